Background: an optimization exercise with open tools, aiming at small area. Do not read the settings as production practice. Only simulation tests tie the RTL to the original design; equivalence was not proved. Order is by start time. A run may have started before the one above it ended, and the first run may already hold edits. Not every run is shown, and edits may drop behaviour that the tests do not exercise. The clock cells of runs 16, 17, 19 to 22 and 24 to 26 come from the design's own scripts or RTL, not from TritonCTS. The clock input has no modelled driver; a real chip could not lean on it and would need a root buffer or a full tree. Power is estimated from default activity; no workload was simulated.

### flow/run.sh
#!/bin/bash
# synth_recipe.tcl (not shown) runs the flow's synth.tcl, then flattens the netlist and writes it again
# the make line also repeats each setting of config.mk as NAME=value (left out here)
make -C /OpenROAD-flow-scripts/flow DESIGN_CONFIG=/design/flow/config.mk WORK_HOME=/design/flow/orfs CLKGATE_MAP_FILE= SYNTH_SCRIPT=/design/flow/synth_recipe.tcl finish
### flow/constraint.sdc
create_clock -name core_clock -period 14.0 [get_ports {clk}]
set_input_delay 2.8000 -clock core_clock [delete_from_list [all_inputs] [get_ports {clk}]]
set_output_delay 2.8000 -clock core_clock [all_outputs]
set_load 0.01 [all_outputs]
### flow/config.mk
export PLATFORM = sky130hd
export DESIGN_NAME = walk_sound_top
export DESIGN_NICKNAME = walk_sound_top
export VERILOG_FILES = /design/flow/design.v
export SDC_FILE = /design/flow/constraint.sdc
export NUM_CORES = 4
export LEC_CHECK = 0
export CAP_MARGIN = 20
export CORE_MARGIN = 2
export CORE_UTILIZATION = 40
export SLEW_MARGIN = 20
### flow/design.v
package walk_snd_pkg;
    localparam int sample_w = 16;         
    localparam int q15_one  = 32768;      
    localparam logic signed [sample_w-1:0] five_volt_level = 16'sd6826;  
    localparam logic signed [sample_w-1:0] vco_gate_level  = 16'sd1000;
    localparam logic [7:0] default_tick_div = 8'd21;    
    localparam logic [7:0] min_tick_div     = 8'd2;
    localparam int         integ_shift      = 3;        
    localparam int sq_half_period = 2270;
    localparam int lp_ctrl_k = 171;       
    localparam int hp_env_k  = 165;       
    localparam int hp_band_k = 26;        
    localparam int lp_band_k = 2403;      
    localparam int vco_charge_k    = 280;
    localparam int vco_discharge_k = 766;
    localparam int q15_third       = 10923;
    localparam int q15_two_thirds  = 21845;
    localparam int mix_en_k = 17873;      
    localparam int mix_sq_k = 14895;      
    typedef enum logic [1:0] {
        addr_ctrl     = 2'd0,
        addr_volume   = 2'd1,
        addr_tick_div = 2'd2,
        addr_reserved = 2'd3
    } reg_addr_e;
    typedef enum logic {
        level_low  = 1'b0,
        level_high = 1'b1
    } osc_state_e;
endpackage
`timescale 1ns/1ps
module sample_tick_gen (
    input  logic       clk,
    input  logic       rst_n,
    input  logic [7:0] tick_div,
    output logic       audio_en,
    output logic       integ_en
);
    localparam int cnt_w = walk_snd_pkg::integ_shift;
    logic [7:0]       cnt;         
    logic [cnt_w-1:0] sample_cnt;
    logic             expire;
    assign expire = (cnt <= 8'd1);
    always_ff @(posedge clk) begin
        if (!rst_n) begin
            cnt        <= walk_snd_pkg::default_tick_div;
            sample_cnt <= '0;
            audio_en   <= 1'b0;
            integ_en   <= 1'b0;
        end else begin
            audio_en <= expire;
            integ_en <= expire && (sample_cnt == '0);  
            if (expire) begin
                cnt        <= tick_div;
                sample_cnt <= sample_cnt + cnt_w'(1);
            end else begin
                cnt <= cnt - 8'd1;
            end
        end
    end
endmodule
`timescale 1ns/1ps
module square_osc #(
    parameter int                                           half_period = walk_snd_pkg::sq_half_period,
    parameter logic signed [walk_snd_pkg::sample_w-1:0] high_level  = walk_snd_pkg::five_volt_level,
    parameter logic signed [walk_snd_pkg::sample_w-1:0] low_level   = '0
) (
    input  logic                                      clk,
    input  logic                                      rst_n,
    input  logic                                      audio_en,
    output logic signed [walk_snd_pkg::sample_w-1:0] out
);
    localparam int cnt_w = $clog2(half_period + 1);
    walk_snd_pkg::osc_state_e state;
    walk_snd_pkg::osc_state_e state_next;
    logic [cnt_w-1:0]         cnt;        
    logic                     flip;
    assign flip = (cnt == cnt_w'(half_period - 1));
    always_comb begin
        state_next = state;
        if (flip) begin
            state_next = (state == walk_snd_pkg::level_high) ? walk_snd_pkg::level_low
                                                              : walk_snd_pkg::level_high;
        end
    end
    always_ff @(posedge clk) begin
        if (!rst_n) begin
            state <= walk_snd_pkg::level_low;
            cnt   <= '0;
            out   <= low_level;
        end else if (audio_en) begin
            state <= state_next;
            cnt   <= flip ? '0 : cnt + cnt_w'(1);
            out   <= (state_next == walk_snd_pkg::level_high) ? high_level : low_level;
        end
    end
endmodule
`timescale 1ns/1ps
module rc_filter #(
    parameter int coef      = walk_snd_pkg::lp_ctrl_k,  
    parameter bit high_pass = 1'b0
) (
    input  logic                                      clk,
    input  logic                                      rst_n,
    input  logic                                      en,
    input  logic signed [walk_snd_pkg::sample_w-1:0] in,
    output logic signed [walk_snd_pkg::sample_w-1:0] out
);
    localparam int w = walk_snd_pkg::sample_w;
    logic signed [w-1:0]  state;        
    logic signed [w-1:0]  state_next;
    logic signed [w:0]    diff;
    logic signed [w+16:0] prod;
    logic signed [w:0]    step;
    logic signed [w:0]    hp_raw;
    logic signed [w-1:0]  hp_sat;
    logic signed [w-1:0]  y_next;
    always_comb begin
        diff = (w + 1)'(in) - (w + 1)'(state);
        prod = (w + 17)'(diff) * (w + 17)'(coef);
        step = (w + 1)'(prod / (w + 17)'(walk_snd_pkg::q15_one));  
        if (step == '0 && diff != '0) begin
            step = (diff > 0) ? (w + 1)'(1) : -((w + 1)'(1));
        end
        state_next = w'((w + 1)'(state) + step);
        hp_raw = (w + 1)'(in) - (w + 1)'(state);
        if (hp_raw > (w + 1)'(32767)) begin
            hp_sat = 16'sh7fff;
        end else if (hp_raw < -((w + 1)'(32768))) begin
            hp_sat = 16'sh8000;
        end else begin
            hp_sat = w'(hp_raw);
        end
        y_next = high_pass ? hp_sat : state_next;
    end
    always_ff @(posedge clk) begin
        if (!rst_n) begin
            state <= '0;
            out   <= '0;
        end else if (en) begin
            state <= state_next;
            out   <= y_next;
        end
    end
endmodule
`timescale 1ns/1ps
module vco_555 #(
    parameter int charge_k    = walk_snd_pkg::vco_charge_k,
    parameter int discharge_k = walk_snd_pkg::vco_discharge_k,
    parameter logic signed [walk_snd_pkg::sample_w-1:0] high_level = walk_snd_pkg::five_volt_level
) (
    input  logic                                      clk,
    input  logic                                      rst_n,
    input  logic                                      audio_en,
    input  logic signed [walk_snd_pkg::sample_w-1:0] v_control,
    output logic signed [walk_snd_pkg::sample_w-1:0] out
);
    localparam int w = walk_snd_pkg::sample_w;
    walk_snd_pkg::osc_state_e state;       
    walk_snd_pkg::osc_state_e state_next;
    logic signed [w-1:0]      v_cap;
    logic signed [w-1:0]      v_cap_next;
    logic signed [w-1:0]      v_upper;
    logic signed [w-1:0]      v_lower;
    logic signed [w+16:0]     upper_prod;
    logic signed [w+16:0]     lower_prod;
    logic signed [w:0]        diff;
    logic signed [w+16:0]     prod;
    logic signed [w:0]        step;
    always_comb begin
        upper_prod = (w + 17)'(v_control) * (w + 17)'(walk_snd_pkg::q15_two_thirds);
        lower_prod = (w + 17)'(v_control) * (w + 17)'(walk_snd_pkg::q15_third);
        v_upper    = w'(upper_prod >>> 15);
        v_lower    = w'(lower_prod >>> 15);
        if (state == walk_snd_pkg::level_high) begin
            diff = (w + 1)'(high_level) - (w + 1)'(v_cap);  
            prod = (w + 17)'(diff) * (w + 17)'(charge_k);
        end else begin
            diff = -((w + 1)'(v_cap));                         
            prod = (w + 17)'(diff) * (w + 17)'(discharge_k);
        end
        step = (w + 1)'(prod / (w + 17)'(walk_snd_pkg::q15_one));
        if (step == '0 && diff != '0) begin
            step = (diff > 0) ? (w + 1)'(1) : -((w + 1)'(1));
        end
        v_cap_next = w'((w + 1)'(v_cap) + step);
        state_next = state;
        if (state == walk_snd_pkg::level_high && v_cap_next >= v_upper) begin
            state_next = walk_snd_pkg::level_low;
        end else if (state == walk_snd_pkg::level_low && v_cap_next <= v_lower) begin
            state_next = walk_snd_pkg::level_high;
        end
    end
    always_ff @(posedge clk) begin
        if (!rst_n) begin
            state <= walk_snd_pkg::level_high;
            v_cap <= '0;
            out   <= '0;
        end else if (audio_en) begin
            state <= state_next;
            v_cap <= v_cap_next;
            out   <= (state_next == walk_snd_pkg::level_high) ? high_level : '0;
        end
    end
endmodule
`timescale 1ns/1ps
module walk_cfg_regs (
    input  logic        clk,
    input  logic        rst_n,
    input  logic        reg_wr,
    input  logic [1:0]  reg_addr,
    input  logic [15:0] reg_wdata,
    output logic [15:0] reg_rdata,
    output logic        walk_en,
    output logic [3:0]  vol_shift,
    output logic [7:0]  tick_div
);
    walk_snd_pkg::reg_addr_e addr;
    assign addr = walk_snd_pkg::reg_addr_e'(reg_addr);
    always_ff @(posedge clk) begin
        if (!rst_n) begin
            walk_en   <= 1'b0;
            vol_shift <= 4'd0;
            tick_div  <= walk_snd_pkg::default_tick_div;
        end else if (reg_wr) begin
            case (addr)
                walk_snd_pkg::addr_ctrl:   walk_en   <= reg_wdata[0];
                walk_snd_pkg::addr_volume: vol_shift <= reg_wdata[3:0];
                walk_snd_pkg::addr_tick_div: begin
                    if (reg_wdata[7:0] < walk_snd_pkg::min_tick_div) begin
                        tick_div <= walk_snd_pkg::min_tick_div;
                    end else begin
                        tick_div <= reg_wdata[7:0];
                    end
                end
                default: ;  
            endcase
        end
    end
    always_comb begin
        case (addr)
            walk_snd_pkg::addr_ctrl:     reg_rdata = {15'd0, walk_en};
            walk_snd_pkg::addr_volume:   reg_rdata = {12'd0, vol_shift};
            walk_snd_pkg::addr_tick_div: reg_rdata = {8'd0, tick_div};
            default:                     reg_rdata = 16'd0;
        endcase
    end
endmodule
`timescale 1ns/1ps
module dk_walk (
    input  logic                                      clk,
    input  logic                                      rst_n,
    input  logic                                      audio_en,
    input  logic                                      integ_en,
    input  logic                                      walk_en,
    output logic signed [walk_snd_pkg::sample_w-1:0] out
);
    localparam int w = walk_snd_pkg::sample_w;
    logic signed [w-1:0]  en_level;      
    logic signed [w-1:0]  sq_out;
    logic signed [w+16:0] mix_prod;
    logic signed [w-1:0]  v_mix;
    logic signed [w-1:0]  v_ctrl;
    logic signed [w-1:0]  vco_out;
    logic                 gate_open;
    logic signed [w-1:0]  env_hp;
    logic signed [w-1:0]  enveloped;
    logic signed [w-1:0]  band_hp;
    logic signed [w-1:0]  band_lp;
    assign en_level = walk_en ? walk_snd_pkg::five_volt_level : '0;
    square_osc u_square (.clk(clk), .rst_n(rst_n), .audio_en(audio_en), .out(sq_out));
    assign mix_prod = (w + 17)'(en_level) * (w + 17)'(walk_snd_pkg::mix_en_k)
                    + (w + 17)'(sq_out) * (w + 17)'(walk_snd_pkg::mix_sq_k);
    assign v_mix    = w'(mix_prod >>> 15);
    rc_filter #(.coef(walk_snd_pkg::lp_ctrl_k), .high_pass(1'b0)) u_lp_ctrl (
        .clk(clk), .rst_n(rst_n), .en(audio_en), .in(v_mix), .out(v_ctrl)
    );
    vco_555 u_vco (
        .clk(clk), .rst_n(rst_n), .audio_en(audio_en), .v_control(v_ctrl), .out(vco_out)
    );
    assign gate_open = (vco_out > walk_snd_pkg::vco_gate_level);
    rc_filter #(.coef(walk_snd_pkg::hp_env_k), .high_pass(1'b1)) u_hp_env (
        .clk(clk), .rst_n(rst_n), .en(integ_en && gate_open), .in(en_level), .out(env_hp)
    );
    assign enveloped = gate_open ? env_hp : '0;
    rc_filter #(.coef(walk_snd_pkg::hp_band_k), .high_pass(1'b1)) u_hp_band (
        .clk(clk), .rst_n(rst_n), .en(audio_en), .in(enveloped), .out(band_hp)
    );
    rc_filter #(.coef(walk_snd_pkg::lp_band_k), .high_pass(1'b0)) u_lp_band (
        .clk(clk), .rst_n(rst_n), .en(audio_en), .in(band_hp), .out(band_lp)
    );
    always_ff @(posedge clk) begin
        if (!rst_n) begin
            out <= '0;
        end else if (audio_en) begin
            out <= band_lp;  
        end
    end
endmodule
`timescale 1ns/1ps
module walk_sound_top (
    input  logic                                      clk,
    input  logic                                      rst_n,
    input  logic                                      reg_wr,
    input  logic [1:0]                                reg_addr,
    input  logic [15:0]                               reg_wdata,
    output logic [15:0]                               reg_rdata,
    output logic                                      sample_valid,
    output logic signed [walk_snd_pkg::sample_w-1:0] sample_out
);
    logic                                      walk_en;
    logic [3:0]                                vol_shift;
    logic [7:0]                                tick_div;
    logic                                      audio_en;
    logic                                      integ_en;
    logic signed [walk_snd_pkg::sample_w-1:0] walk_out;
    logic signed [walk_snd_pkg::sample_w-1:0] scaled;
    walk_cfg_regs u_regs (
        .clk(clk), .rst_n(rst_n), .reg_wr(reg_wr), .reg_addr(reg_addr),
        .reg_wdata(reg_wdata), .reg_rdata(reg_rdata), .walk_en(walk_en),
        .vol_shift(vol_shift), .tick_div(tick_div)
    );
    sample_tick_gen u_tick (
        .clk(clk), .rst_n(rst_n), .tick_div(tick_div), .audio_en(audio_en), .integ_en(integ_en)
    );
    dk_walk u_walk (
        .clk(clk), .rst_n(rst_n), .audio_en(audio_en), .integ_en(integ_en),
        .walk_en(walk_en), .out(walk_out)
    );
    assign scaled = (vol_shift == 4'hf) ? '0 : (walk_out >>> vol_shift);
    always_ff @(posedge clk) begin
        if (!rst_n) begin
            sample_valid <= 1'b0;
            sample_out   <= '0;
        end else begin
            sample_valid <= audio_en;
            if (audio_en) begin
                sample_out <= scaled;  
            end
        end
    end
endmodule
==> results by group, run 1 <==
Clock network
  – CTS tree: built
  – Clock-pin slew of the registers on the worst-case setup and hold paths: 80 ps
  – Worst skew pair latency: 510 ps
  – Bufs on Longest Clock Path: 2
  – Number of hold-repair buffers added at the cts stage: 0
  – Max H-tree Level: 4
  – CTS buffer count: 17
  – Cts repair resizes: 0
  – Post-CTS Setup Repair Bufs: 0
  – CTS Root Cell: sky130_fd_sc_hd__clkbuf_16
  – Number of clock sinks: 186

STA
  – Hold Slack: 476 ps
  – Fmax: 76.5 MHz
  – Max-Slew Margin vs Limit: 28.0%
  – Setup-violating endpoint count in the final report: 0
  – Post-route clock skew: 15.8 ps
  – Slew @ Worst Pin: 1070 ps
  – Unrepaired setup endpoints after global routing: no
  – Worst setup margin: 929 ps
  – Max Slew Vio Count: 0
  – Clock period minus final worst setup slack: 13070 ps
  – Fin crit share: 93.4%
  – Post-route setup TNS: 0 ps
  – Count of endpoints failing hold in the final timing report: 0

Outcome
  – Result of the run: complete, no violations

Setup path
  – Most used cell along the critical path: sky130_fd_sc_hd__inv_1
  – Worst R2R Path Depth: 59
  – Element type at the critical path end: flip-flop
  – Critical path fanouts, max: 7
  – Required time of the critical path: 14430 ps
  – Critical path type: flip-flop to flip-flop
  – Worst path max stage delay: 550 ps
  – Setup crit start kind: flip-flop
  – Cell with the largest stage delay on the worst path: sky130_fd_sc_hd__fa_1
  – Endpoint arrival time on the critical path: 13500 ps

Synthesis
  – Mean instance size in the synthesized netlist: 8.30 sq um
  – Number of distinct library cell variants in the gate-level netlist after synthesis: 106
  – Cell type contributing the most total cell area after synthesis: sky130_fd_sc_hd__ha_1
  – Post-synthesis register bit count: 186
  – Area fraction of the dominant cell type after synthesis: 23.0%
  – Netlist area before placement: 42700 sq um
  – Syn. warnings: 10
  – Number of standard cells after synthesis: 5137
  – Main area contributors after synthesis: sky130_fd_sc_hd__ha_1, sky130_fd_sc_hd__fa_1, sky130_fd_sc_hd__dfxtp_1, sky130_fd_sc_hd__inv_1, sky130_fd_sc_hd__xnor2_1
  – Number of enable flip-flop cells after synthesis: 0
  – Async S/R FF share, synth: 0%
  – Primary flip-flop cell chosen by synthesis mapping: sky130_fd_sc_hd__dfxtp_1
  – Sequential area share after synthesis: 8.73%

Route
  – DR DRC count: 0
  – Number of search-and-repair iterations in the first detailed-routing pass: 7
  – Detailed Route Iter0 Violations: 1723
  – Total vias in the final route: 34300
  – Post-Route WL: 101000 microns
  – Mean number of vias per cell: 5.23
  – Routed wire length per instance: 15.5 microns
  – Final ANT Viol Nets: 0

Place
  – Worst setup slack after placement: 372 ps
  – Final weighted congestion in routability-driven placement: 0.891
  – IO buf count: 37
  – Detailed placer's ending HPWL: 85300 microns

Power
  – Total power density per cell area: 106 nW/um^2
  – Peak supply drop: 139 uV
  – Overall power: 0.00484 W
  – Standby leakage power: 23.8 nW

Floorplan
  – Overall die area: 109000 sq um
  – Initial Utilization: 40.4%
  – Placement row count: 119
  – Overall die width: 331 microns
  – Vertical extent of the die: 331 microns
  – Core ar.: 106000 sq um
  – Top-Level Pins: 54

Flow run
  – Number of violations of the max-capacitance limit: 0

Cells and area
  – Area growth syn-to-layout: 6.82%
  – Final core utilization: 43.2%
  – Count of nets after finishing: 6368
  – Ratio of cells with drive above 1 in the final layout: 4.22%
  – Fill cell instance count of the final layout: 10600
  – ANT cells: 0

GRT
  – Wire length of the first global-routing pass: 170000 microns
  – Antenna violations before repair: 0
  – Number of global-route vias before repair: 33800
  – Aggregate global-route resource usage: 18.9%
  – Grt total ovfl: 0
  – Largest net degree at the start of global routing: 56

Min path
  – Worst hold path class: flip-flop to flip-flop
  – Hold Path Depth: 2
==> critical path: cells and delay by family, from the launching register on <==
| kind | cells | cell delay [ps] |
|---|---|---|
| AO/OA/AOI/OAI | 21 | 3650 |
| buffers and inverters | 8 | 690 |
| XOR/XNOR | 4 | 760 |
| multiplexers | 1 | 250 |
| adder cells (fa/ha/maj) | 11 | 4270 |
| AND/OR/NAND/NOR | 14 | 3040 |
| flip-flops | 1 | 310 |
==> path summary, 6_finish.rpt <==
check,slack (ps),to,start
min,480,u_walk.u_hp_env.state[11],u_walk.u_hp_env.state[11]
max,930,u_walk.u_vco.state,u_walk.u_vco.v_cap[1]
max reg2reg,930,u_walk.u_vco.state,u_walk.u_vco.v_cap[1]
min reg2reg,480,u_walk.u_hp_env.state[11],u_walk.u_hp_env.state[11]
==> cell type report <==
cell class	count	area [sq um]	share of cell area [%]
Multi-Input combinational cell	3944	35200	77.3
Clock inverter	15	199	0.437
Inverter	890	3340	7.34
Timing Repair Buffer	110	913	2.00
Sequential cell	186	3730	8.18
Clock buffer	17	425	0.934
Tap cell	1391	1740	3.82
==> metal layers <==
metal	GRT usage, %	routed length (microns)	vias to the layer above	share of wire, %
li1	-	-	17400	-
met1	27.1	50800	16300	50
met2	30.8	45700	453	45
met3	2.28	3350	92	3.3
met4	3.57	1600	0	1.6
met5	0	0	-	0
==> cell usage in the layout (no fill, tap or decap), drive strengths merged, types with 13 or more instances in the layout <==
| cell | count |
|---|---|
| a2111oi | 13 |
| a211o | 16 |
| a211oi | 64 |
| a21boi | 13 |
| a21o | 76 |
| a21oi | 319 |
| a31oi | 28 |
| and2 | 51 |
| and3 | 30 |
| buf | 74 |
| clkbuf | 17 |
| clkdlybuf4s50 | 36 |
| dfxtp | 186 |
| fa | 414 |
| ha | 784 |
| inv | 893 |
| mux2i | 95 |
| nand2 | 300 |
| nand2b | 51 |
| nand3 | 101 |
| nand3b | 14 |
| nand4 | 46 |
| nor2 | 391 |
| nor2b | 44 |
| nor3 | 86 |
| nor3b | 16 |
| nor4 | 28 |
| o211ai | 36 |
| o21a | 59 |
| o21ai | 198 |
| o21bai | 44 |
| o221a | 26 |
| o31ai | 16 |
| or2 | 25 |
| or3 | 33 |
| or4 | 14 |
| xnor2 | 201 |
| xor2 | 117 |
==> logic make-up after synthesis <==
kind of cell / share of synthesized area [%]
fa+ha+maj: 42.4
other cells: 0.00879
flops: 8.73
compound gates: 16.2
buf+inv: 9.04
simple gates: 14.4
xor+xnor: 6.58
mux: 2.55
==> synth_stat cells, types with 9 or more instances <==
cell / count
sky130_fd_sc_hd__nand2_1: 298
sky130_fd_sc_hd__or3_1: 32
sky130_fd_sc_hd__o31a_1: 12
sky130_fd_sc_hd__o21ai_1: 9
sky130_fd_sc_hd__o21ai_0: 189
sky130_fd_sc_hd__nor3b_1: 15
sky130_fd_sc_hd__a31oi_1: 28
sky130_fd_sc_hd__or2_2: 23
sky130_fd_sc_hd__a21boi_0: 13
sky130_fd_sc_hd__clkbuf_1: 88
sky130_fd_sc_hd__fa_1: 414
sky130_fd_sc_hd__dfxtp_1: 186
sky130_fd_sc_hd__and4_1: 10
sky130_fd_sc_hd__a2111oi_0: 11
sky130_fd_sc_hd__and2_1: 50
sky130_fd_sc_hd__and3_1: 30
sky130_fd_sc_hd__mux2_2: 12
sky130_fd_sc_hd__or4_1: 12
sky130_fd_sc_hd__xor2_1: 117
sky130_fd_sc_hd__o21a_1: 59
sky130_fd_sc_hd__xnor2_1: 201
sky130_fd_sc_hd__a21o_1: 76
sky130_fd_sc_hd__nor3_1: 84
sky130_fd_sc_hd__ha_1: 784
sky130_fd_sc_hd__mux2i_1: 94
sky130_fd_sc_hd__buf_1: 16
sky130_fd_sc_hd__o221a_2: 26
sky130_fd_sc_hd__nand4_1: 46
sky130_fd_sc_hd__a211o_1: 16
sky130_fd_sc_hd__o31ai_1: 14
sky130_fd_sc_hd__a21oi_1: 319
sky130_fd_sc_hd__o21bai_1: 44
sky130_fd_sc_hd__o211ai_1: 36
sky130_fd_sc_hd__nand2b_1: 51
sky130_fd_sc_hd__nor4_1: 26
sky130_fd_sc_hd__nand3_1: 101
sky130_fd_sc_hd__o22ai_1: 10
sky130_fd_sc_hd__buf_2: 11
sky130_fd_sc_hd__nor2b_1: 44
sky130_fd_sc_hd__nor2_1: 391
sky130_fd_sc_hd__inv_1: 886
sky130_fd_sc_hd__nand3b_1: 14
sky130_fd_sc_hd__a211oi_1: 63
sky130_fd_sc_hd__o2111ai_1: 10
==> registers in the layout (all words and copies together), names as in the netlist, 8 cells and up <==
name and flops:
u_walk.u_lp_band.out 16, u_walk.u_lp_ctrl.out 16, sample_out 16, u_walk.u_hp_band.out 16
u_walk.u_square.cnt 12, u_tick.cnt 8, u_walk.u_hp_env.state 16, u_walk.out 16
u_regs.tick_div 8, u_walk.u_hp_band.state 16, u_walk.u_hp_env.out 16, u_walk.u_vco.v_cap 16
==> where the power goes <==
part           switching (W)  leakage, nW  internal (W)
sequential         0.0000108         1.50      0.000534
combinational        0.00225         22.0       0.00152
clock               0.000269        0.304      0.000259
total                0.00253         23.8       0.00231
==> per-stage QoR <==
stage / cell area, sq um / std cells
6_report: 45600 / 6553
4_1_cts: 45500 / 6553
3_5_place_dp: 44800 / 6521
5_1_grt: 45600 / 6553
2_1_floorplan: 42700 / 5144
3_3_place_gp: 44800 / 6520
==> run 2, diff against run 1 <==
==> flow/design.v (replaced) <==
package walk_snd_pkg;
    localparam int sample_w = 16;         
    localparam int five_volt_level = 6826;   
    localparam int mix_sq_only = 3102;
    localparam int mix_en_only = 3723;
    localparam int mix_both    = 6826;
    localparam logic [7:0] default_tick_div = 8'd21;    
    localparam logic [7:0] min_tick_div     = 8'd2;
    localparam int         integ_shift      = 3;        
    localparam int sq_half_period = 2270;
    localparam int lp_ctrl_k = 171;       
    localparam int hp_env_k  = 165;       
    localparam int hp_band_k = 26;        
    localparam int lp_band_k = 2403;      
    localparam int vco_charge_k    = 280;
    localparam int vco_discharge_k = 766;
    typedef enum logic [1:0] {
        addr_ctrl     = 2'd0,
        addr_volume   = 2'd1,
        addr_tick_div = 2'd2,
        addr_reserved = 2'd3
    } reg_addr_e;
endpackage
`timescale 1ns/1ps
module sample_tick_gen (
    input  logic       clk,
    input  logic       rst_n,
    input  logic [7:0] tick_div,
    output logic       audio_en,
    output logic [2:0] sample_cnt
);
    logic [7:0] cnt;         
    logic       expire;
    assign expire = (cnt <= 8'd1);
    always_ff @(posedge clk) begin
        if (!rst_n) begin
            cnt        <= walk_snd_pkg::default_tick_div;
            sample_cnt <= '0;
            audio_en   <= 1'b0;
        end else begin
            audio_en <= expire;
            if (expire) begin
                cnt        <= tick_div;
                sample_cnt <= sample_cnt + 3'd1;
            end else begin
                cnt <= cnt - 8'd1;
            end
        end
    end
endmodule
`timescale 1ns/1ps
module square_osc (
    input  logic clk,
    input  logic rst_n,
    input  logic audio_en,
    output logic state
);
    logic [11:0] cnt;
    logic        flip;
    assign flip = (cnt == 12'(walk_snd_pkg::sq_half_period - 1));
    always_ff @(posedge clk) begin
        if (!rst_n) begin
            state <= 1'b0;
            cnt   <= '0;
        end else if (audio_en) begin
            state <= state ^ flip;
            cnt   <= flip ? '0 : cnt + 12'd1;
        end
    end
endmodule
`timescale 1ns/1ps
module lpc_calc (
    input  logic [12:0] s,
    input  logic we,
    input  logic sq,
    input  logic en,
    output logic [12:0] s_new
);
    wire n0 = (we & ~sq);
    wire n1 = (~we & sq) | (we & ~sq) | (we & sq);
    wire n2 = (~we & sq);
    wire n3 = (~we & sq) | (we & ~sq) | (we & sq);
    wire n4 = (~we & sq);
    wire n5 = (we & sq);
    wire n6 = (we & ~sq) | (we & sq);
    wire n7 = (we & ~sq) | (we & sq);
    wire n8 = (~we & sq) | (we & ~sq);
    wire n9 = (~we & sq) | (we & ~sq) | (we & sq);
    wire n10 = (we & sq);
    wire n11 = ~(n0 ^ ~s[0]);
    wire n12 = n0 | ~s[0];
    wire n13 = n1 ^ ~s[1] ^ n12;
    wire n14 = (n1 & ~s[1]) | (n1 & n12) | (~s[1] & n12);
    wire n15 = n2 ^ ~s[2] ^ n14;
    wire n16 = (n2 & ~s[2]) | (n2 & n14) | (~s[2] & n14);
    wire n17 = n3 ^ ~s[3] ^ n16;
    wire n18 = (n3 & ~s[3]) | (n3 & n16) | (~s[3] & n16);
    wire n19 = n4 ^ ~s[4] ^ n18;
    wire n20 = (n4 & ~s[4]) | (n4 & n18) | (~s[4] & n18);
    wire n21 = n5 ^ ~s[5] ^ n20;
    wire n22 = (n5 & ~s[5]) | (n5 & n20) | (~s[5] & n20);
    wire n23 = ~s[6] ^ n22;
    wire n24 = ~s[6] & n22;
    wire n25 = n6 ^ ~s[7] ^ n24;
    wire n26 = (n6 & ~s[7]) | (n6 & n24) | (~s[7] & n24);
    wire n27 = ~s[8] ^ n26;
    wire n28 = ~s[8] & n26;
    wire n29 = n7 ^ ~s[9] ^ n28;
    wire n30 = (n7 & ~s[9]) | (n7 & n28) | (~s[9] & n28);
    wire n31 = n8 ^ ~s[10] ^ n30;
    wire n32 = (n8 & ~s[10]) | (n8 & n30) | (~s[10] & n30);
    wire n33 = n9 ^ ~s[11] ^ n32;
    wire n34 = (n9 & ~s[11]) | (n9 & n32) | (~s[11] & n32);
    wire n35 = n10 ^ ~s[12] ^ n34;
    wire n36 = (n10 & ~s[12]) | (n10 & n34) | (~s[12] & n34);
    wire [13:0] d;
    assign d[0] = n11;
    assign d[1] = n13;
    assign d[2] = n15;
    assign d[3] = n17;
    assign d[4] = n19;
    assign d[5] = n21;
    assign d[6] = n23;
    assign d[7] = n25;
    assign d[8] = n27;
    assign d[9] = n29;
    assign d[10] = n31;
    assign d[11] = n33;
    assign d[12] = n35;
    assign d[13] = ~n36;
    wire n37 = |d;
    wire n38 = d[3] ^ d[0];
    wire n39 = d[3] & d[0];
    wire n40 = d[4] ^ d[1] ^ n39;
    wire n41 = (d[4] & d[1]) | (d[4] & n39) | (d[1] & n39);
    wire n42 = d[5] ^ d[2] ^ n41;
    wire n43 = (d[5] & d[2]) | (d[5] & n41) | (d[2] & n41);
    wire n44 = d[6] ^ d[3] ^ n43;
    wire n45 = (d[6] & d[3]) | (d[6] & n43) | (d[3] & n43);
    wire n46 = d[7] ^ d[4] ^ n45;
    wire n47 = (d[7] & d[4]) | (d[7] & n45) | (d[4] & n45);
    wire n48 = d[8] ^ d[5] ^ n47;
    wire n49 = (d[8] & d[5]) | (d[8] & n47) | (d[5] & n47);
    wire n50 = d[9] ^ d[6] ^ n49;
    wire n51 = (d[9] & d[6]) | (d[9] & n49) | (d[6] & n49);
    wire n52 = d[10] ^ d[7] ^ n51;
    wire n53 = (d[10] & d[7]) | (d[10] & n51) | (d[7] & n51);
    wire n54 = d[11] ^ d[8] ^ n53;
    wire n55 = (d[11] & d[8]) | (d[11] & n53) | (d[8] & n53);
    wire n56 = d[12] ^ d[9] ^ n55;
    wire n57 = (d[12] & d[9]) | (d[12] & n55) | (d[9] & n55);
    wire n58 = ~(~d[13] ^ d[10]);
    wire n59 = ~d[13] | d[10];
    wire n60 = n58 ^ n57;
    wire n61 = n58 & n57;
    wire n62 = ~(d[11] ^ n59);
    wire n63 = d[11] | n59;
    wire n64 = n62 ^ n61;
    wire n65 = n62 & n61;
    wire n66 = ~(d[12] ^ n63);
    wire n67 = d[12] | n63;
    wire n68 = n66 ^ n65;
    wire n69 = n66 & n65;
    wire n70 = ~d[13] ^ n67 ^ n69;
    wire n71 = (~d[13] & n67) | (~d[13] & n69) | (n67 & n69);
    wire [16:0] t;
    assign t[0] = d[0];
    assign t[1] = d[1];
    assign t[2] = d[2];
    assign t[3] = n38;
    assign t[4] = n40;
    assign t[5] = n42;
    assign t[6] = n44;
    assign t[7] = n46;
    assign t[8] = n48;
    assign t[9] = n50;
    assign t[10] = n52;
    assign t[11] = n54;
    assign t[12] = n56;
    assign t[13] = n60;
    assign t[14] = n64;
    assign t[15] = n68;
    assign t[16] = n70;
    wire n72 = t[1] ^ t[0];
    wire n73 = t[1] & t[0];
    wire n74 = t[2] ^ t[1] ^ n73;
    wire n75 = (t[2] & t[1]) | (t[2] & n73) | (t[1] & n73);
    wire n76 = t[3] ^ t[2] ^ n75;
    wire n77 = (t[3] & t[2]) | (t[3] & n75) | (t[2] & n75);
    wire n78 = t[4] ^ t[3] ^ t[0];
    wire n79 = (t[4] & t[3]) | (t[4] & t[0]) | (t[3] & t[0]);
    wire n80 = n78 ^ n77;
    wire n81 = n78 & n77;
    wire n82 = t[5] ^ t[4] ^ t[1];
    wire n83 = (t[5] & t[4]) | (t[5] & t[1]) | (t[4] & t[1]);
    wire n84 = n79 ^ n82 ^ n81;
    wire n85 = (n79 & n82) | (n79 & n81) | (n82 & n81);
    wire n86 = t[6] ^ t[5] ^ t[2];
    wire n87 = (t[6] & t[5]) | (t[6] & t[2]) | (t[5] & t[2]);
    wire n88 = n83 ^ n86 ^ n85;
    wire n89 = (n83 & n86) | (n83 & n85) | (n86 & n85);
    wire n90 = t[7] ^ t[6] ^ t[3];
    wire n91 = (t[7] & t[6]) | (t[7] & t[3]) | (t[6] & t[3]);
    wire n92 = n87 ^ n90 ^ n89;
    wire n93 = (n87 & n90) | (n87 & n89) | (n90 & n89);
    wire n94 = t[8] ^ t[7] ^ t[4];
    wire n95 = (t[8] & t[7]) | (t[8] & t[4]) | (t[7] & t[4]);
    wire n96 = n91 ^ n94 ^ n93;
    wire n97 = (n91 & n94) | (n91 & n93) | (n94 & n93);
    wire n98 = t[9] ^ t[8] ^ t[5];
    wire n99 = (t[9] & t[8]) | (t[9] & t[5]) | (t[8] & t[5]);
    wire n100 = n95 ^ n98 ^ n97;
    wire n101 = (n95 & n98) | (n95 & n97) | (n98 & n97);
    wire n102 = t[10] ^ t[9] ^ t[6];
    wire n103 = (t[10] & t[9]) | (t[10] & t[6]) | (t[9] & t[6]);
    wire n104 = n99 ^ n102 ^ n101;
    wire n105 = (n99 & n102) | (n99 & n101) | (n102 & n101);
    wire n106 = t[11] ^ t[10] ^ t[7];
    wire n107 = (t[11] & t[10]) | (t[11] & t[7]) | (t[10] & t[7]);
    wire n108 = n103 ^ n106 ^ n105;
    wire n109 = (n103 & n106) | (n103 & n105) | (n106 & n105);
    wire n110 = t[12] ^ t[11] ^ t[8];
    wire n111 = (t[12] & t[11]) | (t[12] & t[8]) | (t[11] & t[8]);
    wire n112 = n107 ^ n110 ^ n109;
    wire n113 = (n107 & n110) | (n107 & n109) | (n110 & n109);
    wire n114 = t[13] ^ t[12] ^ t[9];
    wire n115 = (t[13] & t[12]) | (t[13] & t[9]) | (t[12] & t[9]);
    wire n116 = n111 ^ n114 ^ n113;
    wire n117 = (n111 & n114) | (n111 & n113) | (n114 & n113);
    wire n118 = t[14] ^ t[13] ^ t[10];
    wire n119 = (t[14] & t[13]) | (t[14] & t[10]) | (t[13] & t[10]);
    wire n120 = n115 ^ n118 ^ n117;
    wire n121 = (n115 & n118) | (n115 & n117) | (n118 & n117);
    wire n122 = t[15] ^ t[14] ^ t[11];
    wire n123 = (t[15] & t[14]) | (t[15] & t[11]) | (t[14] & t[11]);
    wire n124 = n119 ^ n122 ^ n121;
    wire n125 = (n119 & n122) | (n119 & n121) | (n122 & n121);
    wire n126 = ~(~t[16] ^ t[15]);
    wire n127 = ~t[16] | t[15];
    wire n128 = t[12] ^ n123 ^ n126;
    wire n129 = (t[12] & n123) | (t[12] & n126) | (n123 & n126);
    wire n130 = n128 ^ n125;
    wire n131 = n128 & n125;
    wire n132 = ~t[16] ^ t[13] ^ n127;
    wire n133 = (~t[16] & t[13]) | (~t[16] & n127) | (t[13] & n127);
    wire n134 = n129 ^ n132 ^ n131;
    wire n135 = (n129 & n132) | (n129 & n131) | (n132 & n131);
    wire n136 = ~(t[14] ^ n133);
    wire n137 = t[14] | n133;
    wire n138 = n136 ^ n135;
    wire n139 = n136 & n135;
    wire n140 = ~(t[15] ^ n137);
    wire n141 = t[15] | n137;
    wire n142 = n140 ^ n139;
    wire n143 = n140 & n139;
    wire n144 = ~t[16] ^ n141 ^ n143;
    wire n145 = (~t[16] & n141) | (~t[16] & n143) | (n141 & n143);
    wire n146 = (n124 & n130 & n134 & n138 & n142 & n144 & ~n145) | ~(n124 | n130 | n134 | n138 | n142 | n144 | ~n145);
    wire n147 = en & (~n145 ? ~n146 : (n146 & n37));
    wire n148 = en & n124;
    wire n149 = en & n130;
    wire n150 = en & n134;
    wire n151 = en & n138;
    wire n152 = en & n142;
    wire n153 = en & n144;
    wire n154 = en & ~n145;
    wire n155 = s[0] ^ n148 ^ n147;
    wire n156 = (s[0] & n148) | (s[0] & n147) | (n148 & n147);
    wire n157 = s[1] ^ n149 ^ n156;
    wire n158 = (s[1] & n149) | (s[1] & n156) | (n149 & n156);
    wire n159 = s[2] ^ n150 ^ n158;
    wire n160 = (s[2] & n150) | (s[2] & n158) | (n150 & n158);
    wire n161 = s[3] ^ n151 ^ n160;
    wire n162 = (s[3] & n151) | (s[3] & n160) | (n151 & n160);
    wire n163 = s[4] ^ n152 ^ n162;
    wire n164 = (s[4] & n152) | (s[4] & n162) | (n152 & n162);
    wire n165 = s[5] ^ n153 ^ n164;
    wire n166 = (s[5] & n153) | (s[5] & n164) | (n153 & n164);
    wire n167 = ~(s[6] ^ ~n154);
    wire n168 = s[6] | ~n154;
    wire n169 = n167 ^ n166;
    wire n170 = n167 & n166;
    wire n171 = ~(s[7] ^ n168);
    wire n172 = s[7] | n168;
    wire n173 = n171 ^ n170;
    wire n174 = n171 & n170;
    wire n175 = ~(s[8] ^ n172);
    wire n176 = s[8] | n172;
    wire n177 = n175 ^ n174;
    wire n178 = n175 & n174;
    wire n179 = ~(s[9] ^ n176);
    wire n180 = s[9] | n176;
    wire n181 = n179 ^ n178;
    wire n182 = n179 & n178;
    wire n183 = ~(s[10] ^ n180);
    wire n184 = s[10] | n180;
    wire n185 = n183 ^ n182;
    wire n186 = n183 & n182;
    wire n187 = ~(s[11] ^ n184);
    wire n188 = s[11] | n184;
    wire n189 = n187 ^ n186;
    wire n190 = n187 & n186;
    wire n191 = ~(s[12] ^ n188);
    wire n192 = s[12] | n188;
    wire n193 = n191 ^ n190;
    wire n194 = n191 & n190;
    assign s_new[0] = n155;
    assign s_new[1] = n157;
    assign s_new[2] = n159;
    assign s_new[3] = n161;
    assign s_new[4] = n163;
    assign s_new[5] = n165;
    assign s_new[6] = n169;
    assign s_new[7] = n173;
    assign s_new[8] = n177;
    assign s_new[9] = n181;
    assign s_new[10] = n185;
    assign s_new[11] = n189;
    assign s_new[12] = n193;
endmodule
module vco_calc (
    input  logic [12:0] v,
    input  logic st,
    input  logic [12:0] vc,
    input  logic en,
    output logic [12:0] v_new,
    output logic st_new
);
    wire n0 = st & v[0];
    wire n1 = st & v[1];
    wire n2 = st & v[2];
    wire n3 = st & v[3];
    wire n4 = st & v[4];
    wire n5 = st ? v[5] : v[0];
    wire n6 = st ? v[6] : v[1];
    wire n7 = st ? v[7] : v[2];
    wire n8 = st ? v[8] : v[3];
    wire n9 = st ? v[9] : v[4];
    wire n10 = st ? v[10] : v[5];
    wire n11 = st ? v[11] : v[6];
    wire n12 = st ? v[12] : v[7];
    wire n13 = ~st & v[8];
    wire n14 = ~st & v[9];
    wire n15 = ~st & v[10];
    wire n16 = ~st & v[11];
    wire n17 = ~st & v[12];
    wire n18 = ~st & v[0];
    wire n19 = ~st & v[1];
    wire n20 = st ? ~v[0] : v[2];
    wire n21 = st ? ~v[1] : v[3];
    wire n22 = st ? ~v[2] : v[4];
    wire n23 = st ? ~v[3] : v[5];
    wire n24 = st ? ~v[4] : v[6];
    wire n25 = st ? ~v[5] : v[7];
    wire n26 = st ? ~v[6] : v[8];
    wire n27 = st ? ~v[7] : v[9];
    wire n28 = st ? ~v[8] : v[10];
    wire n29 = st ? ~v[9] : v[11];
    wire n30 = st ? ~v[10] : v[12];
    wire n31 = st & ~v[11];
    wire n32 = st & ~v[12];
    wire n33 = n20 ^ st;
    wire n34 = n20 & st;
    wire n35 = ~(~n0 ^ n21);
    wire n36 = ~n0 | n21;
    wire n37 = st ^ n34 ^ n35;
    wire n38 = (st & n34) | (st & n35) | (n34 & n35);
    wire n39 = ~n1 ^ n22 ^ st;
    wire n40 = (~n1 & n22) | (~n1 & st) | (n22 & st);
    wire n41 = n36 ^ n39 ^ n38;
    wire n42 = (n36 & n39) | (n36 & n38) | (n39 & n38);
    wire n43 = ~n2 ^ n23 ^ st;
    wire n44 = (~n2 & n23) | (~n2 & st) | (n23 & st);
    wire n45 = n40 ^ n43 ^ n42;
    wire n46 = (n40 & n43) | (n40 & n42) | (n43 & n42);
    wire n47 = ~n3 ^ n24 ^ st;
    wire n48 = (~n3 & n24) | (~n3 & st) | (n24 & st);
    wire n49 = n44 ^ n47 ^ n46;
    wire n50 = (n44 & n47) | (n44 & n46) | (n47 & n46);
    wire n51 = ~(~v[0] ^ ~n4);
    wire n52 = ~v[0] | ~n4;
    wire n53 = n25 ^ st ^ n48;
    wire n54 = (n25 & st) | (n25 & n48) | (st & n48);
    wire n55 = n51 ^ n53 ^ n50;
    wire n56 = (n51 & n53) | (n51 & n50) | (n53 & n50);
    wire n57 = ~v[1] ^ ~n5 ^ n26;
    wire n58 = (~v[1] & ~n5) | (~v[1] & n26) | (~n5 & n26);
    wire n59 = n52 ^ n57 ^ n54;
    wire n60 = (n52 & n57) | (n52 & n54) | (n57 & n54);
    wire n61 = n59 ^ n56;
    wire n62 = n59 & n56;
    wire n63 = ~v[2] ^ ~n6 ^ n27;
    wire n64 = (~v[2] & ~n6) | (~v[2] & n27) | (~n6 & n27);
    wire n65 = n58 ^ n63 ^ n60;
    wire n66 = (n58 & n63) | (n58 & n60) | (n63 & n60);
    wire n67 = n65 ^ n62;
    wire n68 = n65 & n62;
    wire n69 = ~v[3] ^ ~n7 ^ n28;
    wire n70 = (~v[3] & ~n7) | (~v[3] & n28) | (~n7 & n28);
    wire n71 = st ^ n64 ^ n69;
    wire n72 = (st & n64) | (st & n69) | (n64 & n69);
    wire n73 = n71 ^ n66 ^ n68;
    wire n74 = (n71 & n66) | (n71 & n68) | (n66 & n68);
    wire n75 = ~v[4] ^ ~n8 ^ n29;
    wire n76 = (~v[4] & ~n8) | (~v[4] & n29) | (~n8 & n29);
    wire n77 = n70 ^ n75 ^ n72;
    wire n78 = (n70 & n75) | (n70 & n72) | (n75 & n72);
    wire n79 = n77 ^ n74;
    wire n80 = n77 & n74;
    wire n81 = ~v[5] ^ ~n9 ^ n30;
    wire n82 = (~v[5] & ~n9) | (~v[5] & n30) | (~n9 & n30);
    wire n83 = st ^ n76 ^ n81;
    wire n84 = (st & n76) | (st & n81) | (n76 & n81);
    wire n85 = n83 ^ n78 ^ n80;
    wire n86 = (n83 & n78) | (n83 & n80) | (n78 & n80);
    wire n87 = ~v[6] ^ ~n10 ^ n31;
    wire n88 = (~v[6] & ~n10) | (~v[6] & n31) | (~n10 & n31);
    wire n89 = n82 ^ n87 ^ n84;
    wire n90 = (n82 & n87) | (n82 & n84) | (n87 & n84);
    wire n91 = n89 ^ n86;
    wire n92 = n89 & n86;
    wire n93 = ~v[7] ^ ~n11 ^ n32;
    wire n94 = (~v[7] & ~n11) | (~v[7] & n32) | (~n11 & n32);
    wire n95 = n88 ^ n93 ^ n90;
    wire n96 = (n88 & n93) | (n88 & n90) | (n93 & n90);
    wire n97 = n95 ^ n92;
    wire n98 = n95 & n92;
    wire n99 = ~v[8] ^ ~n12 ^ n94;
    wire n100 = (~v[8] & ~n12) | (~v[8] & n94) | (~n12 & n94);
    wire n101 = n99 ^ n96 ^ n98;
    wire n102 = (n99 & n96) | (n99 & n98) | (n96 & n98);
    wire n103 = ~v[9] ^ ~n13 ^ n100;
    wire n104 = (~v[9] & ~n13) | (~v[9] & n100) | (~n13 & n100);
    wire n105 = n103 ^ n102;
    wire n106 = n103 & n102;
    wire n107 = ~v[10] ^ ~n14 ^ st;
    wire n108 = (~v[10] & ~n14) | (~v[10] & st) | (~n14 & st);
    wire n109 = n107 ^ n104 ^ n106;
    wire n110 = (n107 & n104) | (n107 & n106) | (n104 & n106);
    wire n111 = ~v[11] ^ ~n15 ^ st;
    wire n112 = (~v[11] & ~n15) | (~v[11] & st) | (~n15 & st);
    wire n113 = n108 ^ n111 ^ n110;
    wire n114 = (n108 & n111) | (n108 & n110) | (n111 & n110);
    wire n115 = ~v[12] ^ ~n16 ^ st;
    wire n116 = (~v[12] & ~n16) | (~v[12] & st) | (~n16 & st);
    wire n117 = n112 ^ n115 ^ n114;
    wire n118 = (n112 & n115) | (n112 & n114) | (n115 & n114);
    wire n119 = ~(~n17 ^ n116);
    wire n120 = ~n17 | n116;
    wire n121 = n119 ^ n118;
    wire n122 = n119 & n118;
    wire n123 = n120 ^ n122;
    wire n124 = n120 & n122;
    wire n125 = st ? (v != 13'd6826) : (v != 13'd0);
    wire [12:0] vn;
    wire n126 = (n97 & n101 & n105 & n109 & n113 & n117 & n121 & n123 & ~n124) | ~(n97 | n101 | n105 | n109 | n113 | n117 | n121 | n123 | ~n124);
    wire n127 = en & (~n124 ? ~n126 : (n126 & n125));
    wire n128 = en & n97;
    wire n129 = en & n101;
    wire n130 = en & n105;
    wire n131 = en & n109;
    wire n132 = en & n113;
    wire n133 = en & n117;
    wire n134 = en & n121;
    wire n135 = en & n123;
    wire n136 = en & ~n124;
    wire n137 = v[0] ^ n128 ^ n127;
    wire n138 = (v[0] & n128) | (v[0] & n127) | (n128 & n127);
    wire n139 = v[1] ^ n129 ^ n138;
    wire n140 = (v[1] & n129) | (v[1] & n138) | (n129 & n138);
    wire n141 = v[2] ^ n130 ^ n140;
    wire n142 = (v[2] & n130) | (v[2] & n140) | (n130 & n140);
    wire n143 = v[3] ^ n131 ^ n142;
    wire n144 = (v[3] & n131) | (v[3] & n142) | (n131 & n142);
    wire n145 = v[4] ^ n132 ^ n144;
    wire n146 = (v[4] & n132) | (v[4] & n144) | (n132 & n144);
    wire n147 = v[5] ^ n133 ^ n146;
    wire n148 = (v[5] & n133) | (v[5] & n146) | (n133 & n146);
    wire n149 = v[6] ^ n134 ^ n148;
    wire n150 = (v[6] & n134) | (v[6] & n148) | (n134 & n148);
    wire n151 = v[7] ^ n135 ^ n150;
    wire n152 = (v[7] & n135) | (v[7] & n150) | (n135 & n150);
    wire n153 = ~(v[8] ^ ~n136);
    wire n154 = v[8] | ~n136;
    wire n155 = n153 ^ n152;
    wire n156 = n153 & n152;
    wire n157 = ~(v[9] ^ n154);
    wire n158 = v[9] | n154;
    wire n159 = n157 ^ n156;
    wire n160 = n157 & n156;
    wire n161 = ~(v[10] ^ n158);
    wire n162 = v[10] | n158;
    wire n163 = n161 ^ n160;
    wire n164 = n161 & n160;
    wire n165 = ~(v[11] ^ n162);
    wire n166 = v[11] | n162;
    wire n167 = n165 ^ n164;
    wire n168 = n165 & n164;
    wire n169 = ~(v[12] ^ n166);
    wire n170 = v[12] | n166;
    wire n171 = n169 ^ n168;
    wire n172 = n169 & n168;
    assign vn[0] = n137;
    assign vn[1] = n139;
    assign vn[2] = n141;
    assign vn[3] = n143;
    assign vn[4] = n145;
    assign vn[5] = n147;
    assign vn[6] = n149;
    assign vn[7] = n151;
    assign vn[8] = n155;
    assign vn[9] = n159;
    assign vn[10] = n163;
    assign vn[11] = n167;
    assign vn[12] = n171;
    assign v_new = vn;
    wire n173 = vn[1] ^ vn[0];
    wire n174 = vn[1] & vn[0];
    wire n175 = vn[2] ^ vn[1] ^ n174;
    wire n176 = (vn[2] & vn[1]) | (vn[2] & n174) | (vn[1] & n174);
    wire n177 = vn[3] ^ vn[2] ^ n176;
    wire n178 = (vn[3] & vn[2]) | (vn[3] & n176) | (vn[2] & n176);
    wire n179 = vn[4] ^ vn[3] ^ n178;
    wire n180 = (vn[4] & vn[3]) | (vn[4] & n178) | (vn[3] & n178);
    wire n181 = vn[5] ^ vn[4] ^ n180;
    wire n182 = (vn[5] & vn[4]) | (vn[5] & n180) | (vn[4] & n180);
    wire n183 = vn[6] ^ vn[5] ^ n182;
    wire n184 = (vn[6] & vn[5]) | (vn[6] & n182) | (vn[5] & n182);
    wire n185 = vn[7] ^ vn[6] ^ n184;
    wire n186 = (vn[7] & vn[6]) | (vn[7] & n184) | (vn[6] & n184);
    wire n187 = vn[8] ^ vn[7] ^ n186;
    wire n188 = (vn[8] & vn[7]) | (vn[8] & n186) | (vn[7] & n186);
    wire n189 = vn[9] ^ vn[8] ^ n188;
    wire n190 = (vn[9] & vn[8]) | (vn[9] & n188) | (vn[8] & n188);
    wire n191 = vn[10] ^ vn[9] ^ n190;
    wire n192 = (vn[10] & vn[9]) | (vn[10] & n190) | (vn[9] & n190);
    wire n193 = vn[11] ^ vn[10] ^ n192;
    wire n194 = (vn[11] & vn[10]) | (vn[11] & n192) | (vn[10] & n192);
    wire n195 = vn[12] ^ vn[11] ^ n194;
    wire n196 = (vn[12] & vn[11]) | (vn[12] & n194) | (vn[11] & n194);
    wire n197 = vn[12] ^ n196;
    wire n198 = vn[12] & n196;
    wire [14:0] w3;
    assign w3[0] = vn[0];
    assign w3[1] = n173;
    assign w3[2] = n175;
    assign w3[3] = n177;
    assign w3[4] = n179;
    assign w3[5] = n181;
    assign w3[6] = n183;
    assign w3[7] = n185;
    assign w3[8] = n187;
    assign w3[9] = n189;
    assign w3[10] = n191;
    assign w3[11] = n193;
    assign w3[12] = n195;
    assign w3[13] = n197;
    assign w3[14] = n198;
    wire n199 = w3[1] ^ ~vc[0] ^ w3[0];
    wire n200 = (w3[1] & ~vc[0]) | (w3[1] & w3[0]) | (~vc[0] & w3[0]);
    wire n201 = ~(w3[2] ^ ~vc[1]);
    wire n202 = w3[2] | ~vc[1];
    wire n203 = n200 ^ n201;
    wire n204 = n200 & n201;
    wire n205 = w3[3] ^ ~vc[2] ^ n202;
    wire n206 = (w3[3] & ~vc[2]) | (w3[3] & n202) | (~vc[2] & n202);
    wire n207 = n204 ^ n205;
    wire n208 = n204 & n205;
    wire n209 = w3[4] ^ ~vc[3] ^ n206;
    wire n210 = (w3[4] & ~vc[3]) | (w3[4] & n206) | (~vc[3] & n206);
    wire n211 = n208 ^ n209;
    wire n212 = n208 & n209;
    wire n213 = w3[5] ^ ~vc[4] ^ n210;
    wire n214 = (w3[5] & ~vc[4]) | (w3[5] & n210) | (~vc[4] & n210);
    wire n215 = n212 ^ n213;
    wire n216 = n212 & n213;
    wire n217 = w3[6] ^ ~vc[5] ^ n214;
    wire n218 = (w3[6] & ~vc[5]) | (w3[6] & n214) | (~vc[5] & n214);
    wire n219 = n216 ^ n217;
    wire n220 = n216 & n217;
    wire n221 = w3[7] ^ ~vc[6] ^ n218;
    wire n222 = (w3[7] & ~vc[6]) | (w3[7] & n218) | (~vc[6] & n218);
    wire n223 = n220 ^ n221;
    wire n224 = n220 & n221;
    wire n225 = w3[8] ^ ~vc[7] ^ n222;
    wire n226 = (w3[8] & ~vc[7]) | (w3[8] & n222) | (~vc[7] & n222);
    wire n227 = n224 ^ n225;
    wire n228 = n224 & n225;
    wire n229 = w3[9] ^ ~vc[8] ^ n226;
    wire n230 = (w3[9] & ~vc[8]) | (w3[9] & n226) | (~vc[8] & n226);
    wire n231 = n228 ^ n229;
    wire n232 = n228 & n229;
    wire n233 = w3[10] ^ ~vc[9] ^ n230;
    wire n234 = (w3[10] & ~vc[9]) | (w3[10] & n230) | (~vc[9] & n230);
    wire n235 = n232 ^ n233;
    wire n236 = n232 & n233;
    wire n237 = w3[11] ^ ~vc[10] ^ n234;
    wire n238 = (w3[11] & ~vc[10]) | (w3[11] & n234) | (~vc[10] & n234);
    wire n239 = n236 ^ n237;
    wire n240 = n236 & n237;
    wire n241 = w3[12] ^ ~vc[11] ^ n238;
    wire n242 = (w3[12] & ~vc[11]) | (w3[12] & n238) | (~vc[11] & n238);
    wire n243 = n240 ^ n241;
    wire n244 = n240 & n241;
    wire n245 = w3[13] ^ ~vc[12] ^ n242;
    wire n246 = (w3[13] & ~vc[12]) | (w3[13] & n242) | (~vc[12] & n242);
    wire n247 = n244 ^ n245;
    wire n248 = n244 & n245;
    wire n249 = ~(w3[14] ^ n246);
    wire n250 = w3[14] | n246;
    wire n251 = n248 ^ n249;
    wire n252 = n248 & n249;
    wire n253 = ~(n250 ^ n252);
    wire n254 = n250 | n252;
    wire n255 = ~(vc[0] ^ ~w3[0]);
    wire n256 = vc[0] | ~w3[0];
    wire n257 = vc[1] ^ ~w3[1] ^ n256;
    wire n258 = (vc[1] & ~w3[1]) | (vc[1] & n256) | (~w3[1] & n256);
    wire n259 = vc[2] ^ ~w3[2] ^ n258;
    wire n260 = (vc[2] & ~w3[2]) | (vc[2] & n258) | (~w3[2] & n258);
    wire n261 = vc[3] ^ ~w3[3] ^ n260;
    wire n262 = (vc[3] & ~w3[3]) | (vc[3] & n260) | (~w3[3] & n260);
    wire n263 = vc[4] ^ ~w3[4] ^ n262;
    wire n264 = (vc[4] & ~w3[4]) | (vc[4] & n262) | (~w3[4] & n262);
    wire n265 = vc[5] ^ ~w3[5] ^ n264;
    wire n266 = (vc[5] & ~w3[5]) | (vc[5] & n264) | (~w3[5] & n264);
    wire n267 = vc[6] ^ ~w3[6] ^ n266;
    wire n268 = (vc[6] & ~w3[6]) | (vc[6] & n266) | (~w3[6] & n266);
    wire n269 = vc[7] ^ ~w3[7] ^ n268;
    wire n270 = (vc[7] & ~w3[7]) | (vc[7] & n268) | (~w3[7] & n268);
    wire n271 = vc[8] ^ ~w3[8] ^ n270;
    wire n272 = (vc[8] & ~w3[8]) | (vc[8] & n270) | (~w3[8] & n270);
    wire n273 = vc[9] ^ ~w3[9] ^ n272;
    wire n274 = (vc[9] & ~w3[9]) | (vc[9] & n272) | (~w3[9] & n272);
    wire n275 = vc[10] ^ ~w3[10] ^ n274;
    wire n276 = (vc[10] & ~w3[10]) | (vc[10] & n274) | (~w3[10] & n274);
    wire n277 = vc[11] ^ ~w3[11] ^ n276;
    wire n278 = (vc[11] & ~w3[11]) | (vc[11] & n276) | (~w3[11] & n276);
    wire n279 = vc[12] ^ ~w3[12] ^ n278;
    wire n280 = (vc[12] & ~w3[12]) | (vc[12] & n278) | (~w3[12] & n278);
    wire n281 = ~w3[13] ^ n280;
    wire n282 = ~w3[13] & n280;
    wire n283 = ~w3[14] ^ n282;
    wire n284 = ~w3[14] & n282;
    assign st_new = st ? n253 : ~~n284;
endmodule
module chain_calc (
    input  logic [12:0] ae,
    input  logic xl,
    input  logic gd,
    input  logic upd,
    input  logic en,
    input  logic signed [13:0] ah,
    input  logic signed [14:0] l,
    output logic [12:0] ae_new,
    output logic [13:0] ah_new,
    output logic [14:0] l_new
);
    wire n0 = ~ae[1] ^ xl ^ ~ae[0];
    wire n1 = (~ae[1] & xl) | (~ae[1] & ~ae[0]) | (xl & ~ae[0]);
    wire n2 = ~(~ae[2] ^ ~ae[0]);
    wire n3 = ~ae[2] | ~ae[0];
    wire n4 = n1 ^ n2;
    wire n5 = n1 & n2;
    wire n6 = ~ae[3] ^ ~ae[1] ^ n3;
    wire n7 = (~ae[3] & ~ae[1]) | (~ae[3] & n3) | (~ae[1] & n3);
    wire n8 = n5 ^ n6;
    wire n9 = n5 & n6;
    wire n10 = ~ae[4] ^ ~ae[2] ^ xl;
    wire n11 = (~ae[4] & ~ae[2]) | (~ae[4] & xl) | (~ae[2] & xl);
    wire n12 = n10 ^ n7 ^ n9;
    wire n13 = (n10 & n7) | (n10 & n9) | (n7 & n9);
    wire n14 = ~(~ae[5] ^ ~ae[3]);
    wire n15 = ~ae[5] | ~ae[3];
    wire n16 = ~ae[0] ^ n11 ^ n14;
    wire n17 = (~ae[0] & n11) | (~ae[0] & n14) | (n11 & n14);
    wire n18 = n16 ^ n13;
    wire n19 = n16 & n13;
    wire n20 = ~ae[6] ^ ~ae[4] ^ ~ae[1];
    wire n21 = (~ae[6] & ~ae[4]) | (~ae[6] & ~ae[1]) | (~ae[4] & ~ae[1]);
    wire n22 = n15 ^ n20 ^ n17;
    wire n23 = (n15 & n20) | (n15 & n17) | (n20 & n17);
    wire n24 = n22 ^ n19;
    wire n25 = n22 & n19;
    wire n26 = ~(~ae[7] ^ ~ae[5]);
    wire n27 = ~ae[7] | ~ae[5];
    wire n28 = ~ae[2] ^ ~ae[0] ^ xl;
    wire n29 = (~ae[2] & ~ae[0]) | (~ae[2] & xl) | (~ae[0] & xl);
    wire n30 = n21 ^ n26 ^ n28;
    wire n31 = (n21 & n26) | (n21 & n28) | (n26 & n28);
    wire n32 = n30 ^ n23 ^ n25;
    wire n33 = (n30 & n23) | (n30 & n25) | (n23 & n25);
    wire n34 = ~ae[8] ^ ~ae[6] ^ ~ae[3];
    wire n35 = (~ae[8] & ~ae[6]) | (~ae[8] & ~ae[3]) | (~ae[6] & ~ae[3]);
    wire n36 = ~ae[1] ^ xl ^ n27;
    wire n37 = (~ae[1] & xl) | (~ae[1] & n27) | (xl & n27);
    wire n38 = n29 ^ n34 ^ n31;
    wire n39 = (n29 & n34) | (n29 & n31) | (n34 & n31);
    wire n40 = n36 ^ n38 ^ n33;
    wire n41 = (n36 & n38) | (n36 & n33) | (n38 & n33);
    wire n42 = ~ae[9] ^ ~ae[7] ^ ~ae[4];
    wire n43 = (~ae[9] & ~ae[7]) | (~ae[9] & ~ae[4]) | (~ae[7] & ~ae[4]);
    wire n44 = ~ae[2] ^ xl ^ n35;
    wire n45 = (~ae[2] & xl) | (~ae[2] & n35) | (xl & n35);
    wire n46 = n42 ^ n37 ^ n44;
    wire n47 = (n42 & n37) | (n42 & n44) | (n37 & n44);
    wire n48 = n39 ^ n46 ^ n41;
    wire n49 = (n39 & n46) | (n39 & n41) | (n46 & n41);
    wire n50 = ~ae[10] ^ ~ae[8] ^ ~ae[5];
    wire n51 = (~ae[10] & ~ae[8]) | (~ae[10] & ~ae[5]) | (~ae[8] & ~ae[5]);
    wire n52 = ~ae[3] ^ xl ^ n43;
    wire n53 = (~ae[3] & xl) | (~ae[3] & n43) | (xl & n43);
    wire n54 = n50 ^ n45 ^ n52;
    wire n55 = (n50 & n45) | (n50 & n52) | (n45 & n52);
    wire n56 = n47 ^ n54 ^ n49;
    wire n57 = (n47 & n54) | (n47 & n49) | (n54 & n49);
    wire n58 = ~ae[11] ^ ~ae[9] ^ ~ae[6];
    wire n59 = (~ae[11] & ~ae[9]) | (~ae[11] & ~ae[6]) | (~ae[9] & ~ae[6]);
    wire n60 = ~ae[4] ^ xl ^ n51;
    wire n61 = (~ae[4] & xl) | (~ae[4] & n51) | (xl & n51);
    wire n62 = n58 ^ n53 ^ n60;
    wire n63 = (n58 & n53) | (n58 & n60) | (n53 & n60);
    wire n64 = n55 ^ n62 ^ n57;
    wire n65 = (n55 & n62) | (n55 & n57) | (n62 & n57);
    wire n66 = ~ae[12] ^ ~ae[10] ^ ~ae[7];
    wire n67 = (~ae[12] & ~ae[10]) | (~ae[12] & ~ae[7]) | (~ae[10] & ~ae[7]);
    wire n68 = ~ae[5] ^ n59 ^ n66;
    wire n69 = (~ae[5] & n59) | (~ae[5] & n66) | (n59 & n66);
    wire n70 = n61 ^ n68 ^ n63;
    wire n71 = (n61 & n68) | (n61 & n63) | (n68 & n63);
    wire n72 = n70 ^ n65;
    wire n73 = n70 & n65;
    wire n74 = ~(~ae[11] ^ ~ae[8]);
    wire n75 = ~ae[11] | ~ae[8];
    wire n76 = ~ae[6] ^ xl ^ n67;
    wire n77 = (~ae[6] & xl) | (~ae[6] & n67) | (xl & n67);
    wire n78 = n74 ^ n69 ^ n76;
    wire n79 = (n74 & n69) | (n74 & n76) | (n69 & n76);
    wire n80 = n78 ^ n71 ^ n73;
    wire n81 = (n78 & n71) | (n78 & n73) | (n71 & n73);
    wire n82 = ~(~ae[12] ^ ~ae[9]);
    wire n83 = ~ae[12] | ~ae[9];
    wire n84 = ~ae[7] ^ n75 ^ n82;
    wire n85 = (~ae[7] & n75) | (~ae[7] & n82) | (n75 & n82);
    wire n86 = n77 ^ n84 ^ n79;
    wire n87 = (n77 & n84) | (n77 & n79) | (n84 & n79);
    wire n88 = n86 ^ n81;
    wire n89 = n86 & n81;
    wire n90 = ~ae[10] ^ ~ae[8] ^ n83;
    wire n91 = (~ae[10] & ~ae[8]) | (~ae[10] & n83) | (~ae[8] & n83);
    wire n92 = n85 ^ n90 ^ n87;
    wire n93 = (n85 & n90) | (n85 & n87) | (n90 & n87);
    wire n94 = n92 ^ n89;
    wire n95 = n92 & n89;
    wire n96 = ~(~ae[11] ^ ~ae[9]);
    wire n97 = ~ae[11] | ~ae[9];
    wire n98 = xl ^ n96 ^ n91;
    wire n99 = (xl & n96) | (xl & n91) | (n96 & n91);
    wire n100 = n98 ^ n93 ^ n95;
    wire n101 = (n98 & n93) | (n98 & n95) | (n93 & n95);
    wire n102 = ~(~ae[12] ^ ~ae[10]);
    wire n103 = ~ae[12] | ~ae[10];
    wire n104 = n97 ^ n102 ^ n99;
    wire n105 = (n97 & n102) | (n97 & n99) | (n102 & n99);
    wire n106 = n104 ^ n101;
    wire n107 = n104 & n101;
    wire n108 = ~ae[11] ^ n103 ^ n105;
    wire n109 = (~ae[11] & n103) | (~ae[11] & n105) | (n103 & n105);
    wire n110 = n108 ^ n107;
    wire n111 = n108 & n107;
    wire n112 = ~(~ae[12] ^ n109);
    wire n113 = ~ae[12] | n109;
    wire n114 = n112 ^ n111;
    wire n115 = n112 & n111;
    wire n116 = xl ^ n113 ^ n115;
    wire n117 = (xl & n113) | (xl & n115) | (n113 & n115);
    wire n118 = xl ? (ae != 13'd6826) : (ae != 13'd0);
    wire n119 = (n94 & n100 & n106 & n110 & n114 & n116 & ~n117) | ~(n94 | n100 | n106 | n110 | n114 | n116 | ~n117);
    wire n120 = upd & (~n117 ? ~n119 : (n119 & n118));
    wire n121 = upd & n94;
    wire n122 = upd & n100;
    wire n123 = upd & n106;
    wire n124 = upd & n110;
    wire n125 = upd & n114;
    wire n126 = upd & n116;
    wire n127 = upd & ~n117;
    wire n128 = ae[0] ^ n121 ^ n120;
    wire n129 = (ae[0] & n121) | (ae[0] & n120) | (n121 & n120);
    wire n130 = ae[1] ^ n122 ^ n129;
    wire n131 = (ae[1] & n122) | (ae[1] & n129) | (n122 & n129);
    wire n132 = ae[2] ^ n123 ^ n131;
    wire n133 = (ae[2] & n123) | (ae[2] & n131) | (n123 & n131);
    wire n134 = ae[3] ^ n124 ^ n133;
    wire n135 = (ae[3] & n124) | (ae[3] & n133) | (n124 & n133);
    wire n136 = ae[4] ^ n125 ^ n135;
    wire n137 = (ae[4] & n125) | (ae[4] & n135) | (n125 & n135);
    wire n138 = ae[5] ^ n126 ^ n137;
    wire n139 = (ae[5] & n126) | (ae[5] & n137) | (n126 & n137);
    wire n140 = ~(ae[6] ^ ~n127);
    wire n141 = ae[6] | ~n127;
    wire n142 = n140 ^ n139;
    wire n143 = n140 & n139;
    wire n144 = ~(ae[7] ^ n141);
    wire n145 = ae[7] | n141;
    wire n146 = n144 ^ n143;
    wire n147 = n144 & n143;
    wire n148 = ~(ae[8] ^ n145);
    wire n149 = ae[8] | n145;
    wire n150 = n148 ^ n147;
    wire n151 = n148 & n147;
    wire n152 = ~(ae[9] ^ n149);
    wire n153 = ae[9] | n149;
    wire n154 = n152 ^ n151;
    wire n155 = n152 & n151;
    wire n156 = ~(ae[10] ^ n153);
    wire n157 = ae[10] | n153;
    wire n158 = n156 ^ n155;
    wire n159 = n156 & n155;
    wire n160 = ~(ae[11] ^ n157);
    wire n161 = ae[11] | n157;
    wire n162 = n160 ^ n159;
    wire n163 = n160 & n159;
    wire n164 = ~(ae[12] ^ n161);
    wire n165 = ae[12] | n161;
    wire n166 = n164 ^ n163;
    wire n167 = n164 & n163;
    assign ae_new[0] = n128;
    assign ae_new[1] = n130;
    assign ae_new[2] = n132;
    assign ae_new[3] = n134;
    assign ae_new[4] = n136;
    assign ae_new[5] = n138;
    assign ae_new[6] = n142;
    assign ae_new[7] = n146;
    assign ae_new[8] = n150;
    assign ae_new[9] = n154;
    assign ae_new[10] = n158;
    assign ae_new[11] = n162;
    assign ae_new[12] = n166;
    wire n168 = gd & ae[0];
    wire n169 = gd & ae[1];
    wire n170 = gd & ae[2];
    wire n171 = gd & ae[3];
    wire n172 = gd & ae[4];
    wire n173 = gd & ae[5];
    wire n174 = gd & ae[6];
    wire n175 = gd & ae[7];
    wire n176 = gd & ae[8];
    wire n177 = gd & ae[9];
    wire n178 = gd & ae[10];
    wire n179 = gd & ae[11];
    wire n180 = gd & ae[12];
    wire n181 = gd & xl;
    wire n182 = ~n168 ^ ~ah[0];
    wire n183 = ~n168 & ~ah[0];
    wire n184 = ~(~n169 ^ n181);
    wire n185 = ~n169 | n181;
    wire n186 = ~ah[1] ^ n183 ^ n184;
    wire n187 = (~ah[1] & n183) | (~ah[1] & n184) | (n183 & n184);
    wire n188 = ~n170 ^ ~ah[2] ^ n185;
    wire n189 = (~n170 & ~ah[2]) | (~n170 & n185) | (~ah[2] & n185);
    wire n190 = n187 ^ n188;
    wire n191 = n187 & n188;
    wire n192 = ~n171 ^ n181 ^ ~ah[3];
    wire n193 = (~n171 & n181) | (~n171 & ~ah[3]) | (n181 & ~ah[3]);
    wire n194 = n192 ^ n189 ^ n191;
    wire n195 = (n192 & n189) | (n192 & n191) | (n189 & n191);
    wire n196 = ~n172 ^ ~ah[4] ^ n193;
    wire n197 = (~n172 & ~ah[4]) | (~n172 & n193) | (~ah[4] & n193);
    wire n198 = n196 ^ n195;
    wire n199 = n196 & n195;
    wire n200 = ~n173 ^ n181 ^ ~ah[5];
    wire n201 = (~n173 & n181) | (~n173 & ~ah[5]) | (n181 & ~ah[5]);
    wire n202 = n200 ^ n197 ^ n199;
    wire n203 = (n200 & n197) | (n200 & n199) | (n197 & n199);
    wire n204 = ~n174 ^ ~ah[6] ^ n201;
    wire n205 = (~n174 & ~ah[6]) | (~n174 & n201) | (~ah[6] & n201);
    wire n206 = n204 ^ n203;
    wire n207 = n204 & n203;
    wire n208 = ~n175 ^ n181 ^ ~ah[7];
    wire n209 = (~n175 & n181) | (~n175 & ~ah[7]) | (n181 & ~ah[7]);
    wire n210 = n208 ^ n205 ^ n207;
    wire n211 = (n208 & n205) | (n208 & n207) | (n205 & n207);
    wire n212 = ~n176 ^ ~ah[8] ^ n209;
    wire n213 = (~n176 & ~ah[8]) | (~n176 & n209) | (~ah[8] & n209);
    wire n214 = n212 ^ n211;
    wire n215 = n212 & n211;
    wire n216 = ~n177 ^ n181 ^ ~ah[9];
    wire n217 = (~n177 & n181) | (~n177 & ~ah[9]) | (n181 & ~ah[9]);
    wire n218 = n216 ^ n213 ^ n215;
    wire n219 = (n216 & n213) | (n216 & n215) | (n213 & n215);
    wire n220 = ~n178 ^ ~ah[10] ^ n217;
    wire n221 = (~n178 & ~ah[10]) | (~n178 & n217) | (~ah[10] & n217);
    wire n222 = n220 ^ n219;
    wire n223 = n220 & n219;
    wire n224 = ~n179 ^ n181 ^ ~ah[11];
    wire n225 = (~n179 & n181) | (~n179 & ~ah[11]) | (n181 & ~ah[11]);
    wire n226 = n224 ^ n221 ^ n223;
    wire n227 = (n224 & n221) | (n224 & n223) | (n221 & n223);
    wire n228 = ~n180 ^ n181 ^ ~ah[12];
    wire n229 = (~n180 & n181) | (~n180 & ~ah[12]) | (n181 & ~ah[12]);
    wire n230 = n225 ^ n228 ^ n227;
    wire n231 = (n225 & n228) | (n225 & n227) | (n228 & n227);
    wire n232 = ah[13] ^ n229 ^ n231;
    wire n233 = (ah[13] & n229) | (ah[13] & n231) | (n229 & n231);
    wire [14:0] h;
    assign h[0] = n182;
    assign h[1] = n186;
    assign h[2] = n190;
    assign h[3] = n194;
    assign h[4] = n198;
    assign h[5] = n202;
    assign h[6] = n206;
    assign h[7] = n210;
    assign h[8] = n214;
    assign h[9] = n218;
    assign h[10] = n222;
    assign h[11] = n226;
    assign h[12] = n230;
    assign h[13] = n232;
    assign h[14] = ~n233;
    wire n234 = |h;
    wire n235 = h[2] ^ h[0];
    wire n236 = h[2] & h[0];
    wire n237 = h[3] ^ h[1] ^ h[0];
    wire n238 = (h[3] & h[1]) | (h[3] & h[0]) | (h[1] & h[0]);
    wire n239 = n236 ^ n237;
    wire n240 = n236 & n237;
    wire n241 = h[4] ^ h[2] ^ h[1];
    wire n242 = (h[4] & h[2]) | (h[4] & h[1]) | (h[2] & h[1]);
    wire n243 = n238 ^ n241 ^ n240;
    wire n244 = (n238 & n241) | (n238 & n240) | (n241 & n240);
    wire n245 = h[5] ^ h[3] ^ h[2];
    wire n246 = (h[5] & h[3]) | (h[5] & h[2]) | (h[3] & h[2]);
    wire n247 = n242 ^ n245 ^ n244;
    wire n248 = (n242 & n245) | (n242 & n244) | (n245 & n244);
    wire n249 = h[6] ^ h[4] ^ h[3];
    wire n250 = (h[6] & h[4]) | (h[6] & h[3]) | (h[4] & h[3]);
    wire n251 = n246 ^ n249 ^ n248;
    wire n252 = (n246 & n249) | (n246 & n248) | (n249 & n248);
    wire n253 = h[7] ^ h[5] ^ h[4];
    wire n254 = (h[7] & h[5]) | (h[7] & h[4]) | (h[5] & h[4]);
    wire n255 = n250 ^ n253 ^ n252;
    wire n256 = (n250 & n253) | (n250 & n252) | (n253 & n252);
    wire n257 = h[8] ^ h[6] ^ h[5];
    wire n258 = (h[8] & h[6]) | (h[8] & h[5]) | (h[6] & h[5]);
    wire n259 = n254 ^ n257 ^ n256;
    wire n260 = (n254 & n257) | (n254 & n256) | (n257 & n256);
    wire n261 = h[9] ^ h[7] ^ h[6];
    wire n262 = (h[9] & h[7]) | (h[9] & h[6]) | (h[7] & h[6]);
    wire n263 = n258 ^ n261 ^ n260;
    wire n264 = (n258 & n261) | (n258 & n260) | (n261 & n260);
    wire n265 = h[10] ^ h[8] ^ h[7];
    wire n266 = (h[10] & h[8]) | (h[10] & h[7]) | (h[8] & h[7]);
    wire n267 = n262 ^ n265 ^ n264;
    wire n268 = (n262 & n265) | (n262 & n264) | (n265 & n264);
    wire n269 = h[11] ^ h[9] ^ h[8];
    wire n270 = (h[11] & h[9]) | (h[11] & h[8]) | (h[9] & h[8]);
    wire n271 = n266 ^ n269 ^ n268;
    wire n272 = (n266 & n269) | (n266 & n268) | (n269 & n268);
    wire n273 = h[12] ^ h[10] ^ h[9];
    wire n274 = (h[12] & h[10]) | (h[12] & h[9]) | (h[10] & h[9]);
    wire n275 = n270 ^ n273 ^ n272;
    wire n276 = (n270 & n273) | (n270 & n272) | (n273 & n272);
    wire n277 = h[13] ^ h[11] ^ h[10];
    wire n278 = (h[13] & h[11]) | (h[13] & h[10]) | (h[11] & h[10]);
    wire n279 = n274 ^ n277 ^ n276;
    wire n280 = (n274 & n277) | (n274 & n276) | (n277 & n276);
    wire n281 = ~(~h[14] ^ h[12]);
    wire n282 = ~h[14] | h[12];
    wire n283 = h[11] ^ n278 ^ n281;
    wire n284 = (h[11] & n278) | (h[11] & n281) | (n278 & n281);
    wire n285 = n283 ^ n280;
    wire n286 = n283 & n280;
    wire n287 = ~(h[13] ^ h[12]);
    wire n288 = h[13] | h[12];
    wire n289 = n282 ^ n287 ^ n284;
    wire n290 = (n282 & n287) | (n282 & n284) | (n287 & n284);
    wire n291 = n289 ^ n286;
    wire n292 = n289 & n286;
    wire n293 = ~h[14] ^ h[13] ^ n288;
    wire n294 = (~h[14] & h[13]) | (~h[14] & n288) | (h[13] & n288);
    wire n295 = n293 ^ n290 ^ n292;
    wire n296 = (n293 & n290) | (n293 & n292) | (n290 & n292);
    wire n297 = ~h[14] ^ n294 ^ n296;
    wire n298 = (~h[14] & n294) | (~h[14] & n296) | (n294 & n296);
    wire n299 = (n285 & n291 & n295 & n297 & ~n298) | ~(n285 | n291 | n295 | n297 | ~n298);
    wire n300 = en & (~n298 ? ~n299 : (n299 & n234));
    wire n301 = en & n285;
    wire n302 = en & n291;
    wire n303 = en & n295;
    wire n304 = en & n297;
    wire n305 = en & ~n298;
    wire n306 = ah[0] ^ n301 ^ n300;
    wire n307 = (ah[0] & n301) | (ah[0] & n300) | (n301 & n300);
    wire n308 = ah[1] ^ n302 ^ n307;
    wire n309 = (ah[1] & n302) | (ah[1] & n307) | (n302 & n307);
    wire n310 = ah[2] ^ n303 ^ n309;
    wire n311 = (ah[2] & n303) | (ah[2] & n309) | (n303 & n309);
    wire n312 = ah[3] ^ n304 ^ n311;
    wire n313 = (ah[3] & n304) | (ah[3] & n311) | (n304 & n311);
    wire n314 = ~(ah[4] ^ ~n305);
    wire n315 = ah[4] | ~n305;
    wire n316 = n314 ^ n313;
    wire n317 = n314 & n313;
    wire n318 = ~(ah[5] ^ n315);
    wire n319 = ah[5] | n315;
    wire n320 = n318 ^ n317;
    wire n321 = n318 & n317;
    wire n322 = ~(ah[6] ^ n319);
    wire n323 = ah[6] | n319;
    wire n324 = n322 ^ n321;
    wire n325 = n322 & n321;
    wire n326 = ~(ah[7] ^ n323);
    wire n327 = ah[7] | n323;
    wire n328 = n326 ^ n325;
    wire n329 = n326 & n325;
    wire n330 = ~(ah[8] ^ n327);
    wire n331 = ah[8] | n327;
    wire n332 = n330 ^ n329;
    wire n333 = n330 & n329;
    wire n334 = ~(ah[9] ^ n331);
    wire n335 = ah[9] | n331;
    wire n336 = n334 ^ n333;
    wire n337 = n334 & n333;
    wire n338 = ~(ah[10] ^ n335);
    wire n339 = ah[10] | n335;
    wire n340 = n338 ^ n337;
    wire n341 = n338 & n337;
    wire n342 = ~(ah[11] ^ n339);
    wire n343 = ah[11] | n339;
    wire n344 = n342 ^ n341;
    wire n345 = n342 & n341;
    wire n346 = ~(ah[12] ^ n343);
    wire n347 = ah[12] | n343;
    wire n348 = n346 ^ n345;
    wire n349 = n346 & n345;
    wire n350 = ~(ah[13] ^ n347);
    wire n351 = ah[13] | n347;
    wire n352 = n350 ^ n349;
    wire n353 = n350 & n349;
    assign ah_new[0] = n306;
    assign ah_new[1] = n308;
    assign ah_new[2] = n310;
    assign ah_new[3] = n312;
    assign ah_new[4] = n316;
    assign ah_new[5] = n320;
    assign ah_new[6] = n324;
    assign ah_new[7] = n328;
    assign ah_new[8] = n332;
    assign ah_new[9] = n336;
    assign ah_new[10] = n340;
    assign ah_new[11] = n344;
    assign ah_new[12] = n348;
    assign ah_new[13] = n352;
    wire n354 = ~(h[0] ^ ~l[0]);
    wire n355 = h[0] | ~l[0];
    wire n356 = h[1] ^ ~l[1] ^ n355;
    wire n357 = (h[1] & ~l[1]) | (h[1] & n355) | (~l[1] & n355);
    wire n358 = h[2] ^ ~l[2] ^ n357;
    wire n359 = (h[2] & ~l[2]) | (h[2] & n357) | (~l[2] & n357);
    wire n360 = h[3] ^ ~l[3] ^ n359;
    wire n361 = (h[3] & ~l[3]) | (h[3] & n359) | (~l[3] & n359);
    wire n362 = h[4] ^ ~l[4] ^ n361;
    wire n363 = (h[4] & ~l[4]) | (h[4] & n361) | (~l[4] & n361);
    wire n364 = h[5] ^ ~l[5] ^ n363;
    wire n365 = (h[5] & ~l[5]) | (h[5] & n363) | (~l[5] & n363);
    wire n366 = h[6] ^ ~l[6] ^ n365;
    wire n367 = (h[6] & ~l[6]) | (h[6] & n365) | (~l[6] & n365);
    wire n368 = h[7] ^ ~l[7] ^ n367;
    wire n369 = (h[7] & ~l[7]) | (h[7] & n367) | (~l[7] & n367);
    wire n370 = h[8] ^ ~l[8] ^ n369;
    wire n371 = (h[8] & ~l[8]) | (h[8] & n369) | (~l[8] & n369);
    wire n372 = h[9] ^ ~l[9] ^ n371;
    wire n373 = (h[9] & ~l[9]) | (h[9] & n371) | (~l[9] & n371);
    wire n374 = h[10] ^ ~l[10] ^ n373;
    wire n375 = (h[10] & ~l[10]) | (h[10] & n373) | (~l[10] & n373);
    wire n376 = h[11] ^ ~l[11] ^ n375;
    wire n377 = (h[11] & ~l[11]) | (h[11] & n375) | (~l[11] & n375);
    wire n378 = h[12] ^ ~l[12] ^ n377;
    wire n379 = (h[12] & ~l[12]) | (h[12] & n377) | (~l[12] & n377);
    wire n380 = h[13] ^ ~l[13] ^ n379;
    wire n381 = (h[13] & ~l[13]) | (h[13] & n379) | (~l[13] & n379);
    wire n382 = ~h[14] ^ l[14] ^ n381;
    wire n383 = (~h[14] & l[14]) | (~h[14] & n381) | (l[14] & n381);
    wire [15:0] d;
    assign d[0] = n354;
    assign d[1] = n356;
    assign d[2] = n358;
    assign d[3] = n360;
    assign d[4] = n362;
    assign d[5] = n364;
    assign d[6] = n366;
    assign d[7] = n368;
    assign d[8] = n370;
    assign d[9] = n372;
    assign d[10] = n374;
    assign d[11] = n376;
    assign d[12] = n378;
    assign d[13] = n380;
    assign d[14] = n382;
    assign d[15] = ~n383;
    wire n384 = |d;
    wire n385 = d[1] ^ d[0];
    wire n386 = d[1] & d[0];
    wire n387 = d[2] ^ d[1] ^ n386;
    wire n388 = (d[2] & d[1]) | (d[2] & n386) | (d[1] & n386);
    wire n389 = d[3] ^ d[2] ^ n388;
    wire n390 = (d[3] & d[2]) | (d[3] & n388) | (d[2] & n388);
    wire n391 = d[4] ^ d[3] ^ n390;
    wire n392 = (d[4] & d[3]) | (d[4] & n390) | (d[3] & n390);
    wire n393 = d[5] ^ d[4] ^ n392;
    wire n394 = (d[5] & d[4]) | (d[5] & n392) | (d[4] & n392);
    wire n395 = d[6] ^ d[5] ^ n394;
    wire n396 = (d[6] & d[5]) | (d[6] & n394) | (d[5] & n394);
    wire n397 = d[7] ^ d[6] ^ n396;
    wire n398 = (d[7] & d[6]) | (d[7] & n396) | (d[6] & n396);
    wire n399 = d[8] ^ d[7] ^ n398;
    wire n400 = (d[8] & d[7]) | (d[8] & n398) | (d[7] & n398);
    wire n401 = d[9] ^ d[8] ^ n400;
    wire n402 = (d[9] & d[8]) | (d[9] & n400) | (d[8] & n400);
    wire n403 = d[10] ^ d[9] ^ n402;
    wire n404 = (d[10] & d[9]) | (d[10] & n402) | (d[9] & n402);
    wire n405 = d[11] ^ d[10] ^ n404;
    wire n406 = (d[11] & d[10]) | (d[11] & n404) | (d[10] & n404);
    wire n407 = d[12] ^ d[11] ^ n406;
    wire n408 = (d[12] & d[11]) | (d[12] & n406) | (d[11] & n406);
    wire n409 = d[13] ^ d[12] ^ n408;
    wire n410 = (d[13] & d[12]) | (d[13] & n408) | (d[12] & n408);
    wire n411 = d[14] ^ d[13] ^ n410;
    wire n412 = (d[14] & d[13]) | (d[14] & n410) | (d[13] & n410);
    wire n413 = ~(~d[15] ^ d[14]);
    wire n414 = ~d[15] | d[14];
    wire n415 = n413 ^ n412;
    wire n416 = n413 & n412;
    wire n417 = ~d[15] ^ n414 ^ n416;
    wire n418 = (~d[15] & n414) | (~d[15] & n416) | (n414 & n416);
    wire [17:0] a;
    assign a[0] = d[0];
    assign a[1] = n385;
    assign a[2] = n387;
    assign a[3] = n389;
    assign a[4] = n391;
    assign a[5] = n393;
    assign a[6] = n395;
    assign a[7] = n397;
    assign a[8] = n399;
    assign a[9] = n401;
    assign a[10] = n403;
    assign a[11] = n405;
    assign a[12] = n407;
    assign a[13] = n409;
    assign a[14] = n411;
    assign a[15] = n415;
    assign a[16] = n417;
    assign a[17] = ~n418;
    wire n419 = a[5] ^ a[0];
    wire n420 = a[5] & a[0];
    wire n421 = a[6] ^ a[1] ^ n420;
    wire n422 = (a[6] & a[1]) | (a[6] & n420) | (a[1] & n420);
    wire n423 = a[7] ^ a[2] ^ n422;
    wire n424 = (a[7] & a[2]) | (a[7] & n422) | (a[2] & n422);
    wire n425 = a[8] ^ a[3] ^ a[0];
    wire n426 = (a[8] & a[3]) | (a[8] & a[0]) | (a[3] & a[0]);
    wire n427 = n425 ^ n424;
    wire n428 = n425 & n424;
    wire n429 = a[9] ^ a[4] ^ a[1];
    wire n430 = (a[9] & a[4]) | (a[9] & a[1]) | (a[4] & a[1]);
    wire n431 = a[0] ^ n426 ^ n429;
    wire n432 = (a[0] & n426) | (a[0] & n429) | (n426 & n429);
    wire n433 = n431 ^ n428;
    wire n434 = n431 & n428;
    wire n435 = a[10] ^ a[5] ^ a[2];
    wire n436 = (a[10] & a[5]) | (a[10] & a[2]) | (a[5] & a[2]);
    wire n437 = a[1] ^ n430 ^ n435;
    wire n438 = (a[1] & n430) | (a[1] & n435) | (n430 & n435);
    wire n439 = n432 ^ n437 ^ n434;
    wire n440 = (n432 & n437) | (n432 & n434) | (n437 & n434);
    wire n441 = a[11] ^ a[6] ^ a[3];
    wire n442 = (a[11] & a[6]) | (a[11] & a[3]) | (a[6] & a[3]);
    wire n443 = a[2] ^ n436 ^ n441;
    wire n444 = (a[2] & n436) | (a[2] & n441) | (n436 & n441);
    wire n445 = n438 ^ n443 ^ n440;
    wire n446 = (n438 & n443) | (n438 & n440) | (n443 & n440);
    wire n447 = a[12] ^ a[7] ^ a[4];
    wire n448 = (a[12] & a[7]) | (a[12] & a[4]) | (a[7] & a[4]);
    wire n449 = a[3] ^ n442 ^ n447;
    wire n450 = (a[3] & n442) | (a[3] & n447) | (n442 & n447);
    wire n451 = n444 ^ n449 ^ n446;
    wire n452 = (n444 & n449) | (n444 & n446) | (n449 & n446);
    wire n453 = a[13] ^ a[8] ^ a[5];
    wire n454 = (a[13] & a[8]) | (a[13] & a[5]) | (a[8] & a[5]);
    wire n455 = a[4] ^ n448 ^ n453;
    wire n456 = (a[4] & n448) | (a[4] & n453) | (n448 & n453);
    wire n457 = n450 ^ n455 ^ n452;
    wire n458 = (n450 & n455) | (n450 & n452) | (n455 & n452);
    wire n459 = a[14] ^ a[9] ^ a[6];
    wire n460 = (a[14] & a[9]) | (a[14] & a[6]) | (a[9] & a[6]);
    wire n461 = a[5] ^ n454 ^ n459;
    wire n462 = (a[5] & n454) | (a[5] & n459) | (n454 & n459);
    wire n463 = n456 ^ n461 ^ n458;
    wire n464 = (n456 & n461) | (n456 & n458) | (n461 & n458);
    wire n465 = a[15] ^ a[10] ^ a[7];
    wire n466 = (a[15] & a[10]) | (a[15] & a[7]) | (a[10] & a[7]);
    wire n467 = a[6] ^ n460 ^ n465;
    wire n468 = (a[6] & n460) | (a[6] & n465) | (n460 & n465);
    wire n469 = n462 ^ n467 ^ n464;
    wire n470 = (n462 & n467) | (n462 & n464) | (n467 & n464);
    wire n471 = a[16] ^ a[11] ^ a[8];
    wire n472 = (a[16] & a[11]) | (a[16] & a[8]) | (a[11] & a[8]);
    wire n473 = a[7] ^ n466 ^ n471;
    wire n474 = (a[7] & n466) | (a[7] & n471) | (n466 & n471);
    wire n475 = n468 ^ n473 ^ n470;
    wire n476 = (n468 & n473) | (n468 & n470) | (n473 & n470);
    wire n477 = ~(~a[17] ^ a[12]);
    wire n478 = ~a[17] | a[12];
    wire n479 = a[9] ^ a[8] ^ n472;
    wire n480 = (a[9] & a[8]) | (a[9] & n472) | (a[8] & n472);
    wire n481 = n477 ^ n474 ^ n479;
    wire n482 = (n477 & n474) | (n477 & n479) | (n474 & n479);
    wire n483 = n481 ^ n476;
    wire n484 = n481 & n476;
    wire n485 = ~(a[13] ^ a[10]);
    wire n486 = a[13] | a[10];
    wire n487 = a[9] ^ n478 ^ n485;
    wire n488 = (a[9] & n478) | (a[9] & n485) | (n478 & n485);
    wire n489 = n480 ^ n487 ^ n482;
    wire n490 = (n480 & n487) | (n480 & n482) | (n487 & n482);
    wire n491 = n489 ^ n484;
    wire n492 = n489 & n484;
    wire n493 = ~(a[14] ^ a[11]);
    wire n494 = a[14] | a[11];
    wire n495 = a[10] ^ n486 ^ n493;
    wire n496 = (a[10] & n486) | (a[10] & n493) | (n486 & n493);
    wire n497 = n488 ^ n495 ^ n490;
    wire n498 = (n488 & n495) | (n488 & n490) | (n495 & n490);
    wire n499 = n497 ^ n492;
    wire n500 = n497 & n492;
    wire n501 = ~(a[15] ^ a[12]);
    wire n502 = a[15] | a[12];
    wire n503 = a[11] ^ n494 ^ n501;
    wire n504 = (a[11] & n494) | (a[11] & n501) | (n494 & n501);
    wire n505 = n496 ^ n503 ^ n498;
    wire n506 = (n496 & n503) | (n496 & n498) | (n503 & n498);
    wire n507 = n505 ^ n500;
    wire n508 = n505 & n500;
    wire n509 = ~(a[16] ^ a[13]);
    wire n510 = a[16] | a[13];
    wire n511 = a[12] ^ n502 ^ n509;
    wire n512 = (a[12] & n502) | (a[12] & n509) | (n502 & n509);
    wire n513 = n504 ^ n511 ^ n506;
    wire n514 = (n504 & n511) | (n504 & n506) | (n511 & n506);
    wire n515 = n513 ^ n508;
    wire n516 = n513 & n508;
    wire n517 = ~a[17] ^ a[14] ^ a[13];
    wire n518 = (~a[17] & a[14]) | (~a[17] & a[13]) | (a[14] & a[13]);
    wire n519 = n510 ^ n517 ^ n512;
    wire n520 = (n510 & n517) | (n510 & n512) | (n517 & n512);
    wire n521 = n519 ^ n514 ^ n516;
    wire n522 = (n519 & n514) | (n519 & n516) | (n514 & n516);
    wire n523 = ~(a[15] ^ a[14]);
    wire n524 = a[15] | a[14];
    wire n525 = n518 ^ n523 ^ n520;
    wire n526 = (n518 & n523) | (n518 & n520) | (n523 & n520);
    wire n527 = n525 ^ n522;
    wire n528 = n525 & n522;
    wire n529 = ~(a[16] ^ a[15]);
    wire n530 = a[16] | a[15];
    wire n531 = n524 ^ n529 ^ n526;
    wire n532 = (n524 & n529) | (n524 & n526) | (n529 & n526);
    wire n533 = n531 ^ n528;
    wire n534 = n531 & n528;
    wire n535 = ~a[17] ^ a[16] ^ n530;
    wire n536 = (~a[17] & a[16]) | (~a[17] & n530) | (a[16] & n530);
    wire n537 = n535 ^ n532 ^ n534;
    wire n538 = (n535 & n532) | (n535 & n534) | (n532 & n534);
    wire n539 = ~a[17] ^ n536 ^ n538;
    wire n540 = (~a[17] & n536) | (~a[17] & n538) | (n536 & n538);
    wire n541 = (n469 & n475 & n483 & n491 & n499 & n507 & n515 & n521 & n527 & n533 & n537 & n539) | ~(n469 | n475 | n483 | n491 | n499 | n507 | n515 | n521 | n527 | n533 | n537 | n539);
    wire n542 = en & (n539 ? ~n541 : (n541 & n384));
    wire n543 = en & n469;
    wire n544 = en & n475;
    wire n545 = en & n483;
    wire n546 = en & n491;
    wire n547 = en & n499;
    wire n548 = en & n507;
    wire n549 = en & n515;
    wire n550 = en & n521;
    wire n551 = en & n527;
    wire n552 = en & n533;
    wire n553 = en & n537;
    wire n554 = en & n539;
    wire n555 = l[0] ^ n543 ^ n542;
    wire n556 = (l[0] & n543) | (l[0] & n542) | (n543 & n542);
    wire n557 = l[1] ^ n544 ^ n556;
    wire n558 = (l[1] & n544) | (l[1] & n556) | (n544 & n556);
    wire n559 = l[2] ^ n545 ^ n558;
    wire n560 = (l[2] & n545) | (l[2] & n558) | (n545 & n558);
    wire n561 = l[3] ^ n546 ^ n560;
    wire n562 = (l[3] & n546) | (l[3] & n560) | (n546 & n560);
    wire n563 = l[4] ^ n547 ^ n562;
    wire n564 = (l[4] & n547) | (l[4] & n562) | (n547 & n562);
    wire n565 = l[5] ^ n548 ^ n564;
    wire n566 = (l[5] & n548) | (l[5] & n564) | (n548 & n564);
    wire n567 = l[6] ^ n549 ^ n566;
    wire n568 = (l[6] & n549) | (l[6] & n566) | (n549 & n566);
    wire n569 = l[7] ^ n550 ^ n568;
    wire n570 = (l[7] & n550) | (l[7] & n568) | (n550 & n568);
    wire n571 = l[8] ^ n551 ^ n570;
    wire n572 = (l[8] & n551) | (l[8] & n570) | (n551 & n570);
    wire n573 = l[9] ^ n552 ^ n572;
    wire n574 = (l[9] & n552) | (l[9] & n572) | (n552 & n572);
    wire n575 = l[10] ^ n553 ^ n574;
    wire n576 = (l[10] & n553) | (l[10] & n574) | (n553 & n574);
    wire n577 = ~(l[11] ^ ~n554);
    wire n578 = l[11] | ~n554;
    wire n579 = n577 ^ n576;
    wire n580 = n577 & n576;
    wire n581 = ~(l[12] ^ n578);
    wire n582 = l[12] | n578;
    wire n583 = n581 ^ n580;
    wire n584 = n581 & n580;
    wire n585 = ~(l[13] ^ n582);
    wire n586 = l[13] | n582;
    wire n587 = n585 ^ n584;
    wire n588 = n585 & n584;
    wire n589 = ~(l[14] ^ n586);
    wire n590 = l[14] | n586;
    wire n591 = n589 ^ n588;
    wire n592 = n589 & n588;
    assign l_new[0] = n555;
    assign l_new[1] = n557;
    assign l_new[2] = n559;
    assign l_new[3] = n561;
    assign l_new[4] = n563;
    assign l_new[5] = n565;
    assign l_new[6] = n567;
    assign l_new[7] = n569;
    assign l_new[8] = n571;
    assign l_new[9] = n573;
    assign l_new[10] = n575;
    assign l_new[11] = n579;
    assign l_new[12] = n583;
    assign l_new[13] = n587;
    assign l_new[14] = n591;
endmodule
`timescale 1ns/1ps
module vco_555 (
    input  logic        clk,
    input  logic        rst_n,
    input  logic        audio_en,
    input  logic [12:0] v_control,
    output logic        out
);
    logic        state;       
    logic        state_next;
    logic [12:0] v_cap;
    logic [12:0] v_cap_next;
    vco_calc u_calc (
        .v(v_cap), .st(state), .vc(v_control), .en(audio_en),
        .v_new(v_cap_next), .st_new(state_next)
    );
    always_ff @(posedge clk) begin
        if (!rst_n) begin
            state <= 1'b1;
            v_cap <= '0;
            out   <= 1'b0;
        end else begin
            v_cap <= v_cap_next;   
            if (audio_en) begin
                state <= state_next;
                out   <= state_next;
            end
        end
    end
endmodule
`timescale 1ns/1ps
module walk_cfg_regs (
    input  logic        clk,
    input  logic        rst_n,
    input  logic        reg_wr,
    input  logic [1:0]  reg_addr,
    input  logic [15:0] reg_wdata,
    output logic [15:0] reg_rdata,
    output logic        walk_en,
    output logic [3:0]  vol_shift,
    output logic [7:0]  tick_div
);
    walk_snd_pkg::reg_addr_e addr;
    assign addr = walk_snd_pkg::reg_addr_e'(reg_addr);
    always_ff @(posedge clk) begin
        if (!rst_n) begin
            walk_en   <= 1'b0;
            vol_shift <= 4'd0;
            tick_div  <= walk_snd_pkg::default_tick_div;
        end else if (reg_wr) begin
            case (addr)
                walk_snd_pkg::addr_ctrl:   walk_en   <= reg_wdata[0];
                walk_snd_pkg::addr_volume: vol_shift <= reg_wdata[3:0];
                walk_snd_pkg::addr_tick_div: begin
                    if (reg_wdata[7:0] < walk_snd_pkg::min_tick_div) begin
                        tick_div <= walk_snd_pkg::min_tick_div;
                    end else begin
                        tick_div <= reg_wdata[7:0];
                    end
                end
                default: ;  
            endcase
        end
    end
    always_comb begin
        case (addr)
            walk_snd_pkg::addr_ctrl:     reg_rdata = {15'd0, walk_en};
            walk_snd_pkg::addr_volume:   reg_rdata = {12'd0, vol_shift};
            walk_snd_pkg::addr_tick_div: reg_rdata = {8'd0, tick_div};
            default:                     reg_rdata = 16'd0;
        endcase
    end
endmodule
`timescale 1ns/1ps
module dk_walk (
    input  logic               clk,
    input  logic               rst_n,
    input  logic               audio_en,
    input  logic [2:0]         sample_cnt,
    input  logic               walk_en,
    output logic signed [14:0] out         
);
    logic        sq;
    logic [12:0] v_ctrl;
    logic [12:0] v_ctrl_next;
    logic        vco_out;
    square_osc u_square (.clk(clk), .rst_n(rst_n), .audio_en(audio_en), .state(sq));
    lpc_calc u_lp_ctrl (
        .s(v_ctrl), .we(walk_en), .sq(sq), .en(audio_en), .s_new(v_ctrl_next)
    );
    vco_555 u_vco (
        .clk(clk), .rst_n(rst_n), .audio_en(audio_en), .v_control(v_ctrl), .out(vco_out)
    );
    logic [2:0] en_d;    
    logic [2:0] gate_d;  
    logic       integ;   
    logic       env_upd;
    assign integ   = (sample_cnt == 3'd4);
    assign env_upd = audio_en && integ && gate_d[2];
    logic [12:0]        env_a;      
    logic               env_x;      
    logic [12:0]        env_a_next;
    logic signed [13:0] hp_a;       
    logic signed [13:0] hp_a_next;
    logic signed [14:0] out_next;
    chain_calc u_chain (
        .ae(env_a), .xl(env_x), .gd(gate_d[2]), .upd(env_upd), .en(audio_en),
        .ah(hp_a), .l(out), .ae_new(env_a_next), .ah_new(hp_a_next), .l_new(out_next)
    );
    always_ff @(posedge clk) begin
        if (!rst_n) begin
            v_ctrl <= '0;
            en_d   <= '0;
            gate_d <= '0;
            env_a  <= '0;
            env_x  <= 1'b0;
            hp_a   <= '0;
            out    <= '0;
        end else begin
            v_ctrl <= v_ctrl_next;
            env_a  <= env_a_next;
            hp_a   <= hp_a_next;
            out    <= out_next;
            if (audio_en) begin
                en_d   <= {en_d[1:0], walk_en};
                gate_d <= {gate_d[1:0], vco_out};
            end
            if (env_upd) begin
                env_x <= en_d[2];
            end
        end
    end
endmodule
`timescale 1ns/1ps
module walk_sound_top (
    input  logic                                      clk,
    input  logic                                      rst_n,
    input  logic                                      reg_wr,
    input  logic [1:0]                                reg_addr,
    input  logic [15:0]                               reg_wdata,
    output logic [15:0]                               reg_rdata,
    output logic                                      sample_valid,
    output logic signed [walk_snd_pkg::sample_w-1:0] sample_out
);
    logic               walk_en;
    logic [3:0]         vol_shift;
    logic [7:0]         tick_div;
    logic               audio_en;
    logic [2:0]         sample_cnt;
    logic signed [14:0] walk_next;   
    logic [3:0]         shift_q;     
    walk_cfg_regs u_regs (
        .clk(clk), .rst_n(rst_n), .reg_wr(reg_wr), .reg_addr(reg_addr),
        .reg_wdata(reg_wdata), .reg_rdata(reg_rdata), .walk_en(walk_en),
        .vol_shift(vol_shift), .tick_div(tick_div)
    );
    sample_tick_gen u_tick (
        .clk(clk), .rst_n(rst_n), .tick_div(tick_div), .audio_en(audio_en),
        .sample_cnt(sample_cnt)
    );
    dk_walk u_walk (
        .clk(clk), .rst_n(rst_n), .audio_en(audio_en), .sample_cnt(sample_cnt),
        .walk_en(walk_en), .out(walk_next)
    );
    assign sample_out = (shift_q == 4'hf) ? '0 : (16'(walk_next) >>> shift_q);
    always_ff @(posedge clk) begin
        if (!rst_n) begin
            sample_valid <= 1'b0;
            shift_q      <= '0;
        end else begin
            sample_valid <= audio_en;
            if (audio_en) begin
                shift_q <= vol_shift;
            end
        end
    end
endmodule
==> run 2 against run 1 <==
Effect of this change: the layout now fails its checks (negative setup slack); die area fell by 65%; power fell by 66%; combinational power fell by 78%; sequential cell count fell by 66; sequential power fell by 36%; register-to-register slack got worse by 4000 ps; critical path type unchanged; largest cell class unchanged.
==> results by group, run 2 <==
Outcome
  – Result of the run: failed layout checks
  – Blocking Checks: negative setup slack

Clock network
  – Worst skew pair latency: 420 ps
  – Bufs on Longest Clock Path: 2
  – Number of hold-repair buffers added at the cts stage: 0
  – Clock-pin slew of the registers on the worst-case setup and hold paths: 60 ps
  – Number of clock sinks: 120
  – Max H-tree Level: 4
  – CTS Root Cell: sky130_fd_sc_hd__clkbuf_16
  – CTS buffer count: 17
  – CTS tree: built

Cells and area
  – Multi-input gate area: 11300 sq um
  – Cell Count, Final, Fillers Out: 2214
  – Fill cell instance count of the final layout: 3411
  – Ratio of cells with drive above 1 in the final layout: 16.2%
  – Commonest non-fill, non-tap cell in the layout: sky130_fd_sc_hd__inv_1
  – ANT cells: 0
  – Final core utilization: 47.8%
  – Area taken by flip-flops and latches: 2410 sq um
  – Count of nets after finishing: 2129
  – Area growth syn-to-layout: 18.1%
  – Design area: 17400 sq um
  – Register with the most flip-flops: u_walk.out
  – Largest registers: u_walk.out: 15 flops, u_walk.hp_a: 14 flops
  – Largest register FFs: 15
  – Highest-count cells in the layout ignoring fill and taps: sky130_fd_sc_hd__inv_1, sky130_fd_sc_hd__fa_1, sky130_fd_sc_hd__ha_1

Floorplan
  – Top-Level Pins: 54
  – Core ar.: 36400 sq um
  – Initial Utilization: 40.5%
  – Overall die width: 196 microns
  – Placement row count: 70
  – Vertical extent of the die: 196 microns
  – Overall die area: 38400 sq um

GRT
  – Antenna violations before repair: 0
  – Grt total ovfl: 0
  – Largest net degree at the start of global routing: 49
  – Number of global-route vias before repair: 11600
  – Aggregate global-route resource usage: 18.2%
  – Wire length of the first global-routing pass: 56600 microns

STA
  – Max Slew Vio Count: 0
  – Slew @ Worst Pin: 1030 ps
  – Fin crit share: 122%
  – Setup-violating endpoint count in the final report: 11
  – Post-route clock skew: 9.54 ps
  – Fmax: 58.6 MHz
  – Max-Slew Margin vs Limit: 31.5%
  – Count of endpoints failing hold in the final timing report: 0
  – Unrepaired setup endpoints after global routing: yes
  – Clock period minus final worst setup slack: 17060 ps
  – Worst setup margin: -3060 ps

Setup path
  – Cell with the largest stage delay on the worst path: sky130_fd_sc_hd__fa_2
  – Endpoint arrival time on the critical path: 17350 ps
  – Kind of cell adding the most delay to the critical path: adder cells
  – Critical path fanouts, max: 6
  – Setup crit start kind: flip-flop
  – Worst path max stage delay: 640 ps
  – Setup slack, reg-to-reg: -3060 ps
  – Element type at the critical path end: flip-flop
  – Total buffers and inverters traversed by the critical path: 4
  – Most used cell along the critical path: sky130_fd_sc_hd__fa_2
  – Critical path type: flip-flop to flip-flop
  – Required time of the critical path: 14290 ps

Power
  – Fraction of power consumed by the clock network: 27.9%
  – Peak supply drop: 194 uV
  – Fraction of power consumed by combinational cells: 50.6%
  – Overall power: 0.00163 W
  – Fraction of power consumed by sequential logic: 21.4%
  – Int Pwr: 0.00105 W
  – Net load switching power: 0.000577 W
  – Net switching fraction of the power: 35.4%
  – Total power density per cell area: 93.4 nW/um^2
  – Standby leakage power: 7.96 nW

Route
  – DR DRC count: 0
  – Uppermost layer routed: met4
  – Final ANT Viol Nets: 0
  – Detailed Route Iter0 Violations: 532
  – Metal1 wirelength: 15700 microns
  – Met3 wire length: 854 microns
  – Total vias in the final route: 10900
  – Routed wire length per instance: 14.7 microns
  – Mean number of vias per cell: 4.93
  – Post-Route WL: 32500 microns
  – Number of search-and-repair iterations in the first detailed-routing pass: 5
  – Length of routed met2 wiring: 15700 microns

Place
  – Detailed placer's ending HPWL: 27200 microns
  – Final weighted congestion in routability-driven placement: 0.853
  – Cell count after placement: 2169
  – Worst setup slack after placement: -3460 ps
  – IO buf count: 37
  – Cell area after placement: 16500 sq um

Min path
  – Worst hold path class: flip-flop to flip-flop

Synthesis
  – Netlist area before placement: 14800 sq um
  – Top cells by count, synth: sky130_fd_sc_hd__inv_1, sky130_fd_sc_hd__fa_1, sky130_fd_sc_hd__ha_1
  – Number of standard cells after synthesis: 1598
  – Primary flip-flop cell chosen by synthesis mapping: sky130_fd_sc_hd__dfxtp_1
  – Syn. warnings: 6
  – Number of distinct library cell variants in the gate-level netlist after synthesis: 81
  – Most frequent cell after synthesis: sky130_fd_sc_hd__inv_1
  – Number of enable flip-flop cells after synthesis: 0
  – Mean instance size in the synthesized netlist: 9.23 sq um
  – Post-synthesis register bit count: 120
  – Async S/R FF share, synth: 0%
  – Area fraction of the dominant cell type after synthesis: 30.8%
  – Main area contributors after synthesis: sky130_fd_sc_hd__fa_1, sky130_fd_sc_hd__dfxtp_1, sky130_fd_sc_hd__ha_1, sky130_fd_sc_hd__inv_1, sky130_fd_sc_hd__and2_1
  – Sequential area share after synthesis: 16.3%
  – Cell type contributing the most total cell area after synthesis: sky130_fd_sc_hd__fa_1

Flow run
  – Number of violations of the max-capacitance limit: 0
run 2: cell types whose count changed after synthesis, sizes merged, moves of 79 or more:
cell   delta
inv     -580
a21oi   -269
nand2   -200
fa      -187
nor2    -276
nand3    -79
o21ai   -160
xnor2   -163
ha      -636
xor2     -95
run 2: repair_timing:
action	4_1_cts	5_1_grt
endpoints found under the setup margin	12	18
setup buffers	6	7
pin swaps	3	17
resized for setup	13	34
hold endpoints to repair	0	0
run 2: power groups by stage:
stage | Clock (W) | Combinational, W | Sequential [W]
global placement | 0 | 0.000706 | 0.000356
CTS | 0.000463 | 0.000825 | 0.000349
global route | 0.000482 | 0.000940 | 0.000349
finish | 0.000455 | 0.000824 | 0.000349
detailed placement | 0 | 0.000726 | 0.000356
floorplan | 0 | 0.000510 | 0.000355
run 2: worst paths after layout:
check,endpoint,cells after the start,start
setup / recovery,u_walk.out[14],59,u_walk.gate_d[2]
hold / removal,u_regs.tick_div[5],2,u_regs.tick_div[5]
setup reg to reg,u_walk.out[14],59,u_walk.gate_d[2]
hold reg to reg,u_regs.tick_div[5],2,u_regs.tick_div[5]
run 2: logic make-up after synthesis:
group | after synthesis | share of synthesized area (%)
AND/OR/NAND/NOR | 439 | 15.0
multiplexers | 31 | 2.47
XOR/XNOR | 60 | 3.74
buffers and inverters | 367 | 9.56
flip-flops | 120 | 16.3
adder cells (fa/ha/maj) | 386 | 44.1
other | 1 | 0.0254
AO/OA/AOI/OAI | 194 | 8.85
run 2: metrics by stage:
step | hold WS (ps) | TNS (ps)
4_1_cts | 470 | -22250
6_report | 468 | -20090
3_5_place_dp | 461 | -24400
2_1_floorplan | 421 | -22270
5_1_grt | 507 | -25850
3_3_place_gp | 465 | -21590
run 2: worst reg2reg max path, delay by kind of cell (launching register included):
kind                     cells  cell delay (ps)
flip-flops                   1              360
buffers and inverters        4              170
AND/OR/NAND/NOR              4              420
XOR/XNOR                     4              620
AO/OA/AOI/OAI                4              770
adder cells (fa/ha/maj)     43            14600
run 2: layer usage:
| layer | vias to the layer above | global-route usage (%) |
|---|---|---|
| met1 | 5365 | 25.0 |
| met2 | 134 | 31.3 |
| met5 | - | 0 |
| met3 | 22 | 2.48 |
| li1 | 5405 | - |
| met4 | 0 | 2.69 |
run 2: cell type report:
class / instances / area share, %
inverter: 307 / 6.66
multi-input combinational: 1118 / 64.8
clock inverter: 14 / 0.991
sequential: 120 / 13.8
timing repair buffer: 169 / 7.79
tap: 468 / 3.36
clock buffer: 18 / 2.52
==> run 3: too many edits to list; what changed since run 2 <==
flow/design.v: 1523 -> 1321 lines; modules unchanged: 4
  walk_core: new, 1146 lines, shown in part
  dk_walk: edited, 59 -> 15 lines
  removed: lpc_calc, vco_calc, chain_calc, vco_555
==> module walk_core as of run 3, first 51 of 1146 lines <==
module walk_core (
    input  logic clk,
    input  logic rst_n,
    input  logic en,
    input  logic we,
    input  logic sq,
    input  logic integ,
    output logic [14:0] walk
);
    logic [12:0] lpc_s;
    logic [12:0] vco_v;
    logic vco_st;
    logic vco_out;
    logic [2:0] en_d;
    logic [2:0] gate_d;
    logic [12:0] env_a;
    logic env_x;
    logic [13:0] hp_a;
    logic [14:0] lp_s;
    wire n0 = (we & ~sq);
    wire n1 = (~we & sq) | (we & ~sq) | (we & sq);
    wire n2 = (~we & sq);
    wire n3 = (~we & sq) | (we & ~sq) | (we & sq);
    wire n4 = (~we & sq);
    wire n5 = (we & sq);
    wire n6 = (we & ~sq) | (we & sq);
    wire n7 = (we & ~sq) | (we & sq);
    wire n8 = (~we & sq) | (we & ~sq);
    wire n9 = (~we & sq) | (we & ~sq) | (we & sq);
    wire n10 = (we & sq);
    wire n11 = lpc_s[0] ^ n0;
    wire n12 = ~lpc_s[0] | n0;
    wire n13 = n1 ^ n12 ^ ~lpc_s[1];
    wire n14 = (n1 & n12) | (n1 & ~lpc_s[1]) | (n12 & ~lpc_s[1]);
    wire n15 = n2 ^ ~lpc_s[2] ^ n14;
    wire n16 = (n2 & ~lpc_s[2]) | (n2 & n14) | (~lpc_s[2] & n14);
    wire n17 = n3 ^ ~lpc_s[3] ^ n16;
    wire n18 = (n3 & ~lpc_s[3]) | (n3 & n16) | (~lpc_s[3] & n16);
    wire n19 = n4 ^ ~lpc_s[4] ^ n18;
    wire n20 = (n4 & ~lpc_s[4]) | (n4 & n18) | (~lpc_s[4] & n18);
    wire n21 = n5 ^ ~lpc_s[5] ^ n20;
    wire n22 = (n5 & ~lpc_s[5]) | (n5 & n20) | (~lpc_s[5] & n20);
    wire n23 = lpc_s[6] ^ n22;
    wire n24 = ~lpc_s[6] & n22;
    wire n25 = n6 ^ ~lpc_s[7] ^ n24;
    wire n26 = (n6 & ~lpc_s[7]) | (n6 & n24) | (~lpc_s[7] & n24);
    wire n27 = lpc_s[8] ^ n26;
    wire n28 = ~lpc_s[8] & n26;
    wire n29 = n7 ^ ~lpc_s[9] ^ n28;
    wire n30 = (n7 & ~lpc_s[9]) | (n7 & n28) | (~lpc_s[9] & n28);
    wire n31 = n8 ^ ~lpc_s[10] ^ n30;
==> module dk_walk as of run 3 <==
module dk_walk (
    input  logic               clk,
    input  logic               rst_n,
    input  logic               audio_en,
    input  logic [2:0]         sample_cnt,
    input  logic               walk_en,
    output logic signed [14:0] out         
);
    logic sq;
    square_osc u_square (.clk(clk), .rst_n(rst_n), .audio_en(audio_en), .state(sq));
    walk_core u_core (
        .clk(clk), .rst_n(rst_n), .en(audio_en), .we(walk_en), .sq(sq),
        .integ(sample_cnt == 3'd4), .walk(out)
    );
endmodule
==> run 3 against run 2 <==
Effect of this change: now clean on timing, DRC and antenna; synthesized cell count decreased by 2.8%; synthesized area is 2.5% lower; non-clock buffer count is 93 lower; count of clock-buffer cells in the layout rose by 5; global-route usage decreased by 1.2 points; sequential cell count unchanged; critical path type unchanged; highest routed layer is now met5.
==> results by group, run 3 <==
Synthesis
  – Netlist area before placement: 14400 sq um
  – Primary flip-flop cell chosen by synthesis mapping: sky130_fd_sc_hd__dfxtp_1
  – Area fraction of the dominant cell type after synthesis: 31.2%
  – Number of enable flip-flop cells after synthesis: 0
  – Number of distinct library cell variants in the gate-level netlist after synthesis: 64
  – Post-synthesis register bit count: 120
  – Multiplexer fraction of the synthesized cell area: 2.97%
  – Xor/xnor cell area share of the yosys netlist: 3.81%
  – Main area contributors after synthesis: sky130_fd_sc_hd__fa_1, sky130_fd_sc_hd__dfxtp_1, sky130_fd_sc_hd__ha_1, sky130_fd_sc_hd__inv_1, sky130_fd_sc_hd__and2_1
  – Sequential area share after synthesis: 16.7%
  – Async S/R FF share, synth: 0%
  – Most frequent cell after synthesis: sky130_fd_sc_hd__inv_1
  – Main combinational cell family by area after synthesis: adder cells
  – Mean instance size in the synthesized netlist: 9.26 sq um
  – Area share of and/or/nand/nor cells after synthesis: 14.0%
  – Syn. warnings: 5
  – Cell type contributing the most total cell area after synthesis: sky130_fd_sc_hd__fa_1
  – Synthesized-area fraction occupied by ao, oa, aoi and oai cells: 8.23%
  – Top cells by count, synth: sky130_fd_sc_hd__inv_1, sky130_fd_sc_hd__fa_1, sky130_fd_sc_hd__ha_1
  – Number of standard cells after synthesis: 1554
  – Adder-Cell Fraction of Synth Area: 44.7%

GRT
  – Wire length of the first global-routing pass: 52400 microns
  – Global-route track usage on met2: 28.9%
  – Number of global-route vias before repair: 10800
  – Routing usage on met1: 22.9%
  – Grt total ovfl: 0
  – Global-route met3 utilization: 2.87%
  – Largest net degree at the start of global routing: 69
  – Layer with the highest usage after global routing: met2
  – Aggregate global-route resource usage: 17.0%
  – Antenna violations before repair: 1

Route
  – Detailed Route Iter0 Violations: 417
  – Routed wire length per instance: 14.6 microns
  – Number of search-and-repair iterations in the first detailed-routing pass: 5
  – Total vias in the final route: 10200
  – Final ANT Viol Nets: 0
  – Post-Route WL: 30300 microns
  – DR DRC count: 0
  – Mean number of vias per cell: 4.91

Cells and area
  – Largest register FFs: 15
  – Ratio of cells with drive above 1 in the final layout: 7.51%
  – Area growth syn-to-layout: 12.3%
  – Highest-count cells in the layout ignoring fill and taps: sky130_fd_sc_hd__inv_1, sky130_fd_sc_hd__fa_1, sky130_fd_sc_hd__ha_1
  – Cell Count, Final, Fillers Out: 2072
  – Largest registers: u_walk.u_core.lp_s: 15 flops, u_walk.u_core.hp_a: 14 flops
  – ANT cells: 0
  – Design area: 16200 sq um
  – Register with the most flip-flops: u_walk.u_core.lp_s
  – Count of nets after finishing: 1991
  – Commonest non-fill, non-tap cell in the layout: sky130_fd_sc_hd__inv_1
  – Fill cell instance count of the final layout: 3387

Setup path
  – End of the worst register-to-register path: u_walk.u_core.lp_s[14]
  – Worst R2R Path Depth: 45
  – Element type at the critical path end: flip-flop
  – Critical path fanouts, max: 3
  – Source of the critical timing path: u_walk.u_core.gate_d[2]
  – Setup crit start kind: flip-flop
  – Setup slack, reg-to-reg: 360 ps
  – Endpoint arrival time on the critical path: 13940 ps
  – Required time of the critical path: 14290 ps
  – Worst path max stage delay: 570 ps
  – End of the critical path: u_walk.u_core.lp_s[14]
  – Cell with the largest stage delay on the worst path: sky130_fd_sc_hd__fa_1
  – Start of the worst register-to-register path: u_walk.u_core.gate_d[2]
  – Critical path type: flip-flop to flip-flop
  – Most used cell along the critical path: sky130_fd_sc_hd__fa_2

Clock network
  – CTS Root Cell: sky130_fd_sc_hd__clkbuf_16
  – Number of clock sinks: 120
  – CTS tree: built
  – Max H-tree Level: 4
  – Bufs on Longest Clock Path: 2
  – Clock-pin slew of the registers on the worst-case setup and hold paths: 60 ps
  – Worst skew pair latency: 420 ps
  – CTS buffer count: 17

STA
  – Fmax: 73.3 MHz
  – Hold Slack: 474 ps
  – Unrepaired setup endpoints after global routing: no
  – Fin crit share: 97.5%
  – Clock period minus final worst setup slack: 13640 ps
  – Count of endpoints failing hold in the final timing report: 0
  – Max-Slew Margin vs Limit: 33.9%
  – Max Slew Vio Count: 0
  – Slew @ Worst Pin: 990 ps
  – Post-route clock skew: 14.7 ps
  – Setup-violating endpoint count in the final report: 0

Place
  – Detailed placer's ending HPWL: 25300 microns
  – Cell area after placement: 15500 sq um
  – Final weighted congestion in routability-driven placement: 0.818
  – IO buf count: 37
  – Cell count after placement: 2039

Floorplan
  – Core ar.: 35500 sq um
  – Initial Utilization: 40.6%
  – Overall die area: 37500 sq um
  – Overall die width: 194 microns
  – Vertical extent of the die: 194 microns
  – Placement row count: 69
  – Top-Level Pins: 54

Outcome
  – Result of the run: complete, no violations

Flow run
  – Number of violations of the max-capacitance limit: 0

Min path
  – Worst hold path class: flip-flop to flip-flop
==> run 3: cell types whose count changed in the layout (fill, tap and decap cells not counted), sizes merged, moves of 7 or more <==
cell | previous run | this run
and2 | 96 | 78
nand2b | 7 | 19
inv | 308 | 297
nor2b | 6 | 18
buf | 133 | 40
nor4 | 21 | 13
a2111oi | 8 | 1
nor3 | 23 | 14
o21ai | 38 | 45
==> run 3: stage by stage <==
step | setup WS, ps | utilization, % | setup TNS [ps]
floorplan | 37.2 | - | 0
global placement | -106 | 43.6 | -106
detailed placement | -166 | 43.6 | -166
CTS | 41.5 | 45.5 | 0
global route | 55.0 | 45.5 | 0
finish | 355 | 45.5 | 0
==> run 3: repair_timing <==
action,in CTS,in global routing
hold buffers,0,0
pin swaps,3,13
endpoints found under the hold margin,0,0
setup buffers,0,2
gates resized for setup,6,6
endpoints found under the setup margin,2,2
==> run 3: layout make-up <==
| class | instances | area, sq um | area share (%) |
|---|---|---|---|
| clock buffer | 23 | 478 | 2.96 |
| clock inverter | 8 | 144 | 0.890 |
| inverter | 299 | 1120 | 6.94 |
| multi-input combinational | 1085 | 10800 | 66.7 |
| sequential | 120 | 2410 | 14.9 |
| tap | 461 | 577 | 3.57 |
| timing repair buffer | 76 | 658 | 4.07 |
==> run 3: how the worst min path moves through the flow <==
stage / start / to / slack [ps] / cells past startpoint
6_report: u_regs.tick_div[6] / u_regs.tick_div[6] / 470 / 2
5_1_grt: u_regs.tick_div[6] / u_regs.tick_div[6] / 500 / 2
4_1_cts: u_regs.tick_div[5] / u_regs.tick_div[5] / 480 / 2
3_5_place_dp: u_regs.tick_div[5] / u_regs.tick_div[5] / 470 / 2
3_3_place_gp: u_regs.tick_div[5] / u_regs.tick_div[5] / 460 / 2
2_1_floorplan: u_walk.u_core.en_d[2] / u_walk.u_core.env_x / 420 / 2
==> run 3: logic make-up after synthesis <==
kind of cell	Yosys count
flip-flops	120
buffers and inverters	356
AO/OA/AOI/OAI	185
adder cells (fa/ha/maj)	382
other	1
multiplexers	35
AND/OR/NAND/NOR	414
XOR/XNOR	61
==> run 3: metal layers <==
layer / share of wire [%] / up-vias
met2: 48 / 125
met1: 47 / 4976
met5: 0.023 / -
met4: 1.5 / 2
met3: 3.4 / 32
li1: - / 5037
==> run 3: critical path: cells and delay by family, from the launching register on <==
kind	cells	cell delay (ps)
xor gates and xnor gates	2	340
DFF	1	330
and+or+nand+nor	3	280
adders and majority gates	34	12110
buffers and inverters	6	450
Power of run 3 is not shown: default switching activity piles up to over one toggle a cycle in this logic, so the estimate is an artifact.
==> run 4, diff against run 3 <==
--- a/flow/config.mk
+++ b/flow/config.mk
@@ -9,3 +9,6 @@
 export CORE_MARGIN = 2
 export CORE_UTILIZATION = 40
+export CTS_BUF_LIST = sky130_fd_sc_hd__clkbuf_4
+export CTS_CLUSTER_DIAMETER = 100
+export CTS_CLUSTER_SIZE = 40
 export SLEW_MARGIN = 20
==> run 4 against run 3 <==
Effect of this change: count of clock-buffer cells in the layout down 3; first-iteration DRC count shrank 5.5%; core utilization decreased by 0.89 points; sequential share of layout area up 0.30 points; via count fell by 0.52%.
==> results by group, run 4 <==
Cells and area
  – Largest registers: u_walk.u_core.lp_s: 15 flops, u_walk.u_core.hp_a: 14 flops
  – Area growth syn-to-layout: 10.1%
  – ANT cells: 0
  – Final core utilization: 44.7%
  – Commonest non-fill, non-tap cell in the layout: sky130_fd_sc_hd__inv_1
  – Highest-count cells in the layout ignoring fill and taps: sky130_fd_sc_hd__inv_1, sky130_fd_sc_hd__fa_1, sky130_fd_sc_hd__ha_1
  – Largest register FFs: 15
  – Register with the most flip-flops: u_walk.u_core.lp_s
  – Count of nets after finishing: 1991
  – Fill cell instance count of the final layout: 3434
  – Ratio of cells with drive above 1 in the final layout: 7.51%

Place
  – Worst setup slack after placement: -166 ps
  – Detailed placer's ending HPWL: 25300 microns
  – IO buf count: 37
  – Final weighted congestion in routability-driven placement: 0.818

Clock network
  – CTS tree: built
  – Clock-pin slew of the registers on the worst-case setup and hold paths: 110 ps
  – CTS buffer count: 17
  – CTS Root Cell: sky130_fd_sc_hd__clkbuf_4
  – Number of hold-repair buffers added at the cts stage: 0
  – Number of clock sinks: 120
  – Worst skew pair latency: 540 ps
  – Max H-tree Level: 4
  – Bufs on Longest Clock Path: 2

GRT
  – Grt total ovfl: 0
  – Aggregate global-route resource usage: 16.9%
  – Largest net degree at the start of global routing: 69
  – Antenna violations before repair: 1
  – Wire length of the first global-routing pass: 52000 microns
  – Number of global-route vias before repair: 10700

Synthesis
  – Number of enable flip-flop cells after synthesis: 0
  – Sequential area share after synthesis: 16.7%
  – Top cells by count, synth: sky130_fd_sc_hd__inv_1, sky130_fd_sc_hd__fa_1, sky130_fd_sc_hd__ha_1
  – Number of distinct library cell variants in the gate-level netlist after synthesis: 64
  – Cell type contributing the most total cell area after synthesis: sky130_fd_sc_hd__fa_1
  – Main area contributors after synthesis: sky130_fd_sc_hd__fa_1, sky130_fd_sc_hd__dfxtp_1, sky130_fd_sc_hd__ha_1, sky130_fd_sc_hd__inv_1, sky130_fd_sc_hd__and2_1
  – Area fraction of the dominant cell type after synthesis: 31.2%
  – Most frequent cell after synthesis: sky130_fd_sc_hd__inv_1
  – Post-synthesis register bit count: 120
  – Number of standard cells after synthesis: 1554
  – Async S/R FF share, synth: 0%
  – Primary flip-flop cell chosen by synthesis mapping: sky130_fd_sc_hd__dfxtp_1
  – Mean instance size in the synthesized netlist: 9.26 sq um
  – Syn. warnings: 5
  – Netlist area before placement: 14400 sq um

Floorplan
  – Placement row count: 69
  – Overall die area: 37500 sq um
  – Initial Utilization: 40.6%
  – Vertical extent of the die: 194 microns
  – Overall die width: 194 microns
  – Core ar.: 35500 sq um
  – Top-Level Pins: 54

Route
  – Mean number of vias per cell: 4.88
  – Number of search-and-repair iterations in the first detailed-routing pass: 6
  – Detailed Route Iter0 Violations: 394
  – Routed wire length per instance: 14.6 microns
  – Total vias in the final route: 10100
  – Post-Route WL: 30200 microns
  – Final ANT Viol Nets: 0
  – DR DRC count: 0

STA
  – Fmax: 73.3 MHz
  – Max-Slew Margin vs Limit: 35.1%
  – Post-route setup TNS: 0 ps
  – Fin crit share: 97.5%
  – Hold Slack: 482 ps
  – Count of endpoints failing hold in the final timing report: 0
  – Post-route clock skew: 23.9 ps
  – Setup-violating endpoint count in the final report: 0
  – Unrepaired setup endpoints after global routing: no
  – Worst setup margin: 349 ps
  – Clock period minus final worst setup slack: 13650 ps
  – Slew @ Worst Pin: 972 ps
  – Max Slew Vio Count: 0

Setup path
  – Setup slack, reg-to-reg: 350 ps
  – Element type at the critical path end: flip-flop
  – Critical path fanouts, max: 3
  – Critical path type: flip-flop to flip-flop
  – Cell with the largest stage delay on the worst path: sky130_fd_sc_hd__fa_1
  – Required time of the critical path: 14410 ps
  – Most used cell along the critical path: sky130_fd_sc_hd__fa_2
  – Setup crit start kind: flip-flop
  – Endpoint arrival time on the critical path: 14060 ps
  – Worst path max stage delay: 570 ps

Flow run
  – Number of violations of the max-capacitance limit: 0

Min path
  – Worst hold path class: flip-flop to flip-flop

Outcome
  – Result of the run: complete, no violations
-- run 4: worst max-delay path: cells and delay by family, from the launching register on --
family / cells / cell delay, ps
DFF: 1 / 350
buffers and inverters: 6 / 460
xor gates and xnor gates: 2 / 340
adders and majority gates: 34 / 12100
and+or+nand+nor: 3 / 280
-- run 4: through the flow --
| stage | area (sq um) | cells |
|---|---|---|
| final | 15800 | 2072 |
| after global routing | 15800 | 2072 |
| after CTS | 15800 | 2070 |
| after detailed placement | 15500 | 2039 |
| after global placement | 15500 | 2039 |
| after floorplan | 14500 | 1561 |
-- run 4: logic make-up after synthesis --
group | count (synthesis) | share of synthesized area (%)
buffers and inverters | 356 | 9.50
adder cells (fa/ha/maj) | 382 | 44.7
multiplexers | 35 | 2.97
AO/OA/AOI/OAI | 185 | 8.23
AND/OR/NAND/NOR | 414 | 14.0
flip-flops | 120 | 16.7
other | 1 | 0.0261
XOR/XNOR | 61 | 3.81
-- run 4: metal layers --
metal	vias to the layer above	track usage [%]	share of wire (%)
met5	-	0	0.023
met2	124	28.8	48
met4	2	3.22	1.5
met3	32	3.03	3.5
li1	5031	-	-
met1	4930	22.8	47
-- run 4: repair_timing --
action | in CTS | in global routing
setup buffers | 0 | 2
setup endpoints to repair | 2 | 2
resized for setup | 6 | 6
pin swaps | 3 | 13
-- run 4: area by class of cell --
cell class	count	area, sq um	area share, %
well taps	461	577	3.64
flip-flops and latches	120	2410	15.2
inverters	299	1120	7.08
multi-input cells	1085	10800	68.0
clock buffers	20	150	0.948
clock inverters	11	155	0.979
repair buffers	76	658	4.15
-- run 4: path summary, 6_finish.rpt --
path                                start                     end  cells past startpoint
setup / recovery  u_walk.u_core.gate_d[2]  u_walk.u_core.lp_s[14]                     45
hold / removal         u_regs.tick_div[6]      u_regs.tick_div[6]                      2
setup reg to reg  u_walk.u_core.gate_d[2]  u_walk.u_core.lp_s[14]                     45
hold reg to reg        u_regs.tick_div[6]      u_regs.tick_div[6]                      2
Power of run 4 is left out for the same reason.
--- run 5: outline of the changes from run 4 ---
flow/design.v: 1321 -> 1256 lines; modules unchanged: 5
  walk_core: edited, 1146 -> 1062 lines, shown in part
  walk_fa: new, 10 lines
  walk_ha: new, 9 lines
==> module walk_core, changes in run 5, first 34 of 1903 lines <==
@@ -29,52 +29,52 @@
     wire n9 = (~we & sq) | (we & ~sq) | (we & sq);
     wire n10 = (we & sq);
-    wire n11 = lpc_s[0] ^ n0;
-    wire n12 = ~lpc_s[0] | n0;
-    wire n13 = n1 ^ n12 ^ ~lpc_s[1];
-    wire n14 = (n1 & n12) | (n1 & ~lpc_s[1]) | (n12 & ~lpc_s[1]);
-    wire n15 = n2 ^ ~lpc_s[2] ^ n14;
-    wire n16 = (n2 & ~lpc_s[2]) | (n2 & n14) | (~lpc_s[2] & n14);
-    wire n17 = n3 ^ ~lpc_s[3] ^ n16;
-    wire n18 = (n3 & ~lpc_s[3]) | (n3 & n16) | (~lpc_s[3] & n16);
-    wire n19 = n4 ^ ~lpc_s[4] ^ n18;
-    wire n20 = (n4 & ~lpc_s[4]) | (n4 & n18) | (~lpc_s[4] & n18);
-    wire n21 = n5 ^ ~lpc_s[5] ^ n20;
-    wire n22 = (n5 & ~lpc_s[5]) | (n5 & n20) | (~lpc_s[5] & n20);
-    wire n23 = lpc_s[6] ^ n22;
-    wire n24 = ~lpc_s[6] & n22;
-    wire n25 = n6 ^ ~lpc_s[7] ^ n24;
-    wire n26 = (n6 & ~lpc_s[7]) | (n6 & n24) | (~lpc_s[7] & n24);
-    wire n27 = lpc_s[8] ^ n26;
-    wire n28 = ~lpc_s[8] & n26;
-    wire n29 = n7 ^ ~lpc_s[9] ^ n28;
-    wire n30 = (n7 & ~lpc_s[9]) | (n7 & n28) | (~lpc_s[9] & n28);
-    wire n31 = n8 ^ ~lpc_s[10] ^ n30;
-    wire n32 = (n8 & ~lpc_s[10]) | (n8 & n30) | (~lpc_s[10] & n30);
-    wire n33 = n9 ^ ~lpc_s[11] ^ n32;
-    wire n34 = (n9 & ~lpc_s[11]) | (n9 & n32) | (~lpc_s[11] & n32);
-    wire n35 = n10 ^ ~lpc_s[12] ^ n34;
-    wire n36 = (n10 & ~lpc_s[12]) | (n10 & n34) | (~lpc_s[12] & n34);
-    wire n37 = n11 | n13 | n15 | n17 | n19 | n21 | ~n23 | n25 | ~n27 | n29 | n31 | n33 | n35 | ~n36;
-    wire n38 = ((n36 & (~n35 & (~n33 & (~n31 & (~n29 & (n27 & (~n25 | (n23 & 1'b1)))))))) | (~n36 & (n35 & (n33 & (n31 & (n29 & (~n27 & (n25 | (~n23 & (n21 | (n19 | (n17 | (n15 | (n13 | n11))))))))))))));
+    wire n11 = n0 ^ lpc_s[0];
+    wire n12 = n0 | lpc_s[0];
+    wire n13, n14;
==> module walk_fa as of run 5 <==
module walk_fa (
    input  logic a,
    input  logic b,
    input  logic c,
    output logic s,
    output logic co
);
    assign s  = a ^ b ^ c;
    assign co = (a & b) | (a & c) | (b & c);
endmodule
==> module walk_ha as of run 5 <==
module walk_ha (
    input  logic a,
    input  logic b,
    output logic s,
    output logic co
);
    assign s  = a ^ b;
    assign co = a & b;
endmodule
--- a/flow/config.mk
+++ b/flow/config.mk
@@ -9,6 +9,5 @@
 export CORE_MARGIN = 2
 export CORE_UTILIZATION = 40
-export CTS_BUF_LIST = sky130_fd_sc_hd__clkbuf_4
-export CTS_CLUSTER_DIAMETER = 100
-export CTS_CLUSTER_SIZE = 40
 export SLEW_MARGIN = 20
+export SYNTH_HIERARCHICAL = 1
+export SYNTH_MINIMUM_KEEP_SIZE = 0
==> run 5 against run 4 <==
Effect of this change: synthesized cell count decreased by 12%; clock skew shrank 5.1 ps; non-clock buffer count grew 5; critical path depth down 3; sequential share of layout area is essentially flat; largest cell class unchanged.
==> results by group, run 5 <==
GRT
  – Number of global-route vias before repair: 10100
  – Largest net degree at the start of global routing: 108
  – Antenna violations before repair: 0
  – Aggregate global-route resource usage: 16.9%
  – Wire length of the first global-routing pass: 49700 microns
  – Grt total ovfl: 0

Clock network
  – Number of hold-repair buffers added at the cts stage: 0
  – Max H-tree Level: 4
  – Bufs on Longest Clock Path: 2
  – CTS Root Cell: sky130_fd_sc_hd__clkbuf_16
  – Number of clock sinks: 120
  – CTS buffer count: 17
  – Worst skew pair latency: 420 ps
  – CTS tree: built
  – Clock-pin slew of the registers on the worst-case setup and hold paths: 70 ps

STA
  – Post-route clock skew: 18.8 ps
  – Slew @ Worst Pin: 1060 ps
  – Max Slew Vio Count: 0
  – Fin crit share: 97.3%
  – Count of endpoints failing hold in the final timing report: 0
  – Clock period minus final worst setup slack: 13630 ps
  – Post-route setup TNS: 0 ps
  – Max-Slew Margin vs Limit: 28.4%
  – Setup-violating endpoint count in the final report: 0
  – Fmax: 73.4 MHz

Setup path
  – Critical path type: flip-flop to flip-flop
  – End of the worst register-to-register path: u_walk.u_core.lp_s[14]
  – Start of the worst register-to-register path: u_walk.u_core.gate_d[2]
  – Cell with the largest stage delay on the worst path: sky130_fd_sc_hd__fa_2
  – Element type at the critical path end: flip-flop
  – Setup slack, reg-to-reg: 370 ps
  – End of the critical path: u_walk.u_core.lp_s[14]
  – Required time of the critical path: 14320 ps
  – Stages on worst setup path: 42
  – Most used cell along the critical path: sky130_fd_sc_hd__fa_2
  – Setup crit start kind: flip-flop
  – Worst path max stage delay: 610 ps
  – Critical path fanouts, max: 4
  – Source of the critical timing path: u_walk.u_core.gate_d[2]
  – Worst R2R Path Depth: 42
  – Endpoint arrival time on the critical path: 13950 ps
  – Kind of cell adding the most delay to the critical path: adder cells
  – Total buffers and inverters traversed by the critical path: 1

Place
  – Detailed placer's ending HPWL: 23300 microns
  – Final weighted congestion in routability-driven placement: 0.834
  – IO buf count: 37

Synthesis
  – Top cells by count, synth: sky130_fd_sc_hd__fa_1, sky130_fd_sc_hd__inv_1, sky130_fd_sc_hd__ha_1
  – Syn. warnings: 11
  – Netlist area before placement: 14100 sq um
  – Number of enable flip-flop cells after synthesis: 0
  – Most frequent cell after synthesis: sky130_fd_sc_hd__fa_1
  – Main combinational cell family by area after synthesis: adder cells
  – Sequential area share after synthesis: 17.1%
  – Xor/xnor cell area share of the yosys netlist: 1.81%
  – Mean instance size in the synthesized netlist: 10.3 sq um
  – Number of distinct library cell variants in the gate-level netlist after synthesis: 81
  – Number of standard cells after synthesis: 1364
  – Multiplexer fraction of the synthesized cell area: 3.83%
  – Post-synthesis register bit count: 120
  – Synthesized-area fraction occupied by ao, oa, aoi and oai cells: 8.36%
  – Cell type contributing the most total cell area after synthesis: sky130_fd_sc_hd__fa_1
  – Main area contributors after synthesis: sky130_fd_sc_hd__fa_1, sky130_fd_sc_hd__dfxtp_1, sky130_fd_sc_hd__ha_1, sky130_fd_sc_hd__inv_1, sky130_fd_sc_hd__and2_1
  – Adder-Cell Fraction of Synth Area: 48.4%
  – Async S/R FF share, synth: 0%
  – Primary flip-flop cell chosen by synthesis mapping: sky130_fd_sc_hd__dfxtp_1
  – Area fraction of the dominant cell type after synthesis: 35.9%
  – Area share of and/or/nand/nor cells after synthesis: 13.9%

Cells and area
  – Ratio of cells with drive above 1 in the final layout: 10.4%
  – Largest register FFs: 15
  – Highest-count cells in the layout ignoring fill and taps: sky130_fd_sc_hd__fa_1, sky130_fd_sc_hd__inv_1, sky130_fd_sc_hd__ha_1
  – Register with the most flip-flops: u_walk.u_core.lp_s
  – ANT cells: 0
  – Commonest non-fill, non-tap cell in the layout: sky130_fd_sc_hd__fa_1
  – Count of nets after finishing: 1829
  – Largest registers: u_walk.u_core.lp_s: 15 flops, u_walk.u_core.hp_a: 14 flops
  – Area growth syn-to-layout: 12.7%

Min path
  – Worst hold path class: flip-flop to flip-flop

Floorplan
  – Overall die area: 36700 sq um
  – Overall die width: 191 microns
  – Initial Utilization: 40.7%
  – Core ar.: 34500 sq um
  – Placement row count: 68
  – Vertical extent of the die: 191 microns
  – Top-Level Pins: 54

Route
  – DR DRC count: 0
  – Routed wire length per instance: 15.0 microns
  – Detailed Route Iter0 Violations: 372
  – Final ANT Viol Nets: 0
  – Total vias in the final route: 9527
  – Number of search-and-repair iterations in the first detailed-routing pass: 4
  – Mean number of vias per cell: 5.04
  – Post-Route WL: 28300 microns

Outcome
  – Result of the run: complete, no violations

Flow run
  – Number of violations of the max-capacitance limit: 0
==> run 5: cell count changes after synthesis, moves of 9 or more <==
cell                       previous run  this run
sky130_fd_sc_hd__mux2i_1             28        38
sky130_fd_sc_hd__clkbuf_1            45        26
sky130_fd_sc_hd__fa_1               224       252
sky130_fd_sc_hd__a21oi_1             50        30
sky130_fd_sc_hd__ha_1               147       132
sky130_fd_sc_hd__inv_1              297       182
sky130_fd_sc_hd__nand2b_1            19         7
sky130_fd_sc_hd__nor2_1             115        55
sky130_fd_sc_hd__o21ai_0             44        22
sky130_fd_sc_hd__nor2b_1             18        27
sky130_fd_sc_hd__xnor2_1             42        18
==> run 5: modules after synthesis, one instance, submodules excluded <==
| module | cells inside | flops+latches | area (sq um) | times used |
|---|---|---|---|---|
| dk_walk | 1 | 0 | 12.5 | 1 |
| sample_tick_gen | 73 | 12 | 637 | 1 |
| square_osc | 66 | 13 | 616 | 1 |
| walk_cfg_regs | 81 | 13 | 686 | 1 |
| walk_core | 744 | 77 | 5600 | 1 |
| walk_fa | 1 | 0 | 20.0 | 252 |
| walk_ha | 1 | 0 | 12.5 | 48 |
| walk_sound_top | 99 | 5 | 862 | 1 |
==> run 5: kinds of logic (layout without fill, tap and decap cells) <==
group                    after synthesis  after routing
AO/OA/AOI/OAI                        171            171
XOR/XNOR                              29             29
adder cells (fa/ha/maj)              394            394
buffers and inverters                230            296
flip-flops                           120            120
multiplexers                          47             47
other                                  1              8
AND/OR/NAND/NOR                      372            372
==> run 5: layer usage <==
layer / wire length [microns] / vias to the layer above / GRT usage, %
li1: - / 4666 / -
met5: 0 / - / 0
met2: 14400 / 107 / 30.0
met3: 775 / 25 / 2.39
met1: 12700 / 4729 / 21.7
met4: 377 / 0 / 4.05
==> run 5: final cells by class <==
class / count / area (sq um)
well taps: 455 / 569
clock buffers: 18 / 429
multi-input cells: 1021 / 10900
clock inverters: 14 / 184
flip-flops and latches: 120 / 2410
fillers: 3298 / 18700
repair buffers: 81 / 702
inverters: 183 / 687
==> run 5: through the flow <==
stage / instances / setup WS, ps / instance area, sq um / utilization, % / hold slack [ps]
floorplan: 1371 / 14.9 / 14100 / - / 430
global placement: 1858 / -132 / 15100 / 43.9 / 450
detailed placement: 1858 / -217 / 15100 / 43.9 / 447
CTS: 1890 / 22.7 / 15800 / 45.7 / 455
global route: 1892 / -7.06 / 15800 / 45.9 / 491
finish: 1892 / 373 / 15800 / 45.9 / 453
==> run 5: how the worst min path moves through the flow <==
stage                     startpoint              endpoint  slack [ps]  cells past startpoint
6_report       u_walk.u_core.en_d[2]   u_walk.u_core.env_x         450                      2
5_1_grt         u_tick.sample_cnt[2]  u_tick.sample_cnt[2]         490                      2
4_1_cts        u_walk.u_core.en_d[2]   u_walk.u_core.env_x         460                      2
3_5_place_dp   u_walk.u_core.en_d[2]   u_walk.u_core.env_x         450                      2
3_3_place_gp    u_tick.sample_cnt[2]  u_tick.sample_cnt[2]         450                      2
2_1_floorplan  u_walk.u_core.en_d[2]   u_walk.u_core.env_x         430                      2
==> run 5: timing repair <==
action,in CTS,in global routing
setup buffers,0,2
setup endpoints to repair,2,4
resized for setup,12,15
pin swaps,3,14
endpoints found under the hold margin,0,0
gates cloned,0,0
==> run 5: worst reg2reg max path, delay by kind of cell (launching register included) <==
kind	cells	cell delay (ps)
adders and majority gates	33	11950
and+or+nand+nor	3	450
AOI/OAI and AO/OA	3	440
DFF	1	350
xor gates and xnor gates	2	260
buffers and inverters	1	80
Power of run 5 is left out for the same reason.
==> run 6, diff against run 5 <==
==> flow/design.v (replaced) <==
package walk_snd_pkg;
    localparam int sample_w = 16;         
    localparam int five_volt_level = 6826;   
    localparam int mix_sq_only = 3102;
    localparam int mix_en_only = 3723;
    localparam int mix_both    = 6826;
    localparam logic [7:0] default_tick_div = 8'd21;    
    localparam logic [7:0] min_tick_div     = 8'd2;
    localparam int         integ_shift      = 3;        
    localparam int sq_half_period = 2270;
    localparam int lp_ctrl_k = 171;       
    localparam int hp_env_k  = 165;       
    localparam int hp_band_k = 26;        
    localparam int lp_band_k = 2403;      
    localparam int vco_charge_k    = 280;
    localparam int vco_discharge_k = 766;
    typedef enum logic [1:0] {
        addr_ctrl     = 2'd0,
        addr_volume   = 2'd1,
        addr_tick_div = 2'd2,
        addr_reserved = 2'd3
    } reg_addr_e;
endpackage
`timescale 1ns/1ps
module sample_tick_gen (
    input  logic       clk,
    input  logic       rst_n,
    input  logic [7:0] tick_div,
    output logic       audio_en,
    output logic [2:0] sample_cnt
);
    logic [7:0] cnt;         
    logic       expire;
    assign expire = (cnt <= 8'd1);
    always_ff @(posedge clk) begin
        if (!rst_n) begin
            cnt        <= walk_snd_pkg::default_tick_div;
            sample_cnt <= '0;
            audio_en   <= 1'b0;
        end else begin
            audio_en <= expire;
            if (expire) begin
                cnt        <= tick_div;
                sample_cnt <= sample_cnt + 3'd1;
            end else begin
                cnt <= cnt - 8'd1;
            end
        end
    end
endmodule
`timescale 1ns/1ps
module square_osc (
    input  logic clk,
    input  logic rst_n,
    input  logic audio_en,
    output logic state
);
    logic [11:0] cnt;
    logic        flip;
    assign flip = (cnt == 12'(walk_snd_pkg::sq_half_period - 1));
    always_ff @(posedge clk) begin
        if (!rst_n) begin
            state <= 1'b0;
            cnt   <= '0;
        end else if (audio_en) begin
            state <= state ^ flip;
            cnt   <= flip ? '0 : cnt + 12'd1;
        end
    end
endmodule
`timescale 1ns/1ps
module walk_core (
    input  logic clk,
    input  logic rst_n,
    input  logic en,
    input  logic we,
    input  logic sq,
    input  logic integ,
    output logic [14:0] walk
);
    logic [12:0] lpc_s;
    logic [12:0] vco_v;
    logic vco_st;
    logic vco_out;
    logic [2:0] en_d;
    logic [2:0] gate_d;
    logic [12:0] env_a;
    logic env_x;
    logic [13:0] hp_a;
    logic [14:0] lp_s;
    wire n0 = (we & ~sq);
    wire n1 = (~we & sq) | (we & ~sq) | (we & sq);
    wire n2 = (~we & sq);
    wire n3 = (~we & sq) | (we & ~sq) | (we & sq);
    wire n4 = (~we & sq);
    wire n5 = (we & sq);
    wire n6 = (we & ~sq) | (we & sq);
    wire n7 = (we & ~sq) | (we & sq);
    wire n8 = (~we & sq) | (we & ~sq);
    wire n9 = (~we & sq) | (we & ~sq) | (we & sq);
    wire n10 = (we & sq);
    wire n11 = n0 ^ lpc_s[0];
    wire n12 = n0 | lpc_s[0];
    wire n13, n14;
    walk_fa u_n13 (.a(n1), .b(lpc_s[1]), .c(n12), .s(n13), .co(n14));
    wire n15, n16;
    walk_fa u_n15 (.a(n2), .b(lpc_s[2]), .c(n14), .s(n15), .co(n16));
    wire n17, n18;
    walk_fa u_n17 (.a(n3), .b(lpc_s[3]), .c(n16), .s(n17), .co(n18));
    wire n19, n20;
    walk_fa u_n19 (.a(n4), .b(lpc_s[4]), .c(n18), .s(n19), .co(n20));
    wire n21, n22;
    walk_fa u_n21 (.a(n5), .b(lpc_s[5]), .c(n20), .s(n21), .co(n22));
    wire n23, n24;
    walk_ha u_n23 (.a(lpc_s[6]), .b(n22), .s(n23), .co(n24));
    wire n25, n26;
    walk_fa u_n25 (.a(n6), .b(lpc_s[7]), .c(n24), .s(n25), .co(n26));
    wire n27, n28;
    walk_ha u_n27 (.a(lpc_s[8]), .b(n26), .s(n27), .co(n28));
    wire n29, n30;
    walk_fa u_n29 (.a(n7), .b(lpc_s[9]), .c(n28), .s(n29), .co(n30));
    wire n31, n32;
    walk_fa u_n31 (.a(n8), .b(lpc_s[10]), .c(n30), .s(n31), .co(n32));
    wire n33, n34;
    walk_fa u_n33 (.a(n9), .b(lpc_s[11]), .c(n32), .s(n33), .co(n34));
    wire n35, n36;
    walk_fa u_n35 (.a(n10), .b(lpc_s[12]), .c(n34), .s(n35), .co(n36));
    wire n37 = en & ~n11;
    wire n38 = en & n13;
    wire n39 = en & n15;
    wire n40 = en & n17;
    wire n41 = en & n19;
    wire n42 = en & n21;
    wire n43 = en & n23;
    wire n44 = en & n25;
    wire n45 = en & n27;
    wire n46 = en & n29;
    wire n47 = en & n31;
    wire n48 = en & n33;
    wire n49 = en & n35;
    wire n50 = en & ~n36;
    wire n51 = n37 | n38 | n39 | n40 | n41 | n42 | n43 | n44 | n45 | n46 | n47 | n48 | n49 | n50;
    wire n52 = ((~n50 & (~n49 & (~n48 & (~n47 & (~n46 & (~n45 & (~n44 | (~n43 & 1'b1)))))))) | (n50 & (n49 & (n48 & (n47 & (n46 & (n45 & (n44 | (n43 & (n42 | (n41 | (n40 | (n39 | (n38 | n37))))))))))))));
    wire n53, n54;
    walk_ha u_n53 (.a(n40), .b(n37), .s(n53), .co(n54));
    wire n55, n56;
    walk_fa u_n55 (.a(n41), .b(n38), .c(n54), .s(n55), .co(n56));
    wire n57, n58;
    walk_fa u_n57 (.a(n42), .b(n39), .c(n56), .s(n57), .co(n58));
    wire n59, n60;
    walk_fa u_n59 (.a(n43), .b(n40), .c(n58), .s(n59), .co(n60));
    wire n61, n62;
    walk_fa u_n61 (.a(n44), .b(n41), .c(n60), .s(n61), .co(n62));
    wire n63, n64;
    walk_fa u_n63 (.a(n45), .b(n42), .c(n62), .s(n63), .co(n64));
    wire n65, n66;
    walk_fa u_n65 (.a(n46), .b(n43), .c(n64), .s(n65), .co(n66));
    wire n67, n68;
    walk_fa u_n67 (.a(n47), .b(n44), .c(n66), .s(n67), .co(n68));
    wire n69, n70;
    walk_fa u_n69 (.a(n48), .b(n45), .c(n68), .s(n69), .co(n70));
    wire n71, n72;
    walk_fa u_n71 (.a(n49), .b(n46), .c(n70), .s(n71), .co(n72));
    wire n73 = n47 ^ n72;
    wire n74 = n47 | n72;
    wire n75 = n50 ^ n73;
    wire n76 = n50 | n73;
    wire n77 = n48 ^ n74;
    wire n78 = n48 | n74;
    wire n79 = n76 ^ n77;
    wire n80 = n76 | n77;
    wire n81 = n49 ^ n78;
    wire n82 = n49 | n78;
    wire n83 = n80 ^ n81;
    wire n84 = n80 | n81;
    wire n85 = n50 ^ ~n82 ^ n84;
    wire n87 = n50 ? ~n52 : (n52 & n51);
    wire n89 = n38 & n37;
    wire n91 = (n39 & n38) | (n39 & n89) | (n38 & n89);
    wire n93 = (n39 & n53) | (n39 & n91) | (n53 & n91);
    wire n94, n95;
    walk_fa u_n94 (.a(n37), .b(n53), .c(n55), .s(n94), .co(n95));
    wire n97 = n93 & n94;
    wire n98, n99;
    walk_fa u_n98 (.a(n38), .b(n55), .c(n57), .s(n98), .co(n99));
    wire n101 = (n95 & n97) | (n95 & n98) | (n97 & n98);
    wire n102, n103;
    walk_fa u_n102 (.a(n39), .b(n57), .c(n59), .s(n102), .co(n103));
    wire n105 = (n99 & n101) | (n99 & n102) | (n101 & n102);
    wire n106, n107;
    walk_fa u_n106 (.a(n53), .b(n59), .c(n61), .s(n106), .co(n107));
    wire n109 = (n103 & n105) | (n103 & n106) | (n105 & n106);
    wire n110, n111;
    walk_fa u_n110 (.a(n55), .b(n61), .c(n63), .s(n110), .co(n111));
    wire n113 = (n107 & n109) | (n107 & n110) | (n109 & n110);
    wire n114, n115;
    walk_fa u_n114 (.a(n57), .b(n63), .c(n65), .s(n114), .co(n115));
    wire n117 = (n111 & n113) | (n111 & n114) | (n113 & n114);
    wire n118, n119;
    walk_fa u_n118 (.a(n59), .b(n65), .c(n67), .s(n118), .co(n119));
    wire n121 = (n115 & n117) | (n115 & n118) | (n117 & n118);
    wire n122, n123;
    walk_fa u_n122 (.a(n61), .b(n67), .c(n69), .s(n122), .co(n123));
    wire n125 = (n119 & n121) | (n119 & n122) | (n121 & n122);
    wire n126, n127;
    walk_fa u_n126 (.a(n63), .b(n69), .c(n71), .s(n126), .co(n127));
    wire n129 = (n123 & n125) | (n123 & n126) | (n125 & n126);
    wire n130, n131;
    walk_fa u_n130 (.a(n65), .b(n71), .c(n127), .s(n130), .co(n131));
    wire n133 = (n75 & n129) | (n75 & n130) | (n129 & n130);
    wire n134, n135;
    walk_fa u_n134 (.a(n67), .b(n75), .c(n131), .s(n134), .co(n135));
    wire n137 = (n79 & n133) | (n79 & n134) | (n133 & n134);
    wire n138, n139;
    walk_fa u_n138 (.a(~lpc_s[0]), .b(n87), .c(n69), .s(n138), .co(n139));
    wire n140, n141;
    walk_fa u_n140 (.a(n138), .b(n79), .c(n135), .s(n140), .co(n141));
    wire n142, n143;
    walk_fa u_n142 (.a(n83), .b(n137), .c(n140), .s(n142), .co(n143));
    wire n144 = n71 ^ n139;
    wire n145 = n71 | n139;
    wire n146, n147;
    walk_fa u_n146 (.a(lpc_s[1]), .b(n144), .c(~n83), .s(n146), .co(n147));
    wire n148, n149;
    walk_fa u_n148 (.a(n141), .b(n85), .c(n143), .s(n148), .co(n149));
    wire n150 = n146 ^ n148;
    wire n151 = ~n146 & n148;
    wire n152, n153;
    walk_fa u_n152 (.a(~lpc_s[2]), .b(n145), .c(n75), .s(n152), .co(n153));
    wire n154, n155;
    walk_fa u_n154 (.a(n152), .b(n85), .c(~n147), .s(n154), .co(n155));
    wire n156, n157;
    walk_fa u_n156 (.a(n149), .b(n154), .c(n151), .s(n156), .co(n157));
    wire n158 = n79 ^ n153;
    wire n159 = n79 | n153;
    wire n160, n161;
    walk_fa u_n160 (.a(lpc_s[3]), .b(n158), .c(~n155), .s(n160), .co(n161));
    wire n162 = n160 ^ n157;
    wire n163 = ~n160 & n157;
    wire n164, n165;
    walk_ha u_n164 (.a(lpc_s[4]), .b(n161), .s(n164), .co(n165));
    wire n166, n167;
    walk_fa u_n166 (.a(n83), .b(n159), .c(~n164), .s(n166), .co(n167));
    wire n168, n169;
    walk_ha u_n168 (.a(n163), .b(n166), .s(n168), .co(n169));
    wire n170, n171;
    walk_fa u_n170 (.a(lpc_s[5]), .b(~n85), .c(n165), .s(n170), .co(n171));
    wire n172, n173;
    walk_fa u_n172 (.a(n167), .b(n169), .c(~n170), .s(n172), .co(n173));
    wire n174, n175;
    walk_ha u_n174 (.a(lpc_s[6]), .b(n171), .s(n174), .co(n175));
    wire n176 = n174 ^ n173;
    wire n177 = ~n174 & n173;
    wire n178, n179;
    walk_ha u_n178 (.a(lpc_s[7]), .b(n175), .s(n178), .co(n179));
    wire n180 = n178 ^ n177;
    wire n181 = ~n178 & n177;
    wire n182, n183;
    walk_ha u_n182 (.a(lpc_s[8]), .b(n179), .s(n182), .co(n183));
    wire n184 = n182 ^ n181;
    wire n185 = ~n182 & n181;
    wire n186, n187;
    walk_ha u_n186 (.a(lpc_s[9]), .b(n183), .s(n186), .co(n187));
    wire n188 = n186 ^ n185;
    wire n189 = ~n186 & n185;
    wire n190, n191;
    walk_ha u_n190 (.a(lpc_s[10]), .b(n187), .s(n190), .co(n191));
    wire n192 = n190 ^ n189;
    wire n193 = ~n190 & n189;
    wire n194, n195;
    walk_ha u_n194 (.a(lpc_s[11]), .b(n191), .s(n194), .co(n195));
    wire n196 = n194 ^ n193;
    wire n197 = ~n194 & n193;
    wire n198 = lpc_s[12] ^ n195;
    wire n200 = n198 ^ n197;
    wire n201 = ~n198 & n197;
    wire n202 = en & ~vco_v[0];
    wire n203 = en & ~vco_v[1];
    wire n204 = en & ~vco_v[2];
    wire n205 = en & ~vco_v[3];
    wire n206 = en & ~vco_v[4];
    wire n207 = en & ~vco_v[5];
    wire n208 = en & ~vco_v[6];
    wire n209 = en & ~vco_v[7];
    wire n210 = en & ~vco_v[8];
    wire n211 = en & ~vco_v[9];
    wire n212 = en & ~vco_v[10];
    wire n213 = en & ~vco_v[11];
    wire n214 = en & ~vco_v[12];
    wire n215 = en & vco_st;
    wire n216 = n215 & n202;
    wire n217 = n215 & n203;
    wire n218 = n215 & n204;
    wire n219 = n215 & n205;
    wire n220 = n215 & n206;
    wire n221 = n215 ? ~n207 : ~n202;
    wire n222 = n215 ? ~n208 : ~n203;
    wire n223 = n215 ? ~n209 : ~n204;
    wire n224 = n215 ? ~n210 : ~n205;
    wire n225 = n215 ? ~n211 : ~n206;
    wire n226 = n215 ? ~n212 : ~n207;
    wire n227 = n215 ? ~n213 : ~n208;
    wire n228 = n215 ? ~n214 : ~n209;
    wire n229 = ~n215 & n210;
    wire n230 = ~n215 & n211;
    wire n231 = ~n215 & n212;
    wire n232 = ~n215 & n213;
    wire n233 = ~n215 & n214;
    wire n234 = ~n215 & n202;
    wire n235 = ~n215 & n203;
    wire n236 = n215 ? ~n202 : n204;
    wire n237 = n215 ? ~n203 : n205;
    wire n238 = n215 ? ~n204 : n206;
    wire n239 = n215 ? ~n205 : n207;
    wire n240 = n215 ? ~n206 : n208;
    wire n241 = n215 ? ~n207 : n209;
    wire n242 = n215 ? ~n208 : n210;
    wire n243 = n215 ? ~n209 : n211;
    wire n244 = n215 ? ~n210 : n212;
    wire n245 = n215 ? ~n211 : n213;
    wire n246 = n215 ? ~n212 : n214;
    wire n247 = n215 & ~n213;
    wire n248 = n215 & ~n214;
    wire n249 = n215 ? ~((n214 & (n213 & (n212 | (n211 & (n210 | (n209 & (n208 | (n207 & (n206 | (n205 & (n204 | (n203 & 1'b1))))))))))))) : ~((~n214 & (~n213 & (~n212 & (~n211 & (~n210 & (~n209 & (~n208 & (~n207 & (~n206 & (~n205 & (~n204 & (~n203 & ~n202)))))))))))));
    wire n250 = n215 ? ((n214 & (n213 & (n212 | (n211 & (n210 | (n209 | (n208 | (n207 & (n206 & (n205 | (n204 & (n203 | n202))))))))))))) : ((~n214 & (~n213 & (~n212 & (~n211 & (~n210 & (~n209 & (~n208 & (~n207 | (~n206 & (~n205 | (~n204 & (~n203 | ~n202)))))))))))));
    wire n251 = ~n215 & ~((~n214 & (~n213 & (~n212 & (~n211 & (~n210 & (~n209 & (~n208 & (~n207 & (~n206 & (~n205 & (~n204 & (~n203 & ~n202)))))))))))));
    wire n252 = n251 ? ~n250 : (n250 & n249);
    wire n254 = n236 & n215;
    wire n255 = n237 ^ n215;
    wire n256 = n237 | n215;
    wire n258 = (n216 & n255) | (n216 & ~n254) | (n255 & ~n254);
    wire n259, n260;
    walk_fa u_n259 (.a(n238), .b(n215), .c(n256), .s(n259), .co(n260));
    wire n262 = (n217 & n258) | (n217 & ~n259) | (n258 & ~n259);
    wire n263, n264;
    walk_fa u_n263 (.a(~n218), .b(n239), .c(n215), .s(n263), .co(n264));
    wire n266 = (n263 & n260) | (n263 & ~n262) | (n260 & ~n262);
    wire n267, n268;
    walk_fa u_n267 (.a(n240), .b(n215), .c(n264), .s(n267), .co(n268));
    wire n270 = (~n219 & n267) | (~n219 & n266) | (n267 & n266);
    wire n271, n272;
    walk_ha u_n271 (.a(n202), .b(n220), .s(n271), .co(n272));
    wire n273, n274;
    walk_fa u_n273 (.a(n241), .b(n215), .c(~n271), .s(n273), .co(n274));
    wire n276 = (n268 & n273) | (n268 & n270) | (n273 & n270);
    wire n277, n278;
    walk_fa u_n277 (.a(n203), .b(n272), .c(~n221), .s(n277), .co(n278));
    wire n279, n280;
    walk_fa u_n279 (.a(n242), .b(n274), .c(~n277), .s(n279), .co(n280));
    wire n282 = n279 & n276;
    wire n283, n284;
    walk_fa u_n283 (.a(~n204), .b(n222), .c(n243), .s(n283), .co(n284));
    wire n285, n286;
    walk_fa u_n285 (.a(n283), .b(~n278), .c(n280), .s(n285), .co(n286));
    wire n288 = n285 & n282;
    wire n289, n290;
    walk_fa u_n289 (.a(n223), .b(n244), .c(n215), .s(n289), .co(n290));
    wire n291, n292;
    walk_fa u_n291 (.a(~n205), .b(n284), .c(n289), .s(n291), .co(n292));
    wire n294 = (n291 & n286) | (n291 & n288) | (n286 & n288);
    wire n295, n296;
    walk_fa u_n295 (.a(n224), .b(n245), .c(n290), .s(n295), .co(n296));
    wire n297, n298;
    walk_fa u_n297 (.a(~n206), .b(n292), .c(n295), .s(n297), .co(n298));
    wire n300 = n297 & n294;
    wire n301, n302;
    walk_fa u_n301 (.a(n225), .b(n246), .c(n215), .s(n301), .co(n302));
    wire n303, n304;
    walk_fa u_n303 (.a(~n207), .b(n301), .c(n296), .s(n303), .co(n304));
    wire n306 = (n298 & n303) | (n298 & n300) | (n303 & n300);
    wire n307, n308;
    walk_fa u_n307 (.a(n226), .b(n247), .c(n302), .s(n307), .co(n308));
    wire n309, n310;
    walk_fa u_n309 (.a(~n208), .b(n307), .c(n304), .s(n309), .co(n310));
    wire n312 = n309 & n306;
    wire n313, n314;
    walk_fa u_n313 (.a(n227), .b(n248), .c(n252), .s(n313), .co(n314));
    wire n315, n316;
    walk_fa u_n315 (.a(vco_v[0]), .b(n209), .c(~n313), .s(n315), .co(n316));
    wire n317, n318;
    walk_fa u_n317 (.a(n308), .b(~n315), .c(n310), .s(n317), .co(n318));
    wire n319, n320;
    walk_ha u_n319 (.a(n317), .b(n312), .s(n319), .co(n320));
    wire n321, n322;
    walk_fa u_n321 (.a(vco_v[1]), .b(n210), .c(~n228), .s(n321), .co(n322));
    wire n323, n324;
    walk_fa u_n323 (.a(~n314), .b(n321), .c(n316), .s(n323), .co(n324));
    wire n325, n326;
    walk_fa u_n325 (.a(~n323), .b(n318), .c(n320), .s(n325), .co(n326));
    wire n327, n328;
    walk_fa u_n327 (.a(vco_v[2]), .b(n211), .c(n229), .s(n327), .co(n328));
    wire n329, n330;
    walk_fa u_n329 (.a(n322), .b(n327), .c(n324), .s(n329), .co(n330));
    wire n331 = n329 ^ n326;
    wire n332 = ~n329 & n326;
    wire n333, n334;
    walk_fa u_n333 (.a(vco_v[3]), .b(n212), .c(n230), .s(n333), .co(n334));
    wire n335, n336;
    walk_fa u_n335 (.a(~n215), .b(n328), .c(n333), .s(n335), .co(n336));
    wire n337, n338;
    walk_fa u_n337 (.a(n335), .b(n330), .c(~n332), .s(n337), .co(n338));
    wire n339, n340;
    walk_fa u_n339 (.a(vco_v[4]), .b(n213), .c(n231), .s(n339), .co(n340));
    wire n341, n342;
    walk_fa u_n341 (.a(~n215), .b(n334), .c(n339), .s(n341), .co(n342));
    wire n343, n344;
    walk_fa u_n343 (.a(n336), .b(n341), .c(n338), .s(n343), .co(n344));
    wire n345, n346;
    walk_fa u_n345 (.a(vco_v[5]), .b(n214), .c(n232), .s(n345), .co(n346));
    wire n347, n348;
    walk_fa u_n347 (.a(~n215), .b(n340), .c(n345), .s(n347), .co(n348));
    wire n349, n350;
    walk_fa u_n349 (.a(n342), .b(n347), .c(n344), .s(n349), .co(n350));
    wire n351, n352;
    walk_ha u_n351 (.a(vco_v[6]), .b(n233), .s(n351), .co(n352));
    wire n353, n354;
    walk_fa u_n353 (.a(n346), .b(n351), .c(n348), .s(n353), .co(n354));
    wire n355 = n353 ^ n350;
    wire n356 = n353 | n350;
    wire n357, n358;
    walk_fa u_n357 (.a(vco_v[7]), .b(n352), .c(n354), .s(n357), .co(n358));
    wire n359 = n357 ^ n356;
    wire n360 = n357 | n356;
    wire n361, n362;
    walk_ha u_n361 (.a(vco_v[8]), .b(n358), .s(n361), .co(n362));
    wire n363 = n361 ^ n360;
    wire n364 = n361 | n360;
    wire n365, n366;
    walk_ha u_n365 (.a(vco_v[9]), .b(n362), .s(n365), .co(n366));
    wire n367 = n365 ^ n364;
    wire n368 = n365 | n364;
    wire n369, n370;
    walk_ha u_n369 (.a(vco_v[10]), .b(n366), .s(n369), .co(n370));
    wire n371 = n369 ^ n368;
    wire n372 = n369 | n368;
    wire n373, n374;
    walk_ha u_n373 (.a(vco_v[11]), .b(n370), .s(n373), .co(n374));
    wire n375 = n373 ^ n372;
    wire n376 = n373 | n372;
    wire n377 = vco_v[12] ^ n374;
    wire n379 = n377 ^ n376;
    wire n380 = n377 | n376;
    wire n381, n382;
    walk_ha u_n381 (.a(n319), .b(n325), .s(n381), .co(n382));
    wire n383, n384;
    walk_fa u_n383 (.a(n325), .b(n382), .c(~n331), .s(n383), .co(n384));
    wire n385, n386;
    walk_fa u_n385 (.a(n331), .b(n337), .c(~n384), .s(n385), .co(n386));
    wire n387, n388;
    walk_fa u_n387 (.a(n337), .b(n343), .c(n386), .s(n387), .co(n388));
    wire n389, n390;
    walk_fa u_n389 (.a(n343), .b(n349), .c(n388), .s(n389), .co(n390));
    wire n391, n392;
    walk_fa u_n391 (.a(n349), .b(n390), .c(~n355), .s(n391), .co(n392));
    wire n393, n394;
    walk_fa u_n393 (.a(n355), .b(n359), .c(~n392), .s(n393), .co(n394));
    wire n395, n396;
    walk_fa u_n395 (.a(n359), .b(n363), .c(n394), .s(n395), .co(n396));
    wire n397, n398;
    walk_fa u_n397 (.a(n363), .b(n367), .c(n396), .s(n397), .co(n398));
    wire n399, n400;
    walk_fa u_n399 (.a(n367), .b(n371), .c(n398), .s(n399), .co(n400));
    wire n401, n402;
    walk_fa u_n401 (.a(n371), .b(n375), .c(n400), .s(n401), .co(n402));
    wire n403, n404;
    walk_fa u_n403 (.a(n375), .b(n379), .c(n402), .s(n403), .co(n404));
    wire n405, n406;
    walk_ha u_n405 (.a(n379), .b(n404), .s(n405), .co(n406));
    wire n408 = (lpc_s[0] & n319) | (lpc_s[0] & n381) | (n319 & n381);
    wire n409 = lpc_s[1] ^ n383;
    wire n410 = lpc_s[1] | n383;
    wire n411 = n408 ^ n409;
    wire n412 = n408 & ~n409;
    wire n413, n414;
    walk_fa u_n413 (.a(lpc_s[2]), .b(~n385), .c(n410), .s(n413), .co(n414));
    wire n416 = n412 & n413;
    wire n417, n418;
    walk_fa u_n417 (.a(lpc_s[3]), .b(~n387), .c(n414), .s(n417), .co(n418));
    wire n420 = n416 & n417;
    wire n421, n422;
    walk_fa u_n421 (.a(lpc_s[4]), .b(~n389), .c(n418), .s(n421), .co(n422));
    wire n424 = n420 & n421;
    wire n425, n426;
    walk_fa u_n425 (.a(lpc_s[5]), .b(~n391), .c(n422), .s(n425), .co(n426));
    wire n428 = n424 & n425;
    wire n429, n430;
    walk_fa u_n429 (.a(lpc_s[6]), .b(n393), .c(n426), .s(n429), .co(n430));
    wire n432 = n428 & n429;
    wire n433, n434;
    walk_fa u_n433 (.a(lpc_s[7]), .b(n395), .c(n430), .s(n433), .co(n434));
    wire n436 = n432 & n433;
    wire n437, n438;
    walk_fa u_n437 (.a(lpc_s[8]), .b(n397), .c(n434), .s(n437), .co(n438));
    wire n440 = n436 & n437;
    wire n441, n442;
    walk_fa u_n441 (.a(lpc_s[9]), .b(n399), .c(n438), .s(n441), .co(n442));
    wire n444 = n440 & n441;
    wire n445, n446;
    walk_fa u_n445 (.a(lpc_s[10]), .b(n401), .c(n442), .s(n445), .co(n446));
    wire n448 = n444 & n445;
    wire n449, n450;
    walk_fa u_n449 (.a(lpc_s[11]), .b(n403), .c(n446), .s(n449), .co(n450));
    wire n452 = n448 & n449;
    wire n453, n454;
    walk_fa u_n453 (.a(lpc_s[12]), .b(n405), .c(n450), .s(n453), .co(n454));
    wire n456 = n452 & n453;
    wire n457 = n406 ^ n454;
    wire n458 = n406 | n454;
    wire n459 = n456 ^ n457;
    wire n460 = n456 & ~n457;
    wire n461 = n458 ^ n460;
    wire n462 = n458 | n460;
    wire n464 = lpc_s[0] & n319;
    wire n466 = (lpc_s[1] & n464) | (lpc_s[1] & n381) | (n464 & n381);
    wire n468 = (lpc_s[2] & n383) | (lpc_s[2] & n466) | (n383 & n466);
    wire n470 = (lpc_s[3] & ~n385) | (lpc_s[3] & n468) | (~n385 & n468);
    wire n472 = (lpc_s[4] & ~n387) | (lpc_s[4] & n470) | (~n387 & n470);
    wire n474 = (lpc_s[5] & ~n389) | (lpc_s[5] & n472) | (~n389 & n472);
    wire n476 = (lpc_s[6] & ~n391) | (lpc_s[6] & n474) | (~n391 & n474);
    wire n478 = (lpc_s[7] & n393) | (lpc_s[7] & n476) | (n393 & n476);
    wire n480 = (lpc_s[8] & n395) | (lpc_s[8] & n478) | (n395 & n478);
    wire n482 = (lpc_s[9] & n397) | (lpc_s[9] & n480) | (n397 & n480);
    wire n484 = (lpc_s[10] & n399) | (lpc_s[10] & n482) | (n399 & n482);
    wire n486 = (lpc_s[11] & n401) | (lpc_s[11] & n484) | (n401 & n484);
    wire n488 = (lpc_s[12] & n403) | (lpc_s[12] & n486) | (n403 & n486);
    wire n489 = n405 ^ n488;
    wire n490 = n405 | n488;
    wire n491 = n406 ^ n490;
    wire n492 = n406 | n490;
    wire n493 = vco_st ? ~n461 : ~n492;
    wire n494 = en ? n493 : vco_st;
    wire n495 = en ? n493 : vco_out;
    wire n496 = en ? we : en_d[0];
    wire n497 = en ? en_d[0] : en_d[1];
    wire n498 = en ? en_d[1] : en_d[2];
    wire n499 = en ? vco_out : gate_d[0];
    wire n500 = en ? gate_d[0] : gate_d[1];
    wire n501 = en ? gate_d[1] : gate_d[2];
    wire n502 = en & integ & gate_d[2];
    wire n503 = n502 ? en_d[2] : env_x;
    wire n504 = n502 & env_a[0];
    wire n505 = n502 & env_a[1];
    wire n506 = n502 & env_a[2];
    wire n507 = n502 & env_a[3];
    wire n508 = n502 & env_a[4];
    wire n509 = n502 & env_a[5];
    wire n510 = n502 & env_a[6];
    wire n511 = n502 & env_a[7];
    wire n512 = n502 & env_a[8];
    wire n513 = n502 & env_a[9];
    wire n514 = n502 & env_a[10];
    wire n515 = n502 & env_a[11];
    wire n516 = n502 & env_a[12];
    wire n517 = n502 & env_x;
    wire n518, n519;
    walk_ha u_n518 (.a(n506), .b(n504), .s(n518), .co(n519));
    wire n520, n521;
    walk_fa u_n520 (.a(n507), .b(n505), .c(n519), .s(n520), .co(n521));
    wire n522, n523;
    walk_fa u_n522 (.a(n508), .b(n506), .c(n521), .s(n522), .co(n523));
    wire n524, n525;
    walk_fa u_n524 (.a(n509), .b(n507), .c(n523), .s(n524), .co(n525));
    wire n526, n527;
    walk_fa u_n526 (.a(n510), .b(n508), .c(n525), .s(n526), .co(n527));
    wire n528, n529;
    walk_fa u_n528 (.a(n511), .b(n509), .c(n527), .s(n528), .co(n529));
    wire n530, n531;
    walk_fa u_n530 (.a(n512), .b(n510), .c(n529), .s(n530), .co(n531));
    wire n532, n533;
    walk_fa u_n532 (.a(n513), .b(n511), .c(n531), .s(n532), .co(n533));
    wire n534, n535;
    walk_fa u_n534 (.a(n514), .b(n512), .c(n533), .s(n534), .co(n535));
    wire n536, n537;
    walk_fa u_n536 (.a(n515), .b(n513), .c(n535), .s(n536), .co(n537));
    wire n538, n539;
    walk_fa u_n538 (.a(n516), .b(n514), .c(n537), .s(n538), .co(n539));
    wire n540, n541;
    walk_ha u_n540 (.a(n515), .b(n539), .s(n540), .co(n541));
    wire n542, n543;
    walk_ha u_n542 (.a(n516), .b(n541), .s(n542), .co(n543));
    wire n544 = n517 ? ~((n516 & (n515 & (n514 | (n513 & (n512 | (n511 & (n510 | (n509 & (n508 | (n507 & (n506 | (n505 & 1'b1))))))))))))) : ~((~n516 & (~n515 & (~n514 & (~n513 & (~n512 & (~n511 & (~n510 & (~n509 & (~n508 & (~n507 & (~n506 & (~n505 & ~n504)))))))))))));
    wire n545 = n517 ? ((n516 & (n515 & (n514 | (n513 | (n512 & (n511 & (n510 & (n509 & (n508 | (n507 | (n506 & 1'b1)))))))))))) : ((~n516 & (~n515 & (~n514 & (~n513 & (~n512 & (~n511 | (~n510 | (~n509 & (~n508 & (~n507 & (~n506 | (~n505 | ~n504)))))))))))));
    wire n546 = ~n517 & ~((~n516 & (~n515 & (~n514 & (~n513 & (~n512 & (~n511 & (~n510 & (~n509 & (~n508 & (~n507 & (~n506 & (~n505 & ~n504)))))))))))));
    wire n547 = n546 ? ~n545 : (n545 & n544);
    wire n549 = (n505 & n504) | (n505 & ~n517) | (n504 & ~n517);
    wire n550 = n518 ^ n549;
    wire n551 = n518 | n549;
    wire n552 = n520 ^ n551;
    wire n553 = n520 | n551;
    wire n555 = (~n517 & n522) | (~n517 & n553) | (n522 & n553);
    wire n556, n557;
    walk_ha u_n556 (.a(n504), .b(n524), .s(n556), .co(n557));
    wire n558 = n555 ^ n556;
    wire n559 = n555 | n556;
    wire n560, n561;
    walk_fa u_n560 (.a(n505), .b(n526), .c(n557), .s(n560), .co(n561));
    wire n562 = n559 ^ n560;
    wire n563 = n559 | n560;
    wire n564, n565;
    walk_fa u_n564 (.a(~n517), .b(n518), .c(n528), .s(n564), .co(n565));
    wire n567 = (n561 & n563) | (n561 & n564) | (n563 & n564);
    wire n568, n569;
    walk_fa u_n568 (.a(~n517), .b(n520), .c(n530), .s(n568), .co(n569));
    wire n571 = (n565 & n567) | (n565 & n568) | (n567 & n568);
    wire n572, n573;
    walk_fa u_n572 (.a(~n517), .b(n522), .c(n532), .s(n572), .co(n573));
    wire n575 = (n569 & n571) | (n569 & n572) | (n571 & n572);
    wire n576, n577;
    walk_fa u_n576 (.a(~n517), .b(n524), .c(n534), .s(n576), .co(n577));
    wire n579 = (n573 & n575) | (n573 & n576) | (n575 & n576);
    wire n580, n581;
    walk_fa u_n580 (.a(~n517), .b(n526), .c(n536), .s(n580), .co(n581));
    wire n583 = (n577 & n579) | (n577 & n580) | (n579 & n580);
    wire n584, n585;
    walk_fa u_n584 (.a(n528), .b(n538), .c(n581), .s(n584), .co(n585));
    wire n586 = n583 ^ n584;
    wire n587 = n583 | n584;
    wire n588, n589;
    walk_fa u_n588 (.a(~n517), .b(n530), .c(n540), .s(n588), .co(n589));
    wire n591 = (n585 & n587) | (n585 & n588) | (n587 & n588);
    wire n592, n593;
    walk_fa u_n592 (.a(n532), .b(n542), .c(n589), .s(n592), .co(n593));
    wire n594 = n591 ^ n592;
    wire n595 = n591 | n592;
    wire n596, n597;
    walk_fa u_n596 (.a(env_a[0]), .b(n547), .c(~n534), .s(n596), .co(n597));
    wire n598, n599;
    walk_fa u_n598 (.a(~n596), .b(n543), .c(n593), .s(n598), .co(n599));
    wire n600 = n595 ^ n598;
    wire n601 = n595 | n598;
    wire n602, n603;
    walk_ha u_n602 (.a(n536), .b(n599), .s(n602), .co(n603));
    wire n604, n605;
    walk_fa u_n604 (.a(env_a[1]), .b(n517), .c(n597), .s(n604), .co(n605));
    wire n606, n607;
    walk_fa u_n606 (.a(~n604), .b(n601), .c(n602), .s(n606), .co(n607));
    wire n608, n609;
    walk_ha u_n608 (.a(n538), .b(n603), .s(n608), .co(n609));
    wire n610, n611;
    walk_fa u_n610 (.a(env_a[2]), .b(n605), .c(~n607), .s(n610), .co(n611));
    wire n612 = n608 ^ n610;
    wire n613 = ~n608 & n610;
    wire n614, n615;
    walk_ha u_n614 (.a(n540), .b(n609), .s(n614), .co(n615));
    wire n616, n617;
    walk_fa u_n616 (.a(env_a[3]), .b(n611), .c(~n614), .s(n616), .co(n617));
    wire n618, n619;
    walk_ha u_n618 (.a(n613), .b(n616), .s(n618), .co(n619));
    wire n620, n621;
    walk_ha u_n620 (.a(n542), .b(n615), .s(n620), .co(n621));
    wire n622, n623;
    walk_fa u_n622 (.a(env_a[4]), .b(n617), .c(~n620), .s(n622), .co(n623));
    wire n624, n625;
    walk_ha u_n624 (.a(n619), .b(n622), .s(n624), .co(n625));
    wire n626, n627;
    walk_ha u_n626 (.a(n543), .b(n621), .s(n626), .co(n627));
    wire n628, n629;
    walk_fa u_n628 (.a(env_a[5]), .b(n517), .c(n623), .s(n628), .co(n629));
    wire n630, n631;
    walk_fa u_n630 (.a(~n626), .b(n625), .c(n628), .s(n630), .co(n631));
    wire n632, n633;
    walk_fa u_n632 (.a(env_a[6]), .b(~n627), .c(n629), .s(n632), .co(n633));
    wire n634, n635;
    walk_ha u_n634 (.a(n631), .b(n632), .s(n634), .co(n635));
    wire n636 = env_a[7] ^ n633;
    wire n637 = env_a[7] | n633;
    wire n638 = n635 ^ n636;
    wire n639 = n635 & ~n636;
    wire n640 = env_a[8] ^ n637;
    wire n641 = env_a[8] | n637;
    wire n642 = n639 ^ n640;
    wire n643 = n639 & ~n640;
    wire n644 = env_a[9] ^ n641;
    wire n645 = env_a[9] | n641;
    wire n646 = n643 ^ n644;
    wire n647 = n643 & ~n644;
    wire n648 = env_a[10] ^ n645;
    wire n649 = env_a[10] | n645;
    wire n650 = n647 ^ n648;
    wire n651 = n647 & ~n648;
    wire n652 = env_a[11] ^ n649;
    wire n653 = env_a[11] | n649;
    wire n654 = n651 ^ n652;
    wire n655 = n651 & ~n652;
    wire n656 = env_a[12] ^ n653;
    wire n657 = env_a[12] | n653;
    wire n658 = n655 ^ n656;
    wire n659 = n655 & ~n656;
    wire n660 = ~(gate_d[2] & env_a[0]);
    wire n661 = ~(gate_d[2] & env_a[1]);
    wire n662 = ~(gate_d[2] & env_a[2]);
    wire n663 = ~(gate_d[2] & env_a[3]);
    wire n664 = ~(gate_d[2] & env_a[4]);
    wire n665 = ~(gate_d[2] & env_a[5]);
    wire n666 = ~(gate_d[2] & env_a[6]);
    wire n667 = ~(gate_d[2] & env_a[7]);
    wire n668 = ~(gate_d[2] & env_a[8]);
    wire n669 = ~(gate_d[2] & env_a[9]);
    wire n670 = ~(gate_d[2] & env_a[10]);
    wire n671 = ~(gate_d[2] & env_a[11]);
    wire n672 = ~(gate_d[2] & env_a[12]);
    wire n673 = gate_d[2] & env_x;
    wire n674, n675;
    walk_ha u_n674 (.a(n660), .b(hp_a[0]), .s(n674), .co(n675));
    wire n676 = n661 ^ n673;
    wire n677 = n661 | n673;
    wire n678, n679;
    walk_fa u_n678 (.a(hp_a[1]), .b(n675), .c(~n676), .s(n678), .co(n679));
    wire n680, n681;
    walk_fa u_n680 (.a(n662), .b(hp_a[2]), .c(n677), .s(n680), .co(n681));
    wire n682, n683;
    walk_ha u_n682 (.a(n679), .b(n680), .s(n682), .co(n683));
    wire n684, n685;
    walk_fa u_n684 (.a(n663), .b(n673), .c(hp_a[3]), .s(n684), .co(n685));
    wire n686, n687;
    walk_fa u_n686 (.a(n684), .b(n681), .c(n683), .s(n686), .co(n687));
    wire n688, n689;
    walk_fa u_n688 (.a(n664), .b(hp_a[4]), .c(n685), .s(n688), .co(n689));
    wire n690, n691;
    walk_ha u_n690 (.a(n688), .b(n687), .s(n690), .co(n691));
    wire n692, n693;
    walk_fa u_n692 (.a(n665), .b(n673), .c(hp_a[5]), .s(n692), .co(n693));
    wire n694, n695;
    walk_fa u_n694 (.a(n692), .b(n689), .c(n691), .s(n694), .co(n695));
    wire n696, n697;
    walk_fa u_n696 (.a(n666), .b(hp_a[6]), .c(n693), .s(n696), .co(n697));
    wire n698, n699;
    walk_ha u_n698 (.a(n696), .b(n695), .s(n698), .co(n699));
    wire n700, n701;
    walk_fa u_n700 (.a(n667), .b(n673), .c(hp_a[7]), .s(n700), .co(n701));
    wire n702, n703;
    walk_fa u_n702 (.a(n700), .b(n697), .c(n699), .s(n702), .co(n703));
    wire n704, n705;
    walk_fa u_n704 (.a(n668), .b(hp_a[8]), .c(n701), .s(n704), .co(n705));
    wire n706, n707;
    walk_ha u_n706 (.a(n704), .b(n703), .s(n706), .co(n707));
    wire n708, n709;
    walk_fa u_n708 (.a(n669), .b(n673), .c(hp_a[9]), .s(n708), .co(n709));
    wire n710, n711;
    walk_fa u_n710 (.a(n708), .b(n705), .c(n707), .s(n710), .co(n711));
    wire n712, n713;
    walk_fa u_n712 (.a(n670), .b(hp_a[10]), .c(n709), .s(n712), .co(n713));
    wire n714, n715;
    walk_ha u_n714 (.a(n712), .b(n711), .s(n714), .co(n715));
    wire n716, n717;
    walk_fa u_n716 (.a(n671), .b(n673), .c(hp_a[11]), .s(n716), .co(n717));
    wire n718, n719;
    walk_fa u_n718 (.a(n716), .b(n713), .c(n715), .s(n718), .co(n719));
    wire n720, n721;
    walk_fa u_n720 (.a(n672), .b(n673), .c(hp_a[12]), .s(n720), .co(n721));
    wire n722, n723;
    walk_fa u_n722 (.a(n717), .b(n720), .c(n719), .s(n722), .co(n723));
    wire n724, n725;
    walk_fa u_n724 (.a(~hp_a[13]), .b(n721), .c(n723), .s(n724), .co(n725));
    wire n726 = en & n674;
    wire n727 = en & n678;
    wire n728 = en & n682;
    wire n729 = en & n686;
    wire n730 = en & n690;
    wire n731 = en & n694;
    wire n732 = en & n698;
    wire n733 = en & n702;
    wire n734 = en & n706;
    wire n735 = en & n710;
    wire n736 = en & n714;
    wire n737 = en & n718;
    wire n738 = en & n722;
    wire n739 = en & n724;
    wire n740 = en & ~n725;
    wire n741 = n726 | n727 | n728 | n729 | n730 | n731 | n732 | n733 | n734 | n735 | n736 | n737 | n738 | n739 | n740;
    wire n742 = ((~n740 & (~n739 & (~n738 & (~n737 & (~n736 | (~n735 & (~n734 & (~n733 | (~n732 | (~n731 | (~n730 & (~n729 | (~n728 | (~n727 & ~n726)))))))))))))) | (n740 & (n739 & (n738 & (n737 & (n736 | (n735 & (n734 & (n733 | (n732 | (n731 | (n730 & (n729 | (n728 & 1'b1))))))))))))));
    wire n743 = n740 ? ~n742 : (n742 & n741);
    wire n745 = n728 & n726;
    wire n746, n747;
    walk_fa u_n746 (.a(n729), .b(n727), .c(n726), .s(n746), .co(n747));
    wire n749 = n745 & n746;
    wire n750, n751;
    walk_fa u_n750 (.a(n730), .b(n728), .c(n727), .s(n750), .co(n751));
    wire n753 = (n747 & n750) | (n747 & n749) | (n750 & n749);
    wire n754, n755;
    walk_fa u_n754 (.a(n731), .b(n729), .c(n728), .s(n754), .co(n755));
    wire n757 = (n751 & n754) | (n751 & n753) | (n754 & n753);
    wire n758, n759;
    walk_fa u_n758 (.a(n732), .b(n730), .c(n729), .s(n758), .co(n759));
    wire n761 = (n755 & n758) | (n755 & n757) | (n758 & n757);
    wire n762, n763;
    walk_fa u_n762 (.a(n733), .b(n731), .c(n730), .s(n762), .co(n763));
    wire n765 = (n759 & n762) | (n759 & n761) | (n762 & n761);
    wire n766, n767;
    walk_fa u_n766 (.a(n734), .b(n732), .c(n731), .s(n766), .co(n767));
    wire n769 = (n763 & n766) | (n763 & n765) | (n766 & n765);
    wire n770, n771;
    walk_fa u_n770 (.a(n735), .b(n733), .c(n732), .s(n770), .co(n771));
    wire n773 = (n767 & n770) | (n767 & n769) | (n770 & n769);
    wire n774, n775;
    walk_fa u_n774 (.a(n736), .b(n734), .c(n733), .s(n774), .co(n775));
    wire n777 = (n771 & n774) | (n771 & n773) | (n774 & n773);
    wire n778, n779;
    walk_fa u_n778 (.a(n737), .b(n735), .c(n734), .s(n778), .co(n779));
    wire n781 = (n775 & n778) | (n775 & n777) | (n778 & n777);
    wire n782, n783;
    walk_fa u_n782 (.a(n738), .b(n736), .c(n735), .s(n782), .co(n783));
    wire n785 = (n779 & n782) | (n779 & n781) | (n782 & n781);
    wire n786, n787;
    walk_fa u_n786 (.a(n739), .b(n737), .c(n736), .s(n786), .co(n787));
    wire n789 = (n783 & n786) | (n783 & n785) | (n786 & n785);
    wire n790, n791;
    walk_ha u_n790 (.a(hp_a[0]), .b(n740), .s(n790), .co(n791));
    wire n792, n793;
    walk_fa u_n792 (.a(n738), .b(n737), .c(n743), .s(n792), .co(n793));
    wire n794, n795;
    walk_fa u_n794 (.a(n787), .b(n792), .c(~n790), .s(n794), .co(n795));
    wire n796, n797;
    walk_ha u_n796 (.a(n794), .b(n789), .s(n796), .co(n797));
    wire n798, n799;
    walk_ha u_n798 (.a(hp_a[1]), .b(n791), .s(n798), .co(n799));
    wire n800, n801;
    walk_fa u_n800 (.a(n739), .b(n738), .c(n793), .s(n800), .co(n801));
    wire n802, n803;
    walk_fa u_n802 (.a(n795), .b(n800), .c(~n798), .s(n802), .co(n803));
    wire n804, n805;
    walk_ha u_n804 (.a(n802), .b(n797), .s(n804), .co(n805));
    wire n806, n807;
    walk_fa u_n806 (.a(hp_a[2]), .b(n740), .c(~n739), .s(n806), .co(n807));
    wire n808, n809;
    walk_fa u_n808 (.a(n806), .b(n799), .c(~n801), .s(n808), .co(n809));
    wire n810, n811;
    walk_fa u_n810 (.a(n803), .b(~n808), .c(n805), .s(n810), .co(n811));
    wire n812, n813;
    walk_fa u_n812 (.a(hp_a[3]), .b(n740), .c(n807), .s(n812), .co(n813));
    wire n814, n815;
    walk_fa u_n814 (.a(n812), .b(n809), .c(~n811), .s(n814), .co(n815));
    wire n816, n817;
    walk_ha u_n816 (.a(hp_a[4]), .b(n813), .s(n816), .co(n817));
    wire n818 = n816 ^ n815;
    wire n819 = n816 | n815;
    wire n820, n821;
    walk_ha u_n820 (.a(hp_a[5]), .b(n817), .s(n820), .co(n821));
    wire n822 = n820 ^ n819;
    wire n823 = n820 | n819;
    wire n824, n825;
    walk_ha u_n824 (.a(hp_a[6]), .b(n821), .s(n824), .co(n825));
    wire n826 = n824 ^ n823;
    wire n827 = n824 | n823;
    wire n828, n829;
    walk_ha u_n828 (.a(hp_a[7]), .b(n825), .s(n828), .co(n829));
    wire n830 = n828 ^ n827;
    wire n831 = n828 | n827;
    wire n832, n833;
    walk_ha u_n832 (.a(hp_a[8]), .b(n829), .s(n832), .co(n833));
    wire n834 = n832 ^ n831;
    wire n835 = n832 | n831;
    wire n836, n837;
    walk_ha u_n836 (.a(hp_a[9]), .b(n833), .s(n836), .co(n837));
    wire n838 = n836 ^ n835;
    wire n839 = n836 | n835;
    wire n840, n841;
    walk_ha u_n840 (.a(hp_a[10]), .b(n837), .s(n840), .co(n841));
    wire n842 = n840 ^ n839;
    wire n843 = n840 | n839;
    wire n844, n845;
    walk_ha u_n844 (.a(hp_a[11]), .b(n841), .s(n844), .co(n845));
    wire n846 = n844 ^ n843;
    wire n847 = n844 | n843;
    wire n848, n849;
    walk_ha u_n848 (.a(hp_a[12]), .b(n845), .s(n848), .co(n849));
    wire n850 = n848 ^ n847;
    wire n851 = n848 | n847;
    wire n852 = hp_a[13] ^ n849;
    wire n854 = n852 ^ n851;
    wire n855 = n852 | n851;
    wire n856 = lp_s[0] ^ n674;
    wire n857 = ~lp_s[0] | n674;
    wire n858, n859;
    walk_fa u_n858 (.a(~lp_s[1]), .b(n678), .c(n857), .s(n858), .co(n859));
    wire n860, n861;
    walk_fa u_n860 (.a(~lp_s[2]), .b(n682), .c(n859), .s(n860), .co(n861));
    wire n862, n863;
    walk_fa u_n862 (.a(~lp_s[3]), .b(n686), .c(n861), .s(n862), .co(n863));
    wire n864, n865;
    walk_fa u_n864 (.a(~lp_s[4]), .b(n690), .c(n863), .s(n864), .co(n865));
    wire n866, n867;
    walk_fa u_n866 (.a(~lp_s[5]), .b(n694), .c(n865), .s(n866), .co(n867));
    wire n868, n869;
    walk_fa u_n868 (.a(~lp_s[6]), .b(n698), .c(n867), .s(n868), .co(n869));
    wire n870, n871;
    walk_fa u_n870 (.a(~lp_s[7]), .b(n702), .c(n869), .s(n870), .co(n871));
    wire n872, n873;
    walk_fa u_n872 (.a(~lp_s[8]), .b(n706), .c(n871), .s(n872), .co(n873));
    wire n874, n875;
    walk_fa u_n874 (.a(~lp_s[9]), .b(n710), .c(n873), .s(n874), .co(n875));
    wire n876, n877;
    walk_fa u_n876 (.a(~lp_s[10]), .b(n714), .c(n875), .s(n876), .co(n877));
    wire n878, n879;
    walk_fa u_n878 (.a(~lp_s[11]), .b(n718), .c(n877), .s(n878), .co(n879));
    wire n880, n881;
    walk_fa u_n880 (.a(~lp_s[12]), .b(n722), .c(n879), .s(n880), .co(n881));
    wire n882, n883;
    walk_fa u_n882 (.a(~lp_s[13]), .b(n724), .c(n881), .s(n882), .co(n883));
    wire n884, n885;
    walk_fa u_n884 (.a(lp_s[14]), .b(n725), .c(n883), .s(n884), .co(n885));
    wire n886 = en & n856;
    wire n887 = en & n858;
    wire n888 = en & n860;
    wire n889 = en & n862;
    wire n890 = en & n864;
    wire n891 = en & n866;
    wire n892 = en & n868;
    wire n893 = en & n870;
    wire n894 = en & n872;
    wire n895 = en & n874;
    wire n896 = en & n876;
    wire n897 = en & n878;
    wire n898 = en & n880;
    wire n899 = en & n882;
    wire n900 = en & n884;
    wire n901 = en & ~n885;
    wire n902 = n886 | n887 | n888 | n889 | n890 | n891 | n892 | n893 | n894 | n895 | n896 | n897 | n898 | n899 | n900 | n901;
    wire n903 = ((~n901 & (~n900 & (~n899 & (~n898 & (~n897 & (~n896 & (~n895 & (~n894 & (~n893 & (~n892 & (~n891 & (~n890 & (~n889 | (~n888 | (~n887 & 1'b1))))))))))))))) | (n901 & (n900 & (n899 & (n898 & (n897 & (n896 & (n895 & (n894 & (n893 & (n892 & (n891 & (n890 & (n889 | (n888 | (n887 & n886))))))))))))))));
    wire n904, n905;
    walk_ha u_n904 (.a(n887), .b(n886), .s(n904), .co(n905));
    wire n906, n907;
    walk_fa u_n906 (.a(n888), .b(n887), .c(n905), .s(n906), .co(n907));
    wire n908, n909;
    walk_fa u_n908 (.a(n889), .b(n888), .c(n907), .s(n908), .co(n909));
    wire n910, n911;
    walk_fa u_n910 (.a(n890), .b(n889), .c(n909), .s(n910), .co(n911));
    wire n912, n913;
    walk_fa u_n912 (.a(n891), .b(n890), .c(n911), .s(n912), .co(n913));
    wire n914, n915;
    walk_fa u_n914 (.a(n892), .b(n891), .c(n913), .s(n914), .co(n915));
    wire n916, n917;
    walk_fa u_n916 (.a(n893), .b(n892), .c(n915), .s(n916), .co(n917));
    wire n918, n919;
    walk_fa u_n918 (.a(n894), .b(n893), .c(n917), .s(n918), .co(n919));
    wire n920, n921;
    walk_fa u_n920 (.a(n895), .b(n894), .c(n919), .s(n920), .co(n921));
    wire n922, n923;
    walk_fa u_n922 (.a(n896), .b(n895), .c(n921), .s(n922), .co(n923));
    wire n924, n925;
    walk_fa u_n924 (.a(n897), .b(n896), .c(n923), .s(n924), .co(n925));
    wire n926, n927;
    walk_fa u_n926 (.a(n898), .b(n897), .c(n925), .s(n926), .co(n927));
    wire n928, n929;
    walk_fa u_n928 (.a(n899), .b(n898), .c(n927), .s(n928), .co(n929));
    wire n930, n931;
    walk_fa u_n930 (.a(n900), .b(n899), .c(n929), .s(n930), .co(n931));
    wire n932 = n900 ^ n931;
    wire n933 = n900 | n931;
    wire n934 = n901 ^ n932;
    wire n935 = n901 | n932;
    wire n936, n937;
    walk_fa u_n936 (.a(n901), .b(~n933), .c(n935), .s(n936), .co(n937));
    wire n938 = n901 ? ~n903 : (n903 & n902);
    wire n940 = n886 & n912;
    wire n942 = (n904 & n914) | (n904 & n940) | (n914 & n940);
    wire n944 = (n906 & n916) | (n906 & n942) | (n916 & n942);
    wire n945, n946;
    walk_fa u_n945 (.a(n886), .b(n908), .c(n918), .s(n945), .co(n946));
    wire n948 = n944 & n945;
    wire n949, n950;
    walk_fa u_n949 (.a(n886), .b(n904), .c(n910), .s(n949), .co(n950));
    wire n951, n952;
    walk_fa u_n951 (.a(n949), .b(n920), .c(n946), .s(n951), .co(n952));
    wire n954 = n948 & n951;
    wire n955, n956;
    walk_fa u_n955 (.a(n904), .b(n906), .c(n912), .s(n955), .co(n956));
    wire n957, n958;
    walk_fa u_n957 (.a(n950), .b(n955), .c(n922), .s(n957), .co(n958));
    wire n960 = (n952 & n954) | (n952 & n957) | (n954 & n957);
    wire n961, n962;
    walk_fa u_n961 (.a(n906), .b(n908), .c(n914), .s(n961), .co(n962));
    wire n963, n964;
    walk_fa u_n963 (.a(n956), .b(n961), .c(n924), .s(n963), .co(n964));
    wire n966 = (n958 & n960) | (n958 & n963) | (n960 & n963);
    wire n967, n968;
    walk_fa u_n967 (.a(n908), .b(n910), .c(n916), .s(n967), .co(n968));
    wire n969, n970;
    walk_fa u_n969 (.a(n962), .b(n967), .c(n926), .s(n969), .co(n970));
    wire n972 = (n964 & n966) | (n964 & n969) | (n966 & n969);
    wire n973, n974;
    walk_fa u_n973 (.a(n910), .b(n912), .c(n918), .s(n973), .co(n974));
    wire n975, n976;
    walk_fa u_n975 (.a(n968), .b(n973), .c(n928), .s(n975), .co(n976));
    wire n978 = (n970 & n972) | (n970 & n975) | (n972 & n975);
    wire n979, n980;
    walk_fa u_n979 (.a(n912), .b(n914), .c(n920), .s(n979), .co(n980));
    wire n981, n982;
    walk_fa u_n981 (.a(n974), .b(n979), .c(n930), .s(n981), .co(n982));
    wire n984 = (n976 & n978) | (n976 & n981) | (n978 & n981);
    wire n985, n986;
    walk_fa u_n985 (.a(lp_s[0]), .b(n938), .c(n914), .s(n985), .co(n986));
    wire n987, n988;
    walk_fa u_n987 (.a(n916), .b(n985), .c(n922), .s(n987), .co(n988));
    wire n989, n990;
    walk_fa u_n989 (.a(n980), .b(n987), .c(n982), .s(n989), .co(n990));
    wire n991, n992;
    walk_fa u_n991 (.a(n934), .b(n984), .c(n989), .s(n991), .co(n992));
    wire n993, n994;
    walk_fa u_n993 (.a(lp_s[1]), .b(n916), .c(n986), .s(n993), .co(n994));
    wire n995, n996;
    walk_fa u_n995 (.a(n918), .b(n993), .c(n924), .s(n995), .co(n996));
    wire n997, n998;
    walk_fa u_n997 (.a(n988), .b(n995), .c(n990), .s(n997), .co(n998));
    wire n999, n1000;
    walk_fa u_n999 (.a(~n936), .b(n992), .c(n997), .s(n999), .co(n1000));
    wire n1001 = lp_s[2] ^ n918;
    wire n1002 = lp_s[2] | n918;
    wire n1003, n1004;
    walk_fa u_n1003 (.a(n994), .b(n920), .c(~n1001), .s(n1003), .co(n1004));
    wire n1005, n1006;
    walk_fa u_n1005 (.a(n1003), .b(n926), .c(n996), .s(n1005), .co(n1006));
    wire n1007, n1008;
    walk_fa u_n1007 (.a(n1005), .b(~n937), .c(n998), .s(n1007), .co(n1008));
    wire n1009, n1010;
    walk_ha u_n1009 (.a(n1000), .b(n1007), .s(n1009), .co(n1010));
    wire n1011 = lp_s[3] ^ n920;
    wire n1012 = lp_s[3] | n920;
    wire n1013, n1014;
    walk_fa u_n1013 (.a(n1002), .b(n922), .c(n1004), .s(n1013), .co(n1014));
    wire n1015, n1016;
    walk_fa u_n1015 (.a(~n1011), .b(n1013), .c(n928), .s(n1015), .co(n1016));
    wire n1017, n1018;
    walk_fa u_n1017 (.a(n1006), .b(n1015), .c(n1008), .s(n1017), .co(n1018));
    wire n1019, n1020;
    walk_ha u_n1019 (.a(n1010), .b(n1017), .s(n1019), .co(n1020));
    wire n1021 = lp_s[4] ^ n922;
    wire n1022 = lp_s[4] | n922;
    wire n1023, n1024;
    walk_fa u_n1023 (.a(n1012), .b(n924), .c(n1014), .s(n1023), .co(n1024));
    wire n1025, n1026;
    walk_fa u_n1025 (.a(~n1021), .b(n1023), .c(n930), .s(n1025), .co(n1026));
    wire n1027, n1028;
    walk_fa u_n1027 (.a(n1016), .b(n1025), .c(n1018), .s(n1027), .co(n1028));
    wire n1029, n1030;
    walk_ha u_n1029 (.a(n1020), .b(n1027), .s(n1029), .co(n1030));
    wire n1031 = lp_s[5] ^ n924;
    wire n1032 = lp_s[5] | n924;
    wire n1033, n1034;
    walk_fa u_n1033 (.a(n1022), .b(n926), .c(n1024), .s(n1033), .co(n1034));
    wire n1035, n1036;
    walk_fa u_n1035 (.a(~n1031), .b(n1033), .c(n1026), .s(n1035), .co(n1036));
    wire n1037, n1038;
    walk_fa u_n1037 (.a(n934), .b(n1035), .c(n1028), .s(n1037), .co(n1038));
    wire n1039, n1040;
    walk_ha u_n1039 (.a(n1030), .b(n1037), .s(n1039), .co(n1040));
    wire n1041 = lp_s[6] ^ n926;
    wire n1042 = lp_s[6] | n926;
    wire n1043, n1044;
    walk_fa u_n1043 (.a(n1032), .b(n928), .c(n1034), .s(n1043), .co(n1044));
    wire n1045, n1046;
    walk_fa u_n1045 (.a(~n1041), .b(n1043), .c(n1036), .s(n1045), .co(n1046));
    wire n1047, n1048;
    walk_fa u_n1047 (.a(~n936), .b(n1045), .c(n1038), .s(n1047), .co(n1048));
    wire n1049, n1050;
    walk_ha u_n1049 (.a(n1040), .b(n1047), .s(n1049), .co(n1050));
    wire n1051, n1052;
    walk_fa u_n1051 (.a(lp_s[7]), .b(n928), .c(n1042), .s(n1051), .co(n1052));
    wire n1053, n1054;
    walk_fa u_n1053 (.a(n930), .b(n1044), .c(n1051), .s(n1053), .co(n1054));
    wire n1055, n1056;
    walk_fa u_n1055 (.a(n1053), .b(~n937), .c(n1046), .s(n1055), .co(n1056));
    wire n1057, n1058;
    walk_fa u_n1057 (.a(n1055), .b(n1048), .c(n1050), .s(n1057), .co(n1058));
    wire n1059 = lp_s[8] ^ n930;
    wire n1060 = lp_s[8] | n930;
    wire n1061, n1062;
    walk_fa u_n1061 (.a(n1052), .b(n1054), .c(~n1059), .s(n1061), .co(n1062));
    wire n1063, n1064;
    walk_fa u_n1063 (.a(n934), .b(n1061), .c(n1056), .s(n1063), .co(n1064));
    wire n1065, n1066;
    walk_ha u_n1065 (.a(n1063), .b(n1058), .s(n1065), .co(n1066));
    wire n1067 = lp_s[9] ^ n1060;
    wire n1068 = lp_s[9] | n1060;
    wire n1069, n1070;
    walk_fa u_n1069 (.a(n934), .b(n1062), .c(~n1067), .s(n1069), .co(n1070));
    wire n1071, n1072;
    walk_fa u_n1071 (.a(~n936), .b(n1069), .c(n1064), .s(n1071), .co(n1072));
    wire n1073, n1074;
    walk_ha u_n1073 (.a(n1071), .b(n1066), .s(n1073), .co(n1074));
    wire n1075, n1076;
    walk_fa u_n1075 (.a(lp_s[10]), .b(n1068), .c(~n937), .s(n1075), .co(n1076));
    wire n1077, n1078;
    walk_fa u_n1077 (.a(~n936), .b(n1070), .c(n1075), .s(n1077), .co(n1078));
    wire n1079, n1080;
    walk_fa u_n1079 (.a(n1077), .b(n1072), .c(n1074), .s(n1079), .co(n1080));
    wire n1081, n1082;
    walk_fa u_n1081 (.a(lp_s[11]), .b(~n937), .c(n1076), .s(n1081), .co(n1082));
    wire n1083, n1084;
    walk_fa u_n1083 (.a(n1078), .b(n1081), .c(n1080), .s(n1083), .co(n1084));
    wire n1085 = lp_s[12] ^ n1082;
    wire n1086 = lp_s[12] | n1082;
    wire n1087 = n1085 ^ n1084;
    wire n1088 = ~n1085 & n1084;
    wire n1089 = lp_s[13] ^ n1086;
    wire n1090 = lp_s[13] | n1086;
    wire n1091 = n1089 ^ n1088;
    wire n1092 = ~n1089 & n1088;
    wire n1093 = lp_s[14] ^ n1090;
    wire n1094 = lp_s[14] | n1090;
    wire n1095 = n1093 ^ n1092;
    wire n1096 = ~n1093 & n1092;
    assign walk[0] = lp_s[0];
    assign walk[1] = lp_s[1];
    assign walk[2] = lp_s[2];
    assign walk[3] = lp_s[3];
    assign walk[4] = lp_s[4];
    assign walk[5] = lp_s[5];
    assign walk[6] = lp_s[6];
    assign walk[7] = lp_s[7];
    assign walk[8] = lp_s[8];
    assign walk[9] = lp_s[9];
    assign walk[10] = lp_s[10];
    assign walk[11] = lp_s[11];
    assign walk[12] = lp_s[12];
    assign walk[13] = lp_s[13];
    assign walk[14] = lp_s[14];
    always_ff @(posedge clk) begin
        if (!rst_n) begin
            lpc_s <= 13'd8191;
            vco_v <= 13'd8191;
            vco_st <= 1'd1;
            vco_out <= 1'd0;
            en_d <= 3'd0;
            gate_d <= 3'd0;
            env_a <= 13'd0;
            env_x <= 1'd0;
            hp_a <= 14'd16383;
            lp_s <= 15'd0;
        end else begin
            lpc_s <= {n200, n196, n192, n188, n184, n180, n176, ~n172, ~n168, n162, ~n156, n150, ~n142};
            vco_v <= {~n379, ~n375, ~n371, ~n367, ~n363, ~n359, ~n355, n349, n343, n337, n331, ~n325, ~n319};
            vco_st <= n494;
            vco_out <= n495;
            en_d <= {n498, n497, n496};
            gate_d <= {n501, n500, n499};
            env_a <= {~n658, ~n654, ~n650, ~n646, ~n642, ~n638, n634, n630, n624, n618, ~n612, ~n606, n600};
            env_x <= n503;
            hp_a <= {~n854, ~n850, ~n846, ~n842, ~n838, ~n834, ~n830, ~n826, ~n822, ~n818, n814, ~n810, ~n804, ~n796};
            lp_s <= {~n1095, ~n1091, ~n1087, n1083, n1079, n1073, n1065, n1057, n1049, n1039, n1029, n1019, n1009, n999, n991};
        end
    end
endmodule
module walk_fa (
    input  logic a,
    input  logic b,
    input  logic c,
    output logic s,
    output logic co
);
    assign s  = a ^ b ^ c;
    assign co = (a & b) | (a & c) | (b & c);
endmodule
module walk_ha (
    input  logic a,
    input  logic b,
    output logic s,
    output logic co
);
    assign s  = a ^ b;
    assign co = a & b;
endmodule
`timescale 1ns/1ps
`timescale 1ns/1ps
module walk_cfg_regs (
    input  logic        clk,
    input  logic        rst_n,
    input  logic        reg_wr,
    input  logic [1:0]  reg_addr,
    input  logic [15:0] reg_wdata,
    output logic [15:0] reg_rdata,
    output logic        walk_en,
    output logic [3:0]  vol_shift,
    output logic [7:0]  tick_div
);
    walk_snd_pkg::reg_addr_e addr;
    assign addr = walk_snd_pkg::reg_addr_e'(reg_addr);
    always_ff @(posedge clk) begin
        if (!rst_n) begin
            walk_en   <= 1'b0;
            vol_shift <= 4'd0;
            tick_div  <= walk_snd_pkg::default_tick_div;
        end else if (reg_wr) begin
            case (addr)
                walk_snd_pkg::addr_ctrl:   walk_en   <= reg_wdata[0];
                walk_snd_pkg::addr_volume: vol_shift <= reg_wdata[3:0];
                walk_snd_pkg::addr_tick_div: begin
                    if (reg_wdata[7:0] < walk_snd_pkg::min_tick_div) begin
                        tick_div <= walk_snd_pkg::min_tick_div;
                    end else begin
                        tick_div <= reg_wdata[7:0];
                    end
                end
                default: ;  
            endcase
        end
    end
    always_comb begin
        case (addr)
            walk_snd_pkg::addr_ctrl:     reg_rdata = {15'd0, walk_en};
            walk_snd_pkg::addr_volume:   reg_rdata = {12'd0, vol_shift};
            walk_snd_pkg::addr_tick_div: reg_rdata = {8'd0, tick_div};
            default:                     reg_rdata = 16'd0;
        endcase
    end
endmodule
`timescale 1ns/1ps
module dk_walk (
    input  logic               clk,
    input  logic               rst_n,
    input  logic               audio_en,
    input  logic [2:0]         sample_cnt,
    input  logic               walk_en,
    output logic signed [14:0] out         
);
    logic sq;
    square_osc u_square (.clk(clk), .rst_n(rst_n), .audio_en(audio_en), .state(sq));
    walk_core u_core (
        .clk(clk), .rst_n(rst_n), .en(audio_en), .we(walk_en), .sq(sq),
        .integ(sample_cnt == 3'd4), .walk(out)
    );
endmodule
`timescale 1ns/1ps
module walk_sound_top (
    input  logic                                      clk,
    input  logic                                      rst_n,
    input  logic                                      reg_wr,
    input  logic [1:0]                                reg_addr,
    input  logic [15:0]                               reg_wdata,
    output logic [15:0]                               reg_rdata,
    output logic                                      sample_valid,
    output logic signed [walk_snd_pkg::sample_w-1:0] sample_out
);
    logic               walk_en;
    logic [3:0]         vol_shift;
    logic [7:0]         tick_div;
    logic               audio_en;
    logic [2:0]         sample_cnt;
    logic signed [14:0] walk_next;   
    logic [3:0]         shift_q;     
    walk_cfg_regs u_regs (
        .clk(clk), .rst_n(rst_n), .reg_wr(reg_wr), .reg_addr(reg_addr),
        .reg_wdata(reg_wdata), .reg_rdata(reg_rdata), .walk_en(walk_en),
        .vol_shift(vol_shift), .tick_div(tick_div)
    );
    sample_tick_gen u_tick (
        .clk(clk), .rst_n(rst_n), .tick_div(tick_div), .audio_en(audio_en),
        .sample_cnt(sample_cnt)
    );
    dk_walk u_walk (
        .clk(clk), .rst_n(rst_n), .audio_en(audio_en), .sample_cnt(sample_cnt),
        .walk_en(walk_en), .out(walk_next)
    );
    assign sample_out = (shift_q == 4'hf) ? '0 : (16'(walk_next) >>> shift_q);
    always_ff @(posedge clk) begin
        if (!rst_n) begin
            sample_valid <= 1'b0;
            shift_q      <= '0;
        end else begin
            sample_valid <= audio_en;
            if (audio_en) begin
                shift_q <= vol_shift;
            end
        end
    end
endmodule
==> run 6 against run 5 <==
Effect of this change: still clean; count of clock-buffer cells in the layout unchanged; worst setup slack improved by 110 ps; clock skew decreased by 9.4 ps; core utilization decreased by 1.0 points; sequential share of layout area increased by 0.35 points; register-to-register slack improved by 110 ps; sequential cell count unchanged; maximum frequency increased by 0.79%; largest cell class unchanged; highest routed layer unchanged.
==> results by group, run 6 <==
Clock network
  – Worst skew pair latency: 430 ps
  – Bufs on Longest Clock Path: 2
  – CTS buffer count: 17
  – Clock-pin slew of the registers on the worst-case setup and hold paths: 60 ps
  – Cts repair resizes: 0
  – Number of clock sinks: 120
  – CTS tree: built
  – CTS Root Cell: sky130_fd_sc_hd__clkbuf_16
  – Number of hold-repair buffers added at the cts stage: 0
  – Max H-tree Level: 4
  – Post-CTS Setup Repair Bufs: 0

STA
  – Max-Slew Margin vs Limit: 26.2%
  – Fmax: 74.0 MHz
  – Count of endpoints failing hold in the final timing report: 0
  – Fin crit share: 96.6%
  – Max Slew Vio Count: 0
  – Post-route setup TNS: 0 ps
  – Hold Slack: 466 ps
  – Clock period minus final worst setup slack: 13520 ps
  – Unrepaired setup endpoints after global routing: no
  – Slew @ Worst Pin: 1100 ps
  – Setup-violating endpoint count in the final report: 0
  – Post-route clock skew: 9.37 ps

Setup path
  – Setup slack, reg-to-reg: 480 ps
  – Worst R2R Path Depth: 41
  – Element type at the critical path end: flip-flop
  – Cell with the largest stage delay on the worst path: sky130_fd_sc_hd__fa_1
  – Endpoint arrival time on the critical path: 13830 ps
  – End of the worst register-to-register path: u_walk.u_core.lp_s[14]
  – Critical path type: flip-flop to flip-flop
  – Setup crit start kind: flip-flop
  – Critical path fanouts, max: 7
  – Kind of cell adding the most delay to the critical path: adder cells
  – Worst path max stage delay: 520 ps
  – Start of the worst register-to-register path: u_walk.u_core.gate_d[2]
  – Total buffers and inverters traversed by the critical path: 1
  – Required time of the critical path: 14310 ps
  – Most used cell along the critical path: sky130_fd_sc_hd__fa_1

Cells and area
  – Largest register FFs: 15
  – Fill cell instance count of the final layout: 3274
  – Area growth syn-to-layout: 10.1%
  – Register with the most flip-flops: u_walk.u_core.lp_s
  – Commonest non-fill, non-tap cell in the layout: sky130_fd_sc_hd__fa_1
  – Largest registers: u_walk.u_core.lp_s: 15 flops, u_walk.u_core.hp_a: 14 flops
  – Ratio of cells with drive above 1 in the final layout: 6.52%
  – ANT cells: 0
  – Cell Count, Final, Fillers Out: 1881
  – Final core utilization: 44.8%
  – Count of nets after finishing: 1808
  – Highest-count cells in the layout ignoring fill and taps: sky130_fd_sc_hd__fa_1, sky130_fd_sc_hd__inv_1, sky130_fd_sc_hd__ha_1

Route
  – Length of routed met2 wiring: 13600 microns
  – Post-Route WL: 27900 microns
  – Number of search-and-repair iterations in the first detailed-routing pass: 5
  – Routed wire length per instance: 14.8 microns
  – Detailed Route Iter0 Violations: 476
  – Metal1 wirelength: 13500 microns
  – Total vias in the final route: 9569
  – Uppermost layer routed: met4
  – DR DRC count: 0
  – Met3 wire length: 622 microns
  – Mean number of vias per cell: 5.09
  – Final ANT Viol Nets: 0

GRT
  – Antenna violations before repair: 0
  – Wire length of the first global-routing pass: 48600 microns
  – Grt total ovfl: 0
  – Aggregate global-route resource usage: 16.5%
  – Largest net degree at the start of global routing: 108
  – Number of global-route vias before repair: 10000

Synthesis
  – Number of enable flip-flop cells after synthesis: 0
  – Main area contributors after synthesis: sky130_fd_sc_hd__fa_1, sky130_fd_sc_hd__dfxtp_1, sky130_fd_sc_hd__ha_1, sky130_fd_sc_hd__inv_1, sky130_fd_sc_hd__and2_1
  – Syn. warnings: 11
  – Netlist area before placement: 14100 sq um
  – Mean instance size in the synthesized netlist: 10.1 sq um
  – Cell type contributing the most total cell area after synthesis: sky130_fd_sc_hd__fa_1
  – Top cells by count, synth: sky130_fd_sc_hd__fa_1, sky130_fd_sc_hd__inv_1, sky130_fd_sc_hd__ha_1
  – Most frequent cell after synthesis: sky130_fd_sc_hd__fa_1
  – Number of standard cells after synthesis: 1391
  – Post-synthesis register bit count: 120
  – Number of distinct library cell variants in the gate-level netlist after synthesis: 74
  – Async S/R FF share, synth: 0%
  – Primary flip-flop cell chosen by synthesis mapping: sky130_fd_sc_hd__dfxtp_1
  – Area fraction of the dominant cell type after synthesis: 34.7%
  – Sequential area share after synthesis: 17.1%

Floorplan
  – Core ar.: 34500 sq um
  – Overall die area: 36700 sq um
  – Overall die width: 192 microns
  – Placement row count: 68
  – Initial Utilization: 40.7%
  – Vertical extent of the die: 192 microns
  – Top-Level Pins: 54

Outcome
  – Result of the run: complete, no violations

Flow run
  – Number of violations of the max-capacitance limit: 0

Power
  – Total power density per cell area: 204 nW/um^2
  – Standby leakage power: 6.77 nW
  – Peak supply drop: 540 uV

Min path
  – Endpoint of the worst hold-timing path: u_tick.sample_cnt[2]
  – Hold wc startpoint: u_tick.sample_cnt[2]
  – Hold Path Depth: 2
  – Worst hold path class: flip-flop to flip-flop

Place
  – IO buf count: 37
  – Cell count after placement: 1849
  – Detailed placer's ending HPWL: 22800 microns
  – Final weighted congestion in routability-driven placement: 0.861
run 6: cell types whose count changed in the layout (fill, tap and decap cells not counted), moves of 8 or more:
cell,previous run,this run
sky130_fd_sc_hd__a31oi_1,8,17
sky130_fd_sc_hd__and2_1,70,78
sky130_fd_sc_hd__buf_4,44,12
sky130_fd_sc_hd__fa_1,212,235
sky130_fd_sc_hd__fa_2,40,9
sky130_fd_sc_hd__inv_1,181,170
sky130_fd_sc_hd__nand2b_1,7,20
sky130_fd_sc_hd__nor2_1,55,77
sky130_fd_sc_hd__o21ai_0,22,32
run 6: modules after synthesis, one instance, submodules excluded:
module | area [sq um] | cells
walk_sound_top | 862 | 99
walk_ha | 12.5 | 1
walk_cfg_regs | 686 | 81
square_osc | 616 | 66
walk_core | 5630 | 768
sample_tick_gen | 637 | 73
dk_walk | 12.5 | 1
walk_fa | 20.0 | 1
run 6: cell families after synthesis:
logic type	after synthesis	synth area share [%]
simple gates	412	15.4
fa+ha+maj	382	46.9
buf+inv	222	6.45
compound gates	181	8.68
flops	120	17.1
mux	46	3.76
xor+xnor	27	1.68
other cells	1	0.0267
run 6: worst min-delay path, cell delays in order (launching register included):
cell and delay (ps):
sky130_fd_sc_hd__dfxtp_1 310, sky130_fd_sc_hd__nand2_1 50, sky130_fd_sc_hd__mux2i_1 50
run 6: metrics by stage:
step | power (W) | worst slack (ps) | instance area (sq um)
floorplan | 0.00216 | 345 | 14100
global placement | 0.00262 | 186 | 14800
detailed placement | 0.00272 | 45.9 | 14800
CTS | 0.00318 | 34.0 | 15400
global route | 0.00356 | 46.8 | 15500
finish | 0.00316 | 481 | 15500
run 6: power breakdown:
group	internal, W	switching (W)	leakage (nW)
sequential	0.000405	0.0000882	0.982
clock	0.000267	0.000176	0.283
combinational	0.00104	0.00118	5.50
run 6: final cells by class:
cell class	count	area (sq um)	area share, %
clock inverter	14	150	0.970
tap	455	569	3.68
multi-input combinational	1056	10800	69.9
inverter	170	638	4.12
timing repair buffer	48	450	2.91
clock buffer	18	439	2.84
sequential	120	2410	15.6
run 6: how the worst max path moves through the flow:
stage                             from                      to  slack (ps)  cells after the start
2_1_floorplan  u_walk.u_core.gate_d[2]  u_walk.u_core.lp_s[14]         350                     41
3_3_place_gp   u_walk.u_core.gate_d[2]  u_walk.u_core.lp_s[14]         190                     40
3_5_place_dp   u_walk.u_core.gate_d[2]  u_walk.u_core.lp_s[14]          50                     40
4_1_cts        u_walk.u_core.gate_d[2]  u_walk.u_core.lp_s[14]          30                     40
5_1_grt        u_walk.u_core.gate_d[2]  u_walk.u_core.lp_s[14]          50                     41
6_report       u_walk.u_core.gate_d[2]  u_walk.u_core.lp_s[14]         480                     41
run 6: routing by layer:
metal	vias up	global-route usage, %
met1	4770	22.5
met2	108	27.8
met5	-	0
met4	0	3.20
met3	23	2.37
li1	4668	-
==> run 7: too many edits to list; what changed since run 6 <==
flow/design.v: 1266 -> 1332 lines; modules unchanged: 5
  walk_core: edited, 1072 -> 1157 lines, shown in part
  removed: walk_fa, walk_ha
==> module walk_core, changes in run 7, first 41 of 1789 lines <==
@@ -29,31 +29,31 @@
     wire n9 = (~we & sq) | (we & ~sq) | (we & sq);
     wire n10 = (we & sq);
-    wire n11 = n0 ^ lpc_s[0];
-    wire n12 = n0 | lpc_s[0];
-    wire n13, n14;
-    walk_fa u_n13 (.a(n1), .b(lpc_s[1]), .c(n12), .s(n13), .co(n14));
-    wire n15, n16;
-    walk_fa u_n15 (.a(n2), .b(lpc_s[2]), .c(n14), .s(n15), .co(n16));
-    wire n17, n18;
-    walk_fa u_n17 (.a(n3), .b(lpc_s[3]), .c(n16), .s(n17), .co(n18));
-    wire n19, n20;
-    walk_fa u_n19 (.a(n4), .b(lpc_s[4]), .c(n18), .s(n19), .co(n20));
-    wire n21, n22;
-    walk_fa u_n21 (.a(n5), .b(lpc_s[5]), .c(n20), .s(n21), .co(n22));
-    wire n23, n24;
-    walk_ha u_n23 (.a(lpc_s[6]), .b(n22), .s(n23), .co(n24));
-    wire n25, n26;
-    walk_fa u_n25 (.a(n6), .b(lpc_s[7]), .c(n24), .s(n25), .co(n26));
-    wire n27, n28;
-    walk_ha u_n27 (.a(lpc_s[8]), .b(n26), .s(n27), .co(n28));
-    wire n29, n30;
-    walk_fa u_n29 (.a(n7), .b(lpc_s[9]), .c(n28), .s(n29), .co(n30));
-    wire n31, n32;
-    walk_fa u_n31 (.a(n8), .b(lpc_s[10]), .c(n30), .s(n31), .co(n32));
-    wire n33, n34;
-    walk_fa u_n33 (.a(n9), .b(lpc_s[11]), .c(n32), .s(n33), .co(n34));
-    wire n35, n36;
-    walk_fa u_n35 (.a(n10), .b(lpc_s[12]), .c(n34), .s(n35), .co(n36));
-    wire n37 = en & ~n11;
+    wire n11 = lpc_s[0] ^ n0;
+    wire n12 = ~lpc_s[0] | n0;
+    wire n13 = n1 ^ n12 ^ ~lpc_s[1];
+    wire n14 = (n1 & n12) | (n1 & ~lpc_s[1]) | (n12 & ~lpc_s[1]);
+    wire n15 = n2 ^ ~lpc_s[2] ^ n14;
+    wire n16 = (n2 & ~lpc_s[2]) | (n2 & n14) | (~lpc_s[2] & n14);
+    wire n17 = n3 ^ ~lpc_s[3] ^ n16;
+    wire n18 = (n3 & ~lpc_s[3]) | (n3 & n16) | (~lpc_s[3] & n16);
+    wire n19 = n4 ^ ~lpc_s[4] ^ n18;
+    wire n20 = (n4 & ~lpc_s[4]) | (n4 & n18) | (~lpc_s[4] & n18);
+    wire n21 = n5 ^ ~lpc_s[5] ^ n20;
--- a/flow/config.mk
+++ b/flow/config.mk
@@ -10,4 +10,2 @@
 export CORE_UTILIZATION = 40
 export SLEW_MARGIN = 20
-export SYNTH_HIERARCHICAL = 1
-export SYNTH_MINIMUM_KEEP_SIZE = 0
==> run 7 against run 6 <==
Effect of this change: still clean on timing, DRC and antenna; final cell count up 11%; first-iteration DRC count up 2.1%; worst setup slack better by 120 ps; cell area up 4.2%; hold slack better by 7.0 ps; non-clock buffer count up 17; maximum frequency up 0.90%; global-route usage up 0.40 points; highest routed layer unchanged.
==> results by group, run 7 <==
Clock network
  – Max H-tree Level: 4
  – Bufs on Longest Clock Path: 2
  – Worst skew pair latency: 430 ps
  – Number of hold-repair buffers added at the cts stage: 0
  – CTS buffer count: 17
  – CTS tree: built
  – CTS Root Cell: sky130_fd_sc_hd__clkbuf_16
  – Number of clock sinks: 120
  – Clock-pin slew of the registers on the worst-case setup and hold paths: 60 ps

Route
  – Post-Route WL: 30200 microns
  – Number of search-and-repair iterations in the first detailed-routing pass: 5
  – Detailed Route Iter0 Violations: 486
  – Mean number of vias per cell: 4.97
  – Routed wire length per instance: 14.5 microns
  – Final ANT Viol Nets: 0
  – Total vias in the final route: 10400
  – DR DRC count: 0

Cells and area
  – Commonest non-fill, non-tap cell in the layout: sky130_fd_sc_hd__inv_1
  – Multi-input gate area: 10700 sq um
  – Fill cell instance count of the final layout: 3444
  – Area growth syn-to-layout: 11.2%
  – Largest register FFs: 15
  – Highest-count cells in the layout ignoring fill and taps: sky130_fd_sc_hd__inv_1, sky130_fd_sc_hd__fa_1, sky130_fd_sc_hd__ha_1
  – ANT cells: 0
  – Register with the most flip-flops: u_walk.u_core.lp_s
  – Area taken by flip-flops and latches: 2410 sq um
  – Ratio of cells with drive above 1 in the final layout: 6.03%
  – Largest registers: u_walk.u_core.lp_s: 15 flops, u_walk.u_core.hp_a: 14 flops
  – Count of nets after finishing: 2004
  – Final core utilization: 45.3%

Setup path
  – End of the worst register-to-register path: u_walk.u_core.lp_s[14]
  – Critical path type: flip-flop to flip-flop
  – Required time of the critical path: 14280 ps
  – Element type at the critical path end: flip-flop
  – Setup slack, reg-to-reg: 600 ps
  – Most used cell along the critical path: sky130_fd_sc_hd__fa_1
  – Setup crit start kind: flip-flop
  – Kind of cell adding the most delay to the critical path: adder cells
  – Total buffers and inverters traversed by the critical path: 9
  – Start of the worst register-to-register path: u_walk.u_core.gate_d[2]
  – Worst R2R Path Depth: 51
  – Worst path max stage delay: 550 ps
  – Critical path fanouts, max: 4
  – Endpoint arrival time on the critical path: 13680 ps
  – Source of the critical timing path: u_walk.u_core.gate_d[2]
  – Cell with the largest stage delay on the worst path: sky130_fd_sc_hd__fa_1

STA
  – Post-route clock skew: 9.23 ps
  – Max Slew Vio Count: 0
  – Max-Slew Margin vs Limit: 32.8%
  – Setup-violating endpoint count in the final report: 0
  – Clock period minus final worst setup slack: 13400 ps
  – Unrepaired setup endpoints after global routing: no
  – Fmax: 74.6 MHz
  – Fin crit share: 95.7%
  – Slew @ Worst Pin: 1010 ps
  – Count of endpoints failing hold in the final timing report: 0

Synthesis
  – Xor/xnor cell area share of the yosys netlist: 2.63%
  – Mean instance size in the synthesized netlist: 9.21 sq um
  – Syn. warnings: 5
  – Netlist area before placement: 14500 sq um
  – Post-synthesis register bit count: 120
  – Number of standard cells after synthesis: 1576
  – Multiplexer fraction of the synthesized cell area: 2.65%
  – Top cells by count, synth: sky130_fd_sc_hd__inv_1, sky130_fd_sc_hd__fa_1, sky130_fd_sc_hd__ha_1
  – Main combinational cell family by area after synthesis: adder cells
  – Async S/R FF share, synth: 0%
  – Primary flip-flop cell chosen by synthesis mapping: sky130_fd_sc_hd__dfxtp_1
  – Synthesized-area fraction occupied by ao, oa, aoi and oai cells: 8.09%
  – Most frequent cell after synthesis: sky130_fd_sc_hd__inv_1
  – Cell type contributing the most total cell area after synthesis: sky130_fd_sc_hd__fa_1
  – Area fraction of the dominant cell type after synthesis: 31.6%
  – Number of enable flip-flop cells after synthesis: 0
  – Area share of and/or/nand/nor cells after synthesis: 15.3%
  – Main area contributors after synthesis: sky130_fd_sc_hd__fa_1, sky130_fd_sc_hd__dfxtp_1, sky130_fd_sc_hd__ha_1, sky130_fd_sc_hd__inv_1, sky130_fd_sc_hd__and2_1
  – Adder-Cell Fraction of Synth Area: 44.2%
  – Number of distinct library cell variants in the gate-level netlist after synthesis: 77
  – Sequential area share after synthesis: 16.6%

Min path
  – Hold wc startpoint: u_regs.tick_div[6]
  – Hold Path Depth: 2
  – Worst hold path class: flip-flop to flip-flop
  – Endpoint of the worst hold-timing path: u_regs.tick_div[6]

Floorplan
  – Initial Utilization: 40.7%
  – Placement row count: 69
  – Top-Level Pins: 54
  – Overall die width: 194 microns
  – Vertical extent of the die: 194 microns
  – Overall die area: 37800 sq um
  – Core ar.: 35700 sq um

Flow run
  – Number of violations of the max-capacitance limit: 0

Place
  – Final weighted congestion in routability-driven placement: 0.848
  – Detailed placer's ending HPWL: 24800 microns
  – IO buf count: 37

GRT
  – Aggregate global-route resource usage: 16.8%
  – Number of global-route vias before repair: 10600
  – Grt total ovfl: 0
  – Wire length of the first global-routing pass: 52100 microns
  – Antenna violations before repair: 0
  – Largest net degree at the start of global routing: 69

Outcome
  – Result of the run: complete, no violations
## run 7: cell types whose count changed in the layout (fill, tap and decap cells not counted), moves of 10 or more
cell / before / now
sky130_fd_sc_hd__fa_1: 235 / 217
sky130_fd_sc_hd__mux2i_1: 36 / 26
sky130_fd_sc_hd__ha_1: 130 / 141
sky130_fd_sc_hd__inv_1: 170 / 336
sky130_fd_sc_hd__nor2_1: 77 / 100
sky130_fd_sc_hd__a31oi_1: 17 / 4
sky130_fd_sc_hd__buf_4: 12 / 28
sky130_fd_sc_hd__nand2b_1: 20 / 45
sky130_fd_sc_hd__a21oi_1: 35 / 45
sky130_fd_sc_hd__nand2_1: 104 / 115
## run 7: layer usage
metal / vias up / share of wire, % / GRT usage (%)
met2: 207 / 48 / 28.5
met4: 0 / 1.2 / 3.59
met3: 22 / 3.8 / 2.33
met5: - / 0 / 0
li1: 5039 / - / -
met1: 5106 / 47 / 23.0
## run 7: final cells by class
type	count	share of cell area, %
clock inverter	13	1.19
tap	461	3.57
sequential	120	14.9
inverter	338	7.86
multi-input combinational	1071	66.1
clock buffer	19	2.81
timing repair buffer	65	3.57
## run 7: cells by family (layout without fill, tap and decap cells)
group / count (synthesis) / count (layout)
AND/OR/NAND/NOR: 441 / 441
buffers and inverters: 392 / 435
adder cells (fa/ha/maj): 376 / 376
AO/OA/AOI/OAI: 171 / 171
flip-flops: 120 / 120
XOR/XNOR: 42 / 42
multiplexers: 33 / 33
other: 1 / 8
## run 7: metrics by stage
step           setup TNS, ps  std cells  cell area (sq um)  worst slack (ps)  hold WS [ps]
6_report                   0       2087              16100               601           473
5_1_grt                    0       2087              16100              16.2           487
4_1_cts                    0       2086              16100              10.8           476
3_5_place_dp            -463       2054              15400              -336           464
3_3_place_gp            -305       2054              15400              -245           471
2_1_floorplan              0       1583              14500              59.0           431
## run 7: worst max-delay path by stage
stage | to | slack (ps) | cells past startpoint
6_report | u_walk.u_core.lp_s[14] | 600 | 51
5_1_grt | u_walk.u_core.lp_s[14] | 20 | 51
4_1_cts | u_walk.u_core.lp_s[14] | 10 | 51
3_5_place_dp | u_walk.u_core.lp_s[14] | -340 | 51
3_3_place_gp | u_walk.u_core.lp_s[14] | -240 | 51
2_1_floorplan | u_walk.u_core.lp_s[14] | 60 | 52
## run 7: repair_timing
action	CTS	global route
cloned	0	0
pin swaps	1	7
setup buffers	0	1
setup endpoints to repair	2	3
gates resized for setup	7	11
## run 7: worst min-delay path, stage by stage, from the launching register on
cell and delay (ps):
sky130_fd_sc_hd__dfxtp_1 320, sky130_fd_sc_hd__nand2_1 50, sky130_fd_sc_hd__a21oi_1 50
Power of run 7 is not shown: the default activity estimate is doubtful for this run.
==> run 8, diff against run 7 <==
==> flow/design.v: back to that of run 6 <==
--- a/flow/config.mk
+++ b/flow/config.mk
@@ -9,3 +9,8 @@
 export CORE_MARGIN = 2
 export CORE_UTILIZATION = 40
+export CTS_BUF_LIST = sky130_fd_sc_hd__clkbuf_8
+export CTS_CLUSTER_DIAMETER = 80
+export CTS_CLUSTER_SIZE = 30
 export SLEW_MARGIN = 20
+export SYNTH_HIERARCHICAL = 1
+export SYNTH_MINIMUM_KEEP_SIZE = 0
==> run 8 against run 7 <==
Effect of this change: still clean; first-iteration DRC count grew 2.1%; routed wire length decreased by 7.7%; hold slack got worse by 3.8 ps; critical path type unchanged; critical endpoint unchanged.
==> results by group, run 8 <==
Outcome
  – Result of the run: complete, no violations

Route
  – DR DRC count: 0
  – Length of routed met2 wiring: 13600 microns
  – Routed wire length per instance: 14.8 microns
  – Detailed Route Iter0 Violations: 496
  – Post-Route WL: 27900 microns
  – Metal1 wirelength: 13500 microns
  – Mean number of vias per cell: 5.10
  – Uppermost layer routed: met4
  – Number of search-and-repair iterations in the first detailed-routing pass: 5
  – Met3 wire length: 558 microns
  – Total vias in the final route: 9588
  – Final ANT Viol Nets: 0

Setup path
  – Start of the worst register-to-register path: u_walk.u_core.gate_d[2]
  – Setup slack, reg-to-reg: 470 ps
  – End of the worst register-to-register path: u_walk.u_core.lp_s[14]
  – Setup crit start kind: flip-flop
  – Required time of the critical path: 14340 ps
  – Critical path type: flip-flop to flip-flop
  – Most used cell along the critical path: sky130_fd_sc_hd__fa_1
  – Cell with the largest stage delay on the worst path: sky130_fd_sc_hd__fa_1
  – Element type at the critical path end: flip-flop
  – Worst R2R Path Depth: 41
  – Worst path max stage delay: 520 ps
  – Endpoint arrival time on the critical path: 13870 ps
  – Critical path fanouts, max: 7

Synthesis
  – Top cells by count, synth: sky130_fd_sc_hd__fa_1, sky130_fd_sc_hd__inv_1, sky130_fd_sc_hd__ha_1
  – Syn. warnings: 11
  – Mean instance size in the synthesized netlist: 10.1 sq um
  – Number of distinct library cell variants in the gate-level netlist after synthesis: 74
  – Number of standard cells after synthesis: 1391
  – Sequential area share after synthesis: 17.1%
  – Netlist area before placement: 14100 sq um
  – Most frequent cell after synthesis: sky130_fd_sc_hd__fa_1
  – Primary flip-flop cell chosen by synthesis mapping: sky130_fd_sc_hd__dfxtp_1
  – Async S/R FF share, synth: 0%
  – Main area contributors after synthesis: sky130_fd_sc_hd__fa_1, sky130_fd_sc_hd__dfxtp_1, sky130_fd_sc_hd__ha_1, sky130_fd_sc_hd__inv_1, sky130_fd_sc_hd__and2_1
  – Area fraction of the dominant cell type after synthesis: 34.7%
  – Number of enable flip-flop cells after synthesis: 0
  – Post-synthesis register bit count: 120
  – Cell type contributing the most total cell area after synthesis: sky130_fd_sc_hd__fa_1

Floorplan
  – Overall die area: 36700 sq um
  – Vertical extent of the die: 192 microns
  – Initial Utilization: 40.7%
  – Core ar.: 34500 sq um
  – Placement row count: 68
  – Top-Level Pins: 54
  – Overall die width: 192 microns

Min path
  – Hold wc startpoint: u_tick.sample_cnt[2]
  – Endpoint of the worst hold-timing path: u_tick.sample_cnt[2]
  – Hold Path Depth: 2
  – Worst hold path class: flip-flop to flip-flop

STA
  – Unrepaired setup endpoints after global routing: no
  – Max Slew Vio Count: 0
  – Fmax: 73.9 MHz
  – Post-route clock skew: 13.8 ps
  – Slew @ Worst Pin: 1080 ps
  – Max-Slew Margin vs Limit: 27.0%
  – Clock period minus final worst setup slack: 13530 ps
  – Post-route setup TNS: 0 ps
  – Count of endpoints failing hold in the final timing report: 0
  – Fin crit share: 96.7%
  – Hold Slack: 469 ps
  – Setup-violating endpoint count in the final report: 0

Cells and area
  – Commonest non-fill, non-tap cell in the layout: sky130_fd_sc_hd__fa_1
  – Register with the most flip-flops: u_walk.u_core.lp_s
  – Area growth syn-to-layout: 8.76%
  – Count of nets after finishing: 1808
  – Largest register FFs: 15
  – Ratio of cells with drive above 1 in the final layout: 6.52%
  – Largest registers: u_walk.u_core.lp_s: 15 flops, u_walk.u_core.hp_a: 14 flops
  – ANT cells: 0
  – Design area: 15300 sq um
  – Highest-count cells in the layout ignoring fill and taps: sky130_fd_sc_hd__fa_1, sky130_fd_sc_hd__inv_1, sky130_fd_sc_hd__ha_1

Place
  – Cell area after placement: 14800 sq um
  – Final weighted congestion in routability-driven placement: 0.861
  – Detailed placer's ending HPWL: 22800 microns
  – IO buf count: 37

GRT
  – Aggregate global-route resource usage: 16.4%
  – Grt total ovfl: 0
  – Number of global-route vias before repair: 10100
  – Largest net degree at the start of global routing: 108
  – Wire length of the first global-routing pass: 48500 microns
  – Antenna violations before repair: 0

Power
  – Total power density per cell area: 199 nW/um^2
  – Standby leakage power: 6.68 nW
  – Peak supply drop: 543 uV

Clock network
  – CTS buffer count: 17
  – Bufs on Longest Clock Path: 2
  – Max H-tree Level: 4
  – CTS tree: built
  – Worst skew pair latency: 460 ps
  – CTS Root Cell: sky130_fd_sc_hd__clkbuf_8
  – Clock-pin slew of the registers on the worst-case setup and hold paths: 80 ps
  – Number of clock sinks: 120

Flow run
  – Number of violations of the max-capacitance limit: 0
-- run 8: per-module statistics from Yosys (local to each module, per instance) --
module	flip-flops and latches	cell area, sq um	times used
dk_walk	0	12.5	1
walk_core	77	5630	1
square_osc	13	616	1
walk_cfg_regs	13	686	1
walk_ha	0	12.5	59
walk_fa	0	20.0	244
walk_sound_top	5	862	1
sample_tick_gen	12	637	1
-- run 8: worst max path at each step --
stage                                 start                      to  slack, ps  cells past startpoint
floorplan           u_walk.u_core.gate_d[2]  u_walk.u_core.lp_s[14]        350                     41
global placement    u_walk.u_core.gate_d[2]  u_walk.u_core.lp_s[14]        190                     40
detailed placement  u_walk.u_core.gate_d[2]  u_walk.u_core.lp_s[14]         50                     40
CTS                 u_walk.u_core.gate_d[2]  u_walk.u_core.lp_s[14]         30                     40
global route        u_walk.u_core.gate_d[2]  u_walk.u_core.lp_s[14]         40                     41
finish              u_walk.u_core.gate_d[2]  u_walk.u_core.lp_s[14]        470                     41
-- run 8: kinds of logic (layout without fill, tap and decap cells) --
kind of cell	after synthesis	in the layout	synth area share (%)
flops	120	120	17.1
compound gates	181	181	8.68
fa+ha+maj	382	382	46.9
mux	46	46	3.76
xor+xnor	27	27	1.68
simple gates	412	412	15.4
other cells	1	8	0.0267
buf+inv	222	250	6.45
-- run 8: area by class of cell --
| class | count | area (sq um) |
|---|---|---|
| clock inverters | 14 | 150 |
| flip-flops and latches | 120 | 2410 |
| well taps | 455 | 569 |
| multi-input cells | 1056 | 10800 |
| inverters | 170 | 638 |
| repair buffers | 48 | 450 |
| clock buffers | 18 | 248 |
| fillers | 3309 | 19200 |
-- run 8: per-layer routing --
metal	global-route usage [%]	up-vias
met4	3.73	0
li1	-	4669
met5	0	-
met1	22.5	4806
met3	2.06	16
met2	27.7	97
-- run 8: repair_timing --
item,CTS,global route
setup buffers,0,0
endpoints found under the setup margin,0,3
endpoints found under the hold margin,0,0
gates resized for setup,0,18
hold buffers,0,0
-- run 8: worst max-delay path: cells and delay by family (launching register included) --
family                     cells  cell delay (ps)
DFF                            1              370
buffers and inverters          1               90
xor gates and xnor gates       2              260
adders and majority gates     33            12090
AOI/OAI and AO/OA              1               50
and+or+nand+nor                4              540
-- run 8: where the power goes --
group	internal [W]	switching (W)	total, W
registers	0.000404	0.0000885	0.000493
logic	0.00104	0.00119	0.00223
clock network	0.000164	0.000159	0.000323
total	0.00161	0.00144	0.00304
-- run 8: per-stage QoR --
| step | setup slack, ps | total power [W] | util [%] | instances |
|---|---|---|---|---|
| 6_report | 468 | 0.00304 | 44.3 | 1881 |
| 5_1_grt | 40.1 | 0.00346 | 44.3 | 1881 |
| 4_1_cts | 29.4 | 0.00308 | 44.1 | 1881 |
| 3_5_place_dp | 45.9 | 0.00272 | 43.0 | 1849 |
| 3_3_place_gp | 186 | 0.00262 | 43.0 | 1849 |
| 2_1_floorplan | 345 | 0.00216 | - | 1398 |
==> run 9, diff against run 8 <==
--- a/flow/config.mk
+++ b/flow/config.mk
@@ -8,8 +8,6 @@
 export CAP_MARGIN = 20
 export CORE_MARGIN = 2
-export CORE_UTILIZATION = 40
-export CTS_BUF_LIST = sky130_fd_sc_hd__clkbuf_8
-export CTS_CLUSTER_DIAMETER = 80
-export CTS_CLUSTER_SIZE = 30
+export CORE_UTILIZATION = 65
+export CTS_BUF_LIST = sky130_fd_sc_hd__clkbuf_4 sky130_fd_sc_hd__clkbuf_8
 export SLEW_MARGIN = 20
 export SYNTH_HIERARCHICAL = 1
==> run 9 against run 8 <==
Effect of this change: sequential cell count stayed put; synthesized area stayed put; via count increased by 0.91%; count of clock-buffer cells in the layout down 1; cell area decreased by 1.5%; worst setup slack got worse by 88 ps; critical path type unchanged; largest power group unchanged.
==> results by group, run 9 <==
Outcome
  – Result of the run: complete, no violations

Setup path
  – Most used cell along the critical path: sky130_fd_sc_hd__fa_1
  – Worst path max stage delay: 510 ps
  – Cell with the largest stage delay on the worst path: sky130_fd_sc_hd__fa_1
  – Endpoint arrival time on the critical path: 13960 ps
  – Element type at the critical path end: flip-flop
  – Start of the worst register-to-register path: u_walk.u_core.gate_d[2]
  – Setup crit start kind: flip-flop
  – Required time of the critical path: 14340 ps
  – Critical path type: flip-flop to flip-flop
  – Worst R2R Path Depth: 41
  – Source of the critical timing path: u_walk.u_core.gate_d[2]
  – Critical path fanouts, max: 6

STA
  – Count of endpoints failing hold in the final timing report: 0
  – Clock period minus final worst setup slack: 13620 ps
  – Fmax: 73.4 MHz
  – Slew @ Worst Pin: 982 ps
  – Worst setup margin: 380 ps
  – Max Slew Vio Count: 0
  – Max-Slew Margin vs Limit: 34.4%
  – Fin crit share: 97.3%
  – Post-route clock skew: 25.6 ps
  – Setup-violating endpoint count in the final report: 0

Route
  – Mean number of vias per cell: 5.69
  – Detailed Route Iter0 Violations: 379
  – DR DRC count: 0
  – Post-Route WL: 28100 microns
  – Number of search-and-repair iterations in the first detailed-routing pass: 5
  – Final ANT Viol Nets: 0
  – Routed wire length per instance: 16.6 microns
  – Total vias in the final route: 9675

Power
  – Total power density per cell area: 204 nW/um^2
  – Int Pwr: 0.00158 W
  – Fraction of power consumed by sequential logic: 16.1%
  – Net load switching power: 0.00149 W
  – Overall power: 0.00307 W
  – Net switching fraction of the power: 48.5%
  – Fraction of power consumed by combinational cells: 73.4%
  – Standby leakage power: 6.67 nW
  – Peak supply drop: 244 uV
  – Fraction of power consumed by the clock network: 10.6%

Cells and area
  – Area growth syn-to-layout: 7.13%
  – Largest registers: u_walk.u_core.lp_s: 15 flops, u_walk.u_core.hp_a: 14 flops
  – Ratio of cells with drive above 1 in the final layout: 6.32%
  – Largest register FFs: 15
  – Commonest non-fill, non-tap cell in the layout: sky130_fd_sc_hd__fa_1
  – Register with the most flip-flops: u_walk.u_core.lp_s
  – Count of nets after finishing: 1806
  – Highest-count cells in the layout ignoring fill and taps: sky130_fd_sc_hd__fa_1, sky130_fd_sc_hd__inv_1, sky130_fd_sc_hd__ha_1
  – Design area: 15100 sq um
  – Final core utilization: 71.2%
  – ANT cells: 0

GRT
  – Layer with the highest usage after global routing: met2
  – Antenna violations before repair: 0
  – Grt total ovfl: 0
  – Largest net degree at the start of global routing: 108
  – Aggregate global-route resource usage: 27.0%
  – Global-route track usage on met2: 44.5%
  – Routing usage on met1: 38.0%
  – Wire length of the first global-routing pass: 48300 microns
  – Global-route met3 utilization: 4.40%
  – Number of global-route vias before repair: 9901

Synthesis
  – Primary flip-flop cell chosen by synthesis mapping: sky130_fd_sc_hd__dfxtp_1
  – Main area contributors after synthesis: sky130_fd_sc_hd__fa_1, sky130_fd_sc_hd__dfxtp_1, sky130_fd_sc_hd__ha_1, sky130_fd_sc_hd__inv_1, sky130_fd_sc_hd__and2_1
  – Area fraction of the dominant cell type after synthesis: 34.7%
  – Syn. warnings: 11
  – Top cells by count, synth: sky130_fd_sc_hd__fa_1, sky130_fd_sc_hd__inv_1, sky130_fd_sc_hd__ha_1
  – Cell type contributing the most total cell area after synthesis: sky130_fd_sc_hd__fa_1
  – Sequential area share after synthesis: 17.1%
  – Most frequent cell after synthesis: sky130_fd_sc_hd__fa_1
  – Number of distinct library cell variants in the gate-level netlist after synthesis: 74
  – Mean instance size in the synthesized netlist: 10.1 sq um
  – Async S/R FF share, synth: 0%
  – Post-synthesis register bit count: 120
  – Number of standard cells after synthesis: 1391
  – Number of enable flip-flop cells after synthesis: 0
  – Netlist area before placement: 14100 sq um

Place
  – Worst setup slack after placement: 89.0 ps
  – Detailed placer's ending HPWL: 22600 microns
  – Cell area after placement: 14600 sq um
  – IO buf count: 37
  – Final weighted congestion in routability-driven placement: 0.858

Floorplan
  – Vertical extent of the die: 151 microns
  – Placement row count: 53
  – Core ar.: 21200 sq um
  – Top-Level Pins: 54
  – Overall die width: 151 microns
  – Initial Utilization: 66.5%
  – Overall die area: 22800 sq um

Clock network
  – Clock-pin slew of the registers on the worst-case setup and hold paths: 90 ps
  – Number of hold-repair buffers added at the cts stage: 0
  – CTS Root Cell: sky130_fd_sc_hd__clkbuf_8
  – CTS buffer count: 17
  – Max H-tree Level: 4
  – Number of clock sinks: 120
  – Bufs on Longest Clock Path: 2
  – Worst skew pair latency: 460 ps
  – CTS tree: built

Min path
  – Worst hold path class: flip-flop to flip-flop
  – Hold wc startpoint: u_tick.sample_cnt[2]
  – Hold Path Depth: 2

Flow run
  – Number of violations of the max-capacitance limit: 0
## run 9: cell counts after synthesis
Identical to the previous run, type by type.
## run 9: cell type report
type | instances | area [sq um]
Tap cell | 275 | 344
Clock buffer | 17 | 234
Sequential cell | 120 | 2410
Timing Repair Buffer | 46 | 435
Inverter | 170 | 638
Fill cell | 1645 | 6090
Clock inverter | 15 | 174
Multi-Input combinational cell | 1056 | 10800
## run 9: per-module statistics from Yosys, one instance, submodules excluded
module           flops+latches  cells inside
sample_tick_gen             12            73
square_osc                  13            66
walk_fa                      0             1
dk_walk                      0             1
walk_core                   77           768
walk_ha                      0             1
walk_cfg_regs               13            81
walk_sound_top               5            99
## run 9: worst paths after layout
path / endpoint / slack, ps
hold reg to reg: u_tick.sample_cnt[2] / 480
hold / removal: u_tick.sample_cnt[2] / 480
setup / recovery: u_walk.u_core.lp_s[14] / 380
setup reg to reg: u_walk.u_core.lp_s[14] / 380
## run 9: repair_timing
item	in CTS	in global routing
gates resized for setup	0	17
setup buffers	0	0
setup endpoints to repair	0	2
## run 9: worst max-delay path, delay by kind of cell, from the launching register on
kind	cells	cell delay, ps
fa+ha+maj	32	11700
simple gates	4	740
flops	1	380
compound gates	2	370
xor+xnor	2	270
buf+inv	1	50
## run 9: power by group through the flow
stage | registers (W) | logic (W) | clock network (W)
5_1_grt | 0.000505 | 0.00264 | 0.000350
6_report | 0.000494 | 0.00225 | 0.000325
3_3_place_gp | 0.000502 | 0.00213 | 0
3_5_place_dp | 0.000503 | 0.00219 | 0
4_1_cts | 0.000495 | 0.00225 | 0.000335
2_1_floorplan | 0.000469 | 0.00169 | 0
## run 9: stage by stage
| step | setup TNS [ps] | cells | hold WS, ps |
|---|---|---|---|
| 5_1_grt | -19.1 | 1699 | 522 |
| 6_report | 0 | 1699 | 480 |
| 2_1_floorplan | 0 | 1398 | 440 |
| 4_1_cts | 0 | 1699 | 483 |
| 3_5_place_dp | 0 | 1667 | 471 |
| 3_3_place_gp | 0 | 1667 | 447 |
## run 9: per-layer routing
metal  share of wire, %  routed length [microns]
met1                 45                    12700
met4                1.3                      357
met2                 50                    14000
met3                3.7                     1050
met5                  0                        0
## run 9: kinds of logic after synthesis
| family | count (synthesis) | synth area share [%] |
|---|---|---|
| buffers and inverters | 222 | 6.45 |
| AO/OA/AOI/OAI | 181 | 8.68 |
| multiplexers | 46 | 3.76 |
| adder cells (fa/ha/maj) | 382 | 46.9 |
| AND/OR/NAND/NOR | 412 | 15.4 |
| other | 1 | 0.0267 |
| XOR/XNOR | 27 | 1.68 |
| flip-flops | 120 | 17.1 |
==> run 10, diff against run 9 <==
--- a/flow/config.mk
+++ b/flow/config.mk
@@ -8,6 +8,8 @@
 export CAP_MARGIN = 20
 export CORE_MARGIN = 2
-export CORE_UTILIZATION = 65
-export CTS_BUF_LIST = sky130_fd_sc_hd__clkbuf_4 sky130_fd_sc_hd__clkbuf_8
+export CORE_UTILIZATION = 40
+export CTS_BUF_LIST = sky130_fd_sc_hd__clkbuf_16
+export CTS_CLUSTER_DIAMETER = 500
+export CTS_CLUSTER_SIZE = 100
 export SLEW_MARGIN = 20
 export SYNTH_HIERARCHICAL = 1
==> run 10 against run 9 <==
Effect of this change: still clean; cell area rose by 2.7%; sequential cell count did not move; die area is 61% higher; power grew 2.6%; sequential power about the same; maximum frequency grew 0.73%; synthesized area is the same; critical path type unchanged.
==> results by group, run 10 <==
Outcome
  – Result of the run: complete, no violations

Cells and area
  – Area growth syn-to-layout: 10.0%
  – Ratio of cells with drive above 1 in the final layout: 6.45%
  – Fill cell instance count of the final layout: 3278
  – Area taken by flip-flops and latches: 2410 sq um
  – Register with the most flip-flops: u_walk.u_core.lp_s
  – Multi-input gate area: 10800 sq um
  – Commonest non-fill, non-tap cell in the layout: sky130_fd_sc_hd__fa_1
  – Highest-count cells in the layout ignoring fill and taps: sky130_fd_sc_hd__fa_1, sky130_fd_sc_hd__inv_1, sky130_fd_sc_hd__ha_1
  – Count of nets after finishing: 1808
  – ANT cells: 0
  – Largest registers: u_walk.u_core.lp_s: 15 flops, u_walk.u_core.hp_a: 14 flops
  – Largest register FFs: 15
  – Design area: 15500 sq um

Flow run
  – Number of violations of the max-capacitance limit: 0

Setup path
  – Kind of cell adding the most delay to the critical path: adder cells
  – Worst path max stage delay: 520 ps
  – Total buffers and inverters traversed by the critical path: 1
  – Cell with the largest stage delay on the worst path: sky130_fd_sc_hd__fa_1
  – Most used cell along the critical path: sky130_fd_sc_hd__fa_1
  – Setup crit start kind: flip-flop
  – Critical path fanouts, max: 7
  – Endpoint arrival time on the critical path: 13830 ps
  – Required time of the critical path: 14310 ps
  – Critical path type: flip-flop to flip-flop
  – Element type at the critical path end: flip-flop

Route
  – Number of search-and-repair iterations in the first detailed-routing pass: 5
  – Total vias in the final route: 9578
  – Final ANT Viol Nets: 0
  – Post-Route WL: 28000 microns
  – Detailed Route Iter0 Violations: 479
  – Mean number of vias per cell: 5.09
  – DR DRC count: 0
  – Routed wire length per instance: 14.9 microns

Clock network
  – Post-CTS Setup Repair Bufs: 0
  – CTS Root Cell: sky130_fd_sc_hd__clkbuf_16
  – Clock-pin slew of the registers on the worst-case setup and hold paths: 60 ps
  – Max H-tree Level: 4
  – Worst skew pair latency: 430 ps
  – Cts repair resizes: 0
  – Number of hold-repair buffers added at the cts stage: 0
  – CTS tree: built
  – CTS buffer count: 17
  – Number of clock sinks: 120
  – Bufs on Longest Clock Path: 2

GRT
  – Number of global-route vias before repair: 10100
  – Wire length of the first global-routing pass: 48600 microns
  – Aggregate global-route resource usage: 16.5%
  – Antenna violations before repair: 0
  – Grt total ovfl: 0
  – Largest net degree at the start of global routing: 108

STA
  – Hold Slack: 468 ps
  – Fin crit share: 96.6%
  – Post-route clock skew: 9.66 ps
  – Count of endpoints failing hold in the final timing report: 0
  – Unrepaired setup endpoints after global routing: no
  – Max Slew Vio Count: 0
  – Worst setup margin: 480 ps
  – Max-Slew Margin vs Limit: 26.8%
  – Fmax: 74.0 MHz
  – Clock period minus final worst setup slack: 13520 ps
  – Slew @ Worst Pin: 1090 ps
  – Setup-violating endpoint count in the final report: 0
  – Post-route setup TNS: 0 ps

Min path
  – Worst hold path class: flip-flop to flip-flop

Synthesis
  – Area fraction of the dominant cell type after synthesis: 34.7%
  – Number of enable flip-flop cells after synthesis: 0
  – Sequential area share after synthesis: 17.1%
  – Main area contributors after synthesis: sky130_fd_sc_hd__fa_1, sky130_fd_sc_hd__dfxtp_1, sky130_fd_sc_hd__ha_1, sky130_fd_sc_hd__inv_1, sky130_fd_sc_hd__and2_1
  – Number of distinct library cell variants in the gate-level netlist after synthesis: 74
  – Post-synthesis register bit count: 120
  – Number of standard cells after synthesis: 1391
  – Netlist area before placement: 14100 sq um
  – Mean instance size in the synthesized netlist: 10.1 sq um
  – Top cells by count, synth: sky130_fd_sc_hd__fa_1, sky130_fd_sc_hd__inv_1, sky130_fd_sc_hd__ha_1
  – Cell type contributing the most total cell area after synthesis: sky130_fd_sc_hd__fa_1
  – Most frequent cell after synthesis: sky130_fd_sc_hd__fa_1
  – Primary flip-flop cell chosen by synthesis mapping: sky130_fd_sc_hd__dfxtp_1
  – Async S/R FF share, synth: 0%
  – Syn. warnings: 11

Place
  – Worst setup slack after placement: 45.9 ps
  – Cell area after placement: 14800 sq um
  – Final weighted congestion in routability-driven placement: 0.861
  – IO buf count: 37
  – Detailed placer's ending HPWL: 22800 microns

Floorplan
  – Overall die width: 192 microns
  – Top-Level Pins: 54
  – Vertical extent of the die: 192 microns
  – Initial Utilization: 40.7%
  – Overall die area: 36700 sq um
  – Core ar.: 34500 sq um
  – Placement row count: 68

Power
  – Standby leakage power: 6.76 nW
  – Peak supply drop: 543 uV
  – Total power density per cell area: 204 nW/um^2
[run 10: cell counts after synthesis]
No cell type changed its count.
[run 10: area by class of cell]
class / count / area share (%)
clock inverter: 15 / 0.995
timing repair buffer: 48 / 2.91
sequential: 120 / 15.6
clock buffer: 17 / 2.75
tap: 455 / 3.68
multi-input combinational: 1056 / 70.0
inverter: 170 / 4.12
[run 10: per-layer routing]
layer / wire length, microns / vias up / track usage, %
met5: 0 / - / 0
met4: 213 / 0 / 3.20
met3: 555 / 19 / 2.37
met2: 13600 / 99 / 27.9
met1: 13600 / 4792 / 22.5
li1: - / 4668 / -
[run 10: Yosys stat by module (local to each module, per instance)]
module / flops+latches / cell area, sq um
dk_walk: 0 / 12.5
sample_tick_gen: 12 / 637
walk_ha: 0 / 12.5
walk_sound_top: 5 / 862
square_osc: 13 / 616
walk_core: 77 / 5630
walk_fa: 0 / 20.0
walk_cfg_regs: 13 / 686
[run 10: tightest hold or removal path: stages, from the launching register on]
cell and delay (ps):
sky130_fd_sc_hd__dfxtp_1 310, sky130_fd_sc_hd__nand2_1 50, sky130_fd_sc_hd__mux2i_1 50
[run 10: cell families (layout without fill, tap and decap cells)]
logic type / after synthesis / count (layout) / share of synthesized area [%]
flip-flops: 120 / 120 / 17.1
buffers and inverters: 222 / 250 / 6.45
adder cells (fa/ha/maj): 382 / 382 / 46.9
other: 1 / 8 / 0.0267
AO/OA/AOI/OAI: 181 / 181 / 8.68
multiplexers: 46 / 46 / 3.76
AND/OR/NAND/NOR: 412 / 412 / 15.4
XOR/XNOR: 27 / 27 / 1.68
[run 10: stage by stage]
step	std cells	power [W]	utilization, %
floorplan	1398	0.00216	-
global placement	1849	0.00262	43.0
detailed placement	1849	0.00272	43.0
CTS	1881	0.00318	44.6
global route	1881	0.00356	44.8
finish	1881	0.00315	44.8
[run 10: worst paths after layout]
| kind | depth (start not counted) | endpoint | from | slack (ps) |
|---|---|---|---|---|
| setup / recovery | 41 | u_walk.u_core.lp_s[14] | u_walk.u_core.gate_d[2] | 480 |
| hold / removal | 2 | u_tick.sample_cnt[2] | u_tick.sample_cnt[2] | 470 |
| setup reg to reg | 41 | u_walk.u_core.lp_s[14] | u_walk.u_core.gate_d[2] | 480 |
| hold reg to reg | 2 | u_tick.sample_cnt[2] | u_tick.sample_cnt[2] | 470 |
[run 10: report_power, final]
group	switching, W	internal (W)
logic	0.00118	0.00104
clock network	0.000176	0.000262
registers	0.0000883	0.000405
total	0.00145	0.00170
==> run 11, diff against run 10 <==
--- a/flow/config.mk
+++ b/flow/config.mk
@@ -9,5 +9,5 @@
 export CORE_MARGIN = 2
 export CORE_UTILIZATION = 40
-export CTS_BUF_LIST = sky130_fd_sc_hd__clkbuf_16
+export CTS_BUF_LIST = sky130_fd_sc_hd__clkbuf_8
 export CTS_CLUSTER_DIAMETER = 500
 export CTS_CLUSTER_SIZE = 100
==> run 11 against run 10 <==
Effect of this change: still clean; non-clock buffer count unchanged; final cell count stayed put; core utilization fell by 0.53 points; global-route usage down 0.067 points; sequential power about the same; critical endpoint unchanged.
==> results by group, run 11 <==
Outcome
  – Result of the run: complete, no violations

Floorplan
  – Overall die area: 36700 sq um
  – Initial Utilization: 40.7%
  – Top-Level Pins: 54
  – Placement row count: 68
  – Overall die width: 192 microns
  – Core ar.: 34500 sq um
  – Vertical extent of the die: 192 microns

Setup path
  – Total buffers and inverters traversed by the critical path: 1
  – Worst path max stage delay: 520 ps
  – Element type at the critical path end: flip-flop
  – Endpoint arrival time on the critical path: 13870 ps
  – Kind of cell adding the most delay to the critical path: adder cells
  – Cell with the largest stage delay on the worst path: sky130_fd_sc_hd__fa_1
  – Most used cell along the critical path: sky130_fd_sc_hd__fa_1
  – Critical path type: flip-flop to flip-flop
  – Critical path fanouts, max: 7
  – Setup crit start kind: flip-flop
  – Required time of the critical path: 14340 ps

Power
  – Fraction of power consumed by combinational cells: 73.2%
  – Peak supply drop: 543 uV
  – Int Pwr: 0.00161 W
  – Total power density per cell area: 199 nW/um^2
  – Fraction of power consumed by the clock network: 10.6%
  – Net load switching power: 0.00144 W
  – Fraction of power consumed by sequential logic: 16.2%
  – Net switching fraction of the power: 47.2%
  – Standby leakage power: 6.68 nW

Cells and area
  – ANT cells: 0
  – Commonest non-fill, non-tap cell in the layout: sky130_fd_sc_hd__fa_1
  – Largest registers: u_walk.u_core.lp_s: 15 flops, u_walk.u_core.hp_a: 14 flops
  – Largest register FFs: 15
  – Register with the most flip-flops: u_walk.u_core.lp_s
  – Highest-count cells in the layout ignoring fill and taps: sky130_fd_sc_hd__fa_1, sky130_fd_sc_hd__inv_1, sky130_fd_sc_hd__ha_1
  – Count of nets after finishing: 1808
  – Area growth syn-to-layout: 8.76%
  – Cell Count, Final, Fillers Out: 1881
  – Ratio of cells with drive above 1 in the final layout: 6.52%

Synthesis
  – Syn. warnings: 11
  – Multiplexer fraction of the synthesized cell area: 3.76%
  – Adder-Cell Fraction of Synth Area: 46.9%
  – Sequential area share after synthesis: 17.1%
  – Most frequent cell after synthesis: sky130_fd_sc_hd__fa_1
  – Area share of and/or/nand/nor cells after synthesis: 15.4%
  – Primary flip-flop cell chosen by synthesis mapping: sky130_fd_sc_hd__dfxtp_1
  – Top cells by count, synth: sky130_fd_sc_hd__fa_1, sky130_fd_sc_hd__inv_1, sky130_fd_sc_hd__ha_1
  – Number of enable flip-flop cells after synthesis: 0
  – Async S/R FF share, synth: 0%
  – Number of distinct library cell variants in the gate-level netlist after synthesis: 74
  – Main combinational cell family by area after synthesis: adder cells
  – Main area contributors after synthesis: sky130_fd_sc_hd__fa_1, sky130_fd_sc_hd__dfxtp_1, sky130_fd_sc_hd__ha_1, sky130_fd_sc_hd__inv_1, sky130_fd_sc_hd__and2_1
  – Area fraction of the dominant cell type after synthesis: 34.7%
  – Netlist area before placement: 14100 sq um
  – Xor/xnor cell area share of the yosys netlist: 1.68%
  – Number of standard cells after synthesis: 1391
  – Cell type contributing the most total cell area after synthesis: sky130_fd_sc_hd__fa_1
  – Synthesized-area fraction occupied by ao, oa, aoi and oai cells: 8.68%
  – Post-synthesis register bit count: 120
  – Mean instance size in the synthesized netlist: 10.1 sq um

GRT
  – Largest net degree at the start of global routing: 108
  – Wire length of the first global-routing pass: 48500 microns
  – Grt total ovfl: 0
  – Number of global-route vias before repair: 10100
  – Aggregate global-route resource usage: 16.4%
  – Antenna violations before repair: 0

Route
  – Mean number of vias per cell: 5.10
  – Final ANT Viol Nets: 0
  – Post-Route WL: 27900 microns
  – Number of search-and-repair iterations in the first detailed-routing pass: 5
  – DR DRC count: 0
  – Detailed Route Iter0 Violations: 496
  – Routed wire length per instance: 14.8 microns
  – Total vias in the final route: 9588

Clock network
  – Number of clock sinks: 120
  – Bufs on Longest Clock Path: 2
  – Worst skew pair latency: 460 ps
  – CTS Root Cell: sky130_fd_sc_hd__clkbuf_8
  – CTS tree: built
  – Clock-pin slew of the registers on the worst-case setup and hold paths: 80 ps
  – Max H-tree Level: 4
  – CTS buffer count: 17

Min path
  – Worst hold path class: flip-flop to flip-flop

STA
  – Max Slew Vio Count: 0
  – Post-route setup TNS: 0 ps
  – Count of endpoints failing hold in the final timing report: 0
  – Slew @ Worst Pin: 1080 ps
  – Fmax: 73.9 MHz
  – Unrepaired setup endpoints after global routing: no
  – Max-Slew Margin vs Limit: 27.0%
  – Clock period minus final worst setup slack: 13530 ps
  – Fin crit share: 96.7%
  – Setup-violating endpoint count in the final report: 0
  – Worst setup margin: 468 ps
  – Post-route clock skew: 13.8 ps

Place
  – Worst setup slack after placement: 45.9 ps
  – Detailed placer's ending HPWL: 22800 microns
  – Final weighted congestion in routability-driven placement: 0.861
  – IO buf count: 37
  – Cell count after placement: 1849

Flow run
  – Number of violations of the max-capacitance limit: 0
[run 11: cell types whose count changed in the layout (fill, tap and decap cells not counted), sizes merged]
cell / change
clkbuf: +1
clkinv: -1
[run 11: metal layers]
metal	wire, microns	global-route usage [%]
met5	0	0
met4	218	3.73
met3	558	2.06
met2	13600	27.7
met1	13500	22.5
[run 11: what timing repair did]
action / 4_1_cts / 5_1_grt
endpoints found under the setup margin: 0 / 3
resized for setup: 0 / 18
endpoints found under the hold margin: 0 / 0
hold buffers: 0 / 0
setup buffers: 0 / 0
[run 11: Yosys stat by module, one instance, submodules excluded]
module           area (sq um)  times used  flops+latches  cells
walk_fa                  20.0         244              0      1
sample_tick_gen           637           1             12     73
square_osc                616           1             13     66
walk_ha                  12.5          59              0      1
walk_sound_top            862           1              5     99
dk_walk                  12.5           1              0      1
walk_cfg_regs             686           1             13     81
walk_core                5630           1             77    768
[run 11: worst paths after layout]
check	start	to	slack, ps	cells after the start
setup reg to reg	u_walk.u_core.gate_d[2]	u_walk.u_core.lp_s[14]	470	41
hold / removal	u_tick.sample_cnt[2]	u_tick.sample_cnt[2]	470	2
setup / recovery	u_walk.u_core.gate_d[2]	u_walk.u_core.lp_s[14]	470	41
hold reg to reg	u_tick.sample_cnt[2]	u_tick.sample_cnt[2]	470	2
[run 11: power groups by stage]
stage / logic [W] / registers (W) / clock network, W
6_report: 0.00223 / 0.000493 / 0.000323
5_1_grt: 0.00260 / 0.000506 / 0.000346
4_1_cts: 0.00225 / 0.000495 / 0.000335
3_5_place_dp: 0.00222 / 0.000503 / 0
3_3_place_gp: 0.00212 / 0.000502 / 0
2_1_floorplan: 0.00169 / 0.000469 / 0
[run 11: layout make-up]
| class | instances | area, sq um |
|---|---|---|
| multi-input cells | 1056 | 10800 |
| clock inverters | 14 | 150 |
| fillers | 3309 | 19200 |
| flip-flops and latches | 120 | 2410 |
| repair buffers | 48 | 450 |
| clock buffers | 18 | 248 |
| inverters | 170 | 638 |
| well taps | 455 | 569 |
[run 11: cells by family after synthesis]
kind of cell	after synthesis
buffers and inverters	222
DFF	120
other	1
muxes	46
and+or+nand+nor	412
AOI/OAI and AO/OA	181
xor gates and xnor gates	27
adders and majority gates	382
[run 11: stage by stage]
stage | instance area (sq um) | utilization [%] | hold WS, ps | power [W]
floorplan | 14100 | - | 440 | 0.00216
global placement | 14800 | 43.0 | 449 | 0.00262
detailed placement | 14800 | 43.0 | 460 | 0.00272
CTS | 15200 | 44.1 | 472 | 0.00308
global route | 15300 | 44.3 | 509 | 0.00346
finish | 15300 | 44.3 | 469 | 0.00304
[run 11: worst register-to-register path, delay by kind of cell, from the launching register on]
family / cells / cell delay [ps]
adder cells (fa/ha/maj): 33 / 12100
AND/OR/NAND/NOR: 4 / 550
flip-flops: 1 / 370
XOR/XNOR: 2 / 260
buffers and inverters: 1 / 90
AO/OA/AOI/OAI: 1 / 60
==> run 12, diff against run 11 <==
==> flow/flow/run.sh (new file) <==
#!/bin/bash
# The standard layout (standard.sh, with its synthesis unchanged), with two
# changes: the port buffers are the smallest buffer cell, and the clock tree is built
# with clkbuf_8 cells in large sink clusters and without dummy loads.
set -euo pipefail
export BUFFER_PORTS_ARGS="-buffer_cell sky130_fd_sc_hd__buf_1"
export CTS_ARGS="-sink_clustering_enable -repair_clock_nets -dont_use_dummy_load -buf_list sky130_fd_sc_hd__clkbuf_4 -root_buf sky130_fd_sc_hd__clkbuf_8 -sink_clustering_size 100 -sink_clustering_max_diameter 500"
bash standard.sh > standard.log 2>&1
==> flow/standard.sh (new file) <==
#!/bin/bash
# synth_recipe.tcl (not shown) runs the flow's synth.tcl, then flattens the netlist and writes it again
# the make line also repeats each setting of config.mk as NAME=value (left out here)
make -C /OpenROAD-flow-scripts/flow DESIGN_CONFIG=/design/flow/config.mk WORK_HOME=/design/flow/orfs CLKGATE_MAP_FILE= SYNTH_SCRIPT=/design/flow/synth_recipe.tcl "${@:-finish}"
--- a/flow/config.mk
+++ b/flow/config.mk
@@ -9,7 +9,4 @@
 export CORE_MARGIN = 2
 export CORE_UTILIZATION = 40
-export CTS_BUF_LIST = sky130_fd_sc_hd__clkbuf_8
-export CTS_CLUSTER_DIAMETER = 500
-export CTS_CLUSTER_SIZE = 100
 export SLEW_MARGIN = 20
 export SYNTH_HIERARCHICAL = 1
removed: flow/run.sh
==> run 12 against run 11 <==
Effect of this change: cell area down 3.2%; still clean; final cell count fell by 0.80%; highest routed layer unchanged; sequential power barely moved.
==> results by group, run 12 <==
Setup path
  – Endpoint arrival time on the critical path: 13890 ps
  – Kind of cell adding the most delay to the critical path: adder cells
  – Element type at the critical path end: flip-flop
  – Required time of the critical path: 14290 ps
  – Critical path type: flip-flop to flip-flop
  – Worst path max stage delay: 520 ps
  – Total buffers and inverters traversed by the critical path: 1
  – Setup crit start kind: flip-flop
  – Critical path fanouts, max: 7
  – Most used cell along the critical path: sky130_fd_sc_hd__fa_1
  – Cell with the largest stage delay on the worst path: sky130_fd_sc_hd__fa_1

Synthesis
  – Top cells by count, synth: sky130_fd_sc_hd__fa_1, sky130_fd_sc_hd__inv_1, sky130_fd_sc_hd__ha_1
  – Async S/R FF share, synth: 0%
  – Post-synthesis register bit count: 120
  – Sequential area share after synthesis: 17.1%
  – Netlist area before placement: 14100 sq um
  – Most frequent cell after synthesis: sky130_fd_sc_hd__fa_1
  – Number of distinct library cell variants in the gate-level netlist after synthesis: 74
  – Cell type contributing the most total cell area after synthesis: sky130_fd_sc_hd__fa_1
  – Primary flip-flop cell chosen by synthesis mapping: sky130_fd_sc_hd__dfxtp_1
  – Syn. warnings: 11
  – Number of enable flip-flop cells after synthesis: 0
  – Main area contributors after synthesis: sky130_fd_sc_hd__fa_1, sky130_fd_sc_hd__dfxtp_1, sky130_fd_sc_hd__ha_1, sky130_fd_sc_hd__inv_1, sky130_fd_sc_hd__and2_1
  – Mean instance size in the synthesized netlist: 10.1 sq um
  – Area fraction of the dominant cell type after synthesis: 34.7%
  – Number of standard cells after synthesis: 1391

STA
  – Fin crit share: 97.2%
  – Max-Slew Margin vs Limit: 31.4%
  – Post-route clock skew: 43.0 ps
  – Fmax: 73.5 MHz
  – Setup-violating endpoint count in the final report: 0
  – Clock period minus final worst setup slack: 13600 ps
  – Slew @ Worst Pin: 1020 ps
  – Post-route setup TNS: 0 ps
  – Max Slew Vio Count: 0
  – Count of endpoints failing hold in the final timing report: 0
  – Hold Slack: 480 ps

Cells and area
  – Fill cell instance count of the final layout: 3413
  – Count of nets after finishing: 1808
  – Largest register FFs: 15
  – Multi-input gate area: 10800 sq um
  – Register with the most flip-flops: u_walk.u_core.lp_s
  – Commonest non-fill, non-tap cell in the layout: sky130_fd_sc_hd__fa_1
  – Area growth syn-to-layout: 5.25%
  – Largest registers: u_walk.u_core.lp_s: 15 flops, u_walk.u_core.hp_a: 14 flops
  – ANT cells: 0
  – Highest-count cells in the layout ignoring fill and taps: sky130_fd_sc_hd__fa_1, sky130_fd_sc_hd__inv_1, sky130_fd_sc_hd__ha_1
  – Area taken by flip-flops and latches: 2410 sq um
  – Design area: 14800 sq um
  – Ratio of cells with drive above 1 in the final layout: 5.53%

Floorplan
  – Overall die area: 36700 sq um
  – Placement row count: 68
  – Initial Utilization: 40.7%
  – Overall die width: 192 microns
  – Top-Level Pins: 54
  – Core ar.: 34500 sq um
  – Vertical extent of the die: 192 microns

GRT
  – Largest net degree at the start of global routing: 108
  – Antenna violations before repair: 0
  – Number of global-route vias before repair: 9675
  – Grt total ovfl: 0
  – Aggregate global-route resource usage: 16.2%
  – Wire length of the first global-routing pass: 47900 microns

Clock network
  – Worst skew pair latency: 440 ps
  – Number of hold-repair buffers added at the cts stage: 0
  – Number of clock sinks: 120
  – CTS buffer count: 17
  – CTS tree: built
  – Post-CTS Setup Repair Bufs: 0
  – Bufs on Longest Clock Path: 2
  – Max H-tree Level: 4
  – Clock-pin slew of the registers on the worst-case setup and hold paths: 120 ps
  – CTS Root Cell: sky130_fd_sc_hd__clkbuf_8

Route
  – Mean number of vias per cell: 5.16
  – Total vias in the final route: 9625
  – Post-Route WL: 27600 microns
  – Number of search-and-repair iterations in the first detailed-routing pass: 6
  – Routed wire length per instance: 14.8 microns
  – Final ANT Viol Nets: 0
  – DR DRC count: 0
  – Detailed Route Iter0 Violations: 654

Power
  – Peak supply drop: 507 uV
  – Total power density per cell area: 192 nW/um^2
  – Standby leakage power: 6.47 nW
  – Overall power: 0.00284 W

Place
  – Cell area after placement: 14600 sq um
  – Final weighted congestion in routability-driven placement: 0.848
  – IO buf count: 37
  – Detailed placer's ending HPWL: 22800 microns

Outcome
  – Result of the run: complete, no violations

Flow run
  – Number of violations of the max-capacitance limit: 0

Min path
  – Worst hold path class: flip-flop to flip-flop
-- run 12: cell counts after synthesis --
Identical to the previous run, type by type.
-- run 12: logic make-up after synthesis --
family          count (synthesis)  share of synthesized area, %
compound gates                181                          8.68
xor+xnor                       27                          1.68
fa+ha+maj                     382                          46.9
buf+inv                       222                          6.45
flops                         120                          17.1
mux                            46                          3.76
other cells                     1                        0.0267
simple gates                  412                          15.4
-- run 12: worst reg2reg max path: cells and delay by family, from the launching register on --
kind                     cells  cell delay, ps
adder cells (fa/ha/maj)     33           12130
AND/OR/NAND/NOR              4             600
flip-flops                   1             370
XOR/XNOR                     2             280
AO/OA/AOI/OAI                1              70
buffers and inverters        1              60
-- run 12: area by class of cell --
type | count | area share, %
timing repair buffer | 48 | 1.52
tap | 455 | 3.85
sequential | 120 | 16.3
clock buffer | 17 | 0.905
multi-input combinational | 1056 | 73.2
inverter | 170 | 4.31
-- run 12: what timing repair did --
action                                  CTS  global route
resized for setup                         1            16
pin swaps                                 0             2
endpoints found under the hold margin     0             0
endpoints found under the setup margin    1             2
-- run 12: final timing paths --
check                                              from                endpoint  slack (ps)  cells after the start
worst max-delay path            u_walk.u_core.gate_d[2]  u_walk.u_core.lp_s[14]         400                     41
worst min register to register     u_tick.sample_cnt[2]    u_tick.sample_cnt[2]         480                      2
worst max register to register  u_walk.u_core.gate_d[2]  u_walk.u_core.lp_s[14]         400                     41
worst min-delay path               u_tick.sample_cnt[2]    u_tick.sample_cnt[2]         480                      2
-- run 12: stage by stage --
step | utilization, % | setup WS [ps] | instances
after floorplan | - | 345 | 1398
after global placement | 42.3 | 214 | 1849
after detailed placement | 42.3 | 36.4 | 1849
after CTS | 42.7 | 49.2 | 1866
after global routing | 42.8 | -20.0 | 1866
final | 42.8 | 396 | 1866
-- run 12: modules after synthesis, one instance, submodules excluded --
| module | flops+latches | times used | cells inside | cell area (sq um) |
|---|---|---|---|---|
| walk_sound_top | 5 | 1 | 99 | 862 |
| walk_cfg_regs | 13 | 1 | 81 | 686 |
| walk_core | 77 | 1 | 768 | 5630 |
| walk_ha | 0 | 59 | 1 | 12.5 |
| dk_walk | 0 | 1 | 1 | 12.5 |
| sample_tick_gen | 12 | 1 | 73 | 637 |
| square_osc | 13 | 1 | 66 | 616 |
| walk_fa | 0 | 244 | 1 | 20.0 |
-- run 12: layer usage --
metal	up-vias	part of all wire [%]	track usage, %
met5	-	0	0
met4	0	1.1	3.61
met3	19	2.6	2.04
met2	130	49	26.5
met1	4826	47	22.9
li1	4650	-	-
-- run 12: report_power, final --
part           switching, W  internal [W]  total [W]
Sequential        0.0000880      0.000404   0.000492
Combinational       0.00116       0.00101    0.00216
Clock              0.000120     0.0000595   0.000180
==> run 13, diff against run 12 <==
==> flow/flow/run.sh (replaced) <==
#!/bin/bash
# The standard layout (standard.sh, with its synthesis unchanged), with two
# changes: the port buffers are the smallest buffer cell, and the clock tree is built
# with clkbuf_8 cells in large sink clusters and without dummy loads.
set -euo pipefail
export BUFFER_PORTS_ARGS="-buffer_cell sky130_fd_sc_hd__buf_1"
export CTS_ARGS="-sink_clustering_enable -repair_clock_nets -dont_use_dummy_load -buf_list sky130_fd_sc_hd__clkbuf_8 -sink_clustering_size 100 -sink_clustering_max_diameter 500"
bash standard.sh > standard.log 2>&1
--- a/flow/config.mk
+++ b/flow/config.mk
@@ -8,5 +8,6 @@
 export CAP_MARGIN = 20
 export CORE_MARGIN = 2
-export CORE_UTILIZATION = 40
+export CORE_UTILIZATION = 60
+export GPL_TIMING_DRIVEN = 0
 export SLEW_MARGIN = 20
 export SYNTH_HIERARCHICAL = 1
==> run 13 against run 12 <==
Effect of this change: cell area increased by 1.1%; synthesized cell count unchanged; die area decreased by 33%; hold slack improved by 3.5 ps; routed wire length increased by 6.2%; core utilization increased by 22 points; register-to-register slack got worse by 40 ps; sequential cell count unchanged.
==> results by group, run 13 <==
Outcome
  – Result of the run: complete, no violations

STA
  – Max Slew Vio Count: 0
  – Post-route clock skew: 52.2 ps
  – Count of endpoints failing hold in the final timing report: 0
  – Max-Slew Margin vs Limit: 32.9%
  – Setup-violating endpoint count in the final report: 0
  – Slew @ Worst Pin: 997 ps
  – Fin crit share: 97.4%
  – Clock period minus final worst setup slack: 13640 ps
  – Fmax: 73.3 MHz

Setup path
  – Worst R2R Path Depth: 41
  – Element type at the critical path end: flip-flop
  – Setup slack, reg-to-reg: 360 ps
  – Required time of the critical path: 14300 ps
  – Critical path type: flip-flop to flip-flop
  – Setup crit start kind: flip-flop
  – Endpoint arrival time on the critical path: 13940 ps
  – Critical path fanouts, max: 9
  – Cell with the largest stage delay on the worst path: sky130_fd_sc_hd__fa_2
  – Most used cell along the critical path: sky130_fd_sc_hd__fa_1
  – Worst path max stage delay: 580 ps

Power
  – Peak supply drop: 204 uV
  – Standby leakage power: 6.62 nW
  – Overall power: 0.00292 W
  – Total power density per cell area: 195 nW/um^2

Synthesis
  – Main combinational cell family by area after synthesis: adder cells
  – Syn. warnings: 11
  – Sequential area share after synthesis: 17.1%
  – Synthesized-area fraction occupied by ao, oa, aoi and oai cells: 8.68%
  – Mean instance size in the synthesized netlist: 10.1 sq um
  – Most frequent cell after synthesis: sky130_fd_sc_hd__fa_1
  – Number of enable flip-flop cells after synthesis: 0
  – Multiplexer fraction of the synthesized cell area: 3.76%
  – Xor/xnor cell area share of the yosys netlist: 1.68%
  – Number of distinct library cell variants in the gate-level netlist after synthesis: 74
  – Adder-Cell Fraction of Synth Area: 46.9%
  – Netlist area before placement: 14100 sq um
  – Cell type contributing the most total cell area after synthesis: sky130_fd_sc_hd__fa_1
  – Area fraction of the dominant cell type after synthesis: 34.7%
  – Primary flip-flop cell chosen by synthesis mapping: sky130_fd_sc_hd__dfxtp_1
  – Async S/R FF share, synth: 0%
  – Top cells by count, synth: sky130_fd_sc_hd__fa_1, sky130_fd_sc_hd__inv_1, sky130_fd_sc_hd__ha_1
  – Post-synthesis register bit count: 120
  – Main area contributors after synthesis: sky130_fd_sc_hd__fa_1, sky130_fd_sc_hd__dfxtp_1, sky130_fd_sc_hd__ha_1, sky130_fd_sc_hd__inv_1, sky130_fd_sc_hd__and2_1
  – Area share of and/or/nand/nor cells after synthesis: 15.4%
  – Number of standard cells after synthesis: 1391

Floorplan
  – Placement row count: 56
  – Overall die width: 157 microns
  – Top-Level Pins: 54
  – Initial Utilization: 60.5%
  – Vertical extent of the die: 157 microns
  – Core ar.: 23300 sq um
  – Overall die area: 24700 sq um

Cells and area
  – Ratio of cells with drive above 1 in the final layout: 7.30%
  – Area growth syn-to-layout: 6.45%
  – Fill cell instance count of the final layout: 2040
  – Highest-count cells in the layout ignoring fill and taps: sky130_fd_sc_hd__fa_1, sky130_fd_sc_hd__inv_1, sky130_fd_sc_hd__ha_1
  – Largest registers: u_walk.u_core.lp_s: 15 flops, u_walk.u_core.hp_a: 14 flops
  – Register with the most flip-flops: u_walk.u_core.lp_s
  – Commonest non-fill, non-tap cell in the layout: sky130_fd_sc_hd__fa_1
  – Count of nets after finishing: 1849
  – Design area: 15000 sq um
  – Largest register FFs: 15
  – ANT cells: 0

Route
  – Mean number of vias per cell: 5.52
  – Detailed Route Iter0 Violations: 449
  – DR DRC count: 0
  – Post-Route WL: 29300 microns
  – Total vias in the final route: 9779
  – Routed wire length per instance: 16.5 microns
  – Final ANT Viol Nets: 0
  – Number of search-and-repair iterations in the first detailed-routing pass: 5

Clock network
  – CTS buffer count: 17
  – Worst skew pair latency: 450 ps
  – CTS Root Cell: sky130_fd_sc_hd__clkbuf_8
  – Bufs on Longest Clock Path: 2
  – Max H-tree Level: 4
  – Clock-pin slew of the registers on the worst-case setup and hold paths: 100 ps
  – Number of clock sinks: 120
  – CTS tree: built

Min path
  – Hold Path Depth: 2
  – Worst hold path class: flip-flop to flip-flop

GRT
  – Wire length of the first global-routing pass: 49800 microns
  – Aggregate global-route resource usage: 25.8%
  – Largest net degree at the start of global routing: 18
  – Antenna violations before repair: 0
  – Grt total ovfl: 0
  – Number of global-route vias before repair: 10000

Place
  – Detailed placer's ending HPWL: 24500 microns
  – IO buf count: 36
  – Final weighted congestion in routability-driven placement: 0.881
  – Cell area after placement: 14600 sq um

Flow run
  – Number of violations of the max-capacitance limit: 0
-- run 13: critical path: cells and delay by family (launching register included) --
kind	cells	cell delay, ps
fa+ha+maj	33	12220
simple gates	4	540
flops	1	380
xor+xnor	2	280
buf+inv	1	60
compound gates	1	50
-- run 13: final timing paths --
kind / start / end
worst max-delay path: u_walk.u_core.gate_d[2] / u_walk.u_core.lp_s[14]
worst min-delay path: u_tick.sample_cnt[2] / u_tick.sample_cnt[2]
worst max register to register: u_walk.u_core.gate_d[2] / u_walk.u_core.lp_s[14]
worst min register to register: u_tick.sample_cnt[2] / u_tick.sample_cnt[2]
-- run 13: cell families (layout without fill, tap and decap cells) --
kind of cell / after synthesis / in the layout
buffers and inverters: 222 / 276
adders and majority gates: 382 / 382
xor gates and xnor gates: 27 / 27
and+or+nand+nor: 412 / 412
other: 1 / 8
AOI/OAI and AO/OA: 181 / 181
muxes: 46 / 46
DFF: 120 / 120
-- run 13: per-layer routing --
metal	up-vias	track usage (%)	routed length [microns]
met3	35	3.22	764
met4	0	6.02	465
met1	4852	37.2	14300
met5	-	0	0
li1	4740	-	-
met2	152	41.8	13700
-- run 13: timing repair --
| action | 4_1_cts | 5_1_grt |
|---|---|---|
| setup buffers | 0 | 2 |
| pin swaps | 0 | 10 |
| resized for setup | 6 | 31 |
| hold buffers | 0 | 0 |
| endpoints found under the setup margin | 3 | 3 |
-- run 13: layout make-up --
cell class                      instances  area, sq um  share of cell area [%]
Buffer                                 51          273                    1.82
Clock buffer                           17          234                    1.56
Inverter                              170          638                    4.26
Multi-Input combinational cell       1056        10900                    72.6
Sequential cell                       120         2410                    16.1
Tap cell                              319          399                    2.67
Timing Repair Buffer                   38          150                    1.00
-- run 13: per-module statistics from Yosys, one instance, submodules excluded --
| module | area (sq um) | flip-flops and latches |
|---|---|---|
| walk_fa | 20.0 | 0 |
| sample_tick_gen | 637 | 12 |
| walk_cfg_regs | 686 | 13 |
| walk_sound_top | 862 | 5 |
| walk_ha | 12.5 | 0 |
| walk_core | 5630 | 77 |
| square_osc | 616 | 13 |
| dk_walk | 12.5 | 0 |
-- run 13: through the flow --
| stage | util (%) | setup slack [ps] | setup TNS (ps) | cells | hold WS (ps) |
|---|---|---|---|---|---|
| floorplan | - | 345 | 0 | 1398 | 440 |
| global placement | 62.9 | -329 | -469 | 1753 | 460 |
| detailed placement | 62.9 | -399 | -608 | 1753 | 469 |
| CTS | 63.9 | 2.08 | 0 | 1769 | 487 |
| global route | 64.4 | -24.0 | -24.0 | 1771 | 501 |
| finish | 64.4 | 360 | 0 | 1771 | 484 |
-- run 13: power by group --
group	internal, W	total (W)	switching [W]
clock network	0.000107	0.000230	0.000123
registers	0.000405	0.000496	0.0000914
logic	0.00102	0.00220	0.00118
total	0.00153	0.00292	0.00140
==> run 14, diff against run 13 <==
--- a/flow/design.v
+++ b/flow/design.v
@@ -56,14 +56,14 @@
     output logic state
 );
-    logic [11:0] cnt;
+    logic [11:0] cnt;        
     logic        flip;
-    assign flip = (cnt == 12'(walk_snd_pkg::sq_half_period - 1));
+    assign flip = audio_en && (cnt == 12'(walk_snd_pkg::sq_half_period - 1));
     always_ff @(posedge clk) begin
         if (!rst_n) begin
             state <= 1'b0;
             cnt   <= '0;
-        end else if (audio_en) begin
+        end else begin
             state <= state ^ flip;
-            cnt   <= flip ? '0 : cnt + 12'd1;
+            cnt   <= flip ? '0 : cnt + 12'(audio_en);
         end
     end
@@ -103,7 +103,7 @@
     wire n12 = n0 | lpc_s[0];
     wire n13, n14;
-    walk_fa u_n13 (.a(n1), .b(lpc_s[1]), .c(n12), .s(n13), .co(n14));
+    walk_fa u_n13 (.a(lpc_s[1]), .b(n1), .c(n12), .s(n13), .co(n14));
     wire n15, n16;
-    walk_fa u_n15 (.a(n2), .b(lpc_s[2]), .c(n14), .s(n15), .co(n16));
+    walk_fa u_n15 (.a(lpc_s[2]), .b(n2), .c(n14), .s(n15), .co(n16));
     wire n17, n18;
     walk_fa u_n17 (.a(n3), .b(lpc_s[3]), .c(n16), .s(n17), .co(n18));
@@ -162,17 +162,17 @@
     wire n71, n72;
     walk_fa u_n71 (.a(n49), .b(n46), .c(n70), .s(n71), .co(n72));
-    wire n73 = n47 ^ n72;
-    wire n74 = n47 | n72;
-    wire n75 = n50 ^ n73;
-    wire n76 = n50 | n73;
+    wire n73 = n50 ^ n47;
+    wire n74 = ~n50 | n47;
+    wire n75, n76;
+    walk_ha u_n75 (.a(n72), .b(n73), .s(n75), .co(n76));
     wire n77 = n48 ^ n74;
     wire n78 = n48 | n74;
-    wire n79 = n76 ^ n77;
-    wire n80 = n76 | n77;
+    wire n79, n80;
+    walk_ha u_n79 (.a(n76), .b(~n77), .s(n79), .co(n80));
     wire n81 = n49 ^ n78;
     wire n82 = n49 | n78;
-    wire n83 = n80 ^ n81;
-    wire n84 = n80 | n81;
-    wire n85 = n50 ^ ~n82 ^ n84;
+    wire n83, n84;
+    walk_ha u_n83 (.a(n80), .b(~n81), .s(n83), .co(n84));
+    wire n85 = ~n50 ^ n82 ^ n84;
     wire n87 = n50 ? ~n52 : (n52 & n51);
     wire n89 = n38 & n37;
@@ -180,6 +180,6 @@
     wire n93 = (n39 & n53) | (n39 & n91) | (n53 & n91);
     wire n94, n95;
-    walk_fa u_n94 (.a(n37), .b(n53), .c(n55), .s(n94), .co(n95));
-    wire n97 = n93 & n94;
+    walk_ha u_n94 (.a(n53), .b(n55), .s(n94), .co(n95));
+    wire n97 = (n37 & n93) | (n37 & n94) | (n93 & n94);
     wire n98, n99;
     walk_fa u_n98 (.a(n38), .b(n55), .c(n57), .s(n98), .co(n99));
@@ -207,72 +207,72 @@
     wire n129 = (n123 & n125) | (n123 & n126) | (n125 & n126);
     wire n130, n131;
-    walk_fa u_n130 (.a(n65), .b(n71), .c(n127), .s(n130), .co(n131));
-    wire n133 = (n75 & n129) | (n75 & n130) | (n129 & n130);
+    walk_fa u_n130 (.a(n65), .b(n71), .c(n75), .s(n130), .co(n131));
+    wire n133 = (n127 & n129) | (n127 & n130) | (n129 & n130);
     wire n134, n135;
-    walk_fa u_n134 (.a(n67), .b(n75), .c(n131), .s(n134), .co(n135));
-    wire n137 = (n79 & n133) | (n79 & n134) | (n133 & n134);
+    walk_fa u_n134 (.a(n67), .b(n75), .c(n79), .s(n134), .co(n135));
+    wire n137 = (n131 & n133) | (n131 & n134) | (n133 & n134);
     wire n138, n139;
     walk_fa u_n138 (.a(~lpc_s[0]), .b(n87), .c(n69), .s(n138), .co(n139));
     wire n140, n141;
-    walk_fa u_n140 (.a(n138), .b(n79), .c(n135), .s(n140), .co(n141));
+    walk_fa u_n140 (.a(n138), .b(n79), .c(n83), .s(n140), .co(n141));
     wire n142, n143;
-    walk_fa u_n142 (.a(n83), .b(n137), .c(n140), .s(n142), .co(n143));
-    wire n144 = n71 ^ n139;
-    wire n145 = n71 | n139;
+    walk_fa u_n142 (.a(n135), .b(n137), .c(n140), .s(n142), .co(n143));
+    wire n144, n145;
+    walk_ha u_n144 (.a(lpc_s[1]), .b(n85), .s(n144), .co(n145));
     wire n146, n147;
-    walk_fa u_n146 (.a(lpc_s[1]), .b(n144), .c(~n83), .s(n146), .co(n147));
+    walk_ha u_n146 (.a(n71), .b(n139), .s(n146), .co(n147));
     wire n148, n149;
-    walk_fa u_n148 (.a(n141), .b(n85), .c(n143), .s(n148), .co(n149));
-    wire n150 = n146 ^ n148;
-    wire n151 = ~n146 & n148;
+    walk_fa u_n148 (.a(n146), .b(n83), .c(n141), .s(n148), .co(n149));
+    wire n150, n151;
+    walk_fa u_n150 (.a(n143), .b(~n144), .c(n148), .s(n150), .co(n151));
     wire n152, n153;
-    walk_fa u_n152 (.a(~lpc_s[2]), .b(n145), .c(n75), .s(n152), .co(n153));
+    walk_fa u_n152 (.a(~lpc_s[2]), .b(n75), .c(n147), .s(n152), .co(n153));
     wire n154, n155;
-    walk_fa u_n154 (.a(n152), .b(n85), .c(~n147), .s(n154), .co(n155));
+    walk_fa u_n154 (.a(~n152), .b(n85), .c(n145), .s(n154), .co(n155));
     wire n156, n157;
-    walk_fa u_n156 (.a(n149), .b(n154), .c(n151), .s(n156), .co(n157));
-    wire n158 = n79 ^ n153;
-    wire n159 = n79 | n153;
+    walk_fa u_n156 (.a(n149), .b(n151), .c(~n154), .s(n156), .co(n157));
+    wire n158, n159;
+    walk_ha u_n158 (.a(lpc_s[3]), .b(n155), .s(n158), .co(n159));
     wire n160, n161;
-    walk_fa u_n160 (.a(lpc_s[3]), .b(n158), .c(~n155), .s(n160), .co(n161));
-    wire n162 = n160 ^ n157;
-    wire n163 = ~n160 & n157;
+    walk_ha u_n160 (.a(n79), .b(n153), .s(n160), .co(n161));
+    wire n162, n163;
+    walk_fa u_n162 (.a(n160), .b(n157), .c(~n158), .s(n162), .co(n163));
     wire n164, n165;
-    walk_ha u_n164 (.a(lpc_s[4]), .b(n161), .s(n164), .co(n165));
+    walk_ha u_n164 (.a(lpc_s[4]), .b(n159), .s(n164), .co(n165));
     wire n166, n167;
-    walk_fa u_n166 (.a(n83), .b(n159), .c(~n164), .s(n166), .co(n167));
+    walk_ha u_n166 (.a(n83), .b(n161), .s(n166), .co(n167));
     wire n168, n169;
-    walk_ha u_n168 (.a(n163), .b(n166), .s(n168), .co(n169));
+    walk_fa u_n168 (.a(n166), .b(n163), .c(~n164), .s(n168), .co(n169));
     wire n170, n171;
-    walk_fa u_n170 (.a(lpc_s[5]), .b(~n85), .c(n165), .s(n170), .co(n171));
+    walk_fa u_n170 (.a(lpc_s[5]), .b(n85), .c(~n167), .s(n170), .co(n171));
     wire n172, n173;
-    walk_fa u_n172 (.a(n167), .b(n169), .c(~n170), .s(n172), .co(n173));
+    walk_fa u_n172 (.a(n170), .b(n165), .c(~n169), .s(n172), .co(n173));
     wire n174, n175;
     walk_ha u_n174 (.a(lpc_s[6]), .b(n171), .s(n174), .co(n175));
     wire n176 = n174 ^ n173;
-    wire n177 = ~n174 & n173;
+    wire n177 = n174 | n173;
     wire n178, n179;
     walk_ha u_n178 (.a(lpc_s[7]), .b(n175), .s(n178), .co(n179));
     wire n180 = n178 ^ n177;
-    wire n181 = ~n178 & n177;
+    wire n181 = n178 | n177;
     wire n182, n183;
     walk_ha u_n182 (.a(lpc_s[8]), .b(n179), .s(n182), .co(n183));
     wire n184 = n182 ^ n181;
-    wire n185 = ~n182 & n181;
+    wire n185 = n182 | n181;
     wire n186, n187;
     walk_ha u_n186 (.a(lpc_s[9]), .b(n183), .s(n186), .co(n187));
     wire n188 = n186 ^ n185;
-    wire n189 = ~n186 & n185;
+    wire n189 = n186 | n185;
     wire n190, n191;
     walk_ha u_n190 (.a(lpc_s[10]), .b(n187), .s(n190), .co(n191));
     wire n192 = n190 ^ n189;
-    wire n193 = ~n190 & n189;
+    wire n193 = n190 | n189;
     wire n194, n195;
     walk_ha u_n194 (.a(lpc_s[11]), .b(n191), .s(n194), .co(n195));
     wire n196 = n194 ^ n193;
-    wire n197 = ~n194 & n193;
+    wire n197 = n194 | n193;
     wire n198 = lpc_s[12] ^ n195;
     wire n200 = n198 ^ n197;
-    wire n201 = ~n198 & n197;
+    wire n201 = n198 | n197;
     wire n202 = en & ~vco_v[0];
     wire n203 = en & ~vco_v[1];
@@ -327,87 +327,87 @@
     wire n252 = n251 ? ~n250 : (n250 & n249);
     wire n254 = n236 & n215;
-    wire n255 = n237 ^ n215;
-    wire n256 = n237 | n215;
-    wire n258 = (n216 & n255) | (n216 & ~n254) | (n255 & ~n254);
+    wire n255 = n216 ^ n237;
+    wire n256 = ~n216 | n237;
+    wire n258 = (n215 & n254) | (n215 & n255) | (n254 & n255);
     wire n259, n260;
-    walk_fa u_n259 (.a(n238), .b(n215), .c(n256), .s(n259), .co(n260));
-    wire n262 = (n217 & n258) | (n217 & ~n259) | (n258 & ~n259);
+    walk_fa u_n259 (.a(~n217), .b(n238), .c(n215), .s(n259), .co(n260));
+    wire n262 = (n259 & n256) | (n259 & n258) | (n256 & n258);
     wire n263, n264;
     walk_fa u_n263 (.a(~n218), .b(n239), .c(n215), .s(n263), .co(n264));
-    wire n266 = (n263 & n260) | (n263 & ~n262) | (n260 & ~n262);
+    wire n266 = (n260 & n263) | (n260 & n262) | (n263 & n262);
     wire n267, n268;
-    walk_fa u_n267 (.a(n240), .b(n215), .c(n264), .s(n267), .co(n268));
-    wire n270 = (~n219 & n267) | (~n219 & n266) | (n267 & n266);
+    walk_fa u_n267 (.a(~n219), .b(n240), .c(n215), .s(n267), .co(n268));
+    wire n270 = (n264 & n267) | (n264 & n266) | (n267 & n266);
     wire n271, n272;
     walk_ha u_n271 (.a(n202), .b(n220), .s(n271), .co(n272));
     wire n273, n274;
-    walk_fa u_n273 (.a(n241), .b(n215), .c(~n271), .s(n273), .co(n274));
-    wire n276 = (n268 & n273) | (n268 & n270) | (n273 & n270);
+    walk_fa u_n273 (.a(n241), .b(n215), .c(n268), .s(n273), .co(n274));
+    wire n276 = (~n271 & n273) | (~n271 & n270) | (n273 & n270);
     wire n277, n278;
-    walk_fa u_n277 (.a(n203), .b(n272), .c(~n221), .s(n277), .co(n278));
+    walk_ha u_n277 (.a(n274), .b(~n203), .s(n277), .co(n278));
     wire n279, n280;
-    walk_fa u_n279 (.a(n242), .b(n274), .c(~n277), .s(n279), .co(n280));
-    wire n282 = n279 & n276;
+    walk_fa u_n279 (.a(n221), .b(n242), .c(~n272), .s(n279), .co(n280));
+    wire n282 = (n279 & n277) | (n279 & n276) | (n277 & n276);
     wire n283, n284;
-    walk_fa u_n283 (.a(~n204), .b(n222), .c(n243), .s(n283), .co(n284));
+    walk_ha u_n283 (.a(n280), .b(~n204), .s(n283), .co(n284));
     wire n285, n286;
-    walk_fa u_n285 (.a(n283), .b(~n278), .c(n280), .s(n285), .co(n286));
-    wire n288 = n285 & n282;
+    walk_fa u_n285 (.a(n222), .b(n243), .c(n278), .s(n285), .co(n286));
+    wire n288 = (n283 & n285) | (n283 & n282) | (n285 & n282);
     wire n289, n290;
-    walk_fa u_n289 (.a(n223), .b(n244), .c(n215), .s(n289), .co(n290));
+    walk_fa u_n289 (.a(~n205), .b(n223), .c(n244), .s(n289), .co(n290));
     wire n291, n292;
-    walk_fa u_n291 (.a(~n205), .b(n284), .c(n289), .s(n291), .co(n292));
-    wire n294 = (n291 & n286) | (n291 & n288) | (n286 & n288);
+    walk_fa u_n291 (.a(n215), .b(n289), .c(n284), .s(n291), .co(n292));
+    wire n294 = (n286 & n291) | (n286 & n288) | (n291 & n288);
     wire n295, n296;
-    walk_fa u_n295 (.a(n224), .b(n245), .c(n290), .s(n295), .co(n296));
+    walk_ha u_n295 (.a(n290), .b(~n206), .s(n295), .co(n296));
     wire n297, n298;
-    walk_fa u_n297 (.a(~n206), .b(n292), .c(n295), .s(n297), .co(n298));
-    wire n300 = n297 & n294;
+    walk_fa u_n297 (.a(n224), .b(n245), .c(n295), .s(n297), .co(n298));
+    wire n300 = (n297 & n292) | (n297 & n294) | (n292 & n294);
     wire n301, n302;
-    walk_fa u_n301 (.a(n225), .b(n246), .c(n215), .s(n301), .co(n302));
+    walk_fa u_n301 (.a(~n207), .b(n225), .c(n246), .s(n301), .co(n302));
     wire n303, n304;
-    walk_fa u_n303 (.a(~n207), .b(n301), .c(n296), .s(n303), .co(n304));
+    walk_fa u_n303 (.a(n215), .b(n301), .c(n296), .s(n303), .co(n304));
     wire n306 = (n298 & n303) | (n298 & n300) | (n303 & n300);
     wire n307, n308;
-    walk_fa u_n307 (.a(n226), .b(n247), .c(n302), .s(n307), .co(n308));
+    walk_ha u_n307 (.a(n302), .b(~n208), .s(n307), .co(n308));
     wire n309, n310;
-    walk_fa u_n309 (.a(~n208), .b(n307), .c(n304), .s(n309), .co(n310));
-    wire n312 = n309 & n306;
+    walk_fa u_n309 (.a(n226), .b(n247), .c(n307), .s(n309), .co(n310));
+    wire n312 = (n304 & n309) | (n304 & n306) | (n309 & n306);
     wire n313, n314;
-    walk_fa u_n313 (.a(n227), .b(n248), .c(n252), .s(n313), .co(n314));
+    walk_ha u_n313 (.a(n308), .b(~n209), .s(n313), .co(n314));
     wire n315, n316;
-    walk_fa u_n315 (.a(vco_v[0]), .b(n209), .c(~n313), .s(n315), .co(n316));
+    walk_fa u_n315 (.a(n227), .b(n248), .c(n252), .s(n315), .co(n316));
     wire n317, n318;
-    walk_fa u_n317 (.a(n308), .b(~n315), .c(n310), .s(n317), .co(n318));
+    walk_fa u_n317 (.a(~vco_v[0]), .b(n315), .c(n310), .s(n317), .co(n318));
     wire n319, n320;
-    walk_ha u_n319 (.a(n317), .b(n312), .s(n319), .co(n320));
+    walk_fa u_n319 (.a(n313), .b(n317), .c(n312), .s(n319), .co(n320));
     wire n321, n322;
     walk_fa u_n321 (.a(vco_v[1]), .b(n210), .c(~n228), .s(n321), .co(n322));
     wire n323, n324;
-    walk_fa u_n323 (.a(~n314), .b(n321), .c(n316), .s(n323), .co(n324));
+    walk_fa u_n323 (.a(n316), .b(~n321), .c(n314), .s(n323), .co(n324));
     wire n325, n326;
-    walk_fa u_n325 (.a(~n323), .b(n318), .c(n320), .s(n325), .co(n326));
+    walk_fa u_n325 (.a(n318), .b(n323), .c(n320), .s(n325), .co(n326));
     wire n327, n328;
-    walk_fa u_n327 (.a(vco_v[2]), .b(n211), .c(n229), .s(n327), .co(n328));
+    walk_ha u_n327 (.a(~n211), .b(~n229), .s(n327), .co(n328));
     wire n329, n330;
-    walk_fa u_n329 (.a(n322), .b(n327), .c(n324), .s(n329), .co(n330));
-    wire n331 = n329 ^ n326;
-    wire n332 = ~n329 & n326;
+    walk_fa u_n329 (.a(vco_v[2]), .b(n322), .c(~n327), .s(n329), .co(n330));
+    wire n331, n332;
+    walk_fa u_n331 (.a(~n329), .b(n324), .c(n326), .s(n331), .co(n332));
     wire n333, n334;
-    walk_fa u_n333 (.a(vco_v[3]), .b(n212), .c(n230), .s(n333), .co(n334));
+    walk_fa u_n333 (.a(n212), .b(n230), .c(~n215), .s(n333), .co(n334));
     wire n335, n336;
-    walk_fa u_n335 (.a(~n215), .b(n328), .c(n333), .s(n335), .co(n336));
+    walk_fa u_n335 (.a(vco_v[3]), .b(n333), .c(n330), .s(n335), .co(n336));
     wire n337, n338;
-    walk_fa u_n337 (.a(n335), .b(n330), .c(~n332), .s(n337), .co(n338));
+    walk_fa u_n337 (.a(n328), .b(~n335), .c(n332), .s(n337), .co(n338));
     wire n339, n340;
-    walk_fa u_n339 (.a(vco_v[4]), .b(n213), .c(n231), .s(n339), .co(n340));
+    walk_fa u_n339 (.a(n213), .b(n231), .c(~n215), .s(n339), .co(n340));
     wire n341, n342;
-    walk_fa u_n341 (.a(~n215), .b(n334), .c(n339), .s(n341), .co(n342));
+    walk_fa u_n341 (.a(vco_v[4]), .b(n334), .c(n339), .s(n341), .co(n342));
     wire n343, n344;
-    walk_fa u_n343 (.a(n336), .b(n341), .c(n338), .s(n343), .co(n344));
+    walk_fa u_n343 (.a(n341), .b(n336), .c(~n338), .s(n343), .co(n344));
     wire n345, n346;
-    walk_fa u_n345 (.a(vco_v[5]), .b(n214), .c(n232), .s(n345), .co(n346));
+    walk_fa u_n345 (.a(n214), .b(n232), .c(~n215), .s(n345), .co(n346));
     wire n347, n348;
-    walk_fa u_n347 (.a(~n215), .b(n340), .c(n345), .s(n347), .co(n348));
+    walk_fa u_n347 (.a(vco_v[5]), .b(n340), .c(n345), .s(n347), .co(n348));
     wire n349, n350;
     walk_fa u_n349 (.a(n342), .b(n347), .c(n344), .s(n349), .co(n350));
@@ -444,38 +444,37 @@
     walk_ha u_n381 (.a(n319), .b(n325), .s(n381), .co(n382));
     wire n383, n384;
-    walk_fa u_n383 (.a(n325), .b(n382), .c(~n331), .s(n383), .co(n384));
+    walk_fa u_n383 (.a(n325), .b(n331), .c(n382), .s(n383), .co(n384));
     wire n385, n386;
-    walk_fa u_n385 (.a(n331), .b(n337), .c(~n384), .s(n385), .co(n386));
+    walk_fa u_n385 (.a(n331), .b(n337), .c(n384), .s(n385), .co(n386));
     wire n387, n388;
-    walk_fa u_n387 (.a(n337), .b(n343), .c(n386), .s(n387), .co(n388));
+    walk_fa u_n387 (.a(n337), .b(~n343), .c(n386), .s(n387), .co(n388));
     wire n389, n390;
-    walk_fa u_n389 (.a(n343), .b(n349), .c(n388), .s(n389), .co(n390));
+    walk_fa u_n389 (.a(n343), .b(n349), .c(~n388), .s(n389), .co(n390));
     wire n391, n392;
     walk_fa u_n391 (.a(n349), .b(n390), .c(~n355), .s(n391), .co(n392));
     wire n393, n394;
-    walk_fa u_n393 (.a(n355), .b(n359), .c(~n392), .s(n393), .co(n394));
+    walk_fa u_n393 (.a(n355), .b(~n392), .c(n359), .s(n393), .co(n394));
     wire n395, n396;
-    walk_fa u_n395 (.a(n359), .b(n363), .c(n394), .s(n395), .co(n396));
+    walk_fa u_n395 (.a(n359), .b(n394), .c(n363), .s(n395), .co(n396));
     wire n397, n398;
-    walk_fa u_n397 (.a(n363), .b(n367), .c(n396), .s(n397), .co(n398));
+    walk_fa u_n397 (.a(n363), .b(n396), .c(n367), .s(n397), .co(n398));
     wire n399, n400;
-    walk_fa u_n399 (.a(n367), .b(n371), .c(n398), .s(n399), .co(n400));
+    walk_fa u_n399 (.a(n367), .b(n398), .c(n371), .s(n399), .co(n400));
     wire n401, n402;
-    walk_fa u_n401 (.a(n371), .b(n375), .c(n400), .s(n401), .co(n402));
+    walk_fa u_n401 (.a(n371), .b(n400), .c(n375), .s(n401), .co(n402));
     wire n403, n404;
-    walk_fa u_n403 (.a(n375), .b(n379), .c(n402), .s(n403), .co(n404));
+    walk_fa u_n403 (.a(n375), .b(n402), .c(n379), .s(n403), .co(n404));
     wire n405, n406;
-    walk_ha u_n405 (.a(n379), .b(n404), .s(n405), .co(n406));
+    walk_ha u_n405 (.a(n404), .b(n379), .s(n405), .co(n406));
     wire n408 = (lpc_s[0] & n319) | (lpc_s[0] & n381) | (n319 & n381);
     wire n409 = lpc_s[1] ^ n383;
     wire n410 = lpc_s[1] | n383;
-    wire n411 = n408 ^ n409;
     wire n412 = n408 & ~n409;
     wire n413, n414;
-    walk_fa u_n413 (.a(lpc_s[2]), .b(~n385), .c(n410), .s(n413), .co(n414));
-    wire n416 = n412 & n413;
+    walk_ha u_n413 (.a(lpc_s[2]), .b(n385), .s(n413), .co(n414));
+    wire n416 = (n410 & n412) | (n410 & n413) | (n412 & n413);
     wire n417, n418;
-    walk_fa u_n417 (.a(lpc_s[3]), .b(~n387), .c(n414), .s(n417), .co(n418));
-    wire n420 = n416 & n417;
+    walk_ha u_n417 (.a(lpc_s[3]), .b(n387), .s(n417), .co(n418));
+    wire n420 = (n414 & n416) | (n414 & n417) | (n416 & n417);
     wire n421, n422;
     walk_fa u_n421 (.a(lpc_s[4]), .b(~n389), .c(n418), .s(n421), .co(n422));
@@ -485,27 +484,26 @@
     wire n428 = n424 & n425;
     wire n429, n430;
-    walk_fa u_n429 (.a(lpc_s[6]), .b(n393), .c(n426), .s(n429), .co(n430));
-    wire n432 = n428 & n429;
+    walk_ha u_n429 (.a(lpc_s[6]), .b(n393), .s(n429), .co(n430));
+    wire n432 = (n426 & n428) | (n426 & n429) | (n428 & n429);
     wire n433, n434;
-    walk_fa u_n433 (.a(lpc_s[7]), .b(n395), .c(n430), .s(n433), .co(n434));
-    wire n436 = n432 & n433;
+    walk_ha u_n433 (.a(lpc_s[7]), .b(n395), .s(n433), .co(n434));
+    wire n436 = (n430 & n432) | (n430 & n433) | (n432 & n433);
     wire n437, n438;
-    walk_fa u_n437 (.a(lpc_s[8]), .b(n397), .c(n434), .s(n437), .co(n438));
-    wire n440 = n436 & n437;
+    walk_ha u_n437 (.a(lpc_s[8]), .b(n397), .s(n437), .co(n438));
+    wire n440 = (n434 & n436) | (n434 & n437) | (n436 & n437);
     wire n441, n442;
-    walk_fa u_n441 (.a(lpc_s[9]), .b(n399), .c(n438), .s(n441), .co(n442));
-    wire n444 = n440 & n441;
+    walk_ha u_n441 (.a(lpc_s[9]), .b(n399), .s(n441), .co(n442));
+    wire n444 = (n438 & n440) | (n438 & n441) | (n440 & n441);
     wire n445, n446;
-    walk_fa u_n445 (.a(lpc_s[10]), .b(n401), .c(n442), .s(n445), .co(n446));
-    wire n448 = n444 & n445;
+    walk_ha u_n445 (.a(lpc_s[10]), .b(n401), .s(n445), .co(n446));
+    wire n448 = (n442 & n444) | (n442 & n445) | (n444 & n445);
     wire n449, n450;
-    walk_fa u_n449 (.a(lpc_s[11]), .b(n403), .c(n446), .s(n449), .co(n450));
-    wire n452 = n448 & n449;
+    walk_ha u_n449 (.a(lpc_s[11]), .b(n403), .s(n449), .co(n450));
+    wire n452 = (n446 & n448) | (n446 & n449) | (n448 & n449);
     wire n453, n454;
-    walk_fa u_n453 (.a(lpc_s[12]), .b(n405), .c(n450), .s(n453), .co(n454));
-    wire n456 = n452 & n453;
+    walk_ha u_n453 (.a(lpc_s[12]), .b(n405), .s(n453), .co(n454));
+    wire n456 = (n450 & n452) | (n450 & n453) | (n452 & n453);
     wire n457 = n406 ^ n454;
     wire n458 = n406 | n454;
-    wire n459 = n456 ^ n457;
     wire n460 = n456 & ~n457;
     wire n461 = n458 ^ n460;
@@ -514,6 +512,6 @@
     wire n466 = (lpc_s[1] & n464) | (lpc_s[1] & n381) | (n464 & n381);
     wire n468 = (lpc_s[2] & n383) | (lpc_s[2] & n466) | (n383 & n466);
-    wire n470 = (lpc_s[3] & ~n385) | (lpc_s[3] & n468) | (~n385 & n468);
-    wire n472 = (lpc_s[4] & ~n387) | (lpc_s[4] & n470) | (~n387 & n470);
+    wire n470 = (lpc_s[3] & n385) | (lpc_s[3] & n468) | (n385 & n468);
+    wire n472 = (lpc_s[4] & n387) | (lpc_s[4] & n470) | (n387 & n470);
     wire n474 = (lpc_s[5] & ~n389) | (lpc_s[5] & n472) | (~n389 & n472);
     wire n476 = (lpc_s[6] & ~n391) | (lpc_s[6] & n474) | (~n391 & n474);
@@ -576,12 +574,12 @@
     walk_fa u_n538 (.a(n516), .b(n514), .c(n537), .s(n538), .co(n539));
     wire n540, n541;
-    walk_ha u_n540 (.a(n515), .b(n539), .s(n540), .co(n541));
+    walk_ha u_n540 (.a(n539), .b(n515), .s(n540), .co(n541));
     wire n542, n543;
-    walk_ha u_n542 (.a(n516), .b(n541), .s(n542), .co(n543));
+    walk_ha u_n542 (.a(n541), .b(n516), .s(n542), .co(n543));
     wire n544 = n517 ? ~((n516 & (n515 & (n514 | (n513 & (n512 | (n511 & (n510 | (n509 & (n508 | (n507 & (n506 | (n505 & 1'b1))))))))))))) : ~((~n516 & (~n515 & (~n514 & (~n513 & (~n512 & (~n511 & (~n510 & (~n509 & (~n508 & (~n507 & (~n506 & (~n505 & ~n504)))))))))))));
     wire n545 = n517 ? ((n516 & (n515 & (n514 | (n513 | (n512 & (n511 & (n510 & (n509 & (n508 | (n507 | (n506 & 1'b1)))))))))))) : ((~n516 & (~n515 & (~n514 & (~n513 & (~n512 & (~n511 | (~n510 | (~n509 & (~n508 & (~n507 & (~n506 | (~n505 | ~n504)))))))))))));
     wire n546 = ~n517 & ~((~n516 & (~n515 & (~n514 & (~n513 & (~n512 & (~n511 & (~n510 & (~n509 & (~n508 & (~n507 & (~n506 & (~n505 & ~n504)))))))))))));
     wire n547 = n546 ? ~n545 : (n545 & n544);
-    wire n549 = (n505 & n504) | (n505 & ~n517) | (n504 & ~n517);
+    wire n549 = (n505 & ~n517) | (n505 & n504) | (~n517 & n504);
     wire n550 = n518 ^ n549;
     wire n551 = n518 | n549;
@@ -599,5 +597,5 @@
     wire n564, n565;
     walk_fa u_n564 (.a(~n517), .b(n518), .c(n528), .s(n564), .co(n565));
-    wire n567 = (n561 & n563) | (n561 & n564) | (n563 & n564);
+    wire n567 = (n561 & n564) | (n561 & n563) | (n564 & n563);
     wire n568, n569;
     walk_fa u_n568 (.a(~n517), .b(n520), .c(n530), .s(n568), .co(n569));
@@ -618,5 +616,5 @@
     wire n588, n589;
     walk_fa u_n588 (.a(~n517), .b(n530), .c(n540), .s(n588), .co(n589));
-    wire n591 = (n585 & n587) | (n585 & n588) | (n587 & n588);
+    wire n591 = (n585 & n588) | (n585 & n587) | (n588 & n587);
     wire n592, n593;
     walk_fa u_n592 (.a(n532), .b(n542), .c(n589), .s(n592), .co(n593));
@@ -624,67 +622,66 @@
     wire n595 = n591 | n592;
     wire n596, n597;
-    walk_fa u_n596 (.a(env_a[0]), .b(n547), .c(~n534), .s(n596), .co(n597));
+    walk_ha u_n596 (.a(env_a[0]), .b(n547), .s(n596), .co(n597));
     wire n598, n599;
-    walk_fa u_n598 (.a(~n596), .b(n543), .c(n593), .s(n598), .co(n599));
-    wire n600 = n595 ^ n598;
-    wire n601 = n595 | n598;
-    wire n602, n603;
-    walk_ha u_n602 (.a(n536), .b(n599), .s(n602), .co(n603));
+    walk_fa u_n598 (.a(~n596), .b(n534), .c(n543), .s(n598), .co(n599));
+    wire n600, n601;
+    walk_fa u_n600 (.a(n593), .b(n598), .c(n595), .s(n600), .co(n601));
+    wire n602 = n536 ^ n517;
+    wire n603 = ~n536 | n517;
     wire n604, n605;
-    walk_fa u_n604 (.a(env_a[1]), .b(n517), .c(n597), .s(n604), .co(n605));
+    walk_fa u_n604 (.a(env_a[1]), .b(n597), .c(n602), .s(n604), .co(n605));
     wire n606, n607;
-    walk_fa u_n606 (.a(~n604), .b(n601), .c(n602), .s(n606), .co(n607));
-    wire n608, n609;
-    walk_ha u_n608 (.a(n538), .b(n603), .s(n608), .co(n609));
+    walk_fa u_n606 (.a(~n604), .b(n599), .c(n601), .s(n606), .co(n607));
+    wire n608 = n538 ^ n603;
+    wire n609 = ~n538 | n603;
     wire n610, n611;
-    walk_fa u_n610 (.a(env_a[2]), .b(n605), .c(~n607), .s(n610), .co(n611));
-    wire n612 = n608 ^ n610;
-    wire n613 = ~n608 & n610;
-    wire n614, n615;
-    walk_ha u_n614 (.a(n540), .b(n609), .s(n614), .co(n615));
+    walk_ha u_n610 (.a(env_a[2]), .b(n605), .s(n610), .co(n611));
+    wire n612, n613;
+    walk_fa u_n612 (.a(n608), .b(n610), .c(~n607), .s(n612), .co(n613));
+    wire n614 = n540 ^ n609;
+    wire n615 = ~n540 | n609;
     wire n616, n617;
-    walk_fa u_n616 (.a(env_a[3]), .b(n611), .c(~n614), .s(n616), .co(n617));
+    walk_ha u_n616 (.a(env_a[3]), .b(n611), .s(n616), .co(n617));
     wire n618, n619;
-    walk_ha u_n618 (.a(n613), .b(n616), .s(n618), .co(n619));
-    wire n620, n621;
-    walk_ha u_n620 (.a(n542), .b(n615), .s(n620), .co(n621));
+    walk_fa u_n618 (.a(n614), .b(n616), .c(n613), .s(n618), .co(n619));
+    wire n620 = n542 ^ n615;
+    wire n621 = ~n542 | n615;
     wire n622, n623;
-    walk_fa u_n622 (.a(env_a[4]), .b(n617), .c(~n620), .s(n622), .co(n623));
+    walk_ha u_n622 (.a(env_a[4]), .b(n617), .s(n622), .co(n623));
     wire n624, n625;
-    walk_ha u_n624 (.a(n619), .b(n622), .s(n624), .co(n625));
-    wire n626, n627;
-    walk_ha u_n626 (.a(n543), .b(n621), .s(n626), .co(n627));
+    walk_fa u_n624 (.a(n620), .b(n622), .c(n619), .s(n624), .co(n625));
+    wire n626 = n543 ^ n517;
+    wire n627 = ~n543 | n517;
     wire n628, n629;
-    walk_fa u_n628 (.a(env_a[5]), .b(n517), .c(n623), .s(n628), .co(n629));
+    walk_fa u_n628 (.a(env_a[5]), .b(n621), .c(n626), .s(n628), .co(n629));
     wire n630, n631;
-    walk_fa u_n630 (.a(~n626), .b(n625), .c(n628), .s(n630), .co(n631));
+    walk_fa u_n630 (.a(n623), .b(n628), .c(n625), .s(n630), .co(n631));
     wire n632, n633;
-    walk_fa u_n632 (.a(env_a[6]), .b(~n627), .c(n629), .s(n632), .co(n633));
+    walk_ha u_n632 (.a(env_a[6]), .b(n627), .s(n632), .co(n633));
     wire n634, n635;
-    walk_ha u_n634 (.a(n631), .b(n632), .s(n634), .co(n635));
+    walk_fa u_n634 (.a(n629), .b(n632), .c(n631), .s(n634), .co(n635));
     wire n636 = env_a[7] ^ n633;
     wire n637 = env_a[7] | n633;
-    wire n638 = n635 ^ n636;
-    wire n639 = n635 & ~n636;
+    wire n638, n639;
+    walk_ha u_n638 (.a(n635), .b(~n636), .s(n638), .co(n639));
     wire n640 = env_a[8] ^ n637;
     wire n641 = env_a[8] | n637;
-    wire n642 = n639 ^ n640;
-    wire n643 = n639 & ~n640;
+    wire n642, n643;
+    walk_ha u_n642 (.a(n639), .b(~n640), .s(n642), .co(n643));
     wire n644 = env_a[9] ^ n641;
     wire n645 = env_a[9] | n641;
-    wire n646 = n643 ^ n644;
-    wire n647 = n643 & ~n644;
+    wire n646, n647;
+    walk_ha u_n646 (.a(n643), .b(~n644), .s(n646), .co(n647));
     wire n648 = env_a[10] ^ n645;
     wire n649 = env_a[10] | n645;
-    wire n650 = n647 ^ n648;
-    wire n651 = n647 & ~n648;
+    wire n650, n651;
+    walk_ha u_n650 (.a(n647), .b(~n648), .s(n650), .co(n651));
     wire n652 = env_a[11] ^ n649;
     wire n653 = env_a[11] | n649;
-    wire n654 = n651 ^ n652;
-    wire n655 = n651 & ~n652;
+    wire n654, n655;
+    walk_ha u_n654 (.a(n651), .b(~n652), .s(n654), .co(n655));
     wire n656 = env_a[12] ^ n653;
     wire n657 = env_a[12] | n653;
-    wire n658 = n655 ^ n656;
-    wire n659 = n655 & ~n656;
+    wire n658 = n655 ^ ~n656;
     wire n660 = ~(gate_d[2] & env_a[0]);
     wire n661 = ~(gate_d[2] & env_a[1]);
@@ -702,5 +699,5 @@
     wire n673 = gate_d[2] & env_x;
     wire n674, n675;
-    walk_ha u_n674 (.a(n660), .b(hp_a[0]), .s(n674), .co(n675));
+    walk_ha u_n674 (.a(hp_a[0]), .b(n660), .s(n674), .co(n675));
     wire n676 = n661 ^ n673;
     wire n677 = n661 | n673;
@@ -708,45 +705,45 @@
     walk_fa u_n678 (.a(hp_a[1]), .b(n675), .c(~n676), .s(n678), .co(n679));
     wire n680, n681;
-    walk_fa u_n680 (.a(n662), .b(hp_a[2]), .c(n677), .s(n680), .co(n681));
+    walk_ha u_n680 (.a(hp_a[2]), .b(n679), .s(n680), .co(n681));
     wire n682, n683;
-    walk_ha u_n682 (.a(n679), .b(n680), .s(n682), .co(n683));
+    walk_fa u_n682 (.a(n662), .b(n677), .c(n680), .s(n682), .co(n683));
     wire n684, n685;
-    walk_fa u_n684 (.a(n663), .b(n673), .c(hp_a[3]), .s(n684), .co(n685));
+    walk_fa u_n684 (.a(hp_a[3]), .b(n663), .c(n673), .s(n684), .co(n685));
     wire n686, n687;
     walk_fa u_n686 (.a(n684), .b(n681), .c(n683), .s(n686), .co(n687));
     wire n688, n689;
-    walk_fa u_n688 (.a(n664), .b(hp_a[4]), .c(n685), .s(n688), .co(n689));
+    walk_ha u_n688 (.a(hp_a[4]), .b(n685), .s(n688), .co(n689));
     wire n690, n691;
-    walk_ha u_n690 (.a(n688), .b(n687), .s(n690), .co(n691));
+    walk_fa u_n690 (.a(n664), .b(n688), .c(n687), .s(n690), .co(n691));
     wire n692, n693;
-    walk_fa u_n692 (.a(n665), .b(n673), .c(hp_a[5]), .s(n692), .co(n693));
+    walk_fa u_n692 (.a(hp_a[5]), .b(n665), .c(n673), .s(n692), .co(n693));
     wire n694, n695;
     walk_fa u_n694 (.a(n692), .b(n689), .c(n691), .s(n694), .co(n695));
     wire n696, n697;
-    walk_fa u_n696 (.a(n666), .b(hp_a[6]), .c(n693), .s(n696), .co(n697));
+    walk_ha u_n696 (.a(hp_a[6]), .b(n693), .s(n696), .co(n697));
     wire n698, n699;
-    walk_ha u_n698 (.a(n696), .b(n695), .s(n698), .co(n699));
+    walk_fa u_n698 (.a(n666), .b(n696), .c(n695), .s(n698), .co(n699));
     wire n700, n701;
-    walk_fa u_n700 (.a(n667), .b(n673), .c(hp_a[7]), .s(n700), .co(n701));
+    walk_fa u_n700 (.a(hp_a[7]), .b(n667), .c(n673), .s(n700), .co(n701));
     wire n702, n703;
     walk_fa u_n702 (.a(n700), .b(n697), .c(n699), .s(n702), .co(n703));
     wire n704, n705;
-    walk_fa u_n704 (.a(n668), .b(hp_a[8]), .c(n701), .s(n704), .co(n705));
+    walk_ha u_n704 (.a(hp_a[8]), .b(n701), .s(n704), .co(n705));
     wire n706, n707;
-    walk_ha u_n706 (.a(n704), .b(n703), .s(n706), .co(n707));
+    walk_fa u_n706 (.a(n668), .b(n704), .c(n703), .s(n706), .co(n707));
     wire n708, n709;
-    walk_fa u_n708 (.a(n669), .b(n673), .c(hp_a[9]), .s(n708), .co(n709));
+    walk_fa u_n708 (.a(hp_a[9]), .b(n669), .c(n673), .s(n708), .co(n709));
     wire n710, n711;
     walk_fa u_n710 (.a(n708), .b(n705), .c(n707), .s(n710), .co(n711));
     wire n712, n713;
-    walk_fa u_n712 (.a(n670), .b(hp_a[10]), .c(n709), .s(n712), .co(n713));
+    walk_ha u_n712 (.a(hp_a[10]), .b(n709), .s(n712), .co(n713));
     wire n714, n715;
-    walk_ha u_n714 (.a(n712), .b(n711), .s(n714), .co(n715));
+    walk_fa u_n714 (.a(n670), .b(n712), .c(n711), .s(n714), .co(n715));
     wire n716, n717;
-    walk_fa u_n716 (.a(n671), .b(n673), .c(hp_a[11]), .s(n716), .co(n717));
+    walk_fa u_n716 (.a(hp_a[11]), .b(n671), .c(n673), .s(n716), .co(n717));
     wire n718, n719;
     walk_fa u_n718 (.a(n716), .b(n713), .c(n715), .s(n718), .co(n719));
     wire n720, n721;
-    walk_fa u_n720 (.a(n672), .b(n673), .c(hp_a[12]), .s(n720), .co(n721));
+    walk_fa u_n720 (.a(hp_a[12]), .b(n672), .c(n673), .s(n720), .co(n721));
     wire n722, n723;
     walk_fa u_n722 (.a(n717), .b(n720), .c(n719), .s(n722), .co(n723));
@@ -773,9 +770,9 @@
     wire n745 = n728 & n726;
     wire n746, n747;
-    walk_fa u_n746 (.a(n729), .b(n727), .c(n726), .s(n746), .co(n747));
-    wire n749 = n745 & n746;
+    walk_ha u_n746 (.a(n745), .b(n729), .s(n746), .co(n747));
+    wire n749 = (n727 & n726) | (n727 & n746) | (n726 & n746);
     wire n750, n751;
     walk_fa u_n750 (.a(n730), .b(n728), .c(n727), .s(n750), .co(n751));
-    wire n753 = (n747 & n750) | (n747 & n749) | (n750 & n749);
+    wire n753 = (n750 & n747) | (n750 & n749) | (n747 & n749);
     wire n754, n755;
     walk_fa u_n754 (.a(n731), .b(n729), .c(n728), .s(n754), .co(n755));
@@ -808,66 +805,66 @@
     walk_ha u_n790 (.a(hp_a[0]), .b(n740), .s(n790), .co(n791));
     wire n792, n793;
-    walk_fa u_n792 (.a(n738), .b(n737), .c(n743), .s(n792), .co(n793));
+    walk_ha u_n792 (.a(n787), .b(n738), .s(n792), .co(n793));
     wire n794, n795;
-    walk_fa u_n794 (.a(n787), .b(n792), .c(~n790), .s(n794), .co(n795));
+    walk_fa u_n794 (.a(n737), .b(n743), .c(~n790), .s(n794), .co(n795));
     wire n796, n797;
-    walk_ha u_n796 (.a(n794), .b(n789), .s(n796), .co(n797));
-    wire n798, n799;
-    walk_ha u_n798 (.a(hp_a[1]), .b(n791), .s(n798), .co(n799));
+    walk_fa u_n796 (.a(n792), .b(n794), .c(n789), .s(n796), .co(n797));
+    wire n798 = hp_a[1] ^ n739;
+    wire n799 = ~hp_a[1] | n739;
     wire n800, n801;
-    walk_fa u_n800 (.a(n739), .b(n738), .c(n793), .s(n800), .co(n801));
+    walk_ha u_n800 (.a(n793), .b(n795), .s(n800), .co(n801));
     wire n802, n803;
-    walk_fa u_n802 (.a(n795), .b(n800), .c(~n798), .s(n802), .co(n803));
+    walk_fa u_n802 (.a(n738), .b(~n791), .c(n798), .s(n802), .co(n803));
     wire n804, n805;
-    walk_ha u_n804 (.a(n802), .b(n797), .s(n804), .co(n805));
+    walk_fa u_n804 (.a(n802), .b(n800), .c(n797), .s(n804), .co(n805));
     wire n806, n807;
     walk_fa u_n806 (.a(hp_a[2]), .b(n740), .c(~n739), .s(n806), .co(n807));
     wire n808, n809;
-    walk_fa u_n808 (.a(n806), .b(n799), .c(~n801), .s(n808), .co(n809));
+    walk_fa u_n808 (.a(n799), .b(n803), .c(n801), .s(n808), .co(n809));
     wire n810, n811;
-    walk_fa u_n810 (.a(n803), .b(~n808), .c(n805), .s(n810), .co(n811));
+    walk_fa u_n810 (.a(~n806), .b(n808), .c(n805), .s(n810), .co(n811));
     wire n812, n813;
     walk_fa u_n812 (.a(hp_a[3]), .b(n740), .c(n807), .s(n812), .co(n813));
     wire n814, n815;
-    walk_fa u_n814 (.a(n812), .b(n809), .c(~n811), .s(n814), .co(n815));
+    walk_fa u_n814 (.a(~n812), .b(n809), .c(n811), .s(n814), .co(n815));
     wire n816, n817;
     walk_ha u_n816 (.a(hp_a[4]), .b(n813), .s(n816), .co(n817));
     wire n818 = n816 ^ n815;
-    wire n819 = n816 | n815;
+    wire n819 = ~n816 & n815;
     wire n820, n821;
     walk_ha u_n820 (.a(hp_a[5]), .b(n817), .s(n820), .co(n821));
     wire n822 = n820 ^ n819;
-    wire n823 = n820 | n819;
+    wire n823 = ~n820 & n819;
     wire n824, n825;
     walk_ha u_n824 (.a(hp_a[6]), .b(n821), .s(n824), .co(n825));
     wire n826 = n824 ^ n823;
-    wire n827 = n824 | n823;
+    wire n827 = ~n824 & n823;
     wire n828, n829;
     walk_ha u_n828 (.a(hp_a[7]), .b(n825), .s(n828), .co(n829));
     wire n830 = n828 ^ n827;
-    wire n831 = n828 | n827;
+    wire n831 = ~n828 & n827;
     wire n832, n833;
     walk_ha u_n832 (.a(hp_a[8]), .b(n829), .s(n832), .co(n833));
     wire n834 = n832 ^ n831;
-    wire n835 = n832 | n831;
+    wire n835 = ~n832 & n831;
     wire n836, n837;
     walk_ha u_n836 (.a(hp_a[9]), .b(n833), .s(n836), .co(n837));
     wire n838 = n836 ^ n835;
-    wire n839 = n836 | n835;
+    wire n839 = ~n836 & n835;
     wire n840, n841;
     walk_ha u_n840 (.a(hp_a[10]), .b(n837), .s(n840), .co(n841));
     wire n842 = n840 ^ n839;
-    wire n843 = n840 | n839;
+    wire n843 = ~n840 & n839;
     wire n844, n845;
     walk_ha u_n844 (.a(hp_a[11]), .b(n841), .s(n844), .co(n845));
     wire n846 = n844 ^ n843;
-    wire n847 = n844 | n843;
+    wire n847 = ~n844 & n843;
     wire n848, n849;
     walk_ha u_n848 (.a(hp_a[12]), .b(n845), .s(n848), .co(n849));
     wire n850 = n848 ^ n847;
-    wire n851 = n848 | n847;
+    wire n851 = ~n848 & n847;
     wire n852 = hp_a[13] ^ n849;
     wire n854 = n852 ^ n851;
-    wire n855 = n852 | n851;
+    wire n855 = ~n852 & n851;
     wire n856 = lp_s[0] ^ n674;
     wire n857 = ~lp_s[0] | n674;
@@ -875,5 +872,5 @@
     walk_fa u_n858 (.a(~lp_s[1]), .b(n678), .c(n857), .s(n858), .co(n859));
     wire n860, n861;
-    walk_fa u_n860 (.a(~lp_s[2]), .b(n682), .c(n859), .s(n860), .co(n861));
+    walk_fa u_n860 (.a(~lp_s[2]), .b(n859), .c(n682), .s(n860), .co(n861));
     wire n862, n863;
     walk_fa u_n862 (.a(~lp_s[3]), .b(n686), .c(n861), .s(n862), .co(n863));
@@ -946,113 +943,113 @@
     wire n930, n931;
     walk_fa u_n930 (.a(n900), .b(n899), .c(n929), .s(n930), .co(n931));
-    wire n932 = n900 ^ n931;
-    wire n933 = n900 | n931;
-    wire n934 = n901 ^ n932;
-    wire n935 = n901 | n932;
+    wire n932 = n901 ^ n900;
+    wire n933 = ~n901 | n900;
+    wire n934, n935;
+    walk_ha u_n934 (.a(n931), .b(n932), .s(n934), .co(n935));
     wire n936, n937;
-    walk_fa u_n936 (.a(n901), .b(~n933), .c(n935), .s(n936), .co(n937));
+    walk_fa u_n936 (.a(~n901), .b(n933), .c(n935), .s(n936), .co(n937));
     wire n938 = n901 ? ~n903 : (n903 & n902);
-    wire n940 = n886 & n912;
+    wire n940 = n912 & n886;
     wire n942 = (n904 & n914) | (n904 & n940) | (n914 & n940);
     wire n944 = (n906 & n916) | (n906 & n942) | (n916 & n942);
     wire n945, n946;
-    walk_fa u_n945 (.a(n886), .b(n908), .c(n918), .s(n945), .co(n946));
-    wire n948 = n944 & n945;
+    walk_ha u_n945 (.a(n908), .b(n886), .s(n945), .co(n946));
+    wire n948 = (n945 & n918) | (n945 & n944) | (n918 & n944);
     wire n949, n950;
-    walk_fa u_n949 (.a(n886), .b(n904), .c(n910), .s(n949), .co(n950));
+    walk_ha u_n949 (.a(n904), .b(n886), .s(n949), .co(n950));
     wire n951, n952;
-    walk_fa u_n951 (.a(n949), .b(n920), .c(n946), .s(n951), .co(n952));
-    wire n954 = n948 & n951;
+    walk_fa u_n951 (.a(n949), .b(n910), .c(n946), .s(n951), .co(n952));
+    wire n954 = (n951 & n920) | (n951 & n948) | (n920 & n948);
     wire n955, n956;
-    walk_fa u_n955 (.a(n904), .b(n906), .c(n912), .s(n955), .co(n956));
+    walk_fa u_n955 (.a(n904), .b(n906), .c(n950), .s(n955), .co(n956));
     wire n957, n958;
-    walk_fa u_n957 (.a(n950), .b(n955), .c(n922), .s(n957), .co(n958));
-    wire n960 = (n952 & n954) | (n952 & n957) | (n954 & n957);
+    walk_fa u_n957 (.a(n955), .b(n912), .c(n952), .s(n957), .co(n958));
+    wire n960 = (n957 & n922) | (n957 & n954) | (n922 & n954);
     wire n961, n962;
-    walk_fa u_n961 (.a(n906), .b(n908), .c(n914), .s(n961), .co(n962));
+    walk_fa u_n961 (.a(n906), .b(n908), .c(n956), .s(n961), .co(n962));
     wire n963, n964;
-    walk_fa u_n963 (.a(n956), .b(n961), .c(n924), .s(n963), .co(n964));
-    wire n966 = (n958 & n960) | (n958 & n963) | (n960 & n963);
+    walk_fa u_n963 (.a(n961), .b(n914), .c(n958), .s(n963), .co(n964));
+    wire n966 = (n963 & n924) | (n963 & n960) | (n924 & n960);
     wire n967, n968;
-    walk_fa u_n967 (.a(n908), .b(n910), .c(n916), .s(n967), .co(n968));
+    walk_fa u_n967 (.a(n908), .b(n910), .c(n962), .s(n967), .co(n968));
     wire n969, n970;
-    walk_fa u_n969 (.a(n962), .b(n967), .c(n926), .s(n969), .co(n970));
-    wire n972 = (n964 & n966) | (n964 & n969) | (n966 & n969);
+    walk_fa u_n969 (.a(n967), .b(n916), .c(n964), .s(n969), .co(n970));
+    wire n972 = (n969 & n926) | (n969 & n966) | (n926 & n966);
     wire n973, n974;
-    walk_fa u_n973 (.a(n910), .b(n912), .c(n918), .s(n973), .co(n974));
+    walk_fa u_n973 (.a(n910), .b(n912), .c(n968), .s(n973), .co(n974));
     wire n975, n976;
-    walk_fa u_n975 (.a(n968), .b(n973), .c(n928), .s(n975), .co(n976));
-    wire n978 = (n970 & n972) | (n970 & n975) | (n972 & n975);
+    walk_fa u_n975 (.a(n973), .b(n918), .c(n970), .s(n975), .co(n976));
+    wire n978 = (n975 & n928) | (n975 & n972) | (n928 & n972);
     wire n979, n980;
-    walk_fa u_n979 (.a(n912), .b(n914), .c(n920), .s(n979), .co(n980));
+    walk_fa u_n979 (.a(n912), .b(n914), .c(n974), .s(n979), .co(n980));
     wire n981, n982;
-    walk_fa u_n981 (.a(n974), .b(n979), .c(n930), .s(n981), .co(n982));
-    wire n984 = (n976 & n978) | (n976 & n981) | (n978 & n981);
+    walk_fa u_n981 (.a(n979), .b(n920), .c(n976), .s(n981), .co(n982));
+    wire n984 = (n981 & n930) | (n981 & n978) | (n930 & n978);
     wire n985, n986;
     walk_fa u_n985 (.a(lp_s[0]), .b(n938), .c(n914), .s(n985), .co(n986));
     wire n987, n988;
-    walk_fa u_n987 (.a(n916), .b(n985), .c(n922), .s(n987), .co(n988));
+    walk_fa u_n987 (.a(n916), .b(n980), .c(n985), .s(n987), .co(n988));
     wire n989, n990;
-    walk_fa u_n989 (.a(n980), .b(n987), .c(n982), .s(n989), .co(n990));
+    walk_fa u_n989 (.a(n987), .b(n922), .c(n982), .s(n989), .co(n990));
     wire n991, n992;
-    walk_fa u_n991 (.a(n934), .b(n984), .c(n989), .s(n991), .co(n992));
+    walk_fa u_n991 (.a(n989), .b(n934), .c(n984), .s(n991), .co(n992));
     wire n993, n994;
     walk_fa u_n993 (.a(lp_s[1]), .b(n916), .c(n986), .s(n993), .co(n994));
     wire n995, n996;
-    walk_fa u_n995 (.a(n918), .b(n993), .c(n924), .s(n995), .co(n996));
+    walk_fa u_n995 (.a(n918), .b(n988), .c(n993), .s(n995), .co(n996));
     wire n997, n998;
-    walk_fa u_n997 (.a(n988), .b(n995), .c(n990), .s(n997), .co(n998));
+    walk_fa u_n997 (.a(n995), .b(n924), .c(n990), .s(n997), .co(n998));
     wire n999, n1000;
-    walk_fa u_n999 (.a(~n936), .b(n992), .c(n997), .s(n999), .co(n1000));
+    walk_fa u_n999 (.a(n997), .b(n936), .c(n992), .s(n999), .co(n1000));
     wire n1001 = lp_s[2] ^ n918;
     wire n1002 = lp_s[2] | n918;
     wire n1003, n1004;
-    walk_fa u_n1003 (.a(n994), .b(n920), .c(~n1001), .s(n1003), .co(n1004));
+    walk_ha u_n1003 (.a(n994), .b(n920), .s(n1003), .co(n1004));
     wire n1005, n1006;
-    walk_fa u_n1005 (.a(n1003), .b(n926), .c(n996), .s(n1005), .co(n1006));
+    walk_fa u_n1005 (.a(n996), .b(~n1001), .c(n1003), .s(n1005), .co(n1006));
     wire n1007, n1008;
-    walk_fa u_n1007 (.a(n1005), .b(~n937), .c(n998), .s(n1007), .co(n1008));
+    walk_fa u_n1007 (.a(n1005), .b(n926), .c(n998), .s(n1007), .co(n1008));
     wire n1009, n1010;
-    walk_ha u_n1009 (.a(n1000), .b(n1007), .s(n1009), .co(n1010));
+    walk_fa u_n1009 (.a(n1007), .b(n937), .c(n1000), .s(n1009), .co(n1010));
     wire n1011 = lp_s[3] ^ n920;
     wire n1012 = lp_s[3] | n920;
     wire n1013, n1014;
-    walk_fa u_n1013 (.a(n1002), .b(n922), .c(n1004), .s(n1013), .co(n1014));
+    walk_ha u_n1013 (.a(n922), .b(n1004), .s(n1013), .co(n1014));
     wire n1015, n1016;
-    walk_fa u_n1015 (.a(~n1011), .b(n1013), .c(n928), .s(n1015), .co(n1016));
+    walk_fa u_n1015 (.a(n1002), .b(~n1011), .c(n1006), .s(n1015), .co(n1016));
     wire n1017, n1018;
-    walk_fa u_n1017 (.a(n1006), .b(n1015), .c(n1008), .s(n1017), .co(n1018));
+    walk_fa u_n1017 (.a(n1013), .b(n1015), .c(n928), .s(n1017), .co(n1018));
     wire n1019, n1020;
-    walk_ha u_n1019 (.a(n1010), .b(n1017), .s(n1019), .co(n1020));
+    walk_fa u_n1019 (.a(n1008), .b(n1017), .c(n1010), .s(n1019), .co(n1020));
     wire n1021 = lp_s[4] ^ n922;
     wire n1022 = lp_s[4] | n922;
     wire n1023, n1024;
-    walk_fa u_n1023 (.a(n1012), .b(n924), .c(n1014), .s(n1023), .co(n1024));
+    walk_ha u_n1023 (.a(n924), .b(n1014), .s(n1023), .co(n1024));
     wire n1025, n1026;
-    walk_fa u_n1025 (.a(~n1021), .b(n1023), .c(n930), .s(n1025), .co(n1026));
+    walk_fa u_n1025 (.a(n1012), .b(~n1021), .c(n1016), .s(n1025), .co(n1026));
     wire n1027, n1028;
-    walk_fa u_n1027 (.a(n1016), .b(n1025), .c(n1018), .s(n1027), .co(n1028));
+    walk_fa u_n1027 (.a(n1023), .b(n1025), .c(n930), .s(n1027), .co(n1028));
     wire n1029, n1030;
-    walk_ha u_n1029 (.a(n1020), .b(n1027), .s(n1029), .co(n1030));
+    walk_fa u_n1029 (.a(n1018), .b(n1027), .c(n1020), .s(n1029), .co(n1030));
     wire n1031 = lp_s[5] ^ n924;
     wire n1032 = lp_s[5] | n924;
     wire n1033, n1034;
-    walk_fa u_n1033 (.a(n1022), .b(n926), .c(n1024), .s(n1033), .co(n1034));
+    walk_ha u_n1033 (.a(n926), .b(n1024), .s(n1033), .co(n1034));
     wire n1035, n1036;
-    walk_fa u_n1035 (.a(~n1031), .b(n1033), .c(n1026), .s(n1035), .co(n1036));
+    walk_fa u_n1035 (.a(n1022), .b(~n1031), .c(n1026), .s(n1035), .co(n1036));
     wire n1037, n1038;
-    walk_fa u_n1037 (.a(n934), .b(n1035), .c(n1028), .s(n1037), .co(n1038));
+    walk_fa u_n1037 (.a(n1033), .b(n1035), .c(n934), .s(n1037), .co(n1038));
     wire n1039, n1040;
-    walk_ha u_n1039 (.a(n1030), .b(n1037), .s(n1039), .co(n1040));
+    walk_fa u_n1039 (.a(n1028), .b(n1037), .c(n1030), .s(n1039), .co(n1040));
     wire n1041 = lp_s[6] ^ n926;
     wire n1042 = lp_s[6] | n926;
     wire n1043, n1044;
-    walk_fa u_n1043 (.a(n1032), .b(n928), .c(n1034), .s(n1043), .co(n1044));
+    walk_ha u_n1043 (.a(n928), .b(n1034), .s(n1043), .co(n1044));
     wire n1045, n1046;
-    walk_fa u_n1045 (.a(~n1041), .b(n1043), .c(n1036), .s(n1045), .co(n1046));
+    walk_fa u_n1045 (.a(n1032), .b(~n1041), .c(n1036), .s(n1045), .co(n1046));
     wire n1047, n1048;
-    walk_fa u_n1047 (.a(~n936), .b(n1045), .c(n1038), .s(n1047), .co(n1048));
+    walk_fa u_n1047 (.a(n1043), .b(n1045), .c(n936), .s(n1047), .co(n1048));
     wire n1049, n1050;
-    walk_ha u_n1049 (.a(n1040), .b(n1047), .s(n1049), .co(n1050));
+    walk_fa u_n1049 (.a(n1038), .b(n1047), .c(n1040), .s(n1049), .co(n1050));
     wire n1051, n1052;
     walk_fa u_n1051 (.a(lp_s[7]), .b(n928), .c(n1042), .s(n1051), .co(n1052));
@@ -1060,45 +1057,44 @@
     walk_fa u_n1053 (.a(n930), .b(n1044), .c(n1051), .s(n1053), .co(n1054));
     wire n1055, n1056;
-    walk_fa u_n1055 (.a(n1053), .b(~n937), .c(n1046), .s(n1055), .co(n1056));
+    walk_fa u_n1055 (.a(n1046), .b(n1053), .c(n937), .s(n1055), .co(n1056));
     wire n1057, n1058;
-    walk_fa u_n1057 (.a(n1055), .b(n1048), .c(n1050), .s(n1057), .co(n1058));
+    walk_fa u_n1057 (.a(n1048), .b(n1055), .c(n1050), .s(n1057), .co(n1058));
     wire n1059 = lp_s[8] ^ n930;
     wire n1060 = lp_s[8] | n930;
     wire n1061, n1062;
-    walk_fa u_n1061 (.a(n1052), .b(n1054), .c(~n1059), .s(n1061), .co(n1062));
+    walk_ha u_n1061 (.a(n1052), .b(n934), .s(n1061), .co(n1062));
     wire n1063, n1064;
-    walk_fa u_n1063 (.a(n934), .b(n1061), .c(n1056), .s(n1063), .co(n1064));
+    walk_fa u_n1063 (.a(n1054), .b(~n1059), .c(n1061), .s(n1063), .co(n1064));
     wire n1065, n1066;
-    walk_ha u_n1065 (.a(n1063), .b(n1058), .s(n1065), .co(n1066));
-    wire n1067 = lp_s[9] ^ n1060;
-    wire n1068 = lp_s[9] | n1060;
+    walk_fa u_n1065 (.a(n1056), .b(n1063), .c(n1058), .s(n1065), .co(n1066));
+    wire n1067 = lp_s[9] ^ n934;
+    wire n1068 = lp_s[9] | n934;
     wire n1069, n1070;
-    walk_fa u_n1069 (.a(n934), .b(n1062), .c(~n1067), .s(n1069), .co(n1070));
+    walk_ha u_n1069 (.a(n936), .b(n1062), .s(n1069), .co(n1070));
     wire n1071, n1072;
-    walk_fa u_n1071 (.a(~n936), .b(n1069), .c(n1064), .s(n1071), .co(n1072));
+    walk_fa u_n1071 (.a(n1060), .b(~n1067), .c(n1064), .s(n1071), .co(n1072));
     wire n1073, n1074;
-    walk_ha u_n1073 (.a(n1071), .b(n1066), .s(n1073), .co(n1074));
+    walk_fa u_n1073 (.a(n1069), .b(n1071), .c(n1066), .s(n1073), .co(n1074));
     wire n1075, n1076;
-    walk_fa u_n1075 (.a(lp_s[10]), .b(n1068), .c(~n937), .s(n1075), .co(n1076));
+    walk_fa u_n1075 (.a(lp_s[10]), .b(n937), .c(n936), .s(n1075), .co(n1076));
     wire n1077, n1078;
-    walk_fa u_n1077 (.a(~n936), .b(n1070), .c(n1075), .s(n1077), .co(n1078));
+    walk_fa u_n1077 (.a(n1068), .b(n1070), .c(n1075), .s(n1077), .co(n1078));
     wire n1079, n1080;
-    walk_fa u_n1079 (.a(n1077), .b(n1072), .c(n1074), .s(n1079), .co(n1080));
+    walk_fa u_n1079 (.a(n1072), .b(n1077), .c(n1074), .s(n1079), .co(n1080));
     wire n1081, n1082;
-    walk_fa u_n1081 (.a(lp_s[11]), .b(~n937), .c(n1076), .s(n1081), .co(n1082));
+    walk_fa u_n1081 (.a(lp_s[11]), .b(n937), .c(n1076), .s(n1081), .co(n1082));
     wire n1083, n1084;
     walk_fa u_n1083 (.a(n1078), .b(n1081), .c(n1080), .s(n1083), .co(n1084));
     wire n1085 = lp_s[12] ^ n1082;
     wire n1086 = lp_s[12] | n1082;
-    wire n1087 = n1085 ^ n1084;
-    wire n1088 = ~n1085 & n1084;
+    wire n1087, n1088;
+    walk_ha u_n1087 (.a(n1084), .b(~n1085), .s(n1087), .co(n1088));
     wire n1089 = lp_s[13] ^ n1086;
     wire n1090 = lp_s[13] | n1086;
-    wire n1091 = n1089 ^ n1088;
-    wire n1092 = ~n1089 & n1088;
+    wire n1091, n1092;
+    walk_ha u_n1091 (.a(n1088), .b(~n1089), .s(n1091), .co(n1092));
     wire n1093 = lp_s[14] ^ n1090;
     wire n1094 = lp_s[14] | n1090;
-    wire n1095 = n1093 ^ n1092;
-    wire n1096 = ~n1093 & n1092;
+    wire n1095 = n1092 ^ ~n1093;
     assign walk[0] = lp_s[0];
     assign walk[1] = lp_s[1];
@@ -1122,6 +1118,4 @@
             vco_st <= 1'd1;
             vco_out <= 1'd0;
-            en_d <= 3'd0;
-            gate_d <= 3'd0;
             env_a <= 13'd0;
             env_x <= 1'd0;
@@ -1129,16 +1123,18 @@
             lp_s <= 15'd0;
         end else begin
-            lpc_s <= {n200, n196, n192, n188, n184, n180, n176, ~n172, ~n168, n162, ~n156, n150, ~n142};
-            vco_v <= {~n379, ~n375, ~n371, ~n367, ~n363, ~n359, ~n355, n349, n343, n337, n331, ~n325, ~n319};
+            lpc_s <= {~n200, ~n196, ~n192, ~n188, ~n184, ~n180, ~n176, n172, ~n168, ~n162, ~n156, ~n150, ~n142};
+            vco_v <= {~n379, ~n375, ~n371, ~n367, ~n363, ~n359, ~n355, n349, n343, ~n337, ~n331, ~n325, ~n319};
             vco_st <= n494;
             vco_out <= n495;
-            en_d <= {n498, n497, n496};
-            gate_d <= {n501, n500, n499};
-            env_a <= {~n658, ~n654, ~n650, ~n646, ~n642, ~n638, n634, n630, n624, n618, ~n612, ~n606, n600};
+            env_a <= {n658, n654, n650, n646, n642, n638, n634, n630, n624, n618, n612, ~n606, ~n600};
             env_x <= n503;
-            hp_a <= {~n854, ~n850, ~n846, ~n842, ~n838, ~n834, ~n830, ~n826, ~n822, ~n818, n814, ~n810, ~n804, ~n796};
-            lp_s <= {~n1095, ~n1091, ~n1087, n1083, n1079, n1073, n1065, n1057, n1049, n1039, n1029, n1019, n1009, n999, n991};
+            hp_a <= {n854, n850, n846, n842, n838, n834, n830, n826, n822, n818, ~n814, ~n810, ~n804, ~n796};
+            lp_s <= {n1095, n1091, n1087, n1083, n1079, n1073, n1065, n1057, n1049, n1039, n1029, n1019, n1009, n999, n991};
         end
     end
+    always_ff @(posedge clk) begin
+        en_d <= {n498, n497, n496};
+        gate_d <= {n501, n500, n499};
+    end
 endmodule
 module walk_fa (
@@ -1256,10 +1252,11 @@
         if (!rst_n) begin
             sample_valid <= 1'b0;
-            shift_q      <= '0;
         end else begin
             sample_valid <= audio_en;
-            if (audio_en) begin
-                shift_q <= vol_shift;
-            end
+        end
+    end
+    always_ff @(posedge clk) begin
+        if (audio_en) begin
+            shift_q <= vol_shift;
         end
     end
--- a/flow/config.mk
+++ b/flow/config.mk
@@ -8,6 +8,5 @@
 export CAP_MARGIN = 20
 export CORE_MARGIN = 2
-export CORE_UTILIZATION = 60
-export GPL_TIMING_DRIVEN = 0
+export CORE_UTILIZATION = 40
 export SLEW_MARGIN = 20
 export SYNTH_HIERARCHICAL = 1
==> run 14 against run 13 <==
Effect of this change: first-iteration DRC count increased by 7.3%; combinational power increased by 9%; synthesized area decreased by 0.20%; sequential share of layout area increased by 0.48 points; critical endpoint unchanged; clock skew decreased by 30 ps; non-clock buffer count decreased by 23; cell area increased by 0.93%; power increased by 6.3%; hold slack got worse by 54 ps.
==> results by group, run 14 <==
Power
  – Net switching fraction of the power: 47.9%
  – Fraction of power consumed by sequential logic: 15.7%
  – Int Pwr: 0.00162 W
  – Fraction of power consumed by combinational cells: 76.8%
  – Standby leakage power: 6.70 nW
  – Net load switching power: 0.00149 W
  – Total power density per cell area: 206 nW/um^2
  – Overall power: 0.00311 W
  – Peak supply drop: 309 uV
  – Fraction of power consumed by the clock network: 7.5%

Synthesis
  – Post-synthesis register bit count: 120
  – Area fraction of the dominant cell type after synthesis: 32.4%
  – Netlist area before placement: 14000 sq um
  – Cell type contributing the most total cell area after synthesis: sky130_fd_sc_hd__fa_1
  – Number of enable flip-flop cells after synthesis: 10
  – Async S/R FF share, synth: 0%
  – Mean instance size in the synthesized netlist: 10.1 sq um
  – Number of standard cells after synthesis: 1393
  – Main area contributors after synthesis: sky130_fd_sc_hd__fa_1, sky130_fd_sc_hd__dfxtp_1, sky130_fd_sc_hd__ha_1, sky130_fd_sc_hd__inv_1, sky130_fd_sc_hd__nand2_1
  – Top cells by count, synth: sky130_fd_sc_hd__fa_1, sky130_fd_sc_hd__inv_1, sky130_fd_sc_hd__ha_1
  – Number of distinct library cell variants in the gate-level netlist after synthesis: 86
  – Most frequent cell after synthesis: sky130_fd_sc_hd__fa_1
  – Primary flip-flop cell chosen by synthesis mapping: sky130_fd_sc_hd__dfxtp_1
  – Syn. warnings: 11
  – Sequential area share after synthesis: 17.8%

Cells and area
  – Area growth syn-to-layout: 7.66%
  – ANT cells: 0
  – Design area: 15100 sq um
  – Largest register FFs: 15
  – Ratio of cells with drive above 1 in the final layout: 8.78%
  – Final core utilization: 43.7%
  – Fill cell instance count of the final layout: 3381
  – Count of nets after finishing: 1833
  – Highest-count cells in the layout ignoring fill and taps: sky130_fd_sc_hd__fa_1, sky130_fd_sc_hd__inv_1, sky130_fd_sc_hd__ha_1
  – Register with the most flip-flops: u_walk.u_core.lp_s
  – Commonest non-fill, non-tap cell in the layout: sky130_fd_sc_hd__fa_1
  – Cell Count, Final, Fillers Out: 1890
  – Largest registers: u_walk.u_core.lp_s: 15 flops, u_walk.u_core.hp_a: 14 flops

GRT
  – Number of global-route vias before repair: 10200
  – Largest net degree at the start of global routing: 99
  – Aggregate global-route resource usage: 17.3%
  – Antenna violations before repair: 0
  – Wire length of the first global-routing pass: 50600 microns
  – Grt total ovfl: 0

Route
  – Number of search-and-repair iterations in the first detailed-routing pass: 5
  – DR DRC count: 0
  – Final ANT Viol Nets: 0
  – Post-Route WL: 29300 microns
  – Routed wire length per instance: 15.5 microns
  – Mean number of vias per cell: 5.21
  – Detailed Route Iter0 Violations: 482
  – Total vias in the final route: 9856

Place
  – Detailed placer's ending HPWL: 24000 microns
  – Final weighted congestion in routability-driven placement: 0.841
  – IO buf count: 37
  – Cell area after placement: 14800 sq um
  – Cell count after placement: 1871

Min path
  – Worst hold path class: flip-flop to flip-flop

STA
  – Hold Slack: 430 ps
  – Slew @ Worst Pin: 1050 ps
  – Setup-violating endpoint count in the final report: 0
  – Clock period minus final worst setup slack: 13820 ps
  – Max Slew Vio Count: 0
  – Fin crit share: 98.7%
  – Post-route clock skew: 21.9 ps
  – Unrepaired setup endpoints after global routing: yes
  – Fmax: 72.3 MHz
  – Max-Slew Margin vs Limit: 29.5%
  – Count of endpoints failing hold in the final timing report: 0

Setup path
  – Setup slack, reg-to-reg: 180 ps
  – Setup crit start kind: flip-flop
  – Most used cell along the critical path: sky130_fd_sc_hd__fa_2
  – Source of the critical timing path: u_walk.u_core.gate_d[2]
  – Worst path max stage delay: 540 ps
  – Critical path fanouts, max: 4
  – End of the worst register-to-register path: u_walk.u_core.lp_s[14]
  – Element type at the critical path end: flip-flop
  – End of the critical path: u_walk.u_core.lp_s[14]
  – Required time of the critical path: 14340 ps
  – Critical path type: flip-flop to flip-flop
  – Worst R2R Path Depth: 42
  – Start of the worst register-to-register path: u_walk.u_core.gate_d[2]
  – Endpoint arrival time on the critical path: 14170 ps
  – Cell with the largest stage delay on the worst path: sky130_fd_sc_hd__fa_2

Floorplan
  – Overall die area: 36600 sq um
  – Core ar.: 34500 sq um
  – Initial Utilization: 40.6%
  – Overall die width: 191 microns
  – Placement row count: 68
  – Top-Level Pins: 54
  – Vertical extent of the die: 191 microns

Clock network
  – Bufs on Longest Clock Path: 2
  – CTS buffer count: 17
  – Max H-tree Level: 4
  – Clock-pin slew of the registers on the worst-case setup and hold paths: 70 ps
  – Worst skew pair latency: 450 ps
  – Number of clock sinks: 120
  – Number of hold-repair buffers added at the cts stage: 0
  – CTS Root Cell: sky130_fd_sc_hd__clkbuf_8
  – CTS tree: built

Outcome
  – Result of the run: complete, no violations

Flow run
  – Number of violations of the max-capacitance limit: 0
[run 14: worst min path at each step]
stage	slack [ps]	end	startpoint	depth (start not counted)
finish	430	u_walk.u_core.gate_d[1]	u_walk.u_core.gate_d[0]	0
CTS	430	u_walk.u_core.en_d[1]	u_walk.u_core.en_d[0]	0
global placement	410	u_walk.u_core.gate_d[1]	u_walk.u_core.gate_d[0]	0
floorplan	400	u_walk.u_core.en_d[1]	u_walk.u_core.en_d[0]	0
detailed placement	410	u_walk.u_core.gate_d[1]	u_walk.u_core.gate_d[0]	0
global route	450	u_walk.u_core.gate_d[1]	u_walk.u_core.gate_d[0]	0
[run 14: kinds of logic after synthesis]
group / Yosys count / share of synthesized area, %
compound gates: 221 / 10.8
xor+xnor: 19 / 1.19
fa+ha+maj: 385 / 46.3
buf+inv: 205 / 6.03
flops: 120 / 17.8
mux: 31 / 2.62
other cells: 1 / 0.0267
simple gates: 411 / 15.2
[run 14: power groups by stage]
stage / clock [W] / combinational [W] / sequential [W]
after floorplan: 0 / 0.00184 / 0.000459
after global placement: 0 / 0.00228 / 0.000494
after detailed placement: 0 / 0.00237 / 0.000495
after CTS: 0.000245 / 0.00239 / 0.000488
after global routing: 0.000258 / 0.00277 / 0.000497
final: 0.000234 / 0.00239 / 0.000488
[run 14: layer usage]
layer	GRT usage, %	share of wire [%]
met1	24.0	48
met2	28.3	47
met3	2.70	3.6
met4	4.32	1.0
met5	0	0
[run 14: Yosys stat by module (local to each module, per instance)]
module	cells inside	cell area (sq um)	flip-flops and latches
walk_cfg_regs	81	686	13
walk_sound_top	101	883	5
walk_fa	1	20.0	0
walk_ha	1	12.5	0
walk_core	756	5560	77
square_osc	66	612	13
sample_tick_gen	73	637	12
dk_walk	1	12.5	0
[run 14: repair_timing]
action	CTS	global route
endpoints found under the hold margin	0	0
pin swaps	9	7
setup buffers	0	1
endpoints found under the setup margin	2	3
gates resized for setup	3	5
[run 14: final cells by class]
| cell class | count | area (sq um) | share of cell area (%) |
|---|---|---|---|
| tap | 455 | 569 | 3.77 |
| sequential | 120 | 2500 | 16.6 |
| inverter | 157 | 589 | 3.90 |
| timing repair buffer | 66 | 365 | 2.42 |
| clock buffer | 17 | 234 | 1.55 |
| multi-input combinational | 1075 | 10800 | 71.8 |
[run 14: worst max-delay path: cells and delay by family (launching register included)]
family	cells	cell delay [ps]
adder cells (fa/ha/maj)	34	12360
AND/OR/NAND/NOR	4	520
flip-flops	1	420
XOR/XNOR	2	270
buffers and inverters	1	60
AO/OA/AOI/OAI	1	50
[run 14: through the flow]
step | setup slack [ps] | TNS (ps)
floorplan | 16.1 | 0
global placement | -141 | -141
detailed placement | -181 | -181
CTS | 14.4 | 0
global route | -253 | -259
finish | 177 | 0
==> run 15, diff against run 14 <==
==> flow/design.v: back to that of run 6 <==
==> run 15 against run 14 <==
Effect of this change: largest cell class unchanged; still clean on timing, DRC and antenna; clock skew rose by 8.9 ps; count of clock-buffer cells in the layout did not move; critical endpoint unchanged; synthesized area rose by 0.21%.
==> results by group, run 15 <==
Floorplan
  – Top-Level Pins: 54
  – Vertical extent of the die: 192 microns
  – Overall die width: 192 microns
  – Core ar.: 34500 sq um
  – Overall die area: 36700 sq um
  – Placement row count: 68
  – Initial Utilization: 40.7%

Cells and area
  – Largest registers: u_walk.u_core.lp_s: 15 flops, u_walk.u_core.hp_a: 14 flops
  – Highest-count cells in the layout ignoring fill and taps: sky130_fd_sc_hd__fa_1, sky130_fd_sc_hd__inv_1, sky130_fd_sc_hd__ha_1
  – Design area: 14900 sq um
  – Register with the most flip-flops: u_walk.u_core.lp_s
  – Count of nets after finishing: 1808
  – Commonest non-fill, non-tap cell in the layout: sky130_fd_sc_hd__fa_1
  – Ratio of cells with drive above 1 in the final layout: 5.46%
  – ANT cells: 0
  – Largest register FFs: 15
  – Area growth syn-to-layout: 5.94%

Power
  – Peak supply drop: 511 uV
  – Standby leakage power: 6.51 nW
  – Total power density per cell area: 194 nW/um^2

Synthesis
  – Most frequent cell after synthesis: sky130_fd_sc_hd__fa_1
  – Main area contributors after synthesis: sky130_fd_sc_hd__fa_1, sky130_fd_sc_hd__dfxtp_1, sky130_fd_sc_hd__ha_1, sky130_fd_sc_hd__inv_1, sky130_fd_sc_hd__and2_1
  – Cell type contributing the most total cell area after synthesis: sky130_fd_sc_hd__fa_1
  – Synthesized-area fraction occupied by ao, oa, aoi and oai cells: 8.68%
  – Area share of and/or/nand/nor cells after synthesis: 15.4%
  – Xor/xnor cell area share of the yosys netlist: 1.68%
  – Area fraction of the dominant cell type after synthesis: 34.7%
  – Sequential area share after synthesis: 17.1%
  – Primary flip-flop cell chosen by synthesis mapping: sky130_fd_sc_hd__dfxtp_1
  – Number of distinct library cell variants in the gate-level netlist after synthesis: 74
  – Netlist area before placement: 14100 sq um
  – Syn. warnings: 11
  – Main combinational cell family by area after synthesis: adder cells
  – Top cells by count, synth: sky130_fd_sc_hd__fa_1, sky130_fd_sc_hd__inv_1, sky130_fd_sc_hd__ha_1
  – Async S/R FF share, synth: 0%
  – Number of enable flip-flop cells after synthesis: 0
  – Mean instance size in the synthesized netlist: 10.1 sq um
  – Adder-Cell Fraction of Synth Area: 46.9%
  – Number of standard cells after synthesis: 1391
  – Post-synthesis register bit count: 120
  – Multiplexer fraction of the synthesized cell area: 3.76%

GRT
  – Largest net degree at the start of global routing: 108
  – Global-route track usage on met2: 26.5%
  – Aggregate global-route resource usage: 16.2%
  – Global-route met3 utilization: 1.98%
  – Routing usage on met1: 22.9%
  – Wire length of the first global-routing pass: 47900 microns
  – Antenna violations before repair: 0
  – Number of global-route vias before repair: 9703
  – Grt total ovfl: 0
  – Layer with the highest usage after global routing: met2

STA
  – Fin crit share: 97.4%
  – Count of endpoints failing hold in the final timing report: 0
  – Worst setup margin: 359 ps
  – Post-route setup TNS: 0 ps
  – Clock period minus final worst setup slack: 13640 ps
  – Max-Slew Margin vs Limit: 27.4%
  – Fmax: 73.3 MHz
  – Setup-violating endpoint count in the final report: 0
  – Max Slew Vio Count: 0
  – Slew @ Worst Pin: 1080 ps
  – Post-route clock skew: 30.8 ps

Place
  – Cell area after placement: 14600 sq um
  – Final weighted congestion in routability-driven placement: 0.848
  – Detailed placer's ending HPWL: 22800 microns
  – IO buf count: 37
  – Worst setup slack after placement: 36.4 ps

Setup path
  – Worst R2R Path Depth: 41
  – Cell with the largest stage delay on the worst path: sky130_fd_sc_hd__fa_1
  – Start of the worst register-to-register path: u_walk.u_core.gate_d[2]
  – End of the worst register-to-register path: u_walk.u_core.lp_s[14]
  – Kind of cell adding the most delay to the critical path: adder cells
  – Endpoint arrival time on the critical path: 13950 ps
  – Setup slack, reg-to-reg: 360 ps
  – Setup crit start kind: flip-flop
  – Worst path max stage delay: 520 ps
  – Critical path type: flip-flop to flip-flop
  – Element type at the critical path end: flip-flop
  – Total buffers and inverters traversed by the critical path: 1
  – Critical path fanouts, max: 7
  – Most used cell along the critical path: sky130_fd_sc_hd__fa_1
  – Required time of the critical path: 14310 ps

Route
  – Mean number of vias per cell: 5.15
  – Total vias in the final route: 9604
  – Number of search-and-repair iterations in the first detailed-routing pass: 5
  – Final ANT Viol Nets: 0
  – DR DRC count: 0
  – Routed wire length per instance: 14.8 microns
  – Detailed Route Iter0 Violations: 615
  – Post-Route WL: 27700 microns

Clock network
  – CTS Root Cell: sky130_fd_sc_hd__clkbuf_8
  – Worst skew pair latency: 450 ps
  – CTS buffer count: 17
  – Clock-pin slew of the registers on the worst-case setup and hold paths: 80 ps
  – Number of hold-repair buffers added at the cts stage: 0
  – Bufs on Longest Clock Path: 2
  – Max H-tree Level: 4
  – Number of clock sinks: 120
  – CTS tree: built

Min path
  – Hold Path Depth: 2
  – Hold wc startpoint: u_tick.sample_cnt[2]
  – Endpoint of the worst hold-timing path: u_tick.sample_cnt[2]
  – Worst hold path class: flip-flop to flip-flop

Flow run
  – Number of violations of the max-capacitance limit: 0

Outcome
  – Result of the run: complete, no violations
## run 15: cell count changes in the layout (fill, tap and decap cells not counted), sizes merged, moves of 7 or more
cell    previous run  this run
or3                9         2
inv              157       170
nor2b             16        23
nor2              71        79
dfxtp            110       120
ha               148       130
fa               227       244
nand2            123       106
buf               66        47
mux2i             21        36
o22ai             14         5
o21ai             43        33
edfxtp            10         0
## run 15: routing by layer
metal,routed length (microns),vias to the layer above
li1,-,4652
met1,13300,4815
met2,13500,119
met3,590,18
met4,309,0
met5,0,-
## run 15: kinds of logic (layout without fill, tap and decap cells)
logic type,after synthesis,count (layout)
AOI/OAI and AO/OA,181,181
xor gates and xnor gates,27,27
adders and majority gates,382,382
buffers and inverters,222,235
DFF,120,120
muxes,46,46
other,1,8
and+or+nand+nor,412,412
## run 15: timing repair
item	CTS	global route
setup buffers	0	0
setup endpoints to repair	0	3
hold endpoints to repair	0	0
gates resized for setup	0	16
## run 15: worst max path at each step
stage | startpoint | endpoint | slack [ps] | cells past startpoint
after floorplan | u_walk.u_core.gate_d[2] | u_walk.u_core.lp_s[14] | 350 | 41
after global placement | u_walk.u_core.gate_d[2] | u_walk.u_core.lp_s[14] | 210 | 40
after detailed placement | u_walk.u_core.gate_d[2] | u_walk.u_core.lp_s[14] | 40 | 40
after CTS | u_walk.u_core.gate_d[2] | u_walk.u_core.lp_s[14] | 20 | 40
after global routing | u_walk.u_core.gate_d[2] | u_walk.u_core.lp_s[14] | -50 | 41
final | u_walk.u_core.gate_d[2] | u_walk.u_core.lp_s[14] | 360 | 41
## run 15: power breakdown
part	internal, W	switching [W]	total (W)
Clock	0.000107	0.000127	0.000234
Combinational	0.00101	0.00116	0.00216
Sequential	0.000405	0.0000882	0.000493
## run 15: final cells by class
class / count / area [sq um]
Fill cell: 3402 / 19600
Inverter: 170 / 638
Multi-Input combinational cell: 1056 / 10800
Tap cell: 455 / 569
Sequential cell: 120 / 2410
Timing Repair Buffer: 48 / 225
Clock buffer: 17 / 234
## run 15: metrics by stage
step	hold WS [ps]	total power [W]	util, %	std cells
detailed placement	461	0.00268	42.3	1849
global route	489	0.00331	43.1	1866
finish	475	0.00289	43.1	1866
global placement	448	0.00261	42.3	1849
floorplan	440	0.00216	-	1398
CTS	478	0.00293	43.0	1866
## run 15: per-module statistics from Yosys (local to each module, per instance), a selection
module	cells inside	flip-flops and latches	times used	area [sq um]
walk_fa	1	0	244	20.0
dk_walk	1	0	1	12.5
walk_core	768	77	1	5630
walk_sound_top	99	5	1	862
sample_tick_gen	73	12	1	637
walk_cfg_regs	81	13	1	686
walk_ha	1	0	59	12.5
## run 15: tightest hold or removal path: stages (launching register included)
cell and delay [ps]:
sky130_fd_sc_hd__dfxtp_1 320, sky130_fd_sc_hd__nand2_1 50, sky130_fd_sc_hd__mux2i_1 50
==> run 16, diff against run 15 <==
==> flow/flow/run.sh (replaced) <==
#!/bin/bash
# The standard layout (standard.sh, with its synthesis unchanged), with two
# changes: the port buffers are the smallest buffer cell, and the clock tree is a
# small balanced one built by flow/cts_tree.tcl (one root and 2^levels leaf buffers).
set -euo pipefail
export BUFFER_PORTS_ARGS="-buffer_cell sky130_fd_sc_hd__buf_1"
export PRE_CTS_TCL="$PWD/flow/cts_tree.tcl"
export MY_CTS_BUF=sky130_fd_sc_hd__clkbuf_8
export MY_CTS_ROOT=sky130_fd_sc_hd__clkbuf_8
export MY_CTS_LEVELS=3
bash standard.sh > standard.log 2>&1
==> flow/flow/cts_tree.tcl (new file) <==
# A small clock tree in place of TritonCTS: the clock port drives one root
# buffer, which drives one leaf buffer per group of registers; the groups are
# formed by splitting the registers by position (median cuts). Sourced by
# ORFS's cts.tcl as PRE_CTS_TCL; clock_tree_synthesis is then skipped.
set block [ord::get_db_block]
set buf_master [[ord::get_db] findMaster $::env(MY_CTS_BUF)]
set root_master [[ord::get_db] findMaster $::env(MY_CTS_ROOT)]
set clk_net [$block findNet clk]
set sinks {}
foreach it [$clk_net getITerms] {
  if { [$it isInputSignal] || [[$it getMTerm] getSigType] == "CLOCK" || [$it isInput] } {
    lappend sinks $it
  }
}
puts "my_cts: [llength $sinks] sinks"

proc it_xy { it } {
  set inst [$it getInst]
  set b [$inst getBBox]
  return [list [expr ([$b xMin] + [$b xMax]) / 2] [expr ([$b yMin] + [$b yMax]) / 2]]
}

# recursive median split into 2^levels groups
proc split_groups { items levels } {
  if { $levels == 0 || [llength $items] < 2 } { return [list $items] }
  set xs {}; set ys {}
  foreach it $items { lassign [it_xy $it] x y; lappend xs $x; lappend ys $y }
  set dx [expr [tcl::mathfunc::max {*}$xs] - [tcl::mathfunc::min {*}$xs]]
  set dy [expr [tcl::mathfunc::max {*}$ys] - [tcl::mathfunc::min {*}$ys]]
  set idx [expr { $dx >= $dy ? 0 : 1 }]
  set sorted [lsort -command [list cmp_xy $idx] $items]
  set h [expr [llength $sorted] / 2]
  return [concat [split_groups [lrange $sorted 0 [expr $h - 1]] [expr $levels - 1]] \
                 [split_groups [lrange $sorted $h end] [expr $levels - 1]]]
}
proc cmp_xy { idx a b } {
  set va [lindex [it_xy $a] $idx]; set vb [lindex [it_xy $b] $idx]
  if { $va < $vb } { return -1 } elseif { $va > $vb } { return 1 } else { return 0 }
}

set groups [split_groups $sinks $::env(MY_CTS_LEVELS)]
set root [odb::dbInst_create $block $root_master "myclk_root"]
set root_out [odb::dbNet_create $block "myclk_root_net"]
$root_out setSigType CLOCK
# root input on the clock port net, output to the leaves
foreach mt [$root_master getMTerms] {
  set it [$root findITerm [$mt getName]]
  if { [$mt getSigType] == "POWER" || [$mt getSigType] == "GROUND" } { continue }
  if { [$mt getIoType] == "INPUT" } { $it connect $clk_net } elseif { [$mt getIoType] == "OUTPUT" } { $it connect $root_out }
}
set n 0
set lx 0; set ly 0
foreach g $groups {
  set sx 0; set sy 0
  foreach it $g { lassign [it_xy $it] x y; set sx [expr $sx + $x]; set sy [expr $sy + $y] }
  set cx [expr $sx / [llength $g]]; set cy [expr $sy / [llength $g]]
  set leaf [odb::dbInst_create $block $buf_master "myclk_leaf_$n"]
  set net [odb::dbNet_create $block "myclk_leaf_net_$n"]
  $net setSigType CLOCK
  foreach mt [$buf_master getMTerms] {
    set it [$leaf findITerm [$mt getName]]
    if { [$mt getIoType] == "INPUT" && [$mt getSigType] != "POWER" && [$mt getSigType] != "GROUND" } { $it connect $root_out }
    if { [$mt getIoType] == "OUTPUT" } { $it connect $net }
  }
  foreach it $g { $it disconnect; $it connect $net }
  $leaf setLocation [expr int($cx)] [expr int($cy)]
  $leaf setPlacementStatus PLACED
  set lx [expr $lx + $cx]; set ly [expr $ly + $cy]
  puts "my_cts: leaf $n drives [llength $g] sinks at $cx $cy"
  incr n
}
$root setLocation [expr int($lx / $n)] [expr int($ly / $n)]
$root setPlacementStatus PLACED
$clk_net setSigType CLOCK

# clock_tree_synthesis would rebuild the tree: skip it
rename clock_tree_synthesis orig_clock_tree_synthesis
proc clock_tree_synthesis { args } {
  puts "my_cts: clock_tree_synthesis skipped"
  set_propagated_clock [all_clocks]
}
==> run 16 against run 15 <==
Effect of this change: hold slack improved by 2.6 ps; final cell count is 0.38% lower; power fell by 2.2%; synthesized area stayed put; critical path depth stayed put; maximum frequency is 0.28% higher; critical path type unchanged; sequential share of layout area is 0.11 points higher; worst setup slack improved by 39 ps; clock skew is 19 ps lower; sequential power about the same.
==> results by group, run 16 <==
Min path
  – Worst hold path class: flip-flop to flip-flop
  – Hold Path Depth: 2

Route
  – Final ANT Viol Nets: 0
  – Post-Route WL: 27400 microns
  – DR DRC count: 0
  – Routed wire length per instance: 14.7 microns
  – Mean number of vias per cell: 5.15
  – Number of search-and-repair iterations in the first detailed-routing pass: 5
  – Detailed Route Iter0 Violations: 563
  – Total vias in the final route: 9569

Synthesis
  – Primary flip-flop cell chosen by synthesis mapping: sky130_fd_sc_hd__dfxtp_1
  – Most frequent cell after synthesis: sky130_fd_sc_hd__fa_1
  – Netlist area before placement: 14100 sq um
  – Async S/R FF share, synth: 0%
  – Number of standard cells after synthesis: 1391
  – Cell type contributing the most total cell area after synthesis: sky130_fd_sc_hd__fa_1
  – Syn. warnings: 11
  – Main area contributors after synthesis: sky130_fd_sc_hd__fa_1, sky130_fd_sc_hd__dfxtp_1, sky130_fd_sc_hd__ha_1, sky130_fd_sc_hd__inv_1, sky130_fd_sc_hd__and2_1
  – Area fraction of the dominant cell type after synthesis: 34.7%
  – Post-synthesis register bit count: 120
  – Sequential area share after synthesis: 17.1%
  – Number of distinct library cell variants in the gate-level netlist after synthesis: 74
  – Mean instance size in the synthesized netlist: 10.1 sq um
  – Number of enable flip-flop cells after synthesis: 0
  – Top cells by count, synth: sky130_fd_sc_hd__fa_1, sky130_fd_sc_hd__inv_1, sky130_fd_sc_hd__ha_1

Cells and area
  – Final core utilization: 42.8%
  – Largest registers: u_walk.u_core.lp_s: 15 flops, u_walk.u_core.hp_a: 14 flops
  – Fill cell instance count of the final layout: 3399
  – Design area: 14800 sq um
  – Register with the most flip-flops: u_walk.u_core.lp_s
  – Largest register FFs: 15
  – Commonest non-fill, non-tap cell in the layout: sky130_fd_sc_hd__fa_1
  – Highest-count cells in the layout ignoring fill and taps: sky130_fd_sc_hd__fa_1, sky130_fd_sc_hd__inv_1, sky130_fd_sc_hd__ha_1
  – Area growth syn-to-layout: 5.20%
  – Ratio of cells with drive above 1 in the final layout: 4.99%
  – Count of nets after finishing: 1800

Power
  – Fraction of power consumed by combinational cells: 76.5%
  – Int Pwr: 0.00147 W
  – Net switching fraction of the power: 48.0%
  – Standby leakage power: 6.45 nW
  – Fraction of power consumed by sequential logic: 17.4%
  – Net load switching power: 0.00136 W
  – Total power density per cell area: 191 nW/um^2
  – Peak supply drop: 497 uV
  – Fraction of power consumed by the clock network: 6.1%
  – Overall power: 0.00283 W

Setup path
  – Setup slack, reg-to-reg: 400 ps
  – Worst R2R Path Depth: 41
  – Critical path type: flip-flop to flip-flop
  – Critical path fanouts, max: 7
  – Worst path max stage delay: 520 ps
  – Required time of the critical path: 14310 ps
  – Cell with the largest stage delay on the worst path: sky130_fd_sc_hd__fa_1
  – Endpoint arrival time on the critical path: 13910 ps
  – Element type at the critical path end: flip-flop
  – Most used cell along the critical path: sky130_fd_sc_hd__fa_1
  – Setup crit start kind: flip-flop

STA
  – Fmax: 73.5 MHz
  – Clock period minus final worst setup slack: 13600 ps
  – Max-Slew Margin vs Limit: 30.8%
  – Setup-violating endpoint count in the final report: 0
  – Fin crit share: 97.2%
  – Count of endpoints failing hold in the final timing report: 0
  – Post-route clock skew: 12.0 ps
  – Slew @ Worst Pin: 1030 ps
  – Max Slew Vio Count: 0
  – Hold Slack: 477 ps

GRT
  – Aggregate global-route resource usage: 15.5%
  – Antenna violations before repair: 1
  – Number of global-route vias before repair: 9629
  – Grt total ovfl: 0
  – Largest net degree at the start of global routing: 108
  – Wire length of the first global-routing pass: 47600 microns

Outcome
  – Result of the run: complete, no violations

Floorplan
  – Overall die area: 36700 sq um
  – Core ar.: 34500 sq um
  – Vertical extent of the die: 192 microns
  – Top-Level Pins: 54
  – Placement row count: 68
  – Overall die width: 192 microns
  – Initial Utilization: 40.7%

Clock network
  – Clock-pin slew of the registers on the worst-case setup and hold paths: 110 ps
  – Worst skew pair latency: 420 ps

Place
  – Final weighted congestion in routability-driven placement: 0.848
  – Cell area after placement: 14600 sq um
  – IO buf count: 37
  – Detailed placer's ending HPWL: 22800 microns

Flow run
  – Number of violations of the max-capacitance limit: 0
[run 16: cell types whose count changed in the layout (fill, tap and decap cells not counted)]
cell,previous run,this run
sky130_fd_sc_hd__fa_1,234,233
sky130_fd_sc_hd__clkbuf_8,17,9
sky130_fd_sc_hd__diode_2,0,1
sky130_fd_sc_hd__fa_2,10,11
[run 16: area by class of cell]
cell class                      instances  area (sq um)  share of cell area [%]
Timing Repair Buffer                   48           225                    1.52
Sequential cell                       120          2410                    16.3
Buffer                                  9           124                   0.837
Antenna cell                            1          2.50                  0.0169
Tap cell                              455           569                    3.85
Multi-Input combinational cell       1056         10800                    73.2
Inverter                              170           638                    4.31
[run 16: modules after synthesis (local to each module, per instance)]
module           cells  area (sq um)
walk_core          768          5630
walk_sound_top      99           862
walk_cfg_regs       81           686
sample_tick_gen     73           637
square_osc          66           616
walk_fa              1          20.0
dk_walk              1          12.5
walk_ha              1          12.5
[run 16: power by group through the flow]
stage	clock (W)	sequential [W]	combinational, W
after floorplan	0	0.000469	0.00169
after global placement	0	0.000502	0.00211
after detailed placement	0	0.000502	0.00218
after CTS	0.000182	0.000494	0.00219
after global routing	0.000194	0.000505	0.00255
final	0.000171	0.000492	0.00216
[run 16: cell families (layout without fill, tap and decap cells)]
group                    count (synthesis)  after routing  synth area share [%]
flip-flops                             120            120                  17.1
AND/OR/NAND/NOR                        412            412                  15.4
XOR/XNOR                                27             27                  1.68
other                                    1              9                0.0267
buffers and inverters                  222            227                  6.45
multiplexers                            46             46                  3.76
AO/OA/AOI/OAI                          181            181                  8.68
adder cells (fa/ha/maj)                382            382                  46.9
[run 16: worst max-delay path, delay by kind of cell (launching register included)]
family	cells	cell delay, ps
and+or+nand+nor	4	600
xor gates and xnor gates	2	280
adders and majority gates	33	12120
buffers and inverters	1	60
DFF	1	380
AOI/OAI and AO/OA	1	60
[run 16: final timing paths]
check                                from                endpoint
setup / recovery  u_walk.u_core.gate_d[2]  u_walk.u_core.lp_s[14]
hold / removal       u_tick.sample_cnt[2]    u_tick.sample_cnt[2]
setup reg to reg  u_walk.u_core.gate_d[2]  u_walk.u_core.lp_s[14]
hold reg to reg      u_tick.sample_cnt[2]    u_tick.sample_cnt[2]
[run 16: routing by layer]
layer,routed length [microns],share of wire [%],GRT usage [%]
met1,13100,48,22.8
met2,13300,49,26.4
met3,616,2.3,0.587
met4,363,1.3,1.54
met5,0,0,0
[run 16: through the flow]
stage	setup WS, ps	cells	setup TNS, ps
finish	398	1859	0
detailed placement	36.4	1849	0
global route	-16.6	1859	-16.6
CTS	17.4	1858	0
global placement	214	1849	0
floorplan	345	1398	0
[run 16: what timing repair did]
action                     4_1_cts  5_1_grt
setup endpoints to repair        0        3
setup buffers                    0        0
resized for setup                0       17
hold buffers                     0        0
==> run 17, diff against run 16 <==
--- a/flow/flow/run.sh
+++ b/flow/flow/run.sh
@@ -6,6 +6,6 @@
 export BUFFER_PORTS_ARGS="-buffer_cell sky130_fd_sc_hd__buf_1"
 export PRE_CTS_TCL="$PWD/flow/cts_tree.tcl"
-export MY_CTS_BUF=sky130_fd_sc_hd__clkbuf_8
+export MY_CTS_BUF=sky130_fd_sc_hd__clkbuf_16
 export MY_CTS_ROOT=sky130_fd_sc_hd__clkbuf_8
-export MY_CTS_LEVELS=3
+export MY_CTS_LEVELS=2
 bash standard.sh > standard.log 2>&1
==> run 17 against run 16 <==
Effect of this change: core utilization is essentially flat; hold slack better by 4.5 ps; critical path type unchanged; combinational power about the same; maximum frequency fell by 0.19%; final cell count decreased by 0.22%; still clean on timing, DRC and antenna; cell area about the same; synthesized area did not move; critical endpoint unchanged; global-route usage down 0.083 points; register-to-register slack worse by 30 ps; clock power barely moved; synthesized cell count is the same.
==> results by group, run 17 <==
Power
  – Fraction of power consumed by combinational cells: 76.6%
  – Net switching fraction of the power: 48.0%
  – Fraction of power consumed by the clock network: 5.9%
  – Total power density per cell area: 191 nW/um^2
  – Standby leakage power: 6.44 nW
  – Peak supply drop: 498 uV
  – Net load switching power: 0.00135 W
  – Overall power: 0.00282 W
  – Fraction of power consumed by sequential logic: 17.4%
  – Int Pwr: 0.00147 W

Floorplan
  – Overall die area: 36700 sq um
  – Initial Utilization: 40.7%
  – Top-Level Pins: 54
  – Overall die width: 192 microns
  – Placement row count: 68
  – Core ar.: 34500 sq um
  – Vertical extent of the die: 192 microns

Cells and area
  – Highest-count cells in the layout ignoring fill and taps: sky130_fd_sc_hd__fa_1, sky130_fd_sc_hd__inv_1, sky130_fd_sc_hd__ha_1
  – Count of nets after finishing: 1796
  – Commonest non-fill, non-tap cell in the layout: sky130_fd_sc_hd__fa_1
  – Area growth syn-to-layout: 5.11%
  – Largest register FFs: 15
  – Largest registers: u_walk.u_core.lp_s: 15 flops, u_walk.u_core.hp_a: 14 flops
  – Register with the most flip-flops: u_walk.u_core.lp_s
  – Ratio of cells with drive above 1 in the final layout: 4.65%
  – Final core utilization: 42.8%

Outcome
  – Result of the run: complete, no violations

Setup path
  – Start of the worst register-to-register path: u_walk.u_core.gate_d[2]
  – Source of the critical timing path: u_walk.u_core.gate_d[2]
  – Setup crit start kind: flip-flop
  – Critical path type: flip-flop to flip-flop
  – Element type at the critical path end: flip-flop
  – Endpoint arrival time on the critical path: 13930 ps
  – Worst path max stage delay: 520 ps
  – Most used cell along the critical path: sky130_fd_sc_hd__fa_1
  – Cell with the largest stage delay on the worst path: sky130_fd_sc_hd__fa_1
  – Required time of the critical path: 14300 ps
  – Critical path fanouts, max: 7

Clock network
  – Clock-pin slew of the registers on the worst-case setup and hold paths: 120 ps
  – Post-CTS Setup Repair Bufs: 0
  – Worst skew pair latency: 410 ps

Synthesis
  – Synthesized-area fraction occupied by ao, oa, aoi and oai cells: 8.68%
  – Async S/R FF share, synth: 0%
  – Main area contributors after synthesis: sky130_fd_sc_hd__fa_1, sky130_fd_sc_hd__dfxtp_1, sky130_fd_sc_hd__ha_1, sky130_fd_sc_hd__inv_1, sky130_fd_sc_hd__and2_1
  – Top cells by count, synth: sky130_fd_sc_hd__fa_1, sky130_fd_sc_hd__inv_1, sky130_fd_sc_hd__ha_1
  – Xor/xnor cell area share of the yosys netlist: 1.68%
  – Multiplexer fraction of the synthesized cell area: 3.76%
  – Syn. warnings: 11
  – Number of standard cells after synthesis: 1391
  – Netlist area before placement: 14100 sq um
  – Most frequent cell after synthesis: sky130_fd_sc_hd__fa_1
  – Mean instance size in the synthesized netlist: 10.1 sq um
  – Adder-Cell Fraction of Synth Area: 46.9%
  – Sequential area share after synthesis: 17.1%
  – Area fraction of the dominant cell type after synthesis: 34.7%
  – Area share of and/or/nand/nor cells after synthesis: 15.4%
  – Number of enable flip-flop cells after synthesis: 0
  – Post-synthesis register bit count: 120
  – Primary flip-flop cell chosen by synthesis mapping: sky130_fd_sc_hd__dfxtp_1
  – Number of distinct library cell variants in the gate-level netlist after synthesis: 74
  – Main combinational cell family by area after synthesis: adder cells
  – Cell type contributing the most total cell area after synthesis: sky130_fd_sc_hd__fa_1

Route
  – Total vias in the final route: 9539
  – Detailed Route Iter0 Violations: 587
  – Final ANT Viol Nets: 0
  – Number of search-and-repair iterations in the first detailed-routing pass: 5
  – DR DRC count: 0
  – Post-Route WL: 27300 microns
  – Routed wire length per instance: 14.7 microns
  – Mean number of vias per cell: 5.14

Min path
  – Worst hold path class: flip-flop to flip-flop
  – Hold wc startpoint: u_tick.sample_cnt[2]

GRT
  – Largest net degree at the start of global routing: 108
  – Number of global-route vias before repair: 9597
  – Aggregate global-route resource usage: 15.4%
  – Grt total ovfl: 0
  – Antenna violations before repair: 1
  – Wire length of the first global-routing pass: 47300 microns

STA
  – Slew @ Worst Pin: 1030 ps
  – Max Slew Vio Count: 0
  – Clock period minus final worst setup slack: 13630 ps
  – Count of endpoints failing hold in the final timing report: 0
  – Setup-violating endpoint count in the final report: 0
  – Fin crit share: 97.3%
  – Post-route clock skew: 17.4 ps
  – Fmax: 73.4 MHz
  – Max-Slew Margin vs Limit: 30.4%

Place
  – IO buf count: 37
  – Final weighted congestion in routability-driven placement: 0.848
  – Detailed placer's ending HPWL: 22800 microns

Flow run
  – Number of violations of the max-capacitance limit: 0
==> run 17: power groups by stage <==
stage | Combinational [W] | Sequential, W | Clock, W
final | 0.00216 | 0.000492 | 0.000168
after global routing | 0.00255 | 0.000505 | 0.000186
after CTS | 0.00219 | 0.000494 | 0.000177
after detailed placement | 0.00218 | 0.000502 | 0
after global placement | 0.00211 | 0.000502 | 0
after floorplan | 0.00169 | 0.000469 | 0
==> run 17: repair_timing <==
item / CTS / global route
setup endpoints to repair: 0 / 3
hold buffers: 0 / 0
resized for setup: 0 / 16
==> run 17: cell families (layout without fill, tap and decap cells) <==
group,count (synthesis),after routing
xor+xnor,27,27
mux,46,46
compound gates,181,181
buf+inv,222,223
other cells,1,9
fa+ha+maj,382,382
flops,120,120
simple gates,412,412
==> run 17: final timing paths <==
path / end / slack [ps] / cells past startpoint
min: u_tick.sample_cnt[2] / 480 / 2
min reg2reg: u_tick.sample_cnt[2] / 480 / 2
max: u_walk.u_core.lp_s[14] / 370 / 41
max reg2reg: u_walk.u_core.lp_s[14] / 370 / 41
==> run 17: stage by stage <==
stage	hold slack (ps)	cells	worst slack (ps)	instance area (sq um)	TNS (ps)
floorplan	440	1398	345	14100	0
global placement	448	1849	214	14600	0
detailed placement	461	1849	36.4	14600	0
CTS	483	1854	26.7	14700	0
global route	494	1855	-32.9	14800	-32.9
finish	482	1855	372	14800	0
==> run 17: routing by layer <==
metal	GRT usage [%]	vias to the layer above	part of all wire, %
met5	0	-	0
met3	0.404	16	2.0
met1	22.8	4781	48
met4	1.48	0	1.2
met2	26.2	116	49
li1	-	4626	-
==> run 17: cell type report <==
class / count / area (sq um)
plain buffers: 5 / 114
inverters: 170 / 638
fillers: 3400 / 19800
well taps: 455 / 569
multi-input cells: 1056 / 10800
diodes: 1 / 2.50
flip-flops and latches: 120 / 2410
repair buffers: 48 / 225
==> run 17: critical path: cells and delay by family (launching register included) <==
family,cells,cell delay (ps)
xor gates and xnor gates,2,280
buffers and inverters,1,60
AOI/OAI and AO/OA,1,70
and+or+nand+nor,4,600
adders and majority gates,33,12150
DFF,1,380
==> run 17: Yosys stat by module (local to each module, per instance), a selection <==
module           times used  cell area, sq um  flops+latches
walk_ha                  59              12.5              0
dk_walk                   1              12.5              0
square_osc                1               616             13
walk_fa                 244              20.0              0
sample_tick_gen           1               637             12
walk_cfg_regs             1               686             13
walk_sound_top            1               862              5
==> run 18, diff against run 17 <==
--- a/flow/design.v
+++ b/flow/design.v
@@ -56,14 +56,14 @@
     output logic state
 );
-    logic [11:0] cnt;
+    logic [11:0] cnt;        
     logic        flip;
-    assign flip = (cnt == 12'(walk_snd_pkg::sq_half_period - 1));
+    assign flip = audio_en && (cnt == 12'(walk_snd_pkg::sq_half_period - 1));
     always_ff @(posedge clk) begin
         if (!rst_n) begin
             state <= 1'b0;
             cnt   <= '0;
-        end else if (audio_en) begin
+        end else begin
             state <= state ^ flip;
-            cnt   <= flip ? '0 : cnt + 12'd1;
+            cnt   <= flip ? '0 : cnt + 12'(audio_en);
         end
     end
@@ -164,15 +164,15 @@
     wire n73 = n47 ^ n72;
     wire n74 = n47 | n72;
-    wire n75 = n50 ^ n73;
-    wire n76 = n50 | n73;
+    wire n75, n76;
+    walk_ha u_n75 (.a(~n50), .b(~n73), .s(n75), .co(n76));
     wire n77 = n48 ^ n74;
     wire n78 = n48 | n74;
-    wire n79 = n76 ^ n77;
-    wire n80 = n76 | n77;
+    wire n79, n80;
+    walk_ha u_n79 (.a(n76), .b(~n77), .s(n79), .co(n80));
     wire n81 = n49 ^ n78;
     wire n82 = n49 | n78;
-    wire n83 = n80 ^ n81;
-    wire n84 = n80 | n81;
-    wire n85 = n50 ^ ~n82 ^ n84;
+    wire n83, n84;
+    walk_ha u_n83 (.a(n80), .b(~n81), .s(n83), .co(n84));
+    wire n85 = ~n50 ^ n82 ^ n84;
     wire n87 = n50 ? ~n52 : (n52 & n51);
     wire n89 = n38 & n37;
@@ -218,32 +218,32 @@
     wire n142, n143;
     walk_fa u_n142 (.a(n83), .b(n137), .c(n140), .s(n142), .co(n143));
-    wire n144 = n71 ^ n139;
-    wire n145 = n71 | n139;
+    wire n144, n145;
+    walk_ha u_n144 (.a(lpc_s[1]), .b(n85), .s(n144), .co(n145));
     wire n146, n147;
-    walk_fa u_n146 (.a(lpc_s[1]), .b(n144), .c(~n83), .s(n146), .co(n147));
+    walk_fa u_n146 (.a(n71), .b(n139), .c(n83), .s(n146), .co(n147));
     wire n148, n149;
-    walk_fa u_n148 (.a(n141), .b(n85), .c(n143), .s(n148), .co(n149));
-    wire n150 = n146 ^ n148;
-    wire n151 = ~n146 & n148;
+    walk_fa u_n148 (.a(n141), .b(n143), .c(n146), .s(n148), .co(n149));
+    wire n150 = n144 ^ n148;
+    wire n151 = ~n144 & n148;
     wire n152, n153;
-    walk_fa u_n152 (.a(~lpc_s[2]), .b(n145), .c(n75), .s(n152), .co(n153));
+    walk_fa u_n152 (.a(lpc_s[2]), .b(~n75), .c(n85), .s(n152), .co(n153));
     wire n154, n155;
-    walk_fa u_n154 (.a(n152), .b(n85), .c(~n147), .s(n154), .co(n155));
+    walk_fa u_n154 (.a(n147), .b(n149), .c(~n145), .s(n154), .co(n155));
     wire n156, n157;
-    walk_fa u_n156 (.a(n149), .b(n154), .c(n151), .s(n156), .co(n157));
-    wire n158 = n79 ^ n153;
-    wire n159 = n79 | n153;
+    walk_fa u_n156 (.a(~n152), .b(n151), .c(n154), .s(n156), .co(n157));
+    wire n158, n159;
+    walk_ha u_n158 (.a(lpc_s[3]), .b(n153), .s(n158), .co(n159));
     wire n160, n161;
-    walk_fa u_n160 (.a(lpc_s[3]), .b(n158), .c(~n155), .s(n160), .co(n161));
-    wire n162 = n160 ^ n157;
-    wire n163 = ~n160 & n157;
+    walk_fa u_n160 (.a(n79), .b(n155), .c(~n158), .s(n160), .co(n161));
+    wire n162, n163;
+    walk_ha u_n162 (.a(n157), .b(n160), .s(n162), .co(n163));
     wire n164, n165;
-    walk_ha u_n164 (.a(lpc_s[4]), .b(n161), .s(n164), .co(n165));
+    walk_ha u_n164 (.a(lpc_s[4]), .b(n159), .s(n164), .co(n165));
     wire n166, n167;
-    walk_fa u_n166 (.a(n83), .b(n159), .c(~n164), .s(n166), .co(n167));
+    walk_fa u_n166 (.a(n83), .b(n161), .c(~n164), .s(n166), .co(n167));
     wire n168, n169;
     walk_ha u_n168 (.a(n163), .b(n166), .s(n168), .co(n169));
     wire n170, n171;
-    walk_fa u_n170 (.a(lpc_s[5]), .b(~n85), .c(n165), .s(n170), .co(n171));
+    walk_fa u_n170 (.a(lpc_s[5]), .b(n85), .c(n165), .s(n170), .co(n171));
     wire n172, n173;
     walk_fa u_n172 (.a(n167), .b(n169), .c(~n170), .s(n172), .co(n173));
@@ -470,5 +470,4 @@
     wire n409 = lpc_s[1] ^ n383;
     wire n410 = lpc_s[1] | n383;
-    wire n411 = n408 ^ n409;
     wire n412 = n408 & ~n409;
     wire n413, n414;
@@ -507,5 +506,4 @@
     wire n457 = n406 ^ n454;
     wire n458 = n406 | n454;
-    wire n459 = n456 ^ n457;
     wire n460 = n456 & ~n457;
     wire n461 = n458 ^ n460;
@@ -665,26 +663,25 @@
     wire n636 = env_a[7] ^ n633;
     wire n637 = env_a[7] | n633;
-    wire n638 = n635 ^ n636;
-    wire n639 = n635 & ~n636;
+    wire n638, n639;
+    walk_ha u_n638 (.a(n635), .b(~n636), .s(n638), .co(n639));
     wire n640 = env_a[8] ^ n637;
     wire n641 = env_a[8] | n637;
-    wire n642 = n639 ^ n640;
-    wire n643 = n639 & ~n640;
+    wire n642, n643;
+    walk_ha u_n642 (.a(n639), .b(~n640), .s(n642), .co(n643));
     wire n644 = env_a[9] ^ n641;
     wire n645 = env_a[9] | n641;
-    wire n646 = n643 ^ n644;
-    wire n647 = n643 & ~n644;
+    wire n646, n647;
+    walk_ha u_n646 (.a(n643), .b(~n644), .s(n646), .co(n647));
     wire n648 = env_a[10] ^ n645;
     wire n649 = env_a[10] | n645;
-    wire n650 = n647 ^ n648;
-    wire n651 = n647 & ~n648;
+    wire n650, n651;
+    walk_ha u_n650 (.a(n647), .b(~n648), .s(n650), .co(n651));
     wire n652 = env_a[11] ^ n649;
     wire n653 = env_a[11] | n649;
-    wire n654 = n651 ^ n652;
-    wire n655 = n651 & ~n652;
+    wire n654, n655;
+    walk_ha u_n654 (.a(n651), .b(~n652), .s(n654), .co(n655));
     wire n656 = env_a[12] ^ n653;
     wire n657 = env_a[12] | n653;
-    wire n658 = n655 ^ n656;
-    wire n659 = n655 & ~n656;
+    wire n658 = n655 ^ ~n656;
     wire n660 = ~(gate_d[2] & env_a[0]);
     wire n661 = ~(gate_d[2] & env_a[1]);
@@ -948,8 +945,8 @@
     wire n932 = n900 ^ n931;
     wire n933 = n900 | n931;
-    wire n934 = n901 ^ n932;
-    wire n935 = n901 | n932;
+    wire n934, n935;
+    walk_ha u_n934 (.a(~n901), .b(~n932), .s(n934), .co(n935));
     wire n936, n937;
-    walk_fa u_n936 (.a(n901), .b(~n933), .c(n935), .s(n936), .co(n937));
+    walk_fa u_n936 (.a(~n901), .b(n933), .c(n935), .s(n936), .co(n937));
     wire n938 = n901 ? ~n903 : (n903 & n902);
     wire n940 = n886 & n912;
@@ -1004,5 +1001,5 @@
     walk_fa u_n997 (.a(n988), .b(n995), .c(n990), .s(n997), .co(n998));
     wire n999, n1000;
-    walk_fa u_n999 (.a(~n936), .b(n992), .c(n997), .s(n999), .co(n1000));
+    walk_fa u_n999 (.a(n936), .b(n992), .c(n997), .s(n999), .co(n1000));
     wire n1001 = lp_s[2] ^ n918;
     wire n1002 = lp_s[2] | n918;
@@ -1012,5 +1009,5 @@
     walk_fa u_n1005 (.a(n1003), .b(n926), .c(n996), .s(n1005), .co(n1006));
     wire n1007, n1008;
-    walk_fa u_n1007 (.a(n1005), .b(~n937), .c(n998), .s(n1007), .co(n1008));
+    walk_fa u_n1007 (.a(n1005), .b(n937), .c(n998), .s(n1007), .co(n1008));
     wire n1009, n1010;
     walk_ha u_n1009 (.a(n1000), .b(n1007), .s(n1009), .co(n1010));
@@ -1052,5 +1049,5 @@
     walk_fa u_n1045 (.a(~n1041), .b(n1043), .c(n1036), .s(n1045), .co(n1046));
     wire n1047, n1048;
-    walk_fa u_n1047 (.a(~n936), .b(n1045), .c(n1038), .s(n1047), .co(n1048));
+    walk_fa u_n1047 (.a(n936), .b(n1045), .c(n1038), .s(n1047), .co(n1048));
     wire n1049, n1050;
     walk_ha u_n1049 (.a(n1040), .b(n1047), .s(n1049), .co(n1050));
@@ -1060,5 +1057,5 @@
     walk_fa u_n1053 (.a(n930), .b(n1044), .c(n1051), .s(n1053), .co(n1054));
     wire n1055, n1056;
-    walk_fa u_n1055 (.a(n1053), .b(~n937), .c(n1046), .s(n1055), .co(n1056));
+    walk_fa u_n1055 (.a(n1053), .b(n937), .c(n1046), .s(n1055), .co(n1056));
     wire n1057, n1058;
     walk_fa u_n1057 (.a(n1055), .b(n1048), .c(n1050), .s(n1057), .co(n1058));
@@ -1074,31 +1071,30 @@
     wire n1068 = lp_s[9] | n1060;
     wire n1069, n1070;
-    walk_fa u_n1069 (.a(n934), .b(n1062), .c(~n1067), .s(n1069), .co(n1070));
+    walk_fa u_n1069 (.a(n934), .b(n1062), .c(n936), .s(n1069), .co(n1070));
     wire n1071, n1072;
-    walk_fa u_n1071 (.a(~n936), .b(n1069), .c(n1064), .s(n1071), .co(n1072));
+    walk_fa u_n1071 (.a(~n1067), .b(n1069), .c(n1064), .s(n1071), .co(n1072));
     wire n1073, n1074;
     walk_ha u_n1073 (.a(n1071), .b(n1066), .s(n1073), .co(n1074));
     wire n1075, n1076;
-    walk_fa u_n1075 (.a(lp_s[10]), .b(n1068), .c(~n937), .s(n1075), .co(n1076));
+    walk_fa u_n1075 (.a(lp_s[10]), .b(n1068), .c(n937), .s(n1075), .co(n1076));
     wire n1077, n1078;
-    walk_fa u_n1077 (.a(~n936), .b(n1070), .c(n1075), .s(n1077), .co(n1078));
+    walk_fa u_n1077 (.a(n936), .b(n1070), .c(n1075), .s(n1077), .co(n1078));
     wire n1079, n1080;
     walk_fa u_n1079 (.a(n1077), .b(n1072), .c(n1074), .s(n1079), .co(n1080));
     wire n1081, n1082;
-    walk_fa u_n1081 (.a(lp_s[11]), .b(~n937), .c(n1076), .s(n1081), .co(n1082));
+    walk_fa u_n1081 (.a(lp_s[11]), .b(n937), .c(n1076), .s(n1081), .co(n1082));
     wire n1083, n1084;
     walk_fa u_n1083 (.a(n1078), .b(n1081), .c(n1080), .s(n1083), .co(n1084));
     wire n1085 = lp_s[12] ^ n1082;
     wire n1086 = lp_s[12] | n1082;
-    wire n1087 = n1085 ^ n1084;
-    wire n1088 = ~n1085 & n1084;
+    wire n1087, n1088;
+    walk_ha u_n1087 (.a(~n1085), .b(n1084), .s(n1087), .co(n1088));
     wire n1089 = lp_s[13] ^ n1086;
     wire n1090 = lp_s[13] | n1086;
-    wire n1091 = n1089 ^ n1088;
-    wire n1092 = ~n1089 & n1088;
+    wire n1091, n1092;
+    walk_ha u_n1091 (.a(~n1089), .b(n1088), .s(n1091), .co(n1092));
     wire n1093 = lp_s[14] ^ n1090;
     wire n1094 = lp_s[14] | n1090;
-    wire n1095 = n1093 ^ n1092;
-    wire n1096 = ~n1093 & n1092;
+    wire n1095 = ~n1093 ^ n1092;
     assign walk[0] = lp_s[0];
     assign walk[1] = lp_s[1];
@@ -1129,5 +1125,5 @@
             lp_s <= 15'd0;
         end else begin
-            lpc_s <= {n200, n196, n192, n188, n184, n180, n176, ~n172, ~n168, n162, ~n156, n150, ~n142};
+            lpc_s <= {n200, n196, n192, n188, n184, n180, n176, ~n172, ~n168, ~n162, ~n156, n150, ~n142};
             vco_v <= {~n379, ~n375, ~n371, ~n367, ~n363, ~n359, ~n355, n349, n343, n337, n331, ~n325, ~n319};
             vco_st <= n494;
@@ -1135,8 +1131,8 @@
             en_d <= {n498, n497, n496};
             gate_d <= {n501, n500, n499};
-            env_a <= {~n658, ~n654, ~n650, ~n646, ~n642, ~n638, n634, n630, n624, n618, ~n612, ~n606, n600};
+            env_a <= {n658, n654, n650, n646, n642, n638, n634, n630, n624, n618, ~n612, ~n606, n600};
             env_x <= n503;
             hp_a <= {~n854, ~n850, ~n846, ~n842, ~n838, ~n834, ~n830, ~n826, ~n822, ~n818, n814, ~n810, ~n804, ~n796};
-            lp_s <= {~n1095, ~n1091, ~n1087, n1083, n1079, n1073, n1065, n1057, n1049, n1039, n1029, n1019, n1009, n999, n991};
+            lp_s <= {n1095, n1091, n1087, n1083, n1079, n1073, n1065, n1057, n1049, n1039, n1029, n1019, n1009, n999, n991};
         end
     end
==> flow/flow/run.sh (replaced) <==
#!/bin/bash
# The standard layout (standard.sh, with its synthesis unchanged), with two
# changes: the port buffers are the smallest buffer cell, and the clock tree is built
# with clkbuf_8 cells in large sink clusters and without dummy loads.
set -euo pipefail
export BUFFER_PORTS_ARGS="-buffer_cell sky130_fd_sc_hd__buf_1"
export CTS_ARGS="-sink_clustering_enable -repair_clock_nets -dont_use_dummy_load -buf_list sky130_fd_sc_hd__clkbuf_8 -sink_clustering_size 100 -sink_clustering_max_diameter 500"
bash standard.sh > standard.log 2>&1
removed: flow/flow/cts_tree.tcl
==> run 18 against run 17 <==
Effect of this change: still clean on timing, DRC and antenna; critical path type unchanged; sequential cell count unchanged; maximum frequency up 0.51%; synthesized cell count down 1.5%; sequential share of layout area down 0.23 points; clock power up 36%; synthesized area down 0.24%; sequential power about the same; cell area up 1.3%; routed wire length about the same.
==> results by group, run 18 <==
Outcome
  – Result of the run: complete, no violations

Cells and area
  – Largest registers: u_walk.u_core.lp_s: 15 flops, u_walk.u_core.hp_a: 14 flops
  – Commonest non-fill, non-tap cell in the layout: sky130_fd_sc_hd__fa_1
  – Cell Count, Final, Fillers Out: 1856
  – Ratio of cells with drive above 1 in the final layout: 6.64%
  – Largest register FFs: 15
  – Count of nets after finishing: 1798
  – Highest-count cells in the layout ignoring fill and taps: sky130_fd_sc_hd__fa_1, sky130_fd_sc_hd__inv_1, sky130_fd_sc_hd__ha_1
  – Area growth syn-to-layout: 6.73%
  – Register with the most flip-flops: u_walk.u_core.lp_s
  – Final core utilization: 43.3%
  – ANT cells: 0

Floorplan
  – Vertical extent of the die: 191 microns
  – Top-Level Pins: 54
  – Core ar.: 34500 sq um
  – Placement row count: 68
  – Overall die width: 191 microns
  – Overall die area: 36600 sq um
  – Initial Utilization: 40.6%

Power
  – Peak supply drop: 417 uV
  – Overall power: 0.00280 W
  – Total power density per cell area: 187 nW/um^2
  – Standby leakage power: 6.51 nW

Synthesis
  – Sequential area share after synthesis: 17.1%
  – Number of enable flip-flop cells after synthesis: 0
  – Async S/R FF share, synth: 0%
  – Cell type contributing the most total cell area after synthesis: sky130_fd_sc_hd__fa_1
  – Top cells by count, synth: sky130_fd_sc_hd__fa_1, sky130_fd_sc_hd__inv_1, sky130_fd_sc_hd__ha_1
  – Most frequent cell after synthesis: sky130_fd_sc_hd__fa_1
  – Main area contributors after synthesis: sky130_fd_sc_hd__fa_1, sky130_fd_sc_hd__dfxtp_1, sky130_fd_sc_hd__ha_1, sky130_fd_sc_hd__inv_1, sky130_fd_sc_hd__and2_1
  – Area fraction of the dominant cell type after synthesis: 34.8%
  – Number of standard cells after synthesis: 1370
  – Primary flip-flop cell chosen by synthesis mapping: sky130_fd_sc_hd__dfxtp_1
  – Number of distinct library cell variants in the gate-level netlist after synthesis: 79
  – Syn. warnings: 11
  – Netlist area before placement: 14000 sq um
  – Post-synthesis register bit count: 120
  – Mean instance size in the synthesized netlist: 10.2 sq um

STA
  – Clock period minus final worst setup slack: 13560 ps
  – Count of endpoints failing hold in the final timing report: 0
  – Post-route clock skew: 31.6 ps
  – Fin crit share: 96.9%
  – Setup-violating endpoint count in the final report: 0
  – Max Slew Vio Count: 0
  – Post-route setup TNS: 0 ps
  – Slew @ Worst Pin: 1060 ps
  – Fmax: 73.7 MHz
  – Max-Slew Margin vs Limit: 29.4%

GRT
  – Antenna violations before repair: 0
  – Number of global-route vias before repair: 9884
  – Grt total ovfl: 0
  – Wire length of the first global-routing pass: 48000 microns
  – Largest net degree at the start of global routing: 109
  – Aggregate global-route resource usage: 16.2%

Clock network
  – Bufs on Longest Clock Path: 2
  – CTS Root Cell: sky130_fd_sc_hd__clkbuf_8
  – Clock-pin slew of the registers on the worst-case setup and hold paths: 60 ps
  – Max H-tree Level: 4
  – Worst skew pair latency: 450 ps
  – CTS tree: built
  – CTS buffer count: 17
  – Number of clock sinks: 120

Route
  – DR DRC count: 0
  – Total vias in the final route: 9529
  – Detailed Route Iter0 Violations: 444
  – Mean number of vias per cell: 5.13
  – Routed wire length per instance: 14.7 microns
  – Final ANT Viol Nets: 0
  – Number of search-and-repair iterations in the first detailed-routing pass: 5
  – Post-Route WL: 27300 microns

Place
  – Cell count after placement: 1839
  – Detailed placer's ending HPWL: 22700 microns
  – Final weighted congestion in routability-driven placement: 0.831
  – IO buf count: 37

Setup path
  – Most used cell along the critical path: sky130_fd_sc_hd__fa_1
  – Endpoint arrival time on the critical path: 13870 ps
  – Setup crit start kind: flip-flop
  – Element type at the critical path end: flip-flop
  – Cell with the largest stage delay on the worst path: sky130_fd_sc_hd__fa_2
  – Critical path type: flip-flop to flip-flop
  – Required time of the critical path: 14320 ps
  – Critical path fanouts, max: 4
  – Kind of cell adding the most delay to the critical path: adder cells
  – Total buffers and inverters traversed by the critical path: 1
  – Worst path max stage delay: 570 ps

Min path
  – Worst hold path class: flip-flop to flip-flop

Flow run
  – Number of violations of the max-capacitance limit: 0
-- run 18: changes by cell type after synthesis, sizes merged, moves of 6 or more --
cell | previous run | this run
nor2 | 79 | 60
inv | 170 | 159
nand2b | 21 | 15
o22ai | 5 | 11
o31ai | 8 | 14
-- run 18: area by class of cell --
type / count / area, sq um
clock buffer: 17 / 234
fill: 3425 / 19600
inverter: 160 / 601
multi-input combinational: 1045 / 10900
sequential: 120 / 2400
tap: 455 / 569
timing repair buffer: 59 / 308
-- run 18: worst register-to-register path, delay by kind of cell, from the launching register on --
family,cells,cell delay (ps)
AOI/OAI and AO/OA,2,440
xor gates and xnor gates,2,260
buffers and inverters,1,50
and+or+nand+nor,3,420
adders and majority gates,33,11940
DFF,1,320
-- run 18: cell families after synthesis --
kind of cell / Yosys count / share of synthesized area (%)
adders and majority gates: 383 / 47.1
other: 1 / 0.0267
and+or+nand+nor: 391 / 14.9
muxes: 46 / 3.77
xor gates and xnor gates: 18 / 1.12
AOI/OAI and AO/OA: 199 / 9.82
DFF: 120 / 17.1
buffers and inverters: 212 / 6.18
-- run 18: modules after synthesis, one instance, submodules excluded --
| module | cells | cell area (sq um) | flops+latches | copies in the design |
|---|---|---|---|---|
| walk_sound_top | 99 | 862 | 5 | 1 |
| walk_cfg_regs | 81 | 686 | 13 | 1 |
| walk_ha | 1 | 12.5 | 0 | 73 |
| walk_fa | 1 | 20.0 | 0 | 244 |
| sample_tick_gen | 73 | 637 | 12 | 1 |
| walk_core | 733 | 5420 | 77 | 1 |
| square_osc | 66 | 612 | 13 | 1 |
| dk_walk | 1 | 12.5 | 0 | 1 |
-- run 18: power breakdown --
| part | internal, W | switching, W |
|---|---|---|
| combinational | 0.000974 | 0.00111 |
| sequential | 0.000403 | 0.0000884 |
| clock | 0.000106 | 0.000122 |
| total | 0.00148 | 0.00132 |
-- run 18: final timing paths --
path                                         startpoint                endpoint  slack [ps]  cells past startpoint
worst max-delay path            u_walk.u_core.gate_d[2]  u_walk.u_core.lp_s[14]         440                     41
worst min-delay path               u_tick.sample_cnt[2]    u_tick.sample_cnt[2]         480                      2
worst max register to register  u_walk.u_core.gate_d[2]  u_walk.u_core.lp_s[14]         440                     41
worst min register to register     u_tick.sample_cnt[2]    u_tick.sample_cnt[2]         480                      2
-- run 18: per-layer routing --
metal	global-route usage (%)	share of wire [%]
met5	0	0
met4	2.87	0.78
met3	2.40	2.0
met2	27.2	50
met1	22.3	47
-- run 18: metrics by stage --
step	hold slack (ps)	area (sq um)	setup slack [ps]
after floorplan	440	14100	14.4
after global placement	451	14700	-80.4
after detailed placement	471	14700	-232
after CTS	482	14900	15.4
after global routing	507	15000	-16.0
final	477	15000	441
-- run 18: what timing repair did --
item / in CTS / in global routing
endpoints found under the setup margin: 2 / 3
gates cloned: 0 / 0
pin swaps: 3 / 7
hold buffers: 0 / 0
endpoints found under the hold margin: 0 / 0
gates resized for setup: 4 / 17
setup buffers: 0 / 0
==> run 19, diff against run 18 <==
==> flow/flow/run.sh (replaced) <==
#!/bin/bash
# The standard layout (standard.sh, with its synthesis unchanged), with two
# changes: the port buffers are the smallest buffer cell, and the clock tree is a
# small balanced one built by flow/cts_tree.tcl (one root and 2^levels leaf buffers).
set -euo pipefail
export BUFFER_PORTS_ARGS="-buffer_cell sky130_fd_sc_hd__buf_1"
export PRE_CTS_TCL="$PWD/flow/cts_tree.tcl"
export MY_CTS_BUF=sky130_fd_sc_hd__clkbuf_8
export MY_CTS_ROOT=sky130_fd_sc_hd__clkbuf_8
export MY_CTS_LEVELS=3
bash standard.sh > standard.log 2>&1
==> flow/flow/cts_tree.tcl: back to that of run 16 <==
==> run 19 against run 18 <==
Effect of this change: still clean on timing, DRC and antenna; die area did not move; final cell count fell by 0.43%; sequential share of layout area rose by 0.11 points; synthesized area did not move; sequential power barely moved; clock power fell by 25%; critical endpoint unchanged.
==> results by group, run 19 <==
Setup path
  – Start of the worst register-to-register path: u_walk.u_core.gate_d[2]
  – Setup slack, reg-to-reg: 470 ps
  – Critical path type: flip-flop to flip-flop
  – Cell with the largest stage delay on the worst path: sky130_fd_sc_hd__fa_2
  – Critical path fanouts, max: 4
  – Worst path max stage delay: 570 ps
  – Setup crit start kind: flip-flop
  – Endpoint arrival time on the critical path: 13840 ps
  – Element type at the critical path end: flip-flop
  – Most used cell along the critical path: sky130_fd_sc_hd__fa_1
  – Required time of the critical path: 14310 ps
  – End of the worst register-to-register path: u_walk.u_core.lp_s[14]
  – Worst R2R Path Depth: 41

Clock network
  – Worst skew pair latency: 420 ps
  – Post-CTS Setup Repair Bufs: 0
  – Clock-pin slew of the registers on the worst-case setup and hold paths: 100 ps

Min path
  – Hold wc startpoint: u_tick.sample_cnt[2]
  – Hold Path Depth: 2
  – Worst hold path class: flip-flop to flip-flop
  – Endpoint of the worst hold-timing path: u_tick.sample_cnt[2]

Cells and area
  – Commonest non-fill, non-tap cell in the layout: sky130_fd_sc_hd__fa_1
  – Cell Count, Final, Fillers Out: 1848
  – Ratio of cells with drive above 1 in the final layout: 6.25%
  – ANT cells: 0
  – Register with the most flip-flops: u_walk.u_core.lp_s
  – Count of nets after finishing: 1790
  – Area growth syn-to-layout: 5.98%
  – Largest registers: u_walk.u_core.lp_s: 15 flops, u_walk.u_core.hp_a: 14 flops
  – Highest-count cells in the layout ignoring fill and taps: sky130_fd_sc_hd__fa_1, sky130_fd_sc_hd__inv_1, sky130_fd_sc_hd__ha_1
  – Largest register FFs: 15

STA
  – Max Slew Vio Count: 0
  – Slew @ Worst Pin: 1050 ps
  – Fin crit share: 96.6%
  – Post-route clock skew: 19.7 ps
  – Max-Slew Margin vs Limit: 29.9%
  – Post-route setup TNS: 0 ps
  – Unrepaired setup endpoints after global routing: no
  – Fmax: 73.9 MHz
  – Clock period minus final worst setup slack: 13530 ps
  – Count of endpoints failing hold in the final timing report: 0
  – Setup-violating endpoint count in the final report: 0

Place
  – Detailed placer's ending HPWL: 22700 microns
  – IO buf count: 37
  – Final weighted congestion in routability-driven placement: 0.831
  – Cell count after placement: 1839

Route
  – Mean number of vias per cell: 5.12
  – Routed wire length per instance: 14.7 microns
  – Post-Route WL: 27300 microns
  – Number of search-and-repair iterations in the first detailed-routing pass: 5
  – Detailed Route Iter0 Violations: 430
  – Total vias in the final route: 9460
  – Final ANT Viol Nets: 0
  – DR DRC count: 0

Synthesis
  – Syn. warnings: 11
  – Post-synthesis register bit count: 120
  – Most frequent cell after synthesis: sky130_fd_sc_hd__fa_1
  – Netlist area before placement: 14000 sq um
  – Mean instance size in the synthesized netlist: 10.2 sq um
  – Area fraction of the dominant cell type after synthesis: 34.8%
  – Number of enable flip-flop cells after synthesis: 0
  – Cell type contributing the most total cell area after synthesis: sky130_fd_sc_hd__fa_1
  – Primary flip-flop cell chosen by synthesis mapping: sky130_fd_sc_hd__dfxtp_1
  – Number of distinct library cell variants in the gate-level netlist after synthesis: 79
  – Top cells by count, synth: sky130_fd_sc_hd__fa_1, sky130_fd_sc_hd__inv_1, sky130_fd_sc_hd__ha_1
  – Sequential area share after synthesis: 17.1%
  – Main area contributors after synthesis: sky130_fd_sc_hd__fa_1, sky130_fd_sc_hd__dfxtp_1, sky130_fd_sc_hd__ha_1, sky130_fd_sc_hd__inv_1, sky130_fd_sc_hd__and2_1
  – Async S/R FF share, synth: 0%
  – Number of standard cells after synthesis: 1370

GRT
  – Grt total ovfl: 0
  – Antenna violations before repair: 0
  – Number of global-route vias before repair: 9831
  – Aggregate global-route resource usage: 15.6%
  – Largest net degree at the start of global routing: 109
  – Wire length of the first global-routing pass: 47800 microns

Floorplan
  – Initial Utilization: 40.6%
  – Placement row count: 68
  – Overall die area: 36600 sq um
  – Top-Level Pins: 54
  – Vertical extent of the die: 191 microns
  – Core ar.: 34500 sq um
  – Overall die width: 191 microns

Power
  – Total power density per cell area: 185 nW/um^2
  – Peak supply drop: 410 uV
  – Standby leakage power: 6.44 nW

Flow run
  – Number of violations of the max-capacitance limit: 0

Outcome
  – Result of the run: complete, no violations
[run 19: cell counts after synthesis]
No cell type changed its count.
[run 19: where the power goes]
part	total, W	switching (W)	internal (W)
Sequential	0.000490	0.0000877	0.000402
Clock	0.000172	0.000113	0.0000582
Combinational	0.00208	0.00111	0.000974
Total	0.00275	0.00131	0.00143
[run 19: routing by layer]
metal	vias up	share of wire, %	global-route usage, %
li1	4648	-	-
met1	4707	47	22.3
met2	91	50	27.0
met3	14	2.0	0.698
met4	0	1.0	1.42
met5	-	0	0
[run 19: layout make-up]
cell class                 count  area (sq um)
fill                        3429         19700
multi-input combinational   1045         10900
sequential                   120          2400
inverter                     160           601
tap                          455           569
timing repair buffer          59           308
buffer                         9           124
[run 19: critical path, delay by kind of cell, from the launching register on]
family                   cells  cell delay (ps)
adder cells (fa/ha/maj)     33            11870
AO/OA/AOI/OAI                2              440
AND/OR/NAND/NOR              3              430
flip-flops                   1              340
XOR/XNOR                     2              260
buffers and inverters        1               50
[run 19: cell families (layout without fill, tap and decap cells)]
kind of cell / Yosys count / after routing / share of synthesized area (%)
AOI/OAI and AO/OA: 199 / 199 / 9.82
xor gates and xnor gates: 18 / 18 / 1.12
adders and majority gates: 383 / 383 / 47.1
buffers and inverters: 212 / 228 / 6.18
DFF: 120 / 120 / 17.1
muxes: 46 / 46 / 3.77
other: 1 / 8 / 0.0267
and+or+nand+nor: 391 / 391 / 14.9
[run 19: stage by stage]
| step | setup slack, ps | cell area [sq um] | power, W | util, % | hold slack (ps) |
|---|---|---|---|---|---|
| after floorplan | 14.4 | 14100 | 0.00207 | - | 440 |
| after global placement | -80.4 | 14700 | 0.00253 | 42.5 | 451 |
| after detailed placement | -232 | 14700 | 0.00259 | 42.5 | 471 |
| after CTS | 36.7 | 14800 | 0.00278 | 42.9 | 487 |
| after global routing | 25.1 | 14900 | 0.00316 | 43.0 | 512 |
| final | 474 | 14900 | 0.00275 | 43.0 | 480 |
[run 19: worst max-delay path by stage]
stage,start,end,slack [ps],cells past startpoint
4_1_cts,u_walk.u_core.gate_d[2],u_walk.u_core.lp_s[14],40,43
5_1_grt,u_walk.u_core.env_a[1],u_walk.u_core.lp_s[14],30,41
3_3_place_gp,u_walk.u_core.gate_d[2],u_walk.u_core.lp_s[14],-80,41
2_1_floorplan,u_walk.u_core.gate_d[2],u_walk.u_core.lp_s[14],10,42
3_5_place_dp,u_walk.u_core.gate_d[2],u_walk.u_core.lp_s[14],-230,40
6_report,u_walk.u_core.gate_d[2],u_walk.u_core.lp_s[14],470,41
[run 19: Yosys stat by module, one instance, submodules excluded]
module           copies in the design  cells  flops+latches  cell area [sq um]
sample_tick_gen                     1     73             12                637
walk_fa                           244      1              0               20.0
walk_ha                            73      1              0               12.5
walk_core                           1    733             77               5420
walk_cfg_regs                       1     81             13                686
square_osc                          1     66             13                612
walk_sound_top                      1     99              5                862
dk_walk                             1      1              0               12.5
[run 19: what timing repair did]
action | CTS | global route
pin swaps | 3 | 8
hold buffers | 0 | 0
hold endpoints to repair | 0 | 0
setup endpoints to repair | 2 | 2
gates cloned | 0 | 0
gates resized for setup | 7 | 16
==> run 20, diff against run 19 <==
--- a/flow/design.v
+++ b/flow/design.v
@@ -537,17 +537,17 @@
     wire n502 = en & integ & gate_d[2];
     wire n503 = n502 ? en_d[2] : env_x;
-    wire n504 = n502 & env_a[0];
-    wire n505 = n502 & env_a[1];
-    wire n506 = n502 & env_a[2];
-    wire n507 = n502 & env_a[3];
-    wire n508 = n502 & env_a[4];
-    wire n509 = n502 & env_a[5];
-    wire n510 = n502 & env_a[6];
-    wire n511 = n502 & env_a[7];
-    wire n512 = n502 & env_a[8];
-    wire n513 = n502 & env_a[9];
-    wire n514 = n502 & env_a[10];
-    wire n515 = n502 & env_a[11];
-    wire n516 = n502 & env_a[12];
+    wire n504 = n502 & ~env_a[0];
+    wire n505 = n502 & ~env_a[1];
+    wire n506 = n502 & ~env_a[2];
+    wire n507 = n502 & ~env_a[3];
+    wire n508 = n502 & ~env_a[4];
+    wire n509 = n502 & ~env_a[5];
+    wire n510 = n502 & ~env_a[6];
+    wire n511 = n502 & ~env_a[7];
+    wire n512 = n502 & ~env_a[8];
+    wire n513 = n502 & ~env_a[9];
+    wire n514 = n502 & ~env_a[10];
+    wire n515 = n502 & ~env_a[11];
+    wire n516 = n502 & ~env_a[12];
     wire n517 = n502 & env_x;
     wire n518, n519;
@@ -622,79 +622,79 @@
     wire n595 = n591 | n592;
     wire n596, n597;
-    walk_fa u_n596 (.a(env_a[0]), .b(n547), .c(~n534), .s(n596), .co(n597));
+    walk_fa u_n596 (.a(env_a[0]), .b(~n547), .c(n534), .s(n596), .co(n597));
     wire n598, n599;
-    walk_fa u_n598 (.a(~n596), .b(n543), .c(n593), .s(n598), .co(n599));
+    walk_fa u_n598 (.a(n596), .b(n543), .c(n593), .s(n598), .co(n599));
     wire n600 = n595 ^ n598;
     wire n601 = n595 | n598;
     wire n602, n603;
-    walk_ha u_n602 (.a(n536), .b(n599), .s(n602), .co(n603));
+    walk_ha u_n602 (.a(env_a[1]), .b(n536), .s(n602), .co(n603));
     wire n604, n605;
-    walk_fa u_n604 (.a(env_a[1]), .b(n517), .c(n597), .s(n604), .co(n605));
+    walk_fa u_n604 (.a(~n517), .b(n597), .c(n602), .s(n604), .co(n605));
     wire n606, n607;
-    walk_fa u_n606 (.a(~n604), .b(n601), .c(n602), .s(n606), .co(n607));
+    walk_fa u_n606 (.a(n604), .b(n599), .c(n601), .s(n606), .co(n607));
     wire n608, n609;
-    walk_ha u_n608 (.a(n538), .b(n603), .s(n608), .co(n609));
+    walk_ha u_n608 (.a(env_a[2]), .b(n538), .s(n608), .co(n609));
     wire n610, n611;
-    walk_fa u_n610 (.a(env_a[2]), .b(n605), .c(~n607), .s(n610), .co(n611));
-    wire n612 = n608 ^ n610;
-    wire n613 = ~n608 & n610;
+    walk_fa u_n610 (.a(n603), .b(n605), .c(n608), .s(n610), .co(n611));
+    wire n612 = n610 ^ n607;
+    wire n613 = n610 | n607;
     wire n614, n615;
-    walk_ha u_n614 (.a(n540), .b(n609), .s(n614), .co(n615));
+    walk_ha u_n614 (.a(env_a[3]), .b(n540), .s(n614), .co(n615));
     wire n616, n617;
-    walk_fa u_n616 (.a(env_a[3]), .b(n611), .c(~n614), .s(n616), .co(n617));
-    wire n618, n619;
-    walk_ha u_n618 (.a(n613), .b(n616), .s(n618), .co(n619));
+    walk_fa u_n616 (.a(n609), .b(n611), .c(n614), .s(n616), .co(n617));
+    wire n618 = n616 ^ n613;
+    wire n619 = n616 | n613;
     wire n620, n621;
-    walk_ha u_n620 (.a(n542), .b(n615), .s(n620), .co(n621));
+    walk_ha u_n620 (.a(env_a[4]), .b(n542), .s(n620), .co(n621));
     wire n622, n623;
-    walk_fa u_n622 (.a(env_a[4]), .b(n617), .c(~n620), .s(n622), .co(n623));
-    wire n624, n625;
-    walk_ha u_n624 (.a(n619), .b(n622), .s(n624), .co(n625));
+    walk_fa u_n622 (.a(n615), .b(n617), .c(n620), .s(n622), .co(n623));
+    wire n624 = n622 ^ n619;
+    wire n625 = n622 | n619;
     wire n626, n627;
-    walk_ha u_n626 (.a(n543), .b(n621), .s(n626), .co(n627));
+    walk_ha u_n626 (.a(env_a[5]), .b(n543), .s(n626), .co(n627));
     wire n628, n629;
-    walk_fa u_n628 (.a(env_a[5]), .b(n517), .c(n623), .s(n628), .co(n629));
+    walk_fa u_n628 (.a(~n517), .b(n621), .c(n626), .s(n628), .co(n629));
     wire n630, n631;
-    walk_fa u_n630 (.a(~n626), .b(n625), .c(n628), .s(n630), .co(n631));
+    walk_fa u_n630 (.a(n623), .b(n628), .c(n625), .s(n630), .co(n631));
     wire n632, n633;
-    walk_fa u_n632 (.a(env_a[6]), .b(~n627), .c(n629), .s(n632), .co(n633));
-    wire n634, n635;
-    walk_ha u_n634 (.a(n631), .b(n632), .s(n634), .co(n635));
-    wire n636 = env_a[7] ^ n633;
-    wire n637 = env_a[7] | n633;
-    wire n638, n639;
-    walk_ha u_n638 (.a(n635), .b(~n636), .s(n638), .co(n639));
-    wire n640 = env_a[8] ^ n637;
-    wire n641 = env_a[8] | n637;
-    wire n642, n643;
-    walk_ha u_n642 (.a(n639), .b(~n640), .s(n642), .co(n643));
-    wire n644 = env_a[9] ^ n641;
-    wire n645 = env_a[9] | n641;
-    wire n646, n647;
-    walk_ha u_n646 (.a(n643), .b(~n644), .s(n646), .co(n647));
-    wire n648 = env_a[10] ^ n645;
-    wire n649 = env_a[10] | n645;
-    wire n650, n651;
-    walk_ha u_n650 (.a(n647), .b(~n648), .s(n650), .co(n651));
-    wire n652 = env_a[11] ^ n649;
-    wire n653 = env_a[11] | n649;
-    wire n654, n655;
-    walk_ha u_n654 (.a(n651), .b(~n652), .s(n654), .co(n655));
+    walk_fa u_n632 (.a(env_a[6]), .b(n627), .c(n629), .s(n632), .co(n633));
+    wire n634 = n632 ^ n631;
+    wire n635 = n632 | n631;
+    wire n636, n637;
+    walk_ha u_n636 (.a(env_a[7]), .b(n633), .s(n636), .co(n637));
+    wire n638 = n636 ^ n635;
+    wire n639 = n636 | n635;
+    wire n640, n641;
+    walk_ha u_n640 (.a(env_a[8]), .b(n637), .s(n640), .co(n641));
+    wire n642 = n640 ^ n639;
+    wire n643 = n640 | n639;
+    wire n644, n645;
+    walk_ha u_n644 (.a(env_a[9]), .b(n641), .s(n644), .co(n645));
+    wire n646 = n644 ^ n643;
+    wire n647 = n644 | n643;
+    wire n648, n649;
+    walk_ha u_n648 (.a(env_a[10]), .b(n645), .s(n648), .co(n649));
+    wire n650 = n648 ^ n647;
+    wire n651 = n648 | n647;
+    wire n652, n653;
+    walk_ha u_n652 (.a(env_a[11]), .b(n649), .s(n652), .co(n653));
+    wire n654 = n652 ^ n651;
+    wire n655 = n652 | n651;
     wire n656 = env_a[12] ^ n653;
-    wire n657 = env_a[12] | n653;
-    wire n658 = n655 ^ ~n656;
-    wire n660 = ~(gate_d[2] & env_a[0]);
-    wire n661 = ~(gate_d[2] & env_a[1]);
-    wire n662 = ~(gate_d[2] & env_a[2]);
-    wire n663 = ~(gate_d[2] & env_a[3]);
-    wire n664 = ~(gate_d[2] & env_a[4]);
-    wire n665 = ~(gate_d[2] & env_a[5]);
-    wire n666 = ~(gate_d[2] & env_a[6]);
-    wire n667 = ~(gate_d[2] & env_a[7]);
-    wire n668 = ~(gate_d[2] & env_a[8]);
-    wire n669 = ~(gate_d[2] & env_a[9]);
-    wire n670 = ~(gate_d[2] & env_a[10]);
-    wire n671 = ~(gate_d[2] & env_a[11]);
-    wire n672 = ~(gate_d[2] & env_a[12]);
+    wire n658 = n656 ^ n655;
+    wire n659 = n656 | n655;
+    wire n660 = ~(gate_d[2] & ~env_a[0]);
+    wire n661 = ~(gate_d[2] & ~env_a[1]);
+    wire n662 = ~(gate_d[2] & ~env_a[2]);
+    wire n663 = ~(gate_d[2] & ~env_a[3]);
+    wire n664 = ~(gate_d[2] & ~env_a[4]);
+    wire n665 = ~(gate_d[2] & ~env_a[5]);
+    wire n666 = ~(gate_d[2] & ~env_a[6]);
+    wire n667 = ~(gate_d[2] & ~env_a[7]);
+    wire n668 = ~(gate_d[2] & ~env_a[8]);
+    wire n669 = ~(gate_d[2] & ~env_a[9]);
+    wire n670 = ~(gate_d[2] & ~env_a[10]);
+    wire n671 = ~(gate_d[2] & ~env_a[11]);
+    wire n672 = ~(gate_d[2] & ~env_a[12]);
     wire n673 = gate_d[2] & env_x;
     wire n674, n675;
@@ -1120,5 +1120,5 @@
             en_d <= 3'd0;
             gate_d <= 3'd0;
-            env_a <= 13'd0;
+            env_a <= 13'd8191;
             env_x <= 1'd0;
             hp_a <= 14'd16383;
@@ -1131,5 +1131,5 @@
             en_d <= {n498, n497, n496};
             gate_d <= {n501, n500, n499};
-            env_a <= {n658, n654, n650, n646, n642, n638, n634, n630, n624, n618, ~n612, ~n606, n600};
+            env_a <= {~n658, ~n654, ~n650, ~n646, ~n642, ~n638, ~n634, n630, ~n624, ~n618, ~n612, n606, ~n600};
             env_x <= n503;
             hp_a <= {~n854, ~n850, ~n846, ~n842, ~n838, ~n834, ~n830, ~n826, ~n822, ~n818, n814, ~n810, ~n804, ~n796};
==> run 20 against run 19 <==
Effect of this change: still clean; register-to-register slack got worse by 70 ps; first-iteration DRC count increased by 20%; sequential cell count unchanged; sequential power increased by 0.8%; critical path depth unchanged; power decreased by 0.93%; maximum frequency decreased by 0.53%.
==> results by group, run 20 <==
Route
  – Final ANT Viol Nets: 0
  – DR DRC count: 0
  – Total vias in the final route: 9509
  – Post-Route WL: 27200 microns
  – Mean number of vias per cell: 5.15
  – Detailed Route Iter0 Violations: 516
  – Number of search-and-repair iterations in the first detailed-routing pass: 5
  – Routed wire length per instance: 14.8 microns

GRT
  – Antenna violations before repair: 0
  – Wire length of the first global-routing pass: 47500 microns
  – Largest net degree at the start of global routing: 58
  – Aggregate global-route resource usage: 15.6%
  – Grt total ovfl: 0
  – Number of global-route vias before repair: 9844

STA
  – Slew @ Worst Pin: 976 ps
  – Unrepaired setup endpoints after global routing: no
  – Post-route setup TNS: 0 ps
  – Post-route clock skew: 22.2 ps
  – Max Slew Vio Count: 0
  – Fin crit share: 97.1%
  – Count of endpoints failing hold in the final timing report: 0
  – Max-Slew Margin vs Limit: 34.3%
  – Clock period minus final worst setup slack: 13600 ps
  – Fmax: 73.5 MHz
  – Setup-violating endpoint count in the final report: 0

Synthesis
  – Most frequent cell after synthesis: sky130_fd_sc_hd__fa_1
  – Async S/R FF share, synth: 0%
  – Primary flip-flop cell chosen by synthesis mapping: sky130_fd_sc_hd__dfxtp_1
  – Number of distinct library cell variants in the gate-level netlist after synthesis: 75
  – Number of standard cells after synthesis: 1368
  – Number of enable flip-flop cells after synthesis: 0
  – Area fraction of the dominant cell type after synthesis: 35.1%
  – Post-synthesis register bit count: 120
  – Top cells by count, synth: sky130_fd_sc_hd__fa_1, sky130_fd_sc_hd__inv_1, sky130_fd_sc_hd__ha_1
  – Netlist area before placement: 13900 sq um
  – Sequential area share after synthesis: 17.3%
  – Cell type contributing the most total cell area after synthesis: sky130_fd_sc_hd__fa_1
  – Mean instance size in the synthesized netlist: 10.2 sq um
  – Syn. warnings: 11
  – Main area contributors after synthesis: sky130_fd_sc_hd__fa_1, sky130_fd_sc_hd__dfxtp_1, sky130_fd_sc_hd__ha_1, sky130_fd_sc_hd__inv_1, sky130_fd_sc_hd__nand2_1

Power
  – Total power density per cell area: 185 nW/um^2
  – Overall power: 0.00272 W
  – Peak supply drop: 577 uV
  – Standby leakage power: 6.21 nW

Cells and area
  – Commonest non-fill, non-tap cell in the layout: sky130_fd_sc_hd__fa_1
  – Ratio of cells with drive above 1 in the final layout: 5.11%
  – Register with the most flip-flops: u_walk.u_core.lp_s
  – Highest-count cells in the layout ignoring fill and taps: sky130_fd_sc_hd__fa_1, sky130_fd_sc_hd__inv_1, sky130_fd_sc_hd__ha_1
  – Count of nets after finishing: 1787
  – ANT cells: 0
  – Area growth syn-to-layout: 5.78%
  – Largest registers: u_walk.u_core.lp_s: 15 flops, u_walk.u_core.hp_a: 14 flops
  – Largest register FFs: 15

Setup path
  – Most used cell along the critical path: sky130_fd_sc_hd__fa_1
  – Setup crit start kind: flip-flop
  – Setup slack, reg-to-reg: 400 ps
  – Cell with the largest stage delay on the worst path: sky130_fd_sc_hd__fa_1
  – Required time of the critical path: 14330 ps
  – Critical path type: flip-flop to flip-flop
  – Element type at the critical path end: flip-flop
  – Critical path fanouts, max: 4
  – Total buffers and inverters traversed by the critical path: 1
  – Worst path max stage delay: 560 ps
  – Kind of cell adding the most delay to the critical path: adder cells
  – Endpoint arrival time on the critical path: 13920 ps

Place
  – Detailed placer's ending HPWL: 22700 microns
  – IO buf count: 37
  – Final weighted congestion in routability-driven placement: 0.819

Floorplan
  – Top-Level Pins: 54
  – Vertical extent of the die: 191 microns
  – Overall die area: 36300 sq um
  – Initial Utilization: 40.5%
  – Core ar.: 34400 sq um
  – Placement row count: 68
  – Overall die width: 191 microns

Clock network
  – Number of hold-repair buffers added at the cts stage: 0
  – Worst skew pair latency: 430 ps
  – Clock-pin slew of the registers on the worst-case setup and hold paths: 120 ps

Flow run
  – Number of violations of the max-capacitance limit: 0

Outcome
  – Result of the run: complete, no violations

Min path
  – Worst hold path class: flip-flop to flip-flop
run 20: cell count changes in the layout (fill, tap and decap cells not counted), moves of 4 or more:
cell | previous run | this run
sky130_fd_sc_hd__buf_4 | 22 | 17
sky130_fd_sc_hd__inv_1 | 159 | 145
sky130_fd_sc_hd__fa_2 | 16 | 10
sky130_fd_sc_hd__o2111ai_1 | 1 | 5
sky130_fd_sc_hd__fa_1 | 228 | 234
sky130_fd_sc_hd__and2_1 | 75 | 54
sky130_fd_sc_hd__nand2b_1 | 15 | 28
sky130_fd_sc_hd__nor2_1 | 60 | 92
sky130_fd_sc_hd__nor2b_1 | 23 | 16
run 20: repair_timing:
| action | 4_1_cts | 5_1_grt |
|---|---|---|
| gates resized for setup | 6 | 15 |
| setup buffers | 0 | 1 |
| endpoints found under the setup margin | 1 | 3 |
| endpoints found under the hold margin | 0 | 0 |
| pin swaps | 2 | 5 |
run 20: routing by layer:
layer | up-vias | GRT usage, % | routed length (microns)
li1 | 4650 | - | -
met3 | 18 | 0.902 | 578
met4 | 0 | 1.28 | 240
met1 | 4730 | 21.4 | 12600
met2 | 111 | 28.1 | 13800
met5 | - | 0 | 0
run 20: where the power goes:
group | switching [W] | total [W] | internal, W
combinational | 0.00112 | 0.00206 | 0.000937
sequential | 0.0000918 | 0.000494 | 0.000403
clock | 0.000113 | 0.000171 | 0.0000582
run 20: Yosys stat by module (local to each module, per instance):
module,flops+latches,cells,cell area [sq um],copies in the design
walk_cfg_regs,13,81,687,1
walk_ha,0,1,12.5,70
dk_walk,0,1,12.5,1
sample_tick_gen,12,73,637,1
walk_fa,0,1,20.0,244
square_osc,13,66,612,1
walk_core,77,734,5340,1
walk_sound_top,5,99,862,1
run 20: path summary, 6_finish.rpt:
path	from	to	cells after the start
max	u_walk.u_core.gate_d[2]	u_walk.u_core.lp_s[14]	41
min	u_tick.sample_cnt[2]	u_tick.sample_cnt[2]	2
max reg2reg	u_walk.u_core.gate_d[2]	u_walk.u_core.lp_s[14]	41
min reg2reg	u_tick.sample_cnt[2]	u_tick.sample_cnt[2]	2
run 20: layout make-up:
type                       count  area (sq um)
buffer                         9           124
multi-input combinational   1059         10800
sequential                   120          2400
tap                          455           569
timing repair buffer          54           270
inverter                     148           556
fill                        3359         19700
run 20: through the flow:
step | hold slack (ps) | setup WS (ps) | util [%] | instances | cell area [sq um]
2_1_floorplan | 440 | 116 | - | 1375 | 13900
3_3_place_gp | 449 | -63.1 | 42.2 | 1835 | 14500
3_5_place_dp | 460 | -141 | 42.2 | 1835 | 14500
4_1_cts | 479 | 9.42 | 42.6 | 1844 | 14700
5_1_grt | 506 | 10.3 | 42.8 | 1845 | 14700
6_report | 479 | 401 | 42.8 | 1845 | 14700
run 20: logic make-up (layout without fill, tap and decap cells):
logic type,count (synthesis),in the layout,share of synthesized area [%]
compound gates,200,200,9.68
xor+xnor,18,18,1.13
fa+ha+maj,379,379,47.2
buf+inv,196,211,5.80
flops,120,120,17.3
mux,46,46,3.79
other cells,1,8,0.0270
simple gates,408,408,15.1
run 20: worst register-to-register path: cells and delay by family, from the launching register on:
family | cells | cell delay [ps]
adders and majority gates | 33 | 12100
buffers and inverters | 1 | 80
AOI/OAI and AO/OA | 2 | 350
DFF | 1 | 350
xor gates and xnor gates | 2 | 310
and+or+nand+nor | 3 | 330
==> run 21, diff against run 20 <==
--- a/flow/flow/run.sh
+++ b/flow/flow/run.sh
@@ -6,6 +6,6 @@
 export BUFFER_PORTS_ARGS="-buffer_cell sky130_fd_sc_hd__buf_1"
 export PRE_CTS_TCL="$PWD/flow/cts_tree.tcl"
-export MY_CTS_BUF=sky130_fd_sc_hd__clkbuf_8
+export MY_CTS_BUF=sky130_fd_sc_hd__clkbuf_4
 export MY_CTS_ROOT=sky130_fd_sc_hd__clkbuf_8
-export MY_CTS_LEVELS=3
+export MY_CTS_LEVELS=4
 bash standard.sh > standard.log 2>&1
==> run 21 against run 20 <==
Effect of this change: routed wire length rose by 0.43%; final cell count rose by 0.43%; sequential cell count unchanged; die area unchanged; critical path depth unchanged; synthesized area unchanged; core utilization is essentially flat; highest routed layer is now met5.
==> results by group, run 21 <==
Synthesis
  – Number of enable flip-flop cells after synthesis: 0
  – Main combinational cell family by area after synthesis: adder cells
  – Top cells by count, synth: sky130_fd_sc_hd__fa_1, sky130_fd_sc_hd__inv_1, sky130_fd_sc_hd__ha_1
  – Adder-Cell Fraction of Synth Area: 47.2%
  – Synthesized-area fraction occupied by ao, oa, aoi and oai cells: 9.68%
  – Area share of and/or/nand/nor cells after synthesis: 15.1%
  – Multiplexer fraction of the synthesized cell area: 3.79%
  – Mean instance size in the synthesized netlist: 10.2 sq um
  – Number of standard cells after synthesis: 1368
  – Cell type contributing the most total cell area after synthesis: sky130_fd_sc_hd__fa_1
  – Area fraction of the dominant cell type after synthesis: 35.1%
  – Most frequent cell after synthesis: sky130_fd_sc_hd__fa_1
  – Post-synthesis register bit count: 120
  – Async S/R FF share, synth: 0%
  – Primary flip-flop cell chosen by synthesis mapping: sky130_fd_sc_hd__dfxtp_1
  – Syn. warnings: 11
  – Netlist area before placement: 13900 sq um
  – Sequential area share after synthesis: 17.3%
  – Number of distinct library cell variants in the gate-level netlist after synthesis: 75
  – Xor/xnor cell area share of the yosys netlist: 1.13%
  – Main area contributors after synthesis: sky130_fd_sc_hd__fa_1, sky130_fd_sc_hd__dfxtp_1, sky130_fd_sc_hd__ha_1, sky130_fd_sc_hd__inv_1, sky130_fd_sc_hd__nand2_1

Floorplan
  – Top-Level Pins: 54
  – Vertical extent of the die: 191 microns
  – Initial Utilization: 40.5%
  – Overall die area: 36300 sq um
  – Overall die width: 191 microns
  – Core ar.: 34400 sq um
  – Placement row count: 68

STA
  – Clock period minus final worst setup slack: 13600 ps
  – Max-Slew Margin vs Limit: 33.4%
  – Setup-violating endpoint count in the final report: 0
  – Fin crit share: 97.2%
  – Slew @ Worst Pin: 990 ps
  – Count of endpoints failing hold in the final timing report: 0
  – Post-route setup TNS: 0 ps
  – Fmax: 73.5 MHz
  – Post-route clock skew: 28.0 ps
  – Max Slew Vio Count: 0

Setup path
  – Critical path fanouts, max: 4
  – End of the worst register-to-register path: u_walk.u_core.lp_s[14]
  – Start of the worst register-to-register path: u_walk.u_core.gate_d[2]
  – Cell with the largest stage delay on the worst path: sky130_fd_sc_hd__fa_2
  – Worst path max stage delay: 580 ps
  – Element type at the critical path end: flip-flop
  – Endpoint arrival time on the critical path: 13970 ps
  – Most used cell along the critical path: sky130_fd_sc_hd__fa_1
  – Setup slack, reg-to-reg: 400 ps
  – Critical path type: flip-flop to flip-flop
  – Worst R2R Path Depth: 41
  – Required time of the critical path: 14360 ps
  – Setup crit start kind: flip-flop
  – Source of the critical timing path: u_walk.u_core.gate_d[2]

Min path
  – Hold Path Depth: 2
  – Endpoint of the worst hold-timing path: u_tick.sample_cnt[2]
  – Worst hold path class: flip-flop to flip-flop
  – Hold wc startpoint: u_tick.sample_cnt[2]

Cells and area
  – Register with the most flip-flops: u_walk.u_core.lp_s
  – Largest registers: u_walk.u_core.lp_s: 15 flops, u_walk.u_core.hp_a: 14 flops
  – Final core utilization: 42.9%
  – Area growth syn-to-layout: 5.87%
  – Count of nets after finishing: 1795
  – Highest-count cells in the layout ignoring fill and taps: sky130_fd_sc_hd__fa_1, sky130_fd_sc_hd__inv_1, sky130_fd_sc_hd__ha_1
  – ANT cells: 0
  – Commonest non-fill, non-tap cell in the layout: sky130_fd_sc_hd__fa_1
  – Largest register FFs: 15
  – Ratio of cells with drive above 1 in the final layout: 5.72%

Route
  – Routed wire length per instance: 14.8 microns
  – DR DRC count: 0
  – Number of search-and-repair iterations in the first detailed-routing pass: 5
  – Detailed Route Iter0 Violations: 511
  – Final ANT Viol Nets: 0
  – Total vias in the final route: 9579
  – Mean number of vias per cell: 5.17
  – Post-Route WL: 27400 microns

Place
  – Detailed placer's ending HPWL: 22700 microns
  – Final weighted congestion in routability-driven placement: 0.819
  – IO buf count: 37

Power
  – Peak supply drop: 573 uV
  – Standby leakage power: 6.23 nW
  – Total power density per cell area: 185 nW/um^2

Clock network
  – Clock-pin slew of the registers on the worst-case setup and hold paths: 110 ps
  – Worst skew pair latency: 460 ps

Flow run
  – Number of violations of the max-capacitance limit: 0

GRT
  – Number of global-route vias before repair: 9949
  – Wire length of the first global-routing pass: 47700 microns
  – Antenna violations before repair: 1
  – Grt total ovfl: 0
  – Largest net degree at the start of global routing: 58
  – Aggregate global-route resource usage: 15.6%

Outcome
  – Result of the run: complete, no violations
run 21: logic make-up after synthesis:
family,count (synthesis)
flip-flops,120
AND/OR/NAND/NOR,408
XOR/XNOR,18
multiplexers,46
buffers and inverters,196
adder cells (fa/ha/maj),379
other,1
AO/OA/AOI/OAI,200
run 21: worst max-delay path by stage:
stage	slack (ps)	depth (start not counted)	endpoint
global placement	-60	41	u_walk.u_core.lp_s[14]
floorplan	120	41	u_walk.u_core.lp_s[14]
global route	-20	41	u_walk.u_core.lp_s[14]
CTS	50	41	u_walk.u_core.lp_s[14]
finish	400	41	u_walk.u_core.lp_s[14]
detailed placement	-140	40	u_walk.u_core.lp_s[14]
run 21: Yosys stat by module (local to each module, per instance), a selection:
module	times used	area [sq um]
dk_walk	1	12.5
walk_sound_top	1	862
sample_tick_gen	1	637
square_osc	1	612
walk_core	1	5340
walk_cfg_regs	1	687
run 21: layer usage:
metal	up-vias	global-route usage, %	part of all wire (%)
li1	4672	-	-
met1	4769	21.4	46
met2	106	28.1	51
met3	30	1.03	2.2
met4	2	1.70	1.2
met5	-	0	0.048
run 21: final cells by class:
cell class / count / area (sq um)
multi-input combinational: 1059 / 10800
buffer: 17 / 134
inverter: 148 / 556
fill: 3379 / 19600
tap: 455 / 569
timing repair buffer: 54 / 270
sequential: 120 / 2400
run 21: through the flow:
stage | hold slack, ps | instances | power (W) | cell area, sq um | setup WS, ps
6_report | 478 | 1853 | 0.00273 | 14700 | 396
5_1_grt | 505 | 1853 | 0.00313 | 14700 | -16.6
4_1_cts | 477 | 1852 | 0.00276 | 14700 | 53.3
3_5_place_dp | 460 | 1835 | 0.00256 | 14500 | -141
3_3_place_gp | 449 | 1835 | 0.00252 | 14500 | -63.1
2_1_floorplan | 440 | 1375 | 0.00206 | 13900 | 116
run 21: report_power, final:
group | internal, W | switching (W) | total (W)
clock network | 0.0000591 | 0.000119 | 0.000178
logic | 0.000937 | 0.00112 | 0.00206
registers | 0.000402 | 0.0000918 | 0.000494
run 21: critical path: cells and delay by family, from the launching register on:
| family | cells | cell delay (ps) |
|---|---|---|
| compound gates | 2 | 360 |
| xor+xnor | 2 | 310 |
| fa+ha+maj | 33 | 12080 |
| buf+inv | 1 | 80 |
| flops | 1 | 350 |
| simple gates | 3 | 330 |
run 21: what timing repair did:
action | CTS | global route
gates resized for setup | 6 | 16
setup buffers | 0 | 1
cloned | 0 | 0
setup endpoints to repair | 2 | 3
hold buffers | 0 | 0
pin swaps | 3 | 6
==> run 22, diff against run 21 <==
--- a/flow/flow/run.sh
+++ b/flow/flow/run.sh
@@ -6,6 +6,6 @@
 export BUFFER_PORTS_ARGS="-buffer_cell sky130_fd_sc_hd__buf_1"
 export PRE_CTS_TCL="$PWD/flow/cts_tree.tcl"
-export MY_CTS_BUF=sky130_fd_sc_hd__clkbuf_4
-export MY_CTS_ROOT=sky130_fd_sc_hd__clkbuf_8
-export MY_CTS_LEVELS=4
+export MY_CTS_BUF=sky130_fd_sc_hd__clkbuf_8
+export MY_CTS_ROOT=sky130_fd_sc_hd__clkbuf_16
+export MY_CTS_LEVELS=3
 bash standard.sh > standard.log 2>&1
==> run 22 against run 21 <==
Effect of this change: routed wire length is 0.40% lower; sequential cell count stayed put; hold slack better by 0.82 ps; global-route usage is 0.064 points lower; final cell count is 0.43% lower; power is 0.17% lower; synthesized cell count stayed put; register-to-register slack hardly changed; critical endpoint unchanged.
==> results by group, run 22 <==
Setup path
  – Worst R2R Path Depth: 41
  – Kind of cell adding the most delay to the critical path: adder cells
  – Required time of the critical path: 14270 ps
  – Critical path fanouts, max: 4
  – Most used cell along the critical path: sky130_fd_sc_hd__fa_1
  – End of the worst register-to-register path: u_walk.u_core.lp_s[14]
  – Start of the worst register-to-register path: u_walk.u_core.gate_d[2]
  – Setup slack, reg-to-reg: 400 ps
  – Endpoint arrival time on the critical path: 13870 ps
  – Critical path type: flip-flop to flip-flop
  – Total buffers and inverters traversed by the critical path: 1
  – Element type at the critical path end: flip-flop
  – Cell with the largest stage delay on the worst path: sky130_fd_sc_hd__fa_1
  – Worst path max stage delay: 560 ps
  – Setup crit start kind: flip-flop

Power
  – Peak supply drop: 577 uV
  – Standby leakage power: 6.22 nW
  – Total power density per cell area: 185 nW/um^2

GRT
  – Wire length of the first global-routing pass: 47500 microns
  – Grt total ovfl: 0
  – Antenna violations before repair: 0
  – Largest net degree at the start of global routing: 58
  – Number of global-route vias before repair: 9854
  – Aggregate global-route resource usage: 15.6%

Synthesis
  – Number of standard cells after synthesis: 1368
  – Number of distinct library cell variants in the gate-level netlist after synthesis: 75
  – Primary flip-flop cell chosen by synthesis mapping: sky130_fd_sc_hd__dfxtp_1
  – Number of enable flip-flop cells after synthesis: 0
  – Mean instance size in the synthesized netlist: 10.2 sq um
  – Async S/R FF share, synth: 0%
  – Main area contributors after synthesis: sky130_fd_sc_hd__fa_1, sky130_fd_sc_hd__dfxtp_1, sky130_fd_sc_hd__ha_1, sky130_fd_sc_hd__inv_1, sky130_fd_sc_hd__nand2_1
  – Post-synthesis register bit count: 120
  – Top cells by count, synth: sky130_fd_sc_hd__fa_1, sky130_fd_sc_hd__inv_1, sky130_fd_sc_hd__ha_1
  – Sequential area share after synthesis: 17.3%
  – Most frequent cell after synthesis: sky130_fd_sc_hd__fa_1
  – Area fraction of the dominant cell type after synthesis: 35.1%
  – Netlist area before placement: 13900 sq um
  – Syn. warnings: 11
  – Cell type contributing the most total cell area after synthesis: sky130_fd_sc_hd__fa_1

Place
  – Final weighted congestion in routability-driven placement: 0.819
  – Worst setup slack after placement: -141 ps
  – IO buf count: 37
  – Detailed placer's ending HPWL: 22700 microns

Route
  – Routed wire length per instance: 14.8 microns
  – Final ANT Viol Nets: 0
  – Mean number of vias per cell: 5.15
  – DR DRC count: 0
  – Number of search-and-repair iterations in the first detailed-routing pass: 6
  – Total vias in the final route: 9509
  – Post-Route WL: 27200 microns
  – Detailed Route Iter0 Violations: 496

STA
  – Max-Slew Margin vs Limit: 34.3%
  – Unrepaired setup endpoints after global routing: no
  – Fmax: 73.5 MHz
  – Count of endpoints failing hold in the final timing report: 0
  – Setup-violating endpoint count in the final report: 0
  – Worst setup margin: 400 ps
  – Max Slew Vio Count: 0
  – Slew @ Worst Pin: 976 ps
  – Fin crit share: 97.1%
  – Clock period minus final worst setup slack: 13600 ps
  – Post-route clock skew: 22.1 ps

Floorplan
  – Placement row count: 68
  – Initial Utilization: 40.5%
  – Overall die width: 191 microns
  – Top-Level Pins: 54
  – Vertical extent of the die: 191 microns
  – Core ar.: 34400 sq um
  – Overall die area: 36300 sq um

Cells and area
  – Count of nets after finishing: 1787
  – Final core utilization: 42.9%
  – ANT cells: 0
  – Commonest non-fill, non-tap cell in the layout: sky130_fd_sc_hd__fa_1
  – Largest registers: u_walk.u_core.lp_s: 15 flops, u_walk.u_core.hp_a: 14 flops
  – Multi-input gate area: 10800 sq um
  – Ratio of cells with drive above 1 in the final layout: 5.11%
  – Register with the most flip-flops: u_walk.u_core.lp_s
  – Area growth syn-to-layout: 5.86%
  – Fill cell instance count of the final layout: 3361
  – Largest register FFs: 15
  – Area taken by flip-flops and latches: 2400 sq um
  – Highest-count cells in the layout ignoring fill and taps: sky130_fd_sc_hd__fa_1, sky130_fd_sc_hd__inv_1, sky130_fd_sc_hd__ha_1

Clock network
  – Clock-pin slew of the registers on the worst-case setup and hold paths: 120 ps
  – Worst skew pair latency: 370 ps

Min path
  – Endpoint of the worst hold-timing path: u_tick.sample_cnt[2]
  – Worst hold path class: flip-flop to flip-flop
  – Hold wc startpoint: u_tick.sample_cnt[2]
  – Hold Path Depth: 2

Flow run
  – Number of violations of the max-capacitance limit: 0

Outcome
  – Result of the run: complete, no violations
-- run 22: cell counts after synthesis --
No cell type changed its count.
-- run 22: power by group --
part / internal [W] / switching, W
clock: 0.0000651 / 0.000112
combinational: 0.000936 / 0.00112
sequential: 0.000403 / 0.0000919
-- run 22: layer usage --
metal | routed length [microns] | GRT usage, % | share of wire, % | vias up
li1 | - | - | - | 4651
met1 | 12600 | 21.4 | 46 | 4745
met2 | 13900 | 28.1 | 51 | 96
met3 | 558 | 0.902 | 2.0 | 17
met4 | 240 | 1.28 | 0.88 | 0
met5 | 0 | 0 | 0 | -
-- run 22: timing repair --
item | in CTS | in global routing
setup endpoints to repair | 1 | 3
setup buffers | 0 | 1
gates cloned | 0 | 0
resized for setup | 6 | 15
pin swaps | 2 | 5
hold buffers | 0 | 0
-- run 22: worst register-to-register path: cells and delay by family, from the launching register on --
| family | cells | cell delay [ps] |
|---|---|---|
| DFF | 1 | 350 |
| xor gates and xnor gates | 2 | 310 |
| and+or+nand+nor | 3 | 330 |
| adders and majority gates | 33 | 12100 |
| AOI/OAI and AO/OA | 2 | 350 |
| buffers and inverters | 1 | 80 |
-- run 22: through the flow --
step | instances | TNS (ps) | instance area, sq um | total power, W | hold WS (ps)
3_3_place_gp | 1835 | -63.1 | 14500 | 0.00252 | 449
2_1_floorplan | 1375 | 0 | 13900 | 0.00206 | 440
5_1_grt | 1845 | 0 | 14700 | 0.00313 | 506
3_5_place_dp | 1835 | -141 | 14500 | 0.00256 | 460
4_1_cts | 1844 | 0 | 14700 | 0.00275 | 479
6_report | 1845 | 0 | 14700 | 0.00273 | 478
-- run 22: how the worst max path moves through the flow --
stage	start	endpoint	slack, ps	depth (start not counted)
after floorplan	u_walk.u_core.gate_d[2]	u_walk.u_core.lp_s[14]	120	41
after global placement	u_walk.u_core.gate_d[2]	u_walk.u_core.lp_s[14]	-60	41
after detailed placement	u_walk.u_core.gate_d[2]	u_walk.u_core.lp_s[14]	-140	40
after CTS	u_walk.u_core.gate_d[2]	u_walk.u_core.lp_s[14]	10	41
after global routing	u_walk.u_core.gate_d[2]	u_walk.u_core.lp_s[14]	10	41
final	u_walk.u_core.gate_d[2]	u_walk.u_core.lp_s[14]	400	41
-- run 22: cell families after synthesis --
kind of cell / after synthesis / share of synthesized area (%)
compound gates: 200 / 9.68
fa+ha+maj: 379 / 47.2
xor+xnor: 18 / 1.13
buf+inv: 196 / 5.80
other cells: 1 / 0.0270
flops: 120 / 17.3
simple gates: 408 / 15.1
mux: 46 / 3.79
-- run 22: cell type report --
class / instances / share of cell area, %
timing repair buffer: 54 / 1.83
inverter: 148 / 3.77
tap: 455 / 3.87
sequential: 120 / 16.3
multi-input combinational: 1059 / 73.3
buffer: 9 / 0.917
-- run 22: Yosys stat by module (local to each module, per instance), excerpt --
| module | cells inside | copies in the design |
|---|---|---|
| dk_walk | 1 | 1 |
| sample_tick_gen | 73 | 1 |
| walk_fa | 1 | 244 |
| walk_sound_top | 99 | 1 |
| walk_cfg_regs | 81 | 1 |
| square_osc | 66 | 1 |
==> run 23, diff against run 22 <==
==> flow/flow/run.sh (replaced) <==
#!/bin/bash
# The standard layout (standard.sh, with its synthesis unchanged), with two
# changes: the port buffers are the smallest buffer cell, and the clock tree is built
# with clkbuf_8 cells in large sink clusters and without dummy loads.
set -euo pipefail
export BUFFER_PORTS_ARGS="-buffer_cell sky130_fd_sc_hd__buf_1"
export CTS_ARGS="-sink_clustering_enable -repair_clock_nets -dont_use_dummy_load -buf_list sky130_fd_sc_hd__clkbuf_8 -sink_clustering_size 100 -sink_clustering_max_diameter 500"
bash standard.sh > standard.log 2>&1
removed: flow/flow/cts_tree.tcl
==> run 23 against run 22 <==
Effect of this change: clock power rose by 31%; register-to-register slack about the same; via count rose by 0.79%; still clean on timing, DRC and antenna; highest routed layer unchanged; worst setup slack worse by 5.0 ps; critical endpoint unchanged; global-route usage up 0.59 points.
==> results by group, run 23 <==
Cells and area
  – Area taken by flip-flops and latches: 2400 sq um
  – Design area: 14800 sq um
  – Fill cell instance count of the final layout: 3363
  – Ratio of cells with drive above 1 in the final layout: 5.79%
  – Cell Count, Final, Fillers Out: 1853
  – Largest register FFs: 15
  – Multi-input gate area: 10800 sq um
  – Highest-count cells in the layout ignoring fill and taps: sky130_fd_sc_hd__fa_1, sky130_fd_sc_hd__inv_1, sky130_fd_sc_hd__ha_1
  – Commonest non-fill, non-tap cell in the layout: sky130_fd_sc_hd__fa_1
  – ANT cells: 0
  – Count of nets after finishing: 1795
  – Area growth syn-to-layout: 6.61%
  – Largest registers: u_walk.u_core.lp_s: 15 flops, u_walk.u_core.hp_a: 14 flops
  – Register with the most flip-flops: u_walk.u_core.lp_s

Synthesis
  – Syn. warnings: 11
  – Number of standard cells after synthesis: 1368
  – Number of distinct library cell variants in the gate-level netlist after synthesis: 75
  – Main area contributors after synthesis: sky130_fd_sc_hd__fa_1, sky130_fd_sc_hd__dfxtp_1, sky130_fd_sc_hd__ha_1, sky130_fd_sc_hd__inv_1, sky130_fd_sc_hd__nand2_1
  – Netlist area before placement: 13900 sq um
  – Area fraction of the dominant cell type after synthesis: 35.1%
  – Mean instance size in the synthesized netlist: 10.2 sq um
  – Sequential area share after synthesis: 17.3%
  – Cell type contributing the most total cell area after synthesis: sky130_fd_sc_hd__fa_1
  – Async S/R FF share, synth: 0%
  – Most frequent cell after synthesis: sky130_fd_sc_hd__fa_1
  – Number of enable flip-flop cells after synthesis: 0
  – Top cells by count, synth: sky130_fd_sc_hd__fa_1, sky130_fd_sc_hd__inv_1, sky130_fd_sc_hd__ha_1
  – Primary flip-flop cell chosen by synthesis mapping: sky130_fd_sc_hd__dfxtp_1
  – Post-synthesis register bit count: 120

GRT
  – Grt total ovfl: 0
  – Wire length of the first global-routing pass: 47700 microns
  – Number of global-route vias before repair: 9892
  – Largest net degree at the start of global routing: 58
  – Antenna violations before repair: 0
  – Aggregate global-route resource usage: 16.1%

STA
  – Max Slew Vio Count: 0
  – Count of endpoints failing hold in the final timing report: 0
  – Fmax: 73.5 MHz
  – Fin crit share: 97.2%
  – Post-route clock skew: 31.1 ps
  – Post-route setup TNS: 0 ps
  – Max-Slew Margin vs Limit: 33.9%
  – Clock period minus final worst setup slack: 13600 ps
  – Slew @ Worst Pin: 983 ps
  – Setup-violating endpoint count in the final report: 0

Floorplan
  – Overall die area: 36300 sq um
  – Top-Level Pins: 54
  – Core ar.: 34400 sq um
  – Initial Utilization: 40.5%
  – Overall die width: 191 microns
  – Vertical extent of the die: 191 microns
  – Placement row count: 68

Setup path
  – Setup crit start kind: flip-flop
  – Cell with the largest stage delay on the worst path: sky130_fd_sc_hd__fa_2
  – Critical path type: flip-flop to flip-flop
  – Total buffers and inverters traversed by the critical path: 1
  – Required time of the critical path: 14300 ps
  – Most used cell along the critical path: sky130_fd_sc_hd__fa_1
  – Endpoint arrival time on the critical path: 13900 ps
  – Critical path fanouts, max: 4
  – Kind of cell adding the most delay to the critical path: adder cells
  – Worst path max stage delay: 580 ps
  – Element type at the critical path end: flip-flop

Route
  – Routed wire length per instance: 14.8 microns
  – Detailed Route Iter0 Violations: 482
  – Mean number of vias per cell: 5.17
  – Number of search-and-repair iterations in the first detailed-routing pass: 5
  – DR DRC count: 0
  – Total vias in the final route: 9584
  – Final ANT Viol Nets: 0
  – Post-Route WL: 27400 microns

Clock network
  – Clock-pin slew of the registers on the worst-case setup and hold paths: 90 ps
  – Number of clock sinks: 120
  – Worst skew pair latency: 440 ps
  – CTS Root Cell: sky130_fd_sc_hd__clkbuf_8
  – CTS tree: built
  – CTS buffer count: 17
  – Max H-tree Level: 4
  – Bufs on Longest Clock Path: 2

Min path
  – Worst hold path class: flip-flop to flip-flop

Place
  – Detailed placer's ending HPWL: 22700 microns
  – IO buf count: 37
  – Cell area after placement: 14500 sq um
  – Cell count after placement: 1835
  – Final weighted congestion in routability-driven placement: 0.819

Power
  – Standby leakage power: 6.27 nW
  – Total power density per cell area: 188 nW/um^2
  – Overall power: 0.00279 W
  – Net load switching power: 0.00134 W
  – Fraction of power consumed by sequential logic: 17.7%
  – Int Pwr: 0.00145 W
  – Fraction of power consumed by combinational cells: 74.0%
  – Net switching fraction of the power: 48.1%
  – Peak supply drop: 589 uV
  – Fraction of power consumed by the clock network: 8.3%

Outcome
  – Result of the run: complete, no violations

Flow run
  – Number of violations of the max-capacitance limit: 0
run 23: cell counts after synthesis:
Identical to the previous run, type by type.
run 23: Yosys stat by module, one instance, submodules excluded:
module,area (sq um),flip-flops and latches,copies in the design
sample_tick_gen,637,12,1
walk_fa,20.0,0,244
walk_cfg_regs,687,13,1
walk_ha,12.5,0,70
walk_core,5340,77,1
walk_sound_top,862,5,1
dk_walk,12.5,0,1
square_osc,612,13,1
run 23: path summary, 6_finish.rpt:
path,depth (start not counted),from,slack (ps),to
max,41,u_walk.u_core.gate_d[2],400,u_walk.u_core.lp_s[14]
max reg2reg,41,u_walk.u_core.gate_d[2],400,u_walk.u_core.lp_s[14]
min,2,u_tick.sample_cnt[2],470,u_tick.sample_cnt[2]
min reg2reg,2,u_tick.sample_cnt[2],470,u_tick.sample_cnt[2]
run 23: kinds of logic (layout without fill, tap and decap cells):
| family | Yosys count | in the layout | share of synthesized area [%] |
|---|---|---|---|
| AOI/OAI and AO/OA | 200 | 200 | 9.68 |
| adders and majority gates | 379 | 379 | 47.2 |
| buffers and inverters | 196 | 219 | 5.80 |
| muxes | 46 | 46 | 3.79 |
| DFF | 120 | 120 | 17.3 |
| xor gates and xnor gates | 18 | 18 | 1.13 |
| and+or+nand+nor | 408 | 408 | 15.1 |
| other | 1 | 8 | 0.0270 |
run 23: metrics by stage:
step / util, % / worst slack (ps) / hold WS [ps]
after floorplan: - / 116 / 440
after global placement: 42.2 / -63.1 / 449
after detailed placement: 42.2 / -141 / 460
after CTS: 43.0 / 12.5 / 469
after global routing: 43.2 / -7.35 / 497
final: 43.2 / 395 / 469
run 23: timing repair:
| item | in CTS | in global routing |
|---|---|---|
| setup endpoints to repair | 2 | 3 |
| pin swaps | 3 | 6 |
| hold buffers | 0 | 0 |
| gates resized for setup | 6 | 17 |
| setup buffers | 0 | 1 |
run 23: final cells by class:
type / instances / share of cell area [%]
multi-input combinational: 1059 / 72.8
sequential: 120 / 16.2
tap: 455 / 3.84
inverter: 148 / 3.75
timing repair buffer: 54 / 1.82
clock buffer: 17 / 1.58
run 23: layer usage:
metal  routed length [microns]  GRT usage (%)  vias up  share of wire (%)
met5                         0              0        -                  0
met4                       196           2.95        0               0.72
met3                       572           2.39       16                2.1
met2                     14000           28.2      106                 51
met1                     12600           21.4     4802                 46
li1                          -              -     4660                  -
run 23: power groups by stage:
stage / combinational, W / sequential [W] / clock [W]
3_5_place_dp: 0.00205 / 0.000504 / 0
6_report: 0.00206 / 0.000494 / 0.000231
3_3_place_gp: 0.00201 / 0.000504 / 0
2_1_floorplan: 0.00159 / 0.000470 / 0
5_1_grt: 0.00242 / 0.000508 / 0.000255
4_1_cts: 0.00207 / 0.000496 / 0.000241
run 23: tightest hold or removal path, cell delays in order, from the launching register on:
cell	delay [ps]
sky130_fd_sc_hd__dfxtp_1	310
sky130_fd_sc_hd__nand2_1	50
sky130_fd_sc_hd__mux2i_1	50
==> run 24, diff against run 23 <==
==> flow/flow/run.sh (replaced) <==
#!/bin/bash
# The standard layout (standard.sh, with its synthesis unchanged), with two
# changes: the port buffers are the smallest buffer cell, and the clock tree is a
# small balanced one built by flow/cts_tree.tcl (one root and 2^levels leaf buffers).
set -euo pipefail
export BUFFER_PORTS_ARGS="-buffer_cell sky130_fd_sc_hd__buf_1"
export PRE_CTS_TCL="$PWD/flow/cts_tree.tcl"
export MY_CTS_BUF=sky130_fd_sc_hd__clkbuf_16
export MY_CTS_ROOT=sky130_fd_sc_hd__clkbuf_8
export MY_CTS_LEVELS=2
bash standard.sh > standard.log 2>&1
==> flow/flow/cts_tree.tcl: back to that of run 16 <==
==> run 24 against run 23 <==
Effect of this change: routed wire length fell by 0.99%; clock power fell by 29%; core utilization fell by 0.36 points; final cell count fell by 0.65%; critical path depth did not move; largest cell class unchanged.
==> results by group, run 24 <==
Synthesis
  – Number of enable flip-flop cells after synthesis: 0
  – Sequential area share after synthesis: 17.3%
  – Area fraction of the dominant cell type after synthesis: 35.1%
  – Post-synthesis register bit count: 120
  – Netlist area before placement: 13900 sq um
  – Primary flip-flop cell chosen by synthesis mapping: sky130_fd_sc_hd__dfxtp_1
  – Top cells by count, synth: sky130_fd_sc_hd__fa_1, sky130_fd_sc_hd__inv_1, sky130_fd_sc_hd__ha_1
  – Adder-Cell Fraction of Synth Area: 47.2%
  – Number of distinct library cell variants in the gate-level netlist after synthesis: 75
  – Async S/R FF share, synth: 0%
  – Main combinational cell family by area after synthesis: adder cells
  – Syn. warnings: 11
  – Area share of and/or/nand/nor cells after synthesis: 15.1%
  – Mean instance size in the synthesized netlist: 10.2 sq um
  – Synthesized-area fraction occupied by ao, oa, aoi and oai cells: 9.68%
  – Number of standard cells after synthesis: 1368
  – Main area contributors after synthesis: sky130_fd_sc_hd__fa_1, sky130_fd_sc_hd__dfxtp_1, sky130_fd_sc_hd__ha_1, sky130_fd_sc_hd__inv_1, sky130_fd_sc_hd__nand2_1
  – Multiplexer fraction of the synthesized cell area: 3.79%
  – Xor/xnor cell area share of the yosys netlist: 1.13%
  – Most frequent cell after synthesis: sky130_fd_sc_hd__fa_1
  – Cell type contributing the most total cell area after synthesis: sky130_fd_sc_hd__fa_1

Setup path
  – Endpoint arrival time on the critical path: 13900 ps
  – Cell with the largest stage delay on the worst path: sky130_fd_sc_hd__fa_2
  – Required time of the critical path: 14290 ps
  – Critical path fanouts, max: 4
  – Setup crit start kind: flip-flop
  – Worst path max stage delay: 580 ps
  – Most used cell along the critical path: sky130_fd_sc_hd__fa_1
  – Critical path type: flip-flop to flip-flop
  – Element type at the critical path end: flip-flop

Cells and area
  – Highest-count cells in the layout ignoring fill and taps: sky130_fd_sc_hd__fa_1, sky130_fd_sc_hd__inv_1, sky130_fd_sc_hd__ha_1
  – Area taken by flip-flops and latches: 2400 sq um
  – Fill cell instance count of the final layout: 3362
  – Largest registers: u_walk.u_core.lp_s: 15 flops, u_walk.u_core.hp_a: 14 flops
  – Largest register FFs: 15
  – Count of nets after finishing: 1783
  – Area growth syn-to-layout: 5.73%
  – Multi-input gate area: 10800 sq um
  – Commonest non-fill, non-tap cell in the layout: sky130_fd_sc_hd__fa_1
  – Ratio of cells with drive above 1 in the final layout: 4.91%
  – Register with the most flip-flops: u_walk.u_core.lp_s
  – ANT cells: 0

Floorplan
  – Vertical extent of the die: 191 microns
  – Core ar.: 34400 sq um
  – Overall die width: 191 microns
  – Top-Level Pins: 54
  – Overall die area: 36300 sq um
  – Initial Utilization: 40.5%
  – Placement row count: 68

Place
  – Detailed placer's ending HPWL: 22700 microns
  – Final weighted congestion in routability-driven placement: 0.819
  – Worst setup slack after placement: -141 ps
  – IO buf count: 37

GRT
  – Grt total ovfl: 0
  – Aggregate global-route resource usage: 15.5%
  – Number of global-route vias before repair: 9851
  – Largest net degree at the start of global routing: 58
  – Wire length of the first global-routing pass: 47300 microns
  – Antenna violations before repair: 0

STA
  – Post-route clock skew: 12.9 ps
  – Setup-violating endpoint count in the final report: 0
  – Slew @ Worst Pin: 993 ps
  – Hold Slack: 477 ps
  – Max-Slew Margin vs Limit: 33.7%
  – Clock period minus final worst setup slack: 13610 ps
  – Count of endpoints failing hold in the final timing report: 0
  – Fin crit share: 97.2%
  – Max Slew Vio Count: 0
  – Fmax: 73.5 MHz
  – Worst setup margin: 389 ps

Power
  – Standby leakage power: 6.20 nW
  – Overall power: 0.00271 W
  – Peak supply drop: 589 uV
  – Total power density per cell area: 184 nW/um^2

Route
  – Number of search-and-repair iterations in the first detailed-routing pass: 5
  – Uppermost layer routed: met4
  – Metal1 wirelength: 12600 microns
  – Met3 wire length: 441 microns
  – Mean number of vias per cell: 5.19
  – Length of routed met2 wiring: 13800 microns
  – Post-Route WL: 27100 microns
  – Total vias in the final route: 9546
  – Detailed Route Iter0 Violations: 470
  – DR DRC count: 0
  – Routed wire length per instance: 14.7 microns
  – Final ANT Viol Nets: 0

Clock network
  – Number of hold-repair buffers added at the cts stage: 0
  – Clock-pin slew of the registers on the worst-case setup and hold paths: 120 ps
  – Worst skew pair latency: 390 ps

Outcome
  – Result of the run: complete, no violations

Min path
  – Worst hold path class: flip-flop to flip-flop

Flow run
  – Number of violations of the max-capacitance limit: 0
-- run 24: cell counts after synthesis --
No cell type changed its count.
-- run 24: worst paths after layout --
check	slack [ps]	cells after the start	to	start
hold reg to reg	480	2	u_tick.sample_cnt[2]	u_tick.sample_cnt[2]
setup reg to reg	390	41	u_walk.u_core.lp_s[14]	u_walk.u_core.gate_d[2]
hold / removal	480	2	u_tick.sample_cnt[2]	u_tick.sample_cnt[2]
setup / recovery	390	41	u_walk.u_core.lp_s[14]	u_walk.u_core.gate_d[2]
-- run 24: cell families after synthesis --
kind of cell               Yosys count
DFF                                120
buffers and inverters              196
xor gates and xnor gates            18
AOI/OAI and AO/OA                  200
adders and majority gates          379
and+or+nand+nor                    408
muxes                               46
other                                1
-- run 24: layer usage --
metal	vias to the layer above	global-route usage (%)
li1	4642	-
met5	-	0
met3	15	0.515
met4	0	1.37
met2	96	27.9
met1	4793	21.5
-- run 24: worst max-delay path, delay by kind of cell (launching register included) --
kind / cells / cell delay (ps)
adder cells (fa/ha/maj): 33 / 12090
AND/OR/NAND/NOR: 3 / 330
AO/OA/AOI/OAI: 2 / 360
flip-flops: 1 / 350
XOR/XNOR: 2 / 310
buffers and inverters: 1 / 80
-- run 24: area by class of cell --
cell class	instances	share of cell area (%)
inverter	148	3.78
multi-input combinational	1059	73.4
sequential	120	16.3
tap	455	3.87
timing repair buffer	54	1.84
buffer	5	0.774
-- run 24: power breakdown --
group          internal (W)  switching, W  leakage, nW
combinational      0.000936       0.00112         5.16
sequential         0.000403     0.0000911        0.982
clock             0.0000591      0.000106       0.0565
total               0.00140       0.00131         6.20
-- run 24: Yosys stat by module, one instance, submodules excluded, excerpt --
| module | area [sq um] | cells |
|---|---|---|
| walk_sound_top | 862 | 99 |
| walk_fa | 20.0 | 1 |
| square_osc | 612 | 66 |
| walk_core | 5340 | 734 |
| walk_ha | 12.5 | 1 |
| dk_walk | 12.5 | 1 |
| walk_cfg_regs | 687 | 81 |
-- run 24: repair_timing --
item	CTS	global route
endpoints found under the setup margin	2	3
pin swaps	3	6
setup buffers	0	1
hold endpoints to repair	0	0
gates resized for setup	6	16
cloned	0	0
-- run 24: through the flow --
stage | instances | area (sq um) | utilization [%] | TNS [ps]
after CTS | 1840 | 14600 | 42.6 | 0
after floorplan | 1375 | 13900 | - | 0
after detailed placement | 1835 | 14500 | 42.2 | -141
after global routing | 1841 | 14700 | 42.8 | -26.4
final | 1841 | 14700 | 42.8 | 0
after global placement | 1835 | 14500 | 42.2 | -63.1
==> run 25, diff against run 24 <==
--- a/flow/flow/run.sh
+++ b/flow/flow/run.sh
@@ -6,6 +6,6 @@
 export BUFFER_PORTS_ARGS="-buffer_cell sky130_fd_sc_hd__buf_1"
 export PRE_CTS_TCL="$PWD/flow/cts_tree.tcl"
-export MY_CTS_BUF=sky130_fd_sc_hd__clkbuf_16
+export MY_CTS_BUF=sky130_fd_sc_hd__clkbuf_8
 export MY_CTS_ROOT=sky130_fd_sc_hd__clkbuf_8
-export MY_CTS_LEVELS=2
+export MY_CTS_LEVELS=3
 bash standard.sh > standard.log 2>&1
--- a/flow/config.mk
+++ b/flow/config.mk
@@ -8,5 +8,5 @@
 export CAP_MARGIN = 20
 export CORE_MARGIN = 2
-export CORE_UTILIZATION = 40
+export CORE_UTILIZATION = 50
 export SLEW_MARGIN = 20
 export SYNTH_HIERARCHICAL = 1
==> run 25 against run 24 <==
Effect of this change: still clean on timing, DRC and antenna; core utilization up 10 points; combinational power about the same; clock skew up 2.5 ps; via count down 0.60%; first-iteration DRC count down 1.5%; synthesized cell count unchanged; highest routed layer unchanged.
==> results by group, run 25 <==
Outcome
  – Result of the run: complete, no violations

Route
  – Mean number of vias per cell: 5.36
  – Post-Route WL: 27100 microns
  – Detailed Route Iter0 Violations: 463
  – Routed wire length per instance: 15.3 microns
  – Total vias in the final route: 9489
  – DR DRC count: 0
  – Final ANT Viol Nets: 0
  – Number of search-and-repair iterations in the first detailed-routing pass: 4

Synthesis
  – Area fraction of the dominant cell type after synthesis: 35.1%
  – Number of enable flip-flop cells after synthesis: 0
  – Primary flip-flop cell chosen by synthesis mapping: sky130_fd_sc_hd__dfxtp_1
  – Most frequent cell after synthesis: sky130_fd_sc_hd__fa_1
  – Syn. warnings: 11
  – Number of standard cells after synthesis: 1368
  – Number of distinct library cell variants in the gate-level netlist after synthesis: 75
  – Netlist area before placement: 13900 sq um
  – Top cells by count, synth: sky130_fd_sc_hd__fa_1, sky130_fd_sc_hd__inv_1, sky130_fd_sc_hd__ha_1
  – Main area contributors after synthesis: sky130_fd_sc_hd__fa_1, sky130_fd_sc_hd__dfxtp_1, sky130_fd_sc_hd__ha_1, sky130_fd_sc_hd__inv_1, sky130_fd_sc_hd__nand2_1
  – Mean instance size in the synthesized netlist: 10.2 sq um
  – Async S/R FF share, synth: 0%
  – Post-synthesis register bit count: 120
  – Sequential area share after synthesis: 17.3%
  – Cell type contributing the most total cell area after synthesis: sky130_fd_sc_hd__fa_1

STA
  – Max-Slew Margin vs Limit: 31.8%
  – Slew @ Worst Pin: 1010 ps
  – Post-route clock skew: 15.4 ps
  – Clock period minus final worst setup slack: 13540 ps
  – Count of endpoints failing hold in the final timing report: 0
  – Fin crit share: 96.7%
  – Worst setup margin: 464 ps
  – Max Slew Vio Count: 0
  – Fmax: 73.9 MHz
  – Setup-violating endpoint count in the final report: 0

Cells and area
  – Highest-count cells in the layout ignoring fill and taps: sky130_fd_sc_hd__fa_1, sky130_fd_sc_hd__inv_1, sky130_fd_sc_hd__ha_1
  – Register with the most flip-flops: u_walk.u_core.lp_s
  – Largest register FFs: 15
  – Count of nets after finishing: 1788
  – Commonest non-fill, non-tap cell in the layout: sky130_fd_sc_hd__fa_1
  – Cell Count, Final, Fillers Out: 1769
  – ANT cells: 0
  – Largest registers: u_walk.u_core.lp_s: 15 flops, u_walk.u_core.hp_a: 14 flops
  – Fill cell instance count of the final layout: 2525
  – Area taken by flip-flops and latches: 2400 sq um
  – Ratio of cells with drive above 1 in the final layout: 5.03%
  – Area growth syn-to-layout: 5.11%
  – Multi-input gate area: 10800 sq um

Floorplan
  – Placement row count: 61
  – Initial Utilization: 50.5%
  – Vertical extent of the die: 171 microns
  – Overall die area: 29200 sq um
  – Overall die width: 171 microns
  – Top-Level Pins: 54
  – Core ar.: 27600 sq um

Min path
  – Worst hold path class: flip-flop to flip-flop

GRT
  – Global-route met3 utilization: 1.09%
  – Grt total ovfl: 0
  – Layer with the highest usage after global routing: met2
  – Aggregate global-route resource usage: 19.7%
  – Global-route track usage on met2: 34.2%
  – Number of global-route vias before repair: 9743
  – Antenna violations before repair: 0
  – Largest net degree at the start of global routing: 83
  – Wire length of the first global-routing pass: 47600 microns
  – Routing usage on met1: 28.1%

Clock network
  – Number of hold-repair buffers added at the cts stage: 0
  – Clock-pin slew of the registers on the worst-case setup and hold paths: 110 ps
  – Worst skew pair latency: 420 ps

Setup path
  – Cell with the largest stage delay on the worst path: sky130_fd_sc_hd__fa_1
  – Required time of the critical path: 14310 ps
  – Most used cell along the critical path: sky130_fd_sc_hd__fa_1
  – Critical path type: flip-flop to flip-flop
  – Endpoint arrival time on the critical path: 13850 ps
  – Critical path fanouts, max: 4
  – Worst path max stage delay: 550 ps
  – Setup crit start kind: flip-flop
  – Element type at the critical path end: flip-flop

Place
  – Detailed placer's ending HPWL: 22600 microns
  – IO buf count: 37
  – Worst setup slack after placement: -127 ps
  – Cell count after placement: 1759
  – Final weighted congestion in routability-driven placement: 0.807

Power
  – Total power density per cell area: 187 nW/um^2
  – Standby leakage power: 6.22 nW
  – Peak supply drop: 678 uV

Flow run
  – Number of violations of the max-capacitance limit: 0
-- run 25: path summary, 6_finish.rpt --
kind / end / startpoint / cells past startpoint / slack (ps)
worst max register to register: u_walk.u_core.lp_s[14] / u_walk.u_core.gate_d[2] / 41 / 460
worst min register to register: u_tick.sample_cnt[2] / u_tick.sample_cnt[2] / 2 / 470
worst max-delay path: u_walk.u_core.lp_s[14] / u_walk.u_core.gate_d[2] / 41 / 460
worst min-delay path: u_tick.sample_cnt[2] / u_tick.sample_cnt[2] / 2 / 470
-- run 25: what timing repair did --
action	CTS	global route
setup buffers	0	1
endpoints found under the setup margin	2	3
gates resized for setup	7	12
endpoints found under the hold margin	0	0
pin swaps	4	7
-- run 25: stage by stage --
| stage | power [W] | util (%) | TNS (ps) | instance area, sq um | hold WS, ps |
|---|---|---|---|---|---|
| 6_report | 0.00274 | 53.1 | 0 | 14600 | 473 |
| 5_1_grt | 0.00313 | 53.1 | -1.42 | 14600 | 490 |
| 4_1_cts | 0.00275 | 52.9 | 0 | 14600 | 476 |
| 3_5_place_dp | 0.00256 | 52.4 | -127 | 14400 | 459 |
| 3_3_place_gp | 0.00252 | 52.4 | -25.0 | 14400 | 449 |
| 2_1_floorplan | 0.00206 | - | 0 | 13900 | 440 |
-- run 25: worst max-delay path: cells and delay by family (launching register included) --
kind | cells | cell delay [ps]
flip-flops | 1 | 350
XOR/XNOR | 2 | 310
AO/OA/AOI/OAI | 2 | 320
adder cells (fa/ha/maj) | 33 | 12080
AND/OR/NAND/NOR | 3 | 290
buffers and inverters | 1 | 60
-- run 25: power breakdown --
| group | switching, W | internal (W) |
|---|---|---|
| sequential | 0.0000953 | 0.000403 |
| combinational | 0.00113 | 0.000937 |
| clock | 0.000114 | 0.0000582 |
-- run 25: cells by family (layout without fill, tap and decap cells) --
group	Yosys count	count (layout)	share of synthesized area [%]
AOI/OAI and AO/OA	200	200	9.68
xor gates and xnor gates	18	18	1.13
adders and majority gates	379	379	47.2
buffers and inverters	196	212	5.80
DFF	120	120	17.3
muxes	46	46	3.79
other	1	8	0.0270
and+or+nand+nor	408	408	15.1
-- run 25: modules after synthesis (local to each module, per instance) --
module | cell area (sq um) | times used
walk_ha | 12.5 | 70
walk_sound_top | 862 | 1
square_osc | 612 | 1
dk_walk | 12.5 | 1
walk_fa | 20.0 | 244
walk_cfg_regs | 687 | 1
sample_tick_gen | 637 | 1
walk_core | 5340 | 1
-- run 25: per-layer routing --
| layer | vias up | share of wire [%] |
|---|---|---|
| li1 | 4647 | - |
| met5 | - | 0 |
| met4 | 0 | 1.3 |
| met2 | 114 | 49 |
| met3 | 18 | 2.5 |
| met1 | 4710 | 47 |
-- run 25: final cells by class --
cell class	count	share of cell area, %
flip-flops and latches	120	16.4
multi-input cells	1059	73.8
plain buffers	9	0.847
well taps	378	3.23
repair buffers	55	1.90
inverters	148	3.80
==> run 26, diff against run 25 <==
--- a/flow/config.mk
+++ b/flow/config.mk
@@ -6,8 +6,8 @@
 export NUM_CORES = 4
 export LEC_CHECK = 0
-export CAP_MARGIN = 20
+export CAP_MARGIN = 0
 export CORE_MARGIN = 2
-export CORE_UTILIZATION = 50
-export SLEW_MARGIN = 20
+export CORE_UTILIZATION = 40
+export SLEW_MARGIN = 0
 export SYNTH_HIERARCHICAL = 1
 export SYNTH_MINIMUM_KEEP_SIZE = 0
==> run 26 against run 25 <==
Effect of this change: core utilization is 10 points lower; synthesized area stayed put; sequential power is 0.8% lower; critical path depth stayed put; critical path type unchanged; largest power group unchanged.
==> results by group, run 26 <==
Outcome
  – Result of the run: complete, no violations

STA
  – Post-route clock skew: 22.2 ps
  – Count of endpoints failing hold in the final timing report: 0
  – Fin crit share: 97.1%
  – Unrepaired setup endpoints after global routing: no
  – Hold Slack: 479 ps
  – Fmax: 73.5 MHz
  – Slew @ Worst Pin: 976 ps
  – Setup-violating endpoint count in the final report: 0
  – Clock period minus final worst setup slack: 13600 ps
  – Post-route setup TNS: 0 ps
  – Max-Slew Margin vs Limit: 34.3%
  – Max Slew Vio Count: 0

Floorplan
  – Top-Level Pins: 54
  – Overall die width: 191 microns
  – Initial Utilization: 40.5%
  – Overall die area: 36300 sq um
  – Placement row count: 68
  – Core ar.: 34400 sq um
  – Vertical extent of the die: 191 microns

Setup path
  – Worst R2R Path Depth: 41
  – Start of the worst register-to-register path: u_walk.u_core.gate_d[2]
  – Required time of the critical path: 14330 ps
  – Worst path max stage delay: 560 ps
  – Cell with the largest stage delay on the worst path: sky130_fd_sc_hd__fa_1
  – Critical path type: flip-flop to flip-flop
  – Kind of cell adding the most delay to the critical path: adder cells
  – Most used cell along the critical path: sky130_fd_sc_hd__fa_1
  – Critical path fanouts, max: 4
  – Element type at the critical path end: flip-flop
  – Setup crit start kind: flip-flop
  – End of the worst register-to-register path: u_walk.u_core.lp_s[14]
  – Total buffers and inverters traversed by the critical path: 1
  – Endpoint arrival time on the critical path: 13920 ps
  – Setup slack, reg-to-reg: 400 ps

GRT
  – Largest net degree at the start of global routing: 58
  – Global-route track usage on met2: 28.1%
  – Layer with the highest usage after global routing: met2
  – Routing usage on met1: 21.4%
  – Wire length of the first global-routing pass: 47500 microns
  – Aggregate global-route resource usage: 15.6%
  – Grt total ovfl: 0
  – Number of global-route vias before repair: 9844
  – Global-route met3 utilization: 0.902%
  – Antenna violations before repair: 0

Cells and area
  – Count of nets after finishing: 1787
  – Highest-count cells in the layout ignoring fill and taps: sky130_fd_sc_hd__fa_1, sky130_fd_sc_hd__inv_1, sky130_fd_sc_hd__ha_1
  – Design area: 14700 sq um
  – Largest register FFs: 15
  – Area growth syn-to-layout: 5.78%
  – ANT cells: 0
  – Ratio of cells with drive above 1 in the final layout: 5.11%
  – Register with the most flip-flops: u_walk.u_core.lp_s
  – Commonest non-fill, non-tap cell in the layout: sky130_fd_sc_hd__fa_1
  – Cell Count, Final, Fillers Out: 1845
  – Largest registers: u_walk.u_core.lp_s: 15 flops, u_walk.u_core.hp_a: 14 flops

Clock network
  – Worst skew pair latency: 430 ps
  – Clock-pin slew of the registers on the worst-case setup and hold paths: 120 ps

Place
  – Detailed placer's ending HPWL: 22700 microns
  – Cell area after placement: 14500 sq um
  – Final weighted congestion in routability-driven placement: 0.819
  – IO buf count: 37
  – Cell count after placement: 1835

Synthesis
  – Number of enable flip-flop cells after synthesis: 0
  – Async S/R FF share, synth: 0%
  – Netlist area before placement: 13900 sq um
  – Post-synthesis register bit count: 120
  – Sequential area share after synthesis: 17.3%
  – Main area contributors after synthesis: sky130_fd_sc_hd__fa_1, sky130_fd_sc_hd__dfxtp_1, sky130_fd_sc_hd__ha_1, sky130_fd_sc_hd__inv_1, sky130_fd_sc_hd__nand2_1
  – Area fraction of the dominant cell type after synthesis: 35.1%
  – Cell type contributing the most total cell area after synthesis: sky130_fd_sc_hd__fa_1
  – Syn. warnings: 11
  – Number of distinct library cell variants in the gate-level netlist after synthesis: 75
  – Number of standard cells after synthesis: 1368
  – Mean instance size in the synthesized netlist: 10.2 sq um
  – Top cells by count, synth: sky130_fd_sc_hd__fa_1, sky130_fd_sc_hd__inv_1, sky130_fd_sc_hd__ha_1
  – Most frequent cell after synthesis: sky130_fd_sc_hd__fa_1
  – Primary flip-flop cell chosen by synthesis mapping: sky130_fd_sc_hd__dfxtp_1

Power
  – Total power density per cell area: 185 nW/um^2
  – Fraction of power consumed by the clock network: 6.3%
  – Overall power: 0.00272 W
  – Fraction of power consumed by sequential logic: 18.2%
  – Peak supply drop: 577 uV
  – Int Pwr: 0.00140 W
  – Fraction of power consumed by combinational cells: 75.6%
  – Net switching fraction of the power: 48.7%
  – Net load switching power: 0.00132 W
  – Standby leakage power: 6.21 nW

Route
  – Routed wire length per instance: 14.8 microns
  – Detailed Route Iter0 Violations: 516
  – Final ANT Viol Nets: 0
  – Number of search-and-repair iterations in the first detailed-routing pass: 5
  – Post-Route WL: 27200 microns
  – Mean number of vias per cell: 5.15
  – Total vias in the final route: 9509
  – DR DRC count: 0

Min path
  – Worst hold path class: flip-flop to flip-flop
  – Endpoint of the worst hold-timing path: u_tick.sample_cnt[2]
  – Hold wc startpoint: u_tick.sample_cnt[2]
  – Hold Path Depth: 2

Flow run
  – Number of violations of the max-capacitance limit: 0
[run 26: kinds of logic after synthesis]
family / Yosys count / share of synthesized area [%]
flops: 120 / 17.3
mux: 46 / 3.79
other cells: 1 / 0.0270
fa+ha+maj: 379 / 47.2
xor+xnor: 18 / 1.13
simple gates: 408 / 15.1
buf+inv: 196 / 5.80
compound gates: 200 / 9.68
[run 26: through the flow]
step                      util (%)  setup slack (ps)
after detailed placement      42.2              -141
after floorplan                  -               116
after CTS                     42.6              9.42
after global routing          42.8              10.3
after global placement        42.2             -63.1
final                         42.8               401
[run 26: worst max-delay path by stage]
stage / start / endpoint / cells past startpoint
floorplan: u_walk.u_core.gate_d[2] / u_walk.u_core.lp_s[14] / 41
global placement: u_walk.u_core.gate_d[2] / u_walk.u_core.lp_s[14] / 41
detailed placement: u_walk.u_core.gate_d[2] / u_walk.u_core.lp_s[14] / 40
CTS: u_walk.u_core.gate_d[2] / u_walk.u_core.lp_s[14] / 41
global route: u_walk.u_core.gate_d[2] / u_walk.u_core.lp_s[14] / 41
finish: u_walk.u_core.gate_d[2] / u_walk.u_core.lp_s[14] / 41
[run 26: final cells by class]
| type | instances | area (sq um) |
|---|---|---|
| plain buffers | 9 | 124 |
| fillers | 3359 | 19700 |
| multi-input cells | 1059 | 10800 |
| flip-flops and latches | 120 | 2400 |
| repair buffers | 54 | 270 |
| well taps | 455 | 569 |
| inverters | 148 | 556 |
[run 26: per-module statistics from Yosys (local to each module, per instance)]
module	flip-flops and latches	cells	times used
walk_ha	0	1	70
walk_fa	0	1	244
sample_tick_gen	12	73	1
dk_walk	0	1	1
square_osc	13	66	1
walk_cfg_regs	13	81	1
walk_core	77	734	1
walk_sound_top	5	99	1
[run 26: metal layers]
layer | share of wire (%) | vias up
li1 | - | 4650
met5 | 0 | -
met2 | 51 | 111
met3 | 2.1 | 18
met1 | 46 | 4730
met4 | 0.88 | 0
[run 26: power by group through the flow]
| stage | Clock [W] | Combinational, W | Sequential, W |
|---|---|---|---|
| 2_1_floorplan | 0 | 0.00159 | 0.000470 |
| 4_1_cts | 0.000182 | 0.00207 | 0.000496 |
| 6_report | 0.000171 | 0.00206 | 0.000494 |
| 3_3_place_gp | 0 | 0.00201 | 0.000504 |
| 5_1_grt | 0.000194 | 0.00242 | 0.000508 |
| 3_5_place_dp | 0 | 0.00205 | 0.000504 |
[run 26: timing repair]
action                                 4_1_cts  5_1_grt
gates cloned                                 0        0
resized for setup                            6       15
endpoints found under the hold margin        0        0
pin swaps                                    2        5
hold buffers                                 0        0
setup buffers                                0        1
setup endpoints to repair                    1        3
[run 26: worst register-to-register path: cells and delay by family, from the launching register on]
kind | cells | cell delay, ps
flops | 1 | 350
simple gates | 3 | 330
buf+inv | 1 | 80
compound gates | 2 | 350
xor+xnor | 2 | 310
fa+ha+maj | 33 | 12100

[re-timing with driven ports]
No port has a modelled driver above. Below, the same layouts with a new extraction and two added sets of constraints.
Step 1 assumes that a clkbuf_16 drives the clock port and a buf_2 every other input.
Step 2, shift: input delay + t, output delay - t, t = (earliest + latest rising clock arrival at the registers) / 2. This alone moves slack from input paths to output paths.
a / b / c = no drivers / after step 1 / after step 2; a / b = the first two.
run | shift t [ns] | setup slack, ns | hold WS [ns] | clock arrival spread, ns | worst data-port slew with drivers (ns)
run 1 | 0.558 | 0.929 / 0.929 / 0.929 | 0.476 / 0.476 / 0.476 | 0.018 / 0.019 | 0.04
run 2 | 0.466 | -3.065 / -3.065 / -3.065 | 0.468 / 0.468 / 0.468 | 0.010 / 0.011 | 0.04
run 3 | 0.453 | 0.355 / 0.355 / 0.355 | 0.474 / 0.474 / 0.474 | 0.017 / 0.016 | 0.03
run 4 | 0.564 | 0.349 / 0.349 / 0.349 | 0.482 / 0.482 / 0.482 | 0.025 / 0.024 | 0.03
run 5 | 0.461 | 0.373 / 0.373 / 0.373 | 0.453 / 0.453 / 0.453 | 0.019 / 0.019 | 0.04
run 6 | 0.472 | 0.481 / 0.481 / 0.481 | 0.466 / 0.466 / 0.466 | 0.012 / 0.011 | 0.03
run 7 | 0.464 | 0.601 / 0.601 / 0.601 | 0.473 / 0.473 / 0.473 | 0.011 / 0.011 | 0.03
run 8 | 0.494 | 0.468 / 0.468 / 0.468 | 0.469 / 0.469 / 0.469 | 0.017 / 0.018 | 0.03
run 9 | 0.493 | 0.380 / 0.380 / 0.380 | 0.480 / 0.480 / 0.480 | 0.028 / 0.028 | 0.03
run 10 | 0.472 | 0.480 / 0.480 / 0.480 | 0.468 / 0.468 / 0.468 | 0.012 / 0.012 | 0.03
run 11 | 0.494 | 0.468 / 0.468 / 0.468 | 0.469 / 0.469 / 0.469 | 0.017 / 0.018 | 0.03
run 12 | 0.460 | 0.396 / 0.396 / 0.396 | 0.480 / 0.480 / 0.480 | 0.043 / 0.043 | 0.03
run 13 | 0.473 | 0.360 / 0.360 / 0.360 | 0.484 / 0.484 / 0.484 | 0.052 / 0.052 | 0.03
run 14 | 0.486 | 0.177 / 0.177 / 0.177 | 0.430 / 0.430 / 0.430 | 0.036 / 0.036 | 0.03
run 15 | 0.480 | 0.359 / 0.359 / 0.359 | 0.475 / 0.475 / 0.475 | 0.031 / 0.031 | 0.03
run 16 | 0.455 | 0.398 / 0.398 / 0.398 | 0.477 / 0.477 / 0.477 | 0.013 / 0.014 | 0.03
run 17 | 0.443 | 0.372 / 0.372 / 0.372 | 0.482 / 0.482 / 0.482 | 0.018 / 0.017 | 0.03
run 18 | 0.470 | 0.441 / 0.441 / 0.441 | 0.477 / 0.477 / 0.477 | 0.032 / 0.032 | 0.04
run 19 | 0.450 | 0.474 / 0.474 / 0.474 | 0.480 / 0.480 / 0.480 | 0.021 / 0.021 | 0.04
run 20 | 0.449 | 0.401 / 0.401 / 0.401 | 0.479 / 0.479 / 0.479 | 0.022 / 0.022 | 0.03
run 21 | 0.483 | 0.396 / 0.396 / 0.396 | 0.478 / 0.478 / 0.478 | 0.031 / 0.031 | 0.03
run 22 | 0.396 | 0.400 / 0.400 / 0.400 | 0.478 / 0.478 / 0.478 | 0.023 / 0.022 | 0.03
run 23 | 0.469 | 0.395 / 0.395 / 0.395 | 0.469 / 0.469 / 0.469 | 0.031 / 0.031 | 0.03
run 24 | 0.418 | 0.389 / 0.389 / 0.389 | 0.477 / 0.477 / 0.477 | 0.013 / 0.013 | 0.03
run 25 | 0.463 | 0.464 / 0.464 / 0.464 | 0.473 / 0.473 / 0.473 | 0.016 / 0.017 | 0.03
run 26 | 0.449 | 0.401 / 0.401 / 0.401 | 0.479 / 0.479 / 0.479 | 0.022 / 0.022 | 0.03
